Background: an optimization exercise with open tools, aiming at small area, a short achievable clock period and few clock cycles per item. Do not read the settings as production practice.
At most, simulation tests tie the RTL to the original design; equivalence was not proved.
The runs stand in the order in which they began. Some may have run side by side, so a run need not build on the results above it, and the first need not be the original design.
Some runs may be left out. An edit can pass the tests and still lose a function that they never use.
No functional check of the RTL was part of runs 6 to 13, 16, 17, 21, 27 and 28.
Power figures rest on the tool's default switching activity, not on a simulated workload.

==> flow/config.mk <==
export PLATFORM = sky130hd
export DESIGN_NAME = mvm_accum
export DESIGN_NICKNAME = mvm_accum
export VERILOG_FILES = /design/flow/design.v
export SDC_FILE = /design/flow/constraint.sdc
export NUM_CORES = 4
export LEC_CHECK = 0
export CAP_MARGIN = 20
export CORE_MARGIN = 2
export CORE_UTILIZATION = 40
export SLEW_MARGIN = 20
==> flow/constraint.sdc <==
create_clock -name core_clock -period 9.0 [get_ports {clk}]
set_input_delay 1.8000 -clock core_clock [delete_from_list [all_inputs] [get_ports {clk}]]
set_output_delay 1.8000 -clock core_clock [all_outputs]
set_load 0.01 [all_outputs]
==> flow/design.v <==
package mvm_accum_pkg;
    localparam int unsigned DEF_VP   = 3;
    localparam int unsigned DEF_EP   = 3;
    localparam int unsigned DEF_WI_X = 4;
    localparam int unsigned DEF_WF_X = 12;
    localparam int unsigned DEF_WI_W = 4;
    localparam int unsigned DEF_WF_W = 12;
    localparam int unsigned DEF_WI_O = 4;
    localparam int unsigned DEF_WF_O = 12;
    typedef enum logic [1:0] {
        ACC   = 2'd0,
        DRAIN = 2'd1,
        ROUND = 2'd2,
        OUT   = 2'd3
    } state_t;
    function automatic integer prod_w(input integer wi_x, input integer wf_x,
                                           input integer wi_w, input integer wf_w);
        prod_w = wi_x + wf_x + wi_w + wf_w;
    endfunction
    function automatic integer guard_w(input integer ep);
        guard_w = $clog2(ep);
    endfunction
    function automatic integer acc_w(input integer wi_x, input integer wf_x,
                                          input integer wi_w, input integer wf_w,
                                          input integer ep);
        acc_w = prod_w(wi_x, wf_x, wi_w, wf_w) + guard_w(ep);
    endfunction
    function automatic integer rnd_shift(input integer wf_x, input integer wf_w,
                                              input integer wf_o);
        rnd_shift = wf_x + wf_w - wf_o;
    endfunction
endpackage
module mvm_lane
#(
    parameter int unsigned EP   = mvm_accum_pkg::DEF_EP,
    parameter int unsigned WI_X = mvm_accum_pkg::DEF_WI_X,
    parameter int unsigned WF_X = mvm_accum_pkg::DEF_WF_X,
    parameter int unsigned WI_W = mvm_accum_pkg::DEF_WI_W,
    parameter int unsigned WF_W = mvm_accum_pkg::DEF_WF_W,
    parameter int unsigned WI_O = mvm_accum_pkg::DEF_WI_O,
    parameter int unsigned WF_O = mvm_accum_pkg::DEF_WF_O
) (
    input  logic                            clk,
    input  logic                            rst,
    input  logic                            clr,
    input  logic                            load,
    input  logic                            add,
    input  logic                            round,
    input  logic signed [WI_X+WF_X-1:0]     x,
    input  logic signed [WI_W+WF_W-1:0]     w,
    output logic        [WI_O+WF_O-1:0]     data,
    output logic                            ovf
);
    localparam int unsigned PW   = mvm_accum_pkg::prod_w(WI_X, WF_X, WI_W, WF_W);
    localparam int unsigned AW   = mvm_accum_pkg::acc_w(WI_X, WF_X, WI_W, WF_W, EP);
    localparam int unsigned RW   = AW + 1;
    localparam int unsigned OW   = WI_O + WF_O;
    localparam int unsigned SH   = mvm_accum_pkg::rnd_shift(WF_X, WF_W, WF_O);
    localparam int unsigned RSH  = (SH == 0) ? 0 : SH - 1;
    localparam logic signed [RW-1:0] RND     = (SH == 0) ? '0 : (RW'(1) <<< RSH);
    localparam logic signed [RW-1:0] SAT_MAX = RW'((64'sd1 <<< (OW - 1)) - 64'sd1);
    localparam logic signed [RW-1:0] SAT_MIN = ~SAT_MAX;
    logic signed [PW-1:0] p;
    logic signed [AW-1:0] acc;
    logic signed [RW-1:0] rnd_sum;
    logic signed [RW-1:0] shr;
    logic        [OW-1:0] sat_c;
    logic                 ovf_c;
    always_comb begin
        rnd_sum = RW'(acc) + RND;
        shr     = rnd_sum >>> SH;
        sat_c   = OW'(shr);
        ovf_c   = 1'b0;
        if (shr > SAT_MAX) begin
            sat_c = OW'(SAT_MAX);
            ovf_c = 1'b1;
        end else if (shr < SAT_MIN) begin
            sat_c = OW'(SAT_MIN);
            ovf_c = 1'b1;
        end
    end
    always_ff @(posedge clk or posedge rst) begin
        if (rst) begin
            p    <= '0;
            acc  <= '0;
            data <= '0;
            ovf  <= 1'b0;
        end else if (clr) begin
            p    <= '0;
            acc  <= '0;
        end else begin
            if (load) begin
                p <= PW'(x) * PW'(w);
            end
            if (round) begin
                acc  <= '0;
                data <= sat_c;
                ovf  <= ovf_c;
            end else if (add) begin
                acc <= acc + AW'(p);
            end
        end
    end
endmodule
module mvm_accum
#(
    parameter int unsigned VP   = mvm_accum_pkg::DEF_VP,
    parameter int unsigned EP   = mvm_accum_pkg::DEF_EP,
    parameter int unsigned WI_X = mvm_accum_pkg::DEF_WI_X,
    parameter int unsigned WF_X = mvm_accum_pkg::DEF_WF_X,
    parameter int unsigned WI_W = mvm_accum_pkg::DEF_WI_W,
    parameter int unsigned WF_W = mvm_accum_pkg::DEF_WF_W,
    parameter int unsigned WI_O = mvm_accum_pkg::DEF_WI_O,
    parameter int unsigned WF_O = mvm_accum_pkg::DEF_WF_O
) (
    input  logic                          clk,
    input  logic                          rst,
    input  logic                          clr,
    input  logic                          s_valid,
    output logic                          s_ready,
    input  logic [WI_X+WF_X-1:0]          s_x,
    input  logic [VP*(WI_W+WF_W)-1:0]     s_w,
    output logic                          m_valid,
    input  logic                          m_ready,
    output logic [VP*(WI_O+WF_O)-1:0]     m_data,
    output logic [VP-1:0]                 m_ovf
);
    localparam int unsigned WW = WI_W + WF_W;
    localparam int unsigned OW = WI_O + WF_O;
    localparam int unsigned CW = (EP > 1) ? $clog2(EP) : 1;
    mvm_accum_pkg::state_t        state;
    logic [CW-1:0] cnt;
    logic          p_valid;
    logic          s_hs_c;
    assign s_hs_c = s_valid && s_ready && (state == mvm_accum_pkg::ACC);
    always_ff @(posedge clk or posedge rst) begin
        if (rst) begin
            state   <= mvm_accum_pkg::ACC;
            cnt     <= '0;
            p_valid <= 1'b0;
            s_ready <= 1'b0;
            m_valid <= 1'b0;
        end else if (clr) begin
            state   <= mvm_accum_pkg::ACC;
            cnt     <= '0;
            p_valid <= 1'b0;
            s_ready <= 1'b1;
            m_valid <= 1'b0;
        end else begin
            case (state)
                mvm_accum_pkg::ACC: begin
                    s_ready <= 1'b1;
                    p_valid <= s_hs_c;
                    if (s_hs_c) begin
                        if (cnt == CW'(EP - 1)) begin
                            cnt     <= '0;
                            state   <= mvm_accum_pkg::DRAIN;
                            s_ready <= 1'b0;
                        end else begin
                            cnt <= cnt + CW'(1);
                        end
                    end
                end
                mvm_accum_pkg::DRAIN: begin
                    p_valid <= 1'b0;
                    state   <= mvm_accum_pkg::ROUND;
                end
                mvm_accum_pkg::ROUND: begin
                    m_valid <= 1'b1;
                    state   <= mvm_accum_pkg::OUT;
                end
                mvm_accum_pkg::OUT: begin
                    if (m_ready) begin
                        m_valid <= 1'b0;
                        s_ready <= 1'b1;
                        state   <= mvm_accum_pkg::ACC;
                    end
                end
                default: state <= mvm_accum_pkg::ACC;
            endcase
        end
    end
    for (genvar i = 0; i < int'(VP); i++) begin : g_lane
        mvm_lane #(
            .EP   (EP),
            .WI_X (WI_X),
            .WF_X (WF_X),
            .WI_W (WI_W),
            .WF_W (WF_W),
            .WI_O (WI_O),
            .WF_O (WF_O)
        ) u_lane (
            .clk   (clk),
            .rst   (rst),
            .clr   (clr),
            .load  (s_hs_c),
            .add   (p_valid),
            .round (state == mvm_accum_pkg::ROUND),
            .x     (s_x),
            .w     (s_w[(VP-1-i)*WW +: WW]),
            .data  (m_data[(VP-1-i)*OW +: OW]),
            .ovf   (m_ovf[i])
        );
    end
endmodule
==> flow/run.sh <==
#!/bin/bash
# synth_recipe.tcl (not shown) runs the flow's synth.tcl, then flattens the netlist and writes it again
# the make line also repeats each setting of config.mk as NAME=value (left out here)
make -C /OpenROAD-flow-scripts/flow DESIGN_CONFIG=/design/flow/config.mk WORK_HOME=/design/flow/orfs CLKGATE_MAP_FILE= SYNTH_SCRIPT=/design/flow/synth_recipe.tcl finish
==> impl_metrics.toml, run 1 <==
[timing]
tns_ns = 0
setup-violations-final = 0
rsz0062_at_grt = "false"
fmax_mhz = 122.1
clock_skew_ns = 0.04087
worstMarginPinSlew_ns = 0.9923
slew_violations = 0
finalCritPeriodShare = 0.9103
slew_headroom = 0.3360
min_period_ns = 8.192
finalHoldViolations = 0

[routing]
vias_per_cell = 5.129
antenna_left = 0
wl_per_cell_um = 17.50
drtIter0Drc = 1930
wl_um = 115700
drt-pass1-iter-count = 5
dr_total_vias = 33910
drc = 0

[clocking]
h-tree-depth = 1
cts-root-buf = "clkbuf_16"
clock_path_buffers = 3
clkSlewWorstSetupHoldPaths_ns = 0.06
clock_latency_ns = 0.60
clkSinkCount = 256
post_cts_buffers = 0
cts_tree = "done"
numCtsBuffers = 28
cts-hold-fix-buffers = 0
cts.repair.resized = 0

[place]
gp_congestion = 0.8841
dpl-instance-area_um2 = 48680
detailed_place_hpwl_um = 94160
portBuffers = 121

[logic_synthesis]
ys_ff_latch = 256
synth_ff_type = "dfrtp_1"
yosys_warnings = 2
async_reset_ff_frac = 1.000
syn_inst = 5050
synth_edf_count = 0
synth_comb_area_leader = "adder cells"
synth-simple-area-share = 0.1675
synthXorXnorAreaFrac = 0.04207
syn_area_um2 = 45800
synth-compound-area-share = 0.1009
synth_fa_ha_area_frac = 0.4413
synth_mux_area_frac = 0.01530
synth_cell_types = 106
seq_area_frac_synth = 0.1399
synth_area_per_cell_um2 = 9.069

[die]
die_h_um = 342.4
coreArea_um2 = 113900
initial_core_util = 0.4021
io_pins = 122
rows = 124
die_area_um2 = 117200
die_width_um = 342.4

[setup_path]
critPathMaxFanout = 7
worstSetupPathType = "input port to flip-flop"
required_ns = 9.47
crit_chain = "clkdlybuf4s50_1, nand2_1, inv_1, fa_1, fa_1, fa_1, fa_1, fa_1, inv_1, fa_1, inv_1, ha_1, a211oi_1, o211ai_1, a221o_1, nor3_2, a21oi_1, a41o_1, o41a_1, o41ai_1, o21ai_1"
cpMaxStageDelayCell = "fa_1"
slowest_delay_ns = 0.80
worstPathArrival_ns = 8.66
worst_setup_path_end_kind = "flip-flop"
cp-start-kind = "input port"
cp_common_cell = "fa_1"

[global_routing]
grt_use_total = 0.2023
grt_max_degree = 118
grt_pass1_wl_um = 190500
antenna_found_initial = 17
grt_pass1_vias = 34760
gr-total-overflow = 0

[cells_and_area]
fill_cells = 11210
design_area_um2 = 49640
final_util = 0.4359
drive_gt1_frac = 0.04202
area_growth_pct = 8.396
fin_nets = 6281

[hold_path]
min_path_type = "flip-flop to flip-flop"

[flow_run]
maxCapViolCount = 0

[run_status]
status = "finished clean"
-- layout make-up --
type                       instances  area (um^2)  area share
sequential                       256         6410      0.1291
multi-input combinational       3673        35160      0.7083
clock buffer                      36        770.7     0.01553
tap                             1512         1892     0.03811
antenna                            6        15.01   0.0003025
inverter                         905         3405     0.06858
clock inverter                    16        177.7    0.003579
timing repair buffer             207         1812     0.03650
-- critical path, delay by kind of cell --
kind            cells  cell delay, ns
simple gates        2            0.32
compound gates      8            2.07
buf+inv             4            0.79
fa+ha+maj           7            3.66
-- layer usage --
layer  track usage  share of wire  wire, um
met5             0         0.0011       126
met4       0.03957          0.017      1916
met3       0.03251          0.062      7227
met2        0.3101           0.43     50230
met1        0.3019           0.49     56170
-- stage by stage --
| stage | hold WS [ns] | setup WS, ns | instances |
|---|---|---|---|
| 4_1_cts | 0.4863 | 0.8610 | 6605 |
| 3_3_place_gp | 0.4644 | 0.3999 | 6553 |
| 6_report | 0.4834 | 0.8077 | 6611 |
| 5_1_grt | 0.5137 | 0.4678 | 6608 |
| 3_5_place_dp | 0.4708 | 0.2663 | 6553 |
| 2_1_floorplan | 0.4460 | 0.1583 | 5050 |
-- final timing paths --
path	from	end	slack, ns	cells after the start
min in group asynchronous	rst	g_lane[0].u_lane.data[5]$_DFFE_PP0P_	1.83	2
min reg2reg	g_lane[2].u_lane.data[15]$_DFFE_PP0P_	g_lane[2].u_lane.data[15]$_DFFE_PP0P_	0.48	2
min	g_lane[2].u_lane.data[15]$_DFFE_PP0P_	g_lane[2].u_lane.data[15]$_DFFE_PP0P_	0.48	2
max reg2reg	g_lane[0].u_lane.acc[0]$_DFFE_PP0P_	g_lane[0].u_lane.acc[32]$_DFFE_PP0P_	5.46	12
max in group asynchronous	rst	g_lane[1].u_lane.data[6]$_DFFE_PP0P_	5.80	3
max	s_w[17]	g_lane[1].u_lane.p[31]$_DFFE_PP0N_	0.81	21
-- cell usage in the layout (no fill, tap or decap), types with 7 or more instances in the layout --
| cell type | count |
|---|---|
| o21ai_0 | 83 |
| nor3b_1 | 12 |
| clkinv_2 | 8 |
| clkbuf_16 | 28 |
| a22o_1 | 13 |
| nand2b_1 | 33 |
| nand3_1 | 68 |
| clkdlybuf4s50_1 | 104 |
| nor2_1 | 259 |
| xor2_1 | 74 |
| ha_1 | 352 |
| mux2i_1 | 70 |
| o31ai_1 | 16 |
| nand4_1 | 24 |
| nand3b_1 | 26 |
| dfrtp_1 | 255 |
| xnor2_1 | 146 |
| a21oi_1 | 228 |
| o211ai_1 | 23 |
| fa_1 | 789 |
| inv_1 | 904 |
| o21bai_1 | 19 |
| o22a_1 | 15 |
| a21o_1 | 90 |
| and2_1 | 378 |
| or3_1 | 15 |
| and3_1 | 31 |
| nand4b_1 | 7 |
| nor2b_1 | 28 |
| buf_2 | 16 |
| a211o_1 | 12 |
| o21ai_1 | 19 |
| a31oi_1 | 30 |
| nor3_1 | 29 |
| a211oi_1 | 22 |
| buf_4 | 84 |
| nand2_1 | 584 |
| o21a_1 | 38 |
-- sequential cells by signal (all words and copies together) (netlist names) --
signal	count
cnt	2
g_lane.u_lane.ovf	3
state	2
m_valid	1
g_lane.u_lane.data	48
g_lane.u_lane.acc	102
p_valid	1
s_ready	1
g_lane.u_lane.p	96
-- cells by family (layout without fill, tap and decap cells) --
group	Yosys count	in the layout
AOI/OAI and AO/OA	694	694
xor gates and xnor gates	220	220
adders and majority gates	1142	1142
buffers and inverters	1121	1164
DFF	256	256
muxes	70	70
other	0	6
and+or+nand+nor	1547	1547
-- synth_stat cells, types with 38 or more instances --
library cell | instances | area share
inv_1 | 905 | 0.074
fa_1 | 789 | 0.34
nand2_1 | 584 | 0.048
and2_1 | 378 | 0.052
ha_1 | 352 | 0.096
nor2_1 | 262 | 0.021
dfrtp_1 | 256 | 0.14
a21oi_1 | 228 | 0.025
clkbuf_1 | 192 | 0.016
xnor2_1 | 146 | 0.028
a21o_1 | 90 | 0.015
o21ai_0 | 83 | 0.0091
xor2_1 | 74 | 0.014
mux2i_1 | 70 | 0.015
nand3_1 | 69 | 0.0075
o21a_1 | 38 | 0.0062
Testbench counts, summed over its fixed seeds: cycles 7,208, items 1,200.
Power of run 1 is left out: the tool's default activity adds up to more than one toggle a clock period on the data nets, which glitch-free logic cannot reach.
==> inputs of run 2 (changes only) <==
==> flow/design.v (replaced) <==
package mvm_accum_pkg;
    localparam int unsigned DEF_VP   = 3;
    localparam int unsigned DEF_EP   = 3;
    localparam int unsigned DEF_WI_X = 4;
    localparam int unsigned DEF_WF_X = 12;
    localparam int unsigned DEF_WI_W = 4;
    localparam int unsigned DEF_WF_W = 12;
    localparam int unsigned DEF_WI_O = 4;
    localparam int unsigned DEF_WF_O = 12;
endpackage
module mvm_lane (
    input  logic        clk,
    input  logic        first,    
    input  logic        v,        
    input  logic [7:0]  bneg,     
    input  logic [7:0]  bone,     
    input  logic [7:0]  btwo,     
    input  logic [15:0] w,
    input  logic        o_load,   
    output logic [15:0] data,
    output logic        ovf
);
    localparam logic [32:0] K = 33'h100010800;   
    logic [32:0] acc_s, acc_c;
    logic [32:0] as_i, ac_i;
    logic [32:0] ns, nc;
    assign as_i = first ? K : acc_s;
    assign ac_i = first ? 33'd0 : acc_c;
    wire [16:0] pp0;
    wire [16:0] pp1;
    wire [16:0] pp2;
    wire [16:0] pp3;
    wire [16:0] pp4;
    wire [16:0] pp5;
    wire [16:0] pp6;
    wire [16:0] pp7;
    wire [16:0] m0 = ({17{bone[0]}} & {w[15], w}) | ({17{btwo[0]}} & {w, 1'b0});
    assign pp0 = {v & ~(m0[16] ^ bneg[0]), m0[15:0] ^ {16{bneg[0]}}};
    wire [16:0] m1 = ({17{bone[1]}} & {w[15], w}) | ({17{btwo[1]}} & {w, 1'b0});
    assign pp1 = {v & ~(m1[16] ^ bneg[1]), m1[15:0] ^ {16{bneg[1]}}};
    wire [16:0] m2 = ({17{bone[2]}} & {w[15], w}) | ({17{btwo[2]}} & {w, 1'b0});
    assign pp2 = {v & ~(m2[16] ^ bneg[2]), m2[15:0] ^ {16{bneg[2]}}};
    wire [16:0] m3 = ({17{bone[3]}} & {w[15], w}) | ({17{btwo[3]}} & {w, 1'b0});
    assign pp3 = {v & ~(m3[16] ^ bneg[3]), m3[15:0] ^ {16{bneg[3]}}};
    wire [16:0] m4 = ({17{bone[4]}} & {w[15], w}) | ({17{btwo[4]}} & {w, 1'b0});
    assign pp4 = {v & ~(m4[16] ^ bneg[4]), m4[15:0] ^ {16{bneg[4]}}};
    wire [16:0] m5 = ({17{bone[5]}} & {w[15], w}) | ({17{btwo[5]}} & {w, 1'b0});
    assign pp5 = {v & ~(m5[16] ^ bneg[5]), m5[15:0] ^ {16{bneg[5]}}};
    wire [16:0] m6 = ({17{bone[6]}} & {w[15], w}) | ({17{btwo[6]}} & {w, 1'b0});
    assign pp6 = {v & ~(m6[16] ^ bneg[6]), m6[15:0] ^ {16{bneg[6]}}};
    wire [16:0] m7 = ({17{bone[7]}} & {w[15], w}) | ({17{btwo[7]}} & {w, 1'b0});
    assign pp7 = {v & ~(m7[16] ^ bneg[7]), m7[15:0] ^ {16{bneg[7]}}};
    wire h0s = as_i[12] ^ ac_i[12];
    wire h0c = as_i[12] & ac_i[12];
    wire h1s = as_i[13] ^ ac_i[13];
    wire h1c = as_i[13] & ac_i[13];
    wire t2s = as_i[14] ^ ac_i[14] ^ bneg[7];
    wire t2c = (as_i[14] & ac_i[14]) | (as_i[14] & bneg[7]) | (ac_i[14] & bneg[7]);
    wire h3s = pp0[14] ^ pp1[12];
    wire h3c = pp0[14] & pp1[12];
    wire t4s = as_i[15] ^ ac_i[15] ^ pp0[15];
    wire t4c = (as_i[15] & ac_i[15]) | (as_i[15] & pp0[15]) | (ac_i[15] & pp0[15]);
    wire h5s = pp1[13] ^ pp2[11];
    wire h5c = pp1[13] & pp2[11];
    wire t6s = as_i[16] ^ ac_i[16] ^ pp0[16];
    wire t6c = (as_i[16] & ac_i[16]) | (as_i[16] & pp0[16]) | (ac_i[16] & pp0[16]);
    wire h7s = pp1[14] ^ pp2[12];
    wire h7c = pp1[14] & pp2[12];
    wire t8s = as_i[17] ^ ac_i[17] ^ pp1[15];
    wire t8c = (as_i[17] & ac_i[17]) | (as_i[17] & pp1[15]) | (ac_i[17] & pp1[15]);
    wire h9s = as_i[18] ^ ac_i[18];
    wire h9c = as_i[18] & ac_i[18];
    wire h10s = as_i[6] ^ ac_i[6];
    wire h10c = as_i[6] & ac_i[6];
    wire h11s = as_i[7] ^ ac_i[7];
    wire h11c = as_i[7] & ac_i[7];
    wire t12s = as_i[8] ^ ac_i[8] ^ bneg[4];
    wire t12c = (as_i[8] & ac_i[8]) | (as_i[8] & bneg[4]) | (ac_i[8] & bneg[4]);
    wire h13s = pp0[8] ^ pp1[6];
    wire h13c = pp0[8] & pp1[6];
    wire t14s = as_i[9] ^ ac_i[9] ^ pp0[9];
    wire t14c = (as_i[9] & ac_i[9]) | (as_i[9] & pp0[9]) | (ac_i[9] & pp0[9]);
    wire h15s = pp1[7] ^ pp2[5];
    wire h15c = pp1[7] & pp2[5];
    wire t16s = as_i[10] ^ ac_i[10] ^ bneg[5];
    wire t16c = (as_i[10] & ac_i[10]) | (as_i[10] & bneg[5]) | (ac_i[10] & bneg[5]);
    wire t17s = pp0[10] ^ pp1[8] ^ pp2[6];
    wire t17c = (pp0[10] & pp1[8]) | (pp0[10] & pp2[6]) | (pp1[8] & pp2[6]);
    wire h18s = pp3[4] ^ pp4[2];
    wire h18c = pp3[4] & pp4[2];
    wire t19s = as_i[11] ^ ac_i[11] ^ pp0[11];
    wire t19c = (as_i[11] & ac_i[11]) | (as_i[11] & pp0[11]) | (ac_i[11] & pp0[11]);
    wire t20s = pp1[9] ^ pp2[7] ^ pp3[5];
    wire t20c = (pp1[9] & pp2[7]) | (pp1[9] & pp3[5]) | (pp2[7] & pp3[5]);
    wire h21s = pp4[3] ^ pp5[1];
    wire h21c = pp4[3] & pp5[1];
    wire t22s = bneg[6] ^ h0s ^ pp0[12];
    wire t22c = (bneg[6] & h0s) | (bneg[6] & pp0[12]) | (h0s & pp0[12]);
    wire t23s = pp1[10] ^ pp2[8] ^ pp3[6];
    wire t23c = (pp1[10] & pp2[8]) | (pp1[10] & pp3[6]) | (pp2[8] & pp3[6]);
    wire t24s = pp4[4] ^ pp5[2] ^ pp6[0];
    wire t24c = (pp4[4] & pp5[2]) | (pp4[4] & pp6[0]) | (pp5[2] & pp6[0]);
    wire t25s = h0c ^ h1s ^ pp0[13];
    wire t25c = (h0c & h1s) | (h0c & pp0[13]) | (h1s & pp0[13]);
    wire t26s = pp1[11] ^ pp2[9] ^ pp3[7];
    wire t26c = (pp1[11] & pp2[9]) | (pp1[11] & pp3[7]) | (pp2[9] & pp3[7]);
    wire t27s = pp4[5] ^ pp5[3] ^ pp6[1];
    wire t27c = (pp4[5] & pp5[3]) | (pp4[5] & pp6[1]) | (pp5[3] & pp6[1]);
    wire t28s = h1c ^ t2s ^ pp2[10];
    wire t28c = (h1c & t2s) | (h1c & pp2[10]) | (t2s & pp2[10]);
    wire t29s = pp3[8] ^ pp4[6] ^ pp5[4];
    wire t29c = (pp3[8] & pp4[6]) | (pp3[8] & pp5[4]) | (pp4[6] & pp5[4]);
    wire t30s = pp6[2] ^ pp7[0] ^ h3s;
    wire t30c = (pp6[2] & pp7[0]) | (pp6[2] & h3s) | (pp7[0] & h3s);
    wire t31s = t2c ^ pp3[9] ^ pp4[7];
    wire t31c = (t2c & pp3[9]) | (t2c & pp4[7]) | (pp3[9] & pp4[7]);
    wire t32s = pp5[5] ^ pp6[3] ^ pp7[1];
    wire t32c = (pp5[5] & pp6[3]) | (pp5[5] & pp7[1]) | (pp6[3] & pp7[1]);
    wire t33s = h3c ^ h5s ^ t4s;
    wire t33c = (h3c & h5s) | (h3c & t4s) | (h5s & t4s);
    wire t34s = pp3[10] ^ pp4[8] ^ pp5[6];
    wire t34c = (pp3[10] & pp4[8]) | (pp3[10] & pp5[6]) | (pp4[8] & pp5[6]);
    wire t35s = pp6[4] ^ pp7[2] ^ h5c;
    wire t35c = (pp6[4] & pp7[2]) | (pp6[4] & h5c) | (pp7[2] & h5c);
    wire t36s = h7s ^ t4c ^ t6s;
    wire t36c = (h7s & t4c) | (h7s & t6s) | (t4c & t6s);
    wire t37s = pp2[13] ^ pp3[11] ^ pp4[9];
    wire t37c = (pp2[13] & pp3[11]) | (pp2[13] & pp4[9]) | (pp3[11] & pp4[9]);
    wire t38s = pp5[7] ^ pp6[5] ^ pp7[3];
    wire t38c = (pp5[7] & pp6[5]) | (pp5[7] & pp7[3]) | (pp6[5] & pp7[3]);
    wire t39s = h7c ^ t6c ^ t8s;
    wire t39c = (h7c & t6c) | (h7c & t8s) | (t6c & t8s);
    wire t40s = h9s ^ pp1[16] ^ pp2[14];
    wire t40c = (h9s & pp1[16]) | (h9s & pp2[14]) | (pp1[16] & pp2[14]);
    wire t41s = pp3[12] ^ pp4[10] ^ pp5[8];
    wire t41c = (pp3[12] & pp4[10]) | (pp3[12] & pp5[8]) | (pp4[10] & pp5[8]);
    wire t42s = pp6[6] ^ pp7[4] ^ t8c;
    wire t42c = (pp6[6] & pp7[4]) | (pp6[6] & t8c) | (pp7[4] & t8c);
    wire t43s = as_i[19] ^ ac_i[19] ^ h9c;
    wire t43c = (as_i[19] & ac_i[19]) | (as_i[19] & h9c) | (ac_i[19] & h9c);
    wire t44s = pp2[15] ^ pp3[13] ^ pp4[11];
    wire t44c = (pp2[15] & pp3[13]) | (pp2[15] & pp4[11]) | (pp3[13] & pp4[11]);
    wire t45s = pp5[9] ^ pp6[7] ^ pp7[5];
    wire t45c = (pp5[9] & pp6[7]) | (pp5[9] & pp7[5]) | (pp6[7] & pp7[5]);
    wire t46s = as_i[20] ^ ac_i[20] ^ pp2[16];
    wire t46c = (as_i[20] & ac_i[20]) | (as_i[20] & pp2[16]) | (ac_i[20] & pp2[16]);
    wire t47s = pp3[14] ^ pp4[12] ^ pp5[10];
    wire t47c = (pp3[14] & pp4[12]) | (pp3[14] & pp5[10]) | (pp4[12] & pp5[10]);
    wire h48s = pp6[8] ^ pp7[6];
    wire h48c = pp6[8] & pp7[6];
    wire t49s = as_i[21] ^ ac_i[21] ^ pp3[15];
    wire t49c = (as_i[21] & ac_i[21]) | (as_i[21] & pp3[15]) | (ac_i[21] & pp3[15]);
    wire t50s = pp4[13] ^ pp5[11] ^ pp6[9];
    wire t50c = (pp4[13] & pp5[11]) | (pp4[13] & pp6[9]) | (pp5[11] & pp6[9]);
    wire t51s = as_i[22] ^ ac_i[22] ^ pp3[16];
    wire t51c = (as_i[22] & ac_i[22]) | (as_i[22] & pp3[16]) | (ac_i[22] & pp3[16]);
    wire h52s = pp4[14] ^ pp5[12];
    wire h52c = pp4[14] & pp5[12];
    wire t53s = as_i[23] ^ ac_i[23] ^ pp4[15];
    wire t53c = (as_i[23] & ac_i[23]) | (as_i[23] & pp4[15]) | (ac_i[23] & pp4[15]);
    wire h54s = as_i[24] ^ ac_i[24];
    wire h54c = as_i[24] & ac_i[24];
    wire h55s = as_i[2] ^ ac_i[2];
    wire h55c = as_i[2] & ac_i[2];
    wire h56s = as_i[3] ^ ac_i[3];
    wire h56c = as_i[3] & ac_i[3];
    wire t57s = as_i[4] ^ ac_i[4] ^ bneg[2];
    wire t57c = (as_i[4] & ac_i[4]) | (as_i[4] & bneg[2]) | (ac_i[4] & bneg[2]);
    wire h58s = pp0[4] ^ pp1[2];
    wire h58c = pp0[4] & pp1[2];
    wire t59s = as_i[5] ^ ac_i[5] ^ pp0[5];
    wire t59c = (as_i[5] & ac_i[5]) | (as_i[5] & pp0[5]) | (ac_i[5] & pp0[5]);
    wire h60s = pp1[3] ^ pp2[1];
    wire h60c = pp1[3] & pp2[1];
    wire t61s = bneg[3] ^ h10s ^ pp0[6];
    wire t61c = (bneg[3] & h10s) | (bneg[3] & pp0[6]) | (h10s & pp0[6]);
    wire t62s = pp1[4] ^ pp2[2] ^ pp3[0];
    wire t62c = (pp1[4] & pp2[2]) | (pp1[4] & pp3[0]) | (pp2[2] & pp3[0]);
    wire t63s = h10c ^ h11s ^ pp0[7];
    wire t63c = (h10c & h11s) | (h10c & pp0[7]) | (h11s & pp0[7]);
    wire t64s = pp1[5] ^ pp2[3] ^ pp3[1];
    wire t64c = (pp1[5] & pp2[3]) | (pp1[5] & pp3[1]) | (pp2[3] & pp3[1]);
    wire t65s = h11c ^ t12s ^ pp2[4];
    wire t65c = (h11c & t12s) | (h11c & pp2[4]) | (t12s & pp2[4]);
    wire t66s = pp3[2] ^ pp4[0] ^ h13s;
    wire t66c = (pp3[2] & pp4[0]) | (pp3[2] & h13s) | (pp4[0] & h13s);
    wire t67s = t12c ^ pp3[3] ^ pp4[1];
    wire t67c = (t12c & pp3[3]) | (t12c & pp4[1]) | (pp3[3] & pp4[1]);
    wire t68s = h13c ^ h15s ^ t14s;
    wire t68c = (h13c & h15s) | (h13c & t14s) | (h15s & t14s);
    wire t69s = t16s ^ pp5[0] ^ h15c;
    wire t69c = (t16s & pp5[0]) | (t16s & h15c) | (pp5[0] & h15c);
    wire t70s = h18s ^ t14c ^ t17s;
    wire t70c = (h18s & t14c) | (h18s & t17s) | (t14c & t17s);
    wire t71s = t16c ^ h18c ^ h21s;
    wire t71c = (t16c & h18c) | (t16c & h21s) | (h18c & h21s);
    wire t72s = t17c ^ t19s ^ t20s;
    wire t72c = (t17c & t19s) | (t17c & t20s) | (t19s & t20s);
    wire t73s = h21c ^ t19c ^ t20c;
    wire t73c = (h21c & t19c) | (h21c & t20c) | (t19c & t20c);
    wire t74s = t22s ^ t23s ^ t24s;
    wire t74c = (t22s & t23s) | (t22s & t24s) | (t23s & t24s);
    wire t75s = t22c ^ t23c ^ t24c;
    wire t75c = (t22c & t23c) | (t22c & t24c) | (t23c & t24c);
    wire t76s = t25s ^ t26s ^ t27s;
    wire t76c = (t25s & t26s) | (t25s & t27s) | (t26s & t27s);
    wire t77s = t25c ^ t26c ^ t27c;
    wire t77c = (t25c & t26c) | (t25c & t27c) | (t26c & t27c);
    wire t78s = t28s ^ t29s ^ t30s;
    wire t78c = (t28s & t29s) | (t28s & t30s) | (t29s & t30s);
    wire t79s = t28c ^ t29c ^ t31s;
    wire t79c = (t28c & t29c) | (t28c & t31s) | (t29c & t31s);
    wire t80s = t32s ^ t30c ^ t33s;
    wire t80c = (t32s & t30c) | (t32s & t33s) | (t30c & t33s);
    wire t81s = t31c ^ t32c ^ t34s;
    wire t81c = (t31c & t32c) | (t31c & t34s) | (t32c & t34s);
    wire t82s = t35s ^ t33c ^ t36s;
    wire t82c = (t35s & t33c) | (t35s & t36s) | (t33c & t36s);
    wire t83s = t34c ^ t37s ^ t38s;
    wire t83c = (t34c & t37s) | (t34c & t38s) | (t37s & t38s);
    wire t84s = t35c ^ t36c ^ t39s;
    wire t84c = (t35c & t36c) | (t35c & t39s) | (t36c & t39s);
    wire t85s = t37c ^ t38c ^ t40s;
    wire t85c = (t37c & t38c) | (t37c & t40s) | (t38c & t40s);
    wire t86s = t41s ^ t39c ^ t42s;
    wire t86c = (t41s & t39c) | (t41s & t42s) | (t39c & t42s);
    wire t87s = t43s ^ t40c ^ t41c;
    wire t87c = (t43s & t40c) | (t43s & t41c) | (t40c & t41c);
    wire t88s = t44s ^ t45s ^ t42c;
    wire t88c = (t44s & t45s) | (t44s & t42c) | (t45s & t42c);
    wire t89s = t43c ^ h48s ^ t44c;
    wire t89c = (t43c & h48s) | (t43c & t44c) | (h48s & t44c);
    wire t90s = t45c ^ t46s ^ t47s;
    wire t90c = (t45c & t46s) | (t45c & t47s) | (t46s & t47s);
    wire t91s = pp7[7] ^ h48c ^ t46c;
    wire t91c = (pp7[7] & h48c) | (pp7[7] & t46c) | (h48c & t46c);
    wire t92s = t47c ^ t49s ^ t50s;
    wire t92c = (t47c & t49s) | (t47c & t50s) | (t49s & t50s);
    wire t93s = pp6[10] ^ pp7[8] ^ h52s;
    wire t93c = (pp6[10] & pp7[8]) | (pp6[10] & h52s) | (pp7[8] & h52s);
    wire t94s = t49c ^ t50c ^ t51s;
    wire t94c = (t49c & t50c) | (t49c & t51s) | (t50c & t51s);
    wire t95s = pp5[13] ^ pp6[11] ^ pp7[9];
    wire t95c = (pp5[13] & pp6[11]) | (pp5[13] & pp7[9]) | (pp6[11] & pp7[9]);
    wire t96s = h52c ^ t51c ^ t53s;
    wire t96c = (h52c & t51c) | (h52c & t53s) | (t51c & t53s);
    wire t97s = h54s ^ pp4[16] ^ pp5[14];
    wire t97c = (h54s & pp4[16]) | (h54s & pp5[14]) | (pp4[16] & pp5[14]);
    wire t98s = pp6[12] ^ pp7[10] ^ t53c;
    wire t98c = (pp6[12] & pp7[10]) | (pp6[12] & t53c) | (pp7[10] & t53c);
    wire t99s = as_i[25] ^ ac_i[25] ^ h54c;
    wire t99c = (as_i[25] & ac_i[25]) | (as_i[25] & h54c) | (ac_i[25] & h54c);
    wire t100s = pp5[15] ^ pp6[13] ^ pp7[11];
    wire t100c = (pp5[15] & pp6[13]) | (pp5[15] & pp7[11]) | (pp6[13] & pp7[11]);
    wire t101s = as_i[26] ^ ac_i[26] ^ pp5[16];
    wire t101c = (as_i[26] & ac_i[26]) | (as_i[26] & pp5[16]) | (ac_i[26] & pp5[16]);
    wire h102s = pp6[14] ^ pp7[12];
    wire h102c = pp6[14] & pp7[12];
    wire t103s = as_i[27] ^ ac_i[27] ^ pp6[15];
    wire t103c = (as_i[27] & ac_i[27]) | (as_i[27] & pp6[15]) | (ac_i[27] & pp6[15]);
    wire h104s = as_i[28] ^ ac_i[28];
    wire h104c = as_i[28] & ac_i[28];
    wire h105s = as_i[0] ^ ac_i[0];
    wire h105c = as_i[0] & ac_i[0];
    wire h106s = as_i[1] ^ ac_i[1];
    wire h106c = as_i[1] & ac_i[1];
    wire t107s = bneg[1] ^ h55s ^ pp0[2];
    wire t107c = (bneg[1] & h55s) | (bneg[1] & pp0[2]) | (h55s & pp0[2]);
    wire t108s = h55c ^ h56s ^ pp0[3];
    wire t108c = (h55c & h56s) | (h55c & pp0[3]) | (h56s & pp0[3]);
    wire t109s = h56c ^ t57s ^ pp2[0];
    wire t109c = (h56c & t57s) | (h56c & pp2[0]) | (t57s & pp2[0]);
    wire t110s = t57c ^ h58c ^ h60s;
    wire t110c = (t57c & h58c) | (t57c & h60s) | (h58c & h60s);
    wire t111s = h60c ^ t59c ^ t61s;
    wire t111c = (h60c & t59c) | (h60c & t61s) | (t59c & t61s);
    wire t112s = t61c ^ t62c ^ t63s;
    wire t112c = (t61c & t62c) | (t61c & t63s) | (t62c & t63s);
    wire t113s = t63c ^ t64c ^ t65s;
    wire t113c = (t63c & t64c) | (t63c & t65s) | (t64c & t65s);
    wire t114s = t65c ^ t67s ^ t66c;
    wire t114c = (t65c & t67s) | (t65c & t66c) | (t67s & t66c);
    wire t115s = t67c ^ t69s ^ t68c;
    wire t115c = (t67c & t69s) | (t67c & t68c) | (t69s & t68c);
    wire t116s = t69c ^ t71s ^ t70c;
    wire t116c = (t69c & t71s) | (t69c & t70c) | (t71s & t70c);
    wire t117s = t71c ^ t72c ^ t73s;
    wire t117c = (t71c & t72c) | (t71c & t73s) | (t72c & t73s);
    wire t118s = t73c ^ t74c ^ t75s;
    wire t118c = (t73c & t74c) | (t73c & t75s) | (t74c & t75s);
    wire t119s = t75c ^ t76c ^ t77s;
    wire t119c = (t75c & t76c) | (t75c & t77s) | (t76c & t77s);
    wire t120s = t77c ^ t79s ^ t78c;
    wire t120c = (t77c & t79s) | (t77c & t78c) | (t79s & t78c);
    wire t121s = t79c ^ t81s ^ t80c;
    wire t121c = (t79c & t81s) | (t79c & t80c) | (t81s & t80c);
    wire t122s = t81c ^ t83s ^ t82c;
    wire t122c = (t81c & t83s) | (t81c & t82c) | (t83s & t82c);
    wire t123s = t83c ^ t85s ^ t84c;
    wire t123c = (t83c & t85s) | (t83c & t84c) | (t85s & t84c);
    wire t124s = t85c ^ t87s ^ t86c;
    wire t124c = (t85c & t87s) | (t85c & t86c) | (t87s & t86c);
    wire t125s = t87c ^ t89s ^ t90s;
    wire t125c = (t87c & t89s) | (t87c & t90s) | (t89s & t90s);
    wire t126s = t89c ^ t90c ^ t91s;
    wire t126c = (t89c & t90c) | (t89c & t91s) | (t90c & t91s);
    wire t127s = t93s ^ t91c ^ t92c;
    wire t127c = (t93s & t91c) | (t93s & t92c) | (t91c & t92c);
    wire t128s = t95s ^ t93c ^ t94c;
    wire t128c = (t95s & t93c) | (t95s & t94c) | (t93c & t94c);
    wire t129s = t95c ^ t97s ^ t96c;
    wire t129c = (t95c & t97s) | (t95c & t96c) | (t97s & t96c);
    wire t130s = t99s ^ t97c ^ t100s;
    wire t130c = (t99s & t97c) | (t99s & t100s) | (t97c & t100s);
    wire t131s = t99c ^ h102s ^ t100c;
    wire t131c = (t99c & h102s) | (t99c & t100c) | (h102s & t100c);
    wire t132s = pp7[13] ^ h102c ^ t101c;
    wire t132c = (pp7[13] & h102c) | (pp7[13] & t101c) | (h102c & t101c);
    wire t133s = h104s ^ pp6[16] ^ pp7[14];
    wire t133c = (h104s & pp6[16]) | (h104s & pp7[14]) | (pp6[16] & pp7[14]);
    wire t134s = as_i[29] ^ ac_i[29] ^ h104c;
    wire t134c = (as_i[29] & ac_i[29]) | (as_i[29] & h104c) | (ac_i[29] & h104c);
    wire h135s = as_i[30] ^ ac_i[30];
    wire h135c = as_i[30] & ac_i[30];
    wire h136s = bneg[0] ^ h105s;
    wire h136c = bneg[0] & h105s;
    wire t137s = h105c ^ h106s ^ pp0[1];
    wire t137c = (h105c & h106s) | (h105c & pp0[1]) | (h106s & pp0[1]);
    wire t138s = h106c ^ pp1[0] ^ t107s;
    wire t138c = (h106c & pp1[0]) | (h106c & t107s) | (pp1[0] & t107s);
    wire t139s = pp1[1] ^ t107c ^ t108s;
    wire t139c = (pp1[1] & t107c) | (pp1[1] & t108s) | (t107c & t108s);
    wire t140s = h58s ^ t108c ^ t109s;
    wire t140c = (h58s & t108c) | (h58s & t109s) | (t108c & t109s);
    wire t141s = t109c ^ t59s ^ t110s;
    wire t141c = (t109c & t59s) | (t109c & t110s) | (t59s & t110s);
    wire t142s = t62s ^ t110c ^ t111s;
    wire t142c = (t62s & t110c) | (t62s & t111s) | (t110c & t111s);
    wire t143s = t64s ^ t111c ^ t112s;
    wire t143c = (t64s & t111c) | (t64s & t112s) | (t111c & t112s);
    wire t144s = t66s ^ t112c ^ t113s;
    wire t144c = (t66s & t112c) | (t66s & t113s) | (t112c & t113s);
    wire t145s = t113c ^ t68s ^ t114s;
    wire t145c = (t113c & t68s) | (t113c & t114s) | (t68s & t114s);
    wire t146s = t70s ^ t114c ^ t115s;
    wire t146c = (t70s & t114c) | (t70s & t115s) | (t114c & t115s);
    wire t147s = t72s ^ t115c ^ t116s;
    wire t147c = (t72s & t115c) | (t72s & t116s) | (t115c & t116s);
    wire t148s = t74s ^ t116c ^ t117s;
    wire t148c = (t74s & t116c) | (t74s & t117s) | (t116c & t117s);
    wire t149s = t76s ^ t117c ^ t118s;
    wire t149c = (t76s & t117c) | (t76s & t118s) | (t117c & t118s);
    wire t150s = t78s ^ t118c ^ t119s;
    wire t150c = (t78s & t118c) | (t78s & t119s) | (t118c & t119s);
    wire t151s = t119c ^ t80s ^ t120s;
    wire t151c = (t119c & t80s) | (t119c & t120s) | (t80s & t120s);
    wire t152s = t82s ^ t120c ^ t121s;
    wire t152c = (t82s & t120c) | (t82s & t121s) | (t120c & t121s);
    wire t153s = t84s ^ t121c ^ t122s;
    wire t153c = (t84s & t121c) | (t84s & t122s) | (t121c & t122s);
    wire t154s = t86s ^ t122c ^ t123s;
    wire t154c = (t86s & t122c) | (t86s & t123s) | (t122c & t123s);
    wire t155s = t88s ^ t123c ^ t124s;
    wire t155c = (t88s & t123c) | (t88s & t124s) | (t123c & t124s);
    wire t156s = t88c ^ t125s ^ t124c;
    wire t156c = (t88c & t125s) | (t88c & t124c) | (t125s & t124c);
    wire t157s = t92s ^ t125c ^ t126s;
    wire t157c = (t92s & t125c) | (t92s & t126s) | (t125c & t126s);
    wire t158s = t94s ^ t126c ^ t127s;
    wire t158c = (t94s & t126c) | (t94s & t127s) | (t126c & t127s);
    wire t159s = t96s ^ t127c ^ t128s;
    wire t159c = (t96s & t127c) | (t96s & t128s) | (t127c & t128s);
    wire t160s = t98s ^ t128c ^ t129s;
    wire t160c = (t98s & t128c) | (t98s & t129s) | (t128c & t129s);
    wire t161s = t98c ^ t130s ^ t129c;
    wire t161c = (t98c & t130s) | (t98c & t129c) | (t130s & t129c);
    wire t162s = t101s ^ t130c ^ t131s;
    wire t162c = (t101s & t130c) | (t101s & t131s) | (t130c & t131s);
    wire t163s = t103s ^ t131c ^ t132s;
    wire t163c = (t103s & t131c) | (t103s & t132s) | (t131c & t132s);
    wire t164s = t103c ^ t133s ^ t132c;
    wire t164c = (t103c & t133s) | (t103c & t132c) | (t133s & t132c);
    wire t165s = pp7[15] ^ t134s ^ t133c;
    wire t165c = (pp7[15] & t134s) | (pp7[15] & t133c) | (t134s & t133c);
    wire t166s = h135s ^ pp7[16] ^ t134c;
    wire t166c = (h135s & pp7[16]) | (h135s & t134c) | (pp7[16] & t134c);
    wire t167s = as_i[31] ^ ac_i[31] ^ h135c;
    wire t167c = (as_i[31] & ac_i[31]) | (as_i[31] & h135c) | (ac_i[31] & h135c);
    wire h168s = as_i[32] ^ ac_i[32];
    wire h168c = as_i[32] & ac_i[32];
    assign ns[0] = h136s;
    assign ns[1] = h136c;
    assign ns[2] = t137c;
    assign ns[3] = t138c;
    assign ns[4] = t139c;
    assign ns[5] = t140c;
    assign ns[6] = t141c;
    assign ns[7] = t142c;
    assign ns[8] = t143c;
    assign ns[9] = t144c;
    assign ns[10] = t145c;
    assign ns[11] = t146c;
    assign ns[12] = t147c;
    assign ns[13] = t148c;
    assign ns[14] = t149c;
    assign ns[15] = t150c;
    assign ns[16] = t151c;
    assign ns[17] = t152c;
    assign ns[18] = t153c;
    assign ns[19] = t154c;
    assign ns[20] = t155c;
    assign ns[21] = t156c;
    assign ns[22] = t157c;
    assign ns[23] = t158c;
    assign ns[24] = t159c;
    assign ns[25] = t160c;
    assign ns[26] = t161c;
    assign ns[27] = t162c;
    assign ns[28] = t163c;
    assign ns[29] = t164c;
    assign ns[30] = t165c;
    assign ns[31] = t166c;
    assign ns[32] = t167c;
    assign nc[0] = pp0[0];
    assign nc[1] = t137s;
    assign nc[2] = t138s;
    assign nc[3] = t139s;
    assign nc[4] = t140s;
    assign nc[5] = t141s;
    assign nc[6] = t142s;
    assign nc[7] = t143s;
    assign nc[8] = t144s;
    assign nc[9] = t145s;
    assign nc[10] = t146s;
    assign nc[11] = t147s;
    assign nc[12] = t148s;
    assign nc[13] = t149s;
    assign nc[14] = t150s;
    assign nc[15] = t151s;
    assign nc[16] = t152s;
    assign nc[17] = t153s;
    assign nc[18] = t154s;
    assign nc[19] = t155s;
    assign nc[20] = t156s;
    assign nc[21] = t157s;
    assign nc[22] = t158s;
    assign nc[23] = t159s;
    assign nc[24] = t160s;
    assign nc[25] = t161s;
    assign nc[26] = t162s;
    assign nc[27] = t163s;
    assign nc[28] = t164s;
    assign nc[29] = t165s;
    assign nc[30] = t166s;
    assign nc[31] = t167s;
    assign nc[32] = h168s;
    wire [32:0] tot = acc_s + acc_c;    
    wire inr = (tot[32:27] == 6'b000000) || (tot[32:27] == 6'b111111);
    always_ff @(posedge clk) begin
        acc_s <= ns;
        acc_c <= nc;
        if (o_load) begin
            data <= inr ? tot[27:12] : (tot[32] ? 16'h8000 : 16'h7fff);
            ovf  <= ~inr;
        end
    end
endmodule
module mvm_accum (
    input  logic        clk,
    input  logic        rst,
    input  logic        clr,
    input  logic        s_valid,
    output logic        s_ready,
    input  logic [15:0] s_x,
    input  logic [47:0] s_w,
    output logic        m_valid,
    input  logic        m_ready,
    output logic [47:0] m_data,
    output logic [2:0]  m_ovf
);
    logic [1:0] bc;           
    logic       iv;           
    logic       ifirst;       
    logic       ilast;        
    logic       afull;        
    logic [7:0] bneg, bone, btwo;
    logic [47:0] wq;
    wire acc_b  = s_valid & s_ready & ~clr;
    wire o_load = afull & (~m_valid | m_ready);
    wire [1:0] bc_n    = clr ? 2'd0 : acc_b ? ((bc == 2'd2) ? 2'd0 : bc + 2'd1) : bc;
    wire       afull_n = ~clr & ((iv & ilast) | (afull & ~o_load));
    wire       mval_n  = ~clr & (o_load | (m_valid & ~m_ready));
    wire [16:0] xe = {s_x, 1'b0};
    logic [7:0] eneg, eone, etwo;
    always_comb begin
        for (int i = 0; i < 8; i++) begin
            eneg[i] = xe[2*i+2] & ~(xe[2*i+1] & xe[2*i]);
            eone[i] = xe[2*i+1] ^ xe[2*i];
            etwo[i] = (xe[2*i+2] & ~xe[2*i+1] & ~xe[2*i]) | (~xe[2*i+2] & xe[2*i+1] & xe[2*i]);
        end
    end
    always_ff @(posedge clk or posedge rst) begin
        if (rst) begin
            bc      <= 2'd0;
            iv      <= 1'b0;
            ifirst  <= 1'b0;
            ilast   <= 1'b0;
            afull   <= 1'b0;
            m_valid <= 1'b0;
            s_ready <= 1'b1;
        end else begin
            bc      <= bc_n;
            iv      <= acc_b;
            ifirst  <= acc_b & (bc == 2'd0);
            ilast   <= acc_b & (bc == 2'd2);
            afull   <= afull_n;
            m_valid <= mval_n;
            s_ready <= (bc_n != 2'd0) | (~mval_n & ~afull_n);
        end
    end
    always_ff @(posedge clk) begin
        bneg <= eneg & {8{acc_b}};
        bone <= eone & {8{acc_b}};
        btwo <= etwo & {8{acc_b}};
        wq   <= s_w;
    end
    for (genvar l = 0; l < 3; l++) begin : g_lane
        mvm_lane u_lane (
            .clk    (clk),
            .first  (ifirst),
            .v      (iv),
            .bneg   (bneg),
            .bone   (bone),
            .btwo   (btwo),
            .w      (wq[(2-l)*16 +: 16]),
            .o_load (o_load),
            .data   (m_data[(2-l)*16 +: 16]),
            .ovf    (m_ovf[l])
        );
    end
endmodule
==> impl_metrics.toml, run 2 <==
[run_status]
status = "finished clean"

[hold_path]
min_path_type = "flip-flop to flip-flop"

[timing]
rsz0062_at_grt = "false"
finalCritPeriodShare = 0.4765
finalHoldViolations = 0
clock_skew_ns = 0.02770
worstMarginPinSlew_ns = 1.152
min_period_ns = 4.288
setup-violations-final = 0
slew_headroom = 0.2307
slew_violations = 0
fmax_mhz = 233.2
tns_ns = 0

[clocking]
cts-hold-fix-buffers = 0
cts.repair.resized = 0
cts-root-buf = "clkbuf_16"
clock_latency_ns = 0.60
cts_tree = "done"
clkSinkCount = 329
h-tree-depth = 2
clock_path_buffers = 3
post_cts_buffers = 0
numCtsBuffers = 45
clkSlewWorstSetupHoldPaths_ns = 0.06

[flow_run]
maxCapViolCount = 0

[logic_synthesis]
syn_inst = 3345
synth_ff_type = "dfxtp_1"
ys_ff_latch = 329
seq_area_frac_synth = 0.2186
synth_edf_count = 51
synth_area_leaders = "fa_1 26%, dfxtp_1 17%, xnor2_1 8.7%"
netlist_top_cells_count = "460 x inv_1, 429 x fa_1, 360 x a22oi_1"
syn_area_um2 = 32650
async_reset_ff_frac = 0.02432
yosys_warnings = 2
synth.most_common_cell = "inv_1"
synth_top_area_frac = 0.2631
synth_area_per_cell_um2 = 9.760
synth_cell_types = 86
yosysTopAreaCell = "fa_1"

[cells_and_area]
drive_gt1_frac = 0.05937
fin_nets = 3954
layout_commonest_cell = "inv_1"
n_antenna_cell = 0
reg.largest.list = "g_lane.u_lane.acc_c x99, g_lane.u_lane.acc_s x99"
final_util = 0.4465
area_growth_pct = 10.34
final_cell_mix = "460 x inv_1, 429 x fa_1, 360 x a22oi_1, 325 x xnor2_1, 247 x dfxtp_1"

[die]
die_h_um = 289.7
die_area_um2 = 83920
rows = 104
initial_core_util = 0.4047
io_pins = 122
coreArea_um2 = 80680
die_width_um = 289.7

[setup_path]
cp-start-kind = "flip-flop"
cpMaxStageDelayCell = "dfxtp_2"
slowest_delay_ns = 0.59
required_ns = 9.47
critPathMaxFanout = 30
rrSetupSlack_ns = 4.71
worstSetupPathType = "flip-flop to flip-flop"
worst_setup_path_end_kind = "flip-flop"
worstPathArrival_ns = 4.75
crit_chain = "buf_4, a22oi_1, xor2_1, fa_1, inv_1, fa_1, inv_1, fa_1, fa_1, inv_1, fa_1"
cp_common_cell = "fa_1"

[routing]
wl_per_cell_um = 20.40
dr_total_vias = 23540
antenna_left = 0
wl_um = 89330
vias_per_cell = 5.377
drtIter0Drc = 1660
drt-pass1-iter-count = 6
drc = 0

[power]
peakVddDrop_mv = 0.1436
power.density_nw_per_um2 = 308.3
leakage_nw = 15.13

[global_routing]
use_met3 = 0.03728
grt_pass1_vias = 25110
grt_use_total = 0.2182
gr-total-overflow = 0
grt_util_met2 = 0.3517
grt_busiest_layer = "met2"
grt_max_degree = 78
met1_usage = 0.3033
grt_pass1_wl_um = 143300
antenna_found_initial = 2

[place]
detailed_place_hpwl_um = 60290
gp_congestion = 0.8446
portBuffers = 121
[run 2: cell count changes after synthesis, moves of 270 or more]
cell,before,now
and2_1,378,28
dfxtp_1,0,270
nand2_1,584,100
fa_1,789,429
inv_1,905,460
a22oi_1,1,360
[run 2: critical path, delay by kind of cell, from the launching register on]
kind            cells  cell delay (ns)
compound gates      1             0.17
xor+xnor            1             0.21
fa+ha+maj           5             2.54
buf+inv             4             0.63
flops               1             0.59
[run 2: cell families (layout without fill, tap and decap cells)]
kind of cell	count (synthesis)	after routing	share of synthesized area
and+or+nand+nor	524	524	0.09049
muxes	2	2	0.0009964
AOI/OAI and AO/OA	683	683	0.1481
DFF	329	329	0.2186
adders and majority gates	604	604	0.3301
buffers and inverters	734	707	0.08585
xor gates and xnor gates	469	469	0.1258
[run 2: area by class of cell]
class / instances / area [um^2]
clock buffers: 50 / 1176
clock inverters: 34 / 380.4
fillers: 7777 / 44650
inverters: 463 / 1738
multi-input cells: 2282 / 22710
flip-flops and latches: 329 / 7186
well taps: 1060 / 1326
repair buffers: 160 / 1504
[run 2: power breakdown]
group	leakage, nW	switching [W]	total [W]	internal (W)
Sequential	2.84	0.000350	0.00246	0.00211
Clock	0.744	0.000786	0.00189	0.00111
Combinational	11.5	0.00400	0.00676	0.00275
[run 2: per-layer routing]
layer  vias to the layer above  share of wire
met5                         -        0.00029
met4                         4          0.021
met3                       132          0.066
met2                       759           0.47
met1                     11810           0.45
li1                      10840              -
[run 2: path summary, 6_finish.rpt]
kind                                       from                                  to  depth (start not counted)
worst max register to register  btwo[0]$_DFF_P_  g_lane[0].u_lane.acc_c[16]$_DFF_P_                         11
worst max-delay path            btwo[0]$_DFF_P_  g_lane[0].u_lane.acc_c[16]$_DFF_P_                         11
worst min register to register  bc[1]$_DFF_PP0_                    ifirst$_DFF_PP0_                          1
max in group asynchronous                   rst                   s_ready$_DFF_PP1_                          2
worst min-delay path            bc[1]$_DFF_PP0_                    ifirst$_DFF_PP0_                          1
min in group asynchronous                   rst                     bc[0]$_DFF_PP0_                          2
[run 2: stage by stage]
stage | hold slack, ns | setup WS, ns | cell area (um^2) | total power, W | cells
4_1_cts | 0.4947 | 4.722 | 36020 | 0.01124 | 4378
3_3_place_gp | 0.4846 | 4.780 | 34470 | 0.009141 | 4294
5_1_grt | 0.5204 | 4.504 | 36020 | 0.01240 | 4378
3_5_place_dp | 0.4883 | 4.742 | 34470 | 0.009270 | 4294
6_report | 0.4943 | 4.712 | 36020 | 0.01111 | 4378
2_1_floorplan | 0.4591 | 4.392 | 32650 | 0.007559 | 3345
Testbench counts for the RTL of run 2, summed over its fixed seeds: cycles 3,624, items 1,200.
==> inputs of run 3 (changes only) <==
==> flow/design.v (replaced) <==
package mvm_accum_pkg;
    localparam int unsigned DEF_VP   = 3;
    localparam int unsigned DEF_EP   = 3;
    localparam int unsigned DEF_WI_X = 4;
    localparam int unsigned DEF_WF_X = 12;
    localparam int unsigned DEF_WI_W = 4;
    localparam int unsigned DEF_WF_W = 12;
    localparam int unsigned DEF_WI_O = 4;
    localparam int unsigned DEF_WF_O = 12;
endpackage
module mvm_lane (
    input  logic        clk,
    input  logic        acc_b,    
    input  logic        first_b,  
    input  logic [7:0]  eneg,     
    input  logic [7:0]  eone,     
    input  logic [7:0]  etwo,     
    input  logic [15:0] w_in,     
    input  logic        o_load,   
    output logic [15:0] data,
    output logic        ovf
);
    localparam logic [32:0] K = 33'h100010800;   
    logic        first, v;
    logic [7:0]  bneg, bone, btwo;
    logic [15:0] w;
    always_ff @(posedge clk) begin
        v     <= acc_b;
        first <= first_b;
        bneg  <= eneg & {8{acc_b}};
        bone  <= eone & {8{acc_b}};
        btwo  <= etwo & {8{acc_b}};
        w     <= w_in;
    end
    logic [32:0] acc_s, acc_c;
    logic [32:0] as_i, ac_i;
    logic [32:0] ns, nc;
    assign as_i = first ? K : acc_s;
    assign ac_i = first ? 33'd0 : acc_c;
    wire [16:0] pp0;
    wire [16:0] pp1;
    wire [16:0] pp2;
    wire [16:0] pp3;
    wire [16:0] pp4;
    wire [16:0] pp5;
    wire [16:0] pp6;
    wire [16:0] pp7;
    wire [16:0] m0 = ({17{bone[0]}} & {w[15], w}) | ({17{btwo[0]}} & {w, 1'b0});
    assign pp0 = {v & ~(m0[16] ^ bneg[0]), m0[15:0] ^ {16{bneg[0]}}};
    wire [16:0] m1 = ({17{bone[1]}} & {w[15], w}) | ({17{btwo[1]}} & {w, 1'b0});
    assign pp1 = {v & ~(m1[16] ^ bneg[1]), m1[15:0] ^ {16{bneg[1]}}};
    wire [16:0] m2 = ({17{bone[2]}} & {w[15], w}) | ({17{btwo[2]}} & {w, 1'b0});
    assign pp2 = {v & ~(m2[16] ^ bneg[2]), m2[15:0] ^ {16{bneg[2]}}};
    wire [16:0] m3 = ({17{bone[3]}} & {w[15], w}) | ({17{btwo[3]}} & {w, 1'b0});
    assign pp3 = {v & ~(m3[16] ^ bneg[3]), m3[15:0] ^ {16{bneg[3]}}};
    wire [16:0] m4 = ({17{bone[4]}} & {w[15], w}) | ({17{btwo[4]}} & {w, 1'b0});
    assign pp4 = {v & ~(m4[16] ^ bneg[4]), m4[15:0] ^ {16{bneg[4]}}};
    wire [16:0] m5 = ({17{bone[5]}} & {w[15], w}) | ({17{btwo[5]}} & {w, 1'b0});
    assign pp5 = {v & ~(m5[16] ^ bneg[5]), m5[15:0] ^ {16{bneg[5]}}};
    wire [16:0] m6 = ({17{bone[6]}} & {w[15], w}) | ({17{btwo[6]}} & {w, 1'b0});
    assign pp6 = {v & ~(m6[16] ^ bneg[6]), m6[15:0] ^ {16{bneg[6]}}};
    wire [16:0] m7 = ({17{bone[7]}} & {w[15], w}) | ({17{btwo[7]}} & {w, 1'b0});
    assign pp7 = {v & ~(m7[16] ^ bneg[7]), m7[15:0] ^ {16{bneg[7]}}};
    wire h0s, h0c;
    mvm_ha u_h0 (.a(bneg[6]), .b(as_i[12]), .s(h0s), .co(h0c));
    wire h1s, h1c;
    mvm_ha u_h1 (.a(as_i[13]), .b(ac_i[13]), .s(h1s), .co(h1c));
    wire t2s, t2c;
    mvm_fa u_t2 (.a(bneg[7]), .b(as_i[14]), .c(ac_i[14]), .s(t2s), .co(t2c));
    wire h3s, h3c;
    mvm_ha u_h3 (.a(pp0[14]), .b(pp1[12]), .s(h3s), .co(h3c));
    wire t4s, t4c;
    mvm_fa u_t4 (.a(as_i[15]), .b(ac_i[15]), .c(pp0[15]), .s(t4s), .co(t4c));
    wire h5s, h5c;
    mvm_ha u_h5 (.a(pp1[13]), .b(pp2[11]), .s(h5s), .co(h5c));
    wire t6s, t6c;
    mvm_fa u_t6 (.a(as_i[16]), .b(ac_i[16]), .c(pp0[16]), .s(t6s), .co(t6c));
    wire h7s, h7c;
    mvm_ha u_h7 (.a(pp1[14]), .b(pp2[12]), .s(h7s), .co(h7c));
    wire t8s, t8c;
    mvm_fa u_t8 (.a(as_i[17]), .b(ac_i[17]), .c(pp1[15]), .s(t8s), .co(t8c));
    wire h9s, h9c;
    mvm_ha u_h9 (.a(as_i[18]), .b(ac_i[18]), .s(h9s), .co(h9c));
    wire h10s, h10c;
    mvm_ha u_h10 (.a(bneg[3]), .b(as_i[6]), .s(h10s), .co(h10c));
    wire h11s, h11c;
    mvm_ha u_h11 (.a(as_i[7]), .b(ac_i[7]), .s(h11s), .co(h11c));
    wire t12s, t12c;
    mvm_fa u_t12 (.a(bneg[4]), .b(as_i[8]), .c(ac_i[8]), .s(t12s), .co(t12c));
    wire h13s, h13c;
    mvm_ha u_h13 (.a(pp0[8]), .b(pp1[6]), .s(h13s), .co(h13c));
    wire t14s, t14c;
    mvm_fa u_t14 (.a(as_i[9]), .b(ac_i[9]), .c(pp0[9]), .s(t14s), .co(t14c));
    wire h15s, h15c;
    mvm_ha u_h15 (.a(pp1[7]), .b(pp2[5]), .s(h15s), .co(h15c));
    wire t16s, t16c;
    mvm_fa u_t16 (.a(bneg[5]), .b(as_i[10]), .c(ac_i[10]), .s(t16s), .co(t16c));
    wire t17s, t17c;
    mvm_fa u_t17 (.a(pp0[10]), .b(pp1[8]), .c(pp2[6]), .s(t17s), .co(t17c));
    wire h18s, h18c;
    mvm_ha u_h18 (.a(pp3[4]), .b(pp4[2]), .s(h18s), .co(h18c));
    wire t19s, t19c;
    mvm_fa u_t19 (.a(as_i[11]), .b(ac_i[11]), .c(pp0[11]), .s(t19s), .co(t19c));
    wire t20s, t20c;
    mvm_fa u_t20 (.a(pp1[9]), .b(pp2[7]), .c(pp3[5]), .s(t20s), .co(t20c));
    wire h21s, h21c;
    mvm_ha u_h21 (.a(pp4[3]), .b(pp5[1]), .s(h21s), .co(h21c));
    wire t22s, t22c;
    mvm_fa u_t22 (.a(ac_i[12]), .b(pp0[12]), .c(pp1[10]), .s(t22s), .co(t22c));
    wire t23s, t23c;
    mvm_fa u_t23 (.a(pp2[8]), .b(pp3[6]), .c(pp4[4]), .s(t23s), .co(t23c));
    wire t24s, t24c;
    mvm_fa u_t24 (.a(pp5[2]), .b(pp6[0]), .c(h0s), .s(t24s), .co(t24c));
    wire t25s, t25c;
    mvm_fa u_t25 (.a(pp0[13]), .b(pp1[11]), .c(pp2[9]), .s(t25s), .co(t25c));
    wire t26s, t26c;
    mvm_fa u_t26 (.a(pp3[7]), .b(pp4[5]), .c(pp5[3]), .s(t26s), .co(t26c));
    wire t27s, t27c;
    mvm_fa u_t27 (.a(pp6[1]), .b(h0c), .c(h1s), .s(t27s), .co(t27c));
    wire t28s, t28c;
    mvm_fa u_t28 (.a(pp2[10]), .b(pp3[8]), .c(pp4[6]), .s(t28s), .co(t28c));
    wire t29s, t29c;
    mvm_fa u_t29 (.a(pp5[4]), .b(pp6[2]), .c(pp7[0]), .s(t29s), .co(t29c));
    wire t30s, t30c;
    mvm_fa u_t30 (.a(h1c), .b(h3s), .c(t2s), .s(t30s), .co(t30c));
    wire t31s, t31c;
    mvm_fa u_t31 (.a(pp3[9]), .b(pp4[7]), .c(pp5[5]), .s(t31s), .co(t31c));
    wire t32s, t32c;
    mvm_fa u_t32 (.a(pp6[3]), .b(pp7[1]), .c(h3c), .s(t32s), .co(t32c));
    wire t33s, t33c;
    mvm_fa u_t33 (.a(h5s), .b(t2c), .c(t4s), .s(t33s), .co(t33c));
    wire t34s, t34c;
    mvm_fa u_t34 (.a(pp3[10]), .b(pp4[8]), .c(pp5[6]), .s(t34s), .co(t34c));
    wire t35s, t35c;
    mvm_fa u_t35 (.a(pp6[4]), .b(pp7[2]), .c(h5c), .s(t35s), .co(t35c));
    wire t36s, t36c;
    mvm_fa u_t36 (.a(h7s), .b(t4c), .c(t6s), .s(t36s), .co(t36c));
    wire t37s, t37c;
    mvm_fa u_t37 (.a(pp2[13]), .b(pp3[11]), .c(pp4[9]), .s(t37s), .co(t37c));
    wire t38s, t38c;
    mvm_fa u_t38 (.a(pp5[7]), .b(pp6[5]), .c(pp7[3]), .s(t38s), .co(t38c));
    wire t39s, t39c;
    mvm_fa u_t39 (.a(h7c), .b(t6c), .c(t8s), .s(t39s), .co(t39c));
    wire t40s, t40c;
    mvm_fa u_t40 (.a(pp1[16]), .b(pp2[14]), .c(pp3[12]), .s(t40s), .co(t40c));
    wire t41s, t41c;
    mvm_fa u_t41 (.a(pp4[10]), .b(pp5[8]), .c(pp6[6]), .s(t41s), .co(t41c));
    wire t42s, t42c;
    mvm_fa u_t42 (.a(pp7[4]), .b(h9s), .c(t8c), .s(t42s), .co(t42c));
    wire t43s, t43c;
    mvm_fa u_t43 (.a(as_i[19]), .b(ac_i[19]), .c(pp2[15]), .s(t43s), .co(t43c));
    wire t44s, t44c;
    mvm_fa u_t44 (.a(pp3[13]), .b(pp4[11]), .c(pp5[9]), .s(t44s), .co(t44c));
    wire t45s, t45c;
    mvm_fa u_t45 (.a(pp6[7]), .b(pp7[5]), .c(h9c), .s(t45s), .co(t45c));
    wire t46s, t46c;
    mvm_fa u_t46 (.a(as_i[20]), .b(ac_i[20]), .c(pp2[16]), .s(t46s), .co(t46c));
    wire t47s, t47c;
    mvm_fa u_t47 (.a(pp3[14]), .b(pp4[12]), .c(pp5[10]), .s(t47s), .co(t47c));
    wire h48s, h48c;
    mvm_ha u_h48 (.a(pp6[8]), .b(pp7[6]), .s(h48s), .co(h48c));
    wire t49s, t49c;
    mvm_fa u_t49 (.a(as_i[21]), .b(ac_i[21]), .c(pp3[15]), .s(t49s), .co(t49c));
    wire t50s, t50c;
    mvm_fa u_t50 (.a(pp4[13]), .b(pp5[11]), .c(pp6[9]), .s(t50s), .co(t50c));
    wire t51s, t51c;
    mvm_fa u_t51 (.a(as_i[22]), .b(ac_i[22]), .c(pp3[16]), .s(t51s), .co(t51c));
    wire h52s, h52c;
    mvm_ha u_h52 (.a(pp4[14]), .b(pp5[12]), .s(h52s), .co(h52c));
    wire t53s, t53c;
    mvm_fa u_t53 (.a(as_i[23]), .b(ac_i[23]), .c(pp4[15]), .s(t53s), .co(t53c));
    wire h54s, h54c;
    mvm_ha u_h54 (.a(as_i[24]), .b(ac_i[24]), .s(h54s), .co(h54c));
    wire h55s, h55c;
    mvm_ha u_h55 (.a(bneg[1]), .b(as_i[2]), .s(h55s), .co(h55c));
    wire h56s, h56c;
    mvm_ha u_h56 (.a(as_i[3]), .b(ac_i[3]), .s(h56s), .co(h56c));
    wire t57s, t57c;
    mvm_fa u_t57 (.a(bneg[2]), .b(as_i[4]), .c(ac_i[4]), .s(t57s), .co(t57c));
    wire h58s, h58c;
    mvm_ha u_h58 (.a(pp0[4]), .b(pp1[2]), .s(h58s), .co(h58c));
    wire t59s, t59c;
    mvm_fa u_t59 (.a(as_i[5]), .b(ac_i[5]), .c(pp0[5]), .s(t59s), .co(t59c));
    wire h60s, h60c;
    mvm_ha u_h60 (.a(pp1[3]), .b(pp2[1]), .s(h60s), .co(h60c));
    wire t61s, t61c;
    mvm_fa u_t61 (.a(ac_i[6]), .b(pp0[6]), .c(pp1[4]), .s(t61s), .co(t61c));
    wire t62s, t62c;
    mvm_fa u_t62 (.a(pp2[2]), .b(pp3[0]), .c(h10s), .s(t62s), .co(t62c));
    wire t63s, t63c;
    mvm_fa u_t63 (.a(pp0[7]), .b(pp1[5]), .c(pp2[3]), .s(t63s), .co(t63c));
    wire t64s, t64c;
    mvm_fa u_t64 (.a(pp3[1]), .b(h10c), .c(h11s), .s(t64s), .co(t64c));
    wire t65s, t65c;
    mvm_fa u_t65 (.a(pp2[4]), .b(pp3[2]), .c(pp4[0]), .s(t65s), .co(t65c));
    wire t66s, t66c;
    mvm_fa u_t66 (.a(h11c), .b(h13s), .c(t12s), .s(t66s), .co(t66c));
    wire t67s, t67c;
    mvm_fa u_t67 (.a(pp3[3]), .b(pp4[1]), .c(h13c), .s(t67s), .co(t67c));
    wire t68s, t68c;
    mvm_fa u_t68 (.a(h15s), .b(t12c), .c(t14s), .s(t68s), .co(t68c));
    wire t69s, t69c;
    mvm_fa u_t69 (.a(pp5[0]), .b(h15c), .c(h18s), .s(t69s), .co(t69c));
    wire t70s, t70c;
    mvm_fa u_t70 (.a(t14c), .b(t16s), .c(t17s), .s(t70s), .co(t70c));
    wire t71s, t71c;
    mvm_fa u_t71 (.a(h18c), .b(h21s), .c(t16c), .s(t71s), .co(t71c));
    wire t72s, t72c;
    mvm_fa u_t72 (.a(t17c), .b(t19s), .c(t20s), .s(t72s), .co(t72c));
    wire t73s, t73c;
    mvm_fa u_t73 (.a(h21c), .b(t19c), .c(t20c), .s(t73s), .co(t73c));
    wire t74s, t74c;
    mvm_fa u_t74 (.a(t22s), .b(t23s), .c(t24s), .s(t74s), .co(t74c));
    wire t75s, t75c;
    mvm_fa u_t75 (.a(t22c), .b(t23c), .c(t25s), .s(t75s), .co(t75c));
    wire t76s, t76c;
    mvm_fa u_t76 (.a(t26s), .b(t24c), .c(t27s), .s(t76s), .co(t76c));
    wire t77s, t77c;
    mvm_fa u_t77 (.a(t25c), .b(t26c), .c(t28s), .s(t77s), .co(t77c));
    wire t78s, t78c;
    mvm_fa u_t78 (.a(t29s), .b(t27c), .c(t30s), .s(t78s), .co(t78c));
    wire t79s, t79c;
    mvm_fa u_t79 (.a(t28c), .b(t29c), .c(t31s), .s(t79s), .co(t79c));
    wire t80s, t80c;
    mvm_fa u_t80 (.a(t32s), .b(t30c), .c(t33s), .s(t80s), .co(t80c));
    wire t81s, t81c;
    mvm_fa u_t81 (.a(t31c), .b(t34s), .c(t32c), .s(t81s), .co(t81c));
    wire t82s, t82c;
    mvm_fa u_t82 (.a(t35s), .b(t33c), .c(t36s), .s(t82s), .co(t82c));
    wire t83s, t83c;
    mvm_fa u_t83 (.a(t34c), .b(t37s), .c(t38s), .s(t83s), .co(t83c));
    wire t84s, t84c;
    mvm_fa u_t84 (.a(t35c), .b(t36c), .c(t39s), .s(t84s), .co(t84c));
    wire t85s, t85c;
    mvm_fa u_t85 (.a(t37c), .b(t38c), .c(t40s), .s(t85s), .co(t85c));
    wire t86s, t86c;
    mvm_fa u_t86 (.a(t41s), .b(t39c), .c(t42s), .s(t86s), .co(t86c));
    wire t87s, t87c;
    mvm_fa u_t87 (.a(t40c), .b(t41c), .c(t43s), .s(t87s), .co(t87c));
    wire t88s, t88c;
    mvm_fa u_t88 (.a(t44s), .b(t45s), .c(t42c), .s(t88s), .co(t88c));
    wire t89s, t89c;
    mvm_fa u_t89 (.a(h48s), .b(t43c), .c(t44c), .s(t89s), .co(t89c));
    wire t90s, t90c;
    mvm_fa u_t90 (.a(t46s), .b(t47s), .c(t45c), .s(t90s), .co(t90c));
    wire t91s, t91c;
    mvm_fa u_t91 (.a(pp7[7]), .b(h48c), .c(t46c), .s(t91s), .co(t91c));
    wire t92s, t92c;
    mvm_fa u_t92 (.a(t47c), .b(t49s), .c(t50s), .s(t92s), .co(t92c));
    wire t93s, t93c;
    mvm_fa u_t93 (.a(pp6[10]), .b(pp7[8]), .c(h52s), .s(t93s), .co(t93c));
    wire t94s, t94c;
    mvm_fa u_t94 (.a(t49c), .b(t50c), .c(t51s), .s(t94s), .co(t94c));
    wire t95s, t95c;
    mvm_fa u_t95 (.a(pp5[13]), .b(pp6[11]), .c(pp7[9]), .s(t95s), .co(t95c));
    wire t96s, t96c;
    mvm_fa u_t96 (.a(h52c), .b(t51c), .c(t53s), .s(t96s), .co(t96c));
    wire t97s, t97c;
    mvm_fa u_t97 (.a(pp4[16]), .b(pp5[14]), .c(pp6[12]), .s(t97s), .co(t97c));
    wire t98s, t98c;
    mvm_fa u_t98 (.a(pp7[10]), .b(h54s), .c(t53c), .s(t98s), .co(t98c));
    wire t99s, t99c;
    mvm_fa u_t99 (.a(as_i[25]), .b(ac_i[25]), .c(pp5[15]), .s(t99s), .co(t99c));
    wire t100s, t100c;
    mvm_fa u_t100 (.a(pp6[13]), .b(pp7[11]), .c(h54c), .s(t100s), .co(t100c));
    wire t101s, t101c;
    mvm_fa u_t101 (.a(as_i[26]), .b(ac_i[26]), .c(pp5[16]), .s(t101s), .co(t101c));
    wire h102s, h102c;
    mvm_ha u_h102 (.a(pp6[14]), .b(pp7[12]), .s(h102s), .co(h102c));
    wire t103s, t103c;
    mvm_fa u_t103 (.a(as_i[27]), .b(ac_i[27]), .c(pp6[15]), .s(t103s), .co(t103c));
    wire h104s, h104c;
    mvm_ha u_h104 (.a(as_i[28]), .b(ac_i[28]), .s(h104s), .co(h104c));
    wire h105s, h105c;
    mvm_ha u_h105 (.a(bneg[0]), .b(as_i[0]), .s(h105s), .co(h105c));
    wire h106s, h106c;
    mvm_ha u_h106 (.a(as_i[1]), .b(ac_i[1]), .s(h106s), .co(h106c));
    wire t107s, t107c;
    mvm_fa u_t107 (.a(ac_i[2]), .b(pp0[2]), .c(pp1[0]), .s(t107s), .co(t107c));
    wire t108s, t108c;
    mvm_fa u_t108 (.a(pp0[3]), .b(pp1[1]), .c(h55c), .s(t108s), .co(t108c));
    wire t109s, t109c;
    mvm_fa u_t109 (.a(pp2[0]), .b(h56c), .c(h58s), .s(t109s), .co(t109c));
    wire t110s, t110c;
    mvm_fa u_t110 (.a(h58c), .b(h60s), .c(t57c), .s(t110s), .co(t110c));
    wire t111s, t111c;
    mvm_fa u_t111 (.a(h60c), .b(t59c), .c(t61s), .s(t111s), .co(t111c));
    wire t112s, t112c;
    mvm_fa u_t112 (.a(t61c), .b(t63s), .c(t62c), .s(t112s), .co(t112c));
    wire t113s, t113c;
    mvm_fa u_t113 (.a(t63c), .b(t65s), .c(t64c), .s(t113s), .co(t113c));
    wire t114s, t114c;
    mvm_fa u_t114 (.a(t65c), .b(t67s), .c(t66c), .s(t114s), .co(t114c));
    wire t115s, t115c;
    mvm_fa u_t115 (.a(t67c), .b(t69s), .c(t68c), .s(t115s), .co(t115c));
    wire t116s, t116c;
    mvm_fa u_t116 (.a(t69c), .b(t70c), .c(t71s), .s(t116s), .co(t116c));
    wire t117s, t117c;
    mvm_fa u_t117 (.a(t71c), .b(t72c), .c(t73s), .s(t117s), .co(t117c));
    wire t118s, t118c;
    mvm_fa u_t118 (.a(t73c), .b(t75s), .c(t74c), .s(t118s), .co(t118c));
    wire t119s, t119c;
    mvm_fa u_t119 (.a(t75c), .b(t77s), .c(t76c), .s(t119s), .co(t119c));
    wire t120s, t120c;
    mvm_fa u_t120 (.a(t77c), .b(t79s), .c(t78c), .s(t120s), .co(t120c));
    wire t121s, t121c;
    mvm_fa u_t121 (.a(t79c), .b(t81s), .c(t80c), .s(t121s), .co(t121c));
    wire t122s, t122c;
    mvm_fa u_t122 (.a(t83s), .b(t81c), .c(t82c), .s(t122s), .co(t122c));
    wire t123s, t123c;
    mvm_fa u_t123 (.a(t83c), .b(t85s), .c(t84c), .s(t123s), .co(t123c));
    wire t124s, t124c;
    mvm_fa u_t124 (.a(t85c), .b(t87s), .c(t86c), .s(t124s), .co(t124c));
    wire t125s, t125c;
    mvm_fa u_t125 (.a(t87c), .b(t89s), .c(t90s), .s(t125s), .co(t125c));
    wire t126s, t126c;
    mvm_fa u_t126 (.a(t89c), .b(t91s), .c(t92s), .s(t126s), .co(t126c));
    wire t127s, t127c;
    mvm_fa u_t127 (.a(t93s), .b(t91c), .c(t92c), .s(t127s), .co(t127c));
    wire t128s, t128c;
    mvm_fa u_t128 (.a(t95s), .b(t93c), .c(t94c), .s(t128s), .co(t128c));
    wire t129s, t129c;
    mvm_fa u_t129 (.a(t95c), .b(t97s), .c(t96c), .s(t129s), .co(t129c));
    wire t130s, t130c;
    mvm_fa u_t130 (.a(t97c), .b(t99s), .c(t100s), .s(t130s), .co(t130c));
    wire t131s, t131c;
    mvm_fa u_t131 (.a(h102s), .b(t99c), .c(t101s), .s(t131s), .co(t131c));
    wire t132s, t132c;
    mvm_fa u_t132 (.a(pp7[13]), .b(h102c), .c(t101c), .s(t132s), .co(t132c));
    wire t133s, t133c;
    mvm_fa u_t133 (.a(pp6[16]), .b(pp7[14]), .c(h104s), .s(t133s), .co(t133c));
    wire t134s, t134c;
    mvm_fa u_t134 (.a(as_i[29]), .b(ac_i[29]), .c(pp7[15]), .s(t134s), .co(t134c));
    wire h135s, h135c;
    mvm_ha u_h135 (.a(as_i[30]), .b(ac_i[30]), .s(h135s), .co(h135c));
    wire h136s, h136c;
    mvm_ha u_h136 (.a(ac_i[0]), .b(pp0[0]), .s(h136s), .co(h136c));
    wire t137s, t137c;
    mvm_fa u_t137 (.a(pp0[1]), .b(h105c), .c(h106s), .s(t137s), .co(t137c));
    wire t138s, t138c;
    mvm_fa u_t138 (.a(h106c), .b(h55s), .c(t107s), .s(t138s), .co(t138c));
    wire t139s, t139c;
    mvm_fa u_t139 (.a(h56s), .b(t107c), .c(t108s), .s(t139s), .co(t139c));
    wire t140s, t140c;
    mvm_fa u_t140 (.a(t57s), .b(t108c), .c(t109s), .s(t140s), .co(t140c));
    wire t141s, t141c;
    mvm_fa u_t141 (.a(t59s), .b(t109c), .c(t110s), .s(t141s), .co(t141c));
    wire t142s, t142c;
    mvm_fa u_t142 (.a(t62s), .b(t110c), .c(t111s), .s(t142s), .co(t142c));
    wire t143s, t143c;
    mvm_fa u_t143 (.a(t64s), .b(t111c), .c(t112s), .s(t143s), .co(t143c));
    wire t144s, t144c;
    mvm_fa u_t144 (.a(t66s), .b(t112c), .c(t113s), .s(t144s), .co(t144c));
    wire t145s, t145c;
    mvm_fa u_t145 (.a(t68s), .b(t113c), .c(t114s), .s(t145s), .co(t145c));
    wire t146s, t146c;
    mvm_fa u_t146 (.a(t70s), .b(t114c), .c(t115s), .s(t146s), .co(t146c));
    wire t147s, t147c;
    mvm_fa u_t147 (.a(t72s), .b(t115c), .c(t116s), .s(t147s), .co(t147c));
    wire t148s, t148c;
    mvm_fa u_t148 (.a(t74s), .b(t116c), .c(t117s), .s(t148s), .co(t148c));
    wire t149s, t149c;
    mvm_fa u_t149 (.a(t76s), .b(t117c), .c(t118s), .s(t149s), .co(t149c));
    wire t150s, t150c;
    mvm_fa u_t150 (.a(t78s), .b(t118c), .c(t119s), .s(t150s), .co(t150c));
    wire t151s, t151c;
    mvm_fa u_t151 (.a(t80s), .b(t119c), .c(t120s), .s(t151s), .co(t151c));
    wire t152s, t152c;
    mvm_fa u_t152 (.a(t82s), .b(t120c), .c(t121s), .s(t152s), .co(t152c));
    wire t153s, t153c;
    mvm_fa u_t153 (.a(t84s), .b(t121c), .c(t122s), .s(t153s), .co(t153c));
    wire t154s, t154c;
    mvm_fa u_t154 (.a(t86s), .b(t122c), .c(t123s), .s(t154s), .co(t154c));
    wire t155s, t155c;
    mvm_fa u_t155 (.a(t88s), .b(t123c), .c(t124s), .s(t155s), .co(t155c));
    wire t156s, t156c;
    mvm_fa u_t156 (.a(t88c), .b(t125s), .c(t124c), .s(t156s), .co(t156c));
    wire t157s, t157c;
    mvm_fa u_t157 (.a(t90c), .b(t126s), .c(t125c), .s(t157s), .co(t157c));
    wire t158s, t158c;
    mvm_fa u_t158 (.a(t94s), .b(t126c), .c(t127s), .s(t158s), .co(t158c));
    wire t159s, t159c;
    mvm_fa u_t159 (.a(t96s), .b(t127c), .c(t128s), .s(t159s), .co(t159c));
    wire t160s, t160c;
    mvm_fa u_t160 (.a(t98s), .b(t128c), .c(t129s), .s(t160s), .co(t160c));
    wire t161s, t161c;
    mvm_fa u_t161 (.a(t98c), .b(t130s), .c(t129c), .s(t161s), .co(t161c));
    wire t162s, t162c;
    mvm_fa u_t162 (.a(t100c), .b(t131s), .c(t130c), .s(t162s), .co(t162c));
    wire t163s, t163c;
    mvm_fa u_t163 (.a(t103s), .b(t131c), .c(t132s), .s(t163s), .co(t163c));
    wire t164s, t164c;
    mvm_fa u_t164 (.a(t103c), .b(t133s), .c(t132c), .s(t164s), .co(t164c));
    wire t165s, t165c;
    mvm_fa u_t165 (.a(h104c), .b(t134s), .c(t133c), .s(t165s), .co(t165c));
    wire t166s, t166c;
    mvm_fa u_t166 (.a(pp7[16]), .b(h135s), .c(t134c), .s(t166s), .co(t166c));
    wire t167s, t167c;
    mvm_fa u_t167 (.a(as_i[31]), .b(ac_i[31]), .c(h135c), .s(t167s), .co(t167c));
    wire h168s, h168c;
    mvm_ha u_h168 (.a(as_i[32]), .b(ac_i[32]), .s(h168s), .co(h168c));
    assign ns[0] = h136s;
    assign ns[1] = h136c;
    assign ns[2] = t137c;
    assign ns[3] = t138c;
    assign ns[4] = t139c;
    assign ns[5] = t140c;
    assign ns[6] = t141c;
    assign ns[7] = t142c;
    assign ns[8] = t143c;
    assign ns[9] = t144c;
    assign ns[10] = t145c;
    assign ns[11] = t146c;
    assign ns[12] = t147c;
    assign ns[13] = t148c;
    assign ns[14] = t149c;
    assign ns[15] = t150c;
    assign ns[16] = t151c;
    assign ns[17] = t152c;
    assign ns[18] = t153c;
    assign ns[19] = t154c;
    assign ns[20] = t155c;
    assign ns[21] = t156c;
    assign ns[22] = t157c;
    assign ns[23] = t158c;
    assign ns[24] = t159c;
    assign ns[25] = t160c;
    assign ns[26] = t161c;
    assign ns[27] = t162c;
    assign ns[28] = t163c;
    assign ns[29] = t164c;
    assign ns[30] = t165c;
    assign ns[31] = t166c;
    assign ns[32] = t167c;
    assign nc[0] = h105s;
    assign nc[1] = t137s;
    assign nc[2] = t138s;
    assign nc[3] = t139s;
    assign nc[4] = t140s;
    assign nc[5] = t141s;
    assign nc[6] = t142s;
    assign nc[7] = t143s;
    assign nc[8] = t144s;
    assign nc[9] = t145s;
    assign nc[10] = t146s;
    assign nc[11] = t147s;
    assign nc[12] = t148s;
    assign nc[13] = t149s;
    assign nc[14] = t150s;
    assign nc[15] = t151s;
    assign nc[16] = t152s;
    assign nc[17] = t153s;
    assign nc[18] = t154s;
    assign nc[19] = t155s;
    assign nc[20] = t156s;
    assign nc[21] = t157s;
    assign nc[22] = t158s;
    assign nc[23] = t159s;
    assign nc[24] = t160s;
    assign nc[25] = t161s;
    assign nc[26] = t162s;
    assign nc[27] = t163s;
    assign nc[28] = t164s;
    assign nc[29] = t165s;
    assign nc[30] = t166s;
    assign nc[31] = t167s;
    assign nc[32] = h168s;
    wire [32:0] tot = acc_s + acc_c;    
    wire inr = (tot[32:27] == 6'b000000) || (tot[32:27] == 6'b111111);
    always_ff @(posedge clk) begin
        acc_s <= ns;
        acc_c <= nc;
        if (o_load) begin
            data <= inr ? tot[27:12] : (tot[32] ? 16'h8000 : 16'h7fff);
            ovf  <= ~inr;
        end
    end
endmodule
module mvm_fa (input logic a, b, c, output logic s, co);
    assign s  = a ^ b ^ c;
    assign co = (a & b) | (a & c) | (b & c);
endmodule
module mvm_ha (input logic a, b, output logic s, co);
    assign s  = a ^ b;
    assign co = a & b;
endmodule
module mvm_accum (
    input  logic        clk,
    input  logic        rst,
    input  logic        clr,
    input  logic        s_valid,
    output logic        s_ready,
    input  logic [15:0] s_x,
    input  logic [47:0] s_w,
    output logic        m_valid,
    input  logic        m_ready,
    output logic [47:0] m_data,
    output logic [2:0]  m_ovf
);
    logic [1:0] bc;           
    logic       iv;           
    logic       ilast;        
    logic       afull;        
    wire acc_b  = s_valid & s_ready & ~clr;
    wire o_load = afull & (~m_valid | m_ready);
    wire [1:0] bc_n    = clr ? 2'd0 : acc_b ? ((bc == 2'd2) ? 2'd0 : bc + 2'd1) : bc;
    wire       afull_n = ~clr & ((iv & ilast) | (afull & ~o_load));
    wire       mval_n  = ~clr & (o_load | (m_valid & ~m_ready));
    wire [16:0] xe = {s_x, 1'b0};
    logic [7:0] eneg, eone, etwo;
    always_comb begin
        for (int i = 0; i < 8; i++) begin
            eneg[i] = xe[2*i+2] & ~(xe[2*i+1] & xe[2*i]);
            eone[i] = xe[2*i+1] ^ xe[2*i];
            etwo[i] = (xe[2*i+2] & ~xe[2*i+1] & ~xe[2*i]) | (~xe[2*i+2] & xe[2*i+1] & xe[2*i]);
        end
    end
    always_ff @(posedge clk or posedge rst) begin
        if (rst) begin
            bc      <= 2'd0;
            iv      <= 1'b0;
            ilast   <= 1'b0;
            afull   <= 1'b0;
            m_valid <= 1'b0;
            s_ready <= 1'b1;
        end else begin
            bc      <= bc_n;
            iv      <= acc_b;
            ilast   <= acc_b & (bc == 2'd2);
            afull   <= afull_n;
            m_valid <= mval_n;
            s_ready <= (bc_n != 2'd0) | (~mval_n & ~afull_n);
        end
    end
    for (genvar l = 0; l < 3; l++) begin : g_lane
        mvm_lane u_lane (
            .clk    (clk),
            .acc_b  (acc_b),
            .first_b(acc_b & (bc == 2'd0)),
            .eneg   (eneg),
            .eone   (eone),
            .etwo   (etwo),
            .w_in   (s_w[(2-l)*16 +: 16]),
            .o_load (o_load),
            .data   (m_data[(2-l)*16 +: 16]),
            .ovf    (m_ovf[l])
        );
    end
endmodule
--- a/flow/config.mk
+++ b/flow/config.mk
@@ -11 +11,2 @@
 export SLEW_MARGIN = 20
+export SYNTH_HIERARCHICAL = 1
==> impl_metrics.toml, run 3 <==
[global_routing]
use_met3 = 0.04467
met1_usage = 0.3005
grt_max_degree = 77
gr-total-overflow = 0
grt_pass1_vias = 23730
grt_util_met2 = 0.3345
grt_pass1_wl_um = 141800
grt_use_total = 0.2142
grt_busiest_layer = "met2"
antenna_found_initial = 9

[run_status]
status = "finished clean"

[logic_synthesis]
synth_fa_ha_area_frac = 0.3286
synth_mux_area_frac = 0.001216
synthXorXnorAreaFrac = 0.1245
synth_comb_area_leader = "adder cells"
synth-compound-area-share = 0.1532
synth_top_area_frac = 0.2609
ys_ff_latch = 382
yosys_warnings = 8
netlist_top_cells_count = "429 x fa_1, 420 x xnor2_1, 363 x a22oi_1"
synth.most_common_cell = "fa_1"
syn_area_um2 = 32910
synth_cell_types = 65
seq_area_frac_synth = 0.2490
syn_inst = 3081
synth_area_per_cell_um2 = 10.68
synth_edf_count = 51
synth-simple-area-share = 0.1089
async_reset_ff_frac = 0.01832
synth_area_leaders = "fa_1 26%, dfxtp_1 20%, xnor2_1 11%"
yosysTopAreaCell = "fa_1"
synth_ff_type = "dfxtp_1"

[die]
rows = 105
io_pins = 122
initial_core_util = 0.4028
die_width_um = 290.9
die_area_um2 = 84600
die_h_um = 290.9
coreArea_um2 = 81720

[cells_and_area]
final_util = 0.4433
reg.largest.list = "g_lane.u_lane.acc_c x99, g_lane.u_lane.acc_s x99"
layout_commonest_cell = "fa_1"
fin_nets = 3679
area_growth_pct = 10.07
drive_gt1_frac = 0.05621
final_cell_mix = "429 x fa_1, 420 x xnor2_1, 363 x a22oi_1, 320 x dfxtp_1, 203 x nor2b_1"
fill_cells = 7789

[setup_path]
cp-start-kind = "flip-flop"
crit_chain = "xor2_1, and2_1, fa_1, fa_1, fa_1, fa_1, fa_1"
critical_path.startpoint = "g_lane[2].u_lane.bneg[0]$_DFF_P_"
cp_top_family = "adder cells"
rrSetupSlack_ns = 5.28
worstPathArrival_ns = 4.18
worst_setup_path_end_kind = "flip-flop"
worst-path-stages = 7
crit_path_end = "g_lane[2].u_lane.acc_c[17]$_DFF_P_"
r2r_end = "g_lane[2].u_lane.acc_c[17]$_DFF_P_"
slowest_delay_ns = 0.94
cpMaxStageDelayCell = "dfxtp_1"
r2r_cells = 7
critPathMaxFanout = 18
cp_common_cell = "fa_1"
required_ns = 9.47
r2r-start = "g_lane[2].u_lane.bneg[0]$_DFF_P_"
worstSetupPathType = "flip-flop to flip-flop"
crit_buf_inv = 0

[hold_path]
min_path_type = "flip-flop to flip-flop"
whs_path_depth = 2
hp-start = "iv$_DFF_PP0_"

[timing]
min_period_ns = 3.718
tns_ns = 0
whs_ns = 0.5386
fmax_mhz = 269.0
worstMarginPinSlew_ns = 1.133
finalCritPeriodShare = 0.4131
rsz0062_at_grt = "false"
finalHoldViolations = 0
slew_headroom = 0.2438
slew_violations = 0
clock_skew_ns = 0.03427
setup-violations-final = 0

[routing]
vias_per_cell = 5.541
wl_um = 89710
drc = 0
drt-pass1-iter-count = 8
dr_total_vias = 22800
wl_per_cell_um = 21.80
antenna_left = 0
drtIter0Drc = 1734

[power]
leakage_nw = 14.27
peakVddDrop_mv = 0.1350
power.density_nw_per_um2 = 311.2

[clocking]
h-tree-depth = 2
cts_tree = "done"
numCtsBuffers = 48
cts-hold-fix-buffers = 0
clkSinkCount = 382
cts.repair.resized = 0
post_cts_buffers = 0
cts-root-buf = "clkbuf_16"
clock_latency_ns = 0.62
clock_path_buffers = 3
clkSlewWorstSetupHoldPaths_ns = 0.06

[place]
gp_congestion = 0.8787
detailed_place_hpwl_um = 67350
portBuffers = 121

[flow_run]
maxCapViolCount = 0
-- run 3: where the power goes --
| group | internal (W) | leakage (nW) | total (W) | switching, W |
|---|---|---|---|---|
| clock network | 0.00118 | 0.792 | 0.00200 | 0.000814 |
| logic | 0.00287 | 10.2 | 0.00652 | 0.00365 |
| registers | 0.00236 | 3.25 | 0.00276 | 0.000398 |
| total | 0.00641 | 14.3 | 0.0113 | 0.00487 |
-- run 3: logic make-up after synthesis --
group,after synthesis
XOR/XNOR,468
adder cells (fa/ha/maj),607
flip-flops,382
AND/OR/NAND/NOR,612
AO/OA/AOI/OAI,718
buffers and inverters,290
multiplexers,4
-- run 3: per-module statistics from Yosys (local to each module, per instance) --
module     area (um^2)  cells  copies in the design  flip-flops and latches
mvm_fa           20.02      1                   429                       0
mvm_ha           12.51      1                    78                       0
mvm_lane          7591    836                     3                     125
mvm_accum        576.8     66                     1                       7
-- run 3: final cells by class --
cell class	count	area, um^2	share of cell area
inverter	13	48.80	0.001347
timing repair buffer	149	1421	0.03923
multi-input combinational	2409	23590	0.6511
antenna	2	5.005	0.0001381
sequential	382	8199	0.2263
clock inverter	22	257.7	0.007114
tap	1070	1339	0.03695
clock buffer	67	1368	0.03775
-- run 3: per-stage QoR --
step	instance area [um^2]	power [W]	cells	worst slack [ns]
2_1_floorplan	32910	0.007643	3081	5.500
3_3_place_gp	34600	0.009204	4023	5.332
3_5_place_dp	34600	0.009344	4023	5.353
4_1_cts	36220	0.01141	4112	5.275
5_1_grt	36220	0.01243	4112	5.158
6_report	36230	0.01128	4114	5.282
-- run 3: metal layers --
layer  routed length [um]  part of all wire  up-vias
li1                     -                 -    10460
met1                40870              0.46    11460
met2                40220              0.45      731
met3                 6281             0.070      139
met4                 2287             0.025        8
met5                   41           0.00046        -
-- run 3: worst min path at each step --
stage	to
floorplan	g_lane[0].u_lane.acc_c[0]$_DFF_P_
global placement	m_valid$_DFF_PP0_
detailed placement	afull$_DFF_PP0_
CTS	afull$_DFF_PP0_
global route	afull$_DFF_PP0_
finish	afull$_DFF_PP0_
-- run 3: tightest hold or removal path: stages (launching register included) --
cell and delay, ns:
dfrtp_1 0.35, nand2_1 0.08, a21oi_1 0.06
Testbench counts for the RTL of run 3, summed over its fixed seeds: cycles 3,624, items 1,200.
==> inputs of run 4 (changes only) <==
--- a/flow/config.mk
+++ b/flow/config.mk
@@ -7,5 +7,7 @@
 export LEC_CHECK = 0
+export ABC_CLOCK_PERIOD_IN_PS = 3000
 export CAP_MARGIN = 20
 export CORE_MARGIN = 2
-export CORE_UTILIZATION = 40
+export CORE_UTILIZATION = 55
+export SETUP_SLACK_MARGIN = 5
 export SLEW_MARGIN = 20
==> impl_metrics.toml, run 4 <==
[run_status]
status = "finished clean"

[hold_path]
min_path_type = "flip-flop to flip-flop"
hp-start = "afull$_DFF_PP0_"
hold_path_end = "m_valid$_DFF_PP0_"
whs_path_depth = 2

[die]
die_width_um = 248.6
die_area_um2 = 61820
initial_core_util = 0.5566
coreArea_um2 = 59130
die_h_um = 248.6
io_pins = 122
rows = 89

[power]
pwr-share-clk = 0.169
combPwrFrac = 0.582
p_sw_frac = 0.4363
p_int_w = 0.006401
leakage_nw = 14.19
power.density_nw_per_um2 = 317.8
seq_power_share = 0.249
power_switching_w = 0.004955
peakVddDrop_mv = 0.1795

[timing]
tns_ns = 0
clock_skew_ns = 0.02041
min_period_ns = 3.694
worstMarginPinSlew_ns = 1.136
slew_headroom = 0.2414
fmax_mhz = 270.7
setup_slack_ns = 5.306
whs_ns = 0.5450
setup-violations-final = 0
rsz0062_at_grt = "false"
slew_violations = 0
finalHoldViolations = 0
finalCritPeriodShare = 0.4105

[global_routing]
met1_usage = 0.3986
antenna_found_initial = 1
grt_use_total = 0.3006
grt_util_met2 = 0.5020
grt_pass1_vias = 24660
grt_max_degree = 77
grt_pass1_wl_um = 144900
grt_busiest_layer = "met2"
use_met3 = 0.04302
gr-total-overflow = 0

[setup_path]
worstSetupPathType = "flip-flop to flip-flop"
r2r_end = "g_lane[2].u_lane.acc_c[18]$_DFF_P_"
worst_setup_path_end_kind = "flip-flop"
rrSetupSlack_ns = 5.31
cp-start-kind = "flip-flop"
slowest_delay_ns = 0.99
worstPathArrival_ns = 4.15
r2r_cells = 7
cp_common_cell = "fa_1"
critPathMaxFanout = 18
cpMaxStageDelayCell = "dfxtp_1"
r2r-start = "g_lane[2].u_lane.bneg[0]$_DFF_P_"
required_ns = 9.45
crit_chain = "xor2_1, and2_1, fa_1, fa_1, fa_1, fa_1, fa_1"

[clocking]
cts-hold-fix-buffers = 0
h-tree-depth = 2
cts.repair.resized = 0
clkSlewWorstSetupHoldPaths_ns = 0.06
cts-root-buf = "clkbuf_16"
clock_latency_ns = 0.59
numCtsBuffers = 46
clock_path_buffers = 3
clkSinkCount = 382
cts_tree = "done"
post_cts_buffers = 0

[logic_synthesis]
seq_area_frac_synth = 0.2490
synth_area_leaders = "fa_1 26%, dfxtp_1 20%, xnor2_1 11%"
synth.most_common_cell = "fa_1"
yosys_warnings = 8
synth_ff_type = "dfxtp_1"
synth_edf_count = 51
async_reset_ff_frac = 0.01832
synth_area_per_cell_um2 = 10.68
synth_cell_types = 65
netlist_top_cells_count = "429 x fa_1, 420 x xnor2_1, 363 x a22oi_1"
synth_top_area_frac = 0.2609
ys_ff_latch = 382
yosysTopAreaCell = "fa_1"
syn_inst = 3081
syn_area_um2 = 32910

[routing]
antenna_left = 0
drtIter0Drc = 2011
vias_per_cell = 6.111
wl_um = 91600
drt-pass1-iter-count = 24
drc = 0
wl_per_cell_um = 24.09
dr_total_vias = 23240

[cells_and_area]
drive_gt1_frac = 0.05381
area_growth_pct = 8.549
fin_nets = 3669
reg.largest.list = "g_lane.u_lane.acc_c x99, g_lane.u_lane.acc_s x99"
layout_commonest_cell = "fa_1"
fill_cells = 5018
design_area_um2 = 35730
final_cell_mix = "429 x fa_1, 420 x xnor2_1, 363 x a22oi_1, 316 x dfxtp_1, 203 x nor2b_1"

[place]
portBuffers = 121
detailed_place_hpwl_um = 68230
gp_congestion = 0.8966
dpl-instance-area_um2 = 34170
dpl_worst_slack_ns = 5.272

[flow_run]
maxCapViolCount = 0
[run 4: cell counts after synthesis]
Identical to the previous run, type by type.
[run 4: worst max-delay path by stage]
stage                                      start                            endpoint  slack [ns]  cells after the start
6_report        g_lane[2].u_lane.bneg[0]$_DFF_P_  g_lane[2].u_lane.acc_c[18]$_DFF_P_        5.31                      7
5_1_grt        g_lane[0].u_lane.acc_c[6]$_DFF_P_  g_lane[0].u_lane.data[6]$_DFFE_PP_        5.07                     11
4_1_cts         g_lane[0].u_lane.bneg[0]$_DFF_P_  g_lane[0].u_lane.acc_c[17]$_DFF_P_        5.26                      7
3_5_place_dp    g_lane[0].u_lane.bneg[0]$_DFF_P_  g_lane[0].u_lane.acc_c[17]$_DFF_P_        5.27                      7
3_3_place_gp    g_lane[0].u_lane.bneg[0]$_DFF_P_  g_lane[0].u_lane.acc_c[17]$_DFF_P_        5.32                      7
2_1_floorplan   g_lane[0].u_lane.bneg[2]$_DFF_P_  g_lane[0].u_lane.acc_c[16]$_DFF_P_        5.50                      8
[run 4: per-stage QoR]
stage	util	std cells	total power [W]
after floorplan	-	3081	0.007643
after global placement	0.5779	3718	0.009287
after detailed placement	0.5779	3718	0.009448
after CTS	0.6041	3802	0.01144
after global routing	0.6042	3802	0.01242
final	0.6042	3803	0.01136
[run 4: cell families after synthesis]
family,synth area share
AO/OA/AOI/OAI,0.1532
XOR/XNOR,0.1245
adder cells (fa/ha/maj),0.3286
buffers and inverters,0.03455
flip-flops,0.2490
multiplexers,0.001217
AND/OR/NAND/NOR,0.1089
[run 4: routing by layer]
layer	wire length, um	vias to the layer above
met5	0	-
met4	3527	0
met3	6071	186
met2	43750	914
met1	38250	11700
li1	-	10440
[run 4: worst max-delay path, delay by kind of cell (launching register included)]
kind / cells / cell delay, ns
xor gates and xnor gates: 1 / 0.14
adders and majority gates: 5 / 2.22
DFF: 1 / 0.99
and+or+nand+nor: 1 / 0.21
[run 4: layout make-up]
class | count | area (um^2) | share of cell area
Clock buffer | 57 | 1232 | 0.03449
Clock inverter | 27 | 315.3 | 0.008825
Inverter | 13 | 48.80 | 0.001366
Multi-Input combinational cell | 2409 | 23600 | 0.6604
Antenna cell | 1 | 2.502 | 0.00007004
Tap cell | 773 | 967.2 | 0.02707
Sequential cell | 382 | 8204 | 0.2296
Timing Repair Buffer | 141 | 1361 | 0.03810
[run 4: power by group through the flow]
stage               Sequential [W]  Combinational (W)  Clock [W]
floorplan                  0.00254            0.00511          0
global placement           0.00284            0.00645          0
detailed placement         0.00284            0.00661          0
CTS                        0.00281            0.00666    0.00197
global route               0.00287            0.00751    0.00204
finish                     0.00282            0.00661    0.00192
[run 4: per-module statistics from Yosys, one instance, submodules excluded]
module | flip-flops and latches | times used | cell area [um^2] | cells inside
mvm_accum | 7 | 1 | 576.8 | 66
mvm_fa | 0 | 429 | 20.02 | 1
mvm_lane | 125 | 3 | 7591 | 836
mvm_ha | 0 | 78 | 12.51 | 1
==> inputs of run 5 (changes only) <==
==> flow/flow/run.sh (new file) <==
#!/bin/bash
set -euo pipefail
MARGIN=$(cat flow/margin.txt)
bash standard.sh SETUP_SLACK_MARGIN=$MARGIN finish > orfs_make.log 2>&1
==> flow/flow/margin.txt (new file) <==
5.8
==> flow/standard.sh (new file) <==
#!/bin/bash
# synth_recipe.tcl (not shown) runs the flow's synth.tcl, then flattens the netlist and writes it again
# the make line also repeats each setting of config.mk as NAME=value (left out here)
make -C /OpenROAD-flow-scripts/flow DESIGN_CONFIG=/design/flow/config.mk WORK_HOME=/design/flow/orfs CLKGATE_MAP_FILE= SYNTH_SCRIPT=/design/flow/synth_recipe.tcl "${@:-finish}"
--- a/flow/config.mk
+++ b/flow/config.mk
@@ -7,7 +7,5 @@
 export LEC_CHECK = 0
-export ABC_CLOCK_PERIOD_IN_PS = 3000
 export CAP_MARGIN = 20
 export CORE_MARGIN = 2
-export CORE_UTILIZATION = 55
-export SETUP_SLACK_MARGIN = 5
+export CORE_UTILIZATION = 40
 export SLEW_MARGIN = 20
removed: flow/run.sh
==> impl_metrics.toml, run 5 <==
[clocking]
cts-root-buf = "clkbuf_16"
h-tree-depth = 2
numCtsBuffers = 49
clkSlewWorstSetupHoldPaths_ns = 0.06
clock_latency_ns = 0.59
cts-hold-fix-buffers = 0
cts_tree = "done"
clock_path_buffers = 3
clkSinkCount = 382

[logic_synthesis]
synth_top_area_frac = 0.2609
ys_ff_latch = 382
syn_area_um2 = 32910
synth_area_leaders = "fa_1 26%, dfxtp_1 20%, xnor2_1 11%"
seq_area_frac_synth = 0.2490
synth_cell_types = 65
synth_area_per_cell_um2 = 10.68
synth_edf_count = 51
synth_ff_type = "dfxtp_1"
syn_inst = 3081
async_reset_ff_frac = 0.01832
synth.most_common_cell = "fa_1"
yosysTopAreaCell = "fa_1"
yosys_warnings = 8
netlist_top_cells_count = "429 x fa_1, 420 x xnor2_1, 363 x a22oi_1"

[global_routing]
grt_max_degree = 77
antenna_found_initial = 8
grt_pass1_wl_um = 147100
grt_pass1_vias = 25480
gr-total-overflow = 0
grt_use_total = 0.2198

[timing]
rsz0062_at_grt = "true"
finalCritPeriodShare = 0.3606
finalHoldViolations = 0
fmax_mhz = 308.1
worstMarginPinSlew_ns = 0.7640
slew_headroom = 0.4906
setup-violations-final = 0
tns_ns = 0
clock_skew_ns = 0.01649
slew_violations = 0
min_period_ns = 3.245

[die]
die_width_um = 290.9
rows = 105
io_pins = 122
coreArea_um2 = 81720
initial_core_util = 0.4028
die_h_um = 290.9
die_area_um2 = 84600

[place]
gp_congestion = 0.8990
detailed_place_hpwl_um = 67460
portBuffers = 121

[routing]
dr_total_vias = 23800
drtIter0Drc = 1649
drc = 0
antenna_left = 0
wl_um = 94580
drt-pass1-iter-count = 6
vias_per_cell = 5.649
wl_per_cell_um = 22.45

[cells_and_area]
drive_gt1_frac = 0.1781
final_cell_mix = "415 x xnor2_1, 407 x fa_1, 355 x a22oi_1, 205 x dfxtp_1, 201 x nor2b_1"
fill_cells = 7403
multi_input_area_um2 = 24870
seqCellArea_um2 = 8493
reg.largest.list = "g_lane.u_lane.acc_c x99, g_lane.u_lane.acc_s x99"
fin_nets = 3774
layout_commonest_cell = "xnor2_1"
area_growth_pct = 17.90

[power]
leakage_nw = 15.09
p_int_w = 0.007217
combPwrFrac = 0.609
power_switching_w = 0.005297
peakVddDrop_mv = 0.1798
seq_power_share = 0.227
power.density_nw_per_um2 = 322.5
total_power_w = 0.01251
pwr-share-clk = 0.164
p_sw_frac = 0.4233

[setup_path]
r2r_cells = 8
cp-start-kind = "flip-flop"
worstSetupPathType = "flip-flop to flip-flop"
required_ns = 9.46
worstPathArrival_ns = 3.71
critPathMaxFanout = 7
worst_setup_path_end_kind = "flip-flop"

[hold_path]
whs_path_depth = 2
min_path_type = "flip-flop to flip-flop"

[run_status]
status = "finished clean"

[flow_run]
maxCapViolCount = 0
## run 5: kinds of logic after synthesis
| kind of cell | after synthesis | synth area share |
|---|---|---|
| xor+xnor | 468 | 0.1245 |
| mux | 4 | 0.001217 |
| buf+inv | 290 | 0.03455 |
| flops | 382 | 0.2490 |
| compound gates | 718 | 0.1532 |
| simple gates | 612 | 0.1089 |
| fa+ha+maj | 607 | 0.3286 |
## run 5: final timing paths
| kind | slack (ns) | from | end |
|---|---|---|---|
| hold reg to reg | 0.53 | ilast$_DFF_PP0_ | afull$_DFF_PP0_ |
| setup reg to reg | 5.75 | g_lane[0].u_lane.bone[0]$_DFF_P_ | g_lane[0].u_lane.acc_c[16]$_DFF_P_ |
| hold / removal | 0.53 | ilast$_DFF_PP0_ | afull$_DFF_PP0_ |
| min in group asynchronous | 1.45 | rst | afull$_DFF_PP0_ |
| setup / recovery | 5.75 | g_lane[0].u_lane.bone[0]$_DFF_P_ | g_lane[0].u_lane.acc_c[16]$_DFF_P_ |
| max in group asynchronous | 7.27 | rst | s_ready$_DFF_PP1_ |
## run 5: layout make-up
type                    instances  share of cell area
well taps                    1070             0.03450
diodes                          4           0.0002579
multi-input cells            2409              0.6410
clock buffers                  72             0.03708
clock inverters                20            0.006481
repair buffers                243             0.06058
inverters                      13            0.001257
flip-flops and latches        382              0.2189
## run 5: power by group through the flow
| stage | clock network, W | logic, W | registers, W |
|---|---|---|---|
| final | 0.00205 | 0.00762 | 0.00284 |
| after global routing | 0.00219 | 0.00858 | 0.00288 |
| after floorplan | 0 | 0.00513 | 0.00254 |
| after CTS | 0.00211 | 0.00717 | 0.00279 |
| after detailed placement | 0 | 0.00664 | 0.00279 |
| after global placement | 0 | 0.00642 | 0.00278 |
## run 5: critical path, stage by stage (launching register included)
cell     delay [ns]
dfxtp_4        0.36
buf_8          0.14
a22oi_2        0.19
xnor2_2        0.10
fa_2           0.59
fa_2           0.45
fa_2           0.35
fa_1           0.53
fa_1           0.42
## run 5: through the flow
stage | hold WS, ns | cell area, um^2 | std cells | utilization | setup WS (ns)
finish | 0.5273 | 38810 | 4213 | 0.4749 | 5.755
global route | 0.5553 | 38810 | 4213 | 0.4749 | 5.657
CTS | 0.5323 | 37640 | 4170 | 0.4607 | 5.760
detailed placement | 0.5239 | 34590 | 4016 | 0.4234 | 5.227
global placement | 0.5035 | 34590 | 4016 | 0.4234 | 5.223
floorplan | 0.4542 | 33190 | 3081 | - | 5.754
## run 5: repair_timing
action                                  4_1_cts  5_1_grt
endpoints found under the hold margin         0        0
gates cloned                                  4        3
endpoints found under the setup margin      188       87
pin swaps                                    31       69
setup buffers                                58       36
gates resized for setup                     286      192
## run 5: per-module statistics from Yosys, one instance, submodules excluded
module	times used	cells
mvm_lane	3	836
mvm_accum	1	66
mvm_fa	429	1
mvm_ha	78	1
## run 5: layer usage
metal | vias up | wire length (um) | GRT usage | share of wire
met5 | - | 34 | 0 | 0.00036
met2 | 887 | 45210 | 0.3605 | 0.48
li1 | 10670 | - | - | -
met1 | 12060 | 40610 | 0.2922 | 0.43
met4 | 6 | 2869 | 0.08025 | 0.030
met3 | 183 | 5853 | 0.03711 | 0.062
==> inputs of run 6 (changes only) <==
--- a/flow/design.v
+++ b/flow/design.v
@@ -124,3 +124,3 @@
     wire t30s, t30c;
-    mvm_fa u_t30 (.a(h1c), .b(h3s), .c(t2s), .s(t30s), .co(t30c));
+    mvm_fa u_t30 (.a(h1c), .b(t2s), .c(h3s), .s(t30s), .co(t30c));
     wire t31s, t31c;
@@ -130,3 +130,3 @@
     wire t33s, t33c;
-    mvm_fa u_t33 (.a(h5s), .b(t2c), .c(t4s), .s(t33s), .co(t33c));
+    mvm_fa u_t33 (.a(h5s), .b(t4s), .c(t2c), .s(t33s), .co(t33c));
     wire t34s, t34c;
@@ -136,3 +136,3 @@
     wire t36s, t36c;
-    mvm_fa u_t36 (.a(h7s), .b(t4c), .c(t6s), .s(t36s), .co(t36c));
+    mvm_fa u_t36 (.a(h7s), .b(t6s), .c(t4c), .s(t36s), .co(t36c));
     wire t37s, t37c;
@@ -142,3 +142,3 @@
     wire t39s, t39c;
-    mvm_fa u_t39 (.a(h7c), .b(t6c), .c(t8s), .s(t39s), .co(t39c));
+    mvm_fa u_t39 (.a(h7c), .b(t8s), .c(t6c), .s(t39s), .co(t39c));
     wire t40s, t40c;
@@ -196,3 +196,3 @@
     wire t66s, t66c;
-    mvm_fa u_t66 (.a(h11c), .b(h13s), .c(t12s), .s(t66s), .co(t66c));
+    mvm_fa u_t66 (.a(h11c), .b(t12s), .c(h13s), .s(t66s), .co(t66c));
     wire t67s, t67c;
@@ -200,51 +200,51 @@
     wire t68s, t68c;
-    mvm_fa u_t68 (.a(h15s), .b(t12c), .c(t14s), .s(t68s), .co(t68c));
+    mvm_fa u_t68 (.a(h15s), .b(t14s), .c(t12c), .s(t68s), .co(t68c));
     wire t69s, t69c;
-    mvm_fa u_t69 (.a(pp5[0]), .b(h15c), .c(h18s), .s(t69s), .co(t69c));
+    mvm_fa u_t69 (.a(pp5[0]), .b(h15c), .c(t16s), .s(t69s), .co(t69c));
     wire t70s, t70c;
-    mvm_fa u_t70 (.a(t14c), .b(t16s), .c(t17s), .s(t70s), .co(t70c));
+    mvm_fa u_t70 (.a(h18s), .b(t17s), .c(t14c), .s(t70s), .co(t70c));
     wire t71s, t71c;
-    mvm_fa u_t71 (.a(h18c), .b(h21s), .c(t16c), .s(t71s), .co(t71c));
+    mvm_fa u_t71 (.a(h18c), .b(h21s), .c(t19s), .s(t71s), .co(t71c));
     wire t72s, t72c;
-    mvm_fa u_t72 (.a(t17c), .b(t19s), .c(t20s), .s(t72s), .co(t72c));
+    mvm_fa u_t72 (.a(t16c), .b(t20s), .c(t17c), .s(t72s), .co(t72c));
     wire t73s, t73c;
-    mvm_fa u_t73 (.a(h21c), .b(t19c), .c(t20c), .s(t73s), .co(t73c));
+    mvm_fa u_t73 (.a(h21c), .b(t22s), .c(t23s), .s(t73s), .co(t73c));
     wire t74s, t74c;
-    mvm_fa u_t74 (.a(t22s), .b(t23s), .c(t24s), .s(t74s), .co(t74c));
+    mvm_fa u_t74 (.a(t19c), .b(t20c), .c(t24s), .s(t74s), .co(t74c));
     wire t75s, t75c;
-    mvm_fa u_t75 (.a(t22c), .b(t23c), .c(t25s), .s(t75s), .co(t75c));
+    mvm_fa u_t75 (.a(t25s), .b(t26s), .c(t22c), .s(t75s), .co(t75c));
     wire t76s, t76c;
-    mvm_fa u_t76 (.a(t26s), .b(t24c), .c(t27s), .s(t76s), .co(t76c));
+    mvm_fa u_t76 (.a(t23c), .b(t27s), .c(t24c), .s(t76s), .co(t76c));
     wire t77s, t77c;
-    mvm_fa u_t77 (.a(t25c), .b(t26c), .c(t28s), .s(t77s), .co(t77c));
+    mvm_fa u_t77 (.a(t28s), .b(t29s), .c(t25c), .s(t77s), .co(t77c));
     wire t78s, t78c;
-    mvm_fa u_t78 (.a(t29s), .b(t27c), .c(t30s), .s(t78s), .co(t78c));
+    mvm_fa u_t78 (.a(t26c), .b(t27c), .c(t30s), .s(t78s), .co(t78c));
     wire t79s, t79c;
-    mvm_fa u_t79 (.a(t28c), .b(t29c), .c(t31s), .s(t79s), .co(t79c));
+    mvm_fa u_t79 (.a(t31s), .b(t28c), .c(t29c), .s(t79s), .co(t79c));
     wire t80s, t80c;
-    mvm_fa u_t80 (.a(t32s), .b(t30c), .c(t33s), .s(t80s), .co(t80c));
+    mvm_fa u_t80 (.a(t32s), .b(t33s), .c(t30c), .s(t80s), .co(t80c));
     wire t81s, t81c;
-    mvm_fa u_t81 (.a(t31c), .b(t34s), .c(t32c), .s(t81s), .co(t81c));
+    mvm_fa u_t81 (.a(t34s), .b(t31c), .c(t35s), .s(t81s), .co(t81c));
     wire t82s, t82c;
-    mvm_fa u_t82 (.a(t35s), .b(t33c), .c(t36s), .s(t82s), .co(t82c));
+    mvm_fa u_t82 (.a(t32c), .b(t36s), .c(t33c), .s(t82s), .co(t82c));
     wire t83s, t83c;
-    mvm_fa u_t83 (.a(t34c), .b(t37s), .c(t38s), .s(t83s), .co(t83c));
+    mvm_fa u_t83 (.a(t37s), .b(t38s), .c(t34c), .s(t83s), .co(t83c));
     wire t84s, t84c;
-    mvm_fa u_t84 (.a(t35c), .b(t36c), .c(t39s), .s(t84s), .co(t84c));
+    mvm_fa u_t84 (.a(t35c), .b(t39s), .c(t36c), .s(t84s), .co(t84c));
     wire t85s, t85c;
-    mvm_fa u_t85 (.a(t37c), .b(t38c), .c(t40s), .s(t85s), .co(t85c));
+    mvm_fa u_t85 (.a(t40s), .b(t41s), .c(t37c), .s(t85s), .co(t85c));
     wire t86s, t86c;
-    mvm_fa u_t86 (.a(t41s), .b(t39c), .c(t42s), .s(t86s), .co(t86c));
+    mvm_fa u_t86 (.a(t38c), .b(t42s), .c(t39c), .s(t86s), .co(t86c));
     wire t87s, t87c;
-    mvm_fa u_t87 (.a(t40c), .b(t41c), .c(t43s), .s(t87s), .co(t87c));
+    mvm_fa u_t87 (.a(t43s), .b(t44s), .c(t40c), .s(t87s), .co(t87c));
     wire t88s, t88c;
-    mvm_fa u_t88 (.a(t44s), .b(t45s), .c(t42c), .s(t88s), .co(t88c));
+    mvm_fa u_t88 (.a(t41c), .b(t45s), .c(t42c), .s(t88s), .co(t88c));
     wire t89s, t89c;
-    mvm_fa u_t89 (.a(h48s), .b(t43c), .c(t44c), .s(t89s), .co(t89c));
+    mvm_fa u_t89 (.a(h48s), .b(t46s), .c(t47s), .s(t89s), .co(t89c));
     wire t90s, t90c;
-    mvm_fa u_t90 (.a(t46s), .b(t47s), .c(t45c), .s(t90s), .co(t90c));
+    mvm_fa u_t90 (.a(t43c), .b(t44c), .c(t45c), .s(t90s), .co(t90c));
     wire t91s, t91c;
-    mvm_fa u_t91 (.a(pp7[7]), .b(h48c), .c(t46c), .s(t91s), .co(t91c));
+    mvm_fa u_t91 (.a(pp7[7]), .b(h48c), .c(t49s), .s(t91s), .co(t91c));
     wire t92s, t92c;
-    mvm_fa u_t92 (.a(t47c), .b(t49s), .c(t50s), .s(t92s), .co(t92c));
+    mvm_fa u_t92 (.a(t50s), .b(t46c), .c(t47c), .s(t92s), .co(t92c));
     wire t93s, t93c;
@@ -252,3 +252,3 @@
     wire t94s, t94c;
-    mvm_fa u_t94 (.a(t49c), .b(t50c), .c(t51s), .s(t94s), .co(t94c));
+    mvm_fa u_t94 (.a(t51s), .b(t49c), .c(t50c), .s(t94s), .co(t94c));
     wire t95s, t95c;
@@ -256,3 +256,3 @@
     wire t96s, t96c;
-    mvm_fa u_t96 (.a(h52c), .b(t51c), .c(t53s), .s(t96s), .co(t96c));
+    mvm_fa u_t96 (.a(h52c), .b(t53s), .c(t51c), .s(t96s), .co(t96c));
     wire t97s, t97c;
@@ -282,49 +282,49 @@
     wire t109s, t109c;
-    mvm_fa u_t109 (.a(pp2[0]), .b(h56c), .c(h58s), .s(t109s), .co(t109c));
+    mvm_fa u_t109 (.a(pp2[0]), .b(h56c), .c(t57s), .s(t109s), .co(t109c));
     wire t110s, t110c;
-    mvm_fa u_t110 (.a(h58c), .b(h60s), .c(t57c), .s(t110s), .co(t110c));
+    mvm_fa u_t110 (.a(h58c), .b(h60s), .c(t59s), .s(t110s), .co(t110c));
     wire t111s, t111c;
-    mvm_fa u_t111 (.a(h60c), .b(t59c), .c(t61s), .s(t111s), .co(t111c));
+    mvm_fa u_t111 (.a(h60c), .b(t61s), .c(t59c), .s(t111s), .co(t111c));
     wire t112s, t112c;
-    mvm_fa u_t112 (.a(t61c), .b(t63s), .c(t62c), .s(t112s), .co(t112c));
+    mvm_fa u_t112 (.a(t63s), .b(t61c), .c(t64s), .s(t112s), .co(t112c));
     wire t113s, t113c;
-    mvm_fa u_t113 (.a(t63c), .b(t65s), .c(t64c), .s(t113s), .co(t113c));
+    mvm_fa u_t113 (.a(t65s), .b(t63c), .c(t64c), .s(t113s), .co(t113c));
     wire t114s, t114c;
-    mvm_fa u_t114 (.a(t65c), .b(t67s), .c(t66c), .s(t114s), .co(t114c));
+    mvm_fa u_t114 (.a(t65c), .b(t67s), .c(t68s), .s(t114s), .co(t114c));
     wire t115s, t115c;
-    mvm_fa u_t115 (.a(t67c), .b(t69s), .c(t68c), .s(t115s), .co(t115c));
+    mvm_fa u_t115 (.a(t69s), .b(t67c), .c(t68c), .s(t115s), .co(t115c));
     wire t116s, t116c;
-    mvm_fa u_t116 (.a(t69c), .b(t70c), .c(t71s), .s(t116s), .co(t116c));
+    mvm_fa u_t116 (.a(t71s), .b(t69c), .c(t72s), .s(t116s), .co(t116c));
     wire t117s, t117c;
-    mvm_fa u_t117 (.a(t71c), .b(t72c), .c(t73s), .s(t117s), .co(t117c));
+    mvm_fa u_t117 (.a(t71c), .b(t73s), .c(t74s), .s(t117s), .co(t117c));
     wire t118s, t118c;
-    mvm_fa u_t118 (.a(t73c), .b(t75s), .c(t74c), .s(t118s), .co(t118c));
+    mvm_fa u_t118 (.a(t75s), .b(t73c), .c(t74c), .s(t118s), .co(t118c));
     wire t119s, t119c;
-    mvm_fa u_t119 (.a(t75c), .b(t77s), .c(t76c), .s(t119s), .co(t119c));
+    mvm_fa u_t119 (.a(t77s), .b(t75c), .c(t78s), .s(t119s), .co(t119c));
     wire t120s, t120c;
-    mvm_fa u_t120 (.a(t77c), .b(t79s), .c(t78c), .s(t120s), .co(t120c));
+    mvm_fa u_t120 (.a(t79s), .b(t77c), .c(t80s), .s(t120s), .co(t120c));
     wire t121s, t121c;
-    mvm_fa u_t121 (.a(t79c), .b(t81s), .c(t80c), .s(t121s), .co(t121c));
+    mvm_fa u_t121 (.a(t81s), .b(t79c), .c(t82s), .s(t121s), .co(t121c));
     wire t122s, t122c;
-    mvm_fa u_t122 (.a(t83s), .b(t81c), .c(t82c), .s(t122s), .co(t122c));
+    mvm_fa u_t122 (.a(t83s), .b(t81c), .c(t84s), .s(t122s), .co(t122c));
     wire t123s, t123c;
-    mvm_fa u_t123 (.a(t83c), .b(t85s), .c(t84c), .s(t123s), .co(t123c));
+    mvm_fa u_t123 (.a(t85s), .b(t83c), .c(t86s), .s(t123s), .co(t123c));
     wire t124s, t124c;
-    mvm_fa u_t124 (.a(t85c), .b(t87s), .c(t86c), .s(t124s), .co(t124c));
+    mvm_fa u_t124 (.a(t87s), .b(t85c), .c(t88s), .s(t124s), .co(t124c));
     wire t125s, t125c;
-    mvm_fa u_t125 (.a(t87c), .b(t89s), .c(t90s), .s(t125s), .co(t125c));
+    mvm_fa u_t125 (.a(t89s), .b(t87c), .c(t90s), .s(t125s), .co(t125c));
     wire t126s, t126c;
-    mvm_fa u_t126 (.a(t89c), .b(t91s), .c(t92s), .s(t126s), .co(t126c));
+    mvm_fa u_t126 (.a(t91s), .b(t92s), .c(t89c), .s(t126s), .co(t126c));
     wire t127s, t127c;
-    mvm_fa u_t127 (.a(t93s), .b(t91c), .c(t92c), .s(t127s), .co(t127c));
+    mvm_fa u_t127 (.a(t93s), .b(t91c), .c(t94s), .s(t127s), .co(t127c));
     wire t128s, t128c;
-    mvm_fa u_t128 (.a(t95s), .b(t93c), .c(t94c), .s(t128s), .co(t128c));
+    mvm_fa u_t128 (.a(t95s), .b(t96s), .c(t93c), .s(t128s), .co(t128c));
     wire t129s, t129c;
-    mvm_fa u_t129 (.a(t95c), .b(t97s), .c(t96c), .s(t129s), .co(t129c));
+    mvm_fa u_t129 (.a(t97s), .b(t95c), .c(t98s), .s(t129s), .co(t129c));
     wire t130s, t130c;
-    mvm_fa u_t130 (.a(t97c), .b(t99s), .c(t100s), .s(t130s), .co(t130c));
+    mvm_fa u_t130 (.a(t99s), .b(t97c), .c(t100s), .s(t130s), .co(t130c));
     wire t131s, t131c;
-    mvm_fa u_t131 (.a(h102s), .b(t99c), .c(t101s), .s(t131s), .co(t131c));
+    mvm_fa u_t131 (.a(h102s), .b(t101s), .c(t99c), .s(t131s), .co(t131c));
     wire t132s, t132c;
-    mvm_fa u_t132 (.a(pp7[13]), .b(h102c), .c(t101c), .s(t132s), .co(t132c));
+    mvm_fa u_t132 (.a(pp7[13]), .b(h102c), .c(t103s), .s(t132s), .co(t132c));
     wire t133s, t133c;
@@ -344,5 +344,5 @@
     wire t140s, t140c;
-    mvm_fa u_t140 (.a(t57s), .b(t108c), .c(t109s), .s(t140s), .co(t140c));
+    mvm_fa u_t140 (.a(h58s), .b(t108c), .c(t109s), .s(t140s), .co(t140c));
     wire t141s, t141c;
-    mvm_fa u_t141 (.a(t59s), .b(t109c), .c(t110s), .s(t141s), .co(t141c));
+    mvm_fa u_t141 (.a(t57c), .b(t110s), .c(t109c), .s(t141s), .co(t141c));
     wire t142s, t142c;
@@ -350,29 +350,29 @@
     wire t143s, t143c;
-    mvm_fa u_t143 (.a(t64s), .b(t111c), .c(t112s), .s(t143s), .co(t143c));
+    mvm_fa u_t143 (.a(t62c), .b(t112s), .c(t111c), .s(t143s), .co(t143c));
     wire t144s, t144c;
-    mvm_fa u_t144 (.a(t66s), .b(t112c), .c(t113s), .s(t144s), .co(t144c));
+    mvm_fa u_t144 (.a(t66s), .b(t113s), .c(t112c), .s(t144s), .co(t144c));
     wire t145s, t145c;
-    mvm_fa u_t145 (.a(t68s), .b(t113c), .c(t114s), .s(t145s), .co(t145c));
+    mvm_fa u_t145 (.a(t66c), .b(t114s), .c(t113c), .s(t145s), .co(t145c));
     wire t146s, t146c;
-    mvm_fa u_t146 (.a(t70s), .b(t114c), .c(t115s), .s(t146s), .co(t146c));
+    mvm_fa u_t146 (.a(t70s), .b(t115s), .c(t114c), .s(t146s), .co(t146c));
     wire t147s, t147c;
-    mvm_fa u_t147 (.a(t72s), .b(t115c), .c(t116s), .s(t147s), .co(t147c));
+    mvm_fa u_t147 (.a(t70c), .b(t116s), .c(t115c), .s(t147s), .co(t147c));
     wire t148s, t148c;
-    mvm_fa u_t148 (.a(t74s), .b(t116c), .c(t117s), .s(t148s), .co(t148c));
+    mvm_fa u_t148 (.a(t72c), .b(t117s), .c(t116c), .s(t148s), .co(t148c));
     wire t149s, t149c;
-    mvm_fa u_t149 (.a(t76s), .b(t117c), .c(t118s), .s(t149s), .co(t149c));
+    mvm_fa u_t149 (.a(t76s), .b(t118s), .c(t117c), .s(t149s), .co(t149c));
     wire t150s, t150c;
-    mvm_fa u_t150 (.a(t78s), .b(t118c), .c(t119s), .s(t150s), .co(t150c));
+    mvm_fa u_t150 (.a(t76c), .b(t119s), .c(t118c), .s(t150s), .co(t150c));
     wire t151s, t151c;
-    mvm_fa u_t151 (.a(t80s), .b(t119c), .c(t120s), .s(t151s), .co(t151c));
+    mvm_fa u_t151 (.a(t78c), .b(t120s), .c(t119c), .s(t151s), .co(t151c));
     wire t152s, t152c;
-    mvm_fa u_t152 (.a(t82s), .b(t120c), .c(t121s), .s(t152s), .co(t152c));
+    mvm_fa u_t152 (.a(t80c), .b(t121s), .c(t120c), .s(t152s), .co(t152c));
     wire t153s, t153c;
-    mvm_fa u_t153 (.a(t84s), .b(t121c), .c(t122s), .s(t153s), .co(t153c));
+    mvm_fa u_t153 (.a(t82c), .b(t122s), .c(t121c), .s(t153s), .co(t153c));
     wire t154s, t154c;
-    mvm_fa u_t154 (.a(t86s), .b(t122c), .c(t123s), .s(t154s), .co(t154c));
+    mvm_fa u_t154 (.a(t84c), .b(t123s), .c(t122c), .s(t154s), .co(t154c));
     wire t155s, t155c;
-    mvm_fa u_t155 (.a(t88s), .b(t123c), .c(t124s), .s(t155s), .co(t155c));
+    mvm_fa u_t155 (.a(t86c), .b(t124s), .c(t123c), .s(t155s), .co(t155c));
     wire t156s, t156c;
-    mvm_fa u_t156 (.a(t88c), .b(t125s), .c(t124c), .s(t156s), .co(t156c));
+    mvm_fa u_t156 (.a(t125s), .b(t88c), .c(t124c), .s(t156s), .co(t156c));
     wire t157s, t157c;
@@ -380,9 +380,9 @@
     wire t158s, t158c;
-    mvm_fa u_t158 (.a(t94s), .b(t126c), .c(t127s), .s(t158s), .co(t158c));
+    mvm_fa u_t158 (.a(t92c), .b(t127s), .c(t126c), .s(t158s), .co(t158c));
     wire t159s, t159c;
-    mvm_fa u_t159 (.a(t96s), .b(t127c), .c(t128s), .s(t159s), .co(t159c));
+    mvm_fa u_t159 (.a(t94c), .b(t128s), .c(t127c), .s(t159s), .co(t159c));
     wire t160s, t160c;
-    mvm_fa u_t160 (.a(t98s), .b(t128c), .c(t129s), .s(t160s), .co(t160c));
+    mvm_fa u_t160 (.a(t96c), .b(t129s), .c(t128c), .s(t160s), .co(t160c));
     wire t161s, t161c;
-    mvm_fa u_t161 (.a(t98c), .b(t130s), .c(t129c), .s(t161s), .co(t161c));
+    mvm_fa u_t161 (.a(t130s), .b(t98c), .c(t129c), .s(t161s), .co(t161c));
     wire t162s, t162c;
@@ -390,3 +390,3 @@
     wire t163s, t163c;
-    mvm_fa u_t163 (.a(t103s), .b(t131c), .c(t132s), .s(t163s), .co(t163c));
+    mvm_fa u_t163 (.a(t101c), .b(t132s), .c(t131c), .s(t163s), .co(t163c));
     wire t164s, t164c;
==> impl_metrics.toml, run 6 <==
[routing]
dr_total_vias = 24050
antenna_left = 0
wl_per_cell_um = 22.64
wl_um = 95370
vias_per_cell = 5.709
drt-pass1-iter-count = 5
drc = 0
drtIter0Drc = 1972

[power]
peakVddDrop_mv = 0.1683
power.density_nw_per_um2 = 321.8
leakage_nw = 15.15

[flow_run]
maxCapViolCount = 0

[die]
coreArea_um2 = 81720
die_width_um = 290.9
rows = 105
initial_core_util = 0.4028
io_pins = 122
die_h_um = 290.9
die_area_um2 = 84600

[setup_path]
slowest_delay_ns = 0.55
crit_chain = "o21ai_2, xor2_1, and2_4, fa_1, fa_1, fa_1, fa_1, fa_2"
worstPathArrival_ns = 3.80
cp-start-kind = "flip-flop"
cp_top_family = "adder cells"
cpMaxStageDelayCell = "fa_1"
required_ns = 9.48
worstSetupPathType = "flip-flop to flip-flop"
worst_setup_path_end_kind = "flip-flop"
cp_common_cell = "fa_1"
critPathMaxFanout = 4
crit_buf_inv = 0

[cells_and_area]
n_antenna_cell = 0
fin_nets = 3778
area_growth_pct = 18.76
final_cells = 4212
reg.largest.list = "g_lane.u_lane.acc_c x99, g_lane.u_lane.acc_s x99"
final_cell_mix = "410 x xnor2_1, 410 x fa_1, 343 x a22oi_1, 205 x dfxtp_1, 193 x nor2b_1"
drive_gt1_frac = 0.1846
final_util = 0.4784

[timing]
tns_ns = 0
slew_violations = 0
min_period_ns = 3.325
setup-violations-final = 0
worstMarginPinSlew_ns = 0.9923
rsz0062_at_grt = "true"
fmax_mhz = 300.8
finalHoldViolations = 0
finalCritPeriodShare = 0.3694
slew_headroom = 0.3315
clock_skew_ns = 0.02755

[clocking]
h-tree-depth = 2
numCtsBuffers = 49
clkSlewWorstSetupHoldPaths_ns = 0.06
clock_latency_ns = 0.62
cts-root-buf = "clkbuf_16"
clkSinkCount = 382
clock_path_buffers = 3
cts_tree = "done"

[logic_synthesis]
syn_inst = 3081
async_reset_ff_frac = 0.01832
synth.most_common_cell = "fa_1"
synth_cell_types = 65
synth_area_per_cell_um2 = 10.68
syn_area_um2 = 32910
yosys_warnings = 8
synth_area_leaders = "fa_1 26%, dfxtp_1 20%, xnor2_1 11%"
seq_area_frac_synth = 0.2490
netlist_top_cells_count = "429 x fa_1, 420 x xnor2_1, 363 x a22oi_1"
synth_edf_count = 51
ys_ff_latch = 382
synth_top_area_frac = 0.2609
synth_ff_type = "dfxtp_1"
yosysTopAreaCell = "fa_1"

[hold_path]
min_path_type = "flip-flop to flip-flop"

[place]
portBuffers = 121
gp_congestion = 0.9056
detailed_place_hpwl_um = 68530
post-place-cells = 4013

[global_routing]
antenna_found_initial = 4
grt_use_total = 0.2236
grt_pass1_wl_um = 149600
grt_max_degree = 77
grt_pass1_vias = 25710
gr-total-overflow = 0

[run_status]
status = "finished clean"
==> run 6: final timing paths <==
| kind | startpoint | end | slack, ns | cells past startpoint |
|---|---|---|---|---|
| setup / recovery | g_lane[0].u_lane.btwo[0]$_DFF_P_ | g_lane[0].u_lane.acc_c[16]$_DFF_P_ | 5.68 | 8 |
| hold / removal | ilast$_DFF_PP0_ | afull$_DFF_PP0_ | 0.54 | 2 |
| setup reg to reg | g_lane[0].u_lane.btwo[0]$_DFF_P_ | g_lane[0].u_lane.acc_c[16]$_DFF_P_ | 5.68 | 8 |
| hold reg to reg | ilast$_DFF_PP0_ | afull$_DFF_PP0_ | 0.54 | 2 |
| max in group asynchronous | rst | s_ready$_DFF_PP1_ | 7.30 | 2 |
| min in group asynchronous | rst | bc[1]$_DFF_PP0_ | 1.43 | 2 |
==> run 6: per-stage QoR <==
| stage | power (W) | hold slack, ns | setup slack (ns) | instance area (um^2) |
|---|---|---|---|---|
| 2_1_floorplan | 0.007703 | 0.4542 | 5.677 | 33300 |
| 3_3_place_gp | 0.009191 | 0.5151 | 4.772 | 34560 |
| 3_5_place_dp | 0.009460 | 0.5456 | 4.705 | 34560 |
| 4_1_cts | 0.01206 | 0.5527 | 5.652 | 37850 |
| 5_1_grt | 0.01367 | 0.5846 | 5.564 | 39090 |
| 6_report | 0.01258 | 0.5439 | 5.675 | 39090 |
==> run 6: power by group <==
group	switching [W]	internal (W)
Sequential	0.000450	0.00235
Combinational	0.00411	0.00367
Clock	0.000830	0.00117
==> run 6: cell type report <==
class,count,area (um^2)
clock inverters,29,279.0
fillers,7363,42630
flip-flops and latches,382,8561
well taps,1070,1339
clock buffers,62,1366
repair buffers,245,2442
inverters,13,48.80
multi-input cells,2411,25050
==> run 6: cells by family (layout without fill, tap and decap cells) <==
logic type	count (synthesis)	in the layout	share of synthesized area
compound gates	718	718	0.1532
xor+xnor	468	468	0.1245
fa+ha+maj	607	607	0.3286
buf+inv	290	349	0.03455
flops	382	382	0.2490
mux	4	4	0.001217
simple gates	612	614	0.1089
==> run 6: tightest hold or removal path: stages (launching register included) <==
cell,delay (ns)
dfrtp_1,0.36
nand2_1,0.08
a21oi_1,0.06
==> run 6: per-layer routing <==
| layer | part of all wire | vias up | routed length, um | track usage |
|---|---|---|---|---|
| li1 | - | 10690 | - | - |
| met1 | 0.42 | 12210 | 39700 | 0.2950 |
| met2 | 0.48 | 975 | 45520 | 0.3643 |
| met3 | 0.078 | 169 | 7474 | 0.05085 |
| met5 | 0.00042 | - | 40 | 0 |
| met4 | 0.028 | 6 | 2635 | 0.07140 |
==> run 6: what timing repair did <==
item / CTS / global route
endpoints found under the hold margin: 0 / 0
gates cloned: 8 / 2
setup buffers: 66 / 32
hold buffers: 0 / 0
pin swaps: 71 / 116
endpoints found under the setup margin: 195 / 110
resized for setup: 348 / 217
==> run 6: Yosys stat by module, one instance, submodules excluded <==
module     flip-flops and latches  times used  cells  cell area [um^2]
mvm_lane                      125           3    836              7591
mvm_accum                       7           1     66             576.8
mvm_fa                          0         429      1             20.02
mvm_ha                          0          78      1             12.51
==> inputs of run 7 (changes only) <==
--- a/flow/config.mk
+++ b/flow/config.mk
@@ -10,2 +10,3 @@
 export CORE_UTILIZATION = 40
+export CTS_BUF_LIST = sky130_fd_sc_hd__clkbuf_8
 export SLEW_MARGIN = 20
==> impl_metrics.toml, run 7 <==
[run_status]
status = "finished clean"

[logic_synthesis]
ys_ff_latch = 382
async_reset_ff_frac = 0.01832
synth_edf_count = 51
syn_area_um2 = 32910
synth_area_leaders = "fa_1 26%, dfxtp_1 20%, xnor2_1 11%"
synth_area_per_cell_um2 = 10.68
netlist_top_cells_count = "429 x fa_1, 420 x xnor2_1, 363 x a22oi_1"
synth_top_area_frac = 0.2609
seq_area_frac_synth = 0.2490
synth_cell_types = 65
yosysTopAreaCell = "fa_1"
synth.most_common_cell = "fa_1"
yosys_warnings = 8
syn_inst = 3081
synth_ff_type = "dfxtp_1"

[routing]
drc = 0
drtIter0Drc = 2122
dr_total_vias = 24200
wl_um = 95970
drt-pass1-iter-count = 5
antenna_left = 0
wl_per_cell_um = 22.54
vias_per_cell = 5.684

[die]
die_h_um = 290.9
rows = 105
die_area_um2 = 84600
die_width_um = 290.9
initial_core_util = 0.4028
coreArea_um2 = 81720
io_pins = 122

[clocking]
cts-hold-fix-buffers = 0
clkSinkCount = 382
numCtsBuffers = 75
clkSlewWorstSetupHoldPaths_ns = 0.06
cts_tree = "done"
cts-root-buf = "clkbuf_8"
clock_latency_ns = 0.69
clock_path_buffers = 3
h-tree-depth = 3

[cells_and_area]
fin_nets = 3811
drive_gt1_frac = 0.1931
seqCellArea_um2 = 8548
final_cell_mix = "409 x xnor2_1, 404 x fa_1, 345 x a22oi_1, 211 x dfxtp_1, 196 x nor2b_1"
layout_commonest_cell = "xnor2_1"
fill_cells = 7332
area_growth_pct = 18.36
multi_input_area_um2 = 25080
reg.largest.list = "g_lane.u_lane.acc_c x99, g_lane.u_lane.acc_s x99"
final_cells = 4257

[timing]
slew_violations = 0
setup_slack_ns = 5.596
finalCritPeriodShare = 0.3782
rsz0062_at_grt = "true"
worstMarginPinSlew_ns = 0.9706
clock_skew_ns = 0.05400
min_period_ns = 3.404
slew_headroom = 0.3461
fmax_mhz = 293.8
finalHoldViolations = 0
setup-violations-final = 0
whs_ns = 0.5442
tns_ns = 0

[setup_path]
worstPathArrival_ns = 3.93
required_ns = 9.53
critPathMaxFanout = 3
worst_setup_path_end_kind = "flip-flop"
worstSetupPathType = "flip-flop to flip-flop"
slowest_delay_ns = 0.59
cpMaxStageDelayCell = "fa_1"
cp_common_cell = "fa_1"
cp-start-kind = "flip-flop"
crit_chain = "buf_6, a22oi_2, xnor2_2, fa_1, fa_1, fa_1, fa_1, fa_2"

[global_routing]
grt_pass1_wl_um = 150400
gr-total-overflow = 0
grt_pass1_vias = 25990
grt_max_degree = 77
antenna_found_initial = 5
grt_use_total = 0.2256

[power]
total_power_w = 0.01227
peakVddDrop_mv = 0.1411
leakage_nw = 15.20
power.density_nw_per_um2 = 314.9

[place]
portBuffers = 121
detailed_place_hpwl_um = 68530
gp_congestion = 0.9056
dpl_worst_slack_ns = 4.705
post-place-cells = 4013

[flow_run]
maxCapViolCount = 0

[hold_path]
min_path_type = "flip-flop to flip-flop"
## run 7: cell counts after synthesis
Identical to the previous run, type by type.
## run 7: layout make-up
type                       count  area share
clock inverter                40    0.006520
multi-input combinational   2411      0.6437
clock buffer                  87     0.03074
inverter                      13    0.001253
timing repair buffer         252     0.06385
sequential                   382      0.2194
tap                         1070     0.03437
antenna                        2   0.0001285
## run 7: cell families (layout without fill, tap and decap cells)
group	count (synthesis)	in the layout	share of synthesized area
AOI/OAI and AO/OA	718	718	0.1532
and+or+nand+nor	612	614	0.1089
adders and majority gates	607	607	0.3286
xor gates and xnor gates	468	468	0.1245
DFF	382	382	0.2490
buffers and inverters	290	392	0.03455
muxes	4	4	0.001217
other	0	2	0
## run 7: layer usage
layer,part of all wire,vias to the layer above,GRT usage
met5,0.00043,-,0
met1,0.41,12250,0.2933
met3,0.081,193,0.05520
met4,0.030,6,0.07936
li1,-,10750,-
met2,0.47,998,0.3664
## run 7: path summary, 6_finish.rpt
kind                                                   from                                  to  slack, ns  cells after the start
min reg2reg                                 ilast$_DFF_PP0_                     afull$_DFF_PP0_       0.54                      2
min                                         ilast$_DFF_PP0_                     afull$_DFF_PP0_       0.54                      2
max in group asynchronous                               rst                   s_ready$_DFF_PP1_       7.37                      2
min in group asynchronous                               rst                     afull$_DFF_PP0_       1.37                      2
max reg2reg                g_lane[2].u_lane.bone[0]$_DFF_P_  g_lane[2].u_lane.acc_c[15]$_DFF_P_       5.60                      8
max                        g_lane[2].u_lane.bone[0]$_DFF_P_  g_lane[2].u_lane.acc_c[15]$_DFF_P_       5.60                      8
## run 7: modules after synthesis (local to each module, per instance)
module | cell area, um^2 | flops+latches | times used | cells
mvm_accum | 576.8 | 7 | 1 | 66
mvm_fa | 20.02 | 0 | 429 | 1
mvm_ha | 12.51 | 0 | 78 | 1
mvm_lane | 7591 | 125 | 3 | 836
## run 7: where the power goes
group | switching (W) | total (W) | internal, W
Sequential | 0.000461 | 0.00281 | 0.00235
Combinational | 0.00408 | 0.00771 | 0.00363
Clock | 0.000788 | 0.00175 | 0.000959
## run 7: metrics by stage
| step | cell area [um^2] | utilization |
|---|---|---|
| global route | 38950 | 0.4767 |
| finish | 38960 | 0.4767 |
| global placement | 34560 | 0.4230 |
| detailed placement | 34560 | 0.4230 |
| floorplan | 33300 | - |
| CTS | 37690 | 0.4613 |
## run 7: critical path: cells and delay by family (launching register included)
family | cells | cell delay [ns]
AO/OA/AOI/OAI | 1 | 0.16
XOR/XNOR | 1 | 0.15
adder cells (fa/ha/maj) | 5 | 2.46
buffers and inverters | 1 | 0.11
flip-flops | 1 | 0.36
## run 7: timing repair
action	4_1_cts	5_1_grt
setup endpoints to repair	196	106
gates resized for setup	363	238
pin swaps	65	120
setup buffers	76	30
gates cloned	8	1
==> inputs of run 8 (changes only) <==
--- a/flow/design.v
+++ b/flow/design.v
@@ -302,13 +302,13 @@
     wire t119s, t119c;
-    mvm_fa u_t119 (.a(t77s), .b(t75c), .c(t78s), .s(t119s), .co(t119c));
+    mvm_ffa u_t119 (.a(t77s), .b(t75c), .c(t78s), .s(t119s), .co(t119c));
     wire t120s, t120c;
-    mvm_fa u_t120 (.a(t79s), .b(t77c), .c(t80s), .s(t120s), .co(t120c));
+    mvm_ffa u_t120 (.a(t79s), .b(t77c), .c(t80s), .s(t120s), .co(t120c));
     wire t121s, t121c;
-    mvm_fa u_t121 (.a(t81s), .b(t79c), .c(t82s), .s(t121s), .co(t121c));
+    mvm_ffa u_t121 (.a(t81s), .b(t79c), .c(t82s), .s(t121s), .co(t121c));
     wire t122s, t122c;
-    mvm_fa u_t122 (.a(t83s), .b(t81c), .c(t84s), .s(t122s), .co(t122c));
+    mvm_ffa u_t122 (.a(t83s), .b(t81c), .c(t84s), .s(t122s), .co(t122c));
     wire t123s, t123c;
-    mvm_fa u_t123 (.a(t85s), .b(t83c), .c(t86s), .s(t123s), .co(t123c));
+    mvm_ffa u_t123 (.a(t85s), .b(t83c), .c(t86s), .s(t123s), .co(t123c));
     wire t124s, t124c;
-    mvm_fa u_t124 (.a(t87s), .b(t85c), .c(t88s), .s(t124s), .co(t124c));
+    mvm_ffa u_t124 (.a(t87s), .b(t85c), .c(t88s), .s(t124s), .co(t124c));
     wire t125s, t125c;
@@ -362,21 +362,21 @@
     wire t149s, t149c;
-    mvm_fa u_t149 (.a(t76s), .b(t118s), .c(t117c), .s(t149s), .co(t149c));
+    mvm_ffa u_t149 (.a(t76s), .b(t118s), .c(t117c), .s(t149s), .co(t149c));
     wire t150s, t150c;
-    mvm_fa u_t150 (.a(t76c), .b(t119s), .c(t118c), .s(t150s), .co(t150c));
+    mvm_ffa u_t150 (.a(t76c), .b(t119s), .c(t118c), .s(t150s), .co(t150c));
     wire t151s, t151c;
-    mvm_fa u_t151 (.a(t78c), .b(t120s), .c(t119c), .s(t151s), .co(t151c));
+    mvm_ffa u_t151 (.a(t78c), .b(t120s), .c(t119c), .s(t151s), .co(t151c));
     wire t152s, t152c;
-    mvm_fa u_t152 (.a(t80c), .b(t121s), .c(t120c), .s(t152s), .co(t152c));
+    mvm_ffa u_t152 (.a(t80c), .b(t121s), .c(t120c), .s(t152s), .co(t152c));
     wire t153s, t153c;
-    mvm_fa u_t153 (.a(t82c), .b(t122s), .c(t121c), .s(t153s), .co(t153c));
+    mvm_ffa u_t153 (.a(t82c), .b(t122s), .c(t121c), .s(t153s), .co(t153c));
     wire t154s, t154c;
-    mvm_fa u_t154 (.a(t84c), .b(t123s), .c(t122c), .s(t154s), .co(t154c));
+    mvm_ffa u_t154 (.a(t84c), .b(t123s), .c(t122c), .s(t154s), .co(t154c));
     wire t155s, t155c;
-    mvm_fa u_t155 (.a(t86c), .b(t124s), .c(t123c), .s(t155s), .co(t155c));
+    mvm_ffa u_t155 (.a(t86c), .b(t124s), .c(t123c), .s(t155s), .co(t155c));
     wire t156s, t156c;
-    mvm_fa u_t156 (.a(t125s), .b(t88c), .c(t124c), .s(t156s), .co(t156c));
+    mvm_ffa u_t156 (.a(t125s), .b(t88c), .c(t124c), .s(t156s), .co(t156c));
     wire t157s, t157c;
-    mvm_fa u_t157 (.a(t90c), .b(t126s), .c(t125c), .s(t157s), .co(t157c));
+    mvm_ffa u_t157 (.a(t90c), .b(t126s), .c(t125c), .s(t157s), .co(t157c));
     wire t158s, t158c;
-    mvm_fa u_t158 (.a(t92c), .b(t127s), .c(t126c), .s(t158s), .co(t158c));
+    mvm_ffa u_t158 (.a(t92c), .b(t127s), .c(t126c), .s(t158s), .co(t158c));
     wire t159s, t159c;
@@ -482,2 +482,14 @@
 endmodule
+module mvm_ffa (input logic a, b, c, output logic s, co);
+    logic p;
+    mvm_xor2 u_p (.a(a), .b(b), .y(p));
+    mvm_xor2 u_s (.a(p), .b(c), .y(s));
+    mvm_maj3 u_c (.a(a), .b(b), .c(c), .y(co));
+endmodule
+module mvm_xor2 (input logic a, b, output logic y);
+    assign y = a ^ b;
+endmodule
+module mvm_maj3 (input logic a, b, c, output logic y);
+    assign y = (a & b) | (a & c) | (b & c);
+endmodule
 module mvm_ha (input logic a, b, output logic s, co);
@@ -503,4 +515,6 @@
     logic       afull;        
+    logic       s_busy;       
+    assign s_ready = ~s_busy;
     wire acc_b  = s_valid & s_ready & ~clr;
-    wire o_load = afull & (~m_valid | m_ready);
+    wire o_load = afull & ~m_valid;
     wire [1:0] bc_n    = clr ? 2'd0 : acc_b ? ((bc == 2'd2) ? 2'd0 : bc + 2'd1) : bc;
@@ -524,3 +538,3 @@
             m_valid <= 1'b0;
-            s_ready <= 1'b1;
+            s_busy  <= 1'b0;
         end else begin
@@ -531,3 +545,3 @@
             m_valid <= mval_n;
-            s_ready <= (bc_n != 2'd0) | (~mval_n & ~afull_n);
+            s_busy  <= (bc_n == 2'd0) & (mval_n | afull_n);
         end
==> flow/flow/run.sh (replaced) <==
#!/bin/bash
set -euo pipefail
mapfile -t KNOBS < <(grep -v '^\s*\(#\|$\)' flow/knobs.txt)
bash standard.sh "${KNOBS[@]}" finish > orfs_make.log 2>&1
==> flow/flow/knobs.txt (new file) <==
SETUP_SLACK_MARGIN=5.8
MATCH_CELL_FOOTPRINT=0
BUFFER_PORTS_ARGS=-buffer_cell sky130_fd_sc_hd__buf_2
--- a/flow/config.mk
+++ b/flow/config.mk
@@ -10,3 +10,2 @@
 export CORE_UTILIZATION = 40
-export CTS_BUF_LIST = sky130_fd_sc_hd__clkbuf_8
 export SLEW_MARGIN = 20
removed: flow/flow/margin.txt
==> impl_metrics.toml, run 8 <==
[routing]
vias_per_cell = 5.614
drt-pass1-iter-count = 6
drc = 0
drtIter0Drc = 1867
antenna_left = 0
wl_per_cell_um = 21.58
dr_total_vias = 24010
wl_um = 92280

[logic_synthesis]
synth.most_common_cell = "xnor2_1"
synth_area_leaders = "fa_1 23%, dfxtp_1 19%, xnor2_1 11%"
synth_edf_count = 51
netlist_top_cells_count = "420 x xnor2_1, 381 x fa_1, 364 x a22oi_1"
synth_area_per_cell_um2 = 10.50
synth_ff_type = "dfxtp_1"
syn_inst = 3176
async_reset_ff_frac = 0.01832
syn_area_um2 = 33340
yosysTopAreaCell = "fa_1"
ys_ff_latch = 382
synth_top_area_frac = 0.2288
synth_cell_types = 65
yosys_warnings = 8
seq_area_frac_synth = 0.2457

[hold_path]
hp-start = "bc[0]$_DFF_PP0_"
min_path_type = "flip-flop to flip-flop"
hold_path_end = "ilast$_DFF_PP0_"
whs_path_depth = 1

[global_routing]
grt_pass1_vias = 24480
grt_pass1_wl_um = 143200
gr-total-overflow = 0
grt_use_total = 0.2118
antenna_found_initial = 13
grt_max_degree = 76

[setup_path]
worst_setup_path_end_kind = "flip-flop"
critPathMaxFanout = 8
r2r_cells = 13
r2r_end = "g_lane[1].u_lane.data[11]$_DFFE_PP_"
required_ns = 9.45
cp-start-kind = "flip-flop"
worstPathArrival_ns = 3.63
slowest_delay_ns = 0.42
cpMaxStageDelayCell = "ha_2"
worstSetupPathType = "flip-flop to flip-flop"
r2r-start = "g_lane[1].u_lane.acc_c[19]$_DFF_P_"
crit_chain = "ha_2, nand2_1, o21ai_0, nand4_1, o311a_1, o31a_1, nor4bb_2, o22ai_2, nor4_4, buf_4, nor2_4, clkbuf_16, o21bai_1"
rrSetupSlack_ns = 5.82

[timing]
setup_slack_ns = 5.818
rsz0062_at_grt = "true"
slew_headroom = 0.4062
fmax_mhz = 314.3
worstMarginPinSlew_ns = 0.8907
min_period_ns = 3.182
tns_ns = 0
finalCritPeriodShare = 0.3535
slew_violations = 0
finalHoldViolations = 0
setup-violations-final = 0
clock_skew_ns = 0.02471

[run_status]
status = "finished clean"

[clocking]
cts_tree = "done"
cts-root-buf = "clkbuf_16"
cts-hold-fix-buffers = 0
h-tree-depth = 2
clkSlewWorstSetupHoldPaths_ns = 0.06
clock_latency_ns = 0.61
clkSinkCount = 382
numCtsBuffers = 49
clock_path_buffers = 3

[cells_and_area]
design_area_um2 = 37820
reg.largest.list = "g_lane.u_lane.acc_c x99, g_lane.u_lane.acc_s x99"
fin_nets = 3789
area_growth_pct = 13.42
final_cell_mix = "419 x xnor2_1, 378 x fa_1, 363 x a22oi_1, 213 x dfxtp_1, 203 x nor2b_1"
drive_gt1_frac = 0.1931
layout_commonest_cell = "xnor2_1"

[die]
coreArea_um2 = 82240
die_h_um = 292.7
die_width_um = 292.7
io_pins = 122
die_area_um2 = 85680
rows = 105
initial_core_util = 0.4054

[power]
combPwrFrac = 0.625
p_sw_frac = 0.4272
p_int_w = 0.007359
pwr-share-clk = 0.159
leakage_nw = 15.06
power.density_nw_per_um2 = 339.7
power_switching_w = 0.005488
seq_power_share = 0.216
peakVddDrop_mv = 0.1723

[place]
detailed_place_hpwl_um = 66900
dpl_worst_slack_ns = 5.402
portBuffers = 121
gp_congestion = 0.8964
dpl-instance-area_um2 = 34390

[flow_run]
maxCapViolCount = 0
-- run 8: worst max-delay path by stage --
stage,from,to,slack [ns],cells after the start
global route,g_lane[1].u_lane.acc_s[1]$_DFF_P_,g_lane[1].u_lane.data[12]$_DFFE_PP_,5.69,14
finish,g_lane[1].u_lane.acc_c[19]$_DFF_P_,g_lane[1].u_lane.data[11]$_DFFE_PP_,5.82,13
detailed placement,g_lane[1].u_lane.bneg[0]$_DFF_P_,g_lane[1].u_lane.acc_s[18]$_DFF_P_,5.40,7
floorplan,g_lane[0].u_lane.bneg[2]$_DFF_P_,g_lane[0].u_lane.acc_c[12]$_DFF_P_,5.79,7
global placement,g_lane[1].u_lane.bneg[1]$_DFF_P_,g_lane[1].u_lane.acc_c[17]$_DFF_P_,5.47,7
CTS,g_lane[1].u_lane.first$_DFF_P_,g_lane[1].u_lane.acc_s[18]$_DFF_P_,5.72,7
-- run 8: per-layer routing --
layer	up-vias	wire, um	global-route usage
met5	-	74	0
met2	837	42050	0.3285
met3	130	6752	0.04325
met1	12070	41190	0.2997
met4	12	2213	0.05704
li1	10950	-	-
-- run 8: area by class of cell --
cell class	count	area (um^2)
sequential	382	8422
clock inverter	21	254.0
tap	1070	1339
fill	7676	44430
inverter	14	52.55
antenna	6	15.01
clock buffer	69	1421
multi-input combinational	2503	24860
timing repair buffer	211	1450
-- run 8: stage by stage --
step | utilization | hold slack (ns) | total power [W] | instances
6_report | 0.4598 | 0.5099 | 0.01285 | 4276
5_1_grt | 0.4597 | 0.5379 | 0.01398 | 4273
4_1_cts | 0.4455 | 0.5121 | 0.01241 | 4217
3_5_place_dp | 0.4182 | 0.5017 | 0.01003 | 4114
3_3_place_gp | 0.4182 | 0.5013 | 0.009941 | 4114
2_1_floorplan | - | 0.4532 | 0.008385 | 3176
-- run 8: per-module statistics from Yosys, one instance, submodules excluded, a selection --
| module | area [um^2] | cells | copies in the design |
|---|---|---|---|
| mvm_fa | 20.02 | 1 | 381 |
| mvm_xor2 | 8.758 | 1 | 96 |
| mvm_lane | 7591 | 836 | 3 |
| mvm_maj3 | 11.26 | 1 | 48 |
| mvm_ha | 12.51 | 1 | 78 |
| mvm_accum | 584.3 | 65 | 1 |
-- run 8: critical path: cells and delay by family, from the launching register on --
family	cells	cell delay [ns]
simple gates	5	1.05
compound gates	5	0.87
fa+ha+maj	1	0.42
buf+inv	2	0.34
flops	1	0.33
-- run 8: cell families (layout without fill, tap and decap cells) --
group	count (synthesis)	in the layout	share of synthesized area
AOI/OAI and AO/OA	719	719	0.1516
adders and majority gates	607	607	0.3118
and+or+nand+nor	607	608	0.1066
xor gates and xnor gates	564	564	0.1482
DFF	382	382	0.2457
buffers and inverters	292	315	0.03456
muxes	5	5	0.001539
other	0	6	0
-- run 8: power by group through the flow --
stage | Sequential (W) | Combinational (W) | Clock [W]
final | 0.00278 | 0.00803 | 0.00204
after detailed placement | 0.00275 | 0.00729 | 0
after CTS | 0.00275 | 0.00755 | 0.00211
after floorplan | 0.00253 | 0.00586 | 0
after global routing | 0.00282 | 0.00898 | 0.00217
after global placement | 0.00274 | 0.00720 | 0
-- run 8: timing repair --
action                     CTS  global route
pin swaps                   13            74
gates resized for setup    154           167
setup buffers               12            48
gates cloned                 1             5
setup endpoints to repair  141            99
==> inputs of run 9 (changes only) <==
==> flow/flow/knobs.txt (replaced) <==
SETUP_SLACK_MARGIN=5.8
==> impl_metrics.toml, run 9 <==
[timing]
slew_headroom = 0.4165
finalCritPeriodShare = 0.3559
worstMarginPinSlew_ns = 0.8752
rsz0062_at_grt = "true"
slew_violations = 0
setup-violations-final = 0
tns_ns = 0
finalHoldViolations = 0
fmax_mhz = 312.2
clock_skew_ns = 0.02287
min_period_ns = 3.203

[place]
gp_congestion = 0.8843
portBuffers = 121
dpl-instance-area_um2 = 35010
detailed_place_hpwl_um = 66850

[flow_run]
maxCapViolCount = 0

[routing]
dr_total_vias = 23980
antenna_left = 0
wl_per_cell_um = 21.92
drt-pass1-iter-count = 6
drtIter0Drc = 1945
drc = 0
vias_per_cell = 5.598
wl_um = 93900

[global_routing]
gr-total-overflow = 0
grt_pass1_wl_um = 144400
grt_max_degree = 77
grt_use_total = 0.2150
antenna_found_initial = 6
grt_pass1_vias = 24350

[logic_synthesis]
yosys_warnings = 8
synth.most_common_cell = "xnor2_1"
yosysTopAreaCell = "fa_1"
syn_area_um2 = 33340
ys_ff_latch = 382
synth_area_leaders = "fa_1 23%, dfxtp_1 19%, xnor2_1 11%"
synth-simple-area-share = 0.1066
synth_cell_types = 65
synth_area_per_cell_um2 = 10.50
netlist_top_cells_count = "420 x xnor2_1, 381 x fa_1, 364 x a22oi_1"
synth_fa_ha_area_frac = 0.3118
async_reset_ff_frac = 0.01832
syn_inst = 3176
synth_edf_count = 51
synth_mux_area_frac = 0.001539
synth-compound-area-share = 0.1516
synth_top_area_frac = 0.2288
synthXorXnorAreaFrac = 0.1482
synth_ff_type = "dfxtp_1"
synth_comb_area_leader = "adder cells"
seq_area_frac_synth = 0.2457

[clocking]
numCtsBuffers = 49
clkSlewWorstSetupHoldPaths_ns = 0.06
clock_path_buffers = 3
h-tree-depth = 2
cts_tree = "done"
clock_latency_ns = 0.61
clkSinkCount = 382
cts-root-buf = "clkbuf_16"

[hold_path]
hp-start = "bc[0]$_DFF_PP0_"
hold_path_end = "ilast$_DFF_PP0_"
whs_path_depth = 1
min_path_type = "flip-flop to flip-flop"

[setup_path]
worstSetupPathType = "flip-flop to flip-flop"
critPathMaxFanout = 7
required_ns = 9.34
worst_setup_path_end_kind = "flip-flop"
cp_common_cell = "nor4_4"
slowest_delay_ns = 0.43
r2r_cells = 12
crit_chain = "ha_2, nand4_1, nor4_4, nand2_1, o31a_1, nor4bb_2, o22ai_2, nor4_4, buf_4, nor3_4, buf_6, o21bai_4"
r2r-start = "g_lane[2].u_lane.acc_c[21]$_DFF_P_"
cp-start-kind = "flip-flop"
worstPathArrival_ns = 3.54
rrSetupSlack_ns = 5.80
r2r_end = "g_lane[2].u_lane.data[8]$_DFFE_PP_"
cp_top_family = "simple AND/OR/NAND/NOR gates"
crit_buf_inv = 2
cpMaxStageDelayCell = "ha_2"
worst-path-stages = 12

[die]
die_h_um = 292.7
rows = 105
initial_core_util = 0.4054
die_width_um = 292.7
io_pins = 122
die_area_um2 = 85680
coreArea_um2 = 82240

[cells_and_area]
reg.largest.list = "g_lane.u_lane.acc_c x99, g_lane.u_lane.acc_s x99"
area_growth_pct = 16.03
fin_nets = 3802
layout_commonest_cell = "xnor2_1"
final_util = 0.4704
final_cell_mix = "418 x xnor2_1, 376 x fa_1, 363 x a22oi_1, 204 x dfxtp_1, 201 x nor2b_1"
design_area_um2 = 38690
drive_gt1_frac = 0.1670

[power]
peakVddDrop_mv = 0.2046
power.density_nw_per_um2 = 339.5
leakage_nw = 15.21

[run_status]
status = "finished clean"
## run 9: kinds of logic after synthesis
family / after synthesis
AO/OA/AOI/OAI: 719
adder cells (fa/ha/maj): 607
AND/OR/NAND/NOR: 607
XOR/XNOR: 564
flip-flops: 382
buffers and inverters: 292
multiplexers: 5
## run 9: what timing repair did
item | CTS | global route
pin swaps | 20 | 61
hold buffers | 0 | 0
gates cloned | 1 | 4
gates resized for setup | 225 | 188
setup endpoints to repair | 192 | 90
setup buffers | 15 | 58
## run 9: Yosys stat by module (local to each module, per instance), a selection
module,flip-flops and latches,cells inside,area [um^2]
mvm_xor2,0,1,8.758
mvm_ha,0,1,12.51
mvm_accum,7,65,584.3
mvm_maj3,0,1,11.26
mvm_fa,0,1,20.02
mvm_lane,125,836,7591
## run 9: cell type report
type,instances,area [um^2]
Fill cell,7659,43550
Multi-Input combinational cell,2502,25020
Sequential cell,382,8439
Timing Repair Buffer,225,2121
Clock buffer,63,1354
Tap cell,1070,1339
Clock inverter,24,356.6
Inverter,14,52.55
Antenna cell,3,7.507
## run 9: report_power, final
group / switching, W / leakage (nW) / internal [W]
sequential: 0.000448 / 3.29 / 0.00236
combinational: 0.00433 / 11.1 / 0.00390
clock: 0.000807 / 0.836 / 0.00129
## run 9: how the worst max path moves through the flow
| stage | end | from | slack [ns] |
|---|---|---|---|
| after floorplan | g_lane[0].u_lane.acc_c[12]$_DFF_P_ | g_lane[0].u_lane.bneg[2]$_DFF_P_ | 5.79 |
| after global placement | g_lane[1].u_lane.acc_c[17]$_DFF_P_ | g_lane[1].u_lane.first$_DFF_P_ | 5.41 |
| after detailed placement | g_lane[1].u_lane.acc_c[17]$_DFF_P_ | g_lane[1].u_lane.first$_DFF_P_ | 5.41 |
| after CTS | g_lane[1].u_lane.acc_c[17]$_DFF_P_ | g_lane[1].u_lane.bneg[1]$_DFF_P_ | 5.77 |
| after global routing | g_lane[0].u_lane.data[5]$_DFFE_PP_ | g_lane[0].u_lane.acc_c[26]$_DFF_P_ | 5.71 |
| final | g_lane[2].u_lane.data[8]$_DFFE_PP_ | g_lane[2].u_lane.acc_c[21]$_DFF_P_ | 5.80 |
## run 9: stage by stage
step	worst slack [ns]	power, W	hold WS, ns	instances
3_5_place_dp	5.412	0.01009	0.5097	4115
4_1_cts	5.767	0.01264	0.5220	4218
2_1_floorplan	5.787	0.008385	0.4532	3176
3_3_place_gp	5.408	0.009968	0.5145	4115
6_report	5.797	0.01314	0.5166	4283
5_1_grt	5.714	0.01425	0.5504	4280
## run 9: routing by layer
layer | track usage | vias up | routed length (um)
li1 | - | 10960 | -
met1 | 0.3060 | 12010 | 42210
met2 | 0.3346 | 865 | 42500
met3 | 0.03953 | 143 | 6854
met4 | 0.05829 | 8 | 2284
met5 | 0 | - | 55
==> inputs of run 10 (changes only) <==
--- a/flow/design.v
+++ b/flow/design.v
@@ -467,4 +467,159 @@
     assign nc[32] = h168s;
-    wire [32:0] tot = acc_s + acc_c;    
-    wire inr = (tot[32:27] == 6'b000000) || (tot[32:27] == 6'b111111);
+    wire [26:0] g, p;
+    mvm_ha u_gp0 (.a(acc_s[0]), .b(acc_c[0]), .s(p[0]), .co(g[0]));
+    mvm_ha u_gp1 (.a(acc_s[1]), .b(acc_c[1]), .s(p[1]), .co(g[1]));
+    mvm_ha u_gp2 (.a(acc_s[2]), .b(acc_c[2]), .s(p[2]), .co(g[2]));
+    mvm_ha u_gp3 (.a(acc_s[3]), .b(acc_c[3]), .s(p[3]), .co(g[3]));
+    mvm_ha u_gp4 (.a(acc_s[4]), .b(acc_c[4]), .s(p[4]), .co(g[4]));
+    mvm_ha u_gp5 (.a(acc_s[5]), .b(acc_c[5]), .s(p[5]), .co(g[5]));
+    mvm_ha u_gp6 (.a(acc_s[6]), .b(acc_c[6]), .s(p[6]), .co(g[6]));
+    mvm_ha u_gp7 (.a(acc_s[7]), .b(acc_c[7]), .s(p[7]), .co(g[7]));
+    mvm_ha u_gp8 (.a(acc_s[8]), .b(acc_c[8]), .s(p[8]), .co(g[8]));
+    mvm_ha u_gp9 (.a(acc_s[9]), .b(acc_c[9]), .s(p[9]), .co(g[9]));
+    mvm_ha u_gp10 (.a(acc_s[10]), .b(acc_c[10]), .s(p[10]), .co(g[10]));
+    mvm_ha u_gp11 (.a(acc_s[11]), .b(acc_c[11]), .s(p[11]), .co(g[11]));
+    mvm_ha u_gp12 (.a(acc_s[12]), .b(acc_c[12]), .s(p[12]), .co(g[12]));
+    mvm_ha u_gp13 (.a(acc_s[13]), .b(acc_c[13]), .s(p[13]), .co(g[13]));
+    mvm_ha u_gp14 (.a(acc_s[14]), .b(acc_c[14]), .s(p[14]), .co(g[14]));
+    mvm_ha u_gp15 (.a(acc_s[15]), .b(acc_c[15]), .s(p[15]), .co(g[15]));
+    mvm_ha u_gp16 (.a(acc_s[16]), .b(acc_c[16]), .s(p[16]), .co(g[16]));
+    mvm_ha u_gp17 (.a(acc_s[17]), .b(acc_c[17]), .s(p[17]), .co(g[17]));
+    mvm_ha u_gp18 (.a(acc_s[18]), .b(acc_c[18]), .s(p[18]), .co(g[18]));
+    mvm_ha u_gp19 (.a(acc_s[19]), .b(acc_c[19]), .s(p[19]), .co(g[19]));
+    mvm_ha u_gp20 (.a(acc_s[20]), .b(acc_c[20]), .s(p[20]), .co(g[20]));
+    mvm_ha u_gp21 (.a(acc_s[21]), .b(acc_c[21]), .s(p[21]), .co(g[21]));
+    mvm_ha u_gp22 (.a(acc_s[22]), .b(acc_c[22]), .s(p[22]), .co(g[22]));
+    mvm_ha u_gp23 (.a(acc_s[23]), .b(acc_c[23]), .s(p[23]), .co(g[23]));
+    mvm_ha u_gp24 (.a(acc_s[24]), .b(acc_c[24]), .s(p[24]), .co(g[24]));
+    mvm_ha u_gp25 (.a(acc_s[25]), .b(acc_c[25]), .s(p[25]), .co(g[25]));
+    mvm_ha u_gp26 (.a(acc_s[26]), .b(acc_c[26]), .s(p[26]), .co(g[26]));
+    wire G_1_0;
+    mvm_g u_G_1_0 (.gh(g[1]), .ph(p[1]), .gl(g[0]), .g(G_1_0));
+    wire G_3_2, P_3_2;
+    mvm_gp u_G_3_2 (.gh(g[3]), .ph(p[3]), .gl(g[2]), .pl(p[2]), .g(G_3_2), .p(P_3_2));
+    wire G_5_4, P_5_4;
+    mvm_gp u_G_5_4 (.gh(g[5]), .ph(p[5]), .gl(g[4]), .pl(p[4]), .g(G_5_4), .p(P_5_4));
+    wire G_8_7, P_8_7;
+    mvm_gp u_G_8_7 (.gh(g[8]), .ph(p[8]), .gl(g[7]), .pl(p[7]), .g(G_8_7), .p(P_8_7));
+    wire G_10_9, P_10_9;
+    mvm_gp u_G_10_9 (.gh(g[10]), .ph(p[10]), .gl(g[9]), .pl(p[9]), .g(G_10_9), .p(P_10_9));
+    wire G_12_11, P_12_11;
+    mvm_gp u_G_12_11 (.gh(g[12]), .ph(p[12]), .gl(g[11]), .pl(p[11]), .g(G_12_11), .p(P_12_11));
+    wire G_15_14, P_15_14;
+    mvm_gp u_G_15_14 (.gh(g[15]), .ph(p[15]), .gl(g[14]), .pl(p[14]), .g(G_15_14), .p(P_15_14));
+    wire G_17_16, P_17_16;
+    mvm_gp u_G_17_16 (.gh(g[17]), .ph(p[17]), .gl(g[16]), .pl(p[16]), .g(G_17_16), .p(P_17_16));
+    wire G_19_18, P_19_18;
+    mvm_gp u_G_19_18 (.gh(g[19]), .ph(p[19]), .gl(g[18]), .pl(p[18]), .g(G_19_18), .p(P_19_18));
+    wire G_22_21, P_22_21;
+    mvm_gp u_G_22_21 (.gh(g[22]), .ph(p[22]), .gl(g[21]), .pl(p[21]), .g(G_22_21), .p(P_22_21));
+    wire G_25_24, P_25_24;
+    mvm_gp u_G_25_24 (.gh(g[25]), .ph(p[25]), .gl(g[24]), .pl(p[24]), .g(G_25_24), .p(P_25_24));
+    wire G_6_4, P_6_4;
+    mvm_gp u_G_6_4 (.gh(g[6]), .ph(p[6]), .gl(G_5_4), .pl(P_5_4), .g(G_6_4), .p(P_6_4));
+    wire G_13_11, P_13_11;
+    mvm_gp u_G_13_11 (.gh(g[13]), .ph(p[13]), .gl(G_12_11), .pl(P_12_11), .g(G_13_11), .p(P_13_11));
+    wire G_16_14, P_16_14;
+    mvm_gp u_G_16_14 (.gh(g[16]), .ph(p[16]), .gl(G_15_14), .pl(P_15_14), .g(G_16_14), .p(P_16_14));
+    wire G_20_18, P_20_18;
+    mvm_gp u_G_20_18 (.gh(g[20]), .ph(p[20]), .gl(G_19_18), .pl(P_19_18), .g(G_20_18), .p(P_20_18));
+    wire G_23_21, P_23_21;
+    mvm_gp u_G_23_21 (.gh(g[23]), .ph(p[23]), .gl(G_22_21), .pl(P_22_21), .g(G_23_21), .p(P_23_21));
+    wire G_26_24, P_26_24;
+    mvm_gp u_G_26_24 (.gh(g[26]), .ph(p[26]), .gl(G_25_24), .pl(P_25_24), .g(G_26_24), .p(P_26_24));
+    wire G_3_0;
+    mvm_g u_G_3_0 (.gh(G_3_2), .ph(P_3_2), .gl(G_1_0), .g(G_3_0));
+    wire G_10_7, P_10_7;
+    mvm_gp u_G_10_7 (.gh(G_10_9), .ph(P_10_9), .gl(G_8_7), .pl(P_8_7), .g(G_10_7), .p(P_10_7));
+    wire G_17_14, P_17_14;
+    mvm_gp u_G_17_14 (.gh(G_17_16), .ph(P_17_16), .gl(G_15_14), .pl(P_15_14), .g(G_17_14), .p(P_17_14));
+    wire G_24_21, P_24_21;
+    mvm_gp u_G_24_21 (.gh(g[24]), .ph(p[24]), .gl(G_23_21), .pl(P_23_21), .g(G_24_21), .p(P_24_21));
+    wire G_11_7, P_11_7;
+    mvm_gp u_G_11_7 (.gh(g[11]), .ph(p[11]), .gl(G_10_7), .pl(P_10_7), .g(G_11_7), .p(P_11_7));
+    wire G_18_14, P_18_14;
+    mvm_gp u_G_18_14 (.gh(g[18]), .ph(p[18]), .gl(G_17_14), .pl(P_17_14), .g(G_18_14), .p(P_18_14));
+    wire G_25_21, P_25_21;
+    mvm_gp u_G_25_21 (.gh(G_25_24), .ph(P_25_24), .gl(G_23_21), .pl(P_23_21), .g(G_25_21), .p(P_25_21));
+    wire G_12_7, P_12_7;
+    mvm_gp u_G_12_7 (.gh(G_12_11), .ph(P_12_11), .gl(G_10_7), .pl(P_10_7), .g(G_12_7), .p(P_12_7));
+    wire G_19_14, P_19_14;
+    mvm_gp u_G_19_14 (.gh(G_19_18), .ph(P_19_18), .gl(G_17_14), .pl(P_17_14), .g(G_19_14), .p(P_19_14));
+    wire G_26_21, P_26_21;
+    mvm_gp u_G_26_21 (.gh(G_26_24), .ph(P_26_24), .gl(G_23_21), .pl(P_23_21), .g(G_26_21), .p(P_26_21));
+    wire G_6_0;
+    mvm_g u_G_6_0 (.gh(G_6_4), .ph(P_6_4), .gl(G_3_0), .g(G_6_0));
+    wire G_13_7, P_13_7;
+    mvm_gp u_G_13_7 (.gh(G_13_11), .ph(P_13_11), .gl(G_10_7), .pl(P_10_7), .g(G_13_7), .p(P_13_7));
+    wire G_20_14, P_20_14;
+    mvm_gp u_G_20_14 (.gh(G_20_18), .ph(P_20_18), .gl(G_17_14), .pl(P_17_14), .g(G_20_14), .p(P_20_14));
+    wire G_21_14, P_21_14;
+    mvm_gp u_G_21_14 (.gh(g[21]), .ph(p[21]), .gl(G_20_14), .pl(P_20_14), .g(G_21_14), .p(P_21_14));
+    wire G_22_14, P_22_14;
+    mvm_gp u_G_22_14 (.gh(G_22_21), .ph(P_22_21), .gl(G_20_14), .pl(P_20_14), .g(G_22_14), .p(P_22_14));
+    wire G_23_14, P_23_14;
+    mvm_gp u_G_23_14 (.gh(G_23_21), .ph(P_23_21), .gl(G_20_14), .pl(P_20_14), .g(G_23_14), .p(P_23_14));
+    wire G_24_14, P_24_14;
+    mvm_gp u_G_24_14 (.gh(G_24_21), .ph(P_24_21), .gl(G_20_14), .pl(P_20_14), .g(G_24_14), .p(P_24_14));
+    wire G_11_0;
+    mvm_g u_G_11_0 (.gh(G_11_7), .ph(P_11_7), .gl(G_6_0), .g(G_11_0));
+    wire G_25_14, P_25_14;
+    mvm_gp u_G_25_14 (.gh(G_25_21), .ph(P_25_21), .gl(G_20_14), .pl(P_20_14), .g(G_25_14), .p(P_25_14));
+    wire G_12_0;
+    mvm_g u_G_12_0 (.gh(G_12_7), .ph(P_12_7), .gl(G_6_0), .g(G_12_0));
+    wire G_26_14, P_26_14;
+    mvm_gp u_G_26_14 (.gh(G_26_21), .ph(P_26_21), .gl(G_20_14), .pl(P_20_14), .g(G_26_14), .p(P_26_14));
+    wire G_13_0;
+    mvm_g u_G_13_0 (.gh(G_13_7), .ph(P_13_7), .gl(G_6_0), .g(G_13_0));
+    wire G_14_0;
+    mvm_g u_G_14_0 (.gh(g[14]), .ph(p[14]), .gl(G_13_0), .g(G_14_0));
+    wire G_15_0;
+    mvm_g u_G_15_0 (.gh(G_15_14), .ph(P_15_14), .gl(G_13_0), .g(G_15_0));
+    wire G_16_0;
+    mvm_g u_G_16_0 (.gh(G_16_14), .ph(P_16_14), .gl(G_13_0), .g(G_16_0));
+    wire G_17_0;
+    mvm_g u_G_17_0 (.gh(G_17_14), .ph(P_17_14), .gl(G_13_0), .g(G_17_0));
+    wire G_18_0;
+    mvm_g u_G_18_0 (.gh(G_18_14), .ph(P_18_14), .gl(G_13_0), .g(G_18_0));
+    wire G_19_0;
+    mvm_g u_G_19_0 (.gh(G_19_14), .ph(P_19_14), .gl(G_13_0), .g(G_19_0));
+    wire G_20_0;
+    mvm_g u_G_20_0 (.gh(G_20_14), .ph(P_20_14), .gl(G_13_0), .g(G_20_0));
+    wire G_21_0;
+    mvm_g u_G_21_0 (.gh(G_21_14), .ph(P_21_14), .gl(G_13_0), .g(G_21_0));
+    wire G_22_0;
+    mvm_g u_G_22_0 (.gh(G_22_14), .ph(P_22_14), .gl(G_13_0), .g(G_22_0));
+    wire G_23_0;
+    mvm_g u_G_23_0 (.gh(G_23_14), .ph(P_23_14), .gl(G_13_0), .g(G_23_0));
+    wire G_24_0;
+    mvm_g u_G_24_0 (.gh(G_24_14), .ph(P_24_14), .gl(G_13_0), .g(G_24_0));
+    wire G_25_0;
+    mvm_g u_G_25_0 (.gh(G_25_14), .ph(P_25_14), .gl(G_13_0), .g(G_25_0));
+    wire G_26_0;
+    mvm_g u_G_26_0 (.gh(G_26_14), .ph(P_26_14), .gl(G_13_0), .g(G_26_0));
+    wire [27:12] cy;    
+    assign cy[12] = G_11_0;
+    assign cy[13] = G_12_0;
+    assign cy[14] = G_13_0;
+    assign cy[15] = G_14_0;
+    assign cy[16] = G_15_0;
+    assign cy[17] = G_16_0;
+    assign cy[18] = G_17_0;
+    assign cy[19] = G_18_0;
+    assign cy[20] = G_19_0;
+    assign cy[21] = G_20_0;
+    assign cy[22] = G_21_0;
+    assign cy[23] = G_22_0;
+    assign cy[24] = G_23_0;
+    assign cy[25] = G_24_0;
+    assign cy[26] = G_25_0;
+    assign cy[27] = G_26_0;
+    wire [27:12] tot;
+    assign tot[26:12] = p[26:12] ^ cy[26:12];
+    wire inr0, inr1, sg0, sg1, t27_0, t27_1;
+    mvm_top u_top (.s(acc_s[32:27]), .c(acc_c[32:27]), .inr0(inr0), .inr1(inr1),
+                   .sg0(sg0), .sg1(sg1), .t0(t27_0), .t1(t27_1));
+    wire inr = cy[27] ? inr1 : inr0;    
+    wire sg  = cy[27] ? sg1 : sg0;      
+    assign tot[27] = cy[27] ? t27_1 : t27_0;
     always_ff @(posedge clk) begin
@@ -473,3 +628,3 @@
         if (o_load) begin
-            data <= inr ? tot[27:12] : (tot[32] ? 16'h8000 : 16'h7fff);
+            data <= inr ? tot[27:12] : (sg ? 16'h8000 : 16'h7fff);
             ovf  <= ~inr;
@@ -494,2 +649,19 @@
 endmodule
+module mvm_gp (input logic gh, ph, gl, pl, output logic g, p);
+    assign g = gh | (ph & gl);
+    assign p = ph & pl;
+endmodule
+module mvm_g (input logic gh, ph, gl, output logic g);
+    assign g = gh | (ph & gl);
+endmodule
+module mvm_top (input logic [5:0] s, c, output logic inr0, inr1, sg0, sg1, t0, t1);
+    wire [5:0] u0 = s + c;
+    wire [5:0] u1 = s + c + 6'd1;
+    assign inr0 = (u0 == 6'd0) || (u0 == 6'd63);
+    assign inr1 = (u1 == 6'd0) || (u1 == 6'd63);
+    assign sg0 = u0[5];
+    assign sg1 = u1[5];
+    assign t0 = u0[0];
+    assign t1 = u1[0];
+endmodule
 module mvm_ha (input logic a, b, output logic s, co);
==> flow/flow/knobs.txt (replaced) <==
SETUP_SLACK_MARGIN=5.8
MATCH_CELL_FOOTPRINT=0
BUFFER_PORTS_ARGS=-buffer_cell sky130_fd_sc_hd__buf_2
==> impl_metrics.toml, run 10 <==
[run_status]
status = "finished clean"

[timing]
fmax_mhz = 320.1
slew_headroom = 0.4467
setup-violations-final = 0
rsz0062_at_grt = "true"
finalCritPeriodShare = 0.3471
setup_slack_ns = 5.876
worstMarginPinSlew_ns = 0.8212
clock_skew_ns = 0.01722
min_period_ns = 3.124
finalHoldViolations = 0
tns_ns = 0
slew_violations = 0

[die]
rows = 105
die_h_um = 290.4
io_pins = 122
die_width_um = 290.4
coreArea_um2 = 81580
die_area_um2 = 84330
initial_core_util = 0.4021

[routing]
drtIter0Drc = 1658
drt-pass1-iter-count = 6
antenna_left = 0
drc = 0
wl_per_cell_um = 21.06
wl_um = 84760
dr_total_vias = 22050
vias_per_cell = 5.479

[hold_path]
whs_path_depth = 1
hp-start = "bc[0]$_DFF_PP0_"
hold_path_end = "ilast$_DFF_PP0_"
min_path_type = "flip-flop to flip-flop"

[logic_synthesis]
synth_ff_type = "dfxtp_1"
synth_edf_count = 51
synth_area_leaders = "fa_1 23%, dfxtp_1 20%, xnor2_1 12%"
yosysTopAreaCell = "fa_1"
syn_area_um2 = 32810
netlist_top_cells_count = "432 x xnor2_1, 384 x fa_1, 361 x a22oi_1"
seq_area_frac_synth = 0.2497
async_reset_ff_frac = 0.01832
synth_area_per_cell_um2 = 11.04
syn_inst = 2972
synth_top_area_frac = 0.2343
synth_cell_types = 45
synth.most_common_cell = "xnor2_1"
yosys_warnings = 8
ys_ff_latch = 382

[clocking]
clock_path_buffers = 3
cts_tree = "done"
clock_latency_ns = 0.61
h-tree-depth = 2
cts-root-buf = "clkbuf_16"
cts-hold-fix-buffers = 0
clkSinkCount = 382
clkSlewWorstSetupHoldPaths_ns = 0.06
numCtsBuffers = 49

[setup_path]
critPathMaxFanout = 16
worstPathArrival_ns = 3.65
worst_setup_path_end_kind = "flip-flop"
r2r-start = "g_lane[1].u_lane.w[14]$_DFF_P_"
required_ns = 9.53
r2r_cells = 8
rrSetupSlack_ns = 5.88
r2r_end = "g_lane[1].u_lane.acc_c[15]$_DFF_P_"
cp-start-kind = "flip-flop"
worstSetupPathType = "flip-flop to flip-flop"

[place]
dpl_worst_slack_ns = 5.360
gp_congestion = 0.8755
detailed_place_hpwl_um = 61350
portBuffers = 121
post-place-cells = 3922
dpl-instance-area_um2 = 33740

[cells_and_area]
layout_commonest_cell = "xnor2_1"
final_cells = 4024
fill_cells = 7501
final_cell_mix = "431 x xnor2_1, 383 x fa_1, 358 x a22oi_1, 211 x dfxtp_1, 197 x nor2b_1"
drive_gt1_frac = 0.1605
reg.largest.list = "g_lane.u_lane.acc_c x99, g_lane.u_lane.acc_s x99"
n_antenna_cell = 0
design_area_um2 = 36040
area_growth_pct = 9.854
fin_nets = 3548

[global_routing]
grt_max_degree = 77
antenna_found_initial = 3
gr-total-overflow = 0
grt_use_total = 0.2005
grt_pass1_vias = 23840
grt_pass1_wl_um = 134300

[power]
p_int_w = 0.006880
combPwrFrac = 0.577
pwr-share-clk = 0.186
p_sw_frac = 0.4027
peakVddDrop_mv = 0.3175
leakage_nw = 15.59
power.density_nw_per_um2 = 319.6
power_switching_w = 0.004638
total_power_w = 0.01152
seq_power_share = 0.236

[flow_run]
maxCapViolCount = 0
-- run 10: Yosys stat by module, one instance, submodules excluded, excerpt --
| module | flops+latches | cell area [um^2] |
|---|---|---|
| mvm_xor2 | 0 | 8.758 |
| mvm_lane | 125 | 6220 |
| mvm_g | 0 | 7.507 |
| mvm_ha | 0 | 12.51 |
| mvm_accum | 7 | 584.3 |
| mvm_gp | 0 | 13.76 |
| mvm_maj3 | 0 | 11.26 |
| mvm_fa | 0 | 20.02 |
| mvm_top | 0 | 259.0 |
-- run 10: per-stage QoR --
stage,utilization,hold slack [ns]
2_1_floorplan,-,0.4497
3_3_place_gp,0.4135,0.4880
3_5_place_dp,0.4135,0.5168
4_1_cts,0.4380,0.5381
5_1_grt,0.4418,0.5676
6_report,0.4418,0.5338
-- run 10: what timing repair did --
item | CTS | global route
resized for setup | 130 | 67
setup buffers | 0 | 8
cloned | 0 | 3
endpoints found under the setup margin | 144 | 85
endpoints found under the hold margin | 0 | 0
pin swaps | 0 | 6
-- run 10: layout make-up --
cell class              count  area (um^2)  area share
multi-input cells        2316        23490      0.6517
flip-flops and latches    382         8459      0.2347
clock buffers              61         1354     0.03756
well taps                1070         1339     0.03714
repair buffers            151        920.9     0.02555
clock inverters            30        429.2     0.01191
inverters                  14        52.55    0.001458
-- run 10: worst max-delay path by stage --
stage	from	to	cells after the start
2_1_floorplan	m_valid$_DFF_PP0_	g_lane[0].u_lane.data[0]$_DFFE_PP_	1
3_3_place_gp	g_lane[0].u_lane.bneg[0]$_DFF_P_	g_lane[0].u_lane.acc_s[18]$_DFF_P_	7
3_5_place_dp	g_lane[0].u_lane.bneg[0]$_DFF_P_	g_lane[0].u_lane.acc_s[18]$_DFF_P_	7
4_1_cts	g_lane[0].u_lane.bone[0]$_DFF_P_	g_lane[0].u_lane.acc_s[18]$_DFF_P_	7
5_1_grt	g_lane[0].u_lane.bone[5]$_DFF_P_	g_lane[0].u_lane.acc_c[21]$_DFF_P_	7
6_report	g_lane[1].u_lane.w[14]$_DFF_P_	g_lane[1].u_lane.acc_c[15]$_DFF_P_	8
-- run 10: routing by layer --
metal	GRT usage	routed length (um)
met1	0.2678	36390
met2	0.3198	39090
met3	0.04688	6403
met4	0.06745	2832
met5	0	35
-- run 10: power by group through the flow --
stage	Combinational (W)	Sequential (W)	Clock, W
2_1_floorplan	0.00543	0.00253	0
3_3_place_gp	0.00640	0.00274	0
3_5_place_dp	0.00665	0.00275	0
4_1_cts	0.00673	0.00273	0.00221
5_1_grt	0.00753	0.00278	0.00228
6_report	0.00665	0.00272	0.00215
-- run 10: kinds of logic (layout without fill, tap and decap cells) --
| logic type | after synthesis | in the layout | synth area share |
|---|---|---|---|
| flops | 382 | 382 | 0.2497 |
| fa+ha+maj | 613 | 613 | 0.3198 |
| xor+xnor | 543 | 543 | 0.1456 |
| mux | 35 | 35 | 0.01117 |
| simple gates | 511 | 511 | 0.09301 |
| compound gates | 614 | 614 | 0.1431 |
| buf+inv | 274 | 256 | 0.03753 |
-- run 10: worst max-delay path: stages, from the launching register on --
cell and delay (ns):
dfxtp_4 0.47, a22oi_1 0.14, xnor2_1 0.24, fa_1 0.48, fa_1 0.50, fa_1 0.57
xor2_1 0.27, xor2_1 0.20, xor2_1 0.18
==> inputs of run 11 (changes only) <==
--- a/flow/design.v
+++ b/flow/design.v
@@ -134,5 +134,5 @@
     wire t35s, t35c;
-    mvm_fa u_t35 (.a(pp6[4]), .b(pp7[2]), .c(h5c), .s(t35s), .co(t35c));
+    mvm_ffa u_t35 (.a(pp6[4]), .b(pp7[2]), .c(h5c), .s(t35s), .co(t35c));
     wire t36s, t36c;
-    mvm_fa u_t36 (.a(h7s), .b(t6s), .c(t4c), .s(t36s), .co(t36c));
+    mvm_ffa u_t36 (.a(h7s), .b(t6s), .c(t4c), .s(t36s), .co(t36c));
     wire t37s, t37c;
@@ -142,3 +142,3 @@
     wire t39s, t39c;
-    mvm_fa u_t39 (.a(h7c), .b(t8s), .c(t6c), .s(t39s), .co(t39c));
+    mvm_ffa u_t39 (.a(h7c), .b(t8s), .c(t6c), .s(t39s), .co(t39c));
     wire t40s, t40c;
@@ -220,3 +220,3 @@
     wire t78s, t78c;
-    mvm_fa u_t78 (.a(t26c), .b(t27c), .c(t30s), .s(t78s), .co(t78c));
+    mvm_ffa u_t78 (.a(t26c), .b(t27c), .c(t30s), .s(t78s), .co(t78c));
     wire t79s, t79c;
@@ -224,3 +224,3 @@
     wire t80s, t80c;
-    mvm_fa u_t80 (.a(t32s), .b(t33s), .c(t30c), .s(t80s), .co(t80c));
+    mvm_ffa u_t80 (.a(t32s), .b(t33s), .c(t30c), .s(t80s), .co(t80c));
     wire t81s, t81c;
@@ -228,3 +228,3 @@
     wire t82s, t82c;
-    mvm_fa u_t82 (.a(t32c), .b(t36s), .c(t33c), .s(t82s), .co(t82c));
+    mvm_ffa u_t82 (.a(t32c), .b(t36s), .c(t33c), .s(t82s), .co(t82c));
     wire t83s, t83c;
@@ -232,3 +232,3 @@
     wire t84s, t84c;
-    mvm_fa u_t84 (.a(t35c), .b(t39s), .c(t36c), .s(t84s), .co(t84c));
+    mvm_ffa u_t84 (.a(t35c), .b(t39s), .c(t36c), .s(t84s), .co(t84c));
     wire t85s, t85c;
@@ -236,3 +236,3 @@
     wire t86s, t86c;
-    mvm_fa u_t86 (.a(t38c), .b(t42s), .c(t39c), .s(t86s), .co(t86c));
+    mvm_ffa u_t86 (.a(t38c), .b(t42s), .c(t39c), .s(t86s), .co(t86c));
     wire t87s, t87c;
@@ -240,3 +240,3 @@
     wire t88s, t88c;
-    mvm_fa u_t88 (.a(t41c), .b(t45s), .c(t42c), .s(t88s), .co(t88c));
+    mvm_ffa u_t88 (.a(t41c), .b(t45s), .c(t42c), .s(t88s), .co(t88c));
     wire t89s, t89c;
@@ -298,5 +298,5 @@
     wire t117s, t117c;
-    mvm_fa u_t117 (.a(t71c), .b(t73s), .c(t74s), .s(t117s), .co(t117c));
+    mvm_ffa u_t117 (.a(t71c), .b(t73s), .c(t74s), .s(t117s), .co(t117c));
     wire t118s, t118c;
-    mvm_fa u_t118 (.a(t75s), .b(t73c), .c(t74c), .s(t118s), .co(t118c));
+    mvm_ffa u_t118 (.a(t75s), .b(t73c), .c(t74c), .s(t118s), .co(t118c));
     wire t119s, t119c;
@@ -314,3 +314,3 @@
     wire t125s, t125c;
-    mvm_fa u_t125 (.a(t89s), .b(t87c), .c(t90s), .s(t125s), .co(t125c));
+    mvm_ffa u_t125 (.a(t89s), .b(t87c), .c(t90s), .s(t125s), .co(t125c));
     wire t126s, t126c;
@@ -356,7 +356,7 @@
     wire t146s, t146c;
-    mvm_fa u_t146 (.a(t70s), .b(t115s), .c(t114c), .s(t146s), .co(t146c));
+    mvm_ffa u_t146 (.a(t70s), .b(t115s), .c(t114c), .s(t146s), .co(t146c));
     wire t147s, t147c;
-    mvm_fa u_t147 (.a(t70c), .b(t116s), .c(t115c), .s(t147s), .co(t147c));
+    mvm_ffa u_t147 (.a(t70c), .b(t116s), .c(t115c), .s(t147s), .co(t147c));
     wire t148s, t148c;
-    mvm_fa u_t148 (.a(t72c), .b(t117s), .c(t116c), .s(t148s), .co(t148c));
+    mvm_ffa u_t148 (.a(t72c), .b(t117s), .c(t116c), .s(t148s), .co(t148c));
     wire t149s, t149c;
@@ -382,7 +382,7 @@
     wire t159s, t159c;
-    mvm_fa u_t159 (.a(t94c), .b(t128s), .c(t127c), .s(t159s), .co(t159c));
+    mvm_ffa u_t159 (.a(t94c), .b(t128s), .c(t127c), .s(t159s), .co(t159c));
     wire t160s, t160c;
-    mvm_fa u_t160 (.a(t96c), .b(t129s), .c(t128c), .s(t160s), .co(t160c));
+    mvm_ffa u_t160 (.a(t96c), .b(t129s), .c(t128c), .s(t160s), .co(t160c));
     wire t161s, t161c;
-    mvm_fa u_t161 (.a(t130s), .b(t98c), .c(t129c), .s(t161s), .co(t161c));
+    mvm_ffa u_t161 (.a(t130s), .b(t98c), .c(t129c), .s(t161s), .co(t161c));
     wire t162s, t162c;
==> impl_metrics.toml, run 11 <==
[setup_path]
cp-start-kind = "flip-flop"
slowest_delay_ns = 0.73
critPathMaxFanout = 19
worstPathArrival_ns = 3.52
required_ns = 9.47
worstSetupPathType = "flip-flop to flip-flop"
cp_common_cell = "fa_1"
worst_setup_path_end_kind = "flip-flop"
cpMaxStageDelayCell = "dfxtp_2"
crit_chain = "nand2_1, mux2i_1, fa_1, fa_1, fa_1, xor2_1, xor2_1"

[cells_and_area]
design_area_um2 = 36340
fill_cells = 7789
n_antenna_cell = 0
seqCellArea_um2 = 8389
layout_commonest_cell = "xnor2_1"
drive_gt1_frac = 0.1715
multi_input_area_um2 = 23930
reg.largest.list = "g_lane.u_lane.acc_c x99, g_lane.u_lane.acc_s x99"
area_growth_pct = 9.184
fin_nets = 3612
final_cell_mix = "431 x xnor2_1, 361 x a22oi_1, 330 x fa_1, 217 x dfxtp_1, 216 x xor2_1"

[timing]
finalHoldViolations = 0
clock_skew_ns = 0.03576
min_period_ns = 3.054
slew_headroom = 0.4590
setup-violations-final = 0
finalCritPeriodShare = 0.3393
rsz0062_at_grt = "true"
tns_ns = 0
fmax_mhz = 327.5
setup_slack_ns = 5.946
worstMarginPinSlew_ns = 0.8040
whs_ns = 0.5341
slew_violations = 0

[logic_synthesis]
seq_area_frac_synth = 0.2462
netlist_top_cells_count = "432 x xnor2_1, 361 x a22oi_1, 330 x fa_1"
synth_comb_area_leader = "adder cells"
synth_ff_type = "dfxtp_1"
synth_cell_types = 45
synth-compound-area-share = 0.1411
synth.most_common_cell = "xnor2_1"
synth_top_area_frac = 0.1985
syn_inst = 3080
syn_area_um2 = 33280
ys_ff_latch = 382
synth_edf_count = 51
async_reset_ff_frac = 0.01832
synthXorXnorAreaFrac = 0.1720
synth_area_leaders = "fa_1 20%, dfxtp_1 19%, xnor2_1 11%"
yosysTopAreaCell = "fa_1"
synth-simple-area-share = 0.09169
yosys_warnings = 8
synth_fa_ha_area_frac = 0.3011
synth_mux_area_frac = 0.01102
synth_area_per_cell_um2 = 10.81

[routing]
wl_met3_um = 5164
vias_per_cell = 5.391
wl_per_cell_um = 20.26
drtIter0Drc = 1541
antenna_left = 0
met1_length_um = 38690
dr.max_layer_used = "met5"
dr_total_vias = 22300
drc = 0
drt-pass1-iter-count = 6
wl_um = 83800
wl_met2_um = 37950

[clocking]
cts-hold-fix-buffers = 0
clkSlewWorstSetupHoldPaths_ns = 0.06
clock_latency_ns = 0.60
cts-root-buf = "clkbuf_16"
h-tree-depth = 2
clkSinkCount = 382
clock_path_buffers = 3
cts_tree = "done"
numCtsBuffers = 48

[die]
die_h_um = 292.5
initial_core_util = 0.4047
die_area_um2 = 85530
coreArea_um2 = 82240
io_pins = 122
rows = 105
die_width_um = 292.5

[power]
power_switching_w = 0.004722
seq_power_share = 0.234
peakVddDrop_mv = 0.2477
power.density_nw_per_um2 = 320.5
p_int_w = 0.006923
p_sw_frac = 0.4055
leakage_nw = 15.93
pwr-share-clk = 0.171
combPwrFrac = 0.595

[place]
dpl_worst_slack_ns = 5.410
detailed_place_hpwl_um = 59600
portBuffers = 121
gp_congestion = 0.8137
dpl-instance-area_um2 = 34250

[global_routing]
gr-total-overflow = 0
antenna_found_initial = 7
grt_pass1_vias = 23370
grt_max_degree = 76
grt_pass1_wl_um = 133600
grt_use_total = 0.1969

[flow_run]
maxCapViolCount = 0

[run_status]
status = "finished clean"

[hold_path]
min_path_type = "flip-flop to flip-flop"
==> run 11: changes by cell type in the layout (fill, tap and decap cells not counted), sizes merged <==
cell	before	now
buf	148	159
clkinv	12	14
clkinvlp	6	4
maj3	48	102
clkbuf	64	62
xor2	108	216
fa	384	330
bufinv	9	5
==> run 11: repair_timing <==
| action | CTS | global route |
|---|---|---|
| resized for setup | 80 | 79 |
| setup endpoints to repair | 130 | 112 |
| gates cloned | 0 | 3 |
| pin swaps | 0 | 16 |
| setup buffers | 0 | 13 |
==> run 11: path summary, 6_finish.rpt <==
check / start / endpoint / slack, ns / cells after the start
worst max register to register: g_lane[0].u_lane.bneg[3]$_DFF_P_ / g_lane[0].u_lane.acc_c[22]$_DFF_P_ / 5.95 / 7
worst max-delay path: g_lane[0].u_lane.bneg[3]$_DFF_P_ / g_lane[0].u_lane.acc_c[22]$_DFF_P_ / 5.95 / 7
worst min-delay path: bc[0]$_DFF_PP0_ / ilast$_DFF_PP0_ / 0.53 / 1
max in group asynchronous: rst / bc[1]$_DFF_PP0_ / 7.66 / 2
min in group asynchronous: rst / s_busy$_DFF_PP0_ / 1.14 / 2
worst min register to register: bc[0]$_DFF_PP0_ / ilast$_DFF_PP0_ / 0.53 / 1
==> run 11: cells by family after synthesis <==
logic type,count (synthesis)
AO/OA/AOI/OAI,614
XOR/XNOR,651
adder cells (fa/ha/maj),613
buffers and inverters,274
flip-flops,382
multiplexers,35
AND/OR/NAND/NOR,511
==> run 11: layer usage <==
layer	vias up	track usage
met5	-	0
met4	12	0.05541
met3	118	0.03748
met2	575	0.3123
met1	11200	0.2738
li1	10400	-
==> run 11: area by class of cell <==
| class | count | share of cell area |
|---|---|---|
| Timing Repair Buffer | 162 | 0.02782 |
| Clock buffer | 59 | 0.03674 |
| Multi-Input combinational cell | 2424 | 0.6586 |
| Sequential cell | 382 | 0.2309 |
| Inverter | 14 | 0.001446 |
| Tap cell | 1070 | 0.03684 |
| Clock inverter | 26 | 0.007644 |
==> run 11: worst max-delay path, delay by kind of cell (launching register included) <==
family	cells	cell delay (ns)
adder cells (fa/ha/maj)	3	1.51
XOR/XNOR	2	0.33
multiplexers	1	0.26
AND/OR/NAND/NOR	1	0.11
flip-flops	1	0.73
==> run 11: through the flow <==
step,cells,utilization,total power [W]
after floorplan,3080,-,0.008370
after global placement,4036,0.4165,0.009553
after detailed placement,4036,0.4165,0.009658
after CTS,4121,0.4378,0.01177
after global routing,4137,0.4419,0.01276
final,4137,0.4419,0.01165
==> run 11: power groups by stage <==
stage	sequential [W]	combinational (W)	clock, W
final	0.00272	0.00693	0.00199
after global routing	0.00278	0.00786	0.00212
after CTS	0.00273	0.00698	0.00206
after detailed placement	0.00275	0.00691	0
after global placement	0.00275	0.00680	0
after floorplan	0.00253	0.00584	0
==> run 11: Yosys stat by module (local to each module, per instance), excerpt <==
| module | times used | cells | cell area (um^2) |
|---|---|---|---|
| mvm_xor2 | 204 | 1 | 8.758 |
| mvm_ha | 159 | 1 | 12.51 |
| mvm_g | 57 | 1 | 7.507 |
| mvm_gp | 99 | 2 | 13.76 |
| mvm_lane | 3 | 624 | 6220 |
| mvm_maj3 | 102 | 1 | 11.26 |
| mvm_accum | 1 | 65 | 584.3 |
| mvm_top | 3 | 32 | 259.0 |
| mvm_fa | 327 | 1 | 20.02 |
==> inputs of run 12 (changes only) <==
==> flow/flow/knobs.txt (replaced) <==
SETUP_SLACK_MARGIN=6.1
MATCH_CELL_FOOTPRINT=0
BUFFER_PORTS_ARGS=-buffer_cell sky130_fd_sc_hd__buf_2
==> impl_metrics.toml, run 12 <==
[run_status]
status = "finished clean"

[logic_synthesis]
yosys_warnings = 8
netlist_top_cells_count = "432 x xnor2_1, 361 x a22oi_1, 330 x fa_1"
synth_area_leaders = "fa_1 20%, dfxtp_1 19%, xnor2_1 11%"
synth_ff_type = "dfxtp_1"
synth_edf_count = 51
syn_area_um2 = 33280
syn_inst = 3080
synth.most_common_cell = "xnor2_1"
seq_area_frac_synth = 0.2462
async_reset_ff_frac = 0.01832
ys_ff_latch = 382
synth_area_per_cell_um2 = 10.81
synth_top_area_frac = 0.1985
yosysTopAreaCell = "fa_1"
synth_cell_types = 45

[timing]
finalHoldViolations = 0
setup-violations-final = 0
whs_ns = 0.5275
slew_headroom = 0.4266
tns_ns = 0
rsz0062_at_grt = "true"
min_period_ns = 2.958
fmax_mhz = 338.0
clock_skew_ns = 0.04859
finalCritPeriodShare = 0.3287
worstMarginPinSlew_ns = 0.8531
slew_violations = 0

[power]
peakVddDrop_mv = 0.1745
combPwrFrac = 0.614
power_switching_w = 0.004926
pwr-share-clk = 0.167
p_sw_frac = 0.4014
power.density_nw_per_um2 = 314.3
leakage_nw = 17.22
seq_power_share = 0.219
p_int_w = 0.007346
total_power_w = 0.01227

[setup_path]
cp_top_family = "adder cells"
cpMaxStageDelayCell = "fa_1"
cp_common_cell = "xor2_1"
crit_path_end = "g_lane[2].u_lane.acc_c[16]$_DFF_P_"
worst_setup_path_end_kind = "flip-flop"
worst-path-stages = 9
r2r_end = "g_lane[2].u_lane.acc_c[16]$_DFF_P_"
slowest_delay_ns = 0.59
r2r_cells = 9
crit_buf_inv = 1
required_ns = 9.54
rrSetupSlack_ns = 6.04
cp-start-kind = "flip-flop"
critPathMaxFanout = 6
critical_path.startpoint = "g_lane[2].u_lane.w[10]$_DFF_P_"
crit_chain = "buf_2, a22oi_1, xnor2_1, fa_1, fa_1, xor2_1, xor2_1, xor2_1, xor2_1"
r2r-start = "g_lane[2].u_lane.w[10]$_DFF_P_"
worstPathArrival_ns = 3.50
worstSetupPathType = "flip-flop to flip-flop"

[cells_and_area]
final_cell_mix = "418 x xnor2_1, 321 x fa_1, 316 x a22oi_1, 219 x dfxtp_1, 210 x xor2_1"
layout_commonest_cell = "xnor2_1"
fill_cells = 7538
design_area_um2 = 39050
fin_nets = 3817
final_cells = 4349
reg.largest.list = "g_lane.u_lane.acc_c x99, g_lane.u_lane.acc_s x99"
area_growth_pct = 17.34
drive_gt1_frac = 0.2536

[routing]
wl_um = 89880
wl_per_cell_um = 20.67
drc = 0
drtIter0Drc = 1732
dr_total_vias = 23420
drt-pass1-iter-count = 6
antenna_left = 0
vias_per_cell = 5.385

[clocking]
clkSinkCount = 382
clock_path_buffers = 3
h-tree-depth = 2
clkSlewWorstSetupHoldPaths_ns = 0.06
cts_tree = "done"
numCtsBuffers = 48
clock_latency_ns = 0.62
cts-hold-fix-buffers = 0
cts-root-buf = "clkbuf_16"

[die]
coreArea_um2 = 82240
rows = 105
die_area_um2 = 85530
die_h_um = 292.5
io_pins = 122
die_width_um = 292.5
initial_core_util = 0.4047

[global_routing]
grt_use_total = 0.2032
grt_max_degree = 77
grt_pass1_wl_um = 136900
gr-total-overflow = 0
antenna_found_initial = 8
grt_pass1_vias = 23450

[flow_run]
maxCapViolCount = 0

[place]
portBuffers = 121
detailed_place_hpwl_um = 60020
dpl-instance-area_um2 = 34320
post-place-cells = 4042
gp_congestion = 0.8275

[hold_path]
min_path_type = "flip-flop to flip-flop"
## run 12: cells by family after synthesis
group | share of synthesized area
and+or+nand+nor | 0.09169
DFF | 0.2462
adders and majority gates | 0.3011
AOI/OAI and AO/OA | 0.1411
muxes | 0.01101
xor gates and xnor gates | 0.1720
buffers and inverters | 0.03699
## run 12: per-layer routing
layer,vias up,part of all wire,GRT usage,wire [um]
li1,10860,-,-,-
met1,11610,0.45,0.2894,40550
met5,-,0.00047,0,42
met4,6,0.023,0.05491,2100
met2,825,0.44,0.3037,39590
met3,126,0.085,0.05365,7603
## run 12: layout make-up
type | instances | area [um^2] | area share
Clock buffer | 66 | 1469 | 0.03761
Multi-Input combinational cell | 2430 | 24530 | 0.6282
Antenna cell | 6 | 15.01 | 0.0003845
Sequential cell | 382 | 8576 | 0.2196
Inverter | 14 | 52.55 | 0.001346
Timing Repair Buffer | 361 | 2849 | 0.07295
Tap cell | 1070 | 1339 | 0.03428
Clock inverter | 20 | 219.0 | 0.005607
## run 12: how the worst min path moves through the flow
stage,from,endpoint,slack (ns),cells past startpoint
2_1_floorplan,g_lane[0].u_lane.bneg[0]$_DFF_P_,g_lane[0].u_lane.acc_c[0]$_DFF_P_,0.45,1
3_3_place_gp,bc[0]$_DFF_PP0_,ilast$_DFF_PP0_,0.52,1
3_5_place_dp,bc[0]$_DFF_PP0_,ilast$_DFF_PP0_,0.52,1
4_1_cts,bc[0]$_DFF_PP0_,ilast$_DFF_PP0_,0.53,1
5_1_grt,bc[0]$_DFF_PP0_,ilast$_DFF_PP0_,0.55,1
6_report,bc[0]$_DFF_PP0_,ilast$_DFF_PP0_,0.53,1
## run 12: what timing repair did
action,in CTS,in global routing
gates cloned,8,4
endpoints found under the setup margin,212,174
pin swaps,32,191
gates resized for setup,211,184
setup buffers,36,167
## run 12: power by group through the flow
stage | Sequential (W) | Clock (W) | Combinational, W
after floorplan | 0.00253 | 0 | 0.00584
final | 0.00269 | 0.00204 | 0.00754
after CTS | 0.00271 | 0.00211 | 0.00711
after global placement | 0.00275 | 0 | 0.00681
after global routing | 0.00274 | 0.00218 | 0.00847
after detailed placement | 0.00274 | 0 | 0.00693
## run 12: per-stage QoR
stage | utilization | worst slack [ns]
after floorplan | - | 6.104
after detailed placement | 0.4173 | 5.648
final | 0.4749 | 6.042
after CTS | 0.4492 | 6.003
after global placement | 0.4173 | 5.635
after global routing | 0.4747 | 5.902
## run 12: modules after synthesis (local to each module, per instance), a selection
module | area, um^2 | cells
mvm_ha | 12.51 | 1
mvm_gp | 13.76 | 2
mvm_top | 259.0 | 32
mvm_xor2 | 8.758 | 1
mvm_lane | 6220 | 624
mvm_g | 7.507 | 1
mvm_fa | 20.02 | 1
mvm_maj3 | 11.26 | 1
mvm_accum | 584.3 | 65
==> inputs of run 13 (changes only) <==
==> flow/flow/knobs.txt (replaced) <==
SETUP_SLACK_MARGIN=6.3
MATCH_CELL_FOOTPRINT=0
BUFFER_PORTS_ARGS=-buffer_cell sky130_fd_sc_hd__buf_2
==> impl_metrics.toml, run 13 <==
[clocking]
clock_latency_ns = 0.62
clkSinkCount = 382
clock_path_buffers = 3
numCtsBuffers = 48
h-tree-depth = 2
clkSlewWorstSetupHoldPaths_ns = 0.06
cts_tree = "done"
cts-root-buf = "clkbuf_16"

[setup_path]
worstSetupPathType = "flip-flop to flip-flop"
critPathMaxFanout = 12
cpMaxStageDelayCell = "fa_1"
worst_setup_path_end_kind = "flip-flop"
worstPathArrival_ns = 3.47
crit_buf_inv = 1
r2r-start = "g_lane[0].u_lane.w[11]$_DFF_P_"
crit_chain = "a22oi_1, xnor2_1, ha_1, fa_1, xor2_1, xor2_1, buf_4, maj3_2, maj3_2"
r2r_cells = 9
required_ns = 9.50
critical_path.startpoint = "g_lane[0].u_lane.w[11]$_DFF_P_"
rrSetupSlack_ns = 6.03
worst-path-stages = 9
cp-start-kind = "flip-flop"
slowest_delay_ns = 0.59
crit_path_end = "g_lane[0].u_lane.acc_s[17]$_DFF_P_"
cp_top_family = "adder cells"
r2r_end = "g_lane[0].u_lane.acc_s[17]$_DFF_P_"

[place]
portBuffers = 121
post-place-cells = 4041
detailed_place_hpwl_um = 60910
gp_congestion = 0.8325

[routing]
drtIter0Drc = 1905
antenna_left = 0
drt-pass1-iter-count = 6
wl_um = 101500
wl_per_cell_um = 22.04
drc = 0
dr_total_vias = 25310
vias_per_cell = 5.493

[power]
p_int_w = 0.007942
p_sw_frac = 0.3984
combPwrFrac = 0.640
peakVddDrop_mv = 0.1677
leakage_nw = 19.28
pwr-share-clk = 0.156
total_power_w = 0.01320
power.density_nw_per_um2 = 301.8
power_switching_w = 0.005259
seq_power_share = 0.204

[logic_synthesis]
syn_inst = 3080
synth_top_area_frac = 0.1985
async_reset_ff_frac = 0.01832
netlist_top_cells_count = "432 x xnor2_1, 361 x a22oi_1, 330 x fa_1"
ys_ff_latch = 382
synth_area_per_cell_um2 = 10.81
synth_ff_type = "dfxtp_1"
syn_area_um2 = 33280
synth.most_common_cell = "xnor2_1"
seq_area_frac_synth = 0.2462
synth_edf_count = 51
synth_cell_types = 45
yosysTopAreaCell = "fa_1"
yosys_warnings = 8
synth_area_leaders = "fa_1 20%, dfxtp_1 19%, xnor2_1 11%"

[cells_and_area]
layout_commonest_cell = "xnor2_1"
reg.largest.list = "g_lane.u_lane.acc_c x99, g_lane.u_lane.acc_s x99"
final_cell_mix = "364 x xnor2_1, 321 x buf_4, 263 x fa_1, 214 x a22oi_1, 207 x dfxtp_1"
area_growth_pct = 31.43
drive_gt1_frac = 0.4027
fin_nets = 4075
final_cells = 4607

[die]
io_pins = 122
initial_core_util = 0.4047
rows = 105
die_area_um2 = 85530
coreArea_um2 = 82240
die_width_um = 292.5
die_h_um = 292.5

[run_status]
status = "finished clean"

[global_routing]
grt_max_degree = 77
grt_pass1_vias = 25830
antenna_found_initial = 10
gr-total-overflow = 0
grt_use_total = 0.2290
grt_pass1_wl_um = 153200

[timing]
min_period_ns = 2.971
fmax_mhz = 336.5
setup-violations-final = 0
worstMarginPinSlew_ns = 0.6380
tns_ns = 0
slew_violations = 0
whs_ns = 0.5286
slew_headroom = 0.5702
finalCritPeriodShare = 0.3302
rsz0062_at_grt = "true"
finalHoldViolations = 0
clock_skew_ns = 0.03131

[flow_run]
maxCapViolCount = 0

[hold_path]
min_path_type = "flip-flop to flip-flop"
-- run 13: cells by family (layout without fill, tap and decap cells) --
kind of cell,after synthesis,count (layout),share of synthesized area
xor+xnor,651,651,0.1720
compound gates,614,614,0.1411
fa+ha+maj,613,613,0.3011
simple gates,511,515,0.09169
flops,382,382,0.2462
buf+inv,274,724,0.03699
mux,35,35,0.01101
other cells,0,3,0
-- run 13: metrics by stage --
| stage | setup WS, ns | utilization | instance area (um^2) |
|---|---|---|---|
| floorplan | 6.147 | - | 34310 |
| global placement | 5.618 | 0.4201 | 34550 |
| detailed placement | 5.508 | 0.4201 | 34550 |
| CTS | 5.980 | 0.4962 | 40810 |
| global route | 5.916 | 0.5318 | 43740 |
| finish | 6.029 | 0.5319 | 43740 |
-- run 13: worst min-delay path by stage --
stage                                     startpoint  slack, ns  depth (start not counted)                                 to
CTS                                  bc[0]$_DFF_PP0_       0.52                          1                    ilast$_DFF_PP0_
floorplan           g_lane[0].u_lane.bneg[0]$_DFF_P_       0.45                          1  g_lane[0].u_lane.acc_c[0]$_DFF_P_
global placement                     bc[0]$_DFF_PP0_       0.51                          1                    ilast$_DFF_PP0_
finish                               bc[0]$_DFF_PP0_       0.53                          1                    ilast$_DFF_PP0_
global route                         bc[0]$_DFF_PP0_       0.55                          1                    ilast$_DFF_PP0_
detailed placement                   bc[0]$_DFF_PP0_       0.51                          1                    ilast$_DFF_PP0_
-- run 13: timing repair --
action                                  CTS  global route
pin swaps                               401           429
setup buffers                           313           142
endpoints found under the setup margin  244           229
hold buffers                              0             0
gates cloned                             15             4
gates resized for setup                 552           362
-- run 13: final cells by class --
type | count | area, um^2
tap | 1070 | 1339
clock inverter | 25 | 319.1
inverter | 14 | 52.55
clock buffer | 64 | 1364
sequential | 382 | 8601
antenna | 3 | 7.507
fill | 7014 | 38500
timing repair buffer | 621 | 5652
multi-input combinational | 2428 | 26410
-- run 13: power by group through the flow --
stage	logic, W	clock network (W)	registers, W
6_report	0.00845	0.00205	0.00269
2_1_floorplan	0.00588	0	0.00253
3_5_place_dp	0.00698	0	0.00274
3_3_place_gp	0.00688	0	0.00274
5_1_grt	0.00939	0.00218	0.00274
4_1_cts	0.00783	0.00211	0.00268
-- run 13: modules after synthesis (local to each module, per instance), excerpt --
| module | cells | flip-flops and latches | copies in the design | area [um^2] |
|---|---|---|---|---|
| mvm_maj3 | 1 | 0 | 102 | 11.26 |
| mvm_ha | 1 | 0 | 159 | 12.51 |
| mvm_fa | 1 | 0 | 327 | 20.02 |
| mvm_accum | 65 | 7 | 1 | 584.3 |
| mvm_lane | 624 | 125 | 3 | 6220 |
| mvm_g | 1 | 0 | 57 | 7.507 |
| mvm_xor2 | 1 | 0 | 204 | 8.758 |
| mvm_gp | 2 | 0 | 99 | 13.76 |
| mvm_top | 32 | 0 | 3 | 259.0 |
-- run 13: routing by layer --
metal | routed length [um] | track usage
met2 | 46260 | 0.3676
met4 | 4256 | 0.08168
met5 | 59 | 0
met3 | 7841 | 0.04431
met1 | 43100 | 0.3076
==> inputs of run 14 (changes only) <==
--- a/flow/design.v
+++ b/flow/design.v
@@ -29,5 +29,5 @@
         first <= first_b;
-        bneg  <= eneg & {8{acc_b}};
-        bone  <= eone & {8{acc_b}};
-        btwo  <= etwo & {8{acc_b}};
+        bneg  <= eneg;
+        bone  <= eone;
+        btwo  <= etwo;
         w     <= w_in;
@@ -725,5 +725,5 @@
             .first_b(acc_b & (bc == 2'd0)),
-            .eneg   (eneg),
-            .eone   (eone),
-            .etwo   (etwo),
+            .eneg   (eneg & {8{acc_b}}),
+            .eone   (eone & {8{acc_b}}),
+            .etwo   (etwo & {8{acc_b}}),
             .w_in   (s_w[(2-l)*16 +: 16]),
==> flow/flow/knobs.txt (replaced) <==
SETUP_SLACK_MARGIN=5.5
MATCH_CELL_FOOTPRINT=0
BUFFER_PORTS_ARGS=-buffer_cell sky130_fd_sc_hd__buf_2
==> impl_metrics.toml, run 14 <==
[place]
portBuffers = 121
gp_congestion = 0.8292
detailed_place_hpwl_um = 59920
dpl_worst_slack_ns = 5.598

[timing]
clock_skew_ns = 0.03624
finalCritPeriodShare = 0.3811
finalHoldViolations = 0
setup-violations-final = 0
slew_violations = 0
fmax_mhz = 291.6
min_period_ns = 3.430
worstMarginPinSlew_ns = 0.8658
whs_ns = 0.5139
tns_ns = 0
rsz0062_at_grt = "false"
setup_slack_ns = 5.570
slew_headroom = 0.4220

[clocking]
clock_path_buffers = 3
cts-hold-fix-buffers = 0
cts-root-buf = "clkbuf_16"
cts.repair.resized = 0
post_cts_buffers = 0
clock_latency_ns = 0.61
cts_tree = "done"
numCtsBuffers = 50
clkSinkCount = 382
clkSlewWorstSetupHoldPaths_ns = 0.06
h-tree-depth = 2

[die]
die_area_um2 = 84650
io_pins = 122
coreArea_um2 = 81850
die_width_um = 290.9
initial_core_util = 0.4024
die_h_um = 290.9
rows = 105

[routing]
dr_total_vias = 21840
drt-pass1-iter-count = 5
wl_um = 81450
wl_per_cell_um = 20.00
vias_per_cell = 5.363
drtIter0Drc = 1516
antenna_left = 0
drc = 0

[power]
leakage_nw = 15.69
pwr-share-clk = 0.187
total_power_w = 0.01175
seq_power_share = 0.232
peakVddDrop_mv = 0.1702
p_int_w = 0.007033
power_switching_w = 0.004718
p_sw_frac = 0.4015
combPwrFrac = 0.581
power.density_nw_per_um2 = 328.0

[logic_synthesis]
synth.most_common_cell = "xnor2_1"
synth_cell_types = 50
seq_area_frac_synth = 0.2488
synth_ff_type = "dfxtp_1"
synth_area_per_cell_um2 = 10.91
synth_area_leaders = "fa_1 20%, dfxtp_1 20%, xnor2_1 11%"
syn_inst = 3018
yosys_warnings = 8
netlist_top_cells_count = "432 x xnor2_1, 361 x a22oi_1, 330 x fa_1"
syn_area_um2 = 32930
yosysTopAreaCell = "fa_1"
async_reset_ff_frac = 0.01832
ys_ff_latch = 382
synth_edf_count = 51
synth_top_area_frac = 0.2006

[cells_and_area]
area_growth_pct = 8.776
drive_gt1_frac = 0.1467
final_util = 0.4377
reg.largest.list = "g_lane.u_lane.acc_c x99, g_lane.u_lane.acc_s x99"
final_cell_mix = "432 x xnor2_1, 361 x a22oi_1, 330 x fa_1, 288 x dfxtp_1, 216 x xor2_1"
layout_commonest_cell = "xnor2_1"
fin_nets = 3537

[flow_run]
maxCapViolCount = 0

[setup_path]
cp-start-kind = "flip-flop"
worst_setup_path_end_kind = "flip-flop"
worstPathArrival_ns = 3.90
required_ns = 9.47
critPathMaxFanout = 16
worstSetupPathType = "flip-flop to flip-flop"

[hold_path]
min_path_type = "flip-flop to flip-flop"

[global_routing]
use_met3 = 0.04528
met1_usage = 0.2688
grt_pass1_vias = 23010
grt_max_degree = 67
grt_use_total = 0.1959
antenna_found_initial = 13
grt_busiest_layer = "met2"
grt_util_met2 = 0.3091
gr-total-overflow = 0
grt_pass1_wl_um = 132400

[run_status]
status = "finished clean"
-- run 14: path summary, 6_finish.rpt --
check | endpoint | slack, ns | cells after the start | from
max reg2reg | g_lane[1].u_lane.acc_c[9]$_DFF_P_ | 5.57 | 6 | g_lane[1].u_lane.w[8]$_DFF_P_
min reg2reg | ilast$_DFF_PP0_ | 0.51 | 1 | bc[0]$_DFF_PP0_
min in group asynchronous | iv$_DFF_PP0_ | 1.14 | 2 | rst
min | ilast$_DFF_PP0_ | 0.51 | 1 | bc[0]$_DFF_PP0_
max | g_lane[1].u_lane.acc_c[9]$_DFF_P_ | 5.57 | 6 | g_lane[1].u_lane.w[8]$_DFF_P_
max in group asynchronous | bc[0]$_DFF_PP0_ | 7.61 | 2 | rst
-- run 14: Yosys stat by module, one instance, submodules excluded, a selection --
| module | flops+latches | cell area [um^2] | cells |
|---|---|---|---|
| mvm_maj3 | 0 | 11.26 | 1 |
| mvm_lane | 125 | 6062 | 598 |
| mvm_accum | 7 | 709.4 | 81 |
| mvm_fa | 0 | 20.02 | 1 |
| mvm_gp | 0 | 13.76 | 2 |
| mvm_ha | 0 | 12.51 | 1 |
| mvm_top | 0 | 259.0 | 32 |
| mvm_xor2 | 0 | 8.758 | 1 |
| mvm_g | 0 | 7.507 | 1 |
-- run 14: worst max-delay path, cell delays in order (launching register included) --
cell     delay, ns
dfxtp_1       0.86
a22oi_1       0.18
xnor2_1       0.30
fa_1          0.50
fa_1          0.54
fa_1          0.44
fa_1          0.46
-- run 14: logic make-up (layout without fill, tap and decap cells) --
logic type / after synthesis / in the layout / synth area share
flops: 382 / 382 / 0.2488
simple gates: 453 / 453 / 0.08225
other cells: 0 / 4 / 0
fa+ha+maj: 613 / 613 / 0.3042
compound gates: 614 / 614 / 0.1425
xor+xnor: 651 / 651 / 0.1738
buf+inv: 270 / 251 / 0.03738
mux: 35 / 35 / 0.01109
-- run 14: cell type report --
| type | count | area, um^2 |
|---|---|---|
| fillers | 7739 | 46020 |
| repair buffers | 141 | 759.5 |
| diodes | 4 | 10.01 |
| well taps | 1070 | 1339 |
| clock buffers | 62 | 1440 |
| flip-flops and latches | 382 | 8238 |
| multi-input cells | 2366 | 23550 |
| inverters | 16 | 67.56 |
| clock inverters | 32 | 425.4 |
-- run 14: through the flow --
step / cells / area (um^2)
floorplan: 3018 / 32930
global placement: 3975 / 33880
detailed placement: 3975 / 33890
CTS: 4069 / 35750
global route: 4070 / 35820
finish: 4073 / 35820
-- run 14: power by group through the flow --
stage	sequential, W	combinational, W	clock, W
after floorplan	0.00253	0.00583	0
after global placement	0.00275	0.00676	0
after detailed placement	0.00275	0.00689	0
after CTS	0.00272	0.00694	0.00226
after global routing	0.00278	0.00776	0.00233
final	0.00272	0.00683	0.00220
-- run 14: layer usage --
metal | wire (um) | up-vias
li1 | - | 10240
met1 | 37030 | 10870
met2 | 36960 | 600
met3 | 5340 | 120
met4 | 2021 | 18
met5 | 100 | -
Testbench counts for the RTL of run 14, summed over its fixed seeds: cycles 3,624, items 1,200.
==> inputs of run 15 (changes only) <==
==> flow/flow/knobs.txt (replaced) <==
SETUP_SLACK_MARGIN=5.8
MATCH_CELL_FOOTPRINT=0
BUFFER_PORTS_ARGS=-buffer_cell sky130_fd_sc_hd__buf_2
--- a/flow/config.mk
+++ b/flow/config.mk
@@ -10,2 +10,3 @@
 export CORE_UTILIZATION = 40
+export CTS_CLUSTER_SIZE = 40
 export SLEW_MARGIN = 20
==> impl_metrics.toml, run 15 <==
[cells_and_area]
area_growth_pct = 9.452
layout_commonest_cell = "xnor2_1"
multi_input_area_um2 = 23570
fill_cells = 7723
drive_gt1_frac = 0.1739
seqCellArea_um2 = 8386
reg.largest.list = "g_lane.u_lane.acc_c x99, g_lane.u_lane.acc_s x99"
fin_nets = 3539
final_cell_mix = "432 x xnor2_1, 361 x a22oi_1, 330 x fa_1, 216 x xor2_1, 214 x dfxtp_1"
final_cells = 4074

[setup_path]
worst_setup_path_end_kind = "flip-flop"
crit_buf_inv = 0
cpMaxStageDelayCell = "dfxtp_2"
crit_chain = "a22oi_1, xnor2_1, fa_1, fa_1, fa_1, fa_1"
cp_common_cell = "fa_1"
slowest_delay_ns = 0.61
cp_top_family = "adder cells"
required_ns = 9.47
worstSetupPathType = "flip-flop to flip-flop"
cp-start-kind = "flip-flop"
worstPathArrival_ns = 3.58
critPathMaxFanout = 16

[timing]
finalCritPeriodShare = 0.3453
finalHoldViolations = 0
rsz0062_at_grt = "true"
setup_slack_ns = 5.892
setup-violations-final = 0
worstMarginPinSlew_ns = 0.7469
clock_skew_ns = 0.03949
fmax_mhz = 321.7
whs_ns = 0.5125
slew_violations = 0
tns_ns = 0
min_period_ns = 3.108
slew_headroom = 0.5020

[logic_synthesis]
yosys_warnings = 8
synth_ff_type = "dfxtp_1"
yosysTopAreaCell = "fa_1"
synth_area_per_cell_um2 = 10.91
seq_area_frac_synth = 0.2488
synth_area_leaders = "fa_1 20%, dfxtp_1 20%, xnor2_1 11%"
ys_ff_latch = 382
syn_area_um2 = 32930
synth.most_common_cell = "xnor2_1"
async_reset_ff_frac = 0.01832
synth_edf_count = 51
synth_top_area_frac = 0.2006
syn_inst = 3018
netlist_top_cells_count = "432 x xnor2_1, 361 x a22oi_1, 330 x fa_1"
synth_cell_types = 50

[die]
die_area_um2 = 84650
io_pins = 122
rows = 105
die_h_um = 290.9
die_width_um = 290.9
coreArea_um2 = 81850
initial_core_util = 0.4024

[clocking]
cts-root-buf = "clkbuf_16"
clkSlewWorstSetupHoldPaths_ns = 0.06
cts-hold-fix-buffers = 0
h-tree-depth = 2
numCtsBuffers = 50
post_cts_buffers = 0
clock_path_buffers = 3
cts_tree = "done"
clkSinkCount = 382
clock_latency_ns = 0.61

[place]
post-place-cells = 3975
gp_congestion = 0.8292
detailed_place_hpwl_um = 59920
dpl_worst_slack_ns = 5.598
portBuffers = 121

[routing]
wl_per_cell_um = 20.14
antenna_left = 0
dr_total_vias = 21830
drt-pass1-iter-count = 6
drtIter0Drc = 1524
wl_um = 82050
drc = 0
vias_per_cell = 5.358

[power]
power.density_nw_per_um2 = 326.9
total_power_w = 0.01178
leakage_nw = 15.74
peakVddDrop_mv = 0.1701

[global_routing]
antenna_found_initial = 13
grt_pass1_wl_um = 132500
grt_pass1_vias = 23030
grt_use_total = 0.1959
grt_max_degree = 67
gr-total-overflow = 0

[run_status]
status = "finished clean"

[hold_path]
min_path_type = "flip-flop to flip-flop"

[flow_run]
maxCapViolCount = 0
==> run 15: cell counts after synthesis <==
Identical to the previous run, type by type.
==> run 15: cell type report <==
type | count | share of cell area
Multi-Input combinational cell | 2367 | 0.6539
Sequential cell | 382 | 0.2326
Clock buffer | 62 | 0.03995
Tap cell | 1070 | 0.03714
Timing Repair Buffer | 142 | 0.02246
Clock inverter | 32 | 0.01180
Inverter | 16 | 0.001874
Antenna cell | 3 | 0.0002083
==> run 15: worst paths after layout <==
kind	from	slack, ns	to	cells after the start
max	g_lane[1].u_lane.w[8]$_DFF_P_	5.89	g_lane[1].u_lane.acc_c[9]$_DFF_P_	6
min	bc[0]$_DFF_PP0_	0.51	ilast$_DFF_PP0_	1
max reg2reg	g_lane[1].u_lane.w[8]$_DFF_P_	5.89	g_lane[1].u_lane.acc_c[9]$_DFF_P_	6
min reg2reg	bc[0]$_DFF_PP0_	0.51	ilast$_DFF_PP0_	1
max in group asynchronous	rst	7.62	bc[0]$_DFF_PP0_	2
min in group asynchronous	rst	1.14	iv$_DFF_PP0_	2
==> run 15: Yosys stat by module, one instance, submodules excluded, a selection <==
module	cell area, um^2	copies in the design	flip-flops and latches	cells inside
mvm_top	259.0	3	0	32
mvm_accum	709.4	1	7	81
mvm_lane	6062	3	125	598
mvm_g	7.507	57	0	1
mvm_xor2	8.758	204	0	1
mvm_ha	12.51	159	0	1
mvm_maj3	11.26	102	0	1
mvm_fa	20.02	327	0	1
mvm_gp	13.76	99	0	2
==> run 15: timing repair <==
action,4_1_cts,5_1_grt
gates resized for setup,77,73
pin swaps,0,7
setup endpoints to repair,111,127
gates cloned,0,2
hold endpoints to repair,0,0
==> run 15: stage by stage <==
stage                     cell area, um^2    util
after floorplan                     32930       -
after global placement              33880  0.4139
after detailed placement            33890  0.4140
after CTS                           35870  0.4382
after global routing                36040  0.4404
final                               36050  0.4404
==> run 15: layer usage <==
metal / track usage / wire length, um
met5: 0 / 109
met4: 0.05485 / 2059
met3: 0.04543 / 5911
met2: 0.3094 / 37140
met1: 0.2683 / 36830
==> run 15: cell families (layout without fill, tap and decap cells) <==
group	Yosys count	count (layout)	share of synthesized area
xor+xnor	651	651	0.1738
compound gates	614	614	0.1425
fa+ha+maj	613	613	0.3042
simple gates	453	453	0.08225
flops	382	382	0.2488
buf+inv	270	252	0.03738
mux	35	36	0.01109
other cells	0	3	0
==> run 15: power breakdown <==
part	leakage [nW]	internal [W]	switching, W
combinational	11.6	0.00334	0.00352
sequential	3.28	0.00236	0.000365
clock	0.902	0.00135	0.000850
==> run 15: worst reg2reg max path: stages, from the launching register on <==
cell and delay (ns):
dfxtp_2 0.61, a22oi_1 0.16, xnor2_1 0.27, fa_1 0.49
fa_1 0.53, fa_1 0.43, fa_1 0.46
==> inputs of run 16 (changes only) <==
--- a/flow/design.v
+++ b/flow/design.v
@@ -624,2 +624,10 @@
     assign tot[27] = cy[27] ? t27_1 : t27_0;
+    wire [15:0] satv = sg ? 16'h8000 : 16'h7fff;
+    wire [15:0] data_n;
+    wire        ovf_n;
+    wire [15:0] res  = inr ? tot[27:12] : satv;
+    for (genvar j = 0; j < 16; j++) begin : g_hold
+        mvm_hold u_hold (.ld(o_load), .d(res[j]), .q(data[j]), .y(data_n[j]));
+    end
+    mvm_hold u_hovf (.ld(o_load), .d(~inr), .q(ovf), .y(ovf_n));
     always_ff @(posedge clk) begin
@@ -627,6 +635,4 @@
         acc_c <= nc;
-        if (o_load) begin
-            data <= inr ? tot[27:12] : (sg ? 16'h8000 : 16'h7fff);
-            ovf  <= ~inr;
-        end
+        data  <= data_n;
+        ovf   <= ovf_n;
     end
@@ -666,2 +672,5 @@
 endmodule
+module mvm_hold (input logic ld, d, q, output logic y);
+    assign y = ld ? d : q;
+endmodule
 module mvm_ha (input logic a, b, output logic s, co);
==> flow/flow/knobs.txt (replaced) <==
SETUP_SLACK_MARGIN=5.95
MATCH_CELL_FOOTPRINT=0
BUFFER_PORTS_ARGS=-buffer_cell sky130_fd_sc_hd__buf_2
--- a/flow/config.mk
+++ b/flow/config.mk
@@ -10,3 +10,2 @@
 export CORE_UTILIZATION = 40
-export CTS_CLUSTER_SIZE = 40
 export SLEW_MARGIN = 20
==> impl_metrics.toml, run 16 <==
[logic_synthesis]
synth_edf_count = 0
synth_area_per_cell_um2 = 10.81
synth_area_leaders = "dfxtp_1 23%, fa_1 20%, xnor2_1 11%"
synth.most_common_cell = "xnor2_1"
async_reset_ff_frac = 0.01832
synth_ff_type = "dfxtp_1"
ys_ff_latch = 382
seq_area_frac_synth = 0.2315
yosysTopAreaCell = "dfxtp_1"
synth_cell_types = 50
yosys_warnings = 8
synth_top_area_frac = 0.2262
syn_inst = 3069
netlist_top_cells_count = "432 x xnor2_1, 375 x dfxtp_1, 361 x a22oi_1"
syn_area_um2 = 33190

[timing]
clock_skew_ns = 0.03174
slew_headroom = 0.3924
min_period_ns = 2.996
tns_ns = 0
setup_slack_ns = 6.004
setup-violations-final = 0
finalCritPeriodShare = 0.3329
slew_violations = 0
finalHoldViolations = 0
worstMarginPinSlew_ns = 0.9114
rsz0062_at_grt = "true"
fmax_mhz = 333.8

[routing]
vias_per_cell = 5.439
drtIter0Drc = 1531
wl_um = 89570
drt-pass1-iter-count = 5
wl_per_cell_um = 21.11
drc = 0
antenna_left = 0
dr_total_vias = 23070

[setup_path]
cp-start-kind = "flip-flop"
required_ns = 9.53
r2r-start = "g_lane[0].u_lane.btwo[1]$_DFF_P_"
worst_setup_path_end_kind = "flip-flop"
critPathMaxFanout = 10
rrSetupSlack_ns = 6.00
worstPathArrival_ns = 3.53
worstSetupPathType = "flip-flop to flip-flop"
r2r_end = "g_lane[0].u_lane.acc_c[17]$_DFF_P_"
r2r_cells = 10

[cells_and_area]
multi_input_area_um2 = 24530
drive_gt1_frac = 0.2218
design_area_um2 = 37510
layout_commonest_cell = "xnor2_1"
fill_cells = 7623
final_cell_mix = "430 x xnor2_1, 350 x a22oi_1, 329 x fa_1, 275 x dfxtp_1, 216 x xor2_1"
seqCellArea_um2 = 8031
fin_nets = 3712
area_growth_pct = 13.02
final_cells = 4242
reg.largest.list = "g_lane.u_lane.acc_c x99, g_lane.u_lane.acc_s x99"

[clocking]
cts-root-buf = "clkbuf_16"
cts_tree = "done"
clkSinkCount = 382
clkSlewWorstSetupHoldPaths_ns = 0.06
cts-hold-fix-buffers = 0
clock_latency_ns = 0.61
numCtsBuffers = 48
clock_path_buffers = 3
h-tree-depth = 2

[hold_path]
min_path_type = "flip-flop to flip-flop"
hold_path_end = "g_lane[1].u_lane.ovf$_DFF_P_"
hp-start = "g_lane[1].u_lane.ovf$_DFF_P_"
whs_path_depth = 1

[place]
dpl_worst_slack_ns = 5.517
detailed_place_hpwl_um = 61050
gp_congestion = 0.8398
post-place-cells = 4038
portBuffers = 121
dpl-instance-area_um2 = 34220

[power]
leakage_nw = 16.71
total_power_w = 0.01220
peakVddDrop_mv = 0.1653
power.density_nw_per_um2 = 325.1

[global_routing]
met1_usage = 0.2717
antenna_found_initial = 12
grt_pass1_wl_um = 138700
grt_max_degree = 67
grt_use_total = 0.2053
gr-total-overflow = 0
grt_pass1_vias = 24170
grt_busiest_layer = "met2"
use_met3 = 0.04202
grt_util_met2 = 0.3421

[die]
die_area_um2 = 85290
coreArea_um2 = 82110
io_pins = 122
initial_core_util = 0.4042
die_h_um = 292.1
die_width_um = 292.1
rows = 105

[flow_run]
maxCapViolCount = 0

[run_status]
status = "finished clean"
[run 16: changes by cell type in the layout (fill, tap and decap cells not counted), sizes merged, moves of 3 or more]
cell,change
buf,+115
clkbuf,+3
clkinvlp,-4
mux2,+51
dfxtp,+51
edfxtp,-51
[run 16: kinds of logic after synthesis]
family                     Yosys count  share of synthesized area
adders and majority gates          613                     0.3019
DFF                                382                     0.2315
and+or+nand+nor                    453                    0.08162
muxes                               86                    0.03408
buffers and inverters              270                    0.03710
xor gates and xnor gates           651                     0.1725
AOI/OAI and AO/OA                  614                     0.1414
[run 16: worst max-delay path, stage by stage, from the launching register on]
cell and delay, ns:
dfxtp_4 0.42, a22oi_1 0.12, xnor2_1 0.35, fa_1 0.54, xor2_1 0.21, xor2_1 0.24, xor2_1 0.19, xor2_1 0.26
xor2_1 0.26, xor2_1 0.19, xor2_1 0.15
[run 16: timing repair]
item | in CTS | in global routing
endpoints found under the setup margin | 150 | 122
setup buffers | 8 | 97
pin swaps | 15 | 83
gates resized for setup | 131 | 135
gates cloned | 1 | 8
[run 16: per-module statistics from Yosys (local to each module, per instance), a selection]
module / times used / cells inside / cell area (um^2) / flip-flops and latches
mvm_lane: 3 / 598 / 5892 / 125
mvm_accum: 1 / 81 / 709.4 / 7
mvm_top: 3 / 32 / 259.0 / 0
mvm_fa: 327 / 1 / 20.02 / 0
mvm_gp: 99 / 2 / 13.76 / 0
mvm_ha: 159 / 1 / 12.51 / 0
mvm_g: 57 / 1 / 7.507 / 0
[run 16: power by group]
part | switching (W) | internal (W)
combinational | 0.00383 | 0.00370
clock | 0.000824 | 0.00121
sequential | 0.000377 | 0.00226
total | 0.00503 | 0.00716
[run 16: how the worst max path moves through the flow]
stage                                     startpoint  slack (ns)  cells after the start                                 end
detailed placement    g_lane[2].u_lane.first$_DFF_P_        5.52                      9  g_lane[2].u_lane.acc_c[15]$_DFF_P_
CTS                   g_lane[0].u_lane.first$_DFF_P_        5.95                     10  g_lane[0].u_lane.acc_c[16]$_DFF_P_
floorplan                          m_valid$_DFF_PP0_        5.97                      2    g_lane[0].u_lane.data[0]$_DFF_P_
global placement      g_lane[2].u_lane.first$_DFF_P_        5.47                      9  g_lane[2].u_lane.acc_c[15]$_DFF_P_
global route              g_lane[1].u_lane.v$_DFF_P_        5.89                     10  g_lane[1].u_lane.acc_c[16]$_DFF_P_
finish              g_lane[0].u_lane.btwo[1]$_DFF_P_        6.00                     10  g_lane[0].u_lane.acc_c[17]$_DFF_P_
[run 16: final cells by class]
| class | count | area share |
|---|---|---|
| clock inverters | 29 | 0.009440 |
| flip-flops and latches | 382 | 0.2141 |
| diodes | 2 | 0.0001334 |
| multi-input cells | 2421 | 0.6538 |
| inverters | 16 | 0.001801 |
| clock buffers | 59 | 0.03449 |
| well taps | 1070 | 0.03569 |
| repair buffers | 263 | 0.05050 |
[run 16: metal layers]
| layer | vias to the layer above | wire length, um |
|---|---|---|
| met5 | - | 36 |
| met3 | 148 | 6118 |
| met1 | 11560 | 39610 |
| met2 | 713 | 41960 |
| met4 | 6 | 1841 |
| li1 | 10640 | - |
[run 16: per-stage QoR]
step	util	hold WS [ns]
2_1_floorplan	-	0.4497
5_1_grt	0.4568	0.4944
6_report	0.4568	0.4807
3_5_place_dp	0.4168	0.4659
3_3_place_gp	0.4168	0.4631
4_1_cts	0.4409	0.4871
==> inputs of run 17 (changes only) <==
--- a/flow/config.mk
+++ b/flow/config.mk
@@ -9,3 +9,3 @@
 export CORE_MARGIN = 2
-export CORE_UTILIZATION = 40
+export CORE_UTILIZATION = 60
 export SLEW_MARGIN = 20
==> impl_metrics.toml, run 17 <==
[timing]
slew_headroom = 0.3318
slew_violations = 0
worstMarginPinSlew_ns = 1.002
fmax_mhz = 331.7
rsz0062_at_grt = "true"
clock_skew_ns = 0.01781
setup-violations-final = 0
min_period_ns = 3.015
whs_ns = 0.4826
finalHoldViolations = 0
tns_ns = 0
setup_slack_ns = 5.985
finalCritPeriodShare = 0.3350

[cells_and_area]
final_cells = 3858
final_cell_mix = "428 x xnor2_1, 355 x a22oi_1, 329 x fa_1, 264 x dfxtp_1, 213 x xor2_1"
area_growth_pct = 11.24
design_area_um2 = 36920
reg.largest.list = "g_lane.u_lane.acc_c x99, g_lane.u_lane.acc_s x99"
layout_commonest_cell = "xnor2_1"
fin_nets = 3691
drive_gt1_frac = 0.2200

[place]
dpl-instance-area_um2 = 33680
post-place-cells = 3661
dpl_worst_slack_ns = 5.509
detailed_place_hpwl_um = 58920
gp_congestion = 0.8652
portBuffers = 121

[clocking]
clkSlewWorstSetupHoldPaths_ns = 0.06
numCtsBuffers = 45
clock_latency_ns = 0.59
cts-root-buf = "clkbuf_16"
clkSinkCount = 382
clock_path_buffers = 3
cts_tree = "done"
h-tree-depth = 2

[power]
combPwrFrac = 0.629
seq_power_share = 0.219
pwr-share-clk = 0.152
peakVddDrop_mv = 0.2202
power_switching_w = 0.005019
p_int_w = 0.007037
leakage_nw = 16.57
p_sw_frac = 0.4163
power.density_nw_per_um2 = 326.6

[logic_synthesis]
seq_area_frac_synth = 0.2315
ys_ff_latch = 382
synth_edf_count = 0
synth_area_per_cell_um2 = 10.81
yosys_warnings = 8
netlist_top_cells_count = "432 x xnor2_1, 375 x dfxtp_1, 361 x a22oi_1"
syn_area_um2 = 33190
syn_inst = 3069
synth_area_leaders = "dfxtp_1 23%, fa_1 20%, xnor2_1 11%"
synth_cell_types = 50
async_reset_ff_frac = 0.01832
synth.most_common_cell = "xnor2_1"
synth_ff_type = "dfxtp_1"
yosysTopAreaCell = "dfxtp_1"
synth_top_area_frac = 0.2262

[setup_path]
crit_chain = "buf_2"
crit_buf_inv = 1
critPathMaxFanout = 6
worst_setup_path_end_kind = "output port"
cpMaxStageDelayCell = "dfrtp_2"
cp-start-kind = "flip-flop"
worstPathArrival_ns = 1.21
worstSetupPathType = "flip-flop to output port"
required_ns = 7.20
slowest_delay_ns = 0.46
cp_top_family = "flip-flops"

[die]
io_pins = 122
initial_core_util = 0.6048
die_h_um = 239.2
rows = 86
coreArea_um2 = 54880
die_width_um = 239.2
die_area_um2 = 57210

[run_status]
status = "finished clean"

[routing]
drtIter0Drc = 1589
wl_per_cell_um = 21.98
antenna_left = 0
drc = 0
dr_total_vias = 23320
drt-pass1-iter-count = 6
vias_per_cell = 6.045
wl_um = 84810

[flow_run]
maxCapViolCount = 0

[global_routing]
gr-total-overflow = 0
grt_max_degree = 67
grt_use_total = 0.2903
antenna_found_initial = 7
grt_pass1_wl_um = 130800
grt_pass1_vias = 23860

[hold_path]
min_path_type = "flip-flop to flip-flop"
==> run 17: layer usage <==
metal / track usage / up-vias / wire length, um
met2: 0.4704 / 847 / 40140
met3: 0.04368 / 171 / 5610
met1: 0.3935 / 11720 / 36370
li1: - / 10590 / -
met4: 0.1104 / 0 / 2683
met5: 0 / - / 0
==> run 17: worst paths after layout <==
path / slack [ns] / to / depth (start not counted) / start
hold reg to reg: 0.48 / g_lane[1].u_lane.data[14]$_DFF_P_ / 1 / g_lane[1].u_lane.data[14]$_DFF_P_
setup / recovery: 5.99 / m_valid / 1 / m_valid$_DFF_PP0_
min in group asynchronous: 1.13 / iv$_DFF_PP0_ / 2 / rst
hold / removal: 0.48 / g_lane[1].u_lane.data[14]$_DFF_P_ / 1 / g_lane[1].u_lane.data[14]$_DFF_P_
max in group asynchronous: 7.65 / m_valid$_DFF_PP0_ / 2 / rst
setup reg to reg: 6.02 / g_lane[1].u_lane.acc_c[9]$_DFF_P_ / 7 / g_lane[1].u_lane.btwo[0]$_DFF_P_
==> run 17: final cells by class <==
cell class                 instances  area, um^2
antenna                            8       20.02
clock buffer                      61        1267
clock inverter                    21       221.5
fill                            4248       17960
inverter                          16       67.56
multi-input combinational       2423       24620
sequential                       382        8060
tap                              704       880.8
timing repair buffer             243        1782
==> run 17: what timing repair did <==
item / in CTS / in global routing
endpoints found under the setup margin: 148 / 117
setup buffers: 3 / 95
hold buffers: 0 / 0
pin swaps: 1 / 63
resized for setup: 137 / 145
gates cloned: 1 / 8
==> run 17: cell families (layout without fill, tap and decap cells) <==
| logic type | count (synthesis) | after routing | share of synthesized area |
|---|---|---|---|
| flip-flops | 382 | 382 | 0.2315 |
| multiplexers | 86 | 89 | 0.03408 |
| other | 0 | 8 | 0 |
| XOR/XNOR | 651 | 651 | 0.1725 |
| AND/OR/NAND/NOR | 453 | 456 | 0.08162 |
| AO/OA/AOI/OAI | 614 | 614 | 0.1414 |
| adder cells (fa/ha/maj) | 613 | 613 | 0.3019 |
| buffers and inverters | 270 | 341 | 0.03710 |
==> run 17: per-stage QoR <==
stage / total power (W) / util
global route: 0.01309 / 0.6726
floorplan: 0.008424 / -
finish: 0.01206 / 0.6728
CTS: 0.01184 / 0.6462
global placement: 0.009605 / 0.6137
detailed placement: 0.009836 / 0.6138
==> run 17: worst register-to-register path, stage by stage (launching register included) <==
cell,delay [ns]
dfxtp_4,0.38
buf_4,0.17
a22oi_1,0.19
xnor2_1,0.19
fa_1,0.48
fa_1,0.54
fa_1,0.44
fa_1,0.45
==> run 17: modules after synthesis, one instance, submodules excluded, excerpt <==
module,flops+latches,cell area (um^2),times used
mvm_lane,125,5892,3
mvm_accum,7,709.4,1
mvm_top,0,259.0,3
mvm_fa,0,20.02,327
mvm_hold,0,15.01,51
mvm_gp,0,13.76,99
mvm_ha,0,12.51,159
mvm_maj3,0,11.26,102
mvm_xor2,0,8.758,204
mvm_g,0,7.507,57
==> run 17: power by group through the flow <==
stage | logic, W | clock network [W] | registers, W
after global routing | 0.00844 | 0.00195 | 0.00269
after detailed placement | 0.00715 | 0 | 0.00269
after CTS | 0.00729 | 0.00188 | 0.00266
after global placement | 0.00692 | 0 | 0.00268
after floorplan | 0.00593 | 0 | 0.00249
final | 0.00758 | 0.00184 | 0.00264
==> inputs of run 18 (changes only) <==
--- a/flow/design.v
+++ b/flow/design.v
@@ -624,10 +624,2 @@
     assign tot[27] = cy[27] ? t27_1 : t27_0;
-    wire [15:0] satv = sg ? 16'h8000 : 16'h7fff;
-    wire [15:0] data_n;
-    wire        ovf_n;
-    wire [15:0] res  = inr ? tot[27:12] : satv;
-    for (genvar j = 0; j < 16; j++) begin : g_hold
-        mvm_hold u_hold (.ld(o_load), .d(res[j]), .q(data[j]), .y(data_n[j]));
-    end
-    mvm_hold u_hovf (.ld(o_load), .d(~inr), .q(ovf), .y(ovf_n));
     always_ff @(posedge clk) begin
@@ -635,4 +627,6 @@
         acc_c <= nc;
-        data  <= data_n;
-        ovf   <= ovf_n;
+        if (o_load) begin
+            data <= inr ? tot[27:12] : (sg ? 16'h8000 : 16'h7fff);
+            ovf  <= ~inr;
+        end
     end
@@ -672,5 +666,2 @@
 endmodule
-module mvm_hold (input logic ld, d, q, output logic y);
-    assign y = ld ? d : q;
-endmodule
 module mvm_ha (input logic a, b, output logic s, co);
--- a/flow/config.mk
+++ b/flow/config.mk
@@ -9,3 +9,4 @@
 export CORE_MARGIN = 2
-export CORE_UTILIZATION = 60
+export CORE_UTILIZATION = 40
+export CTS_CLUSTER_SIZE = 40
 export SLEW_MARGIN = 20
==> impl_metrics.toml, run 18 <==
[run_status]
status = "finished clean"

[setup_path]
critPathMaxFanout = 1
crit_buf_inv = 1
required_ns = 7.20
cp-start-kind = "flip-flop"
slowest_delay_ns = 0.44
rrSetupSlack_ns = 6.04
worstPathArrival_ns = 1.23
worstSetupPathType = "flip-flop to output port"
worst_setup_path_end_kind = "output port"
crit_chain = "buf_2"
cpMaxStageDelayCell = "edfxtp_1"
cp_top_family = "flip-flops"

[timing]
worstMarginPinSlew_ns = 0.6727
slew_headroom = 0.5419
tns_ns = 0
finalCritPeriodShare = 0.3369
fmax_mhz = 329.8
min_period_ns = 3.032
finalHoldViolations = 0
setup-violations-final = 0
rsz0062_at_grt = "true"
clock_skew_ns = 0.04616
slew_violations = 0

[logic_synthesis]
synth_cell_types = 50
synth_area_leaders = "fa_1 20%, dfxtp_1 20%, xnor2_1 11%"
synth.most_common_cell = "xnor2_1"
async_reset_ff_frac = 0.01832
netlist_top_cells_count = "432 x xnor2_1, 361 x a22oi_1, 330 x fa_1"
syn_inst = 3018
synth_ff_type = "dfxtp_1"
ys_ff_latch = 382
synth_area_per_cell_um2 = 10.91
syn_area_um2 = 32930
synth_top_area_frac = 0.2006
yosys_warnings = 8
seq_area_frac_synth = 0.2488
synth_edf_count = 51
yosysTopAreaCell = "fa_1"

[global_routing]
grt_pass1_vias = 22960
gr-total-overflow = 0
use_met3 = 0.03818
met1_usage = 0.2678
grt_busiest_layer = "met2"
grt_pass1_wl_um = 131300
antenna_found_initial = 9
grt_use_total = 0.1945
grt_max_degree = 67
grt_util_met2 = 0.3105

[cells_and_area]
n_antenna_cell = 0
multi_input_area_um2 = 23720
reg.largest.list = "g_lane.u_lane.acc_c x99, g_lane.u_lane.acc_s x99"
seqCellArea_um2 = 8566
area_growth_pct = 11.66
drive_gt1_frac = 0.1994
layout_commonest_cell = "xnor2_1"
fill_cells = 7707
fin_nets = 3606
final_cell_mix = "429 x xnor2_1, 355 x a22oi_1, 329 x fa_1, 215 x xor2_1, 209 x dfxtp_1"

[die]
io_pins = 122
coreArea_um2 = 81850
die_h_um = 290.9
initial_core_util = 0.4024
rows = 105
die_width_um = 290.9
die_area_um2 = 84650

[clocking]
h-tree-depth = 2
clkSinkCount = 382
cts_tree = "done"
clock_path_buffers = 3
clkSlewWorstSetupHoldPaths_ns = 0.06
numCtsBuffers = 47
clock_latency_ns = 0.62
cts-root-buf = "clkbuf_16"

[power]
seq_power_share = 0.229
p_sw_frac = 0.4061
power_switching_w = 0.004789
power.density_nw_per_um2 = 320.7
total_power_w = 0.01179
combPwrFrac = 0.599
pwr-share-clk = 0.172
leakage_nw = 16.08
peakVddDrop_mv = 0.2212
p_int_w = 0.007004

[routing]
wl_um = 83820
vias_per_cell = 5.380
wl_per_cell_um = 20.28
antenna_left = 0
dr_total_vias = 22240
drtIter0Drc = 1441
drt-pass1-iter-count = 6
drc = 0

[place]
detailed_place_hpwl_um = 60110
gp_congestion = 0.8286
portBuffers = 121

[flow_run]
maxCapViolCount = 0

[hold_path]
min_path_type = "flip-flop to flip-flop"
## run 18: changes by cell type after synthesis
cell	delta
dfxtp_1	-51
edfxtp_1	+51
mux2_4	-51
## run 18: final cells by class
cell class	count	share of cell area
well taps	1070	0.03641
repair buffers	211	0.03865
flip-flops and latches	382	0.2329
clock buffers	57	0.03641
clock inverters	30	0.008676
multi-input cells	2368	0.6451
inverters	16	0.001837
## run 18: cells by family (layout without fill, tap and decap cells)
kind of cell | Yosys count | after routing | share of synthesized area
flip-flops | 382 | 382 | 0.2488
AND/OR/NAND/NOR | 453 | 454 | 0.08225
adder cells (fa/ha/maj) | 613 | 613 | 0.3042
buffers and inverters | 270 | 314 | 0.03738
AO/OA/AOI/OAI | 614 | 614 | 0.1425
multiplexers | 35 | 36 | 0.01109
XOR/XNOR | 651 | 651 | 0.1738
## run 18: per-module statistics from Yosys, one instance, submodules excluded, excerpt
module | times used | area, um^2
mvm_lane | 3 | 6062
mvm_accum | 1 | 709.4
mvm_top | 3 | 259.0
mvm_fa | 327 | 20.02
mvm_gp | 99 | 13.76
mvm_ha | 159 | 12.51
mvm_maj3 | 102 | 11.26
mvm_xor2 | 204 | 8.758
mvm_g | 57 | 7.507
## run 18: timing repair
| item | 4_1_cts | 5_1_grt |
|---|---|---|
| pin swaps | 3 | 45 |
| endpoints found under the setup margin | 154 | 125 |
| gates cloned | 0 | 6 |
| setup buffers | 1 | 66 |
| gates resized for setup | 127 | 136 |
| hold buffers | 0 | 0 |
## run 18: final timing paths
check / start / to / cells after the start
min in group asynchronous: rst / afull$_DFF_PP0_ / 2
min reg2reg: m_valid$_DFF_PP0_ / m_valid$_DFF_PP0_ / 1
max in group asynchronous: rst / m_valid$_DFF_PP0_ / 2
min: m_valid$_DFF_PP0_ / m_valid$_DFF_PP0_ / 1
max reg2reg: g_lane[0].u_lane.w[15]$_DFF_P_ / g_lane[0].u_lane.acc_c[22]$_DFF_P_ / 9
max: g_lane[1].u_lane.data[14]$_DFFE_PP_ / m_data[30] / 1
## run 18: through the flow
stage          cells  hold slack (ns)  area (um^2)  setup slack (ns)  utilization
3_3_place_gp    3973           0.5110        33860             4.983       0.4137
3_5_place_dp    3974           0.5288        33880             5.568       0.4140
6_report        4134           0.4692        36770             5.968       0.4493
2_1_floorplan   3018           0.4497        32940             5.982            -
4_1_cts         4062           0.5439        35750             5.936       0.4368
5_1_grt         4134           0.4875        36770             5.906       0.4493
## run 18: power by group through the flow
stage	registers [W]	clock network [W]	logic, W
5_1_grt	0.00276	0.00215	0.00798
3_5_place_dp	0.00275	0	0.00689
4_1_cts	0.00272	0.00208	0.00698
2_1_floorplan	0.00253	0	0.00583
6_report	0.00271	0.00202	0.00706
3_3_place_gp	0.00275	0	0.00677
## run 18: worst reg2reg max path: stages, from the launching register on
cell and delay (ns):
dfxtp_4 0.40, buf_4 0.17, buf_4 0.13, o21ai_0 0.09, mux2i_1 0.26, fa_1 0.47, fa_1 0.57, fa_1 0.45
xor2_1 0.19, xor2_1 0.14
## run 18: metal layers
layer	part of all wire	vias up	wire, um
li1	-	10380	-
met1	0.45	11040	37950
met2	0.46	673	38230
met3	0.064	134	5392
met4	0.026	16	2144
met5	0.0012	-	100
Testbench counts for the RTL of run 18, summed over its fixed seeds: cycles 3,624, items 1,200.
==> inputs of run 19 (changes only) <==
--- a/flow/config.mk
+++ b/flow/config.mk
@@ -9,4 +9,3 @@
 export CORE_MARGIN = 2
-export CORE_UTILIZATION = 40
-export CTS_CLUSTER_SIZE = 40
+export CORE_UTILIZATION = 60
 export SLEW_MARGIN = 20
==> impl_metrics.toml, run 19 <==
[logic_synthesis]
synth_edf_count = 51
async_reset_ff_frac = 0.01832
syn_area_um2 = 32930
yosysTopAreaCell = "fa_1"
synth.most_common_cell = "xnor2_1"
ys_ff_latch = 382
yosys_warnings = 8
synth_area_per_cell_um2 = 10.91
synth_top_area_frac = 0.2006
synth_cell_types = 50
synth_area_leaders = "fa_1 20%, dfxtp_1 20%, xnor2_1 11%"
seq_area_frac_synth = 0.2488
netlist_top_cells_count = "432 x xnor2_1, 361 x a22oi_1, 330 x fa_1"
synth_ff_type = "dfxtp_1"
syn_inst = 3018

[cells_and_area]
reg.largest.list = "g_lane.u_lane.acc_c x99, g_lane.u_lane.acc_s x99"
final_util = 0.6749
area_growth_pct = 10.71
layout_commonest_cell = "xnor2_1"
fin_nets = 3607
final_cell_mix = "431 x xnor2_1, 358 x a22oi_1, 330 x fa_1, 213 x xor2_1, 209 x dfxtp_1"
drive_gt1_frac = 0.1965
fill_cells = 4161

[setup_path]
worstSetupPathType = "flip-flop to flip-flop"
cp-start-kind = "flip-flop"
critPathMaxFanout = 18
worst_setup_path_end_kind = "flip-flop"
cpMaxStageDelayCell = "fa_1"
worstPathArrival_ns = 3.54
required_ns = 9.52
slowest_delay_ns = 0.60
crit_chain = "buf_8, or2_2, fa_1, fa_1, fa_1, xor2_1, xor2_1"
cp_common_cell = "fa_1"

[timing]
rsz0062_at_grt = "true"
min_period_ns = 3.014
setup-violations-final = 0
finalCritPeriodShare = 0.3348
clock_skew_ns = 0.02336
worstMarginPinSlew_ns = 0.7117
finalHoldViolations = 0
slew_violations = 0
fmax_mhz = 331.8
setup_slack_ns = 5.986
tns_ns = 0
slew_headroom = 0.5219

[power]
total_power_w = 0.01201
power.density_nw_per_um2 = 329.3
leakage_nw = 16.14
peakVddDrop_mv = 0.2433

[hold_path]
min_path_type = "flip-flop to flip-flop"

[run_status]
status = "finished clean"

[die]
rows = 85
die_area_um2 = 56780
die_h_um = 238.3
io_pins = 122
coreArea_um2 = 54030
die_width_um = 238.3
initial_core_util = 0.6096

[place]
detailed_place_hpwl_um = 59360
portBuffers = 121
gp_congestion = 0.8641
dpl_worst_slack_ns = 5.389

[global_routing]
grt_use_total = 0.2928
gr-total-overflow = 0
antenna_found_initial = 7
grt_max_degree = 67
grt_pass1_vias = 23830
grt_pass1_wl_um = 131200

[routing]
wl_um = 84040
wl_per_cell_um = 22.33
drt-pass1-iter-count = 7
drc = 0
drtIter0Drc = 1964
antenna_left = 0
vias_per_cell = 6.065
dr_total_vias = 22830

[clocking]
clkSinkCount = 382
numCtsBuffers = 44
cts-hold-fix-buffers = 0
cts_tree = "done"
clock_path_buffers = 3
h-tree-depth = 2
cts-root-buf = "clkbuf_16"
clkSlewWorstSetupHoldPaths_ns = 0.07
clock_latency_ns = 0.61

[flow_run]
maxCapViolCount = 0
[run 19: worst max-delay path: cells and delay by family, from the launching register on]
family / cells / cell delay (ns)
flops: 1 / 0.44
simple gates: 1 / 0.32
buf+inv: 1 / 0.20
xor+xnor: 2 / 0.36
fa+ha+maj: 3 / 1.61
[run 19: final cells by class]
class	count	area, um^2	share of cell area
diodes	5	12.51	0.0003432
inverters	16	67.56	0.001853
clock buffers	61	1339	0.03672
multi-input cells	2369	23720	0.6505
clock inverters	21	375.4	0.01029
flip-flops and latches	382	8574	0.2352
well taps	696	870.8	0.02388
repair buffers	214	1505	0.04128
[run 19: worst paths after layout]
kind	start	end	slack, ns	cells after the start
hold / removal	bc[0]$_DFF_PP0_	ilast$_DFF_PP0_	0.51	1
hold reg to reg	bc[0]$_DFF_PP0_	ilast$_DFF_PP0_	0.51	1
setup / recovery	g_lane[2].u_lane.first$_DFF_P_	g_lane[2].u_lane.acc_c[11]$_DFF_P_	5.99	7
setup reg to reg	g_lane[2].u_lane.first$_DFF_P_	g_lane[2].u_lane.acc_c[11]$_DFF_P_	5.99	7
max in group asynchronous	rst	m_valid$_DFF_PP0_	7.61	2
min in group asynchronous	rst	ilast$_DFF_PP0_	1.15	2
[run 19: metrics by stage]
step	hold WS [ns]	instances	area, um^2
2_1_floorplan	0.4497	3018	32940
3_3_place_gp	0.4971	3598	33390
3_5_place_dp	0.5099	3598	33390
4_1_cts	0.5167	3686	35410
5_1_grt	0.5431	3763	36460
6_report	0.5117	3764	36460
[run 19: repair_timing]
item	in CTS	in global routing
resized for setup	140	123
setup endpoints to repair	152	113
pin swaps	5	57
endpoints found under the hold margin	0	0
gates cloned	0	7
setup buffers	6	66
[run 19: cell families after synthesis]
kind of cell    Yosys count  share of synthesized area
fa+ha+maj               613                     0.3042
compound gates          614                     0.1425
xor+xnor                651                     0.1738
simple gates            453                    0.08225
buf+inv                 270                    0.03738
mux                      35                    0.01109
flops                   382                     0.2488
[run 19: Yosys stat by module, one instance, submodules excluded, a selection]
module / copies in the design / flip-flops and latches / area [um^2] / cells inside
mvm_top: 3 / 0 / 259.0 / 32
mvm_ha: 159 / 0 / 12.51 / 1
mvm_fa: 327 / 0 / 20.02 / 1
mvm_lane: 3 / 125 / 6062 / 598
mvm_maj3: 102 / 0 / 11.26 / 1
mvm_xor2: 204 / 0 / 8.758 / 1
mvm_gp: 99 / 0 / 13.76 / 2
mvm_accum: 1 / 7 / 709.4 / 81
mvm_g: 57 / 0 / 7.507 / 1
[run 19: report_power, final]
| part | internal, W | switching [W] |
|---|---|---|
| Clock | 0.00131 | 0.000792 |
| Combinational | 0.00350 | 0.00370 |
| Sequential | 0.00235 | 0.000365 |
| Total | 0.00716 | 0.00485 |
[run 19: routing by layer]
metal	global-route usage	wire length (um)
met1	0.3989	36100
met2	0.4742	39580
met3	0.05241	5887
met4	0.09508	2441
met5	0	25
==> inputs of run 20 (changes only) <==
==> flow/flow/knobs.txt (replaced) <==
SETUP_SLACK_MARGIN=6.03
MATCH_CELL_FOOTPRINT=0
BUFFER_PORTS_ARGS=-buffer_cell sky130_fd_sc_hd__buf_2
--- a/flow/config.mk
+++ b/flow/config.mk
@@ -9,3 +9,4 @@
 export CORE_MARGIN = 2
-export CORE_UTILIZATION = 60
+export CORE_UTILIZATION = 40
+export CTS_CLUSTER_SIZE = 40
 export SLEW_MARGIN = 20
==> impl_metrics.toml, run 20 <==
[clocking]
numCtsBuffers = 48
clkSinkCount = 382
clock_latency_ns = 0.62
h-tree-depth = 2
clock_path_buffers = 3
clkSlewWorstSetupHoldPaths_ns = 0.06
cts-root-buf = "clkbuf_16"
cts_tree = "done"
cts-hold-fix-buffers = 0

[routing]
wl_um = 86460
drc = 0
drt-pass1-iter-count = 6
antenna_left = 0
drtIter0Drc = 1676
vias_per_cell = 5.379
dr_total_vias = 22820
wl_per_cell_um = 20.38

[logic_synthesis]
synth_cell_types = 50
async_reset_ff_frac = 0.01832
yosysTopAreaCell = "fa_1"
synth_top_area_frac = 0.2006
seq_area_frac_synth = 0.2488
yosys_warnings = 8
ys_ff_latch = 382
synth_area_leaders = "fa_1 20%, dfxtp_1 20%, xnor2_1 11%"
syn_area_um2 = 32930
synth.most_common_cell = "xnor2_1"
syn_inst = 3018
synth_edf_count = 51
synth_area_per_cell_um2 = 10.91
netlist_top_cells_count = "432 x xnor2_1, 361 x a22oi_1, 330 x fa_1"
synth_ff_type = "dfxtp_1"

[cells_and_area]
area_growth_pct = 15.41
final_util = 0.4644
final_cell_mix = "419 x xnor2_1, 344 x a22oi_1, 325 x fa_1, 212 x xor2_1, 210 x dfxtp_1"
design_area_um2 = 38010
reg.largest.list = "g_lane.u_lane.acc_c x99, g_lane.u_lane.acc_s x99"
layout_commonest_cell = "xnor2_1"
fill_cells = 7606
fin_nets = 3708
drive_gt1_frac = 0.2363

[power]
leakage_nw = 16.71
peakVddDrop_mv = 0.1585
pwr-share-clk = 0.169
combPwrFrac = 0.608
seq_power_share = 0.223
p_sw_frac = 0.4025
power.density_nw_per_um2 = 318.7
power_switching_w = 0.004875
p_int_w = 0.007237

[timing]
setup-violations-final = 0
whs_ns = 0.5211
rsz0062_at_grt = "true"
finalCritPeriodShare = 0.3369
min_period_ns = 3.032
tns_ns = 0
slew_violations = 0
fmax_mhz = 329.8
clock_skew_ns = 0.05421
slew_headroom = 0.5575
worstMarginPinSlew_ns = 0.6624
finalHoldViolations = 0

[setup_path]
worstSetupPathType = "flip-flop to flip-flop"
required_ns = 9.49
critPathMaxFanout = 12
cp-start-kind = "flip-flop"
worst_setup_path_end_kind = "flip-flop"
worstPathArrival_ns = 3.52

[die]
initial_core_util = 0.4024
coreArea_um2 = 81850
rows = 105
die_width_um = 290.9
die_h_um = 290.9
die_area_um2 = 84650
io_pins = 122

[place]
detailed_place_hpwl_um = 59090
dpl-instance-area_um2 = 33900
gp_congestion = 0.8239
portBuffers = 121

[run_status]
status = "finished clean"

[global_routing]
antenna_found_initial = 15
grt_use_total = 0.1963
grt_max_degree = 46
grt_pass1_vias = 22740
gr-total-overflow = 0
grt_pass1_wl_um = 132100

[hold_path]
min_path_type = "flip-flop to flip-flop"

[flow_run]
maxCapViolCount = 0
[run 20: power by group through the flow]
stage,clock (W),sequential (W),combinational (W)
after floorplan,0,0.00253,0.00583
after global placement,0,0.00276,0.00675
after detailed placement,0,0.00275,0.00686
after CTS,0.00211,0.00272,0.00698
after global routing,0.00218,0.00275,0.00826
final,0.00205,0.00270,0.00736
[run 20: routing by layer]
layer,global-route usage,share of wire
met1,0.2807,0.45
met2,0.3037,0.45
met3,0.03497,0.072
met4,0.05535,0.025
met5,0,0.0011
[run 20: critical path, cell delays in order, from the launching register on]
cell and delay [ns]:
dfxtp_4 0.37, buf_12 0.15, or2_4 0.25, fa_1 0.57, xor2_1 0.18, xor2_1 0.27
xor2_1 0.23, xor2_1 0.12, buf_4 0.15, maj3_2 0.31, maj3_2 0.31
[run 20: stage by stage]
| stage | worst slack, ns | std cells | total power (W) |
|---|---|---|---|
| 6_report | 5.968 | 4242 | 0.01211 |
| 5_1_grt | 5.898 | 4236 | 0.01319 |
| 4_1_cts | 5.959 | 4085 | 0.01181 |
| 3_5_place_dp | 5.558 | 3977 | 0.009615 |
| 3_3_place_gp | 5.585 | 3977 | 0.009510 |
| 2_1_floorplan | 6.032 | 3018 | 0.008358 |
[run 20: repair_timing]
| item | CTS | global route |
|---|---|---|
| gates resized for setup | 168 | 174 |
| setup endpoints to repair | 179 | 139 |
| pin swaps | 14 | 162 |
| setup buffers | 17 | 142 |
| gates cloned | 3 | 9 |
[run 20: final cells by class]
class	count	area [um^2]	area share
antenna	6	15.01	0.0003950
clock buffer	64	1419	0.03733
clock inverter	24	266.5	0.007012
inverter	16	67.56	0.001778
multi-input combinational	2372	24010	0.6318
sequential	382	8594	0.2261
tap	1070	1339	0.03522
timing repair buffer	308	2293	0.06034
[run 20: worst paths after layout]
path,start,end,slack (ns),cells past startpoint
min reg2reg,bc[0]$_DFF_PP0_,ilast$_DFF_PP0_,0.52,1
max in group asynchronous,rst,m_valid$_DFF_PP0_,7.65,2
min,bc[0]$_DFF_PP0_,ilast$_DFF_PP0_,0.52,1
max,g_lane[0].u_lane.first$_DFF_P_,g_lane[0].u_lane.acc_s[18]$_DFF_P_,5.97,10
min in group asynchronous,rst,ilast$_DFF_PP0_,1.11,2
max reg2reg,g_lane[0].u_lane.first$_DFF_P_,g_lane[0].u_lane.acc_s[18]$_DFF_P_,5.97,10
[run 20: kinds of logic after synthesis]
group	count (synthesis)	share of synthesized area
fa+ha+maj	613	0.3042
compound gates	614	0.1425
simple gates	453	0.08225
buf+inv	270	0.03738
flops	382	0.2488
mux	35	0.01109
xor+xnor	651	0.1738
[run 20: per-module statistics from Yosys, one instance, submodules excluded, excerpt]
module / cell area, um^2 / cells
mvm_gp: 13.76 / 2
mvm_fa: 20.02 / 1
mvm_accum: 709.4 / 81
mvm_g: 7.507 / 1
mvm_maj3: 11.26 / 1
mvm_top: 259.0 / 32
mvm_ha: 12.51 / 1
mvm_lane: 6062 / 598
mvm_xor2: 8.758 / 1
==> inputs of run 21 (changes only) <==
--- a/flow/design.v
+++ b/flow/design.v
@@ -68,3 +68,3 @@
     wire t2s, t2c;
-    mvm_fa u_t2 (.a(bneg[7]), .b(as_i[14]), .c(ac_i[14]), .s(t2s), .co(t2c));
+    mvm_ffa u_t2 (.a(bneg[7]), .b(as_i[14]), .c(ac_i[14]), .s(t2s), .co(t2c));
     wire h3s, h3c;
@@ -72,3 +72,3 @@
     wire t4s, t4c;
-    mvm_fa u_t4 (.a(as_i[15]), .b(ac_i[15]), .c(pp0[15]), .s(t4s), .co(t4c));
+    mvm_ffa u_t4 (.a(as_i[15]), .b(ac_i[15]), .c(pp0[15]), .s(t4s), .co(t4c));
     wire h5s, h5c;
@@ -118,3 +118,3 @@
     wire t27s, t27c;
-    mvm_fa u_t27 (.a(pp6[1]), .b(h0c), .c(h1s), .s(t27s), .co(t27c));
+    mvm_ffa u_t27 (.a(pp6[1]), .b(h0c), .c(h1s), .s(t27s), .co(t27c));
     wire t28s, t28c;
@@ -124,3 +124,3 @@
     wire t30s, t30c;
-    mvm_fa u_t30 (.a(h1c), .b(t2s), .c(h3s), .s(t30s), .co(t30c));
+    mvm_ffa u_t30 (.a(h1c), .b(t2s), .c(h3s), .s(t30s), .co(t30c));
     wire t31s, t31c;
@@ -130,3 +130,3 @@
     wire t33s, t33c;
-    mvm_fa u_t33 (.a(h5s), .b(t4s), .c(t2c), .s(t33s), .co(t33c));
+    mvm_ffa u_t33 (.a(h5s), .b(t4s), .c(t2c), .s(t33s), .co(t33c));
     wire t34s, t34c;
@@ -148,3 +148,3 @@
     wire t42s, t42c;
-    mvm_fa u_t42 (.a(pp7[4]), .b(h9s), .c(t8c), .s(t42s), .co(t42c));
+    mvm_ffa u_t42 (.a(pp7[4]), .b(h9s), .c(t8c), .s(t42s), .co(t42c));
     wire t43s, t43c;
@@ -214,3 +214,3 @@
     wire t75s, t75c;
-    mvm_fa u_t75 (.a(t25s), .b(t26s), .c(t22c), .s(t75s), .co(t75c));
+    mvm_ffa u_t75 (.a(t25s), .b(t26s), .c(t22c), .s(t75s), .co(t75c));
     wire t76s, t76c;
@@ -316,3 +316,3 @@
     wire t126s, t126c;
-    mvm_fa u_t126 (.a(t91s), .b(t92s), .c(t89c), .s(t126s), .co(t126c));
+    mvm_ffa u_t126 (.a(t91s), .b(t92s), .c(t89c), .s(t126s), .co(t126c));
     wire t127s, t127c;
@@ -354,3 +354,3 @@
     wire t145s, t145c;
-    mvm_fa u_t145 (.a(t66c), .b(t114s), .c(t113c), .s(t145s), .co(t145c));
+    mvm_ffa u_t145 (.a(t66c), .b(t114s), .c(t113c), .s(t145s), .co(t145c));
     wire t146s, t146c;
==> flow/flow/knobs.txt (replaced) <==
SETUP_SLACK_MARGIN=5.95
MATCH_CELL_FOOTPRINT=0
BUFFER_PORTS_ARGS=-buffer_cell sky130_fd_sc_hd__buf_2
==> impl_metrics.toml, run 21 <==
[die]
rows = 105
die_area_um2 = 85250
die_width_um = 292.0
die_h_um = 292.0
io_pins = 122
coreArea_um2 = 82110
initial_core_util = 0.4040

[global_routing]
antenna_found_initial = 10
grt_pass1_vias = 23380
grt_max_degree = 67
grt_use_total = 0.1976
grt_pass1_wl_um = 134500
gr-total-overflow = 0

[clocking]
clkSlewWorstSetupHoldPaths_ns = 0.06
clock_path_buffers = 3
numCtsBuffers = 47
clkSinkCount = 382
cts_tree = "done"
clock_latency_ns = 0.60
cts-root-buf = "clkbuf_16"
h-tree-depth = 2

[logic_synthesis]
ys_ff_latch = 382
syn_inst = 3072
synth_ff_type = "dfxtp_1"
seq_area_frac_synth = 0.2470
synth.most_common_cell = "xnor2_1"
synth_area_per_cell_um2 = 10.80
yosys_warnings = 8
synth_area_leaders = "dfxtp_1 20%, fa_1 18%, xnor2_1 11%"
synth_edf_count = 51
async_reset_ff_frac = 0.01832
netlist_top_cells_count = "432 x xnor2_1, 361 x a22oi_1, 324 x dfxtp_1"
syn_area_um2 = 33170
synth_top_area_frac = 0.1955
synth_cell_types = 50
yosysTopAreaCell = "dfxtp_1"

[routing]
wl_um = 85780
drc = 0
drt-pass1-iter-count = 6
drtIter0Drc = 1838
wl_per_cell_um = 20.41
vias_per_cell = 5.417
antenna_left = 0
dr_total_vias = 22760

[timing]
min_period_ns = 2.970
slew_violations = 0
slew_headroom = 0.5732
finalHoldViolations = 0
rsz0062_at_grt = "false"
whs_ns = 0.5237
tns_ns = 0
worstMarginPinSlew_ns = 0.6388
finalCritPeriodShare = 0.3299
setup-violations-final = 0
clock_skew_ns = 0.02831
fmax_mhz = 336.8

[cells_and_area]
drive_gt1_frac = 0.2029
design_area_um2 = 37300
final_cell_mix = "430 x xnor2_1, 360 x a22oi_1, 303 x fa_1, 269 x xor2_1, 216 x dfxtp_1"
reg.largest.list = "g_lane.u_lane.acc_c x99, g_lane.u_lane.acc_s x99"
final_util = 0.4543
fill_cells = 7683
fin_nets = 3644
layout_commonest_cell = "xnor2_1"
final_cells = 4202
area_growth_pct = 12.46

[place]
post-place-cells = 4032
portBuffers = 121
dpl-instance-area_um2 = 34140
detailed_place_hpwl_um = 59910
gp_congestion = 0.8273

[setup_path]
cp-start-kind = "flip-flop"
worstPathArrival_ns = 1.17
critPathMaxFanout = 2
worst_setup_path_end_kind = "output port"
worstSetupPathType = "flip-flop to output port"
r2r_end = "g_lane[1].u_lane.acc_s[18]$_DFF_P_"
required_ns = 7.20
r2r_cells = 10
r2r-start = "g_lane[1].u_lane.btwo[0]$_DFF_P_"
rrSetupSlack_ns = 6.05

[hold_path]
hold_path_end = "afull$_DFF_PP0_"
whs_path_depth = 2
min_path_type = "flip-flop to flip-flop"
hp-start = "ilast$_DFF_PP0_"

[flow_run]
maxCapViolCount = 0

[run_status]
status = "finished clean"

[power]
power.density_nw_per_um2 = 325.8
leakage_nw = 16.38
peakVddDrop_mv = 0.1956
[run 21: cell types whose count changed in the layout (fill, tap and decap cells not counted), sizes merged]
cell / change
or3: -1
diode: -4
mux2i: -1
maj3: +27
bufinv: +2
clkinvlp: -1
inv: +3
clkbuf: -8
clkinv: -3
buf: -81
fa: -27
xor2: +54
[run 21: worst max-delay path by stage]
| stage | startpoint | end | slack (ns) | cells after the start |
|---|---|---|---|---|
| 2_1_floorplan | g_lane[0].u_lane.first$_DFF_P_ | g_lane[0].u_lane.acc_s[18]$_DFF_P_ | 6.03 | 10 |
| 5_1_grt | g_lane[0].u_lane.bone[0]$_DFF_P_ | g_lane[0].u_lane.acc_c[16]$_DFF_P_ | 5.92 | 10 |
| 3_3_place_gp | g_lane[0].u_lane.bneg[0]$_DFF_P_ | g_lane[0].u_lane.acc_c[16]$_DFF_P_ | 5.61 | 10 |
| 3_5_place_dp | g_lane[0].u_lane.bneg[0]$_DFF_P_ | g_lane[0].u_lane.acc_c[16]$_DFF_P_ | 5.55 | 10 |
| 4_1_cts | g_lane[1].u_lane.first$_DFF_P_ | g_lane[1].u_lane.acc_c[16]$_DFF_P_ | 5.87 | 10 |
| 6_report | s_busy$_DFF_PP0_ | s_ready | 6.03 | 2 |
[run 21: through the flow]
| stage | setup WS [ns] | power (W) |
|---|---|---|
| after floorplan | 6.032 | 0.008472 |
| after global placement | 5.611 | 0.009623 |
| after detailed placement | 5.554 | 0.009743 |
| after CTS | 5.867 | 0.01204 |
| after global routing | 5.917 | 0.01326 |
| final | 6.030 | 0.01215 |
[run 21: logic make-up after synthesis]
kind of cell               count (synthesis)  synth area share
buffers and inverters                    270           0.03712
xor gates and xnor gates                 705            0.1868
muxes                                     35           0.01101
and+or+nand+nor                          453           0.08166
adders and majority gates                613            0.2949
DFF                                      382            0.2470
AOI/OAI and AO/OA                        614            0.1415
[run 21: Yosys stat by module, one instance, submodules excluded, excerpt]
module / flip-flops and latches / area (um^2) / cells inside
mvm_accum: 7 / 709.4 / 81
mvm_fa: 0 / 20.02 / 1
mvm_g: 0 / 7.507 / 1
mvm_gp: 0 / 13.76 / 2
mvm_ha: 0 / 12.51 / 1
mvm_lane: 125 / 6062 / 598
mvm_maj3: 0 / 11.26 / 1
mvm_top: 0 / 259.0 / 32
mvm_xor2: 0 / 8.758 / 1
[run 21: metal layers]
layer / GRT usage / share of wire / up-vias
met5: 0 / 0.00065 / -
met4: 0.04903 / 0.025 / 12
met3: 0.04163 / 0.070 / 139
met2: 0.3086 / 0.45 / 746
met1: 0.2782 / 0.46 / 11280
li1: - / - / 10580
[run 21: repair_timing]
action / in CTS / in global routing
pin swaps: 4 / 37
resized for setup: 123 / 139
endpoints found under the setup margin: 146 / 101
cloned: 0 / 10
hold buffers: 0 / 0
setup buffers: 3 / 67
[run 21: final cells by class]
cell class	count	area, um^2	area share
Multi-Input combinational cell	2424	23960	0.6422
Sequential cell	382	8559	0.2295
Timing Repair Buffer	220	1579	0.04233
Clock buffer	63	1456	0.03904
Tap cell	1070	1339	0.03589
Clock inverter	25	339.1	0.009090
Inverter	16	67.56	0.001811
Antenna cell	2	5.005	0.0001342
[run 21: critical path, stage by stage (launching register included)]
cell,delay (ns)
dfrtp_1,0.40
inv_1,0.06
buf_2,0.12
[run 21: power by group]
group          total, W  switching (W)  internal, W
clock network   0.00216       0.000836      0.00133
logic           0.00728        0.00371      0.00357
registers       0.00271       0.000364      0.00235
==> inputs of run 22 (changes only) <==
--- a/flow/design.v
+++ b/flow/design.v
@@ -68,3 +68,3 @@
     wire t2s, t2c;
-    mvm_ffa u_t2 (.a(bneg[7]), .b(as_i[14]), .c(ac_i[14]), .s(t2s), .co(t2c));
+    mvm_fa u_t2 (.a(bneg[7]), .b(as_i[14]), .c(ac_i[14]), .s(t2s), .co(t2c));
     wire h3s, h3c;
@@ -72,3 +72,3 @@
     wire t4s, t4c;
-    mvm_ffa u_t4 (.a(as_i[15]), .b(ac_i[15]), .c(pp0[15]), .s(t4s), .co(t4c));
+    mvm_fa u_t4 (.a(as_i[15]), .b(ac_i[15]), .c(pp0[15]), .s(t4s), .co(t4c));
     wire h5s, h5c;
@@ -118,3 +118,3 @@
     wire t27s, t27c;
-    mvm_ffa u_t27 (.a(pp6[1]), .b(h0c), .c(h1s), .s(t27s), .co(t27c));
+    mvm_fa u_t27 (.a(pp6[1]), .b(h0c), .c(h1s), .s(t27s), .co(t27c));
     wire t28s, t28c;
@@ -124,3 +124,3 @@
     wire t30s, t30c;
-    mvm_ffa u_t30 (.a(h1c), .b(t2s), .c(h3s), .s(t30s), .co(t30c));
+    mvm_fa u_t30 (.a(h1c), .b(t2s), .c(h3s), .s(t30s), .co(t30c));
     wire t31s, t31c;
@@ -130,3 +130,3 @@
     wire t33s, t33c;
-    mvm_ffa u_t33 (.a(h5s), .b(t4s), .c(t2c), .s(t33s), .co(t33c));
+    mvm_fa u_t33 (.a(h5s), .b(t4s), .c(t2c), .s(t33s), .co(t33c));
     wire t34s, t34c;
@@ -148,3 +148,3 @@
     wire t42s, t42c;
-    mvm_ffa u_t42 (.a(pp7[4]), .b(h9s), .c(t8c), .s(t42s), .co(t42c));
+    mvm_fa u_t42 (.a(pp7[4]), .b(h9s), .c(t8c), .s(t42s), .co(t42c));
     wire t43s, t43c;
@@ -214,3 +214,3 @@
     wire t75s, t75c;
-    mvm_ffa u_t75 (.a(t25s), .b(t26s), .c(t22c), .s(t75s), .co(t75c));
+    mvm_fa u_t75 (.a(t25s), .b(t26s), .c(t22c), .s(t75s), .co(t75c));
     wire t76s, t76c;
@@ -316,3 +316,3 @@
     wire t126s, t126c;
-    mvm_ffa u_t126 (.a(t91s), .b(t92s), .c(t89c), .s(t126s), .co(t126c));
+    mvm_fa u_t126 (.a(t91s), .b(t92s), .c(t89c), .s(t126s), .co(t126c));
     wire t127s, t127c;
@@ -354,3 +354,3 @@
     wire t145s, t145c;
-    mvm_ffa u_t145 (.a(t66c), .b(t114s), .c(t113c), .s(t145s), .co(t145c));
+    mvm_fa u_t145 (.a(t66c), .b(t114s), .c(t113c), .s(t145s), .co(t145c));
     wire t146s, t146c;
--- a/flow/config.mk
+++ b/flow/config.mk
@@ -10,2 +10,3 @@
 export CORE_UTILIZATION = 40
+export CTS_BUF_LIST = sky130_fd_sc_hd__clkbuf_4 sky130_fd_sc_hd__clkbuf_8
 export CTS_CLUSTER_SIZE = 40
==> impl_metrics.toml, run 22 <==
[run_status]
status = "finished clean"

[global_routing]
grt_util_met2 = 0.3106
use_met3 = 0.04444
grt_max_degree = 67
grt_pass1_vias = 23280
gr-total-overflow = 0
grt_pass1_wl_um = 132000
grt_use_total = 0.1961
antenna_found_initial = 11
met1_usage = 0.2676
grt_busiest_layer = "met2"

[power]
p_int_w = 0.006966
combPwrFrac = 0.605
p_sw_frac = 0.4069
pwr-share-clk = 0.164
peakVddDrop_mv = 0.1857
power_switching_w = 0.004778
leakage_nw = 16.16
power.density_nw_per_um2 = 318.6
seq_power_share = 0.231
total_power_w = 0.01174

[timing]
fmax_mhz = 322.3
finalCritPeriodShare = 0.3447
min_period_ns = 3.102
slew_headroom = 0.5440
finalHoldViolations = 0
slew_violations = 0
tns_ns = 0
worstMarginPinSlew_ns = 0.6696
clock_skew_ns = 0.04289
rsz0062_at_grt = "true"
setup-violations-final = 0

[hold_path]
hp-start = "bc[0]$_DFF_PP0_"
whs_path_depth = 1
min_path_type = "flip-flop to flip-flop"
hold_path_end = "ilast$_DFF_PP0_"

[logic_synthesis]
synth_top_area_frac = 0.2006
synth_cell_types = 50
synth_area_leaders = "fa_1 20%, dfxtp_1 20%, xnor2_1 11%"
yosysTopAreaCell = "fa_1"
synthXorXnorAreaFrac = 0.1738
synth-simple-area-share = 0.08225
ys_ff_latch = 382
syn_inst = 3018
async_reset_ff_frac = 0.01832
syn_area_um2 = 32930
synth_ff_type = "dfxtp_1"
synth.most_common_cell = "xnor2_1"
synth_fa_ha_area_frac = 0.3042
seq_area_frac_synth = 0.2488
synth-compound-area-share = 0.1425
yosys_warnings = 8
synth_area_per_cell_um2 = 10.91
synth_mux_area_frac = 0.01109
synth_comb_area_leader = "adder cells"
synth_edf_count = 51
netlist_top_cells_count = "432 x xnor2_1, 361 x a22oi_1, 330 x fa_1"

[routing]
drt-pass1-iter-count = 8
wl_um = 84260
antenna_left = 0
dr_total_vias = 22540
drc = 0
drtIter0Drc = 1577
vias_per_cell = 5.381
wl_per_cell_um = 20.12

[setup_path]
cp-start-kind = "flip-flop"
worstPathArrival_ns = 1.30
required_ns = 7.20
r2r_end = "g_lane[0].u_lane.data[2]$_DFFE_PP_"
critical_path.startpoint = "g_lane[1].u_lane.data[14]$_DFFE_PP_"
slowest_delay_ns = 0.44
worstSetupPathType = "flip-flop to output port"
r2r-start = "g_lane[0].u_lane.acc_c[27]$_DFF_P_"
worst_setup_path_end_kind = "output port"
cpMaxStageDelayCell = "edfxtp_1"
r2r_cells = 10
crit_chain = "buf_2"
critPathMaxFanout = 1
crit_buf_inv = 1
cp_top_family = "flip-flops"
rrSetupSlack_ns = 6.02

[place]
gp_congestion = 0.8286
detailed_place_hpwl_um = 60110
portBuffers = 121

[flow_run]
maxCapViolCount = 0

[cells_and_area]
reg.largest.list = "g_lane.u_lane.acc_c x99, g_lane.u_lane.acc_s x99"
area_growth_pct = 11.93
final_cell_mix = "430 x xnor2_1, 357 x a22oi_1, 329 x fa_1, 215 x xor2_1, 209 x dfxtp_1"
drive_gt1_frac = 0.2123
fin_nets = 3638
layout_commonest_cell = "xnor2_1"

[clocking]
cts_tree = "done"
clock_latency_ns = 0.70
numCtsBuffers = 74
clkSinkCount = 382
clkSlewWorstSetupHoldPaths_ns = 0.06
cts-root-buf = "clkbuf_8"
clock_path_buffers = 3
h-tree-depth = 3

[die]
initial_core_util = 0.4024
die_area_um2 = 84650
die_h_um = 290.9
io_pins = 122
rows = 105
die_width_um = 290.9
coreArea_um2 = 81850
[run 22: cell count changes after synthesis, sizes merged]
| cell | previous run | this run |
|---|---|---|
| fa | 303 | 330 |
| maj3 | 129 | 102 |
| xor2 | 270 | 216 |
[run 22: power by group through the flow]
stage	Combinational (W)	Sequential, W	Clock (W)
after floorplan	0.00583	0.00253	0
after CTS	0.00698	0.00272	0.00200
after global routing	0.00803	0.00276	0.00208
after global placement	0.00677	0.00275	0
after detailed placement	0.00689	0.00275	0
final	0.00711	0.00271	0.00193
[run 22: per-stage QoR]
step	worst slack, ns	utilization	instances	instance area (um^2)	hold slack (ns)
6_report	5.898	0.4504	4188	36860	0.5365
5_1_grt	5.850	0.4503	4185	36850	0.5647
3_5_place_dp	5.568	0.4140	3974	33880	0.5288
3_3_place_gp	4.983	0.4137	3973	33860	0.5110
2_1_floorplan	5.982	-	3018	32940	0.4497
4_1_cts	5.837	0.4371	4109	35780	0.5420
[run 22: cells by family after synthesis]
family / after synthesis
compound gates: 614
buf+inv: 270
mux: 35
simple gates: 453
xor+xnor: 651
fa+ha+maj: 613
flops: 382
[run 22: area by class of cell]
type	instances	area, um^2
Tap cell	1070	1339
Multi-Input combinational cell	2369	23720
Timing Repair Buffer	215	1499
Inverter	16	67.56
Clock buffer	110	1370
Antenna cell	4	10.01
Sequential cell	382	8576
Clock inverter	22	282.8
Fill cell	7731	44990
[run 22: how the worst max path moves through the flow]
stage / endpoint / slack (ns) / depth (start not counted)
2_1_floorplan: g_lane[0].u_lane.acc_s[17]$_DFF_P_ / 5.98 / 10
3_3_place_gp: g_lane[0].u_lane.first$_DFF_P_ / 4.98 / 4
3_5_place_dp: g_lane[2].u_lane.acc_c[17]$_DFF_P_ / 5.57 / 9
4_1_cts: m_data[30] / 5.84 / 1
5_1_grt: m_data[30] / 5.85 / 1
6_report: m_data[30] / 5.90 / 1
[run 22: per-layer routing]
metal / wire [um] / part of all wire
met1: 37950 / 0.45
met2: 38510 / 0.46
met3: 5555 / 0.066
met4: 2130 / 0.025
met5: 118 / 0.0014
[run 22: Yosys stat by module (local to each module, per instance), a selection]
| module | cells | cell area, um^2 | times used | flip-flops and latches |
|---|---|---|---|---|
| mvm_maj3 | 1 | 11.26 | 102 | 0 |
| mvm_g | 1 | 7.507 | 57 | 0 |
| mvm_fa | 1 | 20.02 | 327 | 0 |
| mvm_xor2 | 1 | 8.758 | 204 | 0 |
| mvm_gp | 2 | 13.76 | 99 | 0 |
| mvm_lane | 598 | 6062 | 3 | 125 |
| mvm_accum | 81 | 709.4 | 1 | 7 |
| mvm_top | 32 | 259.0 | 3 | 0 |
| mvm_ha | 1 | 12.51 | 159 | 0 |
[run 22: worst reg2reg max path, delay by kind of cell (launching register included)]
kind / cells / cell delay (ns)
flops: 1 / 0.33
buf+inv: 1 / 0.06
fa+ha+maj: 2 / 0.58
simple gates: 3 / 0.99
compound gates: 2 / 0.35
xor+xnor: 2 / 0.50
[run 22: what timing repair did]
| action | CTS | global route |
|---|---|---|
| setup buffers | 3 | 68 |
| pin swaps | 3 | 49 |
| hold buffers | 0 | 0 |
| resized for setup | 132 | 135 |
| gates cloned | 0 | 7 |
| endpoints found under the hold margin | 0 | 0 |
| endpoints found under the setup margin | 185 | 156 |
Testbench counts for the RTL of run 22, summed over its fixed seeds: cycles 3,624, items 1,200.
==> inputs of run 23 (changes only) <==
==> flow/flow/knobs.txt (replaced) <==
SETUP_SLACK_MARGIN=5.95
MATCH_CELL_FOOTPRINT=0
BUFFER_PORTS_ARGS=-buffer_cell sky130_fd_sc_hd__buf_2
REMOVE_ABC_BUFFERS=1
--- a/flow/config.mk
+++ b/flow/config.mk
@@ -10,3 +10,2 @@
 export CORE_UTILIZATION = 40
-export CTS_BUF_LIST = sky130_fd_sc_hd__clkbuf_4 sky130_fd_sc_hd__clkbuf_8
 export CTS_CLUSTER_SIZE = 40
==> impl_metrics.toml, run 23 <==
[clocking]
clkSinkCount = 382
clkSlewWorstSetupHoldPaths_ns = 0.06
clock_path_buffers = 3
cts-root-buf = "clkbuf_16"
cts_tree = "done"
h-tree-depth = 2
clock_latency_ns = 0.63
numCtsBuffers = 46

[power]
peakVddDrop_mv = 0.2736
combPwrFrac = 0.606
power.density_nw_per_um2 = 316.4
seq_power_share = 0.231
leakage_nw = 16.16
p_sw_frac = 0.4073
p_int_w = 0.006927
power_switching_w = 0.004761
pwr-share-clk = 0.163

[routing]
antenna_left = 0
vias_per_cell = 5.382
wl_per_cell_um = 20.49
drc = 0
drt-pass1-iter-count = 6
drtIter0Drc = 1631
dr_total_vias = 22350
wl_um = 85060

[die]
die_width_um = 290.9
io_pins = 122
coreArea_um2 = 81850
initial_core_util = 0.4024
die_h_um = 290.9
rows = 105
die_area_um2 = 84650

[global_routing]
grt_pass1_vias = 22850
grt_use_total = 0.1948
grt_max_degree = 67
gr-total-overflow = 0
antenna_found_initial = 9
grt_pass1_wl_um = 131300

[logic_synthesis]
synth_ff_type = "dfxtp_1"
synth_area_per_cell_um2 = 10.91
syn_area_um2 = 32930
syn_inst = 3018
yosys_warnings = 8
synth_cell_types = 50
netlist_top_cells_count = "432 x xnor2_1, 361 x a22oi_1, 330 x fa_1"
async_reset_ff_frac = 0.01832
synth_edf_count = 51
ys_ff_latch = 382
seq_area_frac_synth = 0.2488
synth_area_leaders = "fa_1 20%, dfxtp_1 20%, xnor2_1 11%"
synth.most_common_cell = "xnor2_1"
yosysTopAreaCell = "fa_1"
synth_top_area_frac = 0.2006

[timing]
worstMarginPinSlew_ns = 0.7882
slew_violations = 0
slew_headroom = 0.4745
finalHoldViolations = 0
finalCritPeriodShare = 0.3341
tns_ns = 0
setup-violations-final = 0
min_period_ns = 3.007
fmax_mhz = 332.6
rsz0062_at_grt = "true"
clock_skew_ns = 0.06314

[place]
portBuffers = 121
gp_congestion = 0.8287
detailed_place_hpwl_um = 59110

[setup_path]
cp_top_family = "flip-flops"
worstPathArrival_ns = 1.21
worstSetupPathType = "flip-flop to output port"
crit_chain = "inv_2, buf_6"
crit_buf_inv = 2
required_ns = 7.20
cp-start-kind = "flip-flop"
cpMaxStageDelayCell = "dfrtp_2"
critPathMaxFanout = 2
slowest_delay_ns = 0.43
worst_setup_path_end_kind = "output port"

[cells_and_area]
final_util = 0.4514
final_cell_mix = "429 x xnor2_1, 353 x a22oi_1, 330 x fa_1, 215 x dfxtp_1, 214 x xor2_1"
layout_commonest_cell = "xnor2_1"
area_growth_pct = 12.17
drive_gt1_frac = 0.2013
reg.largest.list = "g_lane.u_lane.acc_c x99, g_lane.u_lane.acc_s x99"
fill_cells = 7697
fin_nets = 3623

[hold_path]
min_path_type = "flip-flop to flip-flop"

[flow_run]
maxCapViolCount = 0

[run_status]
status = "finished clean"
## run 23: worst paths after layout
check	end	cells after the start	slack (ns)	start
max in group asynchronous	m_valid$_DFF_PP0_	2	7.63	rst
hold reg to reg	ilast$_DFF_PP0_	1	0.53	bc[0]$_DFF_PP0_
setup reg to reg	g_lane[2].u_lane.acc_c[11]$_DFF_P_	7	6.03	g_lane[2].u_lane.bone[1]$_DFF_P_
setup / recovery	s_ready	2	5.99	s_busy$_DFF_PP0_
hold / removal	ilast$_DFF_PP0_	1	0.53	bc[0]$_DFF_PP0_
min in group asynchronous	bc[0]$_DFF_PP0_	2	1.11	rst
## run 23: worst register-to-register path, stage by stage (launching register included)
cell and delay, ns:
dfxtp_4 0.41, a22oi_1 0.27, xnor2_1 0.13, fa_1 0.60, fa_1 0.45, fa_1 0.62, xor2_1 0.18, xor2_1 0.17
## run 23: routing by layer
metal  wire length (um)  track usage  vias up  part of all wire
met4               1882      0.04739        6             0.022
met3               5216      0.04115      134             0.061
met2              39350       0.3128      707              0.46
met5                 34            0        -           0.00040
li1                   -            -    10390                 -
met1              38580       0.2677    11110              0.45
## run 23: what timing repair did
item	CTS	global route
gates resized for setup	133	140
setup endpoints to repair	147	109
hold buffers	0	0
pin swaps	9	78
setup buffers	5	71
gates cloned	0	9
## run 23: area by class of cell
cell class	count	area (um^2)	share of cell area
multi-input cells	2368	23720	0.6420
flip-flops and latches	382	8572	0.2320
inverters	16	67.56	0.001829
clock inverters	24	252.7	0.006841
clock buffers	61	1323	0.03580
well taps	1070	1339	0.03624
repair buffers	229	1665	0.04508
diodes	2	5.005	0.0001355
## run 23: per-module statistics from Yosys (local to each module, per instance), a selection
module / copies in the design / cells / flip-flops and latches / area, um^2
mvm_lane: 3 / 598 / 125 / 6062
mvm_accum: 1 / 81 / 7 / 709.4
mvm_top: 3 / 32 / 0 / 259.0
mvm_fa: 327 / 1 / 0 / 20.02
mvm_gp: 99 / 2 / 0 / 13.76
mvm_ha: 159 / 1 / 0 / 12.51
mvm_maj3: 102 / 1 / 0 / 11.26
mvm_xor2: 204 / 1 / 0 / 8.758
mvm_g: 57 / 1 / 0 / 7.507
## run 23: power by group through the flow
stage | registers, W | logic, W | clock network (W)
2_1_floorplan | 0.00262 | 0.00564 | 0
3_3_place_gp | 0.00274 | 0.00675 | 0
3_5_place_dp | 0.00274 | 0.00686 | 0
4_1_cts | 0.00271 | 0.00696 | 0.00197
5_1_grt | 0.00275 | 0.00800 | 0.00204
6_report | 0.00270 | 0.00708 | 0.00191
## run 23: stage by stage
stage          power, W  hold WS, ns  std cells  worst slack [ns]  area [um^2]
2_1_floorplan  0.008262       0.4743       2764             5.378        31770
3_3_place_gp   0.009485       0.5159       3980             5.566        33910
3_5_place_dp   0.009604       0.5198       3980             5.566        33940
4_1_cts         0.01164       0.5303       4070             5.849        35750
5_1_grt         0.01279       0.5519       4151             5.876        36940
6_report        0.01169       0.5251       4152             5.993        36940
## run 23: logic make-up (layout without fill, tap and decap cells)
logic type,after synthesis,in the layout,share of synthesized area
xor+xnor,651,651,0.1738
compound gates,614,614,0.1425
mux,35,36,0.01109
flops,382,382,0.2488
simple gates,453,454,0.08225
buf+inv,270,330,0.03738
fa+ha+maj,613,613,0.3042
other cells,0,2,0
==> inputs of run 24 (changes only) <==
==> flow/flow/knobs.txt (replaced) <==
SETUP_SLACK_MARGIN=5.95
MATCH_CELL_FOOTPRINT=0
BUFFER_PORTS_ARGS=-buffer_cell sky130_fd_sc_hd__buf_2
CTS_ARGS=-sink_clustering_enable -repair_clock_nets -buf_list sky130_fd_sc_hd__clkbuf_16 -root_buf sky130_fd_sc_hd__clkbuf_16 -sink_clustering_buffer sky130_fd_sc_hd__clkbuf_16 -sink_buffer_max_cap_derate 0.04 -sink_clustering_size 30 -sink_clustering_max_diameter 120
--- a/flow/config.mk
+++ b/flow/config.mk
@@ -10,3 +10,2 @@
 export CORE_UTILIZATION = 40
-export CTS_CLUSTER_SIZE = 40
 export SLEW_MARGIN = 20
==> impl_metrics.toml, run 24 <==
[global_routing]
grt_pass1_wl_um = 130400
grt_use_total = 0.1919
gr-total-overflow = 0
antenna_found_initial = 11
grt_max_degree = 67
grt_pass1_vias = 22750

[setup_path]
worstSetupPathType = "flip-flop to output port"
required_ns = 7.20
rrSetupSlack_ns = 6.04
crit_chain = "buf_2"
r2r_end = "g_lane[0].u_lane.acc_c[11]$_DFF_P_"
cpMaxStageDelayCell = "edfxtp_1"
cp-start-kind = "flip-flop"
worst_setup_path_end_kind = "output port"
slowest_delay_ns = 0.45
critPathMaxFanout = 1
cp_top_family = "flip-flops"
r2r_cells = 8
worstPathArrival_ns = 1.21
r2r-start = "g_lane[0].u_lane.bone[0]$_DFF_P_"
critical_path.startpoint = "g_lane[1].u_lane.data[14]$_DFFE_PP_"
crit_buf_inv = 1

[hold_path]
hp-start = "bc[0]$_DFF_PP0_"
min_path_type = "flip-flop to flip-flop"
hold_path_end = "ilast$_DFF_PP0_"
whs_path_depth = 1

[clocking]
clkSlewWorstSetupHoldPaths_ns = 0.12
clock_path_buffers = 3
clock_latency_ns = 0.60
cts_tree = "done"
numCtsBuffers = 20
h-tree-depth = 1
cts-root-buf = "clkbuf_16"
clkSinkCount = 382

[routing]
drc = 0
wl_per_cell_um = 20.20
vias_per_cell = 5.389
drtIter0Drc = 1544
drt-pass1-iter-count = 6
dr_total_vias = 22100
wl_um = 82810
antenna_left = 0

[logic_synthesis]
synth_top_area_frac = 0.2006
syn_inst = 3018
syn_area_um2 = 32930
synth.most_common_cell = "xnor2_1"
synth_ff_type = "dfxtp_1"
synth_cell_types = 50
async_reset_ff_frac = 0.01832
synth_edf_count = 51
yosys_warnings = 8
synth_area_leaders = "fa_1 20%, dfxtp_1 20%, xnor2_1 11%"
seq_area_frac_synth = 0.2488
netlist_top_cells_count = "432 x xnor2_1, 361 x a22oi_1, 330 x fa_1"
synth_area_per_cell_um2 = 10.91
ys_ff_latch = 382
yosysTopAreaCell = "fa_1"

[timing]
setup-violations-final = 0
finalHoldViolations = 0
min_period_ns = 3.010
tns_ns = 0
slew_headroom = 0.5393
rsz0062_at_grt = "true"
setup_slack_ns = 5.990
clock_skew_ns = 0.04125
finalCritPeriodShare = 0.3344
fmax_mhz = 332.2
slew_violations = 0
worstMarginPinSlew_ns = 0.6765

[power]
leakage_nw = 15.68
peakVddDrop_mv = 0.1484
total_power_w = 0.01088
power.density_nw_per_um2 = 303.0

[cells_and_area]
area_growth_pct = 9.053
layout_commonest_cell = "xnor2_1"
drive_gt1_frac = 0.1871
fin_nets = 3591
final_cell_mix = "430 x xnor2_1, 356 x a22oi_1, 329 x fa_1, 215 x xor2_1, 209 x dfxtp_1"
fill_cells = 7816
final_cells = 4100
reg.largest.list = "g_lane.u_lane.acc_c x99, g_lane.u_lane.acc_s x99"

[flow_run]
maxCapViolCount = 0

[die]
rows = 105
initial_core_util = 0.4024
die_h_um = 290.9
coreArea_um2 = 81850
die_area_um2 = 84650
die_width_um = 290.9
io_pins = 122

[place]
portBuffers = 121
post-place-cells = 3974
detailed_place_hpwl_um = 60110
dpl_worst_slack_ns = 5.568
gp_congestion = 0.8286

[run_status]
status = "finished clean"
-- run 24: final cells by class --
class | count | area (um^2) | share of cell area
Clock inverter | 14 | 161.4 | 0.004494
Sequential cell | 382 | 8583 | 0.2390
Timing Repair Buffer | 225 | 1541 | 0.04292
Tap cell | 1070 | 1339 | 0.03728
Multi-Input combinational cell | 2366 | 23660 | 0.6588
Clock buffer | 22 | 550.5 | 0.01533
Inverter | 16 | 67.56 | 0.001881
Antenna cell | 5 | 12.51 | 0.0003484
-- run 24: modules after synthesis (local to each module, per instance), excerpt --
module	area, um^2	flip-flops and latches	times used	cells inside
mvm_maj3	11.26	0	102	1
mvm_ha	12.51	0	159	1
mvm_fa	20.02	0	327	1
mvm_gp	13.76	0	99	2
mvm_top	259.0	0	3	32
mvm_accum	709.4	7	1	81
mvm_lane	6062	125	3	598
mvm_g	7.507	0	57	1
mvm_xor2	8.758	0	204	1
-- run 24: worst max-delay path by stage --
stage / to / depth (start not counted)
floorplan: g_lane[0].u_lane.acc_s[17]$_DFF_P_ / 10
finish: m_data[30] / 1
global placement: g_lane[0].u_lane.first$_DFF_P_ / 4
global route: g_lane[0].u_lane.data[13]$_DFFE_PP_ / 11
CTS: g_lane[2].u_lane.acc_c[17]$_DFF_P_ / 8
detailed placement: g_lane[2].u_lane.acc_c[17]$_DFF_P_ / 9
-- run 24: cell families after synthesis --
family,count (synthesis),share of synthesized area
buf+inv,270,0.03738
mux,35,0.01109
fa+ha+maj,613,0.3042
simple gates,453,0.08225
xor+xnor,651,0.1738
compound gates,614,0.1425
flops,382,0.2488
-- run 24: power breakdown --
| group | total, W | switching [W] | internal (W) |
|---|---|---|---|
| Sequential | 0.00270 | 0.000358 | 0.00234 |
| Combinational | 0.00703 | 0.00357 | 0.00346 |
| Clock | 0.00115 | 0.000668 | 0.000482 |
-- run 24: routing by layer --
layer	vias to the layer above	share of wire	GRT usage
met5	-	0.00087	0
met1	10990	0.45	0.2648
met3	114	0.066	0.03405
met4	12	0.021	0.04019
li1	10300	-	-
met2	672	0.46	0.3150
-- run 24: through the flow --
step,instance area (um^2),util,hold WS [ns]
2_1_floorplan,32940,-,0.4497
6_report,35920,0.4388,0.5385
3_3_place_gp,33860,0.4137,0.5110
5_1_grt,35900,0.4387,0.5691
4_1_cts,34840,0.4256,0.5521
3_5_place_dp,33880,0.4140,0.5288
-- run 24: what timing repair did --
| item | in CTS | in global routing |
|---|---|---|
| gates cloned | 0 | 3 |
| setup endpoints to repair | 156 | 120 |
| hold buffers | 0 | 0 |
| gates resized for setup | 133 | 134 |
| setup buffers | 3 | 79 |
| pin swaps | 5 | 57 |
==> inputs of run 25 (changes only) <==
==> flow/flow/knobs.txt (replaced) <==
SETUP_SLACK_MARGIN=5.95
MATCH_CELL_FOOTPRINT=0
BUFFER_PORTS_ARGS=-buffer_cell sky130_fd_sc_hd__buf_2
CTS_ARGS=-sink_clustering_enable -repair_clock_nets -buf_list sky130_fd_sc_hd__clkbuf_16 -root_buf sky130_fd_sc_hd__clkbuf_16 -sink_clustering_buffer sky130_fd_sc_hd__clkbuf_16 -sink_buffer_max_cap_derate 0.03 -sink_clustering_size 24 -sink_clustering_max_diameter 100
==> impl_metrics.toml, run 25 <==
[logic_synthesis]
synth_ff_type = "dfxtp_1"
synth_mux_area_frac = 0.01109
synthXorXnorAreaFrac = 0.1738
yosys_warnings = 8
async_reset_ff_frac = 0.01832
synth.most_common_cell = "xnor2_1"
seq_area_frac_synth = 0.2488
synth_comb_area_leader = "adder cells"
synth_fa_ha_area_frac = 0.3042
synth_cell_types = 50
synth-simple-area-share = 0.08225
yosysTopAreaCell = "fa_1"
netlist_top_cells_count = "432 x xnor2_1, 361 x a22oi_1, 330 x fa_1"
synth_area_leaders = "fa_1 20%, dfxtp_1 20%, xnor2_1 11%"
synth_edf_count = 51
syn_inst = 3018
synth_area_per_cell_um2 = 10.91
synth_top_area_frac = 0.2006
syn_area_um2 = 32930
ys_ff_latch = 382
synth-compound-area-share = 0.1425

[cells_and_area]
reg.largest.list = "g_lane.u_lane.acc_c x99, g_lane.u_lane.acc_s x99"
area_growth_pct = 9.304
fin_nets = 3590
design_area_um2 = 36000
layout_commonest_cell = "xnor2_1"
final_cell_mix = "430 x xnor2_1, 356 x a22oi_1, 329 x fa_1, 215 x xor2_1, 209 x dfxtp_1"
fill_cells = 7783
drive_gt1_frac = 0.1884

[setup_path]
required_ns = 7.20
cp-start-kind = "flip-flop"
crit_buf_inv = 1
crit_chain = "buf_2"
worstSetupPathType = "flip-flop to output port"
worstPathArrival_ns = 1.20
worst_setup_path_end_kind = "output port"
cp_top_family = "flip-flops"
slowest_delay_ns = 0.44
critPathMaxFanout = 1
cpMaxStageDelayCell = "edfxtp_1"

[timing]
finalHoldViolations = 0
tns_ns = 0
worstMarginPinSlew_ns = 0.6755
slew_headroom = 0.5400
fmax_mhz = 333.6
setup-violations-final = 0
clock_skew_ns = 0.02516
slew_violations = 0
rsz0062_at_grt = "true"
min_period_ns = 2.998
finalCritPeriodShare = 0.3331
setup_slack_ns = 6.002

[global_routing]
gr-total-overflow = 0
grt_use_total = 0.1914
grt_pass1_wl_um = 129900
grt_max_degree = 67
grt_pass1_vias = 22680
antenna_found_initial = 10

[routing]
vias_per_cell = 5.397
dr_total_vias = 22130
drtIter0Drc = 1531
antenna_left = 0
drc = 0
wl_per_cell_um = 20.20
wl_um = 82820
drt-pass1-iter-count = 6

[place]
dpl_worst_slack_ns = 5.568
detailed_place_hpwl_um = 60110
portBuffers = 121
dpl-instance-area_um2 = 33880
gp_congestion = 0.8286

[die]
die_area_um2 = 84650
die_h_um = 290.9
initial_core_util = 0.4024
die_width_um = 290.9
io_pins = 122
rows = 105
coreArea_um2 = 81850

[power]
peakVddDrop_mv = 0.2601
power.density_nw_per_um2 = 304.8
leakage_nw = 15.71

[clocking]
clock_latency_ns = 0.60
cts-root-buf = "clkbuf_16"
cts_tree = "done"
clock_path_buffers = 3
clkSinkCount = 382
numCtsBuffers = 24
clkSlewWorstSetupHoldPaths_ns = 0.10
cts-hold-fix-buffers = 0
h-tree-depth = 1

[hold_path]
min_path_type = "flip-flop to flip-flop"

[run_status]
status = "finished clean"

[flow_run]
maxCapViolCount = 0
[run 25: path summary, 6_finish.rpt]
check	from	cells past startpoint	slack [ns]	to
worst max register to register	g_lane[0].u_lane.acc_c[27]$_DFF_P_	10	6.05	g_lane[0].u_lane.data[0]$_DFFE_PP_
max in group asynchronous	rst	2	7.67	m_valid$_DFF_PP0_
worst max-delay path	g_lane[1].u_lane.data[14]$_DFFE_PP_	1	6.00	m_data[30]
worst min register to register	bc[0]$_DFF_PP0_	1	0.54	ilast$_DFF_PP0_
min in group asynchronous	rst	2	1.11	s_busy$_DFF_PP0_
worst min-delay path	bc[0]$_DFF_PP0_	1	0.54	ilast$_DFF_PP0_
[run 25: what timing repair did]
action                     4_1_cts  5_1_grt
resized for setup              131      138
setup endpoints to repair      152      121
cloned                           0        5
setup buffers                    1       74
pin swaps                        0       54
[run 25: kinds of logic (layout without fill, tap and decap cells)]
logic type	Yosys count	in the layout
XOR/XNOR	651	651
AO/OA/AOI/OAI	614	614
adder cells (fa/ha/maj)	613	613
AND/OR/NAND/NOR	453	453
flip-flops	382	382
buffers and inverters	270	277
multiplexers	35	36
other	0	4
[run 25: area by class of cell]
| type | count | area [um^2] | share of cell area |
|---|---|---|---|
| Clock inverter | 17 | 185.2 | 0.005144 |
| Sequential cell | 382 | 8576 | 0.2382 |
| Clock buffer | 25 | 625.6 | 0.01738 |
| Tap cell | 1070 | 1339 | 0.03719 |
| Inverter | 16 | 67.56 | 0.001877 |
| Multi-Input combinational cell | 2367 | 23700 | 0.6584 |
| Timing Repair Buffer | 219 | 1494 | 0.04150 |
| Antenna cell | 4 | 10.01 | 0.0002781 |
[run 25: routing by layer]
metal / GRT usage / routed length [um] / up-vias
li1: - / - / 10320
met1: 0.2672 / 37330 / 11000
met2: 0.3099 / 38110 / 680
met3: 0.03360 / 5614 / 115
met4: 0.04158 / 1675 / 12
met5: 0 / 82 / -
[run 25: where the power goes]
group / internal, W / switching [W] / total, W
sequential: 0.00234 / 0.000358 / 0.00270
combinational: 0.00346 / 0.00358 / 0.00704
clock: 0.000562 / 0.000674 / 0.00124
total: 0.00636 / 0.00461 / 0.0110
[run 25: stage by stage]
step | cells | power, W | hold slack, ns | util
after floorplan | 3018 | 0.008358 | 0.4497 | -
after global placement | 3973 | 0.009517 | 0.5110 | 0.4137
after detailed placement | 3974 | 0.009638 | 0.5288 | 0.4140
after CTS | 4017 | 0.01098 | 0.5430 | 0.4265
after global routing | 4097 | 0.01206 | 0.5704 | 0.4397
final | 4100 | 0.01097 | 0.5361 | 0.4398
[run 25: per-module statistics from Yosys (local to each module, per instance), excerpt]
module | cells inside | area (um^2) | copies in the design | flip-flops and latches
mvm_accum | 81 | 709.4 | 1 | 7
mvm_fa | 1 | 20.02 | 327 | 0
mvm_g | 1 | 7.507 | 57 | 0
mvm_gp | 2 | 13.76 | 99 | 0
mvm_ha | 1 | 12.51 | 159 | 0
mvm_lane | 598 | 6062 | 3 | 125
mvm_maj3 | 1 | 11.26 | 102 | 0
mvm_top | 32 | 259.0 | 3 | 0
mvm_xor2 | 1 | 8.758 | 204 | 0
==> inputs of run 26 (changes only) <==
==> flow/flow/knobs.txt (replaced) <==
SETUP_SLACK_MARGIN=5.95
MATCH_CELL_FOOTPRINT=0
BUFFER_PORTS_ARGS=-buffer_cell sky130_fd_sc_hd__buf_2
CTS_ARGS=-sink_clustering_enable -repair_clock_nets -buf_list sky130_fd_sc_hd__clkbuf_16 -root_buf sky130_fd_sc_hd__clkbuf_16 -sink_clustering_buffer sky130_fd_sc_hd__clkbuf_16 -sink_buffer_max_cap_derate 0.04 -sink_clustering_size 30 -sink_clustering_max_diameter 140
==> impl_metrics.toml, run 26 <==
[timing]
slew_violations = 0
whs_ns = 0.4762
clock_skew_ns = 0.04299
fmax_mhz = 332.3
tns_ns = 0
setup_slack_ns = 5.990
rsz0062_at_grt = "true"
worstMarginPinSlew_ns = 0.6735
min_period_ns = 3.010
slew_headroom = 0.5414
finalCritPeriodShare = 0.3344
setup-violations-final = 0
finalHoldViolations = 0

[setup_path]
crit_chain = "buf_2"
worst_setup_path_end_kind = "output port"
slowest_delay_ns = 0.46
worstPathArrival_ns = 1.21
cpMaxStageDelayCell = "edfxtp_1"
worstSetupPathType = "flip-flop to output port"
cp-start-kind = "flip-flop"
required_ns = 7.20
cp_top_family = "flip-flops"
critPathMaxFanout = 1
crit_buf_inv = 1

[die]
coreArea_um2 = 81850
die_width_um = 290.9
die_h_um = 290.9
rows = 105
die_area_um2 = 84650
io_pins = 122
initial_core_util = 0.4024

[logic_synthesis]
synth_fa_ha_area_frac = 0.3042
synthXorXnorAreaFrac = 0.1738
yosys_warnings = 8
synth_area_per_cell_um2 = 10.91
async_reset_ff_frac = 0.01832
synth_cell_types = 50
synth_edf_count = 51
synth-simple-area-share = 0.08225
synth_comb_area_leader = "adder cells"
netlist_top_cells_count = "432 x xnor2_1, 361 x a22oi_1, 330 x fa_1"
synth_top_area_frac = 0.2006
syn_inst = 3018
synth.most_common_cell = "xnor2_1"
synth-compound-area-share = 0.1425
yosysTopAreaCell = "fa_1"
synth_area_leaders = "fa_1 20%, dfxtp_1 20%, xnor2_1 11%"
synth_mux_area_frac = 0.01109
syn_area_um2 = 32930
synth_ff_type = "dfxtp_1"
seq_area_frac_synth = 0.2488
ys_ff_latch = 382

[global_routing]
antenna_found_initial = 10
grt_pass1_wl_um = 130000
grt_use_total = 0.1915
grt_pass1_vias = 22630
gr-total-overflow = 0
grt_max_degree = 67

[power]
power.density_nw_per_um2 = 301.4
peakVddDrop_mv = 0.1474
leakage_nw = 15.63

[clocking]
clkSlewWorstSetupHoldPaths_ns = 0.12
numCtsBuffers = 18
cts_tree = "done"
clock_path_buffers = 3
cts-hold-fix-buffers = 0
h-tree-depth = 1
clkSinkCount = 382
clock_latency_ns = 0.59
cts-root-buf = "clkbuf_16"

[routing]
drtIter0Drc = 1575
dr_total_vias = 22030
wl_um = 82880
antenna_left = 0
vias_per_cell = 5.385
wl_per_cell_um = 20.26
drc = 0
drt-pass1-iter-count = 6

[cells_and_area]
multi_input_area_um2 = 23720
fill_cells = 7810
drive_gt1_frac = 0.1852
fin_nets = 3590
final_cell_mix = "430 x xnor2_1, 356 x a22oi_1, 329 x fa_1, 215 x xor2_1, 209 x dfxtp_1"
final_cells = 4091
reg.largest.list = "g_lane.u_lane.acc_c x99, g_lane.u_lane.acc_s x99"
seqCellArea_um2 = 8591
area_growth_pct = 8.753
layout_commonest_cell = "xnor2_1"

[hold_path]
min_path_type = "flip-flop to flip-flop"

[place]
portBuffers = 121
dpl_worst_slack_ns = 5.568
gp_congestion = 0.8286
post-place-cells = 3974
detailed_place_hpwl_um = 60110

[run_status]
status = "finished clean"

[flow_run]
maxCapViolCount = 0
## run 26: cell counts after synthesis
Identical to the previous run, type by type.
## run 26: worst paths after layout
kind	endpoint	from	slack [ns]	depth (start not counted)
hold / removal	m_valid$_DFF_PP0_	m_valid$_DFF_PP0_	0.48	1
setup / recovery	m_data[30]	g_lane[1].u_lane.data[14]$_DFFE_PP_	5.99	1
max in group asynchronous	m_valid$_DFF_PP0_	rst	7.65	2
setup reg to reg	g_lane[0].u_lane.data[0]$_DFFE_PP_	g_lane[0].u_lane.acc_c[3]$_DFF_P_	6.05	9
hold reg to reg	m_valid$_DFF_PP0_	m_valid$_DFF_PP0_	0.48	1
min in group asynchronous	s_busy$_DFF_PP0_	rst	1.12	2
## run 26: metal layers
| layer | vias up | track usage | routed length [um] |
|---|---|---|---|
| met3 | 107 | 0.03337 | 4903 |
| met2 | 624 | 0.3120 | 38440 |
| met1 | 10980 | 0.2659 | 37670 |
| met4 | 14 | 0.04158 | 1782 |
| met5 | - | 0 | 89 |
| li1 | 10310 | - | - |
## run 26: layout make-up
type,count,area share
tap,1070,0.03738
clock inverter,10,0.002795
inverter,16,0.001886
clock buffer,19,0.01327
timing repair buffer,223,0.04248
multi-input combinational,2369,0.6622
sequential,382,0.2399
antenna,2,0.0001397
## run 26: Yosys stat by module (local to each module, per instance), excerpt
module	cells inside	times used
mvm_gp	2	99
mvm_fa	1	327
mvm_accum	81	1
mvm_lane	598	3
mvm_g	1	57
mvm_ha	1	159
mvm_maj3	1	102
mvm_top	32	3
mvm_xor2	1	204
## run 26: logic make-up (layout without fill, tap and decap cells)
kind of cell               Yosys count  after routing
DFF                                382            382
AOI/OAI and AO/OA                  614            614
other                                0              2
adders and majority gates          613            613
buffers and inverters              270            268
xor gates and xnor gates           651            651
and+or+nand+nor                    453            455
muxes                               35             36
## run 26: stage by stage
| step | total power [W] | area [um^2] | util |
|---|---|---|---|
| final | 0.01080 | 35820 | 0.4376 |
| after global routing | 0.01188 | 35810 | 0.4375 |
| after CTS | 0.01077 | 34690 | 0.4238 |
| after detailed placement | 0.009638 | 33880 | 0.4140 |
| after global placement | 0.009517 | 33860 | 0.4137 |
| after floorplan | 0.008358 | 32940 | - |
## run 26: report_power, final
part / switching (W) / internal (W)
clock network: 0.000610 / 0.000405
registers: 0.000357 / 0.00234
logic: 0.00361 / 0.00347
total: 0.00458 / 0.00622
## run 26: timing repair
action,in CTS,in global routing
setup endpoints to repair,152,118
endpoints found under the hold margin,0,0
setup buffers,2,78
gates resized for setup,131,143
cloned,0,6
pin swaps,3,55
==> inputs of run 27 (changes only) <==
--- a/flow/design.v
+++ b/flow/design.v
@@ -68,3 +68,3 @@
     wire t2s, t2c;
-    mvm_fa u_t2 (.a(bneg[7]), .b(as_i[14]), .c(ac_i[14]), .s(t2s), .co(t2c));
+    mvm_ffa u_t2 (.a(bneg[7]), .b(as_i[14]), .c(ac_i[14]), .s(t2s), .co(t2c));
     wire h3s, h3c;
@@ -72,11 +72,11 @@
     wire t4s, t4c;
-    mvm_fa u_t4 (.a(as_i[15]), .b(ac_i[15]), .c(pp0[15]), .s(t4s), .co(t4c));
+    mvm_ffa u_t4 (.a(as_i[15]), .b(ac_i[15]), .c(pp0[15]), .s(t4s), .co(t4c));
     wire h5s, h5c;
-    mvm_ha u_h5 (.a(pp1[13]), .b(pp2[11]), .s(h5s), .co(h5c));
+    mvm_fha u_h5 (.a(pp1[13]), .b(pp2[11]), .s(h5s), .co(h5c));
     wire t6s, t6c;
-    mvm_fa u_t6 (.a(as_i[16]), .b(ac_i[16]), .c(pp0[16]), .s(t6s), .co(t6c));
+    mvm_ffa u_t6 (.a(as_i[16]), .b(ac_i[16]), .c(pp0[16]), .s(t6s), .co(t6c));
     wire h7s, h7c;
-    mvm_ha u_h7 (.a(pp1[14]), .b(pp2[12]), .s(h7s), .co(h7c));
+    mvm_fha u_h7 (.a(pp1[14]), .b(pp2[12]), .s(h7s), .co(h7c));
     wire t8s, t8c;
-    mvm_fa u_t8 (.a(as_i[17]), .b(ac_i[17]), .c(pp1[15]), .s(t8s), .co(t8c));
+    mvm_ffa u_t8 (.a(as_i[17]), .b(ac_i[17]), .c(pp1[15]), .s(t8s), .co(t8c));
     wire h9s, h9c;
@@ -118,3 +118,3 @@
     wire t27s, t27c;
-    mvm_fa u_t27 (.a(pp6[1]), .b(h0c), .c(h1s), .s(t27s), .co(t27c));
+    mvm_ffa u_t27 (.a(pp6[1]), .b(h0c), .c(h1s), .s(t27s), .co(t27c));
     wire t28s, t28c;
@@ -124,3 +124,3 @@
     wire t30s, t30c;
-    mvm_fa u_t30 (.a(h1c), .b(t2s), .c(h3s), .s(t30s), .co(t30c));
+    mvm_ffa u_t30 (.a(h1c), .b(t2s), .c(h3s), .s(t30s), .co(t30c));
     wire t31s, t31c;
@@ -128,5 +128,5 @@
     wire t32s, t32c;
-    mvm_fa u_t32 (.a(pp6[3]), .b(pp7[1]), .c(h3c), .s(t32s), .co(t32c));
+    mvm_ffa u_t32 (.a(pp6[3]), .b(pp7[1]), .c(h3c), .s(t32s), .co(t32c));
     wire t33s, t33c;
-    mvm_fa u_t33 (.a(h5s), .b(t4s), .c(t2c), .s(t33s), .co(t33c));
+    mvm_ffa u_t33 (.a(h5s), .b(t4s), .c(t2c), .s(t33s), .co(t33c));
     wire t34s, t34c;
@@ -148,3 +148,3 @@
     wire t42s, t42c;
-    mvm_fa u_t42 (.a(pp7[4]), .b(h9s), .c(t8c), .s(t42s), .co(t42c));
+    mvm_ffa u_t42 (.a(pp7[4]), .b(h9s), .c(t8c), .s(t42s), .co(t42c));
     wire t43s, t43c;
@@ -210,7 +210,7 @@
     wire t73s, t73c;
-    mvm_fa u_t73 (.a(h21c), .b(t22s), .c(t23s), .s(t73s), .co(t73c));
+    mvm_ffa u_t73 (.a(h21c), .b(t22s), .c(t23s), .s(t73s), .co(t73c));
     wire t74s, t74c;
-    mvm_fa u_t74 (.a(t19c), .b(t20c), .c(t24s), .s(t74s), .co(t74c));
+    mvm_ffa u_t74 (.a(t19c), .b(t20c), .c(t24s), .s(t74s), .co(t74c));
     wire t75s, t75c;
-    mvm_fa u_t75 (.a(t25s), .b(t26s), .c(t22c), .s(t75s), .co(t75c));
+    mvm_ffa u_t75 (.a(t25s), .b(t26s), .c(t22c), .s(t75s), .co(t75c));
     wire t76s, t76c;
@@ -218,3 +218,3 @@
     wire t77s, t77c;
-    mvm_fa u_t77 (.a(t28s), .b(t29s), .c(t25c), .s(t77s), .co(t77c));
+    mvm_ffa u_t77 (.a(t28s), .b(t29s), .c(t25c), .s(t77s), .co(t77c));
     wire t78s, t78c;
@@ -222,3 +222,3 @@
     wire t79s, t79c;
-    mvm_fa u_t79 (.a(t31s), .b(t28c), .c(t29c), .s(t79s), .co(t79c));
+    mvm_ffa u_t79 (.a(t31s), .b(t28c), .c(t29c), .s(t79s), .co(t79c));
     wire t80s, t80c;
@@ -230,3 +230,3 @@
     wire t83s, t83c;
-    mvm_fa u_t83 (.a(t37s), .b(t38s), .c(t34c), .s(t83s), .co(t83c));
+    mvm_ffa u_t83 (.a(t37s), .b(t38s), .c(t34c), .s(t83s), .co(t83c));
     wire t84s, t84c;
@@ -234,3 +234,3 @@
     wire t85s, t85c;
-    mvm_fa u_t85 (.a(t40s), .b(t41s), .c(t37c), .s(t85s), .co(t85c));
+    mvm_ffa u_t85 (.a(t40s), .b(t41s), .c(t37c), .s(t85s), .co(t85c));
     wire t86s, t86c;
@@ -238,3 +238,3 @@
     wire t87s, t87c;
-    mvm_fa u_t87 (.a(t43s), .b(t44s), .c(t40c), .s(t87s), .co(t87c));
+    mvm_ffa u_t87 (.a(t43s), .b(t44s), .c(t40c), .s(t87s), .co(t87c));
     wire t88s, t88c;
@@ -244,3 +244,3 @@
     wire t90s, t90c;
-    mvm_fa u_t90 (.a(t43c), .b(t44c), .c(t45c), .s(t90s), .co(t90c));
+    mvm_ffa u_t90 (.a(t43c), .b(t44c), .c(t45c), .s(t90s), .co(t90c));
     wire t91s, t91c;
@@ -294,5 +294,5 @@
     wire t115s, t115c;
-    mvm_fa u_t115 (.a(t69s), .b(t67c), .c(t68c), .s(t115s), .co(t115c));
+    mvm_ffa u_t115 (.a(t69s), .b(t67c), .c(t68c), .s(t115s), .co(t115c));
     wire t116s, t116c;
-    mvm_fa u_t116 (.a(t71s), .b(t69c), .c(t72s), .s(t116s), .co(t116c));
+    mvm_ffa u_t116 (.a(t71s), .b(t69c), .c(t72s), .s(t116s), .co(t116c));
     wire t117s, t117c;
@@ -316,5 +316,5 @@
     wire t126s, t126c;
-    mvm_fa u_t126 (.a(t91s), .b(t92s), .c(t89c), .s(t126s), .co(t126c));
+    mvm_ffa u_t126 (.a(t91s), .b(t92s), .c(t89c), .s(t126s), .co(t126c));
     wire t127s, t127c;
-    mvm_fa u_t127 (.a(t93s), .b(t91c), .c(t94s), .s(t127s), .co(t127c));
+    mvm_ffa u_t127 (.a(t93s), .b(t91c), .c(t94s), .s(t127s), .co(t127c));
     wire t128s, t128c;
@@ -354,3 +354,3 @@
     wire t145s, t145c;
-    mvm_fa u_t145 (.a(t66c), .b(t114s), .c(t113c), .s(t145s), .co(t145c));
+    mvm_ffa u_t145 (.a(t66c), .b(t114s), .c(t113c), .s(t145s), .co(t145c));
     wire t146s, t146c;
@@ -666,2 +666,9 @@
 endmodule
+module mvm_fha (input logic a, b, output logic s, co);
+    mvm_xor2 u_s (.a(a), .b(b), .y(s));
+    mvm_and2 u_c (.a(a), .b(b), .y(co));
+endmodule
+module mvm_and2 (input logic a, b, output logic y);
+    assign y = a & b;
+endmodule
 module mvm_ha (input logic a, b, output logic s, co);
==> flow/flow/knobs.txt (replaced) <==
SETUP_SLACK_MARGIN=5.95
MATCH_CELL_FOOTPRINT=0
BUFFER_PORTS_ARGS=-buffer_cell sky130_fd_sc_hd__buf_2
CTS_ARGS=-sink_clustering_enable -repair_clock_nets -buf_list sky130_fd_sc_hd__clkbuf_16 -root_buf sky130_fd_sc_hd__clkbuf_16 -sink_clustering_buffer sky130_fd_sc_hd__clkbuf_16 -sink_buffer_max_cap_derate 0.03 -sink_clustering_size 24 -sink_clustering_max_diameter 100
==> impl_metrics.toml, run 27 <==
[timing]
min_period_ns = 2.978
clock_skew_ns = 0.03426
tns_ns = 0
fmax_mhz = 335.9
finalHoldViolations = 0
worstMarginPinSlew_ns = 0.8058
setup-violations-final = 0
slew_headroom = 0.4628
finalCritPeriodShare = 0.3308
setup_slack_ns = 6.022
slew_violations = 0
rsz0062_at_grt = "true"

[cells_and_area]
fill_cells = 7935
seqCellArea_um2 = 8508
multi_input_area_um2 = 24270
layout_commonest_cell = "xnor2_1"
drive_gt1_frac = 0.1851
fin_nets = 3607
area_growth_pct = 7.883
final_cell_mix = "429 x xnor2_1, 361 x a22oi_1, 359 x xor2_1, 261 x fa_1, 221 x dfxtp_1"
reg.largest.list = "g_lane.u_lane.acc_c x99, g_lane.u_lane.acc_s x99"

[run_status]
status = "finished clean"

[setup_path]
crit_buf_inv = 1
crit_chain = "buf_2"
worst_setup_path_end_kind = "output port"
slowest_delay_ns = 0.41
worstSetupPathType = "flip-flop to output port"
cpMaxStageDelayCell = "edfxtp_1"
required_ns = 7.20
critPathMaxFanout = 1
cp_top_family = "flip-flops"
worstPathArrival_ns = 1.18
cp-start-kind = "flip-flop"

[die]
rows = 106
die_area_um2 = 86220
io_pins = 122
initial_core_util = 0.4029
coreArea_um2 = 83290
die_h_um = 293.6
die_width_um = 293.6

[logic_synthesis]
ys_ff_latch = 382
async_reset_ff_frac = 0.01832
synth_area_per_cell_um2 = 10.61
syn_area_um2 = 33550
syn_inst = 3162
synth_top_area_frac = 0.1933
synth_fa_ha_area_frac = 0.2784
yosysTopAreaCell = "dfxtp_1"
synth-compound-area-share = 0.1398
synth.most_common_cell = "xnor2_1"
synth_ff_type = "dfxtp_1"
synth_edf_count = 51
netlist_top_cells_count = "432 x xnor2_1, 361 x a22oi_1, 360 x xor2_1"
synth_cell_types = 50
synth_mux_area_frac = 0.01089
seq_area_frac_synth = 0.2442
synth_comb_area_leader = "adder cells"
synth_area_leaders = "dfxtp_1 19%, fa_1 16%, xnor2_1 11%"
yosys_warnings = 8
synthXorXnorAreaFrac = 0.2082
synth-simple-area-share = 0.08185

[place]
detailed_place_hpwl_um = 61780
dpl_worst_slack_ns = 5.665
portBuffers = 121
gp_congestion = 0.8242

[clocking]
numCtsBuffers = 26
cts-hold-fix-buffers = 0
h-tree-depth = 1
cts-root-buf = "clkbuf_16"
cts_tree = "done"
clkSinkCount = 382
clock_latency_ns = 0.61
clock_path_buffers = 3
clkSlewWorstSetupHoldPaths_ns = 0.10

[routing]
drtIter0Drc = 1438
antenna_left = 0
drc = 0
wl_per_cell_um = 20.40
wl_um = 85790
dr_total_vias = 22780
vias_per_cell = 5.416
drt-pass1-iter-count = 6

[global_routing]
antenna_found_initial = 12
grt_pass1_vias = 23510
grt_max_degree = 67
grt_use_total = 0.1987
gr-total-overflow = 0
grt_pass1_wl_um = 136200

[flow_run]
maxCapViolCount = 0

[hold_path]
min_path_type = "flip-flop to flip-flop"

[power]
power.density_nw_per_um2 = 312.8
leakage_nw = 15.96
peakVddDrop_mv = 0.1893
[run 27: final timing paths]
| check | startpoint | cells after the start | end | slack [ns] |
|---|---|---|---|---|
| setup / recovery | g_lane[1].u_lane.data[8]$_DFFE_PP_ | 1 | m_data[24] | 6.02 |
| hold / removal | bc[0]$_DFF_PP0_ | 1 | ilast$_DFF_PP0_ | 0.53 |
| setup reg to reg | g_lane[0].u_lane.first$_DFF_P_ | 11 | g_lane[0].u_lane.acc_c[16]$_DFF_P_ | 6.05 |
| hold reg to reg | bc[0]$_DFF_PP0_ | 1 | ilast$_DFF_PP0_ | 0.53 |
| max in group asynchronous | rst | 2 | m_valid$_DFF_PP0_ | 7.60 |
| min in group asynchronous | rst | 2 | bc[0]$_DFF_PP0_ | 1.17 |
[run 27: Yosys stat by module, one instance, submodules excluded, a selection]
| module | times used | cells | flip-flops and latches |
|---|---|---|---|
| mvm_ha | 153 | 1 | 0 |
| mvm_maj3 | 171 | 1 | 0 |
| mvm_accum | 1 | 81 | 7 |
| mvm_xor2 | 348 | 1 | 0 |
| mvm_gp | 99 | 2 | 0 |
| mvm_fa | 258 | 1 | 0 |
| mvm_lane | 3 | 598 | 125 |
| mvm_g | 57 | 1 | 0 |
| mvm_top | 3 | 32 | 0 |
| mvm_and2 | 6 | 1 | 0 |
[run 27: power breakdown]
part	switching (W)	total, W	internal, W
clock network	0.000724	0.00135	0.000622
registers	0.000357	0.00270	0.00235
logic	0.00379	0.00728	0.00349
[run 27: what timing repair did]
item                       in CTS  in global routing
pin swaps                       0                 19
hold endpoints to repair        0                  0
setup endpoints to repair     138                113
setup buffers                   3                  9
cloned                          0                  3
resized for setup             102                127
[run 27: logic make-up after synthesis]
kind of cell	count (synthesis)
XOR/XNOR	795
AO/OA/AOI/OAI	614
adder cells (fa/ha/maj)	607
AND/OR/NAND/NOR	459
flip-flops	382
buffers and inverters	270
multiplexers	35
[run 27: area by class of cell]
class	instances	area share
Inverter	16	0.001867
Sequential cell	382	0.2350
Clock inverter	19	0.005911
Multi-Input combinational cell	2510	0.6704
Clock buffer	29	0.02005
Antenna cell	3	0.0002074
Tap cell	1080	0.03733
Timing Repair Buffer	166	0.02921
[run 27: layer usage]
| metal | wire (um) | part of all wire | vias to the layer above | GRT usage |
|---|---|---|---|---|
| met2 | 37940 | 0.44 | 696 | 0.3080 |
| met5 | 90 | 0.0010 | - | 0 |
| li1 | - | - | 10720 | - |
| met4 | 1758 | 0.020 | 14 | 0.04530 |
| met1 | 40160 | 0.47 | 11210 | 0.2862 |
| met3 | 5839 | 0.068 | 136 | 0.03678 |
[run 27: metrics by stage]
| step | instances | cell area, um^2 | total power [W] | hold slack, ns | utilization |
|---|---|---|---|---|---|
| finish | 4205 | 36200 | 0.01132 | 0.5300 | 0.4346 |
| floorplan | 3162 | 33560 | 0.008581 | 0.4497 | - |
| global route | 4202 | 36190 | 0.01240 | 0.5539 | 0.4345 |
| global placement | 4139 | 34580 | 0.009797 | 0.5017 | 0.4152 |
| CTS | 4190 | 35720 | 0.01137 | 0.5317 | 0.4289 |
| detailed placement | 4139 | 34600 | 0.009905 | 0.5077 | 0.4154 |
==> inputs of run 28 (changes only) <==
--- a/flow/design.v
+++ b/flow/design.v
@@ -624,2 +624,10 @@
     assign tot[27] = cy[27] ? t27_1 : t27_0;
+    wire [15:0] satv = sg ? 16'h8000 : 16'h7fff;
+    wire [15:0] res  = inr ? tot[27:12] : satv;
+    wire [15:0] data_n;
+    wire        ovf_n;
+    for (genvar j = 0; j < 16; j++) begin : g_hold
+        mvm_hold u_hold (.ld(o_load), .d(res[j]), .q(data[j]), .y(data_n[j]));
+    end
+    mvm_hold u_hovf (.ld(o_load), .d(~inr), .q(ovf), .y(ovf_n));
     always_ff @(posedge clk) begin
@@ -627,6 +635,4 @@
         acc_c <= nc;
-        if (o_load) begin
-            data <= inr ? tot[27:12] : (sg ? 16'h8000 : 16'h7fff);
-            ovf  <= ~inr;
-        end
+        data  <= data_n;
+        ovf   <= ovf_n;
     end
@@ -673,2 +679,5 @@
 endmodule
+module mvm_hold (input logic ld, d, q, output logic y);
+    assign y = ld ? d : q;
+endmodule
 module mvm_ha (input logic a, b, output logic s, co);
--- a/flow/flow/knobs.txt
+++ b/flow/flow/knobs.txt
@@ -1,2 +1,2 @@
-SETUP_SLACK_MARGIN=5.95
+SETUP_SLACK_MARGIN=6.05
 MATCH_CELL_FOOTPRINT=0
==> impl_metrics.toml, run 28 <==
[setup_path]
worstSetupPathType = "flip-flop to output port"
worstPathArrival_ns = 1.16
cp-start-kind = "flip-flop"
required_ns = 7.20
worst_setup_path_end_kind = "output port"
critPathMaxFanout = 2

[logic_synthesis]
synth_mux_area_frac = 0.03346
synth_fa_ha_area_frac = 0.2763
synthXorXnorAreaFrac = 0.2066
synth-simple-area-share = 0.08123
async_reset_ff_frac = 0.01832
synth.most_common_cell = "xnor2_1"
synth-compound-area-share = 0.1388
yosysTopAreaCell = "dfxtp_1"
synth_area_per_cell_um2 = 10.52
syn_area_um2 = 33810
syn_inst = 3213
seq_area_frac_synth = 0.2272
netlist_top_cells_count = "432 x xnor2_1, 375 x dfxtp_1, 361 x a22oi_1"
synth_cell_types = 50
synth_area_leaders = "dfxtp_1 22%, fa_1 15%, xnor2_1 11%"
yosys_warnings = 8
synth_ff_type = "dfxtp_1"
ys_ff_latch = 382
synth_top_area_frac = 0.2220
synth_comb_area_leader = "adder cells"
synth_edf_count = 0

[power]
p_int_w = 0.006788
p_sw_frac = 0.4247
combPwrFrac = 0.665
seq_power_share = 0.222
pwr-share-clk = 0.113
leakage_nw = 16.97
power.density_nw_per_um2 = 310.4
power_switching_w = 0.005012
peakVddDrop_mv = 0.2062

[timing]
finalCritPeriodShare = 0.3292
fmax_mhz = 337.5
worstMarginPinSlew_ns = 0.7766
setup-violations-final = 0
finalHoldViolations = 0
clock_skew_ns = 0.02629
rsz0062_at_grt = "true"
tns_ns = 0
min_period_ns = 2.963
slew_violations = 0
slew_headroom = 0.4811

[cells_and_area]
layout_commonest_cell = "xnor2_1"
final_cell_mix = "427 x xnor2_1, 354 x xor2_1, 353 x a22oi_1, 257 x fa_1, 247 x dfxtp_1"
fill_cells = 7930
design_area_um2 = 38020
fin_nets = 3772
drive_gt1_frac = 0.2454
reg.largest.list = "g_lane.u_lane.acc_c x99, g_lane.u_lane.acc_s x99"
area_growth_pct = 12.44

[global_routing]
antenna_found_initial = 6
grt_pass1_wl_um = 133900
grt_max_degree = 67
grt_pass1_vias = 23580
gr-total-overflow = 0
grt_use_total = 0.1922

[routing]
drtIter0Drc = 1488
wl_um = 87080
drt-pass1-iter-count = 8
drc = 0
dr_total_vias = 23550
vias_per_cell = 5.325
antenna_left = 0
wl_per_cell_um = 19.69

[clocking]
cts_tree = "done"
numCtsBuffers = 26
clkSlewWorstSetupHoldPaths_ns = 0.10
cts-root-buf = "clkbuf_16"
clock_latency_ns = 0.61
h-tree-depth = 1
clkSinkCount = 382
clock_path_buffers = 3
cts-hold-fix-buffers = 0

[die]
initial_core_util = 0.4040
coreArea_um2 = 83690
io_pins = 122
die_area_um2 = 86860
die_h_um = 294.7
rows = 106
die_width_um = 294.7

[run_status]
status = "finished clean"

[place]
portBuffers = 121
gp_congestion = 0.8218
detailed_place_hpwl_um = 60630
dpl-instance-area_um2 = 34910

[hold_path]
min_path_type = "flip-flop to flip-flop"

[flow_run]
maxCapViolCount = 0
-- run 28: changes by cell type in the layout (fill, tap and decap cells not counted), sizes merged --
| cell | previous run | this run |
|---|---|---|
| clkbuf | 32 | 35 |
| mux2 | 3 | 54 |
| buf | 163 | 264 |
| clkinv | 8 | 9 |
| mux2i | 32 | 36 |
| diode | 3 | 4 |
| edfxtp | 51 | 0 |
| or3 | 6 | 9 |
| clkinvlp | 0 | 2 |
| bufinv | 0 | 2 |
| dfxtp | 324 | 375 |
| inv | 27 | 23 |
-- run 28: modules after synthesis, one instance, submodules excluded, excerpt --
module | cells | area (um^2)
mvm_lane | 598 | 5892
mvm_ha | 1 | 12.51
mvm_and2 | 1 | 6.256
mvm_hold | 1 | 15.01
mvm_xor2 | 1 | 8.758
mvm_top | 32 | 259.0
mvm_maj3 | 1 | 11.26
mvm_fa | 1 | 20.02
mvm_accum | 81 | 709.4
mvm_gp | 2 | 13.76
mvm_g | 1 | 7.507
-- run 28: final timing paths --
kind,cells past startpoint,endpoint,slack (ns),start
worst min register to register,1,g_lane[2].u_lane.ovf$_DFF_P_,0.49,g_lane[2].u_lane.ovf$_DFF_P_
worst max register to register,10,g_lane[1].u_lane.acc_c[19]$_DFF_P_,6.12,g_lane[1].u_lane.w[11]$_DFF_P_
worst min-delay path,1,g_lane[2].u_lane.ovf$_DFF_P_,0.49,g_lane[2].u_lane.ovf$_DFF_P_
min in group asynchronous,2,s_busy$_DFF_PP0_,1.09,rst
worst max-delay path,2,s_ready,6.04,s_busy$_DFF_PP0_
max in group asynchronous,2,m_valid$_DFF_PP0_,7.66,rst
-- run 28: cell families after synthesis --
| kind of cell | Yosys count |
|---|---|
| xor gates and xnor gates | 795 |
| AOI/OAI and AO/OA | 614 |
| adders and majority gates | 607 |
| and+or+nand+nor | 459 |
| DFF | 382 |
| buffers and inverters | 270 |
| muxes | 86 |
-- run 28: cell type report --
type                       count  area (um^2)  share of cell area
sequential                   382         8087              0.2127
clock inverter                20        271.5            0.007142
antenna                        4        10.01           0.0002633
clock buffer                  26        650.6             0.01711
tap                         1134         1419             0.03732
inverter                      16        67.56            0.001777
timing repair buffer         273         2160             0.05681
multi-input combinational   2568        25350              0.6669
-- run 28: power groups by stage --
stage | combinational (W) | clock, W | sequential (W)
detailed placement | 0.00730 | 0 | 0.00266
global route | 0.00879 | 0.00145 | 0.00268
global placement | 0.00720 | 0 | 0.00266
floorplan | 0.00615 | 0 | 0.00249
finish | 0.00785 | 0.00134 | 0.00261
CTS | 0.00744 | 0.00139 | 0.00264
-- run 28: repair_timing --
action	CTS	global route
pin swaps	4	81
gates cloned	2	11
resized for setup	170	190
setup buffers	3	113
endpoints found under the setup margin	172	127
-- run 28: worst max-delay path, cell delays in order, from the launching register on --
cell	delay, ns
dfrtp_1	0.39
inv_1	0.05
buf_2	0.11
-- run 28: through the flow --
step           setup slack, ns  std cells    util  power (W)  hold slack (ns)
6_report                 6.037       4423  0.4543    0.01180           0.4868
2_1_floorplan            6.140       3213       -   0.008647           0.4497
3_3_place_gp             5.612       4244  0.4171   0.009855           0.4694
5_1_grt                  5.972       4419  0.4541    0.01292           0.5029
3_5_place_dp             5.547       4244  0.4171   0.009959           0.4647
4_1_cts                  5.997       4295  0.4327    0.01147           0.4917
-- run 28: routing by layer --
metal / track usage / part of all wire / vias up
met2: 0.3126 / 0.46 / 711
met1: 0.2716 / 0.46 / 11630
met5: 0 / 0.00056 / -
li1: - / - / 11110
met4: 0.03584 / 0.016 / 10
met3: 0.02783 / 0.061 / 97

## afterwards: timing with drivers on the ports
In the flow no input, the clock included, has a driving cell. The finished layouts below were timed again as built, in two steps. Step 1 sets driving cells, clkbuf_16 on the clock port and buf_2 on the other inputs (assumed; they add their load-dependent delay and slew). Step 2 times the ports against the registers' clock, not the clock port: input delays grow and output delays shrink by t, the midpoint of the rising clock arrivals with the driver on. Slacks: ideal ports / drivers / drivers and shift; pairs: ideal ports / drivers.
run | t (ns) | slack for setup (ns) | worst register clock-pin slew, ns | worst slew at a driven data input, ns
run 1 | 0.643 | 0.808 / 0.848 / 0.205 | 0.07 / 0.07 | 0.20
run 2 | 0.651 | 4.712 / 4.712 / 4.712 | 0.07 / 0.07 | 0.09
run 3 | 0.667 | 5.282 / 5.282 / 5.282 | 0.07 / 0.07 | 0.15
run 4 | 0.646 | 5.306 / 5.306 / 5.306 | 0.06 / 0.06 | 0.06
run 5 | 0.646 | 5.755 / 5.755 / 5.388 | 0.06 / 0.06 | 0.13
run 6 | 0.676 | 5.675 / 5.675 / 5.427 | 0.06 / 0.06 | 0.09
run 7 | 0.720 | 5.596 / 5.596 / 5.407 | 0.06 / 0.06 | 0.09
run 8 | 0.668 | 5.818 / 5.818 / 5.818 | 0.06 / 0.06 | 0.14
run 9 | 0.665 | 5.797 / 5.782 / 5.521 | 0.06 / 0.06 | 0.16
run 10 | 0.668 | 5.876 / 5.876 / 5.876 | 0.06 / 0.06 | 0.11
run 11 | 0.641 | 5.946 / 5.936 / 5.946 | 0.06 / 0.06 | 0.12
run 12 | 0.654 | 6.042 / 5.991 / 6.010 | 0.06 / 0.06 | 0.15
run 13 | 0.669 | 6.029 / 5.975 / 5.948 | 0.07 / 0.07 | 0.13
run 14 | 0.660 | 5.570 / 5.570 / 5.570 | 0.06 / 0.06 | 0.16
run 15 | 0.661 | 5.892 / 5.892 / 5.699 | 0.07 / 0.07 | 0.16
run 16 | 0.657 | 6.004 / 5.969 / 5.683 | 0.07 / 0.07 | 0.12
run 17 | 0.645 | 5.985 / 5.923 / 5.582 | 0.07 / 0.07 | 0.13
run 18 | 0.664 | 5.968 / 5.903 / 5.696 | 0.07 / 0.07 | 0.14
run 19 | 0.659 | 5.986 / 5.935 / 5.679 | 0.07 / 0.07 | 0.12
run 20 | 0.660 | 5.968 / 5.938 / 5.740 | 0.07 / 0.07 | 0.15
run 21 | 0.653 | 6.030 / 5.963 / 5.762 | 0.07 / 0.07 | 0.14
run 22 | 0.738 | 5.898 / 5.836 / 5.685 | 0.06 / 0.06 | 0.14
run 23 | 0.664 | 5.993 / 5.928 / 5.669 | 0.06 / 0.06 | 0.11
run 24 | 0.643 | 5.990 / 5.927 / 5.701 | 0.12 / 0.12 | 0.13
run 25 | 0.657 | 6.002 / 5.935 / 5.719 | 0.10 / 0.10 | 0.14
run 26 | 0.631 | 5.990 / 5.924 / 5.709 | 0.12 / 0.12 | 0.15
run 27 | 0.657 | 6.022 / 5.956 / 5.773 | 0.10 / 0.10 | 0.14
run 28 | 0.667 | 6.037 / 5.971 / 5.789 | 0.10 / 0.10 | 0.11
After both steps every run listed still meets setup and hold. For run 1, which loses most, drivers alone change the setup slack by +0.040 ns; drivers and shift together by -0.603 ns.
